This is an optimization exercise on Yosys and OpenROAD, whose aim is small area, a short achievable clock period and few clock cycles, not a production implementation. At most, simulation tests tie the RTL to the original design; equivalence was not proved. Order is by start time. A run may have started before the one above it ended, and the first run may already hold edits. Not every run is shown, and edits may drop behaviour that the tests do not exercise. Function not checked in runs 3 to 10, 13, 14, 17, 18 and 20 to 24: the RTL went through the layout flow alone.

## design/flow/config.mk

```make
export PLATFORM = sky130hd
export DESIGN_NAME = accel_top
export DESIGN_NICKNAME = accel_top
export VERILOG_FILES = /design/flow/design.v
export SDC_FILE = /design/flow/constraint.sdc
export NUM_CORES = 4
export LEC_CHECK = 0
export CAP_MARGIN = 20
export CORE_MARGIN = 2
export CORE_UTILIZATION = 40
export PLACE_DENSITY = 0.6
export SLEW_MARGIN = 20
```

## design/flow/constraint.sdc

```tcl
create_clock -name core_clock -period 10.0 [get_ports {clk}]
set_input_delay 2.0000 -clock core_clock [delete_from_list [all_inputs] [get_ports {clk}]]
set_output_delay 2.0000 -clock core_clock [all_outputs]
set_load 0.01 [all_outputs]
```

## design/flow/design.v

```verilog
module processing_element (
  input  logic        clk,
  input  logic        arst_n,
  input  logic        clr,
  input  logic [7:0]  a_in,
  input  logic [7:0]  b_in,
  input  logic        a_vld_in,
  input  logic        b_vld_in,
  output logic [7:0]  a_out,
  output logic [7:0]  b_out,
  output logic        a_vld_out,
  output logic        b_vld_out,
  output logic [23:0] acc
);
  logic [15:0] prod;
  assign prod = a_in * b_in;
  always_ff @(posedge clk or negedge arst_n) begin
    if (!arst_n) begin
      acc       <= '0;
      a_vld_out <= 1'b0;
      b_vld_out <= 1'b0;
    end else begin
      a_vld_out <= a_vld_in;
      b_vld_out <= b_vld_in;
      if (clr) begin
        acc <= '0;
      end else if (a_vld_in && b_vld_in) begin
        acc <= acc + {8'd0, prod};
      end
    end
  end
  always_ff @(posedge clk) begin
    a_out <= a_in;
    b_out <= b_in;
  end
endmodule
module systolic_array #(
  parameter int ARRAY_N = 4
) (
  input  logic                           clk,
  input  logic                           arst_n,
  input  logic [ARRAY_N*8-1:0]           a_row,
  input  logic [ARRAY_N-1:0]             a_vld,
  input  logic [ARRAY_N*8-1:0]           b_col,
  input  logic [ARRAY_N-1:0]             b_vld,
  input  logic                           acc_clr,
  output logic [ARRAY_N*ARRAY_N*24-1:0]  c_mat
);
  logic [7:0] a_fwd  [ARRAY_N*ARRAY_N];
  logic [7:0] b_fwd  [ARRAY_N*ARRAY_N];
  logic       a_vfwd [ARRAY_N*ARRAY_N];
  logic       b_vfwd [ARRAY_N*ARRAY_N];
  for (genvar i = 0; i < ARRAY_N; i++) begin : g_row
    for (genvar j = 0; j < ARRAY_N; j++) begin : g_col
      logic [7:0] a_src;
      logic [7:0] b_src;
      logic       a_vsrc;
      logic       b_vsrc;
      if (j == 0) begin : g_a_edge
        assign a_src  = a_row[i*8 +: 8];
        assign a_vsrc = a_vld[i];
      end else begin : g_a_inner
        assign a_src  = a_fwd[i*ARRAY_N+j-1];
        assign a_vsrc = a_vfwd[i*ARRAY_N+j-1];
      end
      if (i == 0) begin : g_b_edge
        assign b_src  = b_col[j*8 +: 8];
        assign b_vsrc = b_vld[j];
      end else begin : g_b_inner
        assign b_src  = b_fwd[(i-1)*ARRAY_N+j];
        assign b_vsrc = b_vfwd[(i-1)*ARRAY_N+j];
      end
      processing_element u_pe (
        .clk       (clk),
        .arst_n    (arst_n),
        .clr       (acc_clr),
        .a_in      (a_src),
        .b_in      (b_src),
        .a_vld_in  (a_vsrc),
        .b_vld_in  (b_vsrc),
        .a_out     (a_fwd[i*ARRAY_N+j]),
        .b_out     (b_fwd[i*ARRAY_N+j]),
        .a_vld_out (a_vfwd[i*ARRAY_N+j]),
        .b_vld_out (b_vfwd[i*ARRAY_N+j]),
        .acc       (c_mat[(i*ARRAY_N+j)*24 +: 24])
      );
    end
  end
endmodule
module apb_target (
  input  logic        clk,
  input  logic        arst_n,
  input  logic        psel,
  input  logic        penable,
  input  logic        pwrite,
  input  logic [11:0] paddr,
  input  logic [31:0] pwdata,
  output logic [31:0] prdata,
  output logic        pready,
  output logic        pslverr,
  output logic        rb_wr,
  output logic        rb_rd,
  output logic [11:0] rb_addr,
  output logic [31:0] rb_wdata,
  input  logic [31:0] rb_rdata,
  input  logic        rb_err
);
  localparam logic ST_IDLE = 1'b0;
  localparam logic ST_RESP = 1'b1;
  logic state;
  logic xfer;
  assign xfer = psel && penable && (state == ST_IDLE);
  always_ff @(posedge clk or negedge arst_n) begin
    if (!arst_n) begin
      state <= ST_IDLE;
    end else if (state == ST_IDLE) begin
      state <= xfer ? ST_RESP : ST_IDLE;
    end else begin
      state <= ST_IDLE;
    end
  end
  assign rb_wr    = xfer && pwrite;
  assign rb_rd    = xfer && !pwrite;
  assign rb_addr  = paddr;
  assign rb_wdata = pwdata;
  assign pready  = (state == ST_RESP);
  assign prdata  = pready ? rb_rdata : '0;
  assign pslverr = pready && rb_err;
endmodule
module config_unit
#(
  parameter int ARRAY_N = 4,
  parameter int IDX_W   = $clog2(ARRAY_N * ARRAY_N)
) (
  input  logic             clk,
  input  logic             arst_n,
  output logic             interrupt,
  input  logic             rb_wr,
  input  logic             rb_rd,
  input  logic [11:0]      rb_addr,
  input  logic [31:0]      rb_wdata,
  output logic [31:0]      rb_rdata,
  output logic             rb_err,
  output logic             buf_wr,
  output logic             buf_sel,
  output logic [IDX_W-1:0] buf_idx,
  output logic [7:0]       buf_wdata,
  output logic [IDX_W-1:0] rd_idx,
  input  logic [23:0]      c_rdata,
  output logic             start,
  input  logic             busy,
  input  logic             done_pulse
);
  localparam int PADDR_W  = 12;
  localparam int REGION_W = 8;
  localparam int RSEL_W   = PADDR_W - REGION_W;
  localparam logic [PADDR_W-1:0] CTRL_ADDR   = 12'h000;
  localparam logic [PADDR_W-1:0] STATUS_ADDR = 12'h004;
  localparam logic [PADDR_W-1:0] A_BASE      = 12'h100;
  localparam logic [PADDR_W-1:0] B_BASE      = 12'h200;
  localparam logic [PADDR_W-1:0] C_BASE      = 12'h300;
  localparam int CTRL_START_BIT  = 0;
  localparam int CTRL_IRQ_EN_BIT = 1;
  localparam int STAT_BUSY_BIT   = 0;
  localparam int STAT_DONE_BIT   = 1;
  logic [RSEL_W-1:0]   rsel;
  logic [REGION_W-3:0] woff;
  logic        in_buf;
  logic        hit_ctrl;
  logic        hit_status;
  logic        hit_a;
  logic        hit_b;
  logic        hit_c;
  logic        hit_any;
  logic        ro_bits;
  logic        wr_err;
  logic        rd_err;
  logic        irq_en;
  logic        done;
  logic [31:0] rdata_nxt;
  assign rsel = rb_addr[PADDR_W-1:REGION_W];
  assign woff = rb_addr[REGION_W-1:2];
  assign in_buf = (rb_addr[1:0] == 2'b00) && (woff < (REGION_W-2)'(ARRAY_N * ARRAY_N));
  assign hit_ctrl   = (rb_addr == CTRL_ADDR);
  assign hit_status = (rb_addr == STATUS_ADDR);
  assign hit_a      = in_buf && (rsel == A_BASE[PADDR_W-1:REGION_W]);
  assign hit_b      = in_buf && (rsel == B_BASE[PADDR_W-1:REGION_W]);
  assign hit_c      = in_buf && (rsel == C_BASE[PADDR_W-1:REGION_W]);
  assign hit_any    = hit_ctrl || hit_status || hit_a || hit_b || hit_c;
  assign ro_bits = |(rb_wdata & ~(32'd1 << STAT_DONE_BIT));
  assign wr_err = !hit_any || hit_c || (hit_status && ro_bits) ||
                  ((hit_a || hit_b) && busy);
  assign rd_err = !hit_any;
  assign buf_wr    = rb_wr && (hit_a || hit_b) && !busy;
  assign buf_sel   = hit_b;
  assign buf_idx   = woff[IDX_W-1:0];
  assign buf_wdata = rb_wdata[7:0];
  assign rd_idx    = woff[IDX_W-1:0];
  assign start     = rb_wr && hit_ctrl && rb_wdata[CTRL_START_BIT] && !busy;
  always_comb begin
    rdata_nxt = '0;
    if (hit_ctrl) begin
      rdata_nxt[CTRL_IRQ_EN_BIT] = irq_en;
    end else if (hit_status) begin
      rdata_nxt[STAT_BUSY_BIT] = busy;
      rdata_nxt[STAT_DONE_BIT] = done;
    end else if (hit_c) begin
      rdata_nxt = {8'd0, c_rdata};
    end
  end
  always_ff @(posedge clk or negedge arst_n) begin
    if (!arst_n) begin
      irq_en   <= 1'b0;
      done     <= 1'b0;
      rb_rdata <= '0;
      rb_err   <= 1'b0;
    end else begin
      rb_rdata <= rb_rd ? rdata_nxt : '0;
      rb_err   <= (rb_wr && wr_err) || (rb_rd && rd_err);
      if (rb_wr && hit_ctrl) begin
        irq_en <= rb_wdata[CTRL_IRQ_EN_BIT];
      end
      if (done_pulse) begin
        done <= 1'b1;
      end else if (rb_wr && hit_status && !ro_bits && rb_wdata[STAT_DONE_BIT]) begin
        done <= 1'b0;
      end
    end
  end
  assign interrupt = done && irq_en;
endmodule
module data_feed_unit
#(
  parameter int ARRAY_N = 4,
  parameter int IDX_W   = $clog2(ARRAY_N * ARRAY_N)
) (
  input  logic                          clk,
  input  logic                          arst_n,
  input  logic                          buf_wr,
  input  logic                          buf_sel,
  input  logic [IDX_W-1:0]              buf_idx,
  input  logic [7:0]                    buf_wdata,
  input  logic [IDX_W-1:0]              rd_idx,
  output logic [23:0]                   c_rdata,
  input  logic                          start,
  output logic                          busy,
  output logic                          done_pulse,
  output logic [ARRAY_N*8-1:0]          a_row,
  output logic [ARRAY_N-1:0]            a_vld,
  output logic [ARRAY_N*8-1:0]          b_col,
  output logic [ARRAY_N-1:0]            b_vld,
  output logic                          acc_clr,
  input  logic [ARRAY_N*ARRAY_N*24-1:0] c_mat
);
  localparam logic [1:0] IDLE    = 2'd0;
  localparam logic [1:0] FEED    = 2'd1;
  localparam logic [1:0] CAPTURE = 2'd2;
  localparam int CELLS    = ARRAY_N * ARRAY_N;
  localparam int FEED_LEN = 3 * ARRAY_N - 2;
  localparam int STEP_W   = $clog2(FEED_LEN);
  localparam int KW       = $clog2(ARRAY_N);
  logic [7:0]  a_buf [CELLS];
  logic [7:0]  b_buf [CELLS];
  logic [23:0] c_buf [CELLS];
  logic [1:0]        state;
  logic [STEP_W-1:0] step;
  always_ff @(posedge clk or negedge arst_n) begin
    if (!arst_n) begin
      for (int n = 0; n < CELLS; n++) begin
        a_buf[n] <= '0;
        b_buf[n] <= '0;
        c_buf[n] <= '0;
      end
    end else begin
      if (buf_wr && !buf_sel) begin
        a_buf[buf_idx] <= buf_wdata;
      end
      if (buf_wr && buf_sel) begin
        b_buf[buf_idx] <= buf_wdata;
      end
      if (state == CAPTURE) begin
        for (int n = 0; n < CELLS; n++) begin
          c_buf[n] <= c_mat[n*24 +: 24];
        end
      end
    end
  end
  always_ff @(posedge clk or negedge arst_n) begin
    if (!arst_n) begin
      state <= IDLE;
      step  <= '0;
    end else begin
      case (state)
        IDLE: begin
          if (start) begin
            state <= FEED;
            step  <= '0;
          end
        end
        FEED: begin
          if (step == STEP_W'(FEED_LEN - 1)) begin
            state <= CAPTURE;
          end else begin
            step <= step + 1'b1;
          end
        end
        default: begin
          state <= IDLE;
        end
      endcase
    end
  end
  for (genvar i = 0; i < ARRAY_N; i++) begin : g_feed
    logic [STEP_W:0] k;
    logic            v;
    assign k = {1'b0, step} - (STEP_W+1)'(i);
    assign v = (state == FEED) && (step >= STEP_W'(i)) && (k < (STEP_W+1)'(ARRAY_N));
    assign a_vld[i]       = v;
    assign a_row[i*8 +: 8] = v ? a_buf[i * ARRAY_N + int'(k[KW-1:0])] : 8'd0;
    assign b_vld[i]       = v;
    assign b_col[i*8 +: 8] = v ? b_buf[int'(k[KW-1:0]) * ARRAY_N + i] : 8'd0;
  end
  assign acc_clr    = start && (state == IDLE);
  assign busy       = (state != IDLE);
  assign done_pulse = (state == CAPTURE);
  assign c_rdata    = c_buf[rd_idx];
endmodule
module accel_top #(
  parameter int ARRAY_N = 4
) (
  input  logic        clk,
  input  logic        arst_n,
  input  logic        psel,
  input  logic        penable,
  input  logic        pwrite,
  input  logic [11:0] paddr,
  input  logic [31:0] pwdata,
  output logic [31:0] prdata,
  output logic        pready,
  output logic        pslverr,
  output logic        interrupt,
  output logic        busy
);
  localparam int IDX_W = $clog2(ARRAY_N * ARRAY_N);
  logic        rb_wr;
  logic        rb_rd;
  logic [11:0] rb_addr;
  logic [31:0] rb_wdata;
  logic [31:0] rb_rdata;
  logic        rb_err;
  logic             buf_wr;
  logic             buf_sel;
  logic [IDX_W-1:0] buf_idx;
  logic [7:0]       buf_wdata;
  logic [IDX_W-1:0] rd_idx;
  logic [23:0]      c_rdata;
  logic             start;
  logic             done_pulse;
  logic [ARRAY_N*8-1:0]         a_row;
  logic [ARRAY_N-1:0]           a_vld;
  logic [ARRAY_N*8-1:0]         b_col;
  logic [ARRAY_N-1:0]           b_vld;
  logic                         acc_clr;
  logic [ARRAY_N*ARRAY_N*24-1:0] c_mat;
  apb_target u_apb_target (
    .clk      (clk),
    .arst_n   (arst_n),
    .psel     (psel),
    .penable  (penable),
    .pwrite   (pwrite),
    .paddr    (paddr),
    .pwdata   (pwdata),
    .prdata   (prdata),
    .pready   (pready),
    .pslverr  (pslverr),
    .rb_wr    (rb_wr),
    .rb_rd    (rb_rd),
    .rb_addr  (rb_addr),
    .rb_wdata (rb_wdata),
    .rb_rdata (rb_rdata),
    .rb_err   (rb_err)
  );
  config_unit #(.ARRAY_N(ARRAY_N)) u_config_unit (
    .clk        (clk),
    .arst_n     (arst_n),
    .interrupt  (interrupt),
    .rb_wr      (rb_wr),
    .rb_rd      (rb_rd),
    .rb_addr    (rb_addr),
    .rb_wdata   (rb_wdata),
    .rb_rdata   (rb_rdata),
    .rb_err     (rb_err),
    .buf_wr     (buf_wr),
    .buf_sel    (buf_sel),
    .buf_idx    (buf_idx),
    .buf_wdata  (buf_wdata),
    .rd_idx     (rd_idx),
    .c_rdata    (c_rdata),
    .start      (start),
    .busy       (busy),
    .done_pulse (done_pulse)
  );
  data_feed_unit #(.ARRAY_N(ARRAY_N)) u_data_feed_unit (
    .clk        (clk),
    .arst_n     (arst_n),
    .buf_wr     (buf_wr),
    .buf_sel    (buf_sel),
    .buf_idx    (buf_idx),
    .buf_wdata  (buf_wdata),
    .rd_idx     (rd_idx),
    .c_rdata    (c_rdata),
    .start      (start),
    .busy       (busy),
    .done_pulse (done_pulse),
    .a_row      (a_row),
    .a_vld      (a_vld),
    .b_col      (b_col),
    .b_vld      (b_vld),
    .acc_clr    (acc_clr),
    .c_mat      (c_mat)
  );
  systolic_array #(.ARRAY_N(ARRAY_N)) u_systolic_array (
    .clk     (clk),
    .arst_n  (arst_n),
    .a_row   (a_row),
    .a_vld   (a_vld),
    .b_col   (b_col),
    .b_vld   (b_vld),
    .acc_clr (acc_clr),
    .c_mat   (c_mat)
  );
endmodule
```

## design/flow/run.sh

```bash
#!/bin/bash
# synth_recipe.tcl (not shown) runs the flow's synth.tcl, then flattens the netlist and writes it again
# the make line also repeats each setting of config.mk as NAME=value (left out here)
make -C /OpenROAD-flow-scripts/flow DESIGN_CONFIG=/design/flow/config.mk WORK_HOME=/design/flow/orfs CLKGATE_MAP_FILE= SYNTH_SCRIPT=/design/flow/synth_recipe.tcl finish
```

==> impl_metrics.tcl, run 1 <==
set metrics [dict create \
    antenna_found_initial 31 \
    fmax_mhz 122 \
    fin_util 0.442 \
    grt_max_degree 169 \
    start_util 0.401 \
    cts_tree "done" \
    drt-pass1-iter-count 7 \
    synth-seq-cells 1262 \
    crit_path_cell_trace "inv_1 -> ha_1 -> xor2_1 -> a311oi_1 -> nand2_1 -> a21oi_1 -> and2_1 -> fa_1 -> fa_1 -> fa_1 -> inv_1 -> fa_1 -> inv_1 -> ha_1 -> o21a_1 -> o21a_1 -> a21boi_0 -> a311oi_1 -> o21ai_0 -> a31o_2 -> a21oi_1" \
    synthesis.area_mm2 0.0909 \
    syn-mean-instance-area_um2 9.99 \
    timing.final.crit_share 0.818 \
    cp_data_arrival_time_ns 8.90 \
    syn_to_final_growth_pct 10.2 \
    path_class "reg2reg" \
    cts-resized-gates 0 \
    worstSetupStartpointType "flip-flop" \
    yosys_warnings 12 \
    dp_hpwl_um 228000 \
    port_buffers 76 \
    clock-sinks 1262 \
    async_reset_ff_frac 0.848 \
    drt_iter0_markers 6282 \
    rsz0062_at_grt "no" \
    holdWs_ns 0.403 \
    drc_errors 0 \
    row_count 175 \
    path_common_cell "fa_1" \
    syn-instance-count 9106 \
    maxCapViolCount 0 \
    viasPerCell 5.49 \
    gr-total-overflow 0 \
    cts_max_level 4 \
    drive_gt1_frac 0.0928 \
    setup_ws_ns 1.82 \
    postRouteWirelength_um 299000 \
    end_kind "flip-flop" \
    crit_family "compound AO/OA/AOI/OAI gates" \
    cts_buffers 147 \
    die_w_um 481 \
    drv_slew 0 \
    synth_cell_types 94 \
    clk_pin_slew_ns 0.06 \
    grt_pass1_vias 68203 \
    cpPeakStageDelay_ns 0.88 \
    core_area_mm2 0.227 \
    min_period_ns 8.18 \
    clock_path_buffers 3 \
    place_congestion 1.00 \
    grt_use_total 0.261 \
    cp.required_ns 10.73 \
    cp_slowest_cell "ha_1" \
    nNetsFinal 10623 \
    pin_count 85 \
    vias 67245 \
    final-setup-viol-count 0 \
    cp_max_fo 33 \
    synthFlopType "dfrtp_1" \
    die_y_um 481 \
    pre_cts_slack_ns 1.85 \
    clkLatencyLatePin_ns 0.81 \
    wl_per_cell_um 24.4 \
    max_slew.worst_pin.slew_ns 1.12 \
    hold_viol 0 \
    finalSetupTns_ns 0 \
    ant_nets 0 \
    relSlewSlack 0.250 \
    synth_edf_count 0 \
    post-cts-setup-buffers 0 \
    cts_hold_buf 0 \
    fin_skew_ns 0.0398 \
    dieArea_mm2 0.231 \
    ys_seq_area_frac 0.337 \
    grt_pass1_wl_um 450000 \
    status "timing/DRC/antenna clean" \
    cp_num_buf_inv 3 \
    min_path_type "reg2reg" \
    cts_root_buffer "clkbuf_16" \
]
kinds of logic after synthesis:
kind of cell,Yosys count,share of synthesized area
compound gates,1456,0.102
other cells,1,0.0000412
flops,1262,0.337
fa+ha+maj,1468,0.268
xor+xnor,239,0.0230
mux,543,0.0701
buf+inv,1758,0.0738
simple gates,2379,0.126
cells in the final DEF (no fill, tap or decap), types with 19 or more instances in the layout:
cell type,netlist,final
and2_1,541,541
fa_1,800,800
o31ai_1,40,40
dfxtp_1,192,192
clkbuf_1,236,21
buf_4,9,75
mux2_1,72,72
nor2_1,293,274
xor2_1,94,94
ha_1,667,663
clkdlybuf4s50_1,0,69
a31oi_1,61,55
o21ai_0,423,423
a21oi_1,327,323
dfrtp_1,1070,1070
o21a_1,29,29
nor2b_1,27,27
clkbuf_16,0,150
nand2b_1,38,37
nor3_1,51,51
a21o_1,83,83
clkbuf_8,0,32
a221oi_1,29,29
inv_1,1440,1440
o211ai_1,25,25
and3_1,41,41
nand4_1,42,42
clkinv_2,0,19
a22o_1,25,25
mux2_2,328,328
mux2_4,88,88
o22ai_1,23,23
mux2i_1,55,55
a222oi_1,33,33
a22oi_1,155,155
nand2_1,1083,1083
a211oi_1,51,51
o21bai_1,33,33
nand3_1,158,158
xnor2_1,145,145
worst register-to-register path: cells and delay by family (launching register included):
family	cells	cell delay, ns
adders and majority gates	6	3.13
AOI/OAI and AO/OA	9	3.27
buffers and inverters	3	0.29
and+or+nand+nor	2	0.77
DFF	1	0.47
xor gates and xnor gates	1	0.17
synthesized netlist by cell type, types with 51 or more instances:
cell type,n,area [um^2]
nand2_1,1083,4070
xnor2_1,145,1270
mux2_1,72,811
fa_1,800,16000
inv_1,1440,5410
a21o_1,83,623
nor2_1,293,1100
a22oi_1,155,1160
a21oi_1,327,1640
a31oi_1,61,382
a211oi_1,51,383
ha_1,667,8350
mux2_2,328,3690
mux2i_1,55,551
xor2_1,94,823
mux2_4,88,1320
and2_1,541,3380
o21ai_0,423,2120
nor3_1,51,255
clkbuf_1,236,886
dfxtp_1,192,3840
dfrtp_1,1070,26800
nand3_1,158,791
flip-flops by register name, indices dropped and copies added (netlist names):
name / count
u_data_feed_unit.step: 4
u_data_feed_unit.a_buf: 128
u_systolic_array.g_row.g_col.u_pe.acc: 384
u_config_unit.rb_err: 1
u_data_feed_unit.c_buf: 384
u_data_feed_unit.b_buf: 128
u_config_unit.done: 1
u_systolic_array.g_row.g_col.u_pe.b_vld_out: 4
u_data_feed_unit.state: 2
u_systolic_array.g_row.g_col.u_pe.a_out: 96
u_systolic_array.g_row.g_col.u_pe.a_vld_out: 8
u_config_unit.irq_en: 1
u_apb_target.state: 1
u_config_unit.rb_rdata: 24
u_systolic_array.g_row.g_col.u_pe.b_out: 96
worst paths after layout:
| kind | slack [ns] | endpoint | cells past startpoint | startpoint |
|---|---|---|---|---|
| setup / recovery | 1.82 | u_systolic_array.g_row[1].g_col[0].u_pe.acc[21]$_DFFE_PN0P_ | 21 | u_data_feed_unit.step[1]$_DFFE_PN0P_ |
| hold / removal | 0.40 | u_systolic_array.g_row[1].g_col[0].u_pe.b_vld_out$_DFF_PN0_ | 0 | u_systolic_array.g_row[0].g_col[0].u_pe.a_vld_out$_DFF_PN0_ |
| setup reg to reg | 1.82 | u_systolic_array.g_row[1].g_col[0].u_pe.acc[21]$_DFFE_PN0P_ | 21 | u_data_feed_unit.step[1]$_DFFE_PN0P_ |
| hold reg to reg | 0.40 | u_systolic_array.g_row[1].g_col[0].u_pe.b_vld_out$_DFF_PN0_ | 0 | u_systolic_array.g_row[0].g_col[0].u_pe.a_vld_out$_DFF_PN0_ |
| max in group asynchronous | 6.60 | u_systolic_array.g_row[3].g_col[0].u_pe.acc[22]$_DFFE_PN0P_ | 3 | arst_n |
| min in group asynchronous | 1.24 | u_systolic_array.g_row[0].g_col[0].u_pe.acc[10]$_DFFE_PN0P_ | 1 | arst_n |
metal layers:
| layer | track usage | wire [um] | vias to the layer above |
|---|---|---|---|
| li1 | - | - | 29788 |
| met1 | 0.356 | 128000 | 34516 |
| met2 | 0.403 | 133000 | 2342 |
| met3 | 0.0441 | 21100 | 585 |
| met4 | 0.121 | 16300 | 14 |
| met5 | 0 | 87 | - |
area by class of cell:
type                            count  area [um^2]
Tap cell                         3009         3760
Multi-Input combinational cell   6093        53800
Clock inverter                     68          788
Timing Repair Buffer              160         1480
Sequential cell                  1262        30600
Inverter                         1443         5420
Antenna cell                       15         37.5
Fill cell                       21556       126000
Clock buffer                      203         4270
through the flow:
step | std cells | instance area, um^2
6_report | 12253 | 100000
5_1_grt | 12240 | 100000
4_1_cts | 12238 | 100000
3_5_place_dp | 11967 | 95100
3_3_place_gp | 11967 | 95000
2_1_floorplan | 9113 | 91000
Testbench counts, summed over its fixed seeds: cycles 10,368.
Power of run 1 is not shown: the default activity estimate is doubtful for this run.
==> inputs of run 2 (changes only) <==
==> design/flow/design.v (replaced) <==
module processing_element (
  input  logic [31:0] a,
  input  logic [31:0] b,
  output logic [23:0] dot
);
  assign dot = 24'(a[7:0]   * b[7:0])   + 24'(a[15:8]  * b[15:8]) +
               24'(a[23:16] * b[23:16]) + 24'(a[31:24] * b[31:24]);
endmodule
module accel_top #(
  parameter int ARRAY_N = 4
) (
  input  logic        clk,
  input  logic        arst_n,
  input  logic        psel,
  input  logic        penable,
  input  logic        pwrite,
  input  logic [11:0] paddr,
  input  logic [31:0] pwdata,
  output logic [31:0] prdata,
  output logic        pready,
  output logic        pslverr,
  output logic        interrupt,
  output logic        busy
);
  localparam int CELLS = ARRAY_N * ARRAY_N;
  logic       setup;
  logic       in_buf;
  logic       hit_ctrl, hit_status, hit_a, hit_b, hit_c;
  logic       ro_bits;
  logic       dec_err;
  assign setup      = psel && !penable;
  assign in_buf     = (paddr[1:0] == 2'b00) && (paddr[7:6] == 2'b00);
  assign hit_ctrl   = (paddr == 12'h000);
  assign hit_status = (paddr == 12'h004);
  assign hit_a      = in_buf && (paddr[11:8] == 4'h1);
  assign hit_b      = in_buf && (paddr[11:8] == 4'h2);
  assign hit_c      = in_buf && (paddr[11:8] == 4'h3);
  assign ro_bits    = |{pwdata[31:2], pwdata[0]};
  always_comb begin
    if (pwrite) begin
      dec_err = !(hit_ctrl || hit_status || hit_a || hit_b) || (hit_status && ro_bits) ||
                ((hit_a || hit_b) && busy);
    end else begin
      dec_err = !(hit_ctrl || hit_status || hit_a || hit_b || hit_c);
    end
  end
  logic       wr_a_q, wr_b_q, wr_ctrl_q, start_q, clr_q;
  logic       rd_ctrl_q, rd_status_q, rd_c_q, err_q;
  logic [3:0] idx_q;
  logic       cvalid;
  logic       irq_en;
  logic       done;
  logic [23:0] res_q;
  logic [23:0] dot;
  always_ff @(posedge clk or negedge arst_n) begin
    if (!arst_n) begin
      wr_a_q      <= 1'b0;
      wr_b_q      <= 1'b0;
      wr_ctrl_q   <= 1'b0;
      start_q     <= 1'b0;
      clr_q       <= 1'b0;
      rd_ctrl_q   <= 1'b0;
      rd_status_q <= 1'b0;
      rd_c_q      <= 1'b0;
      err_q       <= 1'b0;
    end else begin
      wr_a_q      <= setup && pwrite && hit_a && !busy;
      wr_b_q      <= setup && pwrite && hit_b && !busy;
      wr_ctrl_q   <= setup && pwrite && hit_ctrl;
      start_q     <= setup && pwrite && hit_ctrl && pwdata[0];
      clr_q       <= setup && pwrite && hit_status && !ro_bits && pwdata[1];
      rd_ctrl_q   <= setup && !pwrite && hit_ctrl;
      rd_status_q <= setup && !pwrite && hit_status;
      rd_c_q      <= setup && !pwrite && hit_c;
      err_q       <= setup && dec_err;
    end
  end
  always_ff @(posedge clk) begin
    if (setup) begin
      idx_q <= paddr[5:2];
    end
  end
  logic start;
  assign start = start_q && !busy;
  always_ff @(posedge clk or negedge arst_n) begin
    if (!arst_n) begin
      busy   <= 1'b0;
      done   <= 1'b0;
      irq_en <= 1'b0;
      cvalid <= 1'b0;
    end else begin
      busy <= start;
      if (start) begin
        cvalid <= 1'b1;
      end
      if (wr_ctrl_q) begin
        irq_en <= pwdata[1];
      end
      if (busy) begin
        done <= 1'b1;
      end else if (clr_q) begin
        done <= 1'b0;
      end
    end
  end
  assign interrupt = done && irq_en;
  logic [7:0] a_buf [CELLS];
  logic [7:0] b_buf [CELLS];
  logic [7:0] a_run [CELLS];
  logic [7:0] b_run [CELLS];
  always_ff @(posedge clk or negedge arst_n) begin
    if (!arst_n) begin
      for (int n = 0; n < CELLS; n++) begin
        a_buf[n] <= '0;
        b_buf[n] <= '0;
      end
    end else begin
      for (int n = 0; n < CELLS; n++) begin
        if (wr_a_q && idx_q == 4'(n)) a_buf[n] <= pwdata[7:0];
        if (wr_b_q && idx_q == 4'(n)) b_buf[n] <= pwdata[7:0];
      end
    end
  end
  always_ff @(posedge clk) begin
    if (start) begin
      for (int n = 0; n < CELLS; n++) begin
        a_run[n] <= a_buf[n];
        b_run[n] <= b_buf[n];
      end
    end
  end
  logic [1:0]  ri, cj;
  logic [31:0] arow, bcol;
  assign ri = idx_q[3:2];
  assign cj = idx_q[1:0];
  for (genvar k = 0; k < ARRAY_N; k++) begin : g_sel
    assign arow[k*8 +: 8] = a_run[ri * ARRAY_N + k];
    assign bcol[k*8 +: 8] = b_run[k * ARRAY_N + cj];
  end
  processing_element u_dot (
    .a   (arow),
    .b   (bcol),
    .dot (dot)
  );
  always_ff @(posedge clk or negedge arst_n) begin
    if (!arst_n) begin
      res_q <= '0;
    end else begin
      res_q <= (rd_c_q && cvalid) ? dot : '0;
    end
  end
  assign pready  = !rd_c_q;
  assign pslverr = err_q;
  assign prdata  = {8'd0, res_q[23:2],
                    res_q[1] | (rd_status_q & done) | (rd_ctrl_q & irq_en),
                    res_q[0] | (rd_status_q & busy)};
endmodule
==> run 2 against run 1 <==
Via count decreased by 75%. Fmax decreased by 4.0%. Core utilization increased by 0.94 points. Sequential share of layout area increased by 14 points. Still clean. Non-clock buffer count decreased by 71. Critical path type unchanged.
==> impl_metrics.tcl, run 2 <==
set metrics [dict create \
    reg2reg_from "idx_q[0]$_DFFE_PP_" \
    die_w_um 279 \
    cts_tree "done" \
    post-cts-setup-buffers 0 \
    nNetsFinal 2651 \
    layout_common_cells "dfrtp_1 (287), inv_1 (267), edfxtp_1 (260)" \
    holdPathEnd "b_run[9][1]$_DFFE_PP_" \
    path_class "reg2reg" \
    grt_use_total 0.174 \
    final-setup-viol-count 0 \
    clock_path_buffers 3 \
    yosys_warnings 5 \
    final_common_cell "dfrtp_1" \
    clkLatencyLatePin_ns 0.64 \
    min_path_type "reg2reg" \
    synth_edf_count 260 \
    clk_pin_slew_ns 0.06 \
    drc_errors 0 \
    grt_pass1_wl_um 105000 \
    clock-sinks 547 \
    r2r_slack_ns 1.48 \
    use_met1 0.246 \
    dp_hpwl_um 46900 \
    crit_family "adder cells" \
    row_count 100 \
    synth_common_cells "dfrtp_1 (287), inv_1 (267), edfxtp_1 (260), mux2_2 (258), and2_1 (190)" \
    cts_hold_buf 0 \
    post-synth-top-area-cell "edfxtp_1" \
    vias 16537 \
    top_usage_layer "met2" \
    cp_data_arrival_time_ns 9.01 \
    cts-resized-gates 0 \
    cts_max_level 2 \
    cp_max_fo 24 \
    r2r-end "res_q[16]$_DFF_PN0_" \
    use_met2 0.290 \
    status "timing/DRC/antenna clean" \
    maxCapViolCount 0 \
    yosysMostFrequentCell "dfrtp_1" \
    drv_slew 0 \
    grt_pass1_vias 17816 \
    port_buffers 70 \
    cts_root_buffer "clkbuf_16" \
    async_reset_ff_frac 0.525 \
    syn_to_final_growth_pct 11.7 \
    start_util 0.404 \
    finalSetupTns_ns 0 \
    worstSetupStartpointType "flip-flop" \
    synth_cell_types 61 \
    syn-mean-instance-area_um2 13.8 \
    cp_slowest_cell "edfxtp_1" \
    hold_viol 0 \
    synthTopCellsByArea "edfxtp_1 (26%), dfrtp_1 (24%), fa_1 (12%)" \
    synthesis.area_mm2 0.0301 \
    viasPerCell 5.04 \
    die_y_um 279 \
    grt_max_degree 181 \
    postRouteWirelength_um 65500 \
    end_kind "flip-flop" \
    cts_buffers 56 \
    timing.final.crit_share 0.852 \
    relSlewSlack 0.243 \
    grtUsageMet3 0.0196 \
    fin_util 0.452 \
    max_slew.worst_pin.slew_ns 1.14 \
    drt-pass1-iter-count 7 \
    drt_iter0_markers 990 \
    cp_num_buf_inv 7 \
    syn-instance-count 2181 \
    placedCellCount 3176 \
    ys_seq_area_frac 0.497 \
    antenna_found_initial 4 \
    rsz0062_at_grt "no" \
    place_congestion 0.882 \
    fin_skew_ns 0.0341 \
    wl_per_cell_um 20.0 \
    dieArea_mm2 0.0776 \
    fmax_mhz 117 \
    synthFlopType "dfrtp_1" \
    min_period_ns 8.52 \
    synth_top_area_frac 0.259 \
    hold_depth 0 \
    synth-seq-cells 547 \
    core_area_mm2 0.0746 \
    final_cells 3283 \
    pin_count 85 \
    cp.required_ns 10.50 \
    worstHoldStart "b_buf[9][1]$_DFFE_PN0P_" \
    rr_worst_depth 28 \
    ant_nets 0 \
    gr-total-overflow 0 \
    cpPeakStageDelay_ns 1.02 \
    drive_gt1_frac 0.204 \
]
run 2: changes by cell type after synthesis, moves of 149 or more:
cell and delta:
inv_1 -1173, nand2_1 -991, dfrtp_1 -783, fa_1 -624, ha_1 -506, o21ai_0 -397, and2_1 -351, a21oi_1 -292
edfxtp_1 +260, nor2_1 -246, clkbuf_1 -209, dfxtp_1 -192, a22oi_1 -155, nand3_1 -149
run 2: through the flow:
step	hold slack, ns	setup slack [ns]	instance area, um^2
final	0.433	1.48	33700
after global routing	0.440	0.963	33700
after CTS	0.435	1.42	33700
after detailed placement	0.427	1.44	31800
after global placement	0.423	1.52	31800
after floorplan	0.419	2.23	30200
run 2: cell families (layout without fill, tap and decap cells):
kind of cell / count (synthesis) / after routing / synth area share
AOI/OAI and AO/OA: 141 / 141 / 0.0307
xor gates and xnor gates: 54 / 54 / 0.0157
adders and majority gates: 337 / 337 / 0.184
buffers and inverters: 343 / 462 / 0.0478
DFF: 547 / 547 / 0.497
muxes: 324 / 324 / 0.145
other: 1 / 15 / 0.000124
and+or+nand+nor: 434 / 434 / 0.0797
run 2: routing by layer:
layer  share of wire  wire length [um]  vias up
li1                -                 -     7619
met1            0.47             31100     8598
met2            0.48             31500      253
met3           0.028              1850       67
met4           0.017              1130        0
met5               0                 0        -
run 2: worst max path at each step:
stage,startpoint,end,cells after the start
floorplan,busy$_DFF_PN0_,busy$_DFF_PN0_,1
global placement,idx_q[0]$_DFFE_PP_,res_q[16]$_DFF_PN0_,28
detailed placement,idx_q[0]$_DFFE_PP_,res_q[16]$_DFF_PN0_,28
CTS,idx_q[0]$_DFFE_PP_,res_q[16]$_DFF_PN0_,28
global route,idx_q[0]$_DFFE_PP_,res_q[16]$_DFF_PN0_,28
finish,idx_q[0]$_DFFE_PP_,res_q[16]$_DFF_PN0_,28
run 2: area by class of cell:
| class | count | area [um^2] |
|---|---|---|
| antenna | 1 | 2.50 |
| clock buffer | 85 | 1600 |
| clock inverter | 21 | 220 |
| fill | 6624 | 40900 |
| inverter | 267 | 1000 |
| multi-input combinational | 1304 | 13800 |
| sequential | 547 | 15000 |
| tap | 969 | 1210 |
| timing repair buffer | 89 | 873 |
Testbench counts for the RTL of run 2, summed over its fixed seeds: cycles 7,552.
Power of run 2 is not shown: default switching activity piles up to over one toggle a cycle in this logic, so the estimate is an artifact.
==> inputs of run 3 (changes only) <==
==> design/flow/design.v (replaced) <==
module dot_tree (
  input  logic [31:0] a,
  input  logic [31:0] b,
  output logic [63:0] cs
);
  logic pp1;
  logic pp2;
  logic pp3;
  logic pp4;
  logic pp5;
  logic pp6;
  logic pp7;
  logic pp8;
  logic pp9;
  logic pp10;
  logic pp11;
  logic pp12;
  logic pp13;
  logic pp14;
  logic pp15;
  logic pp16;
  logic pp17;
  logic pp18;
  logic pp19;
  logic pp20;
  logic pp21;
  logic pp22;
  logic pp23;
  logic pp24;
  logic pp25;
  logic pp26;
  logic pp27;
  logic pp28;
  logic pp29;
  logic pp30;
  logic pp31;
  logic pp32;
  logic pp33;
  logic pp34;
  logic pp35;
  logic pp36;
  logic pp37;
  logic pp38;
  logic pp39;
  logic pp40;
  logic pp41;
  logic pp42;
  logic pp43;
  logic pp44;
  logic pp45;
  logic pp46;
  logic pp47;
  logic pp48;
  logic pp49;
  logic pp50;
  logic pp51;
  logic pp52;
  logic pp53;
  logic pp54;
  logic pp55;
  logic pp56;
  logic pp57;
  logic pp58;
  logic pp59;
  logic pp60;
  logic pp61;
  logic pp62;
  logic pp63;
  logic pp64;
  logic pp65;
  logic pp66;
  logic pp67;
  logic pp68;
  logic pp69;
  logic pp70;
  logic pp71;
  logic pp72;
  logic pp73;
  logic pp74;
  logic pp75;
  logic pp76;
  logic pp77;
  logic pp78;
  logic pp79;
  logic pp80;
  logic pp81;
  logic pp82;
  logic pp83;
  logic pp84;
  logic pp85;
  logic pp86;
  logic pp87;
  logic pp88;
  logic pp89;
  logic pp90;
  logic pp91;
  logic pp92;
  logic pp93;
  logic pp94;
  logic pp95;
  logic pp96;
  logic pp97;
  logic pp98;
  logic pp99;
  logic pp100;
  logic pp101;
  logic pp102;
  logic pp103;
  logic pp104;
  logic pp105;
  logic pp106;
  logic pp107;
  logic pp108;
  logic pp109;
  logic pp110;
  logic pp111;
  logic pp112;
  logic pp113;
  logic pp114;
  logic pp115;
  logic pp116;
  logic pp117;
  logic pp118;
  logic pp119;
  logic pp120;
  logic pp121;
  logic pp122;
  logic pp123;
  logic pp124;
  logic pp125;
  logic pp126;
  logic pp127;
  logic pp128;
  logic pp129;
  logic pp130;
  logic pp131;
  logic pp132;
  logic pp133;
  logic pp134;
  logic pp135;
  logic pp136;
  logic pp137;
  logic pp138;
  logic pp139;
  logic pp140;
  logic pp141;
  logic pp142;
  logic pp143;
  logic pp144;
  logic pp145;
  logic pp146;
  logic pp147;
  logic pp148;
  logic pp149;
  logic pp150;
  logic pp151;
  logic pp152;
  logic pp153;
  logic pp154;
  logic pp155;
  logic pp156;
  logic pp157;
  logic pp158;
  logic pp159;
  logic pp160;
  logic pp161;
  logic pp162;
  logic pp163;
  logic pp164;
  logic pp165;
  logic pp166;
  logic pp167;
  logic pp168;
  logic pp169;
  logic pp170;
  logic pp171;
  logic pp172;
  logic pp173;
  logic pp174;
  logic pp175;
  logic pp176;
  logic pp177;
  logic pp178;
  logic pp179;
  logic pp180;
  logic pp181;
  logic pp182;
  logic pp183;
  logic pp184;
  logic pp185;
  logic pp186;
  logic pp187;
  logic pp188;
  logic pp189;
  logic pp190;
  logic pp191;
  logic pp192;
  logic pp193;
  logic pp194;
  logic pp195;
  logic pp196;
  logic pp197;
  logic pp198;
  logic pp199;
  logic pp200;
  logic pp201;
  logic pp202;
  logic pp203;
  logic pp204;
  logic pp205;
  logic pp206;
  logic pp207;
  logic pp208;
  logic pp209;
  logic pp210;
  logic pp211;
  logic pp212;
  logic pp213;
  logic pp214;
  logic pp215;
  logic pp216;
  logic pp217;
  logic pp218;
  logic pp219;
  logic pp220;
  logic pp221;
  logic pp222;
  logic pp223;
  logic pp224;
  logic pp225;
  logic pp226;
  logic pp227;
  logic pp228;
  logic pp229;
  logic pp230;
  logic pp231;
  logic pp232;
  logic pp233;
  logic pp234;
  logic pp235;
  logic pp236;
  logic pp237;
  logic pp238;
  logic pp239;
  logic pp240;
  logic pp241;
  logic pp242;
  logic pp243;
  logic pp244;
  logic pp245;
  logic pp246;
  logic pp247;
  logic pp248;
  logic pp249;
  logic pp250;
  logic pp251;
  logic pp252;
  logic pp253;
  logic pp254;
  logic pp255;
  logic pp256;
  logic s257;
  logic c258;
  logic s259;
  logic c260;
  logic s261;
  logic c262;
  logic s263;
  logic c264;
  logic s265;
  logic c266;
  logic s267;
  logic c268;
  logic s269;
  logic c270;
  logic s271;
  logic c272;
  logic s273;
  logic c274;
  logic s275;
  logic c276;
  logic s277;
  logic c278;
  logic s279;
  logic c280;
  logic s281;
  logic c282;
  logic s283;
  logic c284;
  logic s285;
  logic c286;
  logic s287;
  logic c288;
  logic s289;
  logic c290;
  logic s291;
  logic c292;
  logic s293;
  logic c294;
  logic s295;
  logic c296;
  logic s297;
  logic c298;
  logic s299;
  logic c300;
  logic s301;
  logic c302;
  logic s303;
  logic c304;
  logic s305;
  logic c306;
  logic s307;
  logic c308;
  logic s309;
  logic c310;
  logic s311;
  logic c312;
  logic s313;
  logic c314;
  logic s315;
  logic c316;
  logic s317;
  logic c318;
  logic s319;
  logic c320;
  logic s321;
  logic c322;
  logic s323;
  logic c324;
  logic s325;
  logic c326;
  logic s327;
  logic c328;
  logic s329;
  logic c330;
  logic s331;
  logic c332;
  logic s333;
  logic c334;
  logic s335;
  logic c336;
  logic s337;
  logic c338;
  logic s339;
  logic c340;
  logic s341;
  logic c342;
  logic s343;
  logic c344;
  logic s345;
  logic c346;
  logic s347;
  logic c348;
  logic s349;
  logic c350;
  logic s351;
  logic c352;
  logic s353;
  logic c354;
  logic s355;
  logic c356;
  logic s357;
  logic c358;
  logic s359;
  logic c360;
  logic s361;
  logic c362;
  logic s363;
  logic c364;
  logic s365;
  logic c366;
  logic s367;
  logic c368;
  logic s369;
  logic c370;
  logic s371;
  logic c372;
  logic s373;
  logic c374;
  logic s375;
  logic c376;
  logic s377;
  logic c378;
  logic s379;
  logic c380;
  logic s381;
  logic c382;
  logic s383;
  logic c384;
  logic s385;
  logic c386;
  logic s387;
  logic c388;
  logic s389;
  logic c390;
  logic s391;
  logic c392;
  logic s393;
  logic c394;
  logic s395;
  logic c396;
  logic s397;
  logic c398;
  logic s399;
  logic c400;
  logic s401;
  logic c402;
  logic s403;
  logic c404;
  logic s405;
  logic c406;
  logic s407;
  logic c408;
  logic s409;
  logic c410;
  logic s411;
  logic c412;
  logic s413;
  logic c414;
  logic s415;
  logic c416;
  logic s417;
  logic c418;
  logic s419;
  logic c420;
  logic s421;
  logic c422;
  logic s423;
  logic c424;
  logic s425;
  logic c426;
  logic s427;
  logic c428;
  logic s429;
  logic c430;
  logic s431;
  logic c432;
  logic s433;
  logic c434;
  logic s435;
  logic c436;
  logic s437;
  logic c438;
  logic s439;
  logic c440;
  logic s441;
  logic c442;
  logic s443;
  logic c444;
  logic s445;
  logic c446;
  logic s447;
  logic c448;
  logic s449;
  logic c450;
  logic s451;
  logic c452;
  logic s453;
  logic c454;
  logic s455;
  logic c456;
  logic s457;
  logic c458;
  logic s459;
  logic c460;
  logic s461;
  logic c462;
  logic s463;
  logic c464;
  logic s465;
  logic c466;
  logic s467;
  logic c468;
  logic s469;
  logic c470;
  logic s471;
  logic c472;
  logic s473;
  logic c474;
  logic s475;
  logic c476;
  logic s477;
  logic c478;
  logic s479;
  logic c480;
  logic s481;
  logic c482;
  logic s483;
  logic c484;
  logic s485;
  logic c486;
  logic s487;
  logic c488;
  logic s489;
  logic c490;
  logic s491;
  logic c492;
  logic s493;
  logic c494;
  logic s495;
  logic c496;
  logic s497;
  logic c498;
  logic s499;
  logic c500;
  logic s501;
  logic c502;
  logic s503;
  logic c504;
  logic s505;
  logic c506;
  logic s507;
  logic c508;
  logic s509;
  logic c510;
  logic s511;
  logic c512;
  logic s513;
  logic c514;
  logic s515;
  logic c516;
  logic s517;
  logic c518;
  logic s519;
  logic c520;
  logic s521;
  logic c522;
  logic s523;
  logic c524;
  logic s525;
  logic c526;
  logic s527;
  logic c528;
  logic s529;
  logic c530;
  logic s531;
  logic c532;
  logic s533;
  logic c534;
  logic s535;
  logic c536;
  logic s537;
  logic c538;
  logic s539;
  logic c540;
  logic s541;
  logic c542;
  logic s543;
  logic c544;
  logic s545;
  logic c546;
  logic s547;
  logic c548;
  logic s549;
  logic c550;
  logic s551;
  logic c552;
  logic s553;
  logic c554;
  logic s555;
  logic c556;
  logic s557;
  logic c558;
  logic s559;
  logic c560;
  logic s561;
  logic c562;
  logic s563;
  logic c564;
  logic s565;
  logic c566;
  logic s567;
  logic c568;
  logic s569;
  logic c570;
  logic s571;
  logic c572;
  logic s573;
  logic c574;
  logic s575;
  logic c576;
  logic s577;
  logic c578;
  logic s579;
  logic c580;
  logic s581;
  logic c582;
  logic s583;
  logic c584;
  logic s585;
  logic c586;
  logic s587;
  logic c588;
  logic s589;
  logic c590;
  logic s591;
  logic c592;
  logic s593;
  logic c594;
  logic s595;
  logic c596;
  logic s597;
  logic c598;
  logic s599;
  logic c600;
  logic s601;
  logic c602;
  logic s603;
  logic c604;
  logic s605;
  logic c606;
  logic s607;
  logic c608;
  logic s609;
  logic c610;
  logic s611;
  logic c612;
  logic s613;
  logic c614;
  logic s615;
  logic c616;
  logic s617;
  logic c618;
  logic s619;
  logic c620;
  logic s621;
  logic c622;
  logic s623;
  logic c624;
  logic s625;
  logic c626;
  logic s627;
  logic c628;
  logic s629;
  logic c630;
  logic s631;
  logic c632;
  logic s633;
  logic c634;
  logic s635;
  logic c636;
  logic s637;
  logic c638;
  logic s639;
  logic c640;
  logic s641;
  logic c642;
  logic s643;
  logic c644;
  logic s645;
  logic c646;
  logic s647;
  logic c648;
  logic s649;
  logic c650;
  logic s651;
  logic c652;
  logic s653;
  logic c654;
  logic s655;
  logic c656;
  logic s657;
  logic c658;
  logic s659;
  logic c660;
  logic s661;
  logic c662;
  assign pp1 = a[0] & b[0];
  assign pp2 = a[0] & b[1];
  assign pp3 = a[0] & b[2];
  assign pp4 = a[0] & b[3];
  assign pp5 = a[0] & b[4];
  assign pp6 = a[0] & b[5];
  assign pp7 = a[0] & b[6];
  assign pp8 = a[0] & b[7];
  assign pp9 = a[1] & b[0];
  assign pp10 = a[1] & b[1];
  assign pp11 = a[1] & b[2];
  assign pp12 = a[1] & b[3];
  assign pp13 = a[1] & b[4];
  assign pp14 = a[1] & b[5];
  assign pp15 = a[1] & b[6];
  assign pp16 = a[1] & b[7];
  assign pp17 = a[2] & b[0];
  assign pp18 = a[2] & b[1];
  assign pp19 = a[2] & b[2];
  assign pp20 = a[2] & b[3];
  assign pp21 = a[2] & b[4];
  assign pp22 = a[2] & b[5];
  assign pp23 = a[2] & b[6];
  assign pp24 = a[2] & b[7];
  assign pp25 = a[3] & b[0];
  assign pp26 = a[3] & b[1];
  assign pp27 = a[3] & b[2];
  assign pp28 = a[3] & b[3];
  assign pp29 = a[3] & b[4];
  assign pp30 = a[3] & b[5];
  assign pp31 = a[3] & b[6];
  assign pp32 = a[3] & b[7];
  assign pp33 = a[4] & b[0];
  assign pp34 = a[4] & b[1];
  assign pp35 = a[4] & b[2];
  assign pp36 = a[4] & b[3];
  assign pp37 = a[4] & b[4];
  assign pp38 = a[4] & b[5];
  assign pp39 = a[4] & b[6];
  assign pp40 = a[4] & b[7];
  assign pp41 = a[5] & b[0];
  assign pp42 = a[5] & b[1];
  assign pp43 = a[5] & b[2];
  assign pp44 = a[5] & b[3];
  assign pp45 = a[5] & b[4];
  assign pp46 = a[5] & b[5];
  assign pp47 = a[5] & b[6];
  assign pp48 = a[5] & b[7];
  assign pp49 = a[6] & b[0];
  assign pp50 = a[6] & b[1];
  assign pp51 = a[6] & b[2];
  assign pp52 = a[6] & b[3];
  assign pp53 = a[6] & b[4];
  assign pp54 = a[6] & b[5];
  assign pp55 = a[6] & b[6];
  assign pp56 = a[6] & b[7];
  assign pp57 = a[7] & b[0];
  assign pp58 = a[7] & b[1];
  assign pp59 = a[7] & b[2];
  assign pp60 = a[7] & b[3];
  assign pp61 = a[7] & b[4];
  assign pp62 = a[7] & b[5];
  assign pp63 = a[7] & b[6];
  assign pp64 = a[7] & b[7];
  assign pp65 = a[8] & b[8];
  assign pp66 = a[8] & b[9];
  assign pp67 = a[8] & b[10];
  assign pp68 = a[8] & b[11];
  assign pp69 = a[8] & b[12];
  assign pp70 = a[8] & b[13];
  assign pp71 = a[8] & b[14];
  assign pp72 = a[8] & b[15];
  assign pp73 = a[9] & b[8];
  assign pp74 = a[9] & b[9];
  assign pp75 = a[9] & b[10];
  assign pp76 = a[9] & b[11];
  assign pp77 = a[9] & b[12];
  assign pp78 = a[9] & b[13];
  assign pp79 = a[9] & b[14];
  assign pp80 = a[9] & b[15];
  assign pp81 = a[10] & b[8];
  assign pp82 = a[10] & b[9];
  assign pp83 = a[10] & b[10];
  assign pp84 = a[10] & b[11];
  assign pp85 = a[10] & b[12];
  assign pp86 = a[10] & b[13];
  assign pp87 = a[10] & b[14];
  assign pp88 = a[10] & b[15];
  assign pp89 = a[11] & b[8];
  assign pp90 = a[11] & b[9];
  assign pp91 = a[11] & b[10];
  assign pp92 = a[11] & b[11];
  assign pp93 = a[11] & b[12];
  assign pp94 = a[11] & b[13];
  assign pp95 = a[11] & b[14];
  assign pp96 = a[11] & b[15];
  assign pp97 = a[12] & b[8];
  assign pp98 = a[12] & b[9];
  assign pp99 = a[12] & b[10];
  assign pp100 = a[12] & b[11];
  assign pp101 = a[12] & b[12];
  assign pp102 = a[12] & b[13];
  assign pp103 = a[12] & b[14];
  assign pp104 = a[12] & b[15];
  assign pp105 = a[13] & b[8];
  assign pp106 = a[13] & b[9];
  assign pp107 = a[13] & b[10];
  assign pp108 = a[13] & b[11];
  assign pp109 = a[13] & b[12];
  assign pp110 = a[13] & b[13];
  assign pp111 = a[13] & b[14];
  assign pp112 = a[13] & b[15];
  assign pp113 = a[14] & b[8];
  assign pp114 = a[14] & b[9];
  assign pp115 = a[14] & b[10];
  assign pp116 = a[14] & b[11];
  assign pp117 = a[14] & b[12];
  assign pp118 = a[14] & b[13];
  assign pp119 = a[14] & b[14];
  assign pp120 = a[14] & b[15];
  assign pp121 = a[15] & b[8];
  assign pp122 = a[15] & b[9];
  assign pp123 = a[15] & b[10];
  assign pp124 = a[15] & b[11];
  assign pp125 = a[15] & b[12];
  assign pp126 = a[15] & b[13];
  assign pp127 = a[15] & b[14];
  assign pp128 = a[15] & b[15];
  assign pp129 = a[16] & b[16];
  assign pp130 = a[16] & b[17];
  assign pp131 = a[16] & b[18];
  assign pp132 = a[16] & b[19];
  assign pp133 = a[16] & b[20];
  assign pp134 = a[16] & b[21];
  assign pp135 = a[16] & b[22];
  assign pp136 = a[16] & b[23];
  assign pp137 = a[17] & b[16];
  assign pp138 = a[17] & b[17];
  assign pp139 = a[17] & b[18];
  assign pp140 = a[17] & b[19];
  assign pp141 = a[17] & b[20];
  assign pp142 = a[17] & b[21];
  assign pp143 = a[17] & b[22];
  assign pp144 = a[17] & b[23];
  assign pp145 = a[18] & b[16];
  assign pp146 = a[18] & b[17];
  assign pp147 = a[18] & b[18];
  assign pp148 = a[18] & b[19];
  assign pp149 = a[18] & b[20];
  assign pp150 = a[18] & b[21];
  assign pp151 = a[18] & b[22];
  assign pp152 = a[18] & b[23];
  assign pp153 = a[19] & b[16];
  assign pp154 = a[19] & b[17];
  assign pp155 = a[19] & b[18];
  assign pp156 = a[19] & b[19];
  assign pp157 = a[19] & b[20];
  assign pp158 = a[19] & b[21];
  assign pp159 = a[19] & b[22];
  assign pp160 = a[19] & b[23];
  assign pp161 = a[20] & b[16];
  assign pp162 = a[20] & b[17];
  assign pp163 = a[20] & b[18];
  assign pp164 = a[20] & b[19];
  assign pp165 = a[20] & b[20];
  assign pp166 = a[20] & b[21];
  assign pp167 = a[20] & b[22];
  assign pp168 = a[20] & b[23];
  assign pp169 = a[21] & b[16];
  assign pp170 = a[21] & b[17];
  assign pp171 = a[21] & b[18];
  assign pp172 = a[21] & b[19];
  assign pp173 = a[21] & b[20];
  assign pp174 = a[21] & b[21];
  assign pp175 = a[21] & b[22];
  assign pp176 = a[21] & b[23];
  assign pp177 = a[22] & b[16];
  assign pp178 = a[22] & b[17];
  assign pp179 = a[22] & b[18];
  assign pp180 = a[22] & b[19];
  assign pp181 = a[22] & b[20];
  assign pp182 = a[22] & b[21];
  assign pp183 = a[22] & b[22];
  assign pp184 = a[22] & b[23];
  assign pp185 = a[23] & b[16];
  assign pp186 = a[23] & b[17];
  assign pp187 = a[23] & b[18];
  assign pp188 = a[23] & b[19];
  assign pp189 = a[23] & b[20];
  assign pp190 = a[23] & b[21];
  assign pp191 = a[23] & b[22];
  assign pp192 = a[23] & b[23];
  assign pp193 = a[24] & b[24];
  assign pp194 = a[24] & b[25];
  assign pp195 = a[24] & b[26];
  assign pp196 = a[24] & b[27];
  assign pp197 = a[24] & b[28];
  assign pp198 = a[24] & b[29];
  assign pp199 = a[24] & b[30];
  assign pp200 = a[24] & b[31];
  assign pp201 = a[25] & b[24];
  assign pp202 = a[25] & b[25];
  assign pp203 = a[25] & b[26];
  assign pp204 = a[25] & b[27];
  assign pp205 = a[25] & b[28];
  assign pp206 = a[25] & b[29];
  assign pp207 = a[25] & b[30];
  assign pp208 = a[25] & b[31];
  assign pp209 = a[26] & b[24];
  assign pp210 = a[26] & b[25];
  assign pp211 = a[26] & b[26];
  assign pp212 = a[26] & b[27];
  assign pp213 = a[26] & b[28];
  assign pp214 = a[26] & b[29];
  assign pp215 = a[26] & b[30];
  assign pp216 = a[26] & b[31];
  assign pp217 = a[27] & b[24];
  assign pp218 = a[27] & b[25];
  assign pp219 = a[27] & b[26];
  assign pp220 = a[27] & b[27];
  assign pp221 = a[27] & b[28];
  assign pp222 = a[27] & b[29];
  assign pp223 = a[27] & b[30];
  assign pp224 = a[27] & b[31];
  assign pp225 = a[28] & b[24];
  assign pp226 = a[28] & b[25];
  assign pp227 = a[28] & b[26];
  assign pp228 = a[28] & b[27];
  assign pp229 = a[28] & b[28];
  assign pp230 = a[28] & b[29];
  assign pp231 = a[28] & b[30];
  assign pp232 = a[28] & b[31];
  assign pp233 = a[29] & b[24];
  assign pp234 = a[29] & b[25];
  assign pp235 = a[29] & b[26];
  assign pp236 = a[29] & b[27];
  assign pp237 = a[29] & b[28];
  assign pp238 = a[29] & b[29];
  assign pp239 = a[29] & b[30];
  assign pp240 = a[29] & b[31];
  assign pp241 = a[30] & b[24];
  assign pp242 = a[30] & b[25];
  assign pp243 = a[30] & b[26];
  assign pp244 = a[30] & b[27];
  assign pp245 = a[30] & b[28];
  assign pp246 = a[30] & b[29];
  assign pp247 = a[30] & b[30];
  assign pp248 = a[30] & b[31];
  assign pp249 = a[31] & b[24];
  assign pp250 = a[31] & b[25];
  assign pp251 = a[31] & b[26];
  assign pp252 = a[31] & b[27];
  assign pp253 = a[31] & b[28];
  assign pp254 = a[31] & b[29];
  assign pp255 = a[31] & b[30];
  assign pp256 = a[31] & b[31];
  assign s257 = pp8 ^ pp15 ^ pp22;
  assign c258 = (pp8 & pp15) | (pp8 & pp22) | (pp15 & pp22);
  assign s259 = pp29 ^ pp36 ^ pp43;
  assign c260 = (pp29 & pp36) | (pp29 & pp43) | (pp36 & pp43);
  assign s261 = pp16 ^ pp23 ^ pp30;
  assign c262 = (pp16 & pp23) | (pp16 & pp30) | (pp23 & pp30);
  assign s263 = pp5 ^ pp12;
  assign c264 = pp5 & pp12;
  assign s265 = pp6 ^ pp13 ^ pp20;
  assign c266 = (pp6 & pp13) | (pp6 & pp20) | (pp13 & pp20);
  assign s267 = pp27 ^ pp34 ^ pp41;
  assign c268 = (pp27 & pp34) | (pp27 & pp41) | (pp34 & pp41);
  assign s269 = pp70 ^ pp77 ^ pp84;
  assign c270 = (pp70 & pp77) | (pp70 & pp84) | (pp77 & pp84);
  assign s271 = pp7 ^ pp14 ^ pp21;
  assign c272 = (pp7 & pp14) | (pp7 & pp21) | (pp14 & pp21);
  assign s273 = pp28 ^ pp35 ^ pp42;
  assign c274 = (pp28 & pp35) | (pp28 & pp42) | (pp35 & pp42);
  assign s275 = pp49 ^ pp71 ^ pp78;
  assign c276 = (pp49 & pp71) | (pp49 & pp78) | (pp71 & pp78);
  assign s277 = pp85 ^ pp92 ^ pp99;
  assign c278 = (pp85 & pp92) | (pp85 & pp99) | (pp92 & pp99);
  assign s279 = pp106 ^ pp113 ^ pp135;
  assign c280 = (pp106 & pp113) | (pp106 & pp135) | (pp113 & pp135);
  assign s281 = pp142 ^ pp149 ^ pp156;
  assign c282 = (pp142 & pp149) | (pp142 & pp156) | (pp149 & pp156);
  assign s283 = s257 ^ s259 ^ pp50;
  assign c284 = (s257 & s259) | (s257 & pp50) | (s259 & pp50);
  assign s285 = pp57 ^ pp72 ^ pp79;
  assign c286 = (pp57 & pp72) | (pp57 & pp79) | (pp72 & pp79);
  assign s287 = pp86 ^ pp93 ^ pp100;
  assign c288 = (pp86 & pp93) | (pp86 & pp100) | (pp93 & pp100);
  assign s289 = pp107 ^ pp114 ^ pp121;
  assign c290 = (pp107 & pp114) | (pp107 & pp121) | (pp114 & pp121);
  assign s291 = pp136 ^ pp143 ^ pp150;
  assign c292 = (pp136 & pp143) | (pp136 & pp150) | (pp143 & pp150);
  assign s293 = pp157 ^ pp164 ^ pp171;
  assign c294 = (pp157 & pp164) | (pp157 & pp171) | (pp164 & pp171);
  assign s295 = pp178 ^ pp185 ^ pp200;
  assign c296 = (pp178 & pp185) | (pp178 & pp200) | (pp185 & pp200);
  assign s297 = pp207 ^ pp214;
  assign c298 = pp207 & pp214;
  assign s299 = s261 ^ pp37 ^ pp44;
  assign c300 = (s261 & pp37) | (s261 & pp44) | (pp37 & pp44);
  assign s301 = pp51 ^ pp58 ^ pp80;
  assign c302 = (pp51 & pp58) | (pp51 & pp80) | (pp58 & pp80);
  assign s303 = pp87 ^ pp94 ^ pp101;
  assign c304 = (pp87 & pp94) | (pp87 & pp101) | (pp94 & pp101);
  assign s305 = pp108 ^ pp115 ^ pp122;
  assign c306 = (pp108 & pp115) | (pp108 & pp122) | (pp115 & pp122);
  assign s307 = pp144 ^ pp151 ^ pp158;
  assign c308 = (pp144 & pp151) | (pp144 & pp158) | (pp151 & pp158);
  assign s309 = pp165 ^ pp172 ^ pp179;
  assign c310 = (pp165 & pp172) | (pp165 & pp179) | (pp172 & pp179);
  assign s311 = pp186 ^ pp208 ^ pp215;
  assign c312 = (pp186 & pp208) | (pp186 & pp215) | (pp208 & pp215);
  assign s313 = pp222 ^ pp229 ^ pp236;
  assign c314 = (pp222 & pp229) | (pp222 & pp236) | (pp229 & pp236);
  assign s315 = pp243 ^ pp250;
  assign c316 = pp243 & pp250;
  assign s317 = pp24 ^ pp31 ^ pp38;
  assign c318 = (pp24 & pp31) | (pp24 & pp38) | (pp31 & pp38);
  assign s319 = pp45 ^ pp52 ^ pp59;
  assign c320 = (pp45 & pp52) | (pp45 & pp59) | (pp52 & pp59);
  assign s321 = pp88 ^ pp95 ^ pp102;
  assign c322 = (pp88 & pp95) | (pp88 & pp102) | (pp95 & pp102);
  assign s323 = pp109 ^ pp116 ^ pp123;
  assign c324 = (pp109 & pp116) | (pp109 & pp123) | (pp116 & pp123);
  assign s325 = pp152 ^ pp159 ^ pp166;
  assign c326 = (pp152 & pp159) | (pp152 & pp166) | (pp159 & pp166);
  assign s327 = pp173 ^ pp180 ^ pp187;
  assign c328 = (pp173 & pp180) | (pp173 & pp187) | (pp180 & pp187);
  assign s329 = pp216 ^ pp223 ^ pp230;
  assign c330 = (pp216 & pp223) | (pp216 & pp230) | (pp223 & pp230);
  assign s331 = pp237 ^ pp244;
  assign c332 = pp237 & pp244;
  assign s333 = pp32 ^ pp39 ^ pp46;
  assign c334 = (pp32 & pp39) | (pp32 & pp46) | (pp39 & pp46);
  assign s335 = pp53 ^ pp60 ^ pp96;
  assign c336 = (pp53 & pp60) | (pp53 & pp96) | (pp60 & pp96);
  assign s337 = pp103 ^ pp110 ^ pp117;
  assign c338 = (pp103 & pp110) | (pp103 & pp117) | (pp110 & pp117);
  assign s339 = pp124 ^ pp160 ^ pp167;
  assign c340 = (pp124 & pp160) | (pp124 & pp167) | (pp160 & pp167);
  assign s341 = pp174 ^ pp181;
  assign c342 = pp174 & pp181;
  assign s343 = pp40 ^ pp47 ^ pp54;
  assign c344 = (pp40 & pp47) | (pp40 & pp54) | (pp47 & pp54);
  assign s345 = pp4 ^ pp11 ^ pp18;
  assign c346 = (pp4 & pp11) | (pp4 & pp18) | (pp11 & pp18);
  assign s347 = pp25 ^ pp68;
  assign c348 = pp25 & pp68;
  assign s349 = s263 ^ pp19 ^ pp26;
  assign c350 = (s263 & pp19) | (s263 & pp26) | (pp19 & pp26);
  assign s351 = pp33 ^ pp69 ^ pp76;
  assign c352 = (pp33 & pp69) | (pp33 & pp76) | (pp69 & pp76);
  assign s353 = pp83 ^ pp90 ^ pp97;
  assign c354 = (pp83 & pp90) | (pp83 & pp97) | (pp90 & pp97);
  assign s355 = pp133 ^ pp140 ^ pp147;
  assign c356 = (pp133 & pp140) | (pp133 & pp147) | (pp140 & pp147);
  assign s357 = s265 ^ s267 ^ s269;
  assign c358 = (s265 & s267) | (s265 & s269) | (s267 & s269);
  assign s359 = pp91 ^ pp98 ^ pp105;
  assign c360 = (pp91 & pp98) | (pp91 & pp105) | (pp98 & pp105);
  assign s361 = pp134 ^ pp141 ^ pp148;
  assign c362 = (pp134 & pp141) | (pp134 & pp148) | (pp141 & pp148);
  assign s363 = pp155 ^ pp162 ^ pp169;
  assign c364 = (pp155 & pp162) | (pp155 & pp169) | (pp162 & pp169);
  assign s365 = pp198 ^ pp205 ^ pp212;
  assign c366 = (pp198 & pp205) | (pp198 & pp212) | (pp205 & pp212);
  assign s367 = s271 ^ s273 ^ s275;
  assign c368 = (s271 & s273) | (s271 & s275) | (s273 & s275);
  assign s369 = s277 ^ s279 ^ s281;
  assign c370 = (s277 & s279) | (s277 & s281) | (s279 & s281);
  assign s371 = pp163 ^ pp170 ^ pp177;
  assign c372 = (pp163 & pp170) | (pp163 & pp177) | (pp170 & pp177);
  assign s373 = pp199 ^ pp206 ^ pp213;
  assign c374 = (pp199 & pp206) | (pp199 & pp213) | (pp206 & pp213);
  assign s375 = pp220 ^ pp227 ^ pp234;
  assign c376 = (pp220 & pp227) | (pp220 & pp234) | (pp227 & pp234);
  assign s377 = pp241 ^ c266;
  assign c378 = pp241 & c266;
  assign s379 = s283 ^ s285 ^ s287;
  assign c380 = (s283 & s285) | (s283 & s287) | (s285 & s287);
  assign s381 = s289 ^ s291 ^ s293;
  assign c382 = (s289 & s291) | (s289 & s293) | (s291 & s293);
  assign s383 = s295 ^ s297 ^ pp221;
  assign c384 = (s295 & s297) | (s295 & pp221) | (s297 & pp221);
  assign s385 = pp228 ^ pp235 ^ pp242;
  assign c386 = (pp228 & pp235) | (pp228 & pp242) | (pp235 & pp242);
  assign s387 = pp249 ^ c272 ^ c274;
  assign c388 = (pp249 & c272) | (pp249 & c274) | (c272 & c274);
  assign s389 = c276 ^ c278 ^ c280;
  assign c390 = (c276 & c278) | (c276 & c280) | (c278 & c280);
  assign s391 = s299 ^ s301 ^ s303;
  assign c392 = (s299 & s301) | (s299 & s303) | (s301 & s303);
  assign s393 = s305 ^ s307 ^ s309;
  assign c394 = (s305 & s307) | (s305 & s309) | (s307 & s309);
  assign s395 = s311 ^ s313 ^ s315;
  assign c396 = (s311 & s313) | (s311 & s315) | (s313 & s315);
  assign s397 = c258 ^ c260 ^ c284;
  assign c398 = (c258 & c260) | (c258 & c284) | (c260 & c284);
  assign s399 = c286 ^ c288 ^ c290;
  assign c400 = (c286 & c288) | (c286 & c290) | (c288 & c290);
  assign s401 = c292 ^ c294 ^ c296;
  assign c402 = (c292 & c294) | (c292 & c296) | (c294 & c296);
  assign s403 = s317 ^ s319 ^ s321;
  assign c404 = (s317 & s319) | (s317 & s321) | (s319 & s321);
  assign s405 = s323 ^ s325 ^ s327;
  assign c406 = (s323 & s325) | (s323 & s327) | (s325 & s327);
  assign s407 = s329 ^ s331 ^ pp251;
  assign c408 = (s329 & s331) | (s329 & pp251) | (s331 & pp251);
  assign s409 = c262 ^ c300 ^ c302;
  assign c410 = (c262 & c300) | (c262 & c302) | (c300 & c302);
  assign s411 = c304 ^ c306 ^ c308;
  assign c412 = (c304 & c306) | (c304 & c308) | (c306 & c308);
  assign s413 = c310 ^ c312 ^ c314;
  assign c414 = (c310 & c312) | (c310 & c314) | (c312 & c314);
  assign s415 = s333 ^ s335 ^ s337;
  assign c416 = (s333 & s335) | (s333 & s337) | (s335 & s337);
  assign s417 = s339 ^ s341 ^ pp188;
  assign c418 = (s339 & s341) | (s339 & pp188) | (s341 & pp188);
  assign s419 = pp224 ^ pp231 ^ pp238;
  assign c420 = (pp224 & pp231) | (pp224 & pp238) | (pp231 & pp238);
  assign s421 = pp245 ^ pp252 ^ c318;
  assign c422 = (pp245 & pp252) | (pp245 & c318) | (pp252 & c318);
  assign s423 = c320 ^ c322 ^ c324;
  assign c424 = (c320 & c322) | (c320 & c324) | (c322 & c324);
  assign s425 = c326 ^ c328 ^ c330;
  assign c426 = (c326 & c328) | (c326 & c330) | (c328 & c330);
  assign s427 = s343 ^ pp61 ^ pp104;
  assign c428 = (s343 & pp61) | (s343 & pp104) | (pp61 & pp104);
  assign s429 = pp111 ^ pp118 ^ pp125;
  assign c430 = (pp111 & pp118) | (pp111 & pp125) | (pp118 & pp125);
  assign s431 = pp168 ^ pp175 ^ pp182;
  assign c432 = (pp168 & pp175) | (pp168 & pp182) | (pp175 & pp182);
  assign s433 = pp189 ^ pp232 ^ pp239;
  assign c434 = (pp189 & pp232) | (pp189 & pp239) | (pp232 & pp239);
  assign s435 = pp246 ^ pp253 ^ c334;
  assign c436 = (pp246 & pp253) | (pp246 & c334) | (pp253 & c334);
  assign s437 = c336 ^ c338 ^ c340;
  assign c438 = (c336 & c338) | (c336 & c340) | (c338 & c340);
  assign s439 = pp48 ^ pp55 ^ pp62;
  assign c440 = (pp48 & pp55) | (pp48 & pp62) | (pp55 & pp62);
  assign s441 = pp112 ^ pp119 ^ pp126;
  assign c442 = (pp112 & pp119) | (pp112 & pp126) | (pp119 & pp126);
  assign s443 = pp176 ^ pp183 ^ pp190;
  assign c444 = (pp176 & pp183) | (pp176 & pp190) | (pp183 & pp190);
  assign s445 = pp3 ^ pp10 ^ pp17;
  assign c446 = (pp3 & pp10) | (pp3 & pp17) | (pp10 & pp17);
  assign s447 = pp67 ^ pp74;
  assign c448 = pp67 & pp74;
  assign s449 = s345 ^ s347 ^ pp75;
  assign c450 = (s345 & s347) | (s345 & pp75) | (s347 & pp75);
  assign s451 = pp82 ^ pp89 ^ pp132;
  assign c452 = (pp82 & pp89) | (pp82 & pp132) | (pp89 & pp132);
  assign s453 = pp139 ^ pp146 ^ pp153;
  assign c454 = (pp139 & pp146) | (pp139 & pp153) | (pp146 & pp153);
  assign s455 = s349 ^ s351 ^ s353;
  assign c456 = (s349 & s351) | (s349 & s353) | (s351 & s353);
  assign s457 = s355 ^ pp154 ^ pp161;
  assign c458 = (s355 & pp154) | (s355 & pp161) | (pp154 & pp161);
  assign s459 = pp197 ^ pp204 ^ pp211;
  assign c460 = (pp197 & pp204) | (pp197 & pp211) | (pp204 & pp211);
  assign s461 = pp218 ^ pp225;
  assign c462 = pp218 & pp225;
  assign s463 = s357 ^ s359 ^ s361;
  assign c464 = (s357 & s359) | (s357 & s361) | (s359 & s361);
  assign s465 = s363 ^ s365 ^ pp219;
  assign c466 = (s363 & s365) | (s363 & pp219) | (s365 & pp219);
  assign s467 = pp226 ^ pp233 ^ c264;
  assign c468 = (pp226 & pp233) | (pp226 & c264) | (pp233 & c264);
  assign s469 = c350 ^ c352 ^ c354;
  assign c470 = (c350 & c352) | (c350 & c354) | (c352 & c354);
  assign s471 = s367 ^ s369 ^ s371;
  assign c472 = (s367 & s369) | (s367 & s371) | (s369 & s371);
  assign s473 = s373 ^ s375 ^ s377;
  assign c474 = (s373 & s375) | (s373 & s377) | (s375 & s377);
  assign s475 = c268 ^ c270 ^ c358;
  assign c476 = (c268 & c270) | (c268 & c358) | (c270 & c358);
  assign s477 = c360 ^ c362 ^ c364;
  assign c478 = (c360 & c362) | (c360 & c364) | (c362 & c364);
  assign s479 = s379 ^ s381 ^ s383;
  assign c480 = (s379 & s381) | (s379 & s383) | (s381 & s383);
  assign s481 = s385 ^ s387 ^ s389;
  assign c482 = (s385 & s387) | (s385 & s389) | (s387 & s389);
  assign s483 = c282 ^ c368 ^ c370;
  assign c484 = (c282 & c368) | (c282 & c370) | (c368 & c370);
  assign s485 = c372 ^ c374 ^ c376;
  assign c486 = (c372 & c374) | (c372 & c376) | (c374 & c376);
  assign s487 = s391 ^ s393 ^ s395;
  assign c488 = (s391 & s393) | (s391 & s395) | (s393 & s395);
  assign s489 = s397 ^ s399 ^ s401;
  assign c490 = (s397 & s399) | (s397 & s401) | (s399 & s401);
  assign s491 = c298 ^ c380 ^ c382;
  assign c492 = (c298 & c380) | (c298 & c382) | (c380 & c382);
  assign s493 = c384 ^ c386 ^ c388;
  assign c494 = (c384 & c386) | (c384 & c388) | (c386 & c388);
  assign s495 = s403 ^ s405 ^ s407;
  assign c496 = (s403 & s405) | (s403 & s407) | (s405 & s407);
  assign s497 = s409 ^ s411 ^ s413;
  assign c498 = (s409 & s411) | (s409 & s413) | (s411 & s413);
  assign s499 = c316 ^ c392 ^ c394;
  assign c500 = (c316 & c392) | (c316 & c394) | (c392 & c394);
  assign s501 = c396 ^ c398 ^ c400;
  assign c502 = (c396 & c398) | (c396 & c400) | (c398 & c400);
  assign s503 = s415 ^ s417 ^ s419;
  assign c504 = (s415 & s417) | (s415 & s419) | (s417 & s419);
  assign s505 = s421 ^ s423 ^ s425;
  assign c506 = (s421 & s423) | (s421 & s425) | (s423 & s425);
  assign s507 = c332 ^ c404 ^ c406;
  assign c508 = (c332 & c404) | (c332 & c406) | (c404 & c406);
  assign s509 = c408 ^ c410 ^ c412;
  assign c510 = (c408 & c410) | (c408 & c412) | (c410 & c412);
  assign s511 = s427 ^ s429 ^ s431;
  assign c512 = (s427 & s429) | (s427 & s431) | (s429 & s431);
  assign s513 = s433 ^ s435 ^ s437;
  assign c514 = (s433 & s435) | (s433 & s437) | (s435 & s437);
  assign s515 = c342 ^ c416 ^ c418;
  assign c516 = (c342 & c416) | (c342 & c418) | (c416 & c418);
  assign s517 = c420 ^ c422 ^ c424;
  assign c518 = (c420 & c422) | (c420 & c424) | (c422 & c424);
  assign s519 = s439 ^ s441 ^ s443;
  assign c520 = (s439 & s441) | (s439 & s443) | (s441 & s443);
  assign s521 = pp240 ^ pp247 ^ pp254;
  assign c522 = (pp240 & pp247) | (pp240 & pp254) | (pp247 & pp254);
  assign s523 = c344 ^ c428 ^ c430;
  assign c524 = (c344 & c428) | (c344 & c430) | (c428 & c430);
  assign s525 = c432 ^ c434 ^ c436;
  assign c526 = (c432 & c434) | (c432 & c436) | (c434 & c436);
  assign s527 = pp56 ^ pp63 ^ pp120;
  assign c528 = (pp56 & pp63) | (pp56 & pp120) | (pp63 & pp120);
  assign s529 = pp127 ^ pp184 ^ pp191;
  assign c530 = (pp127 & pp184) | (pp127 & pp191) | (pp184 & pp191);
  assign s531 = pp248 ^ pp255 ^ c440;
  assign c532 = (pp248 & pp255) | (pp248 & c440) | (pp255 & c440);
  assign s533 = pp2 ^ pp9 ^ pp66;
  assign c534 = (pp2 & pp9) | (pp2 & pp66) | (pp9 & pp66);
  assign s535 = s445 ^ s447 ^ pp81;
  assign c536 = (s445 & s447) | (s445 & pp81) | (s447 & pp81);
  assign s537 = pp131 ^ pp138 ^ pp145;
  assign c538 = (pp131 & pp138) | (pp131 & pp145) | (pp138 & pp145);
  assign s539 = s449 ^ s451 ^ s453;
  assign c540 = (s449 & s451) | (s449 & s453) | (s451 & s453);
  assign s541 = pp196 ^ pp203 ^ pp210;
  assign c542 = (pp196 & pp203) | (pp196 & pp210) | (pp203 & pp210);
  assign s543 = pp217 ^ c446;
  assign c544 = pp217 & c446;
  assign s545 = s455 ^ s457 ^ s459;
  assign c546 = (s455 & s457) | (s455 & s459) | (s457 & s459);
  assign s547 = s461 ^ c346 ^ c348;
  assign c548 = (s461 & c346) | (s461 & c348) | (c346 & c348);
  assign s549 = c450 ^ c452 ^ c454;
  assign c550 = (c450 & c452) | (c450 & c454) | (c452 & c454);
  assign s551 = s463 ^ s465 ^ s467;
  assign c552 = (s463 & s465) | (s463 & s467) | (s465 & s467);
  assign s553 = s469 ^ c356 ^ c456;
  assign c554 = (s469 & c356) | (s469 & c456) | (c356 & c456);
  assign s555 = c458 ^ c460 ^ c462;
  assign c556 = (c458 & c460) | (c458 & c462) | (c460 & c462);
  assign s557 = s471 ^ s473 ^ s475;
  assign c558 = (s471 & s473) | (s471 & s475) | (s473 & s475);
  assign s559 = s477 ^ c366 ^ c464;
  assign c560 = (s477 & c366) | (s477 & c464) | (c366 & c464);
  assign s561 = c466 ^ c468 ^ c470;
  assign c562 = (c466 & c468) | (c466 & c470) | (c468 & c470);
  assign s563 = s479 ^ s481 ^ s483;
  assign c564 = (s479 & s481) | (s479 & s483) | (s481 & s483);
  assign s565 = s485 ^ c378 ^ c472;
  assign c566 = (s485 & c378) | (s485 & c472) | (c378 & c472);
  assign s567 = c474 ^ c476 ^ c478;
  assign c568 = (c474 & c476) | (c474 & c478) | (c476 & c478);
  assign s569 = s487 ^ s489 ^ s491;
  assign c570 = (s487 & s489) | (s487 & s491) | (s489 & s491);
  assign s571 = s493 ^ c390 ^ c480;
  assign c572 = (s493 & c390) | (s493 & c480) | (c390 & c480);
  assign s573 = c482 ^ c484 ^ c486;
  assign c574 = (c482 & c484) | (c482 & c486) | (c484 & c486);
  assign s575 = s495 ^ s497 ^ s499;
  assign c576 = (s495 & s497) | (s495 & s499) | (s497 & s499);
  assign s577 = s501 ^ c402 ^ c488;
  assign c578 = (s501 & c402) | (s501 & c488) | (c402 & c488);
  assign s579 = c490 ^ c492 ^ c494;
  assign c580 = (c490 & c492) | (c490 & c494) | (c492 & c494);
  assign s581 = s503 ^ s505 ^ s507;
  assign c582 = (s503 & s505) | (s503 & s507) | (s505 & s507);
  assign s583 = s509 ^ c414 ^ c496;
  assign c584 = (s509 & c414) | (s509 & c496) | (c414 & c496);
  assign s585 = c498 ^ c500 ^ c502;
  assign c586 = (c498 & c500) | (c498 & c502) | (c500 & c502);
  assign s587 = s511 ^ s513 ^ s515;
  assign c588 = (s511 & s513) | (s511 & s515) | (s513 & s515);
  assign s589 = s517 ^ c426 ^ c504;
  assign c590 = (s517 & c426) | (s517 & c504) | (c426 & c504);
  assign s591 = c506 ^ c508 ^ c510;
  assign c592 = (c506 & c508) | (c506 & c510) | (c508 & c510);
  assign s593 = s519 ^ s521 ^ s523;
  assign c594 = (s519 & s521) | (s519 & s523) | (s521 & s523);
  assign s595 = s525 ^ c438 ^ c512;
  assign c596 = (s525 & c438) | (s525 & c512) | (c438 & c512);
  assign s597 = c514 ^ c516 ^ c518;
  assign c598 = (c514 & c516) | (c514 & c518) | (c516 & c518);
  assign s599 = s527 ^ s529 ^ s531;
  assign c600 = (s527 & s529) | (s527 & s531) | (s529 & s531);
  assign s601 = c442 ^ c444 ^ c520;
  assign c602 = (c442 & c444) | (c442 & c520) | (c444 & c520);
  assign s603 = c522 ^ c524 ^ c526;
  assign c604 = (c522 & c524) | (c522 & c526) | (c524 & c526);
  assign s605 = pp64 ^ pp128 ^ pp192;
  assign c606 = (pp64 & pp128) | (pp64 & pp192) | (pp128 & pp192);
  assign s607 = pp256 ^ c528 ^ c530;
  assign c608 = (pp256 & c528) | (pp256 & c530) | (c528 & c530);
  assign s609 = s533 ^ pp73 ^ pp130;
  assign c610 = (s533 & pp73) | (s533 & pp130) | (pp73 & pp130);
  assign s611 = s535 ^ s537 ^ pp195;
  assign c612 = (s535 & s537) | (s535 & pp195) | (s537 & pp195);
  assign s613 = pp202 ^ pp209;
  assign c614 = pp202 & pp209;
  assign s615 = s539 ^ s541 ^ s543;
  assign c616 = (s539 & s541) | (s539 & s543) | (s541 & s543);
  assign s617 = c448 ^ c536 ^ c538;
  assign c618 = (c448 & c536) | (c448 & c538) | (c536 & c538);
  assign s619 = s545 ^ s547 ^ s549;
  assign c620 = (s545 & s547) | (s545 & s549) | (s547 & s549);
  assign s621 = c540 ^ c542 ^ c544;
  assign c622 = (c540 & c542) | (c540 & c544) | (c542 & c544);
  assign s623 = s551 ^ s553 ^ s555;
  assign c624 = (s551 & s553) | (s551 & s555) | (s553 & s555);
  assign s625 = c546 ^ c548 ^ c550;
  assign c626 = (c546 & c548) | (c546 & c550) | (c548 & c550);
  assign s627 = s557 ^ s559 ^ s561;
  assign c628 = (s557 & s559) | (s557 & s561) | (s559 & s561);
  assign s629 = c552 ^ c554 ^ c556;
  assign c630 = (c552 & c554) | (c552 & c556) | (c554 & c556);
  assign s631 = s563 ^ s565 ^ s567;
  assign c632 = (s563 & s565) | (s563 & s567) | (s565 & s567);
  assign s633 = c558 ^ c560 ^ c562;
  assign c634 = (c558 & c560) | (c558 & c562) | (c560 & c562);
  assign s635 = s569 ^ s571 ^ s573;
  assign c636 = (s569 & s571) | (s569 & s573) | (s571 & s573);
  assign s637 = c564 ^ c566 ^ c568;
  assign c638 = (c564 & c566) | (c564 & c568) | (c566 & c568);
  assign s639 = s575 ^ s577 ^ s579;
  assign c640 = (s575 & s577) | (s575 & s579) | (s577 & s579);
  assign s641 = c570 ^ c572 ^ c574;
  assign c642 = (c570 & c572) | (c570 & c574) | (c572 & c574);
  assign s643 = s581 ^ s583 ^ s585;
  assign c644 = (s581 & s583) | (s581 & s585) | (s583 & s585);
  assign s645 = c576 ^ c578 ^ c580;
  assign c646 = (c576 & c578) | (c576 & c580) | (c578 & c580);
  assign s647 = s587 ^ s589 ^ s591;
  assign c648 = (s587 & s589) | (s587 & s591) | (s589 & s591);
  assign s649 = c582 ^ c584 ^ c586;
  assign c650 = (c582 & c584) | (c582 & c586) | (c584 & c586);
  assign s651 = s593 ^ s595 ^ s597;
  assign c652 = (s593 & s595) | (s593 & s597) | (s595 & s597);
  assign s653 = c588 ^ c590 ^ c592;
  assign c654 = (c588 & c590) | (c588 & c592) | (c590 & c592);
  assign s655 = s599 ^ s601 ^ s603;
  assign c656 = (s599 & s601) | (s599 & s603) | (s601 & s603);
  assign s657 = c594 ^ c596 ^ c598;
  assign c658 = (c594 & c596) | (c594 & c598) | (c596 & c598);
  assign s659 = s605 ^ s607 ^ c532;
  assign c660 = (s605 & s607) | (s605 & c532) | (s607 & c532);
  assign s661 = c600 ^ c602 ^ c604;
  assign c662 = (c600 & c602) | (c600 & c604) | (c602 & c604);
  assign cs[0] = pp1;   
  assign cs[1] = pp65;   
  assign cs[2] = pp129;   
  assign cs[3] = pp193;   
  assign cs[4] = s609;   
  assign cs[5] = pp137;   
  assign cs[6] = pp194;   
  assign cs[7] = pp201;   
  assign cs[8] = s611;   
  assign cs[9] = s613;   
  assign cs[10] = c534;   
  assign cs[11] = c610;   
  assign cs[12] = s615;   
  assign cs[13] = s617;   
  assign cs[14] = c612;   
  assign cs[15] = c614;   
  assign cs[16] = s619;   
  assign cs[17] = s621;   
  assign cs[18] = c616;   
  assign cs[19] = c618;   
  assign cs[20] = s623;   
  assign cs[21] = s625;   
  assign cs[22] = c620;   
  assign cs[23] = c622;   
  assign cs[24] = s627;   
  assign cs[25] = s629;   
  assign cs[26] = c624;   
  assign cs[27] = c626;   
  assign cs[28] = s631;   
  assign cs[29] = s633;   
  assign cs[30] = c628;   
  assign cs[31] = c630;   
  assign cs[32] = s635;   
  assign cs[33] = s637;   
  assign cs[34] = c632;   
  assign cs[35] = c634;   
  assign cs[36] = s639;   
  assign cs[37] = s641;   
  assign cs[38] = c636;   
  assign cs[39] = c638;   
  assign cs[40] = s643;   
  assign cs[41] = s645;   
  assign cs[42] = c640;   
  assign cs[43] = c642;   
  assign cs[44] = s647;   
  assign cs[45] = s649;   
  assign cs[46] = c644;   
  assign cs[47] = c646;   
  assign cs[48] = s651;   
  assign cs[49] = s653;   
  assign cs[50] = c648;   
  assign cs[51] = c650;   
  assign cs[52] = s655;   
  assign cs[53] = s657;   
  assign cs[54] = c652;   
  assign cs[55] = c654;   
  assign cs[56] = s659;   
  assign cs[57] = s661;   
  assign cs[58] = c656;   
  assign cs[59] = c658;   
  assign cs[60] = c606;   
  assign cs[61] = c608;   
  assign cs[62] = c660;   
  assign cs[63] = c662;   
endmodule
module dot_sum (
  input  logic [63:0] cs,
  output logic [23:0] dot
);
  logic s1;
  logic c2;
  logic s3;
  logic c4;
  logic s5;
  logic c6;
  logic s7;
  logic c8;
  logic s9;
  logic c10;
  logic s11;
  logic c12;
  logic s13;
  logic c14;
  logic s15;
  logic c16;
  logic s17;
  logic c18;
  logic s19;
  logic c20;
  logic s21;
  logic c22;
  logic s23;
  logic c24;
  logic s25;
  logic c26;
  logic s27;
  logic c28;
  logic s29;
  logic c30;
  logic s31;
  logic c32;
  logic s33;
  logic c34;
  logic s35;
  logic c36;
  logic s37;
  logic c38;
  logic s39;
  logic c40;
  logic s41;
  logic c42;
  logic s43;
  logic c44;
  logic s45;
  logic c46;
  logic s47;
  logic c48;
  logic s49;
  logic c50;
  logic s51;
  logic c52;
  logic s53;
  logic c54;
  logic s55;
  logic c56;
  logic s57;
  logic c58;
  logic s59;
  logic c60;
  logic s61;
  logic c62;
  logic s63;
  logic c64;
  assign s1 = cs[0] ^ cs[1];
  assign c2 = cs[0] & cs[1];
  assign s3 = cs[4] ^ cs[5] ^ cs[6];
  assign c4 = (cs[4] & cs[5]) | (cs[4] & cs[6]) | (cs[5] & cs[6]);
  assign s5 = cs[8] ^ cs[9] ^ cs[10];
  assign c6 = (cs[8] & cs[9]) | (cs[8] & cs[10]) | (cs[9] & cs[10]);
  assign s7 = cs[12] ^ cs[13] ^ cs[14];
  assign c8 = (cs[12] & cs[13]) | (cs[12] & cs[14]) | (cs[13] & cs[14]);
  assign s9 = cs[16] ^ cs[17] ^ cs[18];
  assign c10 = (cs[16] & cs[17]) | (cs[16] & cs[18]) | (cs[17] & cs[18]);
  assign s11 = cs[20] ^ cs[21] ^ cs[22];
  assign c12 = (cs[20] & cs[21]) | (cs[20] & cs[22]) | (cs[21] & cs[22]);
  assign s13 = cs[24] ^ cs[25] ^ cs[26];
  assign c14 = (cs[24] & cs[25]) | (cs[24] & cs[26]) | (cs[25] & cs[26]);
  assign s15 = cs[28] ^ cs[29] ^ cs[30];
  assign c16 = (cs[28] & cs[29]) | (cs[28] & cs[30]) | (cs[29] & cs[30]);
  assign s17 = cs[32] ^ cs[33] ^ cs[34];
  assign c18 = (cs[32] & cs[33]) | (cs[32] & cs[34]) | (cs[33] & cs[34]);
  assign s19 = cs[36] ^ cs[37] ^ cs[38];
  assign c20 = (cs[36] & cs[37]) | (cs[36] & cs[38]) | (cs[37] & cs[38]);
  assign s21 = cs[40] ^ cs[41] ^ cs[42];
  assign c22 = (cs[40] & cs[41]) | (cs[40] & cs[42]) | (cs[41] & cs[42]);
  assign s23 = cs[44] ^ cs[45] ^ cs[46];
  assign c24 = (cs[44] & cs[45]) | (cs[44] & cs[46]) | (cs[45] & cs[46]);
  assign s25 = cs[48] ^ cs[49] ^ cs[50];
  assign c26 = (cs[48] & cs[49]) | (cs[48] & cs[50]) | (cs[49] & cs[50]);
  assign s27 = cs[52] ^ cs[53] ^ cs[54];
  assign c28 = (cs[52] & cs[53]) | (cs[52] & cs[54]) | (cs[53] & cs[54]);
  assign s29 = cs[56] ^ cs[57] ^ cs[58];
  assign c30 = (cs[56] & cs[57]) | (cs[56] & cs[58]) | (cs[57] & cs[58]);
  assign s31 = cs[60] ^ cs[61] ^ cs[62];
  assign c32 = (cs[60] & cs[61]) | (cs[60] & cs[62]) | (cs[61] & cs[62]);
  assign s33 = s1 ^ cs[2];
  assign c34 = s1 & cs[2];
  assign s35 = s3 ^ cs[7] ^ c2;
  assign c36 = (s3 & cs[7]) | (s3 & c2) | (cs[7] & c2);
  assign s37 = s5 ^ cs[11] ^ c4;
  assign c38 = (s5 & cs[11]) | (s5 & c4) | (cs[11] & c4);
  assign s39 = s7 ^ cs[15] ^ c6;
  assign c40 = (s7 & cs[15]) | (s7 & c6) | (cs[15] & c6);
  assign s41 = s9 ^ cs[19] ^ c8;
  assign c42 = (s9 & cs[19]) | (s9 & c8) | (cs[19] & c8);
  assign s43 = s11 ^ cs[23] ^ c10;
  assign c44 = (s11 & cs[23]) | (s11 & c10) | (cs[23] & c10);
  assign s45 = s13 ^ cs[27] ^ c12;
  assign c46 = (s13 & cs[27]) | (s13 & c12) | (cs[27] & c12);
  assign s47 = s15 ^ cs[31] ^ c14;
  assign c48 = (s15 & cs[31]) | (s15 & c14) | (cs[31] & c14);
  assign s49 = s17 ^ cs[35] ^ c16;
  assign c50 = (s17 & cs[35]) | (s17 & c16) | (cs[35] & c16);
  assign s51 = s19 ^ cs[39] ^ c18;
  assign c52 = (s19 & cs[39]) | (s19 & c18) | (cs[39] & c18);
  assign s53 = s21 ^ cs[43] ^ c20;
  assign c54 = (s21 & cs[43]) | (s21 & c20) | (cs[43] & c20);
  assign s55 = s23 ^ cs[47] ^ c22;
  assign c56 = (s23 & cs[47]) | (s23 & c22) | (cs[47] & c22);
  assign s57 = s25 ^ cs[51] ^ c24;
  assign c58 = (s25 & cs[51]) | (s25 & c24) | (cs[51] & c24);
  assign s59 = s27 ^ cs[55] ^ c26;
  assign c60 = (s27 & cs[55]) | (s27 & c26) | (cs[55] & c26);
  assign s61 = s29 ^ cs[59] ^ c28;
  assign c62 = (s29 & cs[59]) | (s29 & c28) | (cs[59] & c28);
  assign s63 = s31 ^ cs[63] ^ c30;
  assign c64 = (s31 & cs[63]) | (s31 & c30) | (cs[63] & c30);
  logic [16:0] ra, rb;
  assign ra = {c32, s63, s61, s59, s57, s55, s53, s51, s49, s47, s45, s43, s41, s39, s37, s35, s33};
  assign rb = {c64, c62, c60, c58, c56, c54, c52, c50, c48, c46, c44, c42, c40, c38, c36, c34, cs[3]};
  assign dot = 24'(ra) + 24'(rb);
endmodule
module accel_top #(
  parameter int ARRAY_N = 4
) (
  input  logic        clk,
  input  logic        arst_n,
  input  logic        psel,
  input  logic        penable,
  input  logic        pwrite,
  input  logic [11:0] paddr,
  input  logic [31:0] pwdata,
  output logic [31:0] prdata,
  output logic        pready,
  output logic        pslverr,
  output logic        interrupt,
  output logic        busy
);
  localparam int CELLS   = ARRAY_N * ARRAY_N;
  localparam int CS_BITS = 64;
  logic       setup;
  logic       in_buf;
  logic       hit_ctrl, hit_status, hit_a, hit_b, hit_c;
  logic       ro_bits;
  logic       dec_err;
  logic [3:0] pidx;
  assign setup      = psel && !penable;
  assign in_buf     = (paddr[1:0] == 2'b00) && (paddr[7:6] == 2'b00);
  assign hit_ctrl   = (paddr == 12'h000);
  assign hit_status = (paddr == 12'h004);
  assign hit_a      = in_buf && (paddr[11:8] == 4'h1);
  assign hit_b      = in_buf && (paddr[11:8] == 4'h2);
  assign hit_c      = in_buf && (paddr[11:8] == 4'h3);
  assign ro_bits    = |{pwdata[31:2], pwdata[0]};
  assign pidx       = paddr[5:2];
  always_comb begin
    if (pwrite) begin
      dec_err = !(hit_ctrl || hit_status || hit_a || hit_b) || (hit_status && ro_bits) ||
                ((hit_a || hit_b) && busy);
    end else begin
      dec_err = !(hit_ctrl || hit_status || hit_a || hit_b || hit_c);
    end
  end
  logic       wr_a_q, wr_b_q, wr_ctrl_q, start_q, clr_q;
  logic       rd_ctrl_q, rd_status_q, err_q;
  logic [3:0] idx_q;
  logic       c_pend;
  logic       c_hit;
  logic       cvalid;
  logic       irq_en;
  logic       done;
  always_ff @(posedge clk or negedge arst_n) begin
    if (!arst_n) begin
      wr_a_q      <= 1'b0;
      wr_b_q      <= 1'b0;
      wr_ctrl_q   <= 1'b0;
      start_q     <= 1'b0;
      clr_q       <= 1'b0;
      rd_ctrl_q   <= 1'b0;
      rd_status_q <= 1'b0;
      err_q       <= 1'b0;
      idx_q       <= '0;
      c_pend      <= 1'b0;
    end else begin
      wr_a_q      <= setup && pwrite && hit_a && !busy;
      wr_b_q      <= setup && pwrite && hit_b && !busy;
      wr_ctrl_q   <= setup && pwrite && hit_ctrl;
      start_q     <= setup && pwrite && hit_ctrl && pwdata[0];
      clr_q       <= setup && pwrite && hit_status && !ro_bits && pwdata[1];
      rd_ctrl_q   <= setup && !pwrite && hit_ctrl;
      rd_status_q <= setup && !pwrite && hit_status;
      err_q       <= setup && dec_err;
      if (setup) begin
        idx_q <= pidx;
      end
      if (setup) begin
        c_pend <= !pwrite && hit_c;
      end else if (c_hit) begin
        c_pend <= 1'b0;
      end
    end
  end
  logic start;
  assign start = start_q && !busy;
  always_ff @(posedge clk or negedge arst_n) begin
    if (!arst_n) begin
      busy   <= 1'b0;
      done   <= 1'b0;
      irq_en <= 1'b0;
      cvalid <= 1'b0;
    end else begin
      busy <= start;
      if (start) begin
        cvalid <= 1'b1;
      end
      if (wr_ctrl_q) begin
        irq_en <= pwdata[1];
      end
      if (busy) begin
        done <= 1'b1;
      end else if (clr_q) begin
        done <= 1'b0;
      end
    end
  end
  assign interrupt = done && irq_en;
  logic [7:0] a_buf [CELLS];
  logic [7:0] b_buf [CELLS];
  logic [7:0] a_run [CELLS];
  logic [7:0] b_run [CELLS];
  always_ff @(posedge clk or negedge arst_n) begin
    if (!arst_n) begin
      for (int n = 0; n < CELLS; n++) begin
        a_buf[n] <= '0;
        b_buf[n] <= '0;
      end
    end else begin
      for (int n = 0; n < CELLS; n++) begin
        if (wr_a_q && idx_q == 4'(n)) a_buf[n] <= pwdata[7:0];
        if (wr_b_q && idx_q == 4'(n)) b_buf[n] <= pwdata[7:0];
      end
    end
  end
  always_ff @(posedge clk) begin
    if (start) begin
      for (int n = 0; n < CELLS; n++) begin
        a_run[n] <= a_buf[n];
        b_run[n] <= b_buf[n];
      end
    end
  end
  logic [3:0]  p_idx;            
  logic [3:0]  op_idx, t1_idx, res_idx;
  logic        op_v, t1_v, res_v;
  logic [31:0] arow, bcol;
  logic [31:0] op_a, op_b;
  logic [CS_BITS-1:0] cs_d, cs_q;
  logic [23:0] dot, res_q;
  logic        in_flight;
  logic        held;
  for (genvar k = 0; k < ARRAY_N; k++) begin : g_sel
    assign arow[k*8 +: 8] = a_run[p_idx[3:2] * ARRAY_N + k];
    assign bcol[k*8 +: 8] = b_run[k * ARRAY_N + p_idx[1:0]];
  end
  dot_tree u_tree (.a(op_a), .b(op_b), .cs(cs_d));
  dot_sum  u_sum  (.cs(cs_q), .dot(dot));
  always_ff @(posedge clk) begin
    op_a  <= arow;
    op_b  <= bcol;
    cs_q  <= cs_d;
    res_q <= dot;
  end
  assign in_flight = (p_idx == pidx) || (op_v && op_idx == pidx) || (t1_v && t1_idx == pidx);
  assign held = (p_idx == idx_q) || (op_v && op_idx == idx_q) || (t1_v && t1_idx == idx_q) ||
                (res_v && res_idx == idx_q);
  assign c_hit = c_pend && res_v && (res_idx == idx_q);
  always_ff @(posedge clk or negedge arst_n) begin
    if (!arst_n) begin
      p_idx   <= '0;
      op_idx  <= '0;
      t1_idx  <= '0;
      res_idx <= '0;
      op_v    <= 1'b0;
      t1_v    <= 1'b0;
      res_v   <= 1'b0;
    end else begin
      op_idx  <= p_idx;
      t1_idx  <= op_idx;
      res_idx <= t1_idx;
      op_v    <= !start;
      t1_v    <= op_v && !start;
      res_v   <= t1_v && !start;
      if (setup && !pwrite && hit_c) begin
        if (!in_flight) begin
          p_idx <= pidx;
        end else if (p_idx == pidx) begin
          p_idx <= pidx + 4'd1;
        end else begin
          p_idx <= pidx + 4'd2;
        end
      end else if (start) begin
        p_idx <= '0;
      end else if (c_pend && !held) begin
        p_idx <= idx_q;
      end else if (c_pend && p_idx == idx_q) begin
        p_idx <= idx_q + 4'd1;
      end else if (busy) begin
        p_idx <= 4'd1;
      end
    end
  end
  assign pready  = !c_pend || c_hit;
  assign pslverr = err_q;
  assign prdata  = c_pend ? {8'd0, cvalid ? res_q : 24'd0}
                          : {30'd0, (rd_status_q & done) | (rd_ctrl_q & irq_en), rd_status_q & busy};
endmodule
==> run 3 against run 2 <==
Critical path type is now reg2out. Via count barely moved. Setup slack improved by 3.8 ns. Count of clock-buffer cells in the layout rose by 15. Clock skew fell by 0.0055 ns.
==> impl_metrics.tcl, run 3 <==
set metrics [dict create \
    syn_to_final_growth_pct 12.8 \
    crit_family "flip-flops" \
    die_w_um 285 \
    fill_cells 6840 \
    cp_slowest_cell "dfrtp_1" \
    cts-resized-gates 0 \
    grt_use_total 0.184 \
    final-setup-viol-count 0 \
    cp.required_ns 8.00 \
    cts_buffers 71 \
    grt_pass1_vias 18125 \
    syn-mean-instance-area_um2 15.0 \
    port_buffers 70 \
    path_class "reg2out" \
    nNetsFinal 2507 \
    vias 16524 \
    start_util 0.405 \
    fmax_mhz 213 \
    relSlewSlack 0.315 \
    clock-sinks 694 \
    row_count 102 \
    synth_cell_types 53 \
    viasPerCell 5.02 \
    rsz0062_at_grt "no" \
    dp_hpwl_um 50200 \
    grt_pass1_wl_um 111000 \
    synth_top_area_frac 0.244 \
    cts_hold_buf 0 \
    cp_max_fo 13 \
    fin_skew_ns 0.0286 \
    cp_num_buf_inv 1 \
    clock_path_buffers 3 \
    status "timing/DRC/antenna clean" \
    synthFlopType "dfrtp_1" \
    clkLatencyLatePin_ns 0.61 \
    drt-pass1-iter-count 5 \
    async_reset_ff_frac 0.421 \
    min_path_type "reg2reg" \
    cpPeakStageDelay_ns 0.65 \
    drv_slew 0 \
    drive_gt1_frac 0.200 \
    min_period_ns 4.68 \
    cts_root_buffer "clkbuf_16" \
    pin_count 85 \
    core_area_mm2 0.0777 \
    grt_max_degree 177 \
    maxCapViolCount 0 \
    cp_data_arrival_time_ns 2.68 \
    cts_tree "done" \
    antenna_found_initial 11 \
    dieArea_mm2 0.0810 \
    fin_util 0.457 \
    syn-instance-count 2106 \
    postRouteWirelength_um 72400 \
    synthTopCellsByArea "edfxtp_1 (24%), dfrtp_1 (23%), fa_1 (14%)" \
    yosys_warnings 5 \
    layout_common_cells "dfrtp_1 (290), mux2_2 (257), edfxtp_1 (256)" \
    post-synth-top-area-cell "edfxtp_1" \
    gr-total-overflow 0 \
    ant_nets 0 \
    max_slew.worst_pin.slew_ns 1.03 \
    cts_max_level 3 \
    worstSetupStartpointType "flip-flop" \
    place_congestion 0.850 \
    die_y_um 285 \
    end_kind "output pin" \
    clk_pin_slew_ns 0.06 \
    synth_common_cells "dfrtp_1 (292), mux2_2 (257), edfxtp_1 (256), fa_1 (223), inv_1 (219)" \
    crit_path_cell_trace "xnor2_1 -> nand2_1 -> o41ai_2 -> clkdlybuf4s50_1" \
    hold_viol 0 \
    drc_errors 0 \
    post-cts-setup-buffers 0 \
    synth_edf_count 256 \
    synth-seq-cells 694 \
    synthesis.area_mm2 0.0315 \
    drt_iter0_markers 1177 \
    timing.final.crit_share 0.468 \
    yosysMostFrequentCell "dfrtp_1" \
    wl_per_cell_um 22.0 \
    finalSetupTns_ns 0 \
    final_common_cell "dfrtp_1" \
    ys_seq_area_frac 0.569 \
]
==> run 3: area by class of cell <==
type                    instances  area [um^2]  area share
well taps                    1040         1300      0.0366
clock buffers                 100         1970      0.0554
inverters                     219          830      0.0233
multi-input cells            1125        12400       0.349
flip-flops and latches        694        17900       0.504
diodes                          1         2.50   0.0000704
clock inverters                27          263     0.00740
repair buffers                 86          833      0.0235
==> run 3: kinds of logic (layout without fill, tap and decap cells) <==
kind of cell	Yosys count	after routing	synth area share
buffers and inverters	300	432	0.0384
adder cells (fa/ha/maj)	261	261	0.157
XOR/XNOR	45	45	0.0125
flip-flops	694	694	0.569
multiplexers	321	321	0.138
AO/OA/AOI/OAI	63	63	0.0133
AND/OR/NAND/NOR	421	421	0.0722
other	1	15	0.000119
==> run 3: metal layers <==
metal | track usage | share of wire | vias up | wire length [um]
met4 | 0.0578 | 0.030 | 2 | 2160
li1 | - | - | 7289 | -
met3 | 0.0320 | 0.050 | 141 | 3600
met1 | 0.251 | 0.44 | 8691 | 32000
met5 | 0 | 0.00018 | - | 13
met2 | 0.302 | 0.48 | 401 | 34600
==> run 3: metrics by stage <==
stage	hold slack [ns]	instance area, um^2	cells	worst slack (ns)
floorplan	0.349	31500	2119	3.71
global placement	0.424	33300	3164	5.71
detailed placement	0.411	33300	3164	5.75
CTS	0.424	35500	3291	5.23
global route	0.425	35500	3291	5.16
finish	0.419	35500	3292	5.32
==> run 3: path summary, 6_finish.rpt <==
check                                               from                 endpoint  slack [ns]  cells past startpoint
worst max-delay path                idx_q[2]$_DFFE_PN0P_                   pready        5.32                      4
worst min-delay path            b_buf[14][1]$_DFFE_PN0P_   b_run[14][1]$_DFFE_PP_        0.42                      0
worst max register to register           op_a[0]$_DFF_P_         cs_q[28]$_DFF_P_        5.95                     11
worst min register to register  b_buf[14][1]$_DFFE_PN0P_   b_run[14][1]$_DFFE_PP_        0.42                      0
max in group asynchronous                         arst_n  a_buf[3][0]$_DFFE_PN0P_        6.95                      2
min in group asynchronous                         arst_n  a_buf[0][1]$_DFFE_PN0P_        1.44                      1
Power of run 3 is not shown: the default activity estimate is doubtful for this run.
==> inputs of run 4 (changes only) <==
--- a/design/flow/design.v
+++ b/design/flow/design.v
@@ -1,7 +1,7 @@
 module dot_tree (
   input  logic [31:0] a,
   input  logic [31:0] b,
-  output logic [63:0] cs
+  output logic [89:0] cs
 );
   logic pp1;
   logic pp2;
@@ -611,60 +611,6 @@
   logic c606;
   logic s607;
   logic c608;
-  logic s609;
-  logic c610;
-  logic s611;
-  logic c612;
-  logic s613;
-  logic c614;
-  logic s615;
-  logic c616;
-  logic s617;
-  logic c618;
-  logic s619;
-  logic c620;
-  logic s621;
-  logic c622;
-  logic s623;
-  logic c624;
-  logic s625;
-  logic c626;
-  logic s627;
-  logic c628;
-  logic s629;
-  logic c630;
-  logic s631;
-  logic c632;
-  logic s633;
-  logic c634;
-  logic s635;
-  logic c636;
-  logic s637;
-  logic c638;
-  logic s639;
-  logic c640;
-  logic s641;
-  logic c642;
-  logic s643;
-  logic c644;
-  logic s645;
-  logic c646;
-  logic s647;
-  logic c648;
-  logic s649;
-  logic c650;
-  logic s651;
-  logic c652;
-  logic s653;
-  logic c654;
-  logic s655;
-  logic c656;
-  logic s657;
-  logic c658;
-  logic s659;
-  logic c660;
-  logic s661;
-  logic c662;
   assign pp1 = a[0] & b[0];
   assign pp2 = a[0] & b[1];
   assign pp3 = a[0] & b[2];
@@ -1273,127 +1219,99 @@
   assign c606 = (pp64 & pp128) | (pp64 & pp192) | (pp128 & pp192);
   assign s607 = pp256 ^ c528 ^ c530;
   assign c608 = (pp256 & c528) | (pp256 & c530) | (c528 & c530);
-  assign s609 = s533 ^ pp73 ^ pp130;
-  assign c610 = (s533 & pp73) | (s533 & pp130) | (pp73 & pp130);
-  assign s611 = s535 ^ s537 ^ pp195;
-  assign c612 = (s535 & s537) | (s535 & pp195) | (s537 & pp195);
-  assign s613 = pp202 ^ pp209;
-  assign c614 = pp202 & pp209;
-  assign s615 = s539 ^ s541 ^ s543;
-  assign c616 = (s539 & s541) | (s539 & s543) | (s541 & s543);
-  assign s617 = c448 ^ c536 ^ c538;
-  assign c618 = (c448 & c536) | (c448 & c538) | (c536 & c538);
-  assign s619 = s545 ^ s547 ^ s549;
-  assign c620 = (s545 & s547) | (s545 & s549) | (s547 & s549);
-  assign s621 = c540 ^ c542 ^ c544;
-  assign c622 = (c540 & c542) | (c540 & c544) | (c542 & c544);
-  assign s623 = s551 ^ s553 ^ s555;
-  assign c624 = (s551 & s553) | (s551 & s555) | (s553 & s555);
-  assign s625 = c546 ^ c548 ^ c550;
-  assign c626 = (c546 & c548) | (c546 & c550) | (c548 & c550);
-  assign s627 = s557 ^ s559 ^ s561;
-  assign c628 = (s557 & s559) | (s557 & s561) | (s559 & s561);
-  assign s629 = c552 ^ c554 ^ c556;
-  assign c630 = (c552 & c554) | (c552 & c556) | (c554 & c556);
-  assign s631 = s563 ^ s565 ^ s567;
-  assign c632 = (s563 & s565) | (s563 & s567) | (s565 & s567);
-  assign s633 = c558 ^ c560 ^ c562;
-  assign c634 = (c558 & c560) | (c558 & c562) | (c560 & c562);
-  assign s635 = s569 ^ s571 ^ s573;
-  assign c636 = (s569 & s571) | (s569 & s573) | (s571 & s573);
-  assign s637 = c564 ^ c566 ^ c568;
-  assign c638 = (c564 & c566) | (c564 & c568) | (c566 & c568);
-  assign s639 = s575 ^ s577 ^ s579;
-  assign c640 = (s575 & s577) | (s575 & s579) | (s577 & s579);
-  assign s641 = c570 ^ c572 ^ c574;
-  assign c642 = (c570 & c572) | (c570 & c574) | (c572 & c574);
-  assign s643 = s581 ^ s583 ^ s585;
-  assign c644 = (s581 & s583) | (s581 & s585) | (s583 & s585);
-  assign s645 = c576 ^ c578 ^ c580;
-  assign c646 = (c576 & c578) | (c576 & c580) | (c578 & c580);
-  assign s647 = s587 ^ s589 ^ s591;
-  assign c648 = (s587 & s589) | (s587 & s591) | (s589 & s591);
-  assign s649 = c582 ^ c584 ^ c586;
-  assign c650 = (c582 & c584) | (c582 & c586) | (c584 & c586);
-  assign s651 = s593 ^ s595 ^ s597;
-  assign c652 = (s593 & s595) | (s593 & s597) | (s595 & s597);
-  assign s653 = c588 ^ c590 ^ c592;
-  assign c654 = (c588 & c590) | (c588 & c592) | (c590 & c592);
-  assign s655 = s599 ^ s601 ^ s603;
-  assign c656 = (s599 & s601) | (s599 & s603) | (s601 & s603);
-  assign s657 = c594 ^ c596 ^ c598;
-  assign c658 = (c594 & c596) | (c594 & c598) | (c596 & c598);
-  assign s659 = s605 ^ s607 ^ c532;
-  assign c660 = (s605 & s607) | (s605 & c532) | (s607 & c532);
-  assign s661 = c600 ^ c602 ^ c604;
-  assign c662 = (c600 & c602) | (c600 & c604) | (c602 & c604);
   assign cs[0] = pp1;   
   assign cs[1] = pp65;   
   assign cs[2] = pp129;   
   assign cs[3] = pp193;   
-  assign cs[4] = s609;   
-  assign cs[5] = pp137;   
-  assign cs[6] = pp194;   
-  assign cs[7] = pp201;   
-  assign cs[8] = s611;   
-  assign cs[9] = s613;   
-  assign cs[10] = c534;   
-  assign cs[11] = c610;   
-  assign cs[12] = s615;   
-  assign cs[13] = s617;   
-  assign cs[14] = c612;   
-  assign cs[15] = c614;   
-  assign cs[16] = s619;   
-  assign cs[17] = s621;   
-  assign cs[18] = c616;   
-  assign cs[19] = c618;   
-  assign cs[20] = s623;   
-  assign cs[21] = s625;   
-  assign cs[22] = c620;   
-  assign cs[23] = c622;   
-  assign cs[24] = s627;   
-  assign cs[25] = s629;   
-  assign cs[26] = c624;   
-  assign cs[27] = c626;   
-  assign cs[28] = s631;   
-  assign cs[29] = s633;   
-  assign cs[30] = c628;   
-  assign cs[31] = c630;   
-  assign cs[32] = s635;   
-  assign cs[33] = s637;   
-  assign cs[34] = c632;   
-  assign cs[35] = c634;   
-  assign cs[36] = s639;   
-  assign cs[37] = s641;   
-  assign cs[38] = c636;   
-  assign cs[39] = c638;   
-  assign cs[40] = s643;   
-  assign cs[41] = s645;   
-  assign cs[42] = c640;   
-  assign cs[43] = c642;   
-  assign cs[44] = s647;   
-  assign cs[45] = s649;   
-  assign cs[46] = c644;   
-  assign cs[47] = c646;   
-  assign cs[48] = s651;   
-  assign cs[49] = s653;   
-  assign cs[50] = c648;   
-  assign cs[51] = c650;   
-  assign cs[52] = s655;   
-  assign cs[53] = s657;   
-  assign cs[54] = c652;   
-  assign cs[55] = c654;   
-  assign cs[56] = s659;   
-  assign cs[57] = s661;   
-  assign cs[58] = c656;   
-  assign cs[59] = c658;   
-  assign cs[60] = c606;   
-  assign cs[61] = c608;   
-  assign cs[62] = c660;   
-  assign cs[63] = c662;   
+  assign cs[4] = s533;   
+  assign cs[5] = pp73;   
+  assign cs[6] = pp130;   
+  assign cs[7] = pp137;   
+  assign cs[8] = pp194;   
+  assign cs[9] = pp201;   
+  assign cs[10] = s535;   
+  assign cs[11] = s537;   
+  assign cs[12] = pp195;   
+  assign cs[13] = pp202;   
+  assign cs[14] = pp209;   
+  assign cs[15] = c534;   
+  assign cs[16] = s539;   
+  assign cs[17] = s541;   
+  assign cs[18] = s543;   
+  assign cs[19] = c448;   
+  assign cs[20] = c536;   
+  assign cs[21] = c538;   
+  assign cs[22] = s545;   
+  assign cs[23] = s547;   
+  assign cs[24] = s549;   
+  assign cs[25] = c540;   
+  assign cs[26] = c542;   
+  assign cs[27] = c544;   
+  assign cs[28] = s551;   
+  assign cs[29] = s553;   
+  assign cs[30] = s555;   
+  assign cs[31] = c546;   
+  assign cs[32] = c548;   
+  assign cs[33] = c550;   
+  assign cs[34] = s557;   
+  assign cs[35] = s559;   
+  assign cs[36] = s561;   
+  assign cs[37] = c552;   
+  assign cs[38] = c554;   
+  assign cs[39] = c556;   
+  assign cs[40] = s563;   
+  assign cs[41] = s565;   
+  assign cs[42] = s567;   
+  assign cs[43] = c558;   
+  assign cs[44] = c560;   
+  assign cs[45] = c562;   
+  assign cs[46] = s569;   
+  assign cs[47] = s571;   
+  assign cs[48] = s573;   
+  assign cs[49] = c564;   
+  assign cs[50] = c566;   
+  assign cs[51] = c568;   
+  assign cs[52] = s575;   
+  assign cs[53] = s577;   
+  assign cs[54] = s579;   
+  assign cs[55] = c570;   
+  assign cs[56] = c572;   
+  assign cs[57] = c574;   
+  assign cs[58] = s581;   
+  assign cs[59] = s583;   
+  assign cs[60] = s585;   
+  assign cs[61] = c576;   
+  assign cs[62] = c578;   
+  assign cs[63] = c580;   
+  assign cs[64] = s587;   
+  assign cs[65] = s589;   
+  assign cs[66] = s591;   
+  assign cs[67] = c582;   
+  assign cs[68] = c584;   
+  assign cs[69] = c586;   
+  assign cs[70] = s593;   
+  assign cs[71] = s595;   
+  assign cs[72] = s597;   
+  assign cs[73] = c588;   
+  assign cs[74] = c590;   
+  assign cs[75] = c592;   
+  assign cs[76] = s599;   
+  assign cs[77] = s601;   
+  assign cs[78] = s603;   
+  assign cs[79] = c594;   
+  assign cs[80] = c596;   
+  assign cs[81] = c598;   
+  assign cs[82] = s605;   
+  assign cs[83] = s607;   
+  assign cs[84] = c532;   
+  assign cs[85] = c600;   
+  assign cs[86] = c602;   
+  assign cs[87] = c604;   
+  assign cs[88] = c606;   
+  assign cs[89] = c608;   
 endmodule
 module dot_sum (
-  input  logic [63:0] cs,
+  input  logic [89:0] cs,
   output logic [23:0] dot
 );
   logic s1;
@@ -1460,73 +1378,181 @@
   logic c62;
   logic s63;
   logic c64;
-  assign s1 = cs[0] ^ cs[1];
-  assign c2 = cs[0] & cs[1];
-  assign s3 = cs[4] ^ cs[5] ^ cs[6];
-  assign c4 = (cs[4] & cs[5]) | (cs[4] & cs[6]) | (cs[5] & cs[6]);
-  assign s5 = cs[8] ^ cs[9] ^ cs[10];
-  assign c6 = (cs[8] & cs[9]) | (cs[8] & cs[10]) | (cs[9] & cs[10]);
-  assign s7 = cs[12] ^ cs[13] ^ cs[14];
-  assign c8 = (cs[12] & cs[13]) | (cs[12] & cs[14]) | (cs[13] & cs[14]);
-  assign s9 = cs[16] ^ cs[17] ^ cs[18];
-  assign c10 = (cs[16] & cs[17]) | (cs[16] & cs[18]) | (cs[17] & cs[18]);
-  assign s11 = cs[20] ^ cs[21] ^ cs[22];
-  assign c12 = (cs[20] & cs[21]) | (cs[20] & cs[22]) | (cs[21] & cs[22]);
-  assign s13 = cs[24] ^ cs[25] ^ cs[26];
-  assign c14 = (cs[24] & cs[25]) | (cs[24] & cs[26]) | (cs[25] & cs[26]);
+  logic s65;
+  logic c66;
+  logic s67;
+  logic c68;
+  logic s69;
+  logic c70;
+  logic s71;
+  logic c72;
+  logic s73;
+  logic c74;
+  logic s75;
+  logic c76;
+  logic s77;
+  logic c78;
+  logic s79;
+  logic c80;
+  logic s81;
+  logic c82;
+  logic s83;
+  logic c84;
+  logic s85;
+  logic c86;
+  logic s87;
+  logic c88;
+  logic s89;
+  logic c90;
+  logic s91;
+  logic c92;
+  logic s93;
+  logic c94;
+  logic s95;
+  logic c96;
+  logic s97;
+  logic c98;
+  logic s99;
+  logic c100;
+  logic s101;
+  logic c102;
+  logic s103;
+  logic c104;
+  logic s105;
+  logic c106;
+  logic s107;
+  logic c108;
+  logic s109;
+  logic c110;
+  logic s111;
+  logic c112;
+  logic s113;
+  logic c114;
+  logic s115;
+  logic c116;
+  logic s117;
+  logic c118;
+  assign s1 = cs[4] ^ cs[5] ^ cs[6];
+  assign c2 = (cs[4] & cs[5]) | (cs[4] & cs[6]) | (cs[5] & cs[6]);
+  assign s3 = cs[10] ^ cs[11] ^ cs[12];
+  assign c4 = (cs[10] & cs[11]) | (cs[10] & cs[12]) | (cs[11] & cs[12]);
+  assign s5 = cs[13] ^ cs[14];
+  assign c6 = cs[13] & cs[14];
+  assign s7 = cs[16] ^ cs[17] ^ cs[18];
+  assign c8 = (cs[16] & cs[17]) | (cs[16] & cs[18]) | (cs[17] & cs[18]);
+  assign s9 = cs[19] ^ cs[20] ^ cs[21];
+  assign c10 = (cs[19] & cs[20]) | (cs[19] & cs[21]) | (cs[20] & cs[21]);
+  assign s11 = cs[22] ^ cs[23] ^ cs[24];
+  assign c12 = (cs[22] & cs[23]) | (cs[22] & cs[24]) | (cs[23] & cs[24]);
+  assign s13 = cs[25] ^ cs[26] ^ cs[27];
+  assign c14 = (cs[25] & cs[26]) | (cs[25] & cs[27]) | (cs[26] & cs[27]);
   assign s15 = cs[28] ^ cs[29] ^ cs[30];
   assign c16 = (cs[28] & cs[29]) | (cs[28] & cs[30]) | (cs[29] & cs[30]);
-  assign s17 = cs[32] ^ cs[33] ^ cs[34];
-  assign c18 = (cs[32] & cs[33]) | (cs[32] & cs[34]) | (cs[33] & cs[34]);
-  assign s19 = cs[36] ^ cs[37] ^ cs[38];
-  assign c20 = (cs[36] & cs[37]) | (cs[36] & cs[38]) | (cs[37] & cs[38]);
-  assign s21 = cs[40] ^ cs[41] ^ cs[42];
-  assign c22 = (cs[40] & cs[41]) | (cs[40] & cs[42]) | (cs[41] & cs[42]);
-  assign s23 = cs[44] ^ cs[45] ^ cs[46];
-  assign c24 = (cs[44] & cs[45]) | (cs[44] & cs[46]) | (cs[45] & cs[46]);
-  assign s25 = cs[48] ^ cs[49] ^ cs[50];
-  assign c26 = (cs[48] & cs[49]) | (cs[48] & cs[50]) | (cs[49] & cs[50]);
-  assign s27 = cs[52] ^ cs[53] ^ cs[54];
-  assign c28 = (cs[52] & cs[53]) | (cs[52] & cs[54]) | (cs[53] & cs[54]);
-  assign s29 = cs[56] ^ cs[57] ^ cs[58];
-  assign c30 = (cs[56] & cs[57]) | (cs[56] & cs[58]) | (cs[57] & cs[58]);
-  assign s31 = cs[60] ^ cs[61] ^ cs[62];
-  assign c32 = (cs[60] & cs[61]) | (cs[60] & cs[62]) | (cs[61] & cs[62]);
-  assign s33 = s1 ^ cs[2];
-  assign c34 = s1 & cs[2];
-  assign s35 = s3 ^ cs[7] ^ c2;
-  assign c36 = (s3 & cs[7]) | (s3 & c2) | (cs[7] & c2);
-  assign s37 = s5 ^ cs[11] ^ c4;
-  assign c38 = (s5 & cs[11]) | (s5 & c4) | (cs[11] & c4);
-  assign s39 = s7 ^ cs[15] ^ c6;
-  assign c40 = (s7 & cs[15]) | (s7 & c6) | (cs[15] & c6);
-  assign s41 = s9 ^ cs[19] ^ c8;
-  assign c42 = (s9 & cs[19]) | (s9 & c8) | (cs[19] & c8);
-  assign s43 = s11 ^ cs[23] ^ c10;
-  assign c44 = (s11 & cs[23]) | (s11 & c10) | (cs[23] & c10);
-  assign s45 = s13 ^ cs[27] ^ c12;
-  assign c46 = (s13 & cs[27]) | (s13 & c12) | (cs[27] & c12);
-  assign s47 = s15 ^ cs[31] ^ c14;
-  assign c48 = (s15 & cs[31]) | (s15 & c14) | (cs[31] & c14);
-  assign s49 = s17 ^ cs[35] ^ c16;
-  assign c50 = (s17 & cs[35]) | (s17 & c16) | (cs[35] & c16);
-  assign s51 = s19 ^ cs[39] ^ c18;
-  assign c52 = (s19 & cs[39]) | (s19 & c18) | (cs[39] & c18);
-  assign s53 = s21 ^ cs[43] ^ c20;
-  assign c54 = (s21 & cs[43]) | (s21 & c20) | (cs[43] & c20);
-  assign s55 = s23 ^ cs[47] ^ c22;
-  assign c56 = (s23 & cs[47]) | (s23 & c22) | (cs[47] & c22);
-  assign s57 = s25 ^ cs[51] ^ c24;
-  assign c58 = (s25 & cs[51]) | (s25 & c24) | (cs[51] & c24);
-  assign s59 = s27 ^ cs[55] ^ c26;
-  assign c60 = (s27 & cs[55]) | (s27 & c26) | (cs[55] & c26);
-  assign s61 = s29 ^ cs[59] ^ c28;
-  assign c62 = (s29 & cs[59]) | (s29 & c28) | (cs[59] & c28);
-  assign s63 = s31 ^ cs[63] ^ c30;
-  assign c64 = (s31 & cs[63]) | (s31 & c30) | (cs[63] & c30);
+  assign s17 = cs[31] ^ cs[32] ^ cs[33];
+  assign c18 = (cs[31] & cs[32]) | (cs[31] & cs[33]) | (cs[32] & cs[33]);
+  assign s19 = cs[34] ^ cs[35] ^ cs[36];
+  assign c20 = (cs[34] & cs[35]) | (cs[34] & cs[36]) | (cs[35] & cs[36]);
+  assign s21 = cs[37] ^ cs[38] ^ cs[39];
+  assign c22 = (cs[37] & cs[38]) | (cs[37] & cs[39]) | (cs[38] & cs[39]);
+  assign s23 = cs[40] ^ cs[41] ^ cs[42];
+  assign c24 = (cs[40] & cs[41]) | (cs[40] & cs[42]) | (cs[41] & cs[42]);
+  assign s25 = cs[43] ^ cs[44] ^ cs[45];
+  assign c26 = (cs[43] & cs[44]) | (cs[43] & cs[45]) | (cs[44] & cs[45]);
+  assign s27 = cs[46] ^ cs[47] ^ cs[48];
+  assign c28 = (cs[46] & cs[47]) | (cs[46] & cs[48]) | (cs[47] & cs[48]);
+  assign s29 = cs[49] ^ cs[50] ^ cs[51];
+  assign c30 = (cs[49] & cs[50]) | (cs[49] & cs[51]) | (cs[50] & cs[51]);
+  assign s31 = cs[52] ^ cs[53] ^ cs[54];
+  assign c32 = (cs[52] & cs[53]) | (cs[52] & cs[54]) | (cs[53] & cs[54]);
+  assign s33 = cs[55] ^ cs[56] ^ cs[57];
+  assign c34 = (cs[55] & cs[56]) | (cs[55] & cs[57]) | (cs[56] & cs[57]);
+  assign s35 = cs[58] ^ cs[59] ^ cs[60];
+  assign c36 = (cs[58] & cs[59]) | (cs[58] & cs[60]) | (cs[59] & cs[60]);
+  assign s37 = cs[61] ^ cs[62] ^ cs[63];
+  assign c38 = (cs[61] & cs[62]) | (cs[61] & cs[63]) | (cs[62] & cs[63]);
+  assign s39 = cs[64] ^ cs[65] ^ cs[66];
+  assign c40 = (cs[64] & cs[65]) | (cs[64] & cs[66]) | (cs[65] & cs[66]);
+  assign s41 = cs[67] ^ cs[68] ^ cs[69];
+  assign c42 = (cs[67] & cs[68]) | (cs[67] & cs[69]) | (cs[68] & cs[69]);
+  assign s43 = cs[70] ^ cs[71] ^ cs[72];
+  assign c44 = (cs[70] & cs[71]) | (cs[70] & cs[72]) | (cs[71] & cs[72]);
+  assign s45 = cs[73] ^ cs[74] ^ cs[75];
+  assign c46 = (cs[73] & cs[74]) | (cs[73] & cs[75]) | (cs[74] & cs[75]);
+  assign s47 = cs[76] ^ cs[77] ^ cs[78];
+  assign c48 = (cs[76] & cs[77]) | (cs[76] & cs[78]) | (cs[77] & cs[78]);
+  assign s49 = cs[79] ^ cs[80] ^ cs[81];
+  assign c50 = (cs[79] & cs[80]) | (cs[79] & cs[81]) | (cs[80] & cs[81]);
+  assign s51 = cs[82] ^ cs[83] ^ cs[84];
+  assign c52 = (cs[82] & cs[83]) | (cs[82] & cs[84]) | (cs[83] & cs[84]);
+  assign s53 = cs[85] ^ cs[86] ^ cs[87];
+  assign c54 = (cs[85] & cs[86]) | (cs[85] & cs[87]) | (cs[86] & cs[87]);
+  assign s55 = cs[0] ^ cs[1];
+  assign c56 = cs[0] & cs[1];
+  assign s57 = s1 ^ cs[7] ^ cs[8];
+  assign c58 = (s1 & cs[7]) | (s1 & cs[8]) | (cs[7] & cs[8]);
+  assign s59 = s3 ^ s5 ^ cs[15];
+  assign c60 = (s3 & s5) | (s3 & cs[15]) | (s5 & cs[15]);
+  assign s61 = s7 ^ s9 ^ c4;
+  assign c62 = (s7 & s9) | (s7 & c4) | (s9 & c4);
+  assign s63 = s11 ^ s13 ^ c8;
+  assign c64 = (s11 & s13) | (s11 & c8) | (s13 & c8);
+  assign s65 = s15 ^ s17 ^ c12;
+  assign c66 = (s15 & s17) | (s15 & c12) | (s17 & c12);
+  assign s67 = s19 ^ s21 ^ c16;
+  assign c68 = (s19 & s21) | (s19 & c16) | (s21 & c16);
+  assign s69 = s23 ^ s25 ^ c20;
+  assign c70 = (s23 & s25) | (s23 & c20) | (s25 & c20);
+  assign s71 = s27 ^ s29 ^ c24;
+  assign c72 = (s27 & s29) | (s27 & c24) | (s29 & c24);
+  assign s73 = s31 ^ s33 ^ c28;
+  assign c74 = (s31 & s33) | (s31 & c28) | (s33 & c28);
+  assign s75 = s35 ^ s37 ^ c32;
+  assign c76 = (s35 & s37) | (s35 & c32) | (s37 & c32);
+  assign s77 = s39 ^ s41 ^ c36;
+  assign c78 = (s39 & s41) | (s39 & c36) | (s41 & c36);
+  assign s79 = s43 ^ s45 ^ c40;
+  assign c80 = (s43 & s45) | (s43 & c40) | (s45 & c40);
+  assign s81 = s47 ^ s49 ^ c44;
+  assign c82 = (s47 & s49) | (s47 & c44) | (s49 & c44);
+  assign s83 = s51 ^ s53 ^ c48;
+  assign c84 = (s51 & s53) | (s51 & c48) | (s53 & c48);
+  assign s85 = cs[88] ^ cs[89] ^ c52;
+  assign c86 = (cs[88] & cs[89]) | (cs[88] & c52) | (cs[89] & c52);
+  assign s87 = s55 ^ cs[2];
+  assign c88 = s55 & cs[2];
+  assign s89 = s57 ^ cs[9] ^ c56;
+  assign c90 = (s57 & cs[9]) | (s57 & c56) | (cs[9] & c56);
+  assign s91 = s59 ^ c2 ^ c58;
+  assign c92 = (s59 & c2) | (s59 & c58) | (c2 & c58);
+  assign s93 = s61 ^ c6 ^ c60;
+  assign c94 = (s61 & c6) | (s61 & c60) | (c6 & c60);
+  assign s95 = s63 ^ c10 ^ c62;
+  assign c96 = (s63 & c10) | (s63 & c62) | (c10 & c62);
+  assign s97 = s65 ^ c14 ^ c64;
+  assign c98 = (s65 & c14) | (s65 & c64) | (c14 & c64);
+  assign s99 = s67 ^ c18 ^ c66;
+  assign c100 = (s67 & c18) | (s67 & c66) | (c18 & c66);
+  assign s101 = s69 ^ c22 ^ c68;
+  assign c102 = (s69 & c22) | (s69 & c68) | (c22 & c68);
+  assign s103 = s71 ^ c26 ^ c70;
+  assign c104 = (s71 & c26) | (s71 & c70) | (c26 & c70);
+  assign s105 = s73 ^ c30 ^ c72;
+  assign c106 = (s73 & c30) | (s73 & c72) | (c30 & c72);
+  assign s107 = s75 ^ c34 ^ c74;
+  assign c108 = (s75 & c34) | (s75 & c74) | (c34 & c74);
+  assign s109 = s77 ^ c38 ^ c76;
+  assign c110 = (s77 & c38) | (s77 & c76) | (c38 & c76);
+  assign s111 = s79 ^ c42 ^ c78;
+  assign c112 = (s79 & c42) | (s79 & c78) | (c42 & c78);
+  assign s113 = s81 ^ c46 ^ c80;
+  assign c114 = (s81 & c46) | (s81 & c80) | (c46 & c80);
+  assign s115 = s83 ^ c50 ^ c82;
+  assign c116 = (s83 & c50) | (s83 & c82) | (c50 & c82);
+  assign s117 = s85 ^ c54 ^ c84;
+  assign c118 = (s85 & c54) | (s85 & c84) | (c54 & c84);
   logic [16:0] ra, rb;
-  assign ra = {c32, s63, s61, s59, s57, s55, s53, s51, s49, s47, s45, s43, s41, s39, s37, s35, s33};
-  assign rb = {c64, c62, c60, c58, c56, c54, c52, c50, c48, c46, c44, c42, c40, c38, c36, c34, cs[3]};
+  assign ra = {c86, s117, s115, s113, s111, s109, s107, s105, s103, s101, s99, s97, s95, s93, s91, s89, s87};
+  assign rb = {c118, c116, c114, c112, c110, c108, c106, c104, c102, c100, c98, c96, c94, c92, c90, c88, cs[3]};
   assign dot = 24'(ra) + 24'(rb);
 endmodule
 module accel_top #(
@@ -1546,7 +1572,7 @@
   output logic        busy
 );
   localparam int CELLS   = ARRAY_N * ARRAY_N;
-  localparam int CS_BITS = 64;
+  localparam int CS_BITS = 90;
   logic       setup;
   logic       in_buf;
   logic       hit_ctrl, hit_status, hit_a, hit_b, hit_c;
@@ -1570,14 +1596,20 @@
       dec_err = !(hit_ctrl || hit_status || hit_a || hit_b || hit_c);
     end
   end
-  logic       wr_a_q, wr_b_q, wr_ctrl_q, start_q, clr_q;
-  logic       rd_ctrl_q, rd_status_q, err_q;
+  logic       wr_a_q, wr_b_q, wr_ctrl_q, start_q, clr_q, err_q;
+  logic       rd_status, rd_ctrl, rd_c;
   logic [3:0] idx_q;
-  logic       c_pend;
-  logic       c_hit;
+  logic       c_pend, c_pend_n;
+  logic [3:0] idx_n;
+  logic       c_hit, c_hit_n;
   logic       cvalid;
-  logic       irq_en;
-  logic       done;
+  logic       irq_en, irq_en_n;
+  logic       done, done_n;
+  logic       start;
+  logic       pready_q;
+  assign rd_status = setup && !pwrite && hit_status;
+  assign rd_ctrl   = setup && !pwrite && hit_ctrl;
+  assign rd_c      = setup && !pwrite && hit_c;
   always_ff @(posedge clk or negedge arst_n) begin
     if (!arst_n) begin
       wr_a_q      <= 1'b0;
@@ -1585,54 +1617,46 @@
       wr_ctrl_q   <= 1'b0;
       start_q     <= 1'b0;
       clr_q       <= 1'b0;
-      rd_ctrl_q   <= 1'b0;
-      rd_status_q <= 1'b0;
       err_q       <= 1'b0;
       idx_q       <= '0;
       c_pend      <= 1'b0;
+      c_hit       <= 1'b0;
+      pready_q    <= 1'b1;
     end else begin
       wr_a_q      <= setup && pwrite && hit_a && !busy;
       wr_b_q      <= setup && pwrite && hit_b && !busy;
       wr_ctrl_q   <= setup && pwrite && hit_ctrl;
       start_q     <= setup && pwrite && hit_ctrl && pwdata[0];
       clr_q       <= setup && pwrite && hit_status && !ro_bits && pwdata[1];
-      rd_ctrl_q   <= setup && !pwrite && hit_ctrl;
-      rd_status_q <= setup && !pwrite && hit_status;
       err_q       <= setup && dec_err;
-      if (setup) begin
-        idx_q <= pidx;
-      end
-      if (setup) begin
-        c_pend <= !pwrite && hit_c;
-      end else if (c_hit) begin
-        c_pend <= 1'b0;
-      end
+      idx_q       <= idx_n;
+      c_pend      <= c_pend_n;
+      c_hit       <= c_hit_n;
+      pready_q    <= !c_pend_n || c_hit_n;
     end
   end
-  logic start;
-  assign start = start_q && !busy;
+  logic interrupt_q;
+  assign start    = start_q && !busy;
+  assign irq_en_n = wr_ctrl_q ? pwdata[1] : irq_en;
+  assign done_n   = busy || (done && !clr_q);
   always_ff @(posedge clk or negedge arst_n) begin
     if (!arst_n) begin
-      busy   <= 1'b0;
-      done   <= 1'b0;
-      irq_en <= 1'b0;
-      cvalid <= 1'b0;
+      busy        <= 1'b0;
+      done        <= 1'b0;
+      irq_en      <= 1'b0;
+      cvalid      <= 1'b0;
+      interrupt_q <= 1'b0;
     end else begin
-      busy <= start;
+      busy        <= start;
+      done        <= done_n;
+      irq_en      <= irq_en_n;
+      interrupt_q <= done_n && irq_en_n;
       if (start) begin
         cvalid <= 1'b1;
       end
-      if (wr_ctrl_q) begin
-        irq_en <= pwdata[1];
-      end
-      if (busy) begin
-        done <= 1'b1;
-      end else if (clr_q) begin
-        done <= 1'b0;
-      end
     end
   end
-  assign interrupt = done && irq_en;
+  assign interrupt = interrupt_q;
   logic [7:0] a_buf [CELLS];
   logic [7:0] b_buf [CELLS];
   logic [7:0] a_run [CELLS];
@@ -1664,7 +1688,8 @@
   logic [31:0] arow, bcol;
   logic [31:0] op_a, op_b;
   logic [CS_BITS-1:0] cs_d, cs_q;
-  logic [23:0] dot, res_q;
+  logic [23:0] dot;
+  logic [23:0] rdata_q;
   logic        in_flight;
   logic        held;
   for (genvar k = 0; k < ARRAY_N; k++) begin : g_sel
@@ -1677,12 +1702,20 @@
     op_a  <= arow;
     op_b  <= bcol;
     cs_q  <= cs_d;
-    res_q <= dot;
   end
   assign in_flight = (p_idx == pidx) || (op_v && op_idx == pidx) || (t1_v && t1_idx == pidx);
   assign held = (p_idx == idx_q) || (op_v && op_idx == idx_q) || (t1_v && t1_idx == idx_q) ||
                 (res_v && res_idx == idx_q);
-  assign c_hit = c_pend && res_v && (res_idx == idx_q);
+  assign idx_n    = setup ? pidx : idx_q;
+  assign c_pend_n = setup ? rd_c : (c_pend && !c_hit);
+  assign c_hit_n  = c_pend_n && t1_v && !start && (t1_idx == idx_n);
+  always_ff @(posedge clk) begin
+    if (c_pend_n) begin
+      rdata_q <= cvalid ? dot : 24'd0;
+    end else begin
+      rdata_q <= {22'd0, (rd_status && done_n) || (rd_ctrl && irq_en_n), rd_status && start};
+    end
+  end
   always_ff @(posedge clk or negedge arst_n) begin
     if (!arst_n) begin
       p_idx   <= '0;
@@ -1718,8 +1751,7 @@
       end
     end
   end
-  assign pready  = !c_pend || c_hit;
+  assign pready  = pready_q;
   assign pslverr = err_q;
-  assign prdata  = c_pend ? {8'd0, cvalid ? res_q : 24'd0}
-                          : {30'd0, (rd_status_q & done) | (rd_ctrl_q & irq_en), rd_status_q & busy};
+  assign prdata  = {8'd0, rdata_q};
 endmodule
==> run 4 against run 3 <==
Still clean. Cell count is 5.1% higher. Clock skew increased by 0.0079 ns. Via count is 5.8% higher. Non-clock buffer count up 1. Critical path depth increased by 10. Area after synthesis up 3.0%. Design area up 4.1%. Sequential share of layout area decreased by 0.51 points. Hold slack better by 0.012 ns. Global-route usage increased by 0.23 points. Register-to-register slack worse by 0.05 ns. Synthesized cell count increased by 6.1%. Critical path type is now reg2reg. Largest cell class unchanged.
==> impl_metrics.tcl, run 4 <==
set metrics [dict create \
    synth_common_cells "dfrtp_1 (292), inv_1 (281), edfxtp_1 (256), mux2_2 (234), and2_1 (226)" \
    synth_top_area_frac 0.237 \
    final_area_mm2 0.0370 \
    n_antenna_cell 0 \
    dp_hpwl_um 51800 \
    drv_slew 0 \
    wl_per_cell_um 21.6 \
    path_class "reg2reg" \
    ys_seq_area_frac 0.569 \
    cp_max_fo 4 \
    yosys.area_share.simple 0.0755 \
    synth_cell_types 61 \
    fin_skew_ns 0.0365 \
    final-setup-viol-count 0 \
    cp.required_ns 10.48 \
    worstHoldStart "a_buf[5][0]$_DFFE_PN0P_" \
    yosys_warnings 5 \
    drc_errors 0 \
    finalSetupTns_ns 0 \
    final_common_cell "dfrtp_1" \
    grt_use_total 0.187 \
    pin_count 85 \
    synthAdderAreaFrac 0.152 \
    cp_data_arrival_time_ns 4.58 \
    postRouteWirelength_um 74700 \
    synthFlopType "dfrtp_1" \
    core_area_mm2 0.0804 \
    ant_nets 0 \
    antenna_found_initial 5 \
    layout_common_cells "dfrtp_1 (289), inv_1 (280), edfxtp_1 (256)" \
    placedCellCount 3314 \
    fmax_mhz 244 \
    final_cells 3459 \
    die_w_um 289 \
    grt_pass1_vias 19034 \
    cts_max_level 3 \
    end_kind "flip-flop" \
    clock_path_buffers 3 \
    clkLatencyLatePin_ns 0.63 \
    hold_depth 0 \
    min_path_type "reg2reg" \
    clock-sinks 721 \
    rsz0062_at_grt "no" \
    cts_tree "done" \
    maxCapViolCount 0 \
    r2r_slack_ns 5.90 \
    cts_buffers 78 \
    synth_xor_area_frac 0.0121 \
    relSlewSlack 0.329 \
    viasPerCell 5.05 \
    synthMuxAreaShare 0.127 \
    drt-pass1-iter-count 5 \
    synthTopCellsByArea "edfxtp_1 (24%), dfrtp_1 (23%), fa_1 (14%)" \
    gr-total-overflow 0 \
    syn-mean-instance-area_um2 14.5 \
    rr_worst_depth 14 \
    r2r-end "prdata[14]$_SDFF_PN0_" \
    cts-resized-gates 0 \
    synth_edf_count 256 \
    syn-instance-count 2234 \
    synthesis.area_mm2 0.0324 \
    place_congestion 0.936 \
    clk_pin_slew_ns 0.06 \
    post-synth-top-area-cell "edfxtp_1" \
    cts_root_buffer "clkbuf_16" \
    die_y_um 289 \
    async_reset_ff_frac 0.406 \
    start_util 0.403 \
    post-cts-setup-buffers 0 \
    row_count 104 \
    status "timing/DRC/antenna clean" \
    worstSetupStartpointType "flip-flop" \
    synth_compound_area_frac 0.0201 \
    nNetsFinal 2644 \
    min_period_ns 4.10 \
    vias 17476 \
    syn_to_final_growth_pct 14.0 \
    grt_max_degree 144 \
    drive_gt1_frac 0.192 \
    grt_pass1_wl_um 117000 \
    reg2reg_from "cs_q[4]$_DFF_P_" \
    cts_hold_buf 0 \
    max_slew.worst_pin.slew_ns 1.00 \
    port_buffers 70 \
    placed_area_mm2 0.0343 \
    holdPathEnd "a_run[5][0]$_DFFE_PP_" \
    dieArea_mm2 0.0834 \
    hold_viol 0 \
    yosysMostFrequentCell "dfrtp_1" \
    synth_comb_area_leader "adder cells" \
    timing.final.crit_share 0.410 \
    synth-seq-cells 721 \
    holdWs_ns 0.431 \
    drt_iter0_markers 1241 \
]
## run 4: layout make-up
type | count | area (um^2)
repair buffers | 87 | 846
well taps | 1060 | 1330
inverters | 281 | 1060
fillers | 7065 | 43400
clock inverters | 38 | 444
flip-flops and latches | 721 | 18500
multi-input cells | 1165 | 12600
clock buffers | 107 | 2230
## run 4: worst max-delay path by stage
| stage | start | end | cells past startpoint |
|---|---|---|---|
| floorplan | busy$_DFF_PN0_ | busy$_DFF_PN0_ | 3 |
| global placement | psel | prdata[14]$_SDFF_PN0_ | 7 |
| detailed placement | psel | prdata[14]$_SDFF_PN0_ | 7 |
| CTS | cs_q[4]$_DFF_P_ | prdata[14]$_SDFF_PN0_ | 14 |
| global route | cs_q[34]$_DFF_P_ | prdata[15]$_SDFF_PN0_ | 13 |
| finish | cs_q[4]$_DFF_P_ | prdata[14]$_SDFF_PN0_ | 14 |
## run 4: worst max-delay path: stages, from the launching register on
cell and delay [ns]:
dfxtp_1 0.30, inv_1 0.05, fa_1 0.53, inv_1 0.05, fa_1 0.48, inv_1 0.05
fa_1 0.50, inv_1 0.06, fa_1 0.45, a21oi_1 0.16, o21bai_1 0.14, a2111o_1 0.48
a21oi_1 0.25, mux2i_1 0.12, a311o_2 0.35
## run 4: cell families (layout without fill, tap and decap cells)
group / after synthesis / count (layout)
and+or+nand+nor: 441 / 441
buffers and inverters: 361 / 513
adders and majority gates: 261 / 261
other: 1 / 14
xor gates and xnor gates: 45 / 45
muxes: 302 / 302
DFF: 721 / 721
AOI/OAI and AO/OA: 102 / 102
## run 4: metrics by stage
| stage | utilization | setup slack, ns |
|---|---|---|
| final | 0.460 | 5.90 |
| after CTS | 0.460 | 5.84 |
| after detailed placement | 0.427 | 5.40 |
| after floorplan | - | 3.62 |
| after global placement | 0.427 | 5.39 |
| after global routing | 0.460 | 5.68 |
## run 4: per-layer routing
layer	GRT usage	part of all wire
met5	0	0
met4	0.0474	0.022
met3	0.0261	0.042
met2	0.312	0.49
met1	0.257	0.45
Power of run 4 is not shown: the default activity estimate is doubtful for this run.
==> inputs of run 5 (changes only) <==
==> design/flow/flow/run.sh (new file) <==
#!/bin/bash
# layout flow: the standard flow, with timing repair asked for 6.0 ns of setup slack
# so that it keeps improving the achieved period beyond the 10 ns clock
set -euo pipefail
bash standard.sh SETUP_SLACK_MARGIN=6.0 finish > standard.log 2>&1
==> design/flow/standard.sh (new file) <==
#!/bin/bash
# synth_recipe.tcl (not shown) runs the flow's synth.tcl, then flattens the netlist and writes it again
# the make line also repeats each setting of config.mk as NAME=value (left out here)
make -C /OpenROAD-flow-scripts/flow DESIGN_CONFIG=/design/flow/config.mk WORK_HOME=/design/flow/orfs CLKGATE_MAP_FILE= SYNTH_SCRIPT=/design/flow/synth_recipe.tcl "${@:-finish}"
removed: design/flow/run.sh
==> run 5 against run 4 <==
Cell count is essentially flat. Global-route usage shrank 0.24 points. Clock skew shrank 0.0045 ns. Via count shrank 1.1%. Design area grew 0.24%. Register-to-register slack gained 0.22 ns.
==> impl_metrics.tcl, run 5 <==
set metrics [dict create \
    synth_edf_count 256 \
    cp_max_fo 4 \
    port_buffers 70 \
    async_reset_ff_frac 0.406 \
    drive_gt1_frac 0.198 \
    multi_input_area_mm2 0.0127 \
    cts_buffers 78 \
    fmax_mhz 258 \
    end_kind "flip-flop" \
    status "timing/DRC/antenna clean" \
    wl_per_cell_um 21.4 \
    rsz0062_at_grt "yes" \
    drc_errors 0 \
    core_area_mm2 0.0804 \
    clkLatencyLatePin_ns 0.63 \
    crit_path_cell_trace "inv_1 -> fa_1 -> inv_1 -> fa_1 -> inv_2 -> fa_1 -> inv_2 -> fa_2 -> a21oi_2 -> o21bai_2 -> a2111o_1 -> a21oi_2 -> mux2i_1 -> a311o_2" \
    yosysMostFrequentCell "dfrtp_1" \
    nNetsFinal 2646 \
    ant_nets 0 \
    fill_cells 7069 \
    syn_to_final_growth_pct 14.3 \
    clock-sinks 721 \
    drt_iter0_markers 1026 \
    dieArea_mm2 0.0834 \
    drv_slew 0 \
    grt_pass1_wl_um 115000 \
    final-setup-viol-count 0 \
    ys_seq_area_frac 0.569 \
    row_count 104 \
    syn-instance-count 2234 \
    die_y_um 289 \
    cts_max_level 3 \
    dp_hpwl_um 51700 \
    finalSetupTns_ns 0 \
    synth_cell_types 61 \
    final_area_mm2 0.0371 \
    synthesis.area_mm2 0.0324 \
    cp_slowest_cell "fa_1" \
    clk_pin_slew_ns 0.07 \
    seqCellArea_mm2 0.0185 \
    drt-pass1-iter-count 5 \
    synthTopCellsByArea "edfxtp_1 (24%), dfrtp_1 (23%), fa_1 (14%)" \
    placed_area_mm2 0.0343 \
    grt_pass1_vias 19016 \
    yosys_warnings 5 \
    fin_skew_ns 0.0320 \
    min_path_type "reg2reg" \
    relSlewSlack 0.273 \
    hold_viol 0 \
    max_slew.worst_pin.slew_ns 1.09 \
    final_common_cell "dfrtp_1" \
    vias 17285 \
    viasPerCell 4.99 \
    grt_max_degree 175 \
    place_congestion 0.950 \
    timing.final.crit_share 0.388 \
    synth-seq-cells 721 \
    cp.required_ns 10.49 \
    post-synth-top-area-cell "edfxtp_1" \
    maxCapViolCount 0 \
    worstSetupStartpointType "flip-flop" \
    cts_tree "done" \
    gr-total-overflow 0 \
    min_period_ns 3.88 \
    cp_num_buf_inv 4 \
    clock_path_buffers 3 \
    synthFlopType "dfrtp_1" \
    synth_common_cells "dfrtp_1 (292), inv_1 (281), edfxtp_1 (256), mux2_2 (234), and2_1 (226)" \
    synth_top_area_frac 0.237 \
    cpPeakStageDelay_ns 0.53 \
    crit_family "adder cells" \
    layout_common_cells "dfrtp_1 (288), inv_1 (278), edfxtp_1 (256)" \
    die_w_um 289 \
    antenna_found_initial 5 \
    syn-mean-instance-area_um2 14.5 \
    postRouteWirelength_um 74100 \
    grt_use_total 0.184 \
    pin_count 85 \
    start_util 0.403 \
    path_class "reg2reg" \
    path_common_cell "fa_1" \
    cts_root_buffer "clkbuf_16" \
    cp_data_arrival_time_ns 4.37 \
]
run 5: cell count changes in the layout (fill, tap and decap cells not counted), sizes merged:
cell / delta
inv: +1
diode: +1
clkbuf: +2
clkinvlp: +1
buf: +2
clkinv: -4
run 5: layout make-up:
cell class / count / share of cell area
clock inverters: 36 / 0.0119
well taps: 1060 / 0.0358
inverters: 281 / 0.0286
flip-flops and latches: 721 / 0.498
clock buffers: 109 / 0.0608
repair buffers: 89 / 0.0232
diodes: 1 / 0.0000675
multi-input cells: 1165 / 0.341
run 5: logic make-up after synthesis:
kind of cell | share of synthesized area
other cells | 0.000116
xor+xnor | 0.0121
mux | 0.127
fa+ha+maj | 0.152
flops | 0.569
buf+inv | 0.0439
simple gates | 0.0755
compound gates | 0.0201
run 5: layer usage:
| layer | track usage | vias up | wire length, um |
|---|---|---|---|
| li1 | - | 7646 | - |
| met1 | 0.249 | 9130 | 33300 |
| met2 | 0.308 | 381 | 36300 |
| met3 | 0.0299 | 128 | 2740 |
| met4 | 0.0523 | 0 | 1760 |
| met5 | 0 | - | 0 |
run 5: timing repair:
item | 4_1_cts | 5_1_grt
hold buffers | 0 | 0
setup endpoints to repair | 1 | 8
setup buffers | 0 | 3
pin swaps | 2 | 8
gates resized for setup | 4 | 14
run 5: final timing paths:
path | from | endpoint | slack, ns | cells after the start
hold reg to reg | a_buf[3][5]$_DFFE_PN0P_ | a_run[3][5]$_DFFE_PP_ | 0.43 | 0
setup reg to reg | cs_q[4]$_DFF_P_ | prdata[14]$_SDFF_PN0_ | 6.12 | 14
hold / removal | a_buf[3][5]$_DFFE_PN0P_ | a_run[3][5]$_DFFE_PP_ | 0.43 | 0
min in group asynchronous | arst_n | b_buf[11][6]$_DFFE_PN0P_ | 1.48 | 1
max in group asynchronous | arst_n | b_buf[0][1]$_DFFE_PN0P_ | 7.03 | 2
setup / recovery | cs_q[4]$_DFF_P_ | prdata[14]$_SDFF_PN0_ | 6.12 | 14
run 5: metrics by stage:
step	std cells	util	hold slack [ns]	setup slack, ns
floorplan	2247	-	0.349	5.10
global placement	3313	0.427	0.424	5.37
detailed placement	3313	0.427	0.427	5.34
CTS	3458	0.460	0.436	6.01
global route	3461	0.461	0.442	6.00
finish	3462	0.461	0.432	6.12
Power of run 5 is not shown: the default activity estimate is doubtful for this run.
==> inputs of run 6 (changes only) <==
==> design/flow/flow/run.sh (replaced) <==
#!/bin/bash
# layout flow: the standard flow, with timing repair asked for 6.6 ns of setup slack
# so that it keeps improving the achieved period beyond the 10 ns clock
set -euo pipefail
bash standard.sh SETUP_SLACK_MARGIN=6.6 finish > standard.log 2>&1
==> run 6 against run 5 <==
Core utilization rose by 0.89 points. Register-to-register slack improved by 0.17 ns. Die area did not move. Area after synthesis did not move. Via count rose by 2.0%. Still clean. Setup slack improved by 0.17 ns. Sequential share of layout area fell by 0.87 points. Fmax rose by 4.5%. Hold slack improved by 0.0043 ns. Clock skew rose by 0.0054 ns. Critical endpoint unchanged. Non-clock buffer count rose by 18.
==> impl_metrics.tcl, run 6 <==
set metrics [dict create \
    cp_max_fo 2 \
    drt_iter0_markers 1214 \
    worstHoldStart "b_buf[5][7]$_DFFE_PN0P_" \
    grt_use_total 0.185 \
    fin_skew_ns 0.0374 \
    maxCapViolCount 0 \
    grt_max_degree 173 \
    async_reset_ff_frac 0.406 \
    r2r_slack_ns 6.29 \
    synthesis.area_mm2 0.0324 \
    synth_edf_count 256 \
    nNetsFinal 2664 \
    r2r-end "prdata[14]$_SDFF_PN0_" \
    port_buffers 70 \
    start_util 0.403 \
    place_congestion 0.984 \
    pre_cts_slack_ns 5.33 \
    cts_hold_buf 0 \
    fin_util 0.470 \
    cts_root_buffer "clkbuf_16" \
    antenna_found_initial 4 \
    clk_pin_slew_ns 0.06 \
    fill_cells 7017 \
    max_slew.worst_pin.slew_ns 1.04 \
    yosysMostFrequentCell "dfrtp_1" \
    die_w_um 289 \
    setup_ws_ns 6.29 \
    cp_data_arrival_time_ns 4.22 \
    fmax_mhz 270 \
    n_antenna_cell 0 \
    timing.final.crit_share 0.371 \
    cp.required_ns 10.51 \
    final_common_cell "dfrtp_1" \
    clock-sinks 721 \
    postRouteWirelength_um 77300 \
    post-synth-top-area-cell "edfxtp_1" \
    status "timing/DRC/antenna clean" \
    relSlewSlack 0.307 \
    reg2reg_from "cs_q[4]$_DFF_P_" \
    die_y_um 289 \
    hold_viol 0 \
    layout_common_cells "dfrtp_1 (287), inv_1 (275), edfxtp_1 (256)" \
    drc_errors 0 \
    cts_buffers 78 \
    grt_pass1_wl_um 116000 \
    dieArea_mm2 0.0834 \
    synth-seq-cells 721 \
    dp_hpwl_um 51500 \
    synthFlopType "dfrtp_1" \
    synth_cell_types 61 \
    syn-instance-count 2234 \
    final-setup-viol-count 0 \
    syn_to_final_growth_pct 16.5 \
    pin_count 85 \
    grt_pass1_vias 18982 \
    drive_gt1_frac 0.225 \
    core_area_mm2 0.0804 \
    viasPerCell 5.07 \
    cts_tree "done" \
    synthTopCellsByArea "edfxtp_1 (24%), dfrtp_1 (23%), fa_1 (14%)" \
    synth_common_cells "dfrtp_1 (292), inv_1 (281), edfxtp_1 (256), mux2_2 (234), and2_1 (226)" \
    row_count 104 \
    gr-total-overflow 0 \
    ys_seq_area_frac 0.569 \
    finalSetupTns_ns 0 \
    syn-mean-instance-area_um2 14.5 \
    rsz0062_at_grt "yes" \
    vias 17630 \
    yosys_warnings 5 \
    min_period_ns 3.71 \
    clkLatencyLatePin_ns 0.62 \
    synth_top_area_frac 0.237 \
    holdPathEnd "b_run[5][7]$_DFFE_PP_" \
    cts_max_level 3 \
    ant_nets 0 \
    drv_slew 0 \
    clock_path_buffers 3 \
    wl_per_cell_um 22.2 \
    drt-pass1-iter-count 7 \
    holdWs_ns 0.437 \
    rr_worst_depth 14 \
    hold_depth 0 \
    worstSetupStartpointType "flip-flop" \
    min_path_type "reg2reg" \
    path_class "reg2reg" \
    end_kind "flip-flop" \
]
## run 6: cell counts after synthesis
No cell type changed its count.
## run 6: cell type report
cell class	instances	area, um^2	share of cell area
multi-input combinational	1165	13000	0.343
clock inverter	34	544	0.0144
clock buffer	108	2200	0.0582
tap	1060	1330	0.0351
inverter	281	1060	0.0280
sequential	721	18500	0.490
timing repair buffer	107	1210	0.0320
## run 6: repair_timing
action | in CTS | in global routing
resized for setup | 85 | 65
pin swaps | 12 | 21
setup endpoints to repair | 54 | 26
cloned | 2 | 5
setup buffers | 6 | 7
## run 6: worst max-delay path by stage
stage	start	to	slack [ns]	depth (start not counted)
2_1_floorplan	busy$_DFF_PN0_	a_run[0][0]$_DFFE_PP_	5.10	3
3_3_place_gp	pwdata[0]	err_q$_DFF_PN0_	5.32	8
3_5_place_dp	pwdata[0]	err_q$_DFF_PN0_	5.33	8
4_1_cts	cs_q[4]$_DFF_P_	prdata[14]$_SDFF_PN0_	6.19	14
5_1_grt	cs_q[4]$_DFF_P_	prdata[14]$_SDFF_PN0_	6.16	14
6_report	cs_q[4]$_DFF_P_	prdata[14]$_SDFF_PN0_	6.29	14
## run 6: kinds of logic after synthesis
kind of cell	count (synthesis)	share of synthesized area
AO/OA/AOI/OAI	102	0.0201
multiplexers	302	0.127
other	1	0.000116
buffers and inverters	361	0.0439
adder cells (fa/ha/maj)	261	0.152
flip-flops	721	0.569
AND/OR/NAND/NOR	441	0.0755
XOR/XNOR	45	0.0121
## run 6: metal layers
metal	vias up	wire (um)	global-route usage
met1	9336	34200	0.254
met5	-	0	0
li1	7686	-	-
met3	144	3270	0.0267
met2	464	37900	0.308
met4	0	1950	0.0528
## run 6: metrics by stage
step | instance area (um^2) | std cells
finish | 37800 | 3476
global route | 37800 | 3476
CTS | 37300 | 3464
detailed placement | 34300 | 3314
global placement | 34300 | 3314
floorplan | 32500 | 2247
## run 6: critical path, stage by stage, from the launching register on
cell	delay [ns]
dfxtp_2	0.32
inv_2	0.04
fa_1	0.52
inv_1	0.05
fa_1	0.48
inv_1	0.05
fa_1	0.49
inv_2	0.04
fa_2	0.35
a21oi_2	0.16
o21bai_2	0.08
a2111o_1	0.42
a21oi_2	0.21
mux2i_1	0.10
a311o_2	0.31
Power of run 6 is not shown: the default activity estimate is doubtful for this run.
==> inputs of run 7 (changes only) <==
--- a/design/flow/design.v
+++ b/design/flow/design.v
@@ -1609,7 +1609,8 @@
   logic       pready_q;
   assign rd_status = setup && !pwrite && hit_status;
   assign rd_ctrl   = setup && !pwrite && hit_ctrl;
-  assign rd_c      = setup && !pwrite && hit_c;
+  assign rd_c      = psel && !penable && !pwrite && (paddr[11:8] == 4'h3) &&
+                     (paddr[7:6] == 2'b00) && (paddr[1:0] == 2'b00);
   always_ff @(posedge clk or negedge arst_n) begin
     if (!arst_n) begin
       wr_a_q      <= 1'b0;
@@ -1707,13 +1708,15 @@
   assign held = (p_idx == idx_q) || (op_v && op_idx == idx_q) || (t1_v && t1_idx == idx_q) ||
                 (res_v && res_idx == idx_q);
   assign idx_n    = setup ? pidx : idx_q;
-  assign c_pend_n = setup ? rd_c : (c_pend && !c_hit);
-  assign c_hit_n  = c_pend_n && t1_v && !start && (t1_idx == idx_n);
+  assign c_pend_n = rd_c || (c_pend && !c_hit);
+  assign c_hit_n  = t1_v && !start &&
+                    ((rd_c && t1_idx == pidx) || (c_pend && !c_hit && t1_idx == idx_q));
   always_ff @(posedge clk) begin
+    rdata_q[23:2] <= (c_pend_n && cvalid) ? dot[23:2] : 22'd0;
     if (c_pend_n) begin
-      rdata_q <= cvalid ? dot : 24'd0;
+      rdata_q[1:0] <= cvalid ? dot[1:0] : 2'd0;
     end else begin
-      rdata_q <= {22'd0, (rd_status && done_n) || (rd_ctrl && irq_en_n), rd_status && start};
+      rdata_q[1:0] <= {(rd_status && done_n) || (rd_ctrl && irq_en_n), rd_status && start};
     end
   end
   always_ff @(posedge clk or negedge arst_n) begin
==> run 7 against run 6 <==
Setup slack improved by 0.18 ns. Via count decreased by 2.7%. Die area about the same. Count of clock-buffer cells in the layout increased by 7. Global-route usage decreased by 0.22 points. Area after synthesis about the same. Critical path depth unchanged. Core utilization decreased by 0.64 points. Routed wire length decreased by 5.2%. Critical endpoint is now rdata_q[16]$_SDFF_PN0_. Highest routed layer unchanged.
==> impl_metrics.tcl, run 7 <==
set metrics [dict create \
    cts_max_level 3 \
    relSlewSlack 0.392 \
    status "timing/DRC/antenna clean" \
    syn_to_final_growth_pct 14.9 \
    syn-instance-count 2220 \
    gr-total-overflow 0 \
    synth_common_cells "dfrtp_1 (292), inv_1 (284), edfxtp_1 (256), mux2_2 (234), and2_1 (226)" \
    nNetsFinal 2646 \
    fin_skew_ns 0.0209 \
    cp_data_arrival_time_ns 4.04 \
    cts_tree "done" \
    layout_common_cells "dfrtp_1 (289), inv_1 (276), edfxtp_1 (256)" \
    place_congestion 1.01 \
    drt_iter0_markers 1046 \
    final-setup-viol-count 0 \
    ys_seq_area_frac 0.569 \
    fill_cells 7107 \
    maxCapViolCount 0 \
    synth-seq-cells 721 \
    final_common_cell "dfrtp_1" \
    grt_max_degree 212 \
    dp_hpwl_um 50600 \
    die_w_um 289 \
    max_slew.worst_pin.slew_ns 0.910 \
    seqCellArea_mm2 0.0185 \
    dieArea_mm2 0.0834 \
    synth_cell_types 66 \
    drv_slew 0 \
    multi_input_area_mm2 0.0129 \
    yosys_warnings 5 \
    hold_viol 0 \
    min_path_type "reg2reg" \
    drc_errors 0 \
    rsz0062_at_grt "yes" \
    synth_edf_count 256 \
    core_area_mm2 0.0804 \
    use_met2 0.308 \
    cp.required_ns 10.50 \
    cp_max_fo 5 \
    cts_root_buffer "clkbuf_16" \
    grt_use_total 0.183 \
    clkLatencyLatePin_ns 0.63 \
    min_period_ns 3.53 \
    wl_per_cell_um 21.2 \
    die_y_um 289 \
    synthTopCellsByArea "edfxtp_1 (24%), dfrtp_1 (23%), fa_1 (14%)" \
    grtUsageMet3 0.0279 \
    top_usage_layer "met2" \
    postRouteWirelength_um 73300 \
    end_kind "flip-flop" \
    timing.final.crit_share 0.353 \
    antenna_found_initial 7 \
    vias 17157 \
    use_met1 0.247 \
    start_util 0.403 \
    synthesis.area_mm2 0.0324 \
    synthFlopType "dfrtp_1" \
    row_count 104 \
    finalSetupTns_ns 0 \
    synth_top_area_frac 0.237 \
    syn-mean-instance-area_um2 14.6 \
    cts_hold_buf 0 \
    grt_pass1_vias 18745 \
    clock-sinks 721 \
    viasPerCell 4.96 \
    path_class "reg2reg" \
    drt-pass1-iter-count 5 \
    drive_gt1_frac 0.225 \
    fmax_mhz 283 \
    async_reset_ff_frac 0.406 \
    yosysMostFrequentCell "dfrtp_1" \
    clk_pin_slew_ns 0.06 \
    post-synth-top-area-cell "edfxtp_1" \
    worstSetupStartpointType "flip-flop" \
    ant_nets 0 \
    port_buffers 70 \
    cts_buffers 75 \
    pin_count 85 \
    clock_path_buffers 3 \
    grt_pass1_wl_um 114000 \
]
## run 7: cell types whose count changed after synthesis, moves of 3 or more
| cell | change |
|---|---|
| clkbuf_1 | -5 |
| a21oi_1 | -5 |
| nor3_2 | +3 |
| buf_1 | -12 |
| nor4_1 | -3 |
| nand2b_1 | +4 |
| inv_1 | +3 |
| nor2_2 | +8 |
| nor2_1 | -7 |
| nand2_1 | -6 |
| buf_2 | +12 |
| xor2_1 | -5 |
## run 7: routing by layer
metal / vias up / wire (um) / share of wire
met4: 0 / 1670 / 0.023
met1: 9102 / 32900 / 0.45
met2: 328 / 36200 / 0.49
met5: - / 0 / 0
li1: 7613 / - / -
met3: 114 / 2470 / 0.034
## run 7: cell families (layout without fill, tap and decap cells)
kind of cell,after synthesis,count (layout),share of synthesized area
AO/OA/AOI/OAI,99,99,0.0203
XOR/XNOR,40,40,0.0108
flip-flops,721,721,0.569
AND/OR/NAND/NOR,433,433,0.0748
buffers and inverters,363,528,0.0453
adder cells (fa/ha/maj),261,261,0.152
other,1,15,0.000116
multiplexers,302,302,0.127
## run 7: final timing paths
path,from,to,slack (ns),cells after the start
setup reg to reg,cs_q[4]$_DFF_P_,rdata_q[16]$_SDFF_PN0_,6.47,14
min in group asynchronous,arst_n,b_buf[6][5]$_DFFE_PN0P_,1.35,1
hold / removal,a_buf[5][0]$_DFFE_PN0P_,a_run[5][0]$_DFFE_PP_,0.43,0
max in group asynchronous,arst_n,b_buf[0][1]$_DFFE_PN0P_,6.93,3
hold reg to reg,a_buf[5][0]$_DFFE_PN0P_,a_run[5][0]$_DFFE_PP_,0.43,0
setup / recovery,cs_q[4]$_DFF_P_,rdata_q[16]$_SDFF_PN0_,6.47,14
## run 7: through the flow
step / worst slack [ns] / instances / hold WS (ns) / area, um^2 / util
global placement: 5.57 / 3300 / 0.421 / 34300 / 0.427
floorplan: 5.08 / 2233 / 0.349 / 32600 / -
detailed placement: 5.51 / 3300 / 0.425 / 34300 / 0.427
CTS: 6.41 / 3450 / 0.431 / 37100 / 0.461
finish: 6.47 / 3459 / 0.431 / 37300 / 0.464
global route: 6.31 / 3458 / 0.436 / 37300 / 0.464
## run 7: timing repair
item / 4_1_cts / 5_1_grt
setup buffers: 11 / 6
pin swaps: 45 / 19
gates resized for setup: 88 / 23
endpoints found under the setup margin: 207 / 98
## run 7: layout make-up
type                            count  share of cell area
Inverter                          284              0.0287
Tap cell                         1060              0.0356
Timing Repair Buffer              105              0.0270
Clock inverter                     24             0.00782
Multi-Input combinational cell   1149               0.346
Clock buffer                      115              0.0590
Antenna cell                        1           0.0000671
Sequential cell                   721               0.496
## run 7: critical path, stage by stage (launching register included)
cell and delay (ns):
dfxtp_2 0.31, inv_2 0.03, fa_1 0.52, inv_1 0.05, fa_1 0.47, inv_1 0.05
fa_1 0.49, inv_2 0.06, fa_2 0.35, a21o_1 0.18, a21oi_2 0.19, o21a_4 0.19
o31a_1 0.28, o21ai_1 0.13, mux2i_1 0.13
Power of run 7 is not shown: the default activity estimate is doubtful for this run.
==> inputs of run 8 (changes only) <==
--- a/design/flow/config.mk
+++ b/design/flow/config.mk
@@ -8,5 +8,6 @@
 export CAP_MARGIN = 20
 export CORE_MARGIN = 2
 export CORE_UTILIZATION = 40
+export CTS_BUF_LIST = sky130_fd_sc_hd__clkbuf_4
 export PLACE_DENSITY = 0.6
 export SLEW_MARGIN = 20
==> run 8 against run 7 <==
Core utilization about the same. Flip-flop and latch count unchanged. Hold slack worse by 0.027 ns. Setup slack got worse by 0.091 ns. Die area unchanged. Critical endpoint is now pready. Non-clock buffer count is 1 higher. Synthesized cell count stayed put.
==> impl_metrics.tcl, run 8 <==
set metrics [dict create \
    synthFlopType "dfrtp_1" \
    final_common_cell "dfrtp_1" \
    drt_iter0_markers 1061 \
    place_congestion 1.01 \
    port_buffers 70 \
    cts_root_buffer "clkbuf_4" \
    synth_cell_types 66 \
    clock_path_buffers 3 \
    maxCapViolCount 0 \
    min_path_type "reg2reg" \
    fill_cells 7183 \
    gr-total-overflow 0 \
    synth-seq-cells 721 \
    syn_to_final_growth_pct 14.8 \
    cp_slowest_cell "dfstp_2" \
    pin_count 85 \
    nNetsFinal 2752 \
    max_slew.worst_pin.slew_ns 0.922 \
    clk_pin_slew_ns 0.07 \
    path_class "reg2out" \
    fin_skew_ns 0.0492 \
    ant_nets 0 \
    yosysMostFrequentCell "dfrtp_1" \
    cts_buffers 180 \
    grt_use_total 0.186 \
    cpPeakStageDelay_ns 0.53 \
    reg2reg_from "cs_q[4]$_DFF_P_" \
    timing.final.crit_share 0.362 \
    start_util 0.403 \
    synthesis.area_mm2 0.0324 \
    min_period_ns 3.62 \
    grt_pass1_vias 19694 \
    grt_max_degree 212 \
    cts_max_level 4 \
    synth_common_cells "dfrtp_1 (292), inv_1 (284), edfxtp_1 (256), mux2_2 (234), and2_1 (226)" \
    dp_hpwl_um 50600 \
    hold_viol 0 \
    post-synth-top-area-cell "edfxtp_1" \
    r2r-end "rdata_q[14]$_SDFF_PN0_" \
    critPathLaunch "pready_q$_DFF_PN1_" \
    status "timing/DRC/antenna clean" \
    vias 17848 \
    end_kind "output pin" \
    synth_top_area_frac 0.237 \
    drc_errors 0 \
    crit_family "flip-flops" \
    cts_hold_buf 0 \
    die_w_um 289 \
    rr_worst_depth 15 \
    crit_cells 1 \
    r2r_slack_ns 6.42 \
    row_count 104 \
    syn-mean-instance-area_um2 14.6 \
    critPathCapture "pready" \
    clkLatencyLatePin_ns 1.04 \
    syn-instance-count 2220 \
    cp_num_buf_inv 1 \
    wl_per_cell_um 20.2 \
    cp_data_arrival_time_ns 1.62 \
    yosys_warnings 5 \
    synthTopCellsByArea "edfxtp_1 (24%), dfrtp_1 (23%), fa_1 (14%)" \
    antenna_found_initial 12 \
    layout_common_cells "dfrtp_1 (289), clkbuf_4 (284), inv_1 (275)" \
    worstSetupStartpointType "flip-flop" \
    ys_seq_area_frac 0.569 \
    relSlewSlack 0.384 \
    cts_tree "done" \
    cp.required_ns 8.00 \
    fmax_mhz 276 \
    final-setup-viol-count 0 \
    dieArea_mm2 0.0834 \
    postRouteWirelength_um 73700 \
    finalSetupTns_ns 0 \
    async_reset_ff_frac 0.406 \
    grt_pass1_wl_um 115000 \
    die_y_um 289 \
    drt-pass1-iter-count 5 \
    viasPerCell 4.88 \
    clock-sinks 721 \
    core_area_mm2 0.0804 \
    cp_max_fo 1 \
    crit_path_cell_trace "buf_6" \
    synth_edf_count 256 \
    drv_slew 0 \
    rsz0062_at_grt "yes" \
    drive_gt1_frac 0.293 \
]
run 8: repair_timing:
action	CTS	global route
setup endpoints to repair	41	115
setup buffers	8	10
pin swaps	30	28
gates resized for setup	150	38
run 8: worst min path at each step:
| stage | startpoint | to | cells after the start |
|---|---|---|---|
| 4_1_cts | b_buf[9][5]$_DFFE_PN0P_ | b_run[9][5]$_DFFE_PP_ | 0 |
| 3_3_place_gp | a_buf[8][5]$_DFFE_PN0P_ | a_run[8][5]$_DFFE_PP_ | 0 |
| 3_5_place_dp | b_buf[6][7]$_DFFE_PN0P_ | b_run[6][7]$_DFFE_PP_ | 0 |
| 5_1_grt | a_buf[9][3]$_DFFE_PN0P_ | a_run[9][3]$_DFFE_PP_ | 0 |
| 2_1_floorplan | p_idx[0]$_DFFE_PN0P_ | op_idx[0]$_DFF_PN0_ | 0 |
| 6_report | a_buf[9][3]$_DFFE_PN0P_ | a_run[9][3]$_DFFE_PP_ | 0 |
run 8: cell families (layout without fill, tap and decap cells):
kind of cell             count (synthesis)  count (layout)  synth area share
AO/OA/AOI/OAI                           99              99            0.0203
XOR/XNOR                                40              40            0.0108
adder cells (fa/ha/maj)                261             261             0.152
buffers and inverters                  363             717            0.0453
flip-flops                             721             721             0.569
multiplexers                           302             302             0.127
other                                    1              23          0.000116
AND/OR/NAND/NOR                        433             433            0.0748
run 8: final cells by class:
class	count	area [um^2]	share of cell area
diodes	9	22.5	0.000605
clock buffers	284	2130	0.0572
clock inverters	43	314	0.00843
inverters	284	1070	0.0287
multi-input cells	1149	12800	0.345
flip-flops and latches	721	18500	0.497
well taps	1060	1330	0.0356
repair buffers	106	1030	0.0276
run 8: metal layers:
layer	routed length, um	global-route usage	vias to the layer above
met5	0	0	-
met4	1540	0.0669	0
met3	3640	0.0369	119
met2	36200	0.307	461
met1	32400	0.244	9291
li1	-	-	7977
run 8: through the flow:
step,cell area [um^2],hold WS (ns),cells,setup slack [ns],util
6_report,37200,0.404,3656,6.38,0.463
4_1_cts,37000,0.409,3635,6.27,0.460
5_1_grt,37200,0.438,3653,6.28,0.463
2_1_floorplan,32600,0.349,2233,5.08,-
3_3_place_gp,34300,0.421,3300,5.57,0.427
3_5_place_dp,34300,0.425,3300,5.51,0.427
Power of run 8 is not shown: the default activity estimate is doubtful for this run.
==> inputs of run 9 (changes only) <==
--- a/design/flow/config.mk
+++ b/design/flow/config.mk
@@ -8,6 +8,8 @@
 export CAP_MARGIN = 20
 export CORE_MARGIN = 2
 export CORE_UTILIZATION = 40
-export CTS_BUF_LIST = sky130_fd_sc_hd__clkbuf_4
+export CTS_BUF_LIST = sky130_fd_sc_hd__clkbuf_16
+export CTS_CLUSTER_DIAMETER = 60
+export CTS_CLUSTER_SIZE = 25
 export PLACE_DENSITY = 0.6
 export SLEW_MARGIN = 20
==> run 9 against run 8 <==
Die area unchanged. Via count decreased by 4.8%. Routed wire length is 2.3% lower. Setup slack better by 0.055 ns. Flip-flop and latch count unchanged. Clock skew shrank 0.020 ns. Highest routed layer unchanged.
==> impl_metrics.tcl, run 9 <==
set metrics [dict create \
    status "timing/DRC/antenna clean" \
    final_common_cell "dfrtp_1" \
    cp_slowest_cell "fa_1" \
    finalSetupTns_ns 0 \
    placedCellCount 3300 \
    maxCapViolCount 0 \
    fin_skew_ns 0.0292 \
    grt_pass1_vias 18423 \
    cp_max_fo 4 \
    synth_common_cells "dfrtp_1 (292), inv_1 (284), edfxtp_1 (256), mux2_2 (234), and2_1 (226)" \
    fmax_mhz 280 \
    holdPathEnd "b_run[11][7]$_DFFE_PP_" \
    ant_nets 0 \
    synthesis.area_mm2 0.0324 \
    syn-instance-count 2220 \
    r2r-end "rdata_q[14]$_SDFF_PN0_" \
    place_congestion 1.01 \
    antenna_found_initial 9 \
    rr_worst_depth 14 \
    r2r_slack_ns 6.43 \
    rsz0062_at_grt "yes" \
    drive_gt1_frac 0.218 \
    dp_hpwl_um 50600 \
    worstHoldStart "b_buf[11][7]$_DFFE_PN0P_" \
    fill_cells 7137 \
    die_y_um 289 \
    drc_errors 0 \
    wl_per_cell_um 21.1 \
    grt_pass1_wl_um 112000 \
    nNetsFinal 2621 \
    path_class "reg2reg" \
    postRouteWirelength_um 72000 \
    cts_max_level 2 \
    synth-seq-cells 721 \
    synthFlopType "dfrtp_1" \
    synthTopCellsByArea "edfxtp_1 (24%), dfrtp_1 (23%), fa_1 (14%)" \
    drt-pass1-iter-count 7 \
    cts_tree "done" \
    core_area_mm2 0.0804 \
    yosys_warnings 5 \
    start_util 0.403 \
    drv_slew 0 \
    cts_root_buffer "clkbuf_16" \
    ys_seq_area_frac 0.569 \
    syn-mean-instance-area_um2 14.6 \
    clock-sinks 721 \
    timing.final.crit_share 0.357 \
    synth_top_area_frac 0.237 \
    hold_viol 0 \
    final_cells 3407 \
    final-setup-viol-count 0 \
    async_reset_ff_frac 0.406 \
    min_period_ns 3.57 \
    grt_max_degree 212 \
    crit_path_cell_trace "inv_2 -> fa_1 -> inv_1 -> fa_1 -> inv_1 -> fa_1 -> inv_2 -> fa_2 -> a21o_1 -> a21oi_2 -> o21a_2 -> o311ai_2 -> a211o_1 -> nand2_1" \
    hold_depth 0 \
    pin_count 85 \
    seqCellArea_mm2 0.0185 \
    clkLatencyLatePin_ns 0.62 \
    gr-total-overflow 0 \
    clk_pin_slew_ns 0.09 \
    path_common_cell "fa_1" \
    post-synth-top-area-cell "edfxtp_1" \
    cpPeakStageDelay_ns 0.52 \
    clock_path_buffers 3 \
    grt_use_total 0.179 \
    max_slew.worst_pin.slew_ns 0.942 \
    dieArea_mm2 0.0834 \
    drt_iter0_markers 1042 \
    worstSetupStartpointType "flip-flop" \
    synth_cell_types 66 \
    relSlewSlack 0.371 \
    syn_to_final_growth_pct 12.2 \
    vias 16991 \
    cp_data_arrival_time_ns 4.12 \
    cp.required_ns 10.56 \
    min_path_type "reg2reg" \
    end_kind "flip-flop" \
    synth_edf_count 256 \
    multi_input_area_mm2 0.0129 \
    yosysMostFrequentCell "dfrtp_1" \
    row_count 104 \
    viasPerCell 4.99 \
    reg2reg_from "cs_q[4]$_DFF_P_" \
    port_buffers 70 \
    layout_common_cells "dfrtp_1 (289), inv_1 (280), edfxtp_1 (256)" \
    die_w_um 289 \
    cts_buffers 44 \
]
==> run 9: what timing repair did <==
action	4_1_cts	5_1_grt
hold buffers	0	0
endpoints found under the setup margin	209	100
setup buffers	15	8
gates resized for setup	82	32
pin swaps	23	28
==> run 9: worst max path at each step <==
stage / start / endpoint / slack, ns / cells past startpoint
floorplan: busy$_DFF_PN0_ / a_run[0][0]$_DFFE_PP_ / 5.08 / 3
global placement: arst_n / irq_en$_DFF_PN0_ / 5.57 / 3
detailed placement: arst_n / b_buf[8][3]$_DFFE_PN0P_ / 5.51 / 3
CTS: cs_q[4]$_DFF_P_ / rdata_q[16]$_SDFF_PN0_ / 6.39 / 14
global route: cs_q[4]$_DFF_P_ / rdata_q[14]$_SDFF_PN0_ / 6.27 / 14
finish: cs_q[4]$_DFF_P_ / rdata_q[14]$_SDFF_PN0_ / 6.43 / 14
==> run 9: kinds of logic (layout without fill, tap and decap cells) <==
logic type	count (synthesis)	count (layout)	share of synthesized area
AO/OA/AOI/OAI	99	99	0.0203
buffers and inverters	363	476	0.0453
other	1	15	0.000116
AND/OR/NAND/NOR	433	433	0.0748
multiplexers	302	302	0.127
adder cells (fa/ha/maj)	261	261	0.152
XOR/XNOR	40	40	0.0108
flip-flops	721	721	0.569
==> run 9: cell type report <==
type / count / share of cell area
Clock buffer: 44 / 0.0303
Antenna cell: 1 / 0.0000688
Inverter: 284 / 0.0294
Timing Repair Buffer: 111 / 0.0293
Multi-Input combinational cell: 1149 / 0.354
Tap cell: 1060 / 0.0365
Sequential cell: 721 / 0.509
Clock inverter: 37 / 0.0122
==> run 9: routing by layer <==
layer / vias to the layer above / track usage / share of wire
met3: 105 / 0.0201 / 0.039
met5: - / 0 / 0
li1: 7543 / - / -
met1: 8973 / 0.247 / 0.45
met4: 0 / 0.0451 / 0.022
met2: 370 / 0.303 / 0.49
==> run 9: metrics by stage <==
stage | hold WS [ns] | utilization | instance area [um^2] | worst slack (ns)
2_1_floorplan | 0.349 | - | 32600 | 5.08
3_3_place_gp | 0.421 | 0.427 | 34300 | 5.57
3_5_place_dp | 0.425 | 0.427 | 34300 | 5.51
4_1_cts | 0.440 | 0.450 | 36200 | 6.39
5_1_grt | 0.454 | 0.452 | 36400 | 6.27
6_report | 0.440 | 0.452 | 36400 | 6.43
==> run 9: worst max-delay path, delay by kind of cell (launching register included) <==
| kind | cells | cell delay, ns |
|---|---|---|
| flip-flops | 1 | 0.33 |
| AO/OA/AOI/OAI | 5 | 1.07 |
| adder cells (fa/ha/maj) | 4 | 1.88 |
| buffers and inverters | 4 | 0.19 |
| AND/OR/NAND/NOR | 1 | 0.06 |
Power of run 9 is not shown: the default activity estimate is doubtful for this run.
==> inputs of run 10 (changes only) <==
--- a/design/flow/config.mk
+++ b/design/flow/config.mk
@@ -9,7 +9,7 @@
 export CORE_MARGIN = 2
 export CORE_UTILIZATION = 40
 export CTS_BUF_LIST = sky130_fd_sc_hd__clkbuf_16
-export CTS_CLUSTER_DIAMETER = 60
-export CTS_CLUSTER_SIZE = 25
+export CTS_CLUSTER_DIAMETER = 80
+export CTS_CLUSTER_SIZE = 32
 export PLACE_DENSITY = 0.6
 export SLEW_MARGIN = 20
==> run 10 against run 9 <==
Still clean. Die area did not move. Count of clock-buffer cells in the layout fell by 13. Sequential share of layout area rose by 0.72 points. Global-route usage fell by 0.18 points. Core utilization fell by 0.64 points. Critical path depth rose by 1. Non-clock buffer count fell by 5. Fmax fell by 0.54%. Routed wire length fell by 0.50%. Via count fell by 1.4%. Clock skew fell by 0.0019 ns. First-iteration DRC count rose by 8.3%.
==> impl_metrics.tcl, run 10 <==
set metrics [dict create \
    wl_per_cell_um 21.2 \
    cp_max_fo 4 \
    yosysMostFrequentCell "dfrtp_1" \
    hold_viol 0 \
    drt-pass1-iter-count 5 \
    grt_pass1_wl_um 111000 \
    postRouteWirelength_um 71700 \
    end_kind "flip-flop" \
    grt_max_degree 212 \
    route.met2.wl_um 35500 \
    drv_slew 0 \
    grt_pass1_vias 18162 \
    synth-seq-cells 721 \
    cp.required_ns 10.56 \
    finalSetupTns_ns 0 \
    syn-instance-count 2220 \
    die_w_um 289 \
    yosys_warnings 5 \
    vias 16754 \
    synthTopCellsByArea "edfxtp_1 (24%), dfrtp_1 (23%), fa_1 (14%)" \
    ant_nets 0 \
    layout_common_cells "dfrtp_1 (289), inv_1 (282), edfxtp_1 (256)" \
    ys_seq_area_frac 0.569 \
    worstSetupStartpointType "flip-flop" \
    final-setup-viol-count 0 \
    antenna_found_initial 8 \
    cts_tree "done" \
    relSlewSlack 0.362 \
    clock-sinks 721 \
    max_slew.worst_pin.slew_ns 0.956 \
    row_count 104 \
    synth_edf_count 256 \
    cp_data_arrival_time_ns 4.15 \
    async_reset_ff_frac 0.406 \
    die_y_um 289 \
    cts_max_level 1 \
    port_buffers 70 \
    maxCapViolCount 0 \
    synthFlopType "dfrtp_1" \
    drc_errors 0 \
    gr-total-overflow 0 \
    reg2reg_from "cs_q[4]$_DFF_P_" \
    synth_common_cells "dfrtp_1 (292), inv_1 (284), edfxtp_1 (256), mux2_2 (234), and2_1 (226)" \
    synthesis.area_mm2 0.0324 \
    final_common_cell "dfrtp_1" \
    timing.final.crit_share 0.359 \
    grt_use_total 0.177 \
    synth_cell_types 66 \
    wl_met3_um 2590 \
    worstHoldStart "a_buf[13][3]$_DFFE_PN0P_" \
    drive_gt1_frac 0.205 \
    dp_hpwl_um 50600 \
    min_path_type "reg2reg" \
    wl_met1_um 32200 \
    fin_skew_ns 0.0273 \
    synth_top_area_frac 0.237 \
    status "timing/DRC/antenna clean" \
    pre_cts_slack_ns 5.51 \
    rsz0062_at_grt "yes" \
    min_period_ns 3.59 \
    path_class "reg2reg" \
    nNetsFinal 2603 \
    viasPerCell 4.96 \
    post-synth-top-area-cell "edfxtp_1" \
    clk_pin_slew_ns 0.12 \
    syn-mean-instance-area_um2 14.6 \
    drt_iter0_markers 1128 \
    fmax_mhz 279 \
    clkLatencyLatePin_ns 0.66 \
    syn_to_final_growth_pct 10.6 \
    cts_root_buffer "clkbuf_16" \
    dieArea_mm2 0.0834 \
    cts_buffers 31 \
    core_area_mm2 0.0804 \
    setup_ws_ns 6.41 \
    place_congestion 1.01 \
    pin_count 85 \
    clock_path_buffers 3 \
    start_util 0.403 \
    multi_input_area_mm2 0.0129 \
    highest_layer "met4" \
    critPathLaunch "cs_q[4]$_DFF_P_" \
    seqCellArea_mm2 0.0185 \
    fill_cells 7196 \
]
run 10: cell counts after synthesis:
Identical to the previous run, type by type.
run 10: cell type report:
cell class                 count  area share
antenna                        2    0.000140
sequential                   721       0.516
multi-input combinational   1149       0.359
inverter                     284      0.0298
clock inverter                27     0.00886
timing repair buffer         106      0.0281
tap                         1060      0.0370
clock buffer                  31      0.0216
run 10: worst paths after layout:
kind | endpoint | slack, ns | cells after the start
setup / recovery | rdata_q[12]$_SDFF_PN0_ | 6.41 | 15
hold reg to reg | a_run[13][3]$_DFFE_PP_ | 0.44 | 0
hold / removal | a_run[13][3]$_DFFE_PP_ | 0.44 | 0
min in group asynchronous | b_buf[6][3]$_DFFE_PN0P_ | 1.27 | 1
setup reg to reg | rdata_q[12]$_SDFF_PN0_ | 6.41 | 15
max in group asynchronous | b_buf[15][7]$_DFFE_PN0P_ | 6.98 | 3
run 10: cell families (layout without fill, tap and decap cells):
kind of cell,count (synthesis),count (layout),synth area share
other,1,16,0.000116
adders and majority gates,261,261,0.152
muxes,302,302,0.127
and+or+nand+nor,433,433,0.0748
xor gates and xnor gates,40,40,0.0108
buffers and inverters,363,448,0.0453
DFF,721,721,0.569
AOI/OAI and AO/OA,99,99,0.0203
run 10: timing repair:
item | CTS | global route
resized for setup | 81 | 24
pin swaps | 40 | 26
hold buffers | 0 | 0
setup endpoints to repair | 206 | 24
setup buffers | 11 | 7
run 10: metal layers:
metal | GRT usage | vias up
met5 | 0 | -
met1 | 0.247 | 8867
met4 | 0.0365 | 0
li1 | - | 7495
met3 | 0.0156 | 84
met2 | 0.304 | 308
run 10: metrics by stage:
| stage | util | area, um^2 | hold slack (ns) | cells |
|---|---|---|---|---|
| floorplan | - | 32600 | 0.349 | 2233 |
| CTS | 0.444 | 35700 | 0.450 | 3369 |
| finish | 0.446 | 35900 | 0.442 | 3380 |
| global route | 0.446 | 35900 | 0.459 | 3378 |
| global placement | 0.427 | 34300 | 0.421 | 3300 |
| detailed placement | 0.427 | 34300 | 0.425 | 3300 |
run 10: worst max-delay path, stage by stage (launching register included):
cell	delay [ns]
dfxtp_2	0.34
inv_2	0.03
fa_1	0.52
inv_1	0.05
fa_1	0.47
inv_1	0.05
fa_1	0.49
inv_2	0.06
fa_2	0.40
a21o_1	0.18
a21oi_2	0.17
o21a_2	0.24
o31a_1	0.16
buf_6	0.13
xnor2_2	0.06
and2_4	0.15
Power of run 10 is not shown: the default activity estimate is doubtful for this run.
==> inputs of run 11 (changes only) <==
==> design/flow/design.v (replaced) <==
module pp_tree (
  input  logic [15:0] a,
  input  logic [15:0] b,
  output logic [57:0] t
);
  logic pp1;
  logic pp2;
  logic pp3;
  logic pp4;
  logic pp5;
  logic pp6;
  logic pp7;
  logic pp8;
  logic pp9;
  logic pp10;
  logic pp11;
  logic pp12;
  logic pp13;
  logic pp14;
  logic pp15;
  logic pp16;
  logic pp17;
  logic pp18;
  logic pp19;
  logic pp20;
  logic pp21;
  logic pp22;
  logic pp23;
  logic pp24;
  logic pp25;
  logic pp26;
  logic pp27;
  logic pp28;
  logic pp29;
  logic pp30;
  logic pp31;
  logic pp32;
  logic pp33;
  logic pp34;
  logic pp35;
  logic pp36;
  logic pp37;
  logic pp38;
  logic pp39;
  logic pp40;
  logic pp41;
  logic pp42;
  logic pp43;
  logic pp44;
  logic pp45;
  logic pp46;
  logic pp47;
  logic pp48;
  logic pp49;
  logic pp50;
  logic pp51;
  logic pp52;
  logic pp53;
  logic pp54;
  logic pp55;
  logic pp56;
  logic pp57;
  logic pp58;
  logic pp59;
  logic pp60;
  logic pp61;
  logic pp62;
  logic pp63;
  logic pp64;
  logic pp65;
  logic pp66;
  logic pp67;
  logic pp68;
  logic pp69;
  logic pp70;
  logic pp71;
  logic pp72;
  logic pp73;
  logic pp74;
  logic pp75;
  logic pp76;
  logic pp77;
  logic pp78;
  logic pp79;
  logic pp80;
  logic pp81;
  logic pp82;
  logic pp83;
  logic pp84;
  logic pp85;
  logic pp86;
  logic pp87;
  logic pp88;
  logic pp89;
  logic pp90;
  logic pp91;
  logic pp92;
  logic pp93;
  logic pp94;
  logic pp95;
  logic pp96;
  logic pp97;
  logic pp98;
  logic pp99;
  logic pp100;
  logic pp101;
  logic pp102;
  logic pp103;
  logic pp104;
  logic pp105;
  logic pp106;
  logic pp107;
  logic pp108;
  logic pp109;
  logic pp110;
  logic pp111;
  logic pp112;
  logic pp113;
  logic pp114;
  logic pp115;
  logic pp116;
  logic pp117;
  logic pp118;
  logic pp119;
  logic pp120;
  logic pp121;
  logic pp122;
  logic pp123;
  logic pp124;
  logic pp125;
  logic pp126;
  logic pp127;
  logic pp128;
  logic s129;
  logic c130;
  logic s131;
  logic c132;
  logic s133;
  logic c134;
  logic s135;
  logic c136;
  logic s137;
  logic c138;
  logic s139;
  logic c140;
  logic s141;
  logic c142;
  logic s143;
  logic c144;
  logic s145;
  logic c146;
  logic s147;
  logic c148;
  logic s149;
  logic c150;
  logic s151;
  logic c152;
  logic s153;
  logic c154;
  logic s155;
  logic c156;
  logic s157;
  logic c158;
  logic s159;
  logic c160;
  logic s161;
  logic c162;
  logic s163;
  logic c164;
  logic s165;
  logic c166;
  logic s167;
  logic c168;
  logic s169;
  logic c170;
  logic s171;
  logic c172;
  logic s173;
  logic c174;
  logic s175;
  logic c176;
  logic s177;
  logic c178;
  logic s179;
  logic c180;
  logic s181;
  logic c182;
  logic s183;
  logic c184;
  logic s185;
  logic c186;
  logic s187;
  logic c188;
  logic s189;
  logic c190;
  logic s191;
  logic c192;
  logic s193;
  logic c194;
  logic s195;
  logic c196;
  logic s197;
  logic c198;
  logic s199;
  logic c200;
  logic s201;
  logic c202;
  logic s203;
  logic c204;
  logic s205;
  logic c206;
  logic s207;
  logic c208;
  logic s209;
  logic c210;
  logic s211;
  logic c212;
  logic s213;
  logic c214;
  logic s215;
  logic c216;
  logic s217;
  logic c218;
  logic s219;
  logic c220;
  logic s221;
  logic c222;
  logic s223;
  logic c224;
  logic s225;
  logic c226;
  logic s227;
  logic c228;
  logic s229;
  logic c230;
  logic s231;
  logic c232;
  logic s233;
  logic c234;
  logic s235;
  logic c236;
  logic s237;
  logic c238;
  logic s239;
  logic c240;
  logic s241;
  logic c242;
  logic s243;
  logic c244;
  logic s245;
  logic c246;
  logic s247;
  logic c248;
  logic s249;
  logic c250;
  logic s251;
  logic c252;
  logic s253;
  logic c254;
  logic s255;
  logic c256;
  logic s257;
  logic c258;
  logic s259;
  logic c260;
  logic s261;
  logic c262;
  logic s263;
  logic c264;
  logic s265;
  logic c266;
  logic s267;
  logic c268;
  logic s269;
  logic c270;
  logic s271;
  logic c272;
  logic s273;
  logic c274;
  logic s275;
  logic c276;
  logic s277;
  logic c278;
  logic s279;
  logic c280;
  logic s281;
  logic c282;
  assign pp1 = a[0] & b[0];
  assign pp2 = a[0] & b[1];
  assign pp3 = a[0] & b[2];
  assign pp4 = a[0] & b[3];
  assign pp5 = a[0] & b[4];
  assign pp6 = a[0] & b[5];
  assign pp7 = a[0] & b[6];
  assign pp8 = a[0] & b[7];
  assign pp9 = a[1] & b[0];
  assign pp10 = a[1] & b[1];
  assign pp11 = a[1] & b[2];
  assign pp12 = a[1] & b[3];
  assign pp13 = a[1] & b[4];
  assign pp14 = a[1] & b[5];
  assign pp15 = a[1] & b[6];
  assign pp16 = a[1] & b[7];
  assign pp17 = a[2] & b[0];
  assign pp18 = a[2] & b[1];
  assign pp19 = a[2] & b[2];
  assign pp20 = a[2] & b[3];
  assign pp21 = a[2] & b[4];
  assign pp22 = a[2] & b[5];
  assign pp23 = a[2] & b[6];
  assign pp24 = a[2] & b[7];
  assign pp25 = a[3] & b[0];
  assign pp26 = a[3] & b[1];
  assign pp27 = a[3] & b[2];
  assign pp28 = a[3] & b[3];
  assign pp29 = a[3] & b[4];
  assign pp30 = a[3] & b[5];
  assign pp31 = a[3] & b[6];
  assign pp32 = a[3] & b[7];
  assign pp33 = a[4] & b[0];
  assign pp34 = a[4] & b[1];
  assign pp35 = a[4] & b[2];
  assign pp36 = a[4] & b[3];
  assign pp37 = a[4] & b[4];
  assign pp38 = a[4] & b[5];
  assign pp39 = a[4] & b[6];
  assign pp40 = a[4] & b[7];
  assign pp41 = a[5] & b[0];
  assign pp42 = a[5] & b[1];
  assign pp43 = a[5] & b[2];
  assign pp44 = a[5] & b[3];
  assign pp45 = a[5] & b[4];
  assign pp46 = a[5] & b[5];
  assign pp47 = a[5] & b[6];
  assign pp48 = a[5] & b[7];
  assign pp49 = a[6] & b[0];
  assign pp50 = a[6] & b[1];
  assign pp51 = a[6] & b[2];
  assign pp52 = a[6] & b[3];
  assign pp53 = a[6] & b[4];
  assign pp54 = a[6] & b[5];
  assign pp55 = a[6] & b[6];
  assign pp56 = a[6] & b[7];
  assign pp57 = a[7] & b[0];
  assign pp58 = a[7] & b[1];
  assign pp59 = a[7] & b[2];
  assign pp60 = a[7] & b[3];
  assign pp61 = a[7] & b[4];
  assign pp62 = a[7] & b[5];
  assign pp63 = a[7] & b[6];
  assign pp64 = a[7] & b[7];
  assign pp65 = a[8] & b[8];
  assign pp66 = a[8] & b[9];
  assign pp67 = a[8] & b[10];
  assign pp68 = a[8] & b[11];
  assign pp69 = a[8] & b[12];
  assign pp70 = a[8] & b[13];
  assign pp71 = a[8] & b[14];
  assign pp72 = a[8] & b[15];
  assign pp73 = a[9] & b[8];
  assign pp74 = a[9] & b[9];
  assign pp75 = a[9] & b[10];
  assign pp76 = a[9] & b[11];
  assign pp77 = a[9] & b[12];
  assign pp78 = a[9] & b[13];
  assign pp79 = a[9] & b[14];
  assign pp80 = a[9] & b[15];
  assign pp81 = a[10] & b[8];
  assign pp82 = a[10] & b[9];
  assign pp83 = a[10] & b[10];
  assign pp84 = a[10] & b[11];
  assign pp85 = a[10] & b[12];
  assign pp86 = a[10] & b[13];
  assign pp87 = a[10] & b[14];
  assign pp88 = a[10] & b[15];
  assign pp89 = a[11] & b[8];
  assign pp90 = a[11] & b[9];
  assign pp91 = a[11] & b[10];
  assign pp92 = a[11] & b[11];
  assign pp93 = a[11] & b[12];
  assign pp94 = a[11] & b[13];
  assign pp95 = a[11] & b[14];
  assign pp96 = a[11] & b[15];
  assign pp97 = a[12] & b[8];
  assign pp98 = a[12] & b[9];
  assign pp99 = a[12] & b[10];
  assign pp100 = a[12] & b[11];
  assign pp101 = a[12] & b[12];
  assign pp102 = a[12] & b[13];
  assign pp103 = a[12] & b[14];
  assign pp104 = a[12] & b[15];
  assign pp105 = a[13] & b[8];
  assign pp106 = a[13] & b[9];
  assign pp107 = a[13] & b[10];
  assign pp108 = a[13] & b[11];
  assign pp109 = a[13] & b[12];
  assign pp110 = a[13] & b[13];
  assign pp111 = a[13] & b[14];
  assign pp112 = a[13] & b[15];
  assign pp113 = a[14] & b[8];
  assign pp114 = a[14] & b[9];
  assign pp115 = a[14] & b[10];
  assign pp116 = a[14] & b[11];
  assign pp117 = a[14] & b[12];
  assign pp118 = a[14] & b[13];
  assign pp119 = a[14] & b[14];
  assign pp120 = a[14] & b[15];
  assign pp121 = a[15] & b[8];
  assign pp122 = a[15] & b[9];
  assign pp123 = a[15] & b[10];
  assign pp124 = a[15] & b[11];
  assign pp125 = a[15] & b[12];
  assign pp126 = a[15] & b[13];
  assign pp127 = a[15] & b[14];
  assign pp128 = a[15] & b[15];
  assign s129 = pp7 ^ pp14;
  assign c130 = pp7 & pp14;
  assign s131 = pp8 ^ pp15 ^ pp22;
  assign c132 = (pp8 & pp15) | (pp8 & pp22) | (pp15 & pp22);
  assign s133 = pp29 ^ pp36 ^ pp43;
  assign c134 = (pp29 & pp36) | (pp29 & pp43) | (pp36 & pp43);
  assign s135 = pp16 ^ pp23 ^ pp30;
  assign c136 = (pp16 & pp23) | (pp16 & pp30) | (pp23 & pp30);
  assign s137 = pp37 ^ pp44;
  assign c138 = pp37 & pp44;
  assign s139 = pp24 ^ pp31;
  assign c140 = pp24 & pp31;
  assign s141 = pp5 ^ pp12;
  assign c142 = pp5 & pp12;
  assign s143 = pp6 ^ pp13 ^ pp20;
  assign c144 = (pp6 & pp13) | (pp6 & pp20) | (pp13 & pp20);
  assign s145 = pp27 ^ pp34 ^ pp41;
  assign c146 = (pp27 & pp34) | (pp27 & pp41) | (pp34 & pp41);
  assign s147 = s129 ^ pp21 ^ pp28;
  assign c148 = (s129 & pp21) | (s129 & pp28) | (pp21 & pp28);
  assign s149 = pp35 ^ pp42 ^ pp49;
  assign c150 = (pp35 & pp42) | (pp35 & pp49) | (pp42 & pp49);
  assign s151 = pp71 ^ pp78 ^ pp85;
  assign c152 = (pp71 & pp78) | (pp71 & pp85) | (pp78 & pp85);
  assign s153 = s131 ^ s133 ^ pp50;
  assign c154 = (s131 & s133) | (s131 & pp50) | (s133 & pp50);
  assign s155 = pp57 ^ pp72 ^ pp79;
  assign c156 = (pp57 & pp72) | (pp57 & pp79) | (pp72 & pp79);
  assign s157 = pp86 ^ pp93 ^ pp100;
  assign c158 = (pp86 & pp93) | (pp86 & pp100) | (pp93 & pp100);
  assign s159 = pp107 ^ pp114;
  assign c160 = pp107 & pp114;
  assign s161 = s135 ^ s137 ^ pp51;
  assign c162 = (s135 & s137) | (s135 & pp51) | (s137 & pp51);
  assign s163 = pp58 ^ pp80 ^ pp87;
  assign c164 = (pp58 & pp80) | (pp58 & pp87) | (pp80 & pp87);
  assign s165 = pp94 ^ pp101 ^ pp108;
  assign c166 = (pp94 & pp101) | (pp94 & pp108) | (pp101 & pp108);
  assign s167 = pp115 ^ pp122 ^ c132;
  assign c168 = (pp115 & pp122) | (pp115 & c132) | (pp122 & c132);
  assign s169 = s139 ^ pp38 ^ pp45;
  assign c170 = (s139 & pp38) | (s139 & pp45) | (pp38 & pp45);
  assign s171 = pp52 ^ pp59 ^ pp88;
  assign c172 = (pp52 & pp59) | (pp52 & pp88) | (pp59 & pp88);
  assign s173 = pp95 ^ pp102 ^ pp109;
  assign c174 = (pp95 & pp102) | (pp95 & pp109) | (pp102 & pp109);
  assign s175 = pp116 ^ pp123 ^ c136;
  assign c176 = (pp116 & pp123) | (pp116 & c136) | (pp123 & c136);
  assign s177 = pp32 ^ pp39 ^ pp46;
  assign c178 = (pp32 & pp39) | (pp32 & pp46) | (pp39 & pp46);
  assign s179 = pp53 ^ pp60 ^ pp96;
  assign c180 = (pp53 & pp60) | (pp53 & pp96) | (pp60 & pp96);
  assign s181 = pp103 ^ pp110 ^ pp117;
  assign c182 = (pp103 & pp110) | (pp103 & pp117) | (pp110 & pp117);
  assign s183 = pp40 ^ pp47 ^ pp54;
  assign c184 = (pp40 & pp47) | (pp40 & pp54) | (pp47 & pp54);
  assign s185 = pp4 ^ pp11 ^ pp18;
  assign c186 = (pp4 & pp11) | (pp4 & pp18) | (pp11 & pp18);
  assign s187 = s141 ^ pp19 ^ pp26;
  assign c188 = (s141 & pp19) | (s141 & pp26) | (pp19 & pp26);
  assign s189 = pp33 ^ pp69 ^ pp76;
  assign c190 = (pp33 & pp69) | (pp33 & pp76) | (pp69 & pp76);
  assign s191 = s143 ^ s145 ^ pp70;
  assign c192 = (s143 & s145) | (s143 & pp70) | (s145 & pp70);
  assign s193 = pp77 ^ pp84 ^ pp91;
  assign c194 = (pp77 & pp84) | (pp77 & pp91) | (pp84 & pp91);
  assign s195 = pp98 ^ pp105;
  assign c196 = pp98 & pp105;
  assign s197 = s147 ^ s149 ^ s151;
  assign c198 = (s147 & s149) | (s147 & s151) | (s149 & s151);
  assign s199 = pp92 ^ pp99 ^ pp106;
  assign c200 = (pp92 & pp99) | (pp92 & pp106) | (pp99 & pp106);
  assign s201 = pp113 ^ c144 ^ c146;
  assign c202 = (pp113 & c144) | (pp113 & c146) | (c144 & c146);
  assign s203 = s153 ^ s155 ^ s157;
  assign c204 = (s153 & s155) | (s153 & s157) | (s155 & s157);
  assign s205 = s159 ^ pp121 ^ c130;
  assign c206 = (s159 & pp121) | (s159 & c130) | (pp121 & c130);
  assign s207 = c148 ^ c150 ^ c152;
  assign c208 = (c148 & c150) | (c148 & c152) | (c150 & c152);
  assign s209 = s161 ^ s163 ^ s165;
  assign c210 = (s161 & s163) | (s161 & s165) | (s163 & s165);
  assign s211 = s167 ^ c134 ^ c154;
  assign c212 = (s167 & c134) | (s167 & c154) | (c134 & c154);
  assign s213 = c156 ^ c158 ^ c160;
  assign c214 = (c156 & c158) | (c156 & c160) | (c158 & c160);
  assign s215 = s169 ^ s171 ^ s173;
  assign c216 = (s169 & s171) | (s169 & s173) | (s171 & s173);
  assign s217 = s175 ^ c138 ^ c162;
  assign c218 = (s175 & c138) | (s175 & c162) | (c138 & c162);
  assign s219 = c164 ^ c166 ^ c168;
  assign c220 = (c164 & c166) | (c164 & c168) | (c166 & c168);
  assign s221 = s177 ^ s179 ^ s181;
  assign c222 = (s177 & s179) | (s177 & s181) | (s179 & s181);
  assign s223 = pp124 ^ c140 ^ c170;
  assign c224 = (pp124 & c140) | (pp124 & c170) | (c140 & c170);
  assign s225 = c172 ^ c174 ^ c176;
  assign c226 = (c172 & c174) | (c172 & c176) | (c174 & c176);
  assign s227 = s183 ^ pp61 ^ pp104;
  assign c228 = (s183 & pp61) | (s183 & pp104) | (pp61 & pp104);
  assign s229 = pp111 ^ pp118 ^ pp125;
  assign c230 = (pp111 & pp118) | (pp111 & pp125) | (pp118 & pp125);
  assign s231 = c178 ^ c180 ^ c182;
  assign c232 = (c178 & c180) | (c178 & c182) | (c180 & c182);
  assign s233 = pp48 ^ pp55 ^ pp62;
  assign c234 = (pp48 & pp55) | (pp48 & pp62) | (pp55 & pp62);
  assign s235 = pp112 ^ pp119 ^ pp126;
  assign c236 = (pp112 & pp119) | (pp112 & pp126) | (pp119 & pp126);
  assign s237 = pp3 ^ pp10 ^ pp17;
  assign c238 = (pp3 & pp10) | (pp3 & pp17) | (pp10 & pp17);
  assign s239 = s185 ^ pp25 ^ pp68;
  assign c240 = (s185 & pp25) | (s185 & pp68) | (pp25 & pp68);
  assign s241 = pp75 ^ pp82;
  assign c242 = pp75 & pp82;
  assign s243 = s187 ^ s189 ^ pp83;
  assign c244 = (s187 & s189) | (s187 & pp83) | (s189 & pp83);
  assign s245 = pp90 ^ pp97 ^ c186;
  assign c246 = (pp90 & pp97) | (pp90 & c186) | (pp97 & c186);
  assign s247 = s191 ^ s193 ^ s195;
  assign c248 = (s191 & s193) | (s191 & s195) | (s193 & s195);
  assign s249 = c142 ^ c188 ^ c190;
  assign c250 = (c142 & c188) | (c142 & c190) | (c188 & c190);
  assign s251 = s197 ^ s199 ^ s201;
  assign c252 = (s197 & s199) | (s197 & s201) | (s199 & s201);
  assign s253 = c192 ^ c194 ^ c196;
  assign c254 = (c192 & c194) | (c192 & c196) | (c194 & c196);
  assign s255 = s203 ^ s205 ^ s207;
  assign c256 = (s203 & s205) | (s203 & s207) | (s205 & s207);
  assign s257 = c198 ^ c200 ^ c202;
  assign c258 = (c198 & c200) | (c198 & c202) | (c200 & c202);
  assign s259 = s209 ^ s211 ^ s213;
  assign c260 = (s209 & s211) | (s209 & s213) | (s211 & s213);
  assign s261 = c204 ^ c206 ^ c208;
  assign c262 = (c204 & c206) | (c204 & c208) | (c206 & c208);
  assign s263 = s215 ^ s217 ^ s219;
  assign c264 = (s215 & s217) | (s215 & s219) | (s217 & s219);
  assign s265 = c210 ^ c212 ^ c214;
  assign c266 = (c210 & c212) | (c210 & c214) | (c212 & c214);
  assign s267 = s221 ^ s223 ^ s225;
  assign c268 = (s221 & s223) | (s221 & s225) | (s223 & s225);
  assign s269 = c216 ^ c218 ^ c220;
  assign c270 = (c216 & c218) | (c216 & c220) | (c218 & c220);
  assign s271 = s227 ^ s229 ^ s231;
  assign c272 = (s227 & s229) | (s227 & s231) | (s229 & s231);
  assign s273 = c222 ^ c224 ^ c226;
  assign c274 = (c222 & c224) | (c222 & c226) | (c224 & c226);
  assign s275 = s233 ^ s235 ^ c184;
  assign c276 = (s233 & s235) | (s233 & c184) | (s235 & c184);
  assign s277 = c228 ^ c230 ^ c232;
  assign c278 = (c228 & c230) | (c228 & c232) | (c230 & c232);
  assign s279 = pp56 ^ pp63 ^ pp120;
  assign c280 = (pp56 & pp63) | (pp56 & pp120) | (pp63 & pp120);
  assign s281 = pp127 ^ c234 ^ c236;
  assign c282 = (pp127 & c234) | (pp127 & c236) | (c234 & c236);
  assign t[0] = pp1;   
  assign t[1] = pp65;   
  assign t[2] = pp2;   
  assign t[3] = pp9;   
  assign t[4] = pp66;   
  assign t[5] = pp73;   
  assign t[6] = s237;   
  assign t[7] = pp67;   
  assign t[8] = pp74;   
  assign t[9] = pp81;   
  assign t[10] = s239;   
  assign t[11] = s241;   
  assign t[12] = pp89;   
  assign t[13] = c238;   
  assign t[14] = s243;   
  assign t[15] = s245;   
  assign t[16] = c240;   
  assign t[17] = c242;   
  assign t[18] = s247;   
  assign t[19] = s249;   
  assign t[20] = c244;   
  assign t[21] = c246;   
  assign t[22] = s251;   
  assign t[23] = s253;   
  assign t[24] = c248;   
  assign t[25] = c250;   
  assign t[26] = s255;   
  assign t[27] = s257;   
  assign t[28] = c252;   
  assign t[29] = c254;   
  assign t[30] = s259;   
  assign t[31] = s261;   
  assign t[32] = c256;   
  assign t[33] = c258;   
  assign t[34] = s263;   
  assign t[35] = s265;   
  assign t[36] = c260;   
  assign t[37] = c262;   
  assign t[38] = s267;   
  assign t[39] = s269;   
  assign t[40] = c264;   
  assign t[41] = c266;   
  assign t[42] = s271;   
  assign t[43] = s273;   
  assign t[44] = c268;   
  assign t[45] = c270;   
  assign t[46] = s275;   
  assign t[47] = s277;   
  assign t[48] = c272;   
  assign t[49] = c274;   
  assign t[50] = s279;   
  assign t[51] = s281;   
  assign t[52] = c276;   
  assign t[53] = c278;   
  assign t[54] = pp64;   
  assign t[55] = pp128;   
  assign t[56] = c280;   
  assign t[57] = c282;   
endmodule
module acc_tree (
  input  logic [57:0] t,
  input  logic [17:0] x,
  input  logic [17:0] y,
  output logic [17:0] u,
  output logic [17:0] v
);
  logic s1;
  logic c2;
  logic s3;
  logic c4;
  logic s5;
  logic c6;
  logic s7;
  logic c8;
  logic s9;
  logic c10;
  logic s11;
  logic c12;
  logic s13;
  logic c14;
  logic s15;
  logic c16;
  logic s17;
  logic c18;
  logic s19;
  logic c20;
  logic s21;
  logic c22;
  logic s23;
  logic c24;
  logic s25;
  logic c26;
  logic s27;
  logic c28;
  logic s29;
  logic c30;
  logic s31;
  logic c32;
  logic s33;
  logic c34;
  logic s35;
  logic c36;
  logic s37;
  logic c38;
  logic s39;
  logic c40;
  logic s41;
  logic c42;
  logic s43;
  logic c44;
  logic s45;
  logic c46;
  logic s47;
  logic c48;
  logic s49;
  logic c50;
  logic s51;
  logic c52;
  logic s53;
  logic c54;
  logic s55;
  logic c56;
  logic s57;
  logic c58;
  logic s59;
  logic c60;
  logic s61;
  logic c62;
  logic s63;
  logic c64;
  logic s65;
  logic c66;
  logic s67;
  logic c68;
  logic s69;
  logic c70;
  logic s71;
  logic c72;
  logic s73;
  logic c74;
  logic s75;
  logic c76;
  logic s77;
  logic c78;
  logic s79;
  logic c80;
  logic s81;
  logic c82;
  logic s83;
  logic c84;
  logic s85;
  logic c86;
  logic s87;
  logic c88;
  logic s89;
  logic c90;
  logic s91;
  logic c92;
  logic s93;
  logic c94;
  logic s95;
  logic c96;
  logic s97;
  logic c98;
  logic s99;
  logic c100;
  logic s101;
  logic c102;
  logic s103;
  logic c104;
  logic s105;
  logic c106;
  logic s107;
  logic c108;
  logic s109;
  logic c110;
  logic s111;
  logic c112;
  logic s113;
  logic c114;
  logic s115;
  logic c116;
  logic s117;
  logic c118;
  logic s119;
  logic c120;
  logic s121;
  logic c122;
  assign s1 = t[2] ^ t[3] ^ t[4];
  assign c2 = (t[2] & t[3]) | (t[2] & t[4]) | (t[3] & t[4]);
  assign s3 = t[6] ^ t[7] ^ t[8];
  assign c4 = (t[6] & t[7]) | (t[6] & t[8]) | (t[7] & t[8]);
  assign s5 = t[9] ^ x[2];
  assign c6 = t[9] & x[2];
  assign s7 = t[10] ^ t[11] ^ t[12];
  assign c8 = (t[10] & t[11]) | (t[10] & t[12]) | (t[11] & t[12]);
  assign s9 = t[13] ^ x[3] ^ y[3];
  assign c10 = (t[13] & x[3]) | (t[13] & y[3]) | (x[3] & y[3]);
  assign s11 = t[14] ^ t[15] ^ t[16];
  assign c12 = (t[14] & t[15]) | (t[14] & t[16]) | (t[15] & t[16]);
  assign s13 = t[17] ^ x[4] ^ y[4];
  assign c14 = (t[17] & x[4]) | (t[17] & y[4]) | (x[4] & y[4]);
  assign s15 = t[18] ^ t[19] ^ t[20];
  assign c16 = (t[18] & t[19]) | (t[18] & t[20]) | (t[19] & t[20]);
  assign s17 = t[21] ^ x[5] ^ y[5];
  assign c18 = (t[21] & x[5]) | (t[21] & y[5]) | (x[5] & y[5]);
  assign s19 = t[22] ^ t[23] ^ t[24];
  assign c20 = (t[22] & t[23]) | (t[22] & t[24]) | (t[23] & t[24]);
  assign s21 = t[25] ^ x[6] ^ y[6];
  assign c22 = (t[25] & x[6]) | (t[25] & y[6]) | (x[6] & y[6]);
  assign s23 = t[26] ^ t[27] ^ t[28];
  assign c24 = (t[26] & t[27]) | (t[26] & t[28]) | (t[27] & t[28]);
  assign s25 = t[29] ^ x[7] ^ y[7];
  assign c26 = (t[29] & x[7]) | (t[29] & y[7]) | (x[7] & y[7]);
  assign s27 = t[30] ^ t[31] ^ t[32];
  assign c28 = (t[30] & t[31]) | (t[30] & t[32]) | (t[31] & t[32]);
  assign s29 = t[33] ^ x[8] ^ y[8];
  assign c30 = (t[33] & x[8]) | (t[33] & y[8]) | (x[8] & y[8]);
  assign s31 = t[34] ^ t[35] ^ t[36];
  assign c32 = (t[34] & t[35]) | (t[34] & t[36]) | (t[35] & t[36]);
  assign s33 = t[37] ^ x[9] ^ y[9];
  assign c34 = (t[37] & x[9]) | (t[37] & y[9]) | (x[9] & y[9]);
  assign s35 = t[38] ^ t[39] ^ t[40];
  assign c36 = (t[38] & t[39]) | (t[38] & t[40]) | (t[39] & t[40]);
  assign s37 = t[41] ^ x[10] ^ y[10];
  assign c38 = (t[41] & x[10]) | (t[41] & y[10]) | (x[10] & y[10]);
  assign s39 = t[42] ^ t[43] ^ t[44];
  assign c40 = (t[42] & t[43]) | (t[42] & t[44]) | (t[43] & t[44]);
  assign s41 = t[45] ^ x[11] ^ y[11];
  assign c42 = (t[45] & x[11]) | (t[45] & y[11]) | (x[11] & y[11]);
  assign s43 = t[46] ^ t[47] ^ t[48];
  assign c44 = (t[46] & t[47]) | (t[46] & t[48]) | (t[47] & t[48]);
  assign s45 = t[49] ^ x[12] ^ y[12];
  assign c46 = (t[49] & x[12]) | (t[49] & y[12]) | (x[12] & y[12]);
  assign s47 = t[50] ^ t[51] ^ t[52];
  assign c48 = (t[50] & t[51]) | (t[50] & t[52]) | (t[51] & t[52]);
  assign s49 = t[53] ^ x[13] ^ y[13];
  assign c50 = (t[53] & x[13]) | (t[53] & y[13]) | (x[13] & y[13]);
  assign s51 = t[54] ^ t[55] ^ t[56];
  assign c52 = (t[54] & t[55]) | (t[54] & t[56]) | (t[55] & t[56]);
  assign s53 = t[57] ^ x[14] ^ y[14];
  assign c54 = (t[57] & x[14]) | (t[57] & y[14]) | (x[14] & y[14]);
  assign s55 = t[0] ^ t[1];
  assign c56 = t[0] & t[1];
  assign s57 = s1 ^ t[5] ^ x[1];
  assign c58 = (s1 & t[5]) | (s1 & x[1]) | (t[5] & x[1]);
  assign s59 = s3 ^ s5 ^ y[2];
  assign c60 = (s3 & s5) | (s3 & y[2]) | (s5 & y[2]);
  assign s61 = s7 ^ s9 ^ c4;
  assign c62 = (s7 & s9) | (s7 & c4) | (s9 & c4);
  assign s63 = s11 ^ s13 ^ c8;
  assign c64 = (s11 & s13) | (s11 & c8) | (s13 & c8);
  assign s65 = s15 ^ s17 ^ c12;
  assign c66 = (s15 & s17) | (s15 & c12) | (s17 & c12);
  assign s67 = s19 ^ s21 ^ c16;
  assign c68 = (s19 & s21) | (s19 & c16) | (s21 & c16);
  assign s69 = s23 ^ s25 ^ c20;
  assign c70 = (s23 & s25) | (s23 & c20) | (s25 & c20);
  assign s71 = s27 ^ s29 ^ c24;
  assign c72 = (s27 & s29) | (s27 & c24) | (s29 & c24);
  assign s73 = s31 ^ s33 ^ c28;
  assign c74 = (s31 & s33) | (s31 & c28) | (s33 & c28);
  assign s75 = s35 ^ s37 ^ c32;
  assign c76 = (s35 & s37) | (s35 & c32) | (s37 & c32);
  assign s77 = s39 ^ s41 ^ c36;
  assign c78 = (s39 & s41) | (s39 & c36) | (s41 & c36);
  assign s79 = s43 ^ s45 ^ c40;
  assign c80 = (s43 & s45) | (s43 & c40) | (s45 & c40);
  assign s81 = s47 ^ s49 ^ c44;
  assign c82 = (s47 & s49) | (s47 & c44) | (s49 & c44);
  assign s83 = s51 ^ s53 ^ c48;
  assign c84 = (s51 & s53) | (s51 & c48) | (s53 & c48);
  assign s85 = x[15] ^ y[15] ^ c52;
  assign c86 = (x[15] & y[15]) | (x[15] & c52) | (y[15] & c52);
  assign s87 = s55 ^ x[0];
  assign c88 = s55 & x[0];
  assign s89 = s57 ^ y[1] ^ c56;
  assign c90 = (s57 & y[1]) | (s57 & c56) | (y[1] & c56);
  assign s91 = s59 ^ c2 ^ c58;
  assign c92 = (s59 & c2) | (s59 & c58) | (c2 & c58);
  assign s93 = s61 ^ c6 ^ c60;
  assign c94 = (s61 & c6) | (s61 & c60) | (c6 & c60);
  assign s95 = s63 ^ c10 ^ c62;
  assign c96 = (s63 & c10) | (s63 & c62) | (c10 & c62);
  assign s97 = s65 ^ c14 ^ c64;
  assign c98 = (s65 & c14) | (s65 & c64) | (c14 & c64);
  assign s99 = s67 ^ c18 ^ c66;
  assign c100 = (s67 & c18) | (s67 & c66) | (c18 & c66);
  assign s101 = s69 ^ c22 ^ c68;
  assign c102 = (s69 & c22) | (s69 & c68) | (c22 & c68);
  assign s103 = s71 ^ c26 ^ c70;
  assign c104 = (s71 & c26) | (s71 & c70) | (c26 & c70);
  assign s105 = s73 ^ c30 ^ c72;
  assign c106 = (s73 & c30) | (s73 & c72) | (c30 & c72);
  assign s107 = s75 ^ c34 ^ c74;
  assign c108 = (s75 & c34) | (s75 & c74) | (c34 & c74);
  assign s109 = s77 ^ c38 ^ c76;
  assign c110 = (s77 & c38) | (s77 & c76) | (c38 & c76);
  assign s111 = s79 ^ c42 ^ c78;
  assign c112 = (s79 & c42) | (s79 & c78) | (c42 & c78);
  assign s113 = s81 ^ c46 ^ c80;
  assign c114 = (s81 & c46) | (s81 & c80) | (c46 & c80);
  assign s115 = s83 ^ c50 ^ c82;
  assign c116 = (s83 & c50) | (s83 & c82) | (c50 & c82);
  assign s117 = s85 ^ c54 ^ c84;
  assign c118 = (s85 & c54) | (s85 & c84) | (c54 & c84);
  assign s119 = x[16] ^ y[16] ^ c86;
  assign c120 = (x[16] & y[16]) | (x[16] & c86) | (y[16] & c86);
  assign s121 = x[17] ^ y[17];
  assign c122 = x[17] & y[17];
  assign u[0] = s87;
  assign u[1] = s89;
  assign u[2] = s91;
  assign u[3] = s93;
  assign u[4] = s95;
  assign u[5] = s97;
  assign u[6] = s99;
  assign u[7] = s101;
  assign u[8] = s103;
  assign u[9] = s105;
  assign u[10] = s107;
  assign u[11] = s109;
  assign u[12] = s111;
  assign u[13] = s113;
  assign u[14] = s115;
  assign u[15] = s117;
  assign u[16] = s119;
  assign u[17] = s121;
  assign v[0] = y[0];
  assign v[1] = c88;
  assign v[2] = c90;
  assign v[3] = c92;
  assign v[4] = c94;
  assign v[5] = c96;
  assign v[6] = c98;
  assign v[7] = c100;
  assign v[8] = c102;
  assign v[9] = c104;
  assign v[10] = c106;
  assign v[11] = c108;
  assign v[12] = c110;
  assign v[13] = c112;
  assign v[14] = c114;
  assign v[15] = c116;
  assign v[16] = c118;
  assign v[17] = c120;
endmodule
module accel_top #(
  parameter int ARRAY_N = 4
) (
  input  logic        clk,
  input  logic        arst_n,
  input  logic        psel,
  input  logic        penable,
  input  logic        pwrite,
  input  logic [11:0] paddr,
  input  logic [31:0] pwdata,
  output logic [31:0] prdata,
  output logic        pready,
  output logic        pslverr,
  output logic        interrupt,
  output logic        busy
);
  localparam int CELLS  = ARRAY_N * ARRAY_N;
  localparam int T_BITS = 58;
  logic       setup;
  logic       in_buf;
  logic       hit_ctrl, hit_status, hit_a, hit_b;
  logic       ro_bits;
  logic       dec_err;
  logic [3:0] pidx;
  logic       rd_c, rd_status, rd_ctrl, rd_other;
  assign setup      = psel && !penable;
  assign in_buf     = (paddr[1:0] == 2'b00) && (paddr[7:6] == 2'b00);
  assign hit_ctrl   = (paddr == 12'h000);
  assign hit_status = (paddr == 12'h004);
  assign hit_a      = in_buf && (paddr[11:8] == 4'h1);
  assign hit_b      = in_buf && (paddr[11:8] == 4'h2);
  assign ro_bits    = |{pwdata[31:2], pwdata[0]};
  assign pidx       = paddr[5:2];
  always_comb begin
    if (pwrite) begin
      dec_err = !(hit_ctrl || hit_status || hit_a || hit_b) || (hit_status && ro_bits) ||
                ((hit_a || hit_b) && busy);
    end else begin
      dec_err = !(hit_ctrl || hit_status || hit_a || hit_b || (in_buf && paddr[11:8] == 4'h3));
    end
  end
  assign rd_c      = psel && !penable && !pwrite && (paddr[11:8] == 4'h3) &&
                     (paddr[7:6] == 2'b00) && (paddr[1:0] == 2'b00);
  assign rd_status = setup && !pwrite && hit_status;
  assign rd_ctrl   = setup && !pwrite && hit_ctrl;
  assign rd_other  = setup && !pwrite && !rd_c;
  logic       wr_a_q, wr_b_q, wr_ctrl_q, clr_q, err_q;
  logic [3:0] idx_q;
  logic       start;
  logic       run1, run2;
  logic       cvalid;
  logic       irq_en, irq_en_n;
  logic       done, done_n;
  logic       interrupt_q;
  assign start    = setup && pwrite && hit_ctrl && pwdata[0] && !busy;
  assign irq_en_n = wr_ctrl_q ? pwdata[1] : irq_en;
  assign done_n   = run2 || (done && !clr_q);
  always_ff @(posedge clk or negedge arst_n) begin
    if (!arst_n) begin
      wr_a_q      <= 1'b0;
      wr_b_q      <= 1'b0;
      wr_ctrl_q   <= 1'b0;
      clr_q       <= 1'b0;
      err_q       <= 1'b0;
      idx_q       <= '0;
      run1        <= 1'b0;
      run2        <= 1'b0;
      busy        <= 1'b0;
      done        <= 1'b0;
      irq_en      <= 1'b0;
      interrupt_q <= 1'b0;
      cvalid      <= 1'b0;
    end else begin
      wr_a_q      <= setup && pwrite && hit_a && !busy;
      wr_b_q      <= setup && pwrite && hit_b && !busy;
      wr_ctrl_q   <= setup && pwrite && hit_ctrl;
      clr_q       <= setup && pwrite && hit_status && !ro_bits && pwdata[1];
      err_q       <= setup && dec_err;
      if (setup) begin
        idx_q <= pidx;
      end
      run1        <= start;
      run2        <= run1;
      busy        <= start || run1;
      done        <= done_n;
      irq_en      <= irq_en_n;
      interrupt_q <= done_n && irq_en_n;
      if (start) begin
        cvalid <= 1'b1;
      end
    end
  end
  assign interrupt = interrupt_q;
  logic [7:0] a_buf [CELLS];
  logic [7:0] b_buf [CELLS];
  logic [7:0] a_run [CELLS];
  logic [7:0] b_run [CELLS];
  always_ff @(posedge clk or negedge arst_n) begin
    if (!arst_n) begin
      for (int n = 0; n < CELLS; n++) begin
        a_buf[n] <= '0;
        b_buf[n] <= '0;
      end
    end else begin
      for (int n = 0; n < CELLS; n++) begin
        if (wr_a_q && idx_q == 4'(n)) a_buf[n] <= pwdata[7:0];
        if (wr_b_q && idx_q == 4'(n)) b_buf[n] <= pwdata[7:0];
      end
    end
  end
  always_ff @(posedge clk) begin
    if (start) begin
      for (int n = 0; n < CELLS; n++) begin
        a_run[n] <= a_buf[n];
        b_run[n] <= b_buf[n];
      end
    end
  end
  logic [3:0]  e_idx;             
  logic        e_ph;              
  logic        e_go;              
  logic [3:0]  base;              
  logic [3:0]  op_idx, t_idx, acc_idx, res_idx;
  logic        op_ph, t_ph, acc_ph;
  logic        op_v, t_v, acc_v, res_v;
  logic [15:0] a_sel, b_sel;
  logic [15:0] op_a, op_b;
  logic [T_BITS-1:0] t_d, t_q;
  logic [17:0] acc_x, acc_y, acc_u, acc_v_row;
  logic [17:0] acc_xin, acc_yin;
  logic [17:0] sum;
  logic [23:0] rdata_q;
  logic        acc_done;
  logic        in_flight;
  logic        c_pend, c_hit, c_pend_n, c_hit_n, pready_q;
  logic        res_v_n;
  logic [3:0]  res_idx_n;
  logic [3:0]  e_off;
  for (genvar l = 0; l < 2; l++) begin : g_sel
    assign a_sel[l*8 +: 8] = a_run[e_idx[3:2] * ARRAY_N + 2 * e_ph + l];
    assign b_sel[l*8 +: 8] = b_run[(2 * e_ph + l) * ARRAY_N + e_idx[1:0]];
  end
  pp_tree  u_pp  (.a(op_a), .b(op_b), .t(t_d));
  acc_tree u_acc (.t(t_q), .x(acc_xin), .y(acc_yin), .u(acc_u), .v(acc_v_row));
  assign acc_xin = t_ph ? acc_x : 18'd0;
  assign acc_yin = t_ph ? acc_y : 18'd0;
  assign sum     = acc_x + acc_y;
  always_ff @(posedge clk) begin
    op_a  <= a_sel;
    op_b  <= b_sel;
    t_q   <= t_d;
    acc_x <= acc_u;
    acc_y <= acc_v_row;
  end
  assign acc_done = acc_v && acc_ph;
  assign e_off = e_idx - base;
  assign e_go  = e_ph || (e_off < 4'd3);
  assign in_flight = (e_go && e_idx == pidx) || (op_v && op_idx == pidx) ||
                     (t_v && t_idx == pidx) || (acc_v && acc_idx == pidx);
  always_ff @(posedge clk or negedge arst_n) begin
    if (!arst_n) begin
      e_idx   <= '0;
      e_ph    <= 1'b0;
      base    <= '0;
      op_idx  <= '0;
      t_idx   <= '0;
      acc_idx <= '0;
      op_ph   <= 1'b0;
      t_ph    <= 1'b0;
      acc_ph  <= 1'b0;
      op_v    <= 1'b0;
      t_v     <= 1'b0;
      acc_v   <= 1'b0;
    end else begin
      op_idx  <= e_idx;
      op_ph   <= e_ph;
      t_idx   <= op_idx;
      t_ph    <= op_ph;
      acc_idx <= t_idx;
      acc_ph  <= t_ph;
      op_v    <= e_go && !start;
      t_v     <= op_v && !start;
      acc_v   <= t_v && !start;
      if (start) begin
        e_idx <= '0;
        e_ph  <= 1'b0;
        base  <= '0;
      end else if (rd_c && !in_flight) begin
        e_idx <= pidx;
        e_ph  <= 1'b0;
        base  <= pidx;
      end else begin
        if (rd_c) begin
          base <= pidx + 4'd1;
        end
        if (e_go) begin
          e_ph <= !e_ph;
          if (e_ph) begin
            e_idx <= e_idx + 4'd1;
          end
        end
      end
    end
  end
  assign c_pend_n  = rd_c || (c_pend && !c_hit);
  assign res_v_n   = !start && !rd_other && (acc_done || res_v);
  assign res_idx_n = acc_done ? acc_idx : res_idx;
  assign c_hit_n   = c_pend_n && res_v_n && (res_idx_n == (rd_c ? pidx : idx_q));
  always_ff @(posedge clk or negedge arst_n) begin
    if (!arst_n) begin
      res_v    <= 1'b0;
      res_idx  <= '0;
      c_pend   <= 1'b0;
      c_hit    <= 1'b0;
      pready_q <= 1'b1;
    end else begin
      res_v    <= res_v_n;
      res_idx  <= res_idx_n;
      c_pend   <= c_pend_n;
      c_hit    <= c_hit_n;
      pready_q <= !c_pend_n || c_hit_n;
    end
  end
  always_ff @(posedge clk) begin
    if (rd_other) begin
      rdata_q <= {22'd0, (rd_status && done_n) || (rd_ctrl && irq_en_n), rd_status && (start || run1)};
    end else if (acc_done) begin
      rdata_q <= cvalid ? {6'd0, sum} : 24'd0;
    end
  end
  assign pready  = pready_q;
  assign pslverr = err_q;
  assign prdata  = {8'd0, rdata_q};
endmodule
--- a/design/flow/config.mk
+++ b/design/flow/config.mk
@@ -8,8 +8,5 @@
 export CAP_MARGIN = 20
 export CORE_MARGIN = 2
 export CORE_UTILIZATION = 40
-export CTS_BUF_LIST = sky130_fd_sc_hd__clkbuf_16
-export CTS_CLUSTER_DIAMETER = 80
-export CTS_CLUSTER_SIZE = 32
 export PLACE_DENSITY = 0.6
 export SLEW_MARGIN = 20
==> run 11 against run 10 <==
Hold slack worse by 0.094 ns. Sequential share of layout area is 0.75 points higher. Via count rose by 1.4%. Core utilization increased by 3.0 points. Setup slack better by 0.19 ns. Flip-flop and latch count decreased by 15. Count of clock-buffer cells in the layout up 77. First-iteration DRC count up 7.9%. Area after synthesis decreased by 8.6%. Fmax grew 5.5%. Synthesized cell count is 7.6% lower.
==> impl_metrics.tcl, run 11 <==
set metrics [dict create \
    status "timing/DRC/antenna clean" \
    antenna_found_initial 3 \
    end_kind "flip-flop" \
    relSlewSlack 0.214 \
    final_common_cell "dfrtp_1" \
    worstHoldStart "op_ph$_DFF_PN0_" \
    path_class "in2reg" \
    postRouteWirelength_um 71300 \
    crit_cells 8 \
    pin_count 85 \
    min_period_ns 3.40 \
    rsz0062_at_grt "yes" \
    synth_common_cells "dfrtp_1 (306), mux2_2 (260), edfxtp_1 (258), dfxtp_1 (141), and2_1 (134)" \
    start_util 0.405 \
    synthesis.area_mm2 0.0297 \
    cts_hold_buf 0 \
    drv_slew 0 \
    min_path_type "reg2reg" \
    row_count 99 \
    yosysMostFrequentCell "dfrtp_1" \
    clock-sinks 706 \
    layout_common_cells "dfrtp_1 (302), mux2_2 (260), edfxtp_1 (258)" \
    core_area_mm2 0.0732 \
    synth_top_area_frac 0.261 \
    critPathLaunch "paddr[0]" \
    clock_path_buffers 3 \
    pre_cts_slack_ns 4.50 \
    synth_cell_types 70 \
    drive_gt1_frac 0.234 \
    synth_edf_count 258 \
    yosys_warnings 5 \
    viasPerCell 5.29 \
    worstSetupStartpointType "input port" \
    drt_iter0_markers 1217 \
    grt_pass1_wl_um 108000 \
    fin_skew_ns 0.0333 \
    nNetsFinal 2403 \
    synthTopCellsByArea "edfxtp_1 (26%), dfrtp_1 (26%), mux2_2 (9.9%)" \
    syn-instance-count 2051 \
    setup_ws_ns 6.60 \
    hold_viol 0 \
    cts_buffers 73 \
    r2r_slack_ns 7.10 \
    drt-pass1-iter-count 8 \
    max_slew.worst_pin.slew_ns 1.18 \
    drc_errors 0 \
    fill_cells 6357 \
    cts_tree "done" \
    grt_pass1_vias 17919 \
    wl_per_cell_um 22.2 \
    rr_worst_depth 7 \
    grt_use_total 0.185 \
    syn_to_final_growth_pct 17.6 \
    place_congestion 0.861 \
    clk_pin_slew_ns 0.06 \
    final-setup-viol-count 0 \
    synthFlopType "dfrtp_1" \
    finalSetupTns_ns 0 \
    r2r-end "t_q[30]$_DFF_P_" \
    timing.final.crit_share 0.340 \
    grt_max_degree 74 \
    clkLatencyLatePin_ns 0.63 \
    die_y_um 276 \
    post-synth-top-area-cell "edfxtp_1" \
    cpPeakStageDelay_ns 0.42 \
    cp_slowest_cell "clkdlybuf4s50_1" \
    cp_max_fo 7 \
    gr-total-overflow 0 \
    dieArea_mm2 0.0763 \
    synth-seq-cells 706 \
    maxCapViolCount 0 \
    crit_family "simple AND/OR/NAND/NOR gates" \
    syn-mean-instance-area_um2 14.5 \
    cp.required_ns 10.51 \
    ant_nets 0 \
    reg2reg_from "op_b[7]$_DFF_P_" \
    cp_num_buf_inv 2 \
    ys_seq_area_frac 0.616 \
    async_reset_ff_frac 0.435 \
    fmax_mhz 294 \
    cts_root_buffer "clkbuf_16" \
    port_buffers 70 \
    critPathCapture "pready_q$_DFF_PN1_" \
    crit_path_cell_trace "clkdlybuf4s50_1 -> and4bb_4 -> nand3_4 -> buf_6 -> mux2i_1 -> xnor2_1 -> or2_4 -> o31ai_4" \
    vias 16992 \
    cp_data_arrival_time_ns 3.92 \
    cts_max_level 3 \
    die_w_um 276 \
    dp_hpwl_um 42700 \
]
run 11: worst min path at each step:
stage / end / cells after the start / slack (ns)
6_report: t_ph$_DFF_PN0_ / 0 / 0.35
5_1_grt: t_ph$_DFF_PN0_ / 0 / 0.37
4_1_cts: t_ph$_DFF_PN0_ / 0 / 0.35
3_5_place_dp: t_ph$_DFF_PN0_ / 0 / 0.33
3_3_place_gp: t_ph$_DFF_PN0_ / 0 / 0.33
2_1_floorplan: t_ph$_DFF_PN0_ / 0 / 0.33
run 11: layout make-up:
| type | instances | area [um^2] | area share |
|---|---|---|---|
| timing repair inverter | 4 | 45.0 | 0.00129 |
| inverter | 88 | 347 | 0.00994 |
| tap | 959 | 1200 | 0.0344 |
| clock buffer | 108 | 2170 | 0.0623 |
| multi-input combinational | 1172 | 11000 | 0.314 |
| timing repair buffer | 144 | 1630 | 0.0468 |
| clock inverter | 27 | 263 | 0.00753 |
| sequential | 706 | 18300 | 0.523 |
| antenna | 2 | 5.00 | 0.000143 |
run 11: metrics by stage:
step / cell area, um^2 / std cells / util / hold slack (ns)
floorplan: 29800 / 2064 / - / 0.331
global placement: 31500 / 3024 / 0.430 / 0.332
CTS: 34600 / 3190 / 0.472 / 0.348
global route: 34900 / 3208 / 0.476 / 0.369
finish: 34900 / 3210 / 0.477 / 0.347
detailed placement: 31500 / 3024 / 0.430 / 0.335
run 11: cells by family (layout without fill, tap and decap cells):
logic type / count (synthesis) / in the layout / synth area share
flip-flops: 706 / 706 / 0.616
AND/OR/NAND/NOR: 444 / 444 / 0.0800
multiplexers: 293 / 293 / 0.115
AO/OA/AOI/OAI: 218 / 218 / 0.0502
buffers and inverters: 186 / 371 / 0.0256
adder cells (fa/ha/maj): 165 / 165 / 0.102
XOR/XNOR: 38 / 38 / 0.0112
other: 1 / 16 / 0.000126
run 11: timing repair:
action,CTS,global route
endpoints found under the setup margin,318,316
resized for setup,101,41
cloned,14,4
setup buffers,17,14
pin swaps,9,13
run 11: layer usage:
| layer | GRT usage | vias up | part of all wire |
|---|---|---|---|
| li1 | - | 7532 | - |
| met1 | 0.249 | 8867 | 0.44 |
| met3 | 0.0374 | 128 | 0.056 |
| met4 | 0.0636 | 0 | 0.030 |
| met5 | 0 | - | 0 |
| met2 | 0.300 | 465 | 0.48 |
Testbench counts for the RTL of run 11, summed over its fixed seeds: cycles 6,592.
Power of run 11 is not shown: the default activity estimate is doubtful for this run.
==> inputs of run 12 (changes only) <==
--- a/design/flow/config.mk
+++ b/design/flow/config.mk
@@ -8,5 +8,8 @@
 export CAP_MARGIN = 20
 export CORE_MARGIN = 2
 export CORE_UTILIZATION = 40
+export CTS_BUF_LIST = sky130_fd_sc_hd__clkbuf_16
+export CTS_CLUSTER_DIAMETER = 80
+export CTS_CLUSTER_SIZE = 32
 export PLACE_DENSITY = 0.6
 export SLEW_MARGIN = 20
==> run 12 against run 11 <==
Critical path type unchanged. Highest routed layer unchanged. Synthesized cell count stayed put. Still clean. Critical path depth stayed put. Die area stayed put.
==> impl_metrics.tcl, run 12 <==
set metrics [dict create \
    status "timing/DRC/antenna clean" \
    finalSetupTns_ns 0 \
    final_common_cell "dfrtp_1" \
    synth_xor_area_frac 0.0112 \
    row_count 99 \
    clock-sinks 706 \
    fill_cells 6457 \
    maxCapViolCount 0 \
    drv_slew 0 \
    ant_nets 0 \
    postRouteWirelength_um 69100 \
    cp.required_ns 10.52 \
    pin_count 85 \
    min_period_ns 3.46 \
    die_w_um 276 \
    clock_path_buffers 3 \
    cts_root_buffer "clkbuf_16" \
    syn-instance-count 2051 \
    yosys_warnings 5 \
    grt_pass1_vias 17407 \
    yosysMostFrequentCell "dfrtp_1" \
    grt_max_degree 74 \
    hold_viol 0 \
    syn_to_final_growth_pct 12.6 \
    min_path_type "reg2reg" \
    viasPerCell 5.34 \
    synthTopCellsByArea "edfxtp_1 (26%), dfrtp_1 (26%), mux2_2 (9.9%)" \
    synth_common_cells "dfrtp_1 (306), mux2_2 (260), edfxtp_1 (258), dfxtp_1 (141), and2_1 (134)" \
    cts_tree "done" \
    synth_top_area_frac 0.261 \
    worstSetupStartpointType "input port" \
    cp_max_fo 33 \
    synth-seq-cells 706 \
    max_slew.worst_pin.slew_ns 1.17 \
    synthesis.area_mm2 0.0297 \
    multi_input_area_mm2 0.0109 \
    fin_util 0.456 \
    path_class "in2reg" \
    fin_skew_ns 0.0460 \
    layout_common_cells "dfrtp_1 (302), mux2_2 (260), edfxtp_1 (258)" \
    synth_edf_count 258 \
    clk_pin_slew_ns 0.11 \
    cts_max_level 1 \
    cp_data_arrival_time_ns 3.97 \
    fmax_mhz 289 \
    nNetsFinal 2352 \
    end_kind "flip-flop" \
    wl_per_cell_um 22.1 \
    ys_seq_area_frac 0.616 \
    die_y_um 276 \
    drt-pass1-iter-count 6 \
    synth_comb_area_leader "multiplexers" \
    synthAdderAreaFrac 0.102 \
    cts_buffers 31 \
    syn-mean-instance-area_um2 14.5 \
    dp_hpwl_um 42700 \
    seqCellArea_mm2 0.0183 \
    place_congestion 0.861 \
    core_area_mm2 0.0732 \
    drive_gt1_frac 0.208 \
    post-synth-top-area-cell "edfxtp_1" \
    synthMuxAreaShare 0.115 \
    timing.final.crit_share 0.346 \
    grt_use_total 0.177 \
    yosys.area_share.simple 0.0800 \
    drt_iter0_markers 1230 \
    final-setup-viol-count 0 \
    drc_errors 0 \
    dieArea_mm2 0.0763 \
    synth_compound_area_frac 0.0502 \
    clkLatencyLatePin_ns 0.65 \
    relSlewSlack 0.217 \
    port_buffers 70 \
    gr-total-overflow 0 \
    synthFlopType "dfrtp_1" \
    rsz0062_at_grt "yes" \
    grt_pass1_wl_um 105000 \
    antenna_found_initial 4 \
    start_util 0.405 \
    async_reset_ff_frac 0.435 \
    vias 16666 \
    synth_cell_types 70 \
]
[run 12: path summary, 6_finish.rpt]
path | from | to | slack (ns) | cells past startpoint
min in group asynchronous | arst_n | b_buf[7][7]$_DFFE_PN0P_ | 1.28 | 1
worst max-delay path | pwdata[4] | err_q$_DFF_PN0_ | 6.54 | 8
worst min-delay path | op_ph$_DFF_PN0_ | t_ph$_DFF_PN0_ | 0.36 | 0
max in group asynchronous | arst_n | b_buf[2][2]$_DFFE_PN0P_ | 7.02 | 3
worst min register to register | op_ph$_DFF_PN0_ | t_ph$_DFF_PN0_ | 0.36 | 0
worst max register to register | op_b[5]$_DFF_P_ | t_q[30]$_DFF_P_ | 7.09 | 7
[run 12: per-stage QoR]
stage / std cells / area (um^2) / hold WS, ns / setup WS (ns)
5_1_grt: 3121 / 33400 / 0.381 / 6.46
3_3_place_gp: 3024 / 31500 / 0.332 / 4.51
2_1_floorplan: 2064 / 29800 / 0.331 / 6.00
4_1_cts: 3110 / 33100 / 0.358 / 6.58
3_5_place_dp: 3024 / 31500 / 0.335 / 4.50
6_report: 3123 / 33400 / 0.361 / 6.54
[run 12: repair_timing]
| item | in CTS | in global routing |
|---|---|---|
| hold buffers | 0 | 0 |
| pin swaps | 6 | 10 |
| setup buffers | 20 | 7 |
| cloned | 9 | 4 |
| endpoints found under the setup margin | 318 | 296 |
| resized for setup | 81 | 47 |
[run 12: kinds of logic after synthesis]
group,after synthesis
DFF,706
and+or+nand+nor,444
muxes,293
AOI/OAI and AO/OA,218
buffers and inverters,186
adders and majority gates,165
xor gates and xnor gates,38
other,1
[run 12: final cells by class]
type	instances	area share
Tap cell	959	0.0359
Timing Repair Buffer	135	0.0453
Timing Repair inverter	4	0.00146
Multi-Input combinational cell	1172	0.327
Inverter	88	0.0104
Antenna cell	2	0.000150
Clock inverter	26	0.00933
Sequential cell	706	0.547
Clock buffer	31	0.0232
[run 12: routing by layer]
layer | up-vias | track usage | share of wire
met5 | - | 0 | 0
met4 | 0 | 0.0420 | 0.023
met3 | 89 | 0.0221 | 0.051
met2 | 412 | 0.297 | 0.49
met1 | 8786 | 0.247 | 0.44
li1 | 7379 | - | -
[run 12: worst max-delay path, stage by stage]
cell and delay [ns]:
clkdlybuf4s50_1 0.41, buf_6 0.21, nor4_2 0.24, nand4_1 0.46, nor2_2 0.33, nor2_1 0.07, a31oi_1 0.15, a21oi_1 0.09
Power of run 12 is not shown: the default activity estimate is doubtful for this run.
==> inputs of run 13 (changes only) <==
--- a/design/flow/design.v
+++ b/design/flow/design.v
@@ -1048,6 +1048,7 @@
   logic [23:0] rdata_q;
   logic        acc_done;
   logic        in_flight;
+  logic        c_first;           
   logic        c_pend, c_hit, c_pend_n, c_hit_n, pready_q;
   logic        res_v_n;
   logic [3:0]  res_idx_n;
@@ -1071,8 +1072,9 @@
   assign acc_done = acc_v && acc_ph;
   assign e_off = e_idx - base;
   assign e_go  = e_ph || (e_off < 4'd3);
-  assign in_flight = (e_go && e_idx == pidx) || (op_v && op_idx == pidx) ||
-                     (t_v && t_idx == pidx) || (acc_v && acc_idx == pidx);
+  assign in_flight = (res_v && res_idx == idx_q) || (e_go && e_idx == idx_q) ||
+                     (op_v && op_idx == idx_q) || (t_v && t_idx == idx_q) ||
+                     (acc_v && acc_idx == idx_q);
   always_ff @(posedge clk or negedge arst_n) begin
     if (!arst_n) begin
       e_idx   <= '0;
@@ -1101,13 +1103,13 @@
         e_idx <= '0;
         e_ph  <= 1'b0;
         base  <= '0;
-      end else if (rd_c && !in_flight) begin
-        e_idx <= pidx;
+      end else if (c_first && !in_flight) begin
+        e_idx <= idx_q;
         e_ph  <= 1'b0;
-        base  <= pidx;
+        base  <= idx_q;
       end else begin
-        if (rd_c) begin
-          base <= pidx + 4'd1;
+        if (c_first) begin
+          base <= idx_q + 4'd1;
         end
         if (e_go) begin
           e_ph <= !e_ph;
@@ -1121,17 +1123,20 @@
   assign c_pend_n  = rd_c || (c_pend && !c_hit);
   assign res_v_n   = !start && !rd_other && (acc_done || res_v);
   assign res_idx_n = acc_done ? acc_idx : res_idx;
-  assign c_hit_n   = c_pend_n && res_v_n && (res_idx_n == (rd_c ? pidx : idx_q));
+  assign c_hit_n   = (acc_done || res_v) &&
+                     ((rd_c && res_idx_n == pidx) || (c_pend && !c_hit && res_idx_n == idx_q));
   always_ff @(posedge clk or negedge arst_n) begin
     if (!arst_n) begin
       res_v    <= 1'b0;
       res_idx  <= '0;
+      c_first  <= 1'b0;
       c_pend   <= 1'b0;
       c_hit    <= 1'b0;
       pready_q <= 1'b1;
     end else begin
       res_v    <= res_v_n;
       res_idx  <= res_idx_n;
+      c_first  <= rd_c;
       c_pend   <= c_pend_n;
       c_hit    <= c_hit_n;
       pready_q <= !c_pend_n || c_hit_n;
==> design/flow/flow/run.sh (replaced) <==
#!/bin/bash
# layout flow: the standard flow, with timing repair asked for 6.6 ns of setup slack so
# that it keeps improving the achieved period beyond the 10 ns clock, and with plain
# buffers (rather than delay cells) on the ports
set -euo pipefail
bash standard.sh SETUP_SLACK_MARGIN=6.6 \
  "BUFFER_PORTS_ARGS=-buffer_cell sky130_fd_sc_hd__buf_2" finish > standard.log 2>&1
==> run 13 against run 12 <==
Still clean. Via count fell by 2.5%. Critical path depth did not move. Global-route usage fell by 0.25 points. First-iteration DRC count fell by 0.73%. Routed wire length fell by 3.5%. Non-clock buffer count rose by 4. Synthesized cell count fell by 1.0%. Setup slack got worse by 0.046 ns. Critical endpoint is now b_run[0][0]$_DFFE_PP_.
==> impl_metrics.tcl, run 13 <==
set metrics [dict create \
    cp_data_arrival_time_ns 3.84 \
    port_buffers 70 \
    min_period_ns 3.50 \
    placed_area_mm2 0.0311 \
    worstSetupStartpointType "input port" \
    fmax_mhz 286 \
    cp_max_fo 6 \
    reg2reg_from "e_idx[0]$_DFFE_PN0P_" \
    post-synth-top-area-cell "edfxtp_1" \
    fin_skew_ns 0.0484 \
    vias 16246 \
    top_usage_layer "met2" \
    holdWs_ns 0.360 \
    cp_slowest_cell "or4_4" \
    r2r-end "base[0]$_DFFE_PN0P_" \
    cp.required_ns 10.34 \
    finalSetupTns_ns 0 \
    path_class "in2reg" \
    place_congestion 0.838 \
    crit_path_cell_trace "buf_8 -> or4_4 -> or3_4 -> nor3_4 -> buf_12 -> buf_12 -> buf_12 -> buf_16" \
    clk_pin_slew_ns 0.11 \
    drt-pass1-iter-count 5 \
    relSlewSlack 0.296 \
    grt_use_total 0.175 \
    antenna_found_initial 2 \
    grt_pass1_vias 17039 \
    synthFlopType "dfrtp_1" \
    rsz0062_at_grt "yes" \
    postRouteWirelength_um 66600 \
    layout_common_cells "dfrtp_1 (305), mux2_2 (277), edfxtp_1 (258)" \
    clock-sinks 707 \
    yosys_warnings 5 \
    drc_errors 0 \
    path_common_cell "buf_12" \
    synth_cell_types 75 \
    grtUsageMet3 0.0243 \
    final_common_cell "dfrtp_1" \
    maxCapViolCount 0 \
    cts_tree "done" \
    ys_seq_area_frac 0.615 \
    synth_common_cells "dfrtp_1 (307), mux2_2 (277), edfxtp_1 (258), dfxtp_1 (141), and2_1 (139)" \
    end_kind "flip-flop" \
    nNetsFinal 2326 \
    synth_top_area_frac 0.261 \
    synthTopCellsByArea "edfxtp_1 (26%), dfrtp_1 (26%), mux2_2 (10%)" \
    ant_nets 0 \
    timing.final.crit_share 0.350 \
    syn-mean-instance-area_um2 14.6 \
    async_reset_ff_frac 0.436 \
    syn-instance-count 2030 \
    row_count 99 \
    dp_hpwl_um 40700 \
    gr-total-overflow 0 \
    dieArea_mm2 0.0765 \
    max_slew.worst_pin.slew_ns 1.05 \
    holdPathEnd "t_ph$_DFF_PN0_" \
    fin_util 0.454 \
    status "timing/DRC/antenna clean" \
    hold_viol 0 \
    drt_iter0_markers 1221 \
    synth_edf_count 258 \
    core_area_mm2 0.0732 \
    cts_root_buffer "clkbuf_16" \
    use_met2 0.291 \
    drive_gt1_frac 0.233 \
    rr_worst_depth 12 \
    cts_max_level 1 \
    worstHoldStart "op_ph$_DFF_PN0_" \
    grt_max_degree 109 \
    cts_buffers 31 \
    viasPerCell 5.25 \
    min_path_type "reg2reg" \
    r2r_slack_ns 6.85 \
    use_met1 0.245 \
    final_area_mm2 0.0332 \
    clkLatencyLatePin_ns 0.65 \
    n_antenna_cell 0 \
    final-setup-viol-count 0 \
    clock_path_buffers 3 \
    wl_per_cell_um 21.5 \
    pin_count 85 \
    start_util 0.406 \
    hold_depth 0 \
    die_w_um 277 \
    synthesis.area_mm2 0.0297 \
    die_y_um 277 \
    yosysMostFrequentCell "dfrtp_1" \
    cpPeakStageDelay_ns 0.53 \
    grt_pass1_wl_um 104000 \
    syn_to_final_growth_pct 11.8 \
    drv_slew 0 \
    synth-seq-cells 707 \
]
-- run 13: repair_timing --
action,4_1_cts,5_1_grt
setup buffers,21,2
endpoints found under the setup margin,258,262
cloned,22,5
endpoints found under the hold margin,0,0
hold buffers,0,0
gates resized for setup,41,5
pin swaps,6,4
-- run 13: worst max path at each step --
stage                                  to  cells after the start  startpoint
floorplan                  run1$_DFF_PN0_                      4    paddr[9]
global route        b_run[0][0]$_DFFE_PP_                      8    paddr[5]
detailed placement  b_run[1][1]$_DFFE_PP_                      8        psel
finish              b_run[0][0]$_DFFE_PP_                      8    paddr[5]
CTS                 b_run[0][0]$_DFFE_PP_                      8    paddr[5]
global placement    b_run[2][1]$_DFFE_PP_                      8     penable
-- run 13: kinds of logic after synthesis --
kind of cell               share of synthesized area
DFF                                            0.615
and+or+nand+nor                               0.0738
muxes                                          0.118
AOI/OAI and AO/OA                             0.0503
buffers and inverters                         0.0268
adders and majority gates                      0.102
xor gates and xnor gates                      0.0139
other                                       0.000126
-- run 13: metrics by stage --
| step | worst slack (ns) | instances |
|---|---|---|
| floorplan | 0.440 | 2043 |
| global placement | 4.55 | 2987 |
| detailed placement | 4.44 | 2987 |
| CTS | 6.48 | 3088 |
| global route | 6.50 | 3095 |
| finish | 6.50 | 3095 |
-- run 13: per-layer routing --
layer	wire length (um)	up-vias
met5	11	-
li1	-	7320
met1	30400	8492
met2	32000	360
met4	1320	2
met3	2900	72
-- run 13: critical path: cells and delay by family --
family	cells	cell delay, ns
buffers and inverters	5	0.70
AND/OR/NAND/NOR	3	1.13
-- run 13: cell type report --
| cell class | count | area (um^2) |
|---|---|---|
| fillers | 6381 | 40000 |
| well taps | 959 | 1200 |
| multi-input cells | 1142 | 10800 |
| repair buffers | 139 | 1570 |
| inverters | 90 | 338 |
| clock buffers | 32 | 801 |
| clock inverters | 26 | 265 |
| flip-flops and latches | 707 | 18300 |
Power of run 13 is not shown: the default activity estimate is doubtful for this run.
==> inputs of run 14 (changes only) <==
==> design/flow/flow/run.sh (replaced) <==
#!/bin/bash
# layout flow: the standard flow, with timing repair asked for 7.0 ns of setup slack so
# that it keeps improving the achieved period beyond the 10 ns clock, and with plain
# buffers (rather than delay cells) on the ports
set -euo pipefail
bash standard.sh SETUP_SLACK_MARGIN=7.0 \
  "BUFFER_PORTS_ARGS=-buffer_cell sky130_fd_sc_hd__buf_2" finish > standard.log 2>&1
==> run 14 against run 13 <==
Clock skew down 0.0093 ns. Still clean. First-iteration DRC count decreased by 10%. Count of clock-buffer cells in the layout down 1. Hold slack worse by 0.0039 ns.
==> impl_metrics.tcl, run 14 <==
set metrics [dict create \
    status "timing/DRC/antenna clean" \
    grt_pass1_vias 17307 \
    critPathLaunch "paddr[3]" \
    min_path_type "reg2reg" \
    wl_per_cell_um 21.7 \
    syn_to_final_growth_pct 13.9 \
    cpPeakStageDelay_ns 0.53 \
    crit_path_cell_trace "buf_8 -> or4_4 -> or3_4 -> nor3_4 -> buf_6 -> buf_16 -> buf_12 -> buf_8" \
    path_common_cell "buf_8" \
    synthMuxAreaShare 0.118 \
    end_kind "flip-flop" \
    drv_slew 0 \
    synth_cell_types 75 \
    place_congestion 0.841 \
    die_y_um 277 \
    start_util 0.406 \
    min_period_ns 3.48 \
    crit_cells 8 \
    fmax_mhz 288 \
    pre_cts_slack_ns 4.35 \
    hold_depth 0 \
    rsz0062_at_grt "yes" \
    clk_pin_slew_ns 0.10 \
    setup_ws_ns 6.52 \
    final-setup-viol-count 0 \
    maxCapViolCount 0 \
    drt-pass1-iter-count 5 \
    path_class "in2reg" \
    cp_slowest_cell "or4_4" \
    finalSetupTns_ns 0 \
    synth_comb_area_leader "multiplexers" \
    rr_worst_depth 12 \
    ant_nets 0 \
    cp_max_fo 8 \
    grt_pass1_wl_um 105000 \
    cts_root_buffer "clkbuf_16" \
    grt_use_total 0.177 \
    final_common_cell "dfrtp_1" \
    cp_num_buf_inv 5 \
    synth_compound_area_frac 0.0503 \
    crit_family "simple AND/OR/NAND/NOR gates" \
    synthTopCellsByArea "edfxtp_1 (26%), dfrtp_1 (26%), mux2_2 (10%)" \
    die_w_um 277 \
    cts_tree "done" \
    dieArea_mm2 0.0765 \
    port_buffers 70 \
    yosysMostFrequentCell "dfrtp_1" \
    post-synth-top-area-cell "edfxtp_1" \
    synthFlopType "dfrtp_1" \
    yosys_warnings 5 \
    postRouteWirelength_um 67900 \
    fin_skew_ns 0.0390 \
    clkLatencyLatePin_ns 0.65 \
    n_antenna_cell 0 \
    synth_top_area_frac 0.261 \
    dp_hpwl_um 40800 \
    drt_iter0_markers 1097 \
    vias 16450 \
    clock_path_buffers 3 \
    nNetsFinal 2360 \
    cts_buffers 31 \
    synth_common_cells "dfrtp_1 (307), mux2_2 (277), edfxtp_1 (258), dfxtp_1 (141), and2_1 (139)" \
    placedCellCount 2989 \
    clock-sinks 707 \
    yosys.area_share.simple 0.0738 \
    worstHoldStart "op_ph$_DFF_PN0_" \
    syn-instance-count 2030 \
    synthAdderAreaFrac 0.102 \
    fill_cells 6363 \
    ys_seq_area_frac 0.615 \
    reg2reg_from "e_idx[0]$_DFFE_PN0P_" \
    viasPerCell 5.26 \
    synth-seq-cells 707 \
    drive_gt1_frac 0.261 \
    async_reset_ff_frac 0.436 \
    max_slew.worst_pin.slew_ns 1.03 \
    synthesis.area_mm2 0.0297 \
    cts_max_level 1 \
    cp.required_ns 10.38 \
    drc_errors 0 \
    hold_viol 0 \
    synth_edf_count 258 \
    syn-mean-instance-area_um2 14.6 \
    layout_common_cells "dfrtp_1 (304), mux2_2 (277), edfxtp_1 (258)" \
    antenna_found_initial 1 \
    grt_max_degree 103 \
    gr-total-overflow 0 \
    row_count 99 \
    pin_count 85 \
    synth_xor_area_frac 0.0139 \
    cp_data_arrival_time_ns 3.85 \
    relSlewSlack 0.314 \
    final_cells 3127 \
    timing.final.crit_share 0.348 \
    worstSetupStartpointType "input port" \
    core_area_mm2 0.0732 \
]
[run 14: cell count changes in the layout (fill, tap and decap cells not counted), sizes merged]
cell      change
clkinvlp      +1
clkinv        -2
bufbuf        -2
and3          +1
buf          +29
clkbuf        +5
[run 14: layer usage]
metal  track usage  routed length (um)
met5             0                   0
met4        0.0447                1890
met3        0.0328                3380
met2         0.296               32800
met1         0.237               29800
[run 14: repair_timing]
item	CTS	global route
cloned	23	11
endpoints found under the hold margin	0	0
setup buffers	41	7
setup endpoints to repair	315	443
pin swaps	9	6
hold buffers	0	0
resized for setup	95	34
[run 14: path summary, 6_finish.rpt]
check | end | slack [ns]
setup reg to reg | base[0]$_DFFE_PN0P_ | 6.96
min in group asynchronous | a_buf[14][2]$_DFFE_PN0P_ | 1.36
max in group asynchronous | b_buf[3][0]$_DFFE_PN0P_ | 7.34
hold / removal | t_ph$_DFF_PN0_ | 0.36
hold reg to reg | t_ph$_DFF_PN0_ | 0.36
setup / recovery | b_run[11][4]$_DFFE_PP_ | 6.52
[run 14: logic make-up (layout without fill, tap and decap cells)]
kind of cell,Yosys count,in the layout
DFF,707,707
and+or+nand+nor,405,406
muxes,303,303
AOI/OAI and AO/OA,207,207
buffers and inverters,194,318
adders and majority gates,166,166
xor gates and xnor gates,47,47
other,1,14
[run 14: layout make-up]
class                           instances  area, um^2  area share
Multi-Input combinational cell       1143       10900       0.321
Clock inverter                         25         280     0.00828
Sequential cell                       707       18300       0.541
Timing Repair Buffer                  172        2060      0.0608
Inverter                               90         338     0.00999
Clock buffer                           31         776      0.0229
Tap cell                              959        1200      0.0355
[run 14: stage by stage]
step           hold WS (ns)  utilization  instance area [um^2]
4_1_cts               0.358        0.457                 33400
3_3_place_gp          0.333        0.425                 31100
6_report              0.356        0.462                 33800
5_1_grt               0.371        0.462                 33800
2_1_floorplan         0.331            -                 29900
3_5_place_dp          0.335        0.425                 31100
Power of run 14 is not shown: the default activity estimate is doubtful for this run.
==> inputs of run 15 (changes only) <==
--- a/design/flow/design.v
+++ b/design/flow/design.v
@@ -1048,7 +1048,6 @@
   logic [23:0] rdata_q;
   logic        acc_done;
   logic        in_flight;
-  logic        c_first;           
   logic        c_pend, c_hit, c_pend_n, c_hit_n, pready_q;
   logic        res_v_n;
   logic [3:0]  res_idx_n;
@@ -1072,9 +1071,8 @@
   assign acc_done = acc_v && acc_ph;
   assign e_off = e_idx - base;
   assign e_go  = e_ph || (e_off < 4'd3);
-  assign in_flight = (res_v && res_idx == idx_q) || (e_go && e_idx == idx_q) ||
-                     (op_v && op_idx == idx_q) || (t_v && t_idx == idx_q) ||
-                     (acc_v && acc_idx == idx_q);
+  assign in_flight = (e_go && e_idx == pidx) || (op_v && op_idx == pidx) ||
+                     (t_v && t_idx == pidx) || (acc_v && acc_idx == pidx);
   always_ff @(posedge clk or negedge arst_n) begin
     if (!arst_n) begin
       e_idx   <= '0;
@@ -1103,13 +1101,13 @@
         e_idx <= '0;
         e_ph  <= 1'b0;
         base  <= '0;
-      end else if (c_first && !in_flight) begin
-        e_idx <= idx_q;
+      end else if (rd_c && !in_flight) begin
+        e_idx <= pidx;
         e_ph  <= 1'b0;
-        base  <= idx_q;
+        base  <= pidx;
       end else begin
-        if (c_first) begin
-          base <= idx_q + 4'd1;
+        if (rd_c) begin
+          base <= pidx + 4'd1;
         end
         if (e_go) begin
           e_ph <= !e_ph;
@@ -1123,20 +1121,17 @@
   assign c_pend_n  = rd_c || (c_pend && !c_hit);
   assign res_v_n   = !start && !rd_other && (acc_done || res_v);
   assign res_idx_n = acc_done ? acc_idx : res_idx;
-  assign c_hit_n   = (acc_done || res_v) &&
-                     ((rd_c && res_idx_n == pidx) || (c_pend && !c_hit && res_idx_n == idx_q));
+  assign c_hit_n   = c_pend_n && res_v_n && (res_idx_n == (rd_c ? pidx : idx_q));
   always_ff @(posedge clk or negedge arst_n) begin
     if (!arst_n) begin
       res_v    <= 1'b0;
       res_idx  <= '0;
-      c_first  <= 1'b0;
       c_pend   <= 1'b0;
       c_hit    <= 1'b0;
       pready_q <= 1'b1;
     end else begin
       res_v    <= res_v_n;
       res_idx  <= res_idx_n;
-      c_first  <= rd_c;
       c_pend   <= c_pend_n;
       c_hit    <= c_hit_n;
       pready_q <= !c_pend_n || c_hit_n;
==> design/flow/flow/run.sh (replaced) <==
#!/bin/bash
# layout flow: the standard flow, with timing repair asked for 6.6 ns of setup slack so
# that it keeps improving the achieved period beyond the 10 ns clock, and with plain
# buffers (rather than delay cells) on the ports
set -euo pipefail
bash standard.sh SETUP_SLACK_MARGIN=6.6 \
  "BUFFER_PORTS_ARGS=-buffer_cell sky130_fd_sc_hd__buf_2" finish > standard.log 2>&1
==> run 15 against run 14 <==
Still clean on timing, DRC and antenna. Area after synthesis shrank 0.21%. Register-to-register slack is essentially flat. Non-clock buffer count shrank 70. Clock skew shrank 0.0087 ns. Routed wire length shrank 2.0%. Largest cell class unchanged.
==> impl_metrics.tcl, run 15 <==
set metrics [dict create \
    nNetsFinal 2321 \
    cts_buffers 34 \
    status "timing/DRC/antenna clean" \
    synthTopCellsByArea "edfxtp_1 (26%), dfrtp_1 (26%), mux2_2 (9.9%)" \
    ys_seq_area_frac 0.616 \
    worstSetupStartpointType "input port" \
    cp_slowest_cell "or4_4" \
    syn_to_final_growth_pct 9.99 \
    dieArea_mm2 0.0763 \
    max_slew.worst_pin.slew_ns 1.14 \
    yosys_warnings 5 \
    fill_cells 6512 \
    wl_per_cell_um 21.5 \
    grt_max_degree 109 \
    min_period_ns 3.35 \
    drt-pass1-iter-count 5 \
    port_buffers 70 \
    cp_max_fo 17 \
    row_count 99 \
    drc_errors 0 \
    grt_pass1_vias 17256 \
    antenna_found_initial 3 \
    clk_pin_slew_ns 0.10 \
    timing.final.crit_share 0.335 \
    start_util 0.405 \
    die_y_um 276 \
    final_common_cell "dfrtp_1" \
    fmax_mhz 298 \
    syn-instance-count 2051 \
    clock-sinks 706 \
    drv_slew 0 \
    viasPerCell 5.28 \
    yosysMostFrequentCell "dfrtp_1" \
    fin_util 0.446 \
    maxCapViolCount 0 \
    syn-mean-instance-area_um2 14.5 \
    clock_path_buffers 3 \
    drt_iter0_markers 1256 \
    pin_count 85 \
    synth_common_cells "dfrtp_1 (306), mux2_2 (260), edfxtp_1 (258), dfxtp_1 (141), and2_1 (134)" \
    hold_viol 0 \
    postRouteWirelength_um 66500 \
    final-setup-viol-count 0 \
    rsz0062_at_grt "yes" \
    cts_root_buffer "clkbuf_16" \
    dp_hpwl_um 41900 \
    finalSetupTns_ns 0 \
    layout_common_cells "dfrtp_1 (304), mux2_2 (260), edfxtp_1 (258)" \
    gr-total-overflow 0 \
    grt_use_total 0.176 \
    cpPeakStageDelay_ns 0.64 \
    relSlewSlack 0.235 \
    synth_cell_types 70 \
    fin_skew_ns 0.0304 \
    cp.required_ns 10.46 \
    synth_edf_count 258 \
    post-synth-top-area-cell "edfxtp_1" \
    grt_pass1_wl_um 104000 \
    min_path_type "reg2reg" \
    synth-seq-cells 706 \
    crit_family "simple AND/OR/NAND/NOR gates" \
    synthFlopType "dfrtp_1" \
    ant_nets 0 \
    vias 16328 \
    place_congestion 0.840 \
    crit_path_cell_trace "buf_2 -> nor4_4 -> buf_4 -> nand3_4 -> or4_4 -> nor2_2 -> o211ai_1" \
    clkLatencyLatePin_ns 0.60 \
    async_reset_ff_frac 0.435 \
    end_kind "flip-flop" \
    path_class "in2reg" \
    cp_data_arrival_time_ns 3.82 \
    die_w_um 276 \
    n_antenna_cell 0 \
    core_area_mm2 0.0732 \
    synthesis.area_mm2 0.0297 \
    synth_top_area_frac 0.261 \
    cts_max_level 2 \
    cts_tree "done" \
    drive_gt1_frac 0.221 \
    cp_num_buf_inv 2 \
]
==> run 15: cell count changes after synthesis, moves of 5 or more <==
| cell | before | now |
|---|---|---|
| a21o_1 | 13 | 4 |
| a21oi_1 | 21 | 33 |
| a22o_1 | 25 | 17 |
| a22oi_1 | 50 | 41 |
| and2_1 | 139 | 134 |
| buf_1 | 13 | 5 |
| mux2_2 | 277 | 260 |
| nand2_1 | 83 | 124 |
| nand2b_1 | 14 | 5 |
| nand3b_1 | 1 | 7 |
| nor3b_1 | 2 | 8 |
| nor4_1 | 11 | 20 |
| o21ai_0 | 31 | 58 |
| xnor2_1 | 24 | 17 |
==> run 15: through the flow <==
| step | hold slack, ns | cell area (um^2) | setup slack, ns | std cells |
|---|---|---|---|---|
| after global placement | 0.332 | 31000 | 5.07 | 3014 |
| final | 0.356 | 32600 | 6.65 | 3091 |
| after global routing | 0.363 | 32600 | 6.58 | 3091 |
| after CTS | 0.357 | 32500 | 6.64 | 3085 |
| after floorplan | 0.331 | 29800 | 6.00 | 2064 |
| after detailed placement | 0.335 | 31100 | 5.02 | 3014 |
==> run 15: area by class of cell <==
class                      instances  area (um^2)  share of cell area
inverter                          88          347              0.0106
timing repair buffer             102          707              0.0217
tap                              959         1200              0.0368
sequential                       706        18300               0.560
multi-input combinational       1172        10800               0.331
clock inverter                    26          393              0.0120
clock buffer                      35          876              0.0269
timing repair inverter             3         31.3            0.000959
==> run 15: routing by layer <==
metal / share of wire / GRT usage
met5: 0 / 0
met4: 0.016 / 0.0353
met3: 0.042 / 0.0274
met2: 0.49 / 0.295
met1: 0.46 / 0.244
==> run 15: path summary, 6_finish.rpt <==
path                                        from                  endpoint  slack [ns]  cells past startpoint
worst min register to register   op_ph$_DFF_PN0_            t_ph$_DFF_PN0_        0.36                      0
worst max register to register  e_ph$_DFFE_PN0P_          op_b[11]$_DFF_P_        6.95                      5
max in group asynchronous                 arst_n          e_ph$_DFFE_PN0P_        6.94                      2
min in group asynchronous                 arst_n  b_buf[12][3]$_DFFE_PN0P_        1.43                      1
worst min-delay path             op_ph$_DFF_PN0_            t_ph$_DFF_PN0_        0.36                      0
worst max-delay path                    paddr[6]       base[1]$_DFFE_PN0P_        6.65                      7
==> run 15: what timing repair did <==
action	4_1_cts	5_1_grt
setup endpoints to repair	275	198
setup buffers	5	4
hold buffers	0	0
hold endpoints to repair	0	0
gates resized for setup	7	10
gates cloned	5	1
pin swaps	2	1
==> run 15: cell families (layout without fill, tap and decap cells) <==
group / after synthesis / count (layout) / synth area share
mux: 293 / 293 / 0.115
other cells: 1 / 14 / 0.000126
xor+xnor: 38 / 38 / 0.0112
compound gates: 218 / 218 / 0.0502
buf+inv: 186 / 254 / 0.0256
flops: 706 / 706 / 0.616
fa+ha+maj: 165 / 165 / 0.102
simple gates: 444 / 444 / 0.0800
Testbench counts for the RTL of run 15, summed over its fixed seeds: cycles 6,592.
Power of run 15 is not shown: the default activity estimate is doubtful for this run.
==> inputs of run 16 (changes only) <==
--- a/design/flow/config.mk
+++ b/design/flow/config.mk
@@ -7,9 +7,9 @@
 export LEC_CHECK = 0
 export CAP_MARGIN = 20
 export CORE_MARGIN = 2
-export CORE_UTILIZATION = 40
+export CORE_UTILIZATION = 60
 export CTS_BUF_LIST = sky130_fd_sc_hd__clkbuf_16
 export CTS_CLUSTER_DIAMETER = 80
 export CTS_CLUSTER_SIZE = 32
-export PLACE_DENSITY = 0.6
+export PLACE_DENSITY = 0.75
 export SLEW_MARGIN = 20
==> run 16 against run 15 <==
Flip-flop and latch count stayed put. Critical path depth unchanged. Sequential share of layout area grew 1.1 points. Fmax hardly changed. Area after synthesis did not move. Cell count fell by 9.8%. Global-route usage increased by 7.4 points. Die area down 33%. Via count down 0.16%. Critical endpoint is now err_q$_DFF_PN0_. Highest routed layer is now met5.
==> impl_metrics.tcl, run 16 <==
set metrics [dict create \
    status "timing/DRC/antenna clean" \
    yosysMostFrequentCell "dfrtp_1" \
    final_cells 2788 \
    synth_edf_count 258 \
    placedCellCount 2713 \
    cp_data_arrival_time_ns 3.86 \
    clk_pin_slew_ns 0.12 \
    die_y_um 226 \
    cts_max_level 1 \
    layout_common_cells "dfrtp_1 (304), mux2_2 (260), edfxtp_1 (258)" \
    rr_worst_depth 8 \
    n_antenna_cell 0 \
    start_util 0.607 \
    dp_hpwl_um 39300 \
    crit_family "simple AND/OR/NAND/NOR gates" \
    pre_cts_slack_ns 5.03 \
    synth_top_area_frac 0.261 \
    synth_common_cells "dfrtp_1 (306), mux2_2 (260), edfxtp_1 (258), dfxtp_1 (141), and2_1 (134)" \
    viasPerCell 5.85 \
    antenna_found_initial 1 \
    relSlewSlack 0.234 \
    finalSetupTns_ns 0 \
    ant_nets 0 \
    yosys.area_share.simple 0.0800 \
    dieArea_mm2 0.0512 \
    crit_path_cell_trace "buf_2 -> nor4_1 -> nand4_1 -> nor2_1 -> nor2_1 -> a31oi_1 -> a21oi_1" \
    cts_hold_buf 0 \
    drt_iter0_markers 1320 \
    path_class "in2reg" \
    synthMuxAreaShare 0.115 \
    ys_seq_area_frac 0.616 \
    top_usage_layer "met2" \
    pin_count 85 \
    fin_skew_ns 0.0341 \
    grt_pass1_wl_um 96800 \
    syn-mean-instance-area_um2 14.5 \
    min_path_type "reg2reg" \
    cp.required_ns 10.51 \
    fin_util 0.655 \
    fmax_mhz 298 \
    cp_num_buf_inv 1 \
    use_met2 0.413 \
    drv_slew 0 \
    gr-total-overflow 0 \
    rsz0062_at_grt "yes" \
    reg2reg_from "e_ph$_DFFE_PN0P_" \
    cts_tree "done" \
    grt_pass1_vias 16940 \
    place_congestion 0.923 \
    r2r-end "op_a[1]$_DFF_P_" \
    min_period_ns 3.35 \
    synth_cell_types 70 \
    timing.final.crit_share 0.335 \
    cp_max_fo 34 \
    maxCapViolCount 0 \
    grt_max_degree 172 \
    core_area_mm2 0.0488 \
    synth_compound_area_frac 0.0502 \
    clock-sinks 706 \
    drive_gt1_frac 0.214 \
    postRouteWirelength_um 61800 \
    async_reset_ff_frac 0.435 \
    vias 16302 \
    grt_use_total 0.250 \
    cpPeakStageDelay_ns 0.61 \
    final_common_cell "dfrtp_1" \
    cp_slowest_cell "nor4_1" \
    synthAdderAreaFrac 0.102 \
    hold_depth 0 \
    clkLatencyLatePin_ns 0.63 \
    wl_per_cell_um 22.2 \
    nNetsFinal 2315 \
    hold_viol 0 \
    cts_root_buffer "clkbuf_16" \
    end_kind "flip-flop" \
    grtUsageMet3 0.0365 \
    synthFlopType "dfrtp_1" \
    holdPathEnd "t_ph$_DFF_PN0_" \
    worstSetupStartpointType "input port" \
    drc_errors 0 \
    path_common_cell "nor2_1" \
    synth_comb_area_leader "multiplexers" \
    use_met1 0.351 \
    cts_buffers 31 \
    final-setup-viol-count 0 \
    synthTopCellsByArea "edfxtp_1 (26%), dfrtp_1 (26%), mux2_2 (9.9%)" \
    max_slew.worst_pin.slew_ns 1.15 \
    drt-pass1-iter-count 6 \
    syn-instance-count 2051 \
    port_buffers 70 \
    worstHoldStart "op_ph$_DFF_PN0_" \
    synthesis.area_mm2 0.0297 \
    row_count 81 \
    post-synth-top-area-cell "edfxtp_1" \
    synth_xor_area_frac 0.0112 \
    syn_to_final_growth_pct 7.91 \
    synth-seq-cells 706 \
    yosys_warnings 5 \
    clock_path_buffers 3 \
    r2r_slack_ns 6.93 \
    die_w_um 226 \
    setup_ws_ns 6.65 \
]
[run 16: changes by cell type in the layout (fill, tap and decap cells not counted), moves of 2 or more]
| cell | before | now |
|---|---|---|
| nor4_1 | 13 | 16 |
| bufinv_16 | 4 | 1 |
| clkinv_4 | 3 | 1 |
| a2111oi_1 | 2 | 0 |
| nor2_1 | 39 | 41 |
| nor4_2 | 6 | 3 |
| inv_8 | 5 | 2 |
| nor2_2 | 4 | 2 |
| clkbuf_16 | 36 | 32 |
| inv_1 | 87 | 92 |
| buf_4 | 25 | 22 |
[run 16: kinds of logic (layout without fill, tap and decap cells)]
group | after synthesis | count (layout)
AO/OA/AOI/OAI | 218 | 218
AND/OR/NAND/NOR | 444 | 444
multiplexers | 293 | 293
adder cells (fa/ha/maj) | 165 | 165
XOR/XNOR | 38 | 38
flip-flops | 706 | 706
buffers and inverters | 186 | 246
other | 1 | 14
[run 16: worst max-delay path by stage]
| stage | start | endpoint | slack [ns] | depth (start not counted) |
|---|---|---|---|---|
| floorplan | paddr[11] | a_run[0][0]$_DFFE_PN_ | 6.00 | 6 |
| global placement | paddr[11] | b_run[6][6]$_DFFE_PN_ | 5.10 | 7 |
| detailed placement | paddr[11] | b_run[11][3]$_DFFE_PN_ | 5.03 | 7 |
| CTS | paddr[6] | a_run[4][1]$_DFFE_PN_ | 6.64 | 7 |
| global route | paddr[11] | prdata[0]$_DFFE_PP_ | 6.54 | 5 |
| finish | pwdata[0] | err_q$_DFF_PN0_ | 6.65 | 7 |
[run 16: per-layer routing]
metal,routed length (um),up-vias
li1,-,7312
met1,26400,8446
met2,30200,439
met3,3480,103
met4,1710,2
met5,13,-
[run 16: layout make-up]
class,count,area (um^2)
Fill cell,3465,16900
Sequential cell,706,18300
Clock inverter,25,284
Inverter,88,347
Tap cell,664,831
Clock buffer,31,776
Multi-Input combinational cell,1172,10800
Timing Repair Buffer,99,684
Timing Repair inverter,3,31.3
[run 16: metrics by stage]
stage | hold slack [ns] | cell area, um^2
global route | 0.393 | 32000
floorplan | 0.331 | 29800
global placement | 0.336 | 30700
finish | 0.375 | 32000
CTS | 0.378 | 31900
detailed placement | 0.352 | 30700
[run 16: timing repair]
action                                  4_1_cts  5_1_grt
setup buffers                                 5        8
resized for setup                             8        5
gates cloned                                  5        1
endpoints found under the setup margin      276      170
pin swaps                                     2        1
Power of run 16 is not shown: the default activity estimate is doubtful for this run.
==> inputs of run 17 (changes only) <==
--- a/design/flow/design.v
+++ b/design/flow/design.v
@@ -960,27 +960,25 @@
   assign rd_status = setup && !pwrite && hit_status;
   assign rd_ctrl   = setup && !pwrite && hit_ctrl;
   assign rd_other  = setup && !pwrite && !rd_c;
-  logic       wr_a_q, wr_b_q, wr_ctrl_q, clr_q, err_q;
+  logic       wr_a_q, wr_b_q, wr_ctrl_q, start_q, clr_q, err_q;
   logic [3:0] idx_q;
   logic       start;
-  logic       run1, run2;
   logic       cvalid;
   logic       irq_en, irq_en_n;
   logic       done, done_n;
   logic       interrupt_q;
-  assign start    = setup && pwrite && hit_ctrl && pwdata[0] && !busy;
+  assign start    = start_q && !busy;
   assign irq_en_n = wr_ctrl_q ? pwdata[1] : irq_en;
-  assign done_n   = run2 || (done && !clr_q);
+  assign done_n   = busy || (done && !clr_q);
   always_ff @(posedge clk or negedge arst_n) begin
     if (!arst_n) begin
       wr_a_q      <= 1'b0;
       wr_b_q      <= 1'b0;
       wr_ctrl_q   <= 1'b0;
+      start_q     <= 1'b0;
       clr_q       <= 1'b0;
       err_q       <= 1'b0;
       idx_q       <= '0;
-      run1        <= 1'b0;
-      run2        <= 1'b0;
       busy        <= 1'b0;
       done        <= 1'b0;
       irq_en      <= 1'b0;
@@ -990,14 +988,13 @@
       wr_a_q      <= setup && pwrite && hit_a && !busy;
       wr_b_q      <= setup && pwrite && hit_b && !busy;
       wr_ctrl_q   <= setup && pwrite && hit_ctrl;
+      start_q     <= setup && pwrite && hit_ctrl && pwdata[0];
       clr_q       <= setup && pwrite && hit_status && !ro_bits && pwdata[1];
       err_q       <= setup && dec_err;
       if (setup) begin
         idx_q <= pidx;
       end
-      run1        <= start;
-      run2        <= run1;
-      busy        <= start || run1;
+      busy        <= start;
       done        <= done_n;
       irq_en      <= irq_en_n;
       interrupt_q <= done_n && irq_en_n;
@@ -1048,13 +1045,15 @@
   logic [23:0] rdata_q;
   logic        acc_done;
   logic        in_flight;
+  logic        c_first;           
   logic        c_pend, c_hit, c_pend_n, c_hit_n, pready_q;
   logic        res_v_n;
   logic [3:0]  res_idx_n;
   logic [3:0]  e_off;
   for (genvar l = 0; l < 2; l++) begin : g_sel
-    assign a_sel[l*8 +: 8] = a_run[e_idx[3:2] * ARRAY_N + 2 * e_ph + l];
-    assign b_sel[l*8 +: 8] = b_run[(2 * e_ph + l) * ARRAY_N + e_idx[1:0]];
+    assign a_sel[l*8 +: 8] = start ? a_buf[l] : a_run[e_idx[3:2] * ARRAY_N + 2 * e_ph + l];
+    assign b_sel[l*8 +: 8] = start ? b_buf[l * ARRAY_N] :
+                                     b_run[(2 * e_ph + l) * ARRAY_N + e_idx[1:0]];
   end
   pp_tree  u_pp  (.a(op_a), .b(op_b), .t(t_d));
   acc_tree u_acc (.t(t_q), .x(acc_xin), .y(acc_yin), .u(acc_u), .v(acc_v_row));
@@ -1071,8 +1070,9 @@
   assign acc_done = acc_v && acc_ph;
   assign e_off = e_idx - base;
   assign e_go  = e_ph || (e_off < 4'd3);
-  assign in_flight = (e_go && e_idx == pidx) || (op_v && op_idx == pidx) ||
-                     (t_v && t_idx == pidx) || (acc_v && acc_idx == pidx);
+  assign in_flight = (res_v && res_idx == idx_q) || (e_go && e_idx == idx_q) ||
+                     (op_v && op_idx == idx_q) || (t_v && t_idx == idx_q) ||
+                     (acc_v && acc_idx == idx_q);
   always_ff @(posedge clk or negedge arst_n) begin
     if (!arst_n) begin
       e_idx   <= '0;
@@ -1088,26 +1088,26 @@
       t_v     <= 1'b0;
       acc_v   <= 1'b0;
     end else begin
-      op_idx  <= e_idx;
-      op_ph   <= e_ph;
+      op_idx  <= start ? 4'd0 : e_idx;
+      op_ph   <= start ? 1'b0 : e_ph;
       t_idx   <= op_idx;
       t_ph    <= op_ph;
       acc_idx <= t_idx;
       acc_ph  <= t_ph;
-      op_v    <= e_go && !start;
+      op_v    <= e_go || start;
       t_v     <= op_v && !start;
       acc_v   <= t_v && !start;
       if (start) begin
         e_idx <= '0;
-        e_ph  <= 1'b0;
+        e_ph  <= 1'b1;
         base  <= '0;
-      end else if (rd_c && !in_flight) begin
-        e_idx <= pidx;
+      end else if (c_first && !in_flight) begin
+        e_idx <= idx_q;
         e_ph  <= 1'b0;
-        base  <= pidx;
+        base  <= idx_q;
       end else begin
-        if (rd_c) begin
-          base <= pidx + 4'd1;
+        if (c_first) begin
+          base <= idx_q + 4'd1;
         end
         if (e_go) begin
           e_ph <= !e_ph;
@@ -1121,17 +1121,20 @@
   assign c_pend_n  = rd_c || (c_pend && !c_hit);
   assign res_v_n   = !start && !rd_other && (acc_done || res_v);
   assign res_idx_n = acc_done ? acc_idx : res_idx;
-  assign c_hit_n   = c_pend_n && res_v_n && (res_idx_n == (rd_c ? pidx : idx_q));
+  assign c_hit_n   = (acc_done || res_v) &&
+                     ((rd_c && res_idx_n == pidx) || (c_pend && !c_hit && res_idx_n == idx_q));
   always_ff @(posedge clk or negedge arst_n) begin
     if (!arst_n) begin
       res_v    <= 1'b0;
       res_idx  <= '0;
+      c_first  <= 1'b0;
       c_pend   <= 1'b0;
       c_hit    <= 1'b0;
-      pready_q <= 1'b1;
+      pready_q <= 1'b0;
     end else begin
       res_v    <= res_v_n;
       res_idx  <= res_idx_n;
+      c_first  <= rd_c;
       c_pend   <= c_pend_n;
       c_hit    <= c_hit_n;
       pready_q <= !c_pend_n || c_hit_n;
@@ -1139,7 +1142,7 @@
   end
   always_ff @(posedge clk) begin
     if (rd_other) begin
-      rdata_q <= {22'd0, (rd_status && done_n) || (rd_ctrl && irq_en_n), rd_status && (start || run1)};
+      rdata_q <= {22'd0, (rd_status && done_n) || (rd_ctrl && irq_en_n), rd_status && start};
     end else if (acc_done) begin
       rdata_q <= cvalid ? {6'd0, sum} : 24'd0;
     end
--- a/design/flow/config.mk
+++ b/design/flow/config.mk
@@ -7,9 +7,9 @@
 export LEC_CHECK = 0
 export CAP_MARGIN = 20
 export CORE_MARGIN = 2
-export CORE_UTILIZATION = 60
+export CORE_UTILIZATION = 40
 export CTS_BUF_LIST = sky130_fd_sc_hd__clkbuf_16
 export CTS_CLUSTER_DIAMETER = 80
 export CTS_CLUSTER_SIZE = 32
-export PLACE_DENSITY = 0.75
+export PLACE_DENSITY = 0.6
 export SLEW_MARGIN = 20
==> run 17 against run 16 <==
Via count increased by 0.63%. Synthesized cell count increased by 2.6%. Clock skew is 0.014 ns higher. Core utilization fell by 22 points. Count of clock-buffer cells in the layout is the same. Non-clock buffer count decreased by 12. Hold slack worse by 0.016 ns. Design area increased by 1.2%. Die area rose by 51%. Highest routed layer is now met4.
==> impl_metrics.tcl, run 17 <==
set metrics [dict create \
    post-synth-top-area-cell "edfxtp_1" \
    synth_edf_count 258 \
    core_area_mm2 0.0744 \
    pin_count 85 \
    crit_cells 7 \
    grt_pass1_vias 17231 \
    nNetsFinal 2344 \
    cp.required_ns 10.35 \
    viasPerCell 5.25 \
    hold_depth 0 \
    place_congestion 0.839 \
    synthTopCellsByArea "edfxtp_1 (26%), dfrtp_1 (26%), mux2_2 (10%)" \
    die_w_um 278 \
    crit_path_cell_trace "buf_2 -> nor2_1 -> and3_1 -> nand3_1 -> and2_1 -> a21oi_2 -> inv_1" \
    grt_use_total 0.170 \
    min_period_ns 3.29 \
    postRouteWirelength_um 64700 \
    final-setup-viol-count 0 \
    cp_data_arrival_time_ns 3.64 \
    finalSetupTns_ns 0 \
    cp_num_buf_inv 2 \
    crit_family "compound AO/OA/AOI/OAI gates" \
    vias 16405 \
    wl_per_cell_um 20.7 \
    async_reset_ff_frac 0.435 \
    syn_to_final_growth_pct 7.59 \
    hold_viol 0 \
    gr-total-overflow 0 \
    dp_hpwl_um 42700 \
    holdWs_ns 0.359 \
    timing.final.crit_share 0.329 \
    r2r_slack_ns 6.82 \
    port_buffers 70 \
    syn-mean-instance-area_um2 14.3 \
    synth_common_cells "dfrtp_1 (307), mux2_2 (272), edfxtp_1 (258), and2_1 (144), dfxtp_1 (141)" \
    fmax_mhz 304 \
    dieArea_mm2 0.0774 \
    rr_worst_depth 7 \
    cp_slowest_cell "a21oi_2" \
    status "timing/DRC/antenna clean" \
    max_slew.worst_pin.slew_ns 0.966 \
    cts_root_buffer "clkbuf_16" \
    synth_cell_types 63 \
    row_count 100 \
    synth-seq-cells 706 \
    drc_errors 0 \
    cts_hold_buf 0 \
    drv_slew 0 \
    layout_common_cells "dfrtp_1 (305), mux2_2 (272), edfxtp_1 (258)" \
    synthFlopType "dfrtp_1" \
    rsz0062_at_grt "no" \
    yosys_warnings 5 \
    clock_path_buffers 3 \
    clock-sinks 706 \
    worstSetupStartpointType "input port" \
    antenna_found_initial 0 \
    grt_pass1_wl_um 103000 \
    die_y_um 278 \
    relSlewSlack 0.356 \
    synthesis.area_mm2 0.0301 \
    start_util 0.404 \
    fill_cells 6724 \
    cp_max_fo 17 \
    yosysMostFrequentCell "dfrtp_1" \
    end_kind "flip-flop" \
    drt_iter0_markers 1286 \
    drive_gt1_frac 0.209 \
    clkLatencyLatePin_ns 0.66 \
    clk_pin_slew_ns 0.11 \
    path_class "in2reg" \
    grt_max_degree 116 \
    ys_seq_area_frac 0.607 \
    syn-instance-count 2104 \
    cpPeakStageDelay_ns 0.68 \
    synth_top_area_frac 0.257 \
    final_common_cell "dfrtp_1" \
    cts_buffers 31 \
    maxCapViolCount 0 \
    cts_tree "done" \
    fin_skew_ns 0.0484 \
    min_path_type "reg2reg" \
    ant_nets 0 \
    drt-pass1-iter-count 5 \
    cts_max_level 1 \
    fin_util 0.435 \
]
[run 17: cell types whose count changed in the layout (fill, tap and decap cells not counted), moves of 7 or more]
cell      previous run  this run
mux2i_1             21        31
a22oi_1             41        25
mux2_2             260       272
nand3b_1             7         0
a221oi_1            11        20
nor2_1              41        51
a21oi_1             32        53
and2_1             134       144
a22o_1              17         9
inv_1               92       103
buf_4               22        14
[run 17: area by class of cell]
class | instances | area, um^2 | area share
clock buffer | 31 | 776 | 0.0240
sequential | 706 | 18300 | 0.564
timing repair buffer | 87 | 499 | 0.0154
clock inverter | 27 | 240 | 0.00742
tap | 969 | 1210 | 0.0375
antenna | 1 | 2.50 | 0.0000773
inverter | 96 | 374 | 0.0116
multi-input combinational | 1207 | 11000 | 0.340
[run 17: kinds of logic after synthesis]
family          share of synthesized area
buf+inv                            0.0294
other cells                      0.000125
compound gates                     0.0519
xor+xnor                           0.0142
mux                                 0.123
fa+ha+maj                           0.101
flops                               0.607
simple gates                       0.0732
[run 17: what timing repair did]
action	CTS	global route
setup buffers	0	0
resized for setup	2	3
endpoints found under the setup margin	107	75
[run 17: final timing paths]
path / to / start
setup / recovery: prdata[1]$_DFFE_PP_ / paddr[11]
hold reg to reg: t_ph$_DFF_PN0_ / op_ph$_DFF_PN0_
setup reg to reg: op_a[5]$_DFF_P_ / e_ph$_DFFE_PN0P_
hold / removal: t_ph$_DFF_PN0_ / op_ph$_DFF_PN0_
max in group asynchronous: e_ph$_DFFE_PN0P_ / arst_n
min in group asynchronous: a_buf[10][3]$_DFFE_PN0P_ / arst_n
[run 17: metrics by stage]
stage	setup WS, ns	instance area (um^2)	std cells
4_1_cts	6.66	32400	3123
3_3_place_gp	5.85	31300	3065
6_report	6.71	32400	3124
5_1_grt	6.63	32400	3123
2_1_floorplan	6.68	30100	2117
3_5_place_dp	5.79	31300	3065
[run 17: per-layer routing]
metal	vias to the layer above	wire [um]	track usage
met5	-	0	0
met3	67	2170	0.0178
met2	284	32100	0.291
met4	0	1070	0.0304
met1	8658	29400	0.239
li1	7396	-	-
[run 17: worst reg2reg max path, cell delays in order, from the launching register on]
cell and delay [ns]:
dfrtp_4 0.72, buf_4 0.54, buf_4 0.64, mux4_2 0.37, inv_1 0.05, a21oi_1 0.20, a21oi_1 0.09, o31ai_1 0.43
Power of run 17 is not shown: the default activity estimate is doubtful for this run.
==> inputs of run 18 (changes only) <==
--- a/design/flow/config.mk
+++ b/design/flow/config.mk
@@ -7,9 +7,9 @@
 export LEC_CHECK = 0
 export CAP_MARGIN = 20
 export CORE_MARGIN = 2
-export CORE_UTILIZATION = 40
+export CORE_UTILIZATION = 60
 export CTS_BUF_LIST = sky130_fd_sc_hd__clkbuf_16
 export CTS_CLUSTER_DIAMETER = 80
 export CTS_CLUSTER_SIZE = 32
-export PLACE_DENSITY = 0.6
+export PLACE_DENSITY = 0.75
 export SLEW_MARGIN = 20
==> run 18 against run 17 <==
Via count shrank 0.22%. Clock skew shrank 0.026 ns. Count of clock-buffer cells in the layout grew 6. Cell count shrank 9.6%. Global-route usage grew 7.0 points. Core utilization grew 21 points. Fmax grew 2.5%. Die area shrank 33%. Routed wire length shrank 6.2%. Still clean on timing, DRC and antenna. Design area shrank 0.82%.
==> impl_metrics.tcl, run 18 <==
set metrics [dict create \
    synth-seq-cells 706 \
    worstSetupStartpointType "input port" \
    multi_input_area_mm2 0.0110 \
    clock-sinks 706 \
    hold_depth 0 \
    pin_count 85 \
    use_met1 0.323 \
    final-setup-viol-count 0 \
    core_area_mm2 0.0499 \
    end_kind "flip-flop" \
    max_slew.worst_pin.slew_ns 1.03 \
    vias 16369 \
    synth_edf_count 258 \
    post-synth-top-area-cell "edfxtp_1" \
    hold_viol 0 \
    fmax_mhz 312 \
    cts_hold_buf 0 \
    min_period_ns 3.21 \
    finalSetupTns_ns 0 \
    final_cells 2825 \
    post-cts-setup-buffers 0 \
    final_common_cell "dfrtp_1" \
    synth_common_cells "dfrtp_1 (307), mux2_2 (272), edfxtp_1 (258), and2_1 (144), dfxtp_1 (141)" \
    cp_data_arrival_time_ns 3.52 \
    drc_errors 0 \
    maxCapViolCount 0 \
    async_reset_ff_frac 0.435 \
    place_congestion 0.883 \
    cts-resized-gates 0 \
    holdWs_ns 0.367 \
    fill_cells 3647 \
    synthTopCellsByArea "edfxtp_1 (26%), dfrtp_1 (26%), mux2_2 (10%)" \
    grt_pass1_wl_um 97200 \
    cts_tree "done" \
    start_util 0.603 \
    ant_nets 0 \
    yosysMostFrequentCell "dfrtp_1" \
    drive_gt1_frac 0.212 \
    cp.required_ns 10.31 \
    synthFlopType "dfrtp_1" \
    clk_pin_slew_ns 0.11 \
    relSlewSlack 0.311 \
    syn-instance-count 2104 \
    status "timing/DRC/antenna clean" \
    cts_max_level 2 \
    n_antenna_cell 0 \
    setup_ws_ns 6.79 \
    grt_use_total 0.241 \
    rsz0062_at_grt "no" \
    rr_worst_depth 4 \
    synth_top_area_frac 0.257 \
    row_count 82 \
    grtUsageMet3 0.0365 \
    cts_buffers 34 \
    cp_max_fo 17 \
    placedCellCount 2764 \
    cts_root_buffer "clkbuf_16" \
    use_met2 0.412 \
    dieArea_mm2 0.0520 \
    drt_iter0_markers 1277 \
    port_buffers 70 \
    drt-pass1-iter-count 5 \
    dp_hpwl_um 39500 \
    grt_pass1_vias 17278 \
    postRouteWirelength_um 60700 \
    syn-mean-instance-area_um2 14.3 \
    ys_seq_area_frac 0.607 \
    synthesis.area_mm2 0.0301 \
    min_path_type "reg2reg" \
    path_class "in2reg" \
    top_usage_layer "met2" \
    fin_skew_ns 0.0224 \
    viasPerCell 5.79 \
    wl_per_cell_um 21.5 \
    timing.final.crit_share 0.321 \
    nNetsFinal 2343 \
    syn_to_final_growth_pct 6.71 \
    layout_common_cells "dfrtp_1 (305), mux2_2 (272), edfxtp_1 (258)" \
    synth_cell_types 63 \
    grt_max_degree 159 \
    antenna_found_initial 0 \
    yosys_warnings 5 \
    die_y_um 228 \
    clkLatencyLatePin_ns 0.59 \
    clock_path_buffers 3 \
    seqCellArea_mm2 0.0183 \
    die_w_um 228 \
    drv_slew 0 \
    pre_cts_slack_ns 6.15 \
    gr-total-overflow 0 \
]
==> run 18: cell types whose count changed in the layout (fill, tap and decap cells not counted), moves of 2 or more <==
cell	before	now
clkinv_4	1	3
inv_8	1	3
buf_4	14	12
clkbuf_16	31	37
inv_16	4	2
inv_1	103	97
buf_6	3	0
==> run 18: worst paths after layout <==
| kind | endpoint | startpoint | slack [ns] |
|---|---|---|---|
| max reg2reg | b_run[8][3]$_DFFE_PP_ | busy$_DFF_PN0_ | 6.80 |
| min | t_ph$_DFF_PN0_ | op_ph$_DFF_PN0_ | 0.37 |
| max in group asynchronous | a_buf[14][1]$_DFFE_PN0P_ | arst_n | 7.18 |
| min in group asynchronous | b_buf[9][0]$_DFFE_PN0P_ | arst_n | 1.37 |
| max | prdata[1]$_DFFE_PP_ | paddr[7] | 6.79 |
| min reg2reg | t_ph$_DFF_PN0_ | op_ph$_DFF_PN0_ | 0.37 |
==> run 18: cells by family after synthesis <==
logic type      share of synthesized area
simple gates                       0.0732
fa+ha+maj                           0.101
buf+inv                            0.0294
compound gates                     0.0519
other cells                      0.000125
xor+xnor                           0.0142
mux                                 0.123
flops                               0.607
==> run 18: layer usage <==
metal / vias to the layer above / share of wire
met5: - / 0
met1: 8532 / 0.43
li1: 7410 / -
met2: 335 / 0.50
met3: 92 / 0.047
met4: 0 / 0.025
==> run 18: worst max-delay path, cell delays in order <==
cell and delay, ns:
buf_2 0.10, nor2_1 0.13, and3_1 0.22, nand3_1 0.10, and2_1 0.19, a21oi_2 0.60, inv_1 0.17
==> run 18: cell type report <==
| type | instances | share of cell area |
|---|---|---|
| clock inverter | 24 | 0.00721 |
| clock buffer | 37 | 0.0288 |
| timing repair buffer | 83 | 0.0147 |
| sequential | 706 | 0.569 |
| inverter | 96 | 0.0115 |
| multi-input combinational | 1207 | 0.343 |
| tap | 672 | 0.0262 |
==> run 18: metrics by stage <==
step / utilization / cell area, um^2
after floorplan: - / 30100
after global placement: 0.621 / 30900
after detailed placement: 0.621 / 30900
after CTS: 0.644 / 32100
after global routing: 0.644 / 32100
final: 0.644 / 32100
Power of run 18 is not shown: the default activity estimate is doubtful for this run.
==> inputs of run 19 (changes only) <==
--- a/design/flow/design.v
+++ b/design/flow/design.v
@@ -1051,9 +1051,8 @@
   logic [3:0]  res_idx_n;
   logic [3:0]  e_off;
   for (genvar l = 0; l < 2; l++) begin : g_sel
-    assign a_sel[l*8 +: 8] = start ? a_buf[l] : a_run[e_idx[3:2] * ARRAY_N + 2 * e_ph + l];
-    assign b_sel[l*8 +: 8] = start ? b_buf[l * ARRAY_N] :
-                                     b_run[(2 * e_ph + l) * ARRAY_N + e_idx[1:0]];
+    assign a_sel[l*8 +: 8] = a_run[e_idx[3:2] * ARRAY_N + 2 * e_ph + l];
+    assign b_sel[l*8 +: 8] = b_run[(2 * e_ph + l) * ARRAY_N + e_idx[1:0]];
   end
   pp_tree  u_pp  (.a(op_a), .b(op_b), .t(t_d));
   acc_tree u_acc (.t(t_q), .x(acc_xin), .y(acc_yin), .u(acc_u), .v(acc_v_row));
@@ -1088,18 +1087,18 @@
       t_v     <= 1'b0;
       acc_v   <= 1'b0;
     end else begin
-      op_idx  <= start ? 4'd0 : e_idx;
-      op_ph   <= start ? 1'b0 : e_ph;
+      op_idx  <= e_idx;
+      op_ph   <= e_ph;
       t_idx   <= op_idx;
       t_ph    <= op_ph;
       acc_idx <= t_idx;
       acc_ph  <= t_ph;
-      op_v    <= e_go || start;
+      op_v    <= e_go && !start;
       t_v     <= op_v && !start;
       acc_v   <= t_v && !start;
       if (start) begin
         e_idx <= '0;
-        e_ph  <= 1'b1;
+        e_ph  <= 1'b0;
         base  <= '0;
       end else if (c_first && !in_flight) begin
         e_idx <= idx_q;
@@ -1130,7 +1129,7 @@
       c_first  <= 1'b0;
       c_pend   <= 1'b0;
       c_hit    <= 1'b0;
-      pready_q <= 1'b0;
+      pready_q <= 1'b1;
     end else begin
       res_v    <= res_v_n;
       res_idx  <= res_idx_n;
--- a/design/flow/config.mk
+++ b/design/flow/config.mk
@@ -7,9 +7,9 @@
 export LEC_CHECK = 0
 export CAP_MARGIN = 20
 export CORE_MARGIN = 2
-export CORE_UTILIZATION = 60
+export CORE_UTILIZATION = 40
 export CTS_BUF_LIST = sky130_fd_sc_hd__clkbuf_16
 export CTS_CLUSTER_DIAMETER = 80
 export CTS_CLUSTER_SIZE = 32
-export PLACE_DENSITY = 0.75
+export PLACE_DENSITY = 0.6
 export SLEW_MARGIN = 20
==> run 19 against run 18 <==
Fmax decreased by 2.4%. Via count decreased by 4.2%. Largest cell class unchanged. Area after synthesis decreased by 1.5%. Design area decreased by 0.39%. Global-route usage decreased by 7.7 points. First-iteration DRC count decreased by 15%. Routed wire length increased by 3.0%. Setup slack got worse by 0.079 ns. Non-clock buffer count increased by 5. Sequential share of layout area increased by 0.22 points. Critical endpoint is now pready.
==> impl_metrics.tcl, run 19 <==
set metrics [dict create \
    finalSetupTns_ns 0 \
    final_common_cell "dfrtp_1" \
    row_count 99 \
    ant_nets 0 \
    fin_skew_ns 0.0453 \
    end_kind "output pin" \
    clock-sinks 706 \
    ys_seq_area_frac 0.616 \
    syn-mean-instance-area_um2 14.9 \
    synth_top_area_frac 0.261 \
    synthAdderAreaFrac 0.103 \
    cp_slowest_cell "dfstp_2" \
    cp_max_fo 1 \
    wl_per_cell_um 20.8 \
    cts_buffers 30 \
    yosysMostFrequentCell "dfrtp_1" \
    synth_edf_count 258 \
    holdWs_ns 0.357 \
    min_period_ns 3.29 \
    syn-instance-count 1992 \
    async_reset_ff_frac 0.435 \
    start_util 0.405 \
    drive_gt1_frac 0.228 \
    syn_to_final_growth_pct 7.88 \
    viasPerCell 5.21 \
    grt_pass1_vias 16641 \
    grt_use_total 0.164 \
    port_buffers 70 \
    synthTopCellsByArea "edfxtp_1 (26%), dfrtp_1 (26%), mux2_2 (10%)" \
    synth_compound_area_frac 0.0491 \
    gr-total-overflow 0 \
    die_w_um 276 \
    postRouteWirelength_um 62500 \
    max_slew.worst_pin.slew_ns 1.02 \
    yosys_warnings 5 \
    cpPeakStageDelay_ns 0.54 \
    rsz0062_at_grt "no" \
    fmax_mhz 304 \
    synthFlopType "dfrtp_1" \
    synth_xor_area_frac 0.0148 \
    die_y_um 276 \
    clock_path_buffers 3 \
    synth_cell_types 68 \
    place_congestion 0.808 \
    synthMuxAreaShare 0.122 \
    layout_common_cells "dfrtp_1 (303), mux2_2 (276), edfxtp_1 (258)" \
    fill_cells 6507 \
    vias 15681 \
    nNetsFinal 2243 \
    synthesis.area_mm2 0.0296 \
    crit_family "flip-flops" \
    grt_max_degree 110 \
    cts_tree "done" \
    min_path_type "reg2reg" \
    maxCapViolCount 0 \
    yosys.area_share.simple 0.0686 \
    cp.required_ns 8.00 \
    drt-pass1-iter-count 5 \
    pin_count 85 \
    synth_comb_area_leader "multiplexers" \
    relSlewSlack 0.320 \
    timing.final.crit_share 0.329 \
    cts_root_buffer "clkbuf_16" \
    final-setup-viol-count 0 \
    clk_pin_slew_ns 0.12 \
    dp_hpwl_um 40800 \
    cp_num_buf_inv 1 \
    core_area_mm2 0.0732 \
    crit_path_cell_trace "buf_2" \
    antenna_found_initial 1 \
    drc_errors 0 \
    dieArea_mm2 0.0763 \
    clkLatencyLatePin_ns 0.66 \
    path_class "reg2out" \
    cts_max_level 1 \
    hold_viol 0 \
    cp_data_arrival_time_ns 1.29 \
    synth_common_cells "dfrtp_1 (306), mux2_2 (276), edfxtp_1 (258), dfxtp_1 (141), and2_1 (139)" \
    grt_pass1_wl_um 98000 \
    drv_slew 0 \
    status "timing/DRC/antenna clean" \
    drt_iter0_markers 1082 \
    post-synth-top-area-cell "edfxtp_1" \
    worstSetupStartpointType "flip-flop" \
    synth-seq-cells 706 \
]
==> run 19: cell types whose count changed after synthesis, sizes merged, moves of 8 or more <==
cell	before	now
a21oi	55	27
a221oi	20	10
a22o	9	25
a22oi	25	44
buf	49	38
mux2i	31	15
nand2	125	85
nand2b	6	14
nor2	59	37
o21ai	53	37
o31ai	8	0
==> run 19: logic make-up (layout without fill, tap and decap cells) <==
logic type               count (synthesis)  count (layout)
flip-flops                             706             706
buffers and inverters                  190             236
adder cells (fa/ha/maj)                166             166
multiplexers                           307             307
XOR/XNOR                                50              50
AND/OR/NAND/NOR                        372             372
AO/OA/AOI/OAI                          200             200
other                                    1              15
==> run 19: final cells by class <==
type / instances / area (um^2) / share of cell area
timing repair buffer: 88 / 524 / 0.0164
inverter: 93 / 357 / 0.0111
sequential: 706 / 18300 / 0.571
antenna: 1 / 2.50 / 0.0000782
multi-input combinational: 1109 / 10700 / 0.333
clock inverter: 25 / 228 / 0.00712
clock buffer: 30 / 751 / 0.0235
tap: 959 / 1200 / 0.0375
==> run 19: metrics by stage <==
stage | setup slack (ns) | area [um^2] | std cells | util
2_1_floorplan | 6.42 | 29700 | 2005 | -
3_3_place_gp | 5.95 | 30900 | 2953 | 0.423
3_5_place_dp | 5.89 | 30900 | 2953 | 0.423
4_1_cts | 6.68 | 31900 | 3009 | 0.436
5_1_grt | 6.62 | 32000 | 3010 | 0.437
6_report | 6.71 | 32000 | 3011 | 0.437
==> run 19: metal layers <==
metal	up-vias	wire, um	share of wire	track usage
met4	0	1070	0.017	0.0301
met1	8253	28100	0.45	0.226
met2	289	31100	0.50	0.284
met3	67	2260	0.036	0.0175
met5	-	0	0	0
li1	7072	-	-	-
==> run 19: worst paths after layout <==
kind,start,end,slack [ns],cells past startpoint
worst min-delay path,op_ph$_DFF_PN0_,t_ph$_DFF_PN0_,0.36,0
worst max-delay path,pready_q$_DFF_PN1_,pready,6.71,1
min in group asynchronous,arst_n,b_buf[11][2]$_DFFE_PN0P_,1.33,1
max in group asynchronous,arst_n,e_ph$_DFFE_PN0P_,7.02,2
worst max register to register,busy$_DFF_PN0_,prdata[0]$_DFFE_PP_,6.91,5
worst min register to register,op_ph$_DFF_PN0_,t_ph$_DFF_PN0_,0.36,0
==> run 19: what timing repair did <==
action,4_1_cts,5_1_grt
hold buffers,0,0
pin swaps,1,0
setup buffers,1,1
hold endpoints to repair,0,0
setup endpoints to repair,13,4
gates resized for setup,0,1
Testbench counts for the RTL of run 19, summed over its fixed seeds: cycles 6,656.
Power of run 19 is not shown: the default activity estimate is doubtful for this run.
==> inputs of run 20 (changes only) <==
--- a/design/flow/design.v
+++ b/design/flow/design.v
@@ -1070,8 +1070,8 @@
   assign e_off = e_idx - base;
   assign e_go  = e_ph || (e_off < 4'd3);
   assign in_flight = (res_v && res_idx == idx_q) || (e_go && e_idx == idx_q) ||
-                     (op_v && op_idx == idx_q) || (t_v && t_idx == idx_q) ||
-                     (acc_v && acc_idx == idx_q);
+                     (op_v && op_ph && op_idx == idx_q) || (t_v && t_ph && t_idx == idx_q) ||
+                     (acc_v && acc_ph && acc_idx == idx_q);
   always_ff @(posedge clk or negedge arst_n) begin
     if (!arst_n) begin
       e_idx   <= '0;
@@ -1129,7 +1129,7 @@
       c_first  <= 1'b0;
       c_pend   <= 1'b0;
       c_hit    <= 1'b0;
-      pready_q <= 1'b1;
+      pready_q <= 1'b0;
     end else begin
       res_v    <= res_v_n;
       res_idx  <= res_idx_n;
==> run 20 against run 19 <==
Core utilization rose by 0.12 points. Critical endpoint is now busy. Highest routed layer unchanged. Clock skew fell by 0.011 ns. Flip-flop and latch count did not move. Area after synthesis rose by 0.33%. Design area rose by 0.44%. Hold slack improved by 0.033 ns.
==> impl_metrics.tcl, run 20 <==
set metrics [dict create \
    cp_num_buf_inv 1 \
    min_path_type "reg2reg" \
    synthAdderAreaFrac 0.102 \
    port_buffers 70 \
    drv_slew 0 \
    synth_top_area_frac 0.260 \
    layout_common_cells "dfrtp_1 (305), mux2_2 (276), edfxtp_1 (258)" \
    cpPeakStageDelay_ns 0.47 \
    synth_comb_area_leader "multiplexers" \
    maxCapViolCount 0 \
    place_congestion 0.875 \
    postRouteWirelength_um 63200 \
    grt_use_total 0.166 \
    row_count 99 \
    synthMuxAreaShare 0.116 \
    relSlewSlack 0.271 \
    cts_root_buffer "clkbuf_16" \
    cts_tree "done" \
    die_w_um 277 \
    path_class "reg2out" \
    cp.required_ns 8.00 \
    min_period_ns 3.29 \
    final-setup-viol-count 0 \
    synthFlopType "dfrtp_1" \
    synthTopCellsByArea "edfxtp_1 (26%), dfrtp_1 (26%), mux2_2 (10%)" \
    yosysMostFrequentCell "dfrtp_1" \
    pre_cts_slack_ns 5.88 \
    post-cts-setup-buffers 0 \
    die_y_um 277 \
    fmax_mhz 304 \
    synth_compound_area_frac 0.0561 \
    syn_to_final_growth_pct 8.01 \
    max_slew.worst_pin.slew_ns 1.09 \
    gr-total-overflow 0 \
    drc_errors 0 \
    wl_per_cell_um 20.7 \
    yosys_warnings 5 \
    synthesis.area_mm2 0.0297 \
    hold_viol 0 \
    pin_count 85 \
    clock-sinks 706 \
    drt_iter0_markers 1175 \
    dieArea_mm2 0.0766 \
    rsz0062_at_grt "no" \
    critPathLaunch "busy$_DFF_PN0_" \
    start_util 0.406 \
    worstHoldStart "t_idx[3]$_DFF_PN0_" \
    core_area_mm2 0.0733 \
    timing.final.crit_share 0.329 \
    async_reset_ff_frac 0.435 \
    grt_pass1_vias 17020 \
    final_common_cell "dfrtp_1" \
    grt_max_degree 188 \
    clock_path_buffers 3 \
    worstSetupStartpointType "flip-flop" \
    post-synth-top-area-cell "edfxtp_1" \
    yosys.area_share.simple 0.0711 \
    status "timing/DRC/antenna clean" \
    drive_gt1_frac 0.213 \
    synth-seq-cells 706 \
    finalSetupTns_ns 0 \
    fin_skew_ns 0.0347 \
    dp_hpwl_um 41500 \
    crit_path_cell_trace "buf_2" \
    cp_data_arrival_time_ns 1.29 \
    syn-mean-instance-area_um2 14.6 \
    synth_common_cells "dfrtp_1 (307), mux2_2 (276), edfxtp_1 (258), dfxtp_1 (141), and2_1 (139)" \
    clkLatencyLatePin_ns 0.64 \
    synth_edf_count 258 \
    n_antenna_cell 0 \
    clk_pin_slew_ns 0.12 \
    crit_family "flip-flops" \
    end_kind "output pin" \
    antenna_found_initial 2 \
    setup_ws_ns 6.71 \
    drt-pass1-iter-count 5 \
    reg2reg_from "e_idx[0]$_DFFE_PN0P_" \
    synth_xor_area_frac 0.0133 \
    cp_max_fo 6 \
    vias 16028 \
    cts_buffers 30 \
    syn-instance-count 2039 \
    ant_nets 0 \
    grt_pass1_wl_um 100000 \
    cp_slowest_cell "dfrtp_1" \
    synth_cell_types 74 \
    ys_seq_area_frac 0.614 \
    viasPerCell 5.24 \
    cts_max_level 1 \
    nNetsFinal 2292 \
]
## run 20: cell count changes after synthesis, moves of 8 or more
| cell | before | now |
|---|---|---|
| nor2_2 | 8 | 0 |
| nor2_1 | 29 | 48 |
| mux2i_1 | 15 | 27 |
| nand2_1 | 84 | 92 |
| mux4_2 | 16 | 3 |
| a22oi_1 | 44 | 34 |
| o21ai_1 | 1 | 13 |
| a22o_2 | 10 | 0 |
| a21oi_1 | 26 | 42 |
## run 20: final timing paths
kind	to	slack (ns)	cells after the start
max	busy	6.71	1
min	acc_idx[3]$_DFF_PN0_	0.39	0
max reg2reg	base[2]$_DFFE_PN0P_	6.84	11
min reg2reg	acc_idx[3]$_DFF_PN0_	0.39	0
max in group asynchronous	b_buf[12][2]$_DFFE_PN0P_	7.06	2
min in group asynchronous	b_buf[6][7]$_DFFE_PN0P_	1.42	1
## run 20: through the flow
stage / area [um^2] / hold WS (ns) / instances / utilization
6_report: 32100 / 0.390 / 3059 / 0.438
5_1_grt: 32100 / 0.392 / 3059 / 0.438
4_1_cts: 32100 / 0.391 / 3058 / 0.438
3_5_place_dp: 31000 / 0.384 / 3003 / 0.423
3_3_place_gp: 31000 / 0.380 / 3003 / 0.423
2_1_floorplan: 29800 / 0.354 / 2052 / -
## run 20: layout make-up
class                   count  area [um^2]
clock buffers              30          751
flip-flops and latches    706        18300
clock inverters            25          287
inverters                  92          360
multi-input cells        1158        10700
fillers                  6580        41200
repair buffers             89          523
well taps                 959         1200
## run 20: cells by family (layout without fill, tap and decap cells)
logic type / after synthesis / in the layout
simple gates: 393 / 393
xor+xnor: 45 / 45
buf+inv: 188 / 236
other cells: 1 / 14
flops: 706 / 706
compound gates: 234 / 234
fa+ha+maj: 166 / 166
mux: 306 / 306
## run 20: timing repair
item                       4_1_cts  5_1_grt
resized for setup                1        1
setup endpoints to repair        1        2
hold buffers                     0        0
## run 20: per-layer routing
metal / track usage / share of wire
met1: 0.235 / 0.46
met5: 0 / 0
met2: 0.282 / 0.49
met4: 0.0305 / 0.015
met3: 0.0170 / 0.037
Power of run 20 is not shown: the default activity estimate is doubtful for this run.
==> inputs of run 21 (changes only) <==
==> design/flow/flow/run.sh (replaced) <==
#!/bin/bash
# layout flow: the standard flow, with timing repair asked for 7.0 ns of setup slack so
# that it keeps improving the achieved period beyond the 10 ns clock, and with plain
# buffers (rather than delay cells) on the ports
set -euo pipefail
bash standard.sh SETUP_SLACK_MARGIN=7.0 \
  "BUFFER_PORTS_ARGS=-buffer_cell sky130_fd_sc_hd__buf_2" finish > standard.log 2>&1
==> run 21 against run 20 <==
Synthesized cell count unchanged. Sequential share of layout area decreased by 0.77 points. Critical path type unchanged. Global-route usage grew 0.55 points. Area after synthesis unchanged. Die area unchanged. Count of clock-buffer cells in the layout rose by 2. Still clean on timing, DRC and antenna. Routed wire length rose by 3.8%. Clock skew up 0.0054 ns.
==> impl_metrics.tcl, run 21 <==
set metrics [dict create \
    crit_family "flip-flops" \
    die_y_um 277 \
    layout_common_cells "dfrtp_1 (303), mux2_2 (276), edfxtp_1 (258)" \
    synth_edf_count 258 \
    grt_use_total 0.172 \
    end_kind "output pin" \
    pin_count 85 \
    grt_pass1_vias 17364 \
    synthAdderAreaFrac 0.102 \
    ys_seq_area_frac 0.614 \
    die_w_um 277 \
    synthesis.area_mm2 0.0297 \
    gr-total-overflow 0 \
    synth_comb_area_leader "multiplexers" \
    cpPeakStageDelay_ns 0.42 \
    multi_input_area_mm2 0.0108 \
    placed_area_mm2 0.0311 \
    timing.final.crit_share 0.320 \
    path_class "reg2out" \
    min_path_type "reg2reg" \
    synth_xor_area_frac 0.0133 \
    cp.required_ns 8.00 \
    final-setup-viol-count 0 \
    holdWs_ns 0.408 \
    synthFlopType "dfrtp_1" \
    place_congestion 0.816 \
    grt_pass1_wl_um 103000 \
    clkLatencyLatePin_ns 0.64 \
    drv_slew 0 \
    cts_max_level 1 \
    rsz0062_at_grt "yes" \
    yosysMostFrequentCell "dfrtp_1" \
    yosys.area_share.simple 0.0711 \
    port_buffers 70 \
    async_reset_ff_frac 0.435 \
    seqCellArea_mm2 0.0183 \
    min_period_ns 3.20 \
    cts_root_buffer "clkbuf_16" \
    cp_data_arrival_time_ns 1.20 \
    cts_buffers 30 \
    fmax_mhz 313 \
    n_antenna_cell 0 \
    clock_path_buffers 3 \
    synth_compound_area_frac 0.0561 \
    drt_iter0_markers 1196 \
    postRouteWirelength_um 65600 \
    drt-pass1-iter-count 5 \
    vias 16283 \
    synth_common_cells "dfrtp_1 (307), mux2_2 (276), edfxtp_1 (258), dfxtp_1 (141), and2_1 (139)" \
    crit_path_cell_trace "buf_2" \
    final_common_cell "dfrtp_1" \
    clock-sinks 706 \
    fin_skew_ns 0.0402 \
    post-synth-top-area-cell "edfxtp_1" \
    row_count 99 \
    grt_max_degree 156 \
    yosys_warnings 5 \
    dp_hpwl_um 41800 \
    wl_per_cell_um 21.3 \
    ant_nets 0 \
    viasPerCell 5.28 \
    antenna_found_initial 0 \
    cp_num_buf_inv 1 \
    cts_hold_buf 0 \
    fill_cells 6487 \
    maxCapViolCount 0 \
    hold_viol 0 \
    nNetsFinal 2314 \
    synth_cell_types 74 \
    relSlewSlack 0.325 \
    cp_slowest_cell "edfxtp_1" \
    max_slew.worst_pin.slew_ns 1.00 \
    final_area_mm2 0.0326 \
    syn_to_final_growth_pct 9.72 \
    synthMuxAreaShare 0.116 \
    synth-seq-cells 706 \
    worstSetupStartpointType "flip-flop" \
    synthTopCellsByArea "edfxtp_1 (26%), dfrtp_1 (26%), mux2_2 (10%)" \
    cp_max_fo 1 \
    finalSetupTns_ns 0 \
    syn-mean-instance-area_um2 14.6 \
    final_cells 3082 \
    cts_tree "done" \
    clk_pin_slew_ns 0.11 \
    status "timing/DRC/antenna clean" \
    core_area_mm2 0.0733 \
    dieArea_mm2 0.0766 \
    drive_gt1_frac 0.243 \
    syn-instance-count 2039 \
    placedCellCount 3003 \
    start_util 0.406 \
    synth_top_area_frac 0.260 \
    drc_errors 0 \
]
-- run 21: cell counts after synthesis --
No cell type changed its count.
-- run 21: cell families after synthesis --
kind of cell	count (synthesis)
flip-flops	706
XOR/XNOR	45
AND/OR/NAND/NOR	393
adder cells (fa/ha/maj)	166
AO/OA/AOI/OAI	234
buffers and inverters	188
other	1
multiplexers	306
-- run 21: layer usage --
metal	vias up	wire length, um	global-route usage
met2	324	32600	0.296
li1	7301	-	-
met5	-	0	0
met1	8595	29300	0.234
met3	63	2740	0.0233
met4	0	1030	0.0330
-- run 21: through the flow --
step | setup WS [ns] | utilization
2_1_floorplan | 6.45 | -
3_3_place_gp | 5.94 | 0.423
3_5_place_dp | 5.92 | 0.423
4_1_cts | 6.76 | 0.443
5_1_grt | 6.75 | 0.445
6_report | 6.80 | 0.445
-- run 21: timing repair --
action	in CTS	in global routing
gates cloned	1	1
setup buffers	16	5
pin swaps	2	12
hold endpoints to repair	0	0
gates resized for setup	48	40
setup endpoints to repair	141	142
-- run 21: cell type report --
class	instances	area share
inverter	92	0.0115
sequential	706	0.561
clock inverter	24	0.00775
tap	959	0.0368
timing repair buffer	109	0.0260
clock buffer	32	0.0245
timing repair inverter	2	0.000537
multi-input combinational	1158	0.332
-- run 21: worst paths after layout --
check                                           from                       to  slack, ns  cells past startpoint
worst min register to register    t_idx[1]$_DFF_PN0_     acc_idx[1]$_DFF_PN0_       0.41                      0
min in group asynchronous                     arst_n  b_buf[7][7]$_DFFE_PN0P_       1.30                      1
worst min-delay path              t_idx[1]$_DFF_PN0_     acc_idx[1]$_DFF_PN0_       0.41                      0
worst max register to register  e_idx[2]$_DFFE_PN0P_          op_a[8]$_DFF_P_       7.09                      5
worst max-delay path             prdata[1]$_DFFE_PP_                prdata[1]       6.80                      1
max in group asynchronous                     arst_n         e_ph$_DFFE_PN0P_       7.24                      2
Power of run 21 is not shown: the default activity estimate is doubtful for this run.
==> inputs of run 22 (changes only) <==
==> design/flow/flow/run.sh (replaced) <==
#!/bin/bash
# layout flow: the standard flow, with timing repair asked for 7.3 ns of setup slack so
# that it keeps improving the achieved period beyond the 10 ns clock, and with plain
# buffers (rather than delay cells) on the ports
set -euo pipefail
bash standard.sh SETUP_SLACK_MARGIN=7.3 \
  "BUFFER_PORTS_ARGS=-buffer_cell sky130_fd_sc_hd__buf_2" finish > standard.log 2>&1
==> run 22 against run 21 <==
Count of clock-buffer cells in the layout decreased by 1. Via count rose by 0.66%. Highest routed layer unchanged. Hold slack worse by 0.022 ns. Fmax is 1.3% higher. Register-to-register slack improved by 0.13 ns.
==> impl_metrics.tcl, run 22 <==
set metrics [dict create \
    critPathCapture "busy" \
    rsz0062_at_grt "yes" \
    cp_slowest_cell "dfrtp_1" \
    syn-instance-count 2039 \
    final-setup-viol-count 0 \
    drv_slew 0 \
    synthesis.area_mm2 0.0297 \
    synth_common_cells "dfrtp_1 (307), mux2_2 (276), edfxtp_1 (258), dfxtp_1 (141), and2_1 (139)" \
    synth-seq-cells 706 \
    min_period_ns 3.16 \
    cp.required_ns 8.00 \
    synthTopCellsByArea "edfxtp_1 (26%), dfrtp_1 (26%), mux2_2 (10%)" \
    end_kind "output pin" \
    yosysMostFrequentCell "dfrtp_1" \
    nNetsFinal 2335 \
    cp_max_fo 2 \
    die_y_um 277 \
    multi_input_area_mm2 0.0111 \
    synth_top_area_frac 0.260 \
    cts_max_level 1 \
    critPathLaunch "busy$_DFF_PN0_" \
    place_congestion 0.846 \
    clkLatencyLatePin_ns 0.65 \
    wl_met1_um 28600 \
    dieArea_mm2 0.0766 \
    highest_layer "met4" \
    syn_to_final_growth_pct 11.5 \
    seqCellArea_mm2 0.0183 \
    viasPerCell 5.28 \
    cp_data_arrival_time_ns 1.16 \
    status "timing/DRC/antenna clean" \
    crit_path_cell_trace "buf_2" \
    post-synth-top-area-cell "edfxtp_1" \
    crit_cells 1 \
    grt_max_degree 189 \
    ys_seq_area_frac 0.614 \
    wl_met3_um 3340 \
    final_common_cell "dfrtp_1" \
    crit_family "flip-flops" \
    postRouteWirelength_um 64800 \
    min_path_type "reg2reg" \
    antenna_found_initial 2 \
    yosys_warnings 5 \
    fin_skew_ns 0.0491 \
    cts_buffers 31 \
    core_area_mm2 0.0733 \
    max_slew.worst_pin.slew_ns 0.858 \
    row_count 99 \
    finalSetupTns_ns 0 \
    synth_cell_types 74 \
    clk_pin_slew_ns 0.11 \
    maxCapViolCount 0 \
    timing.final.crit_share 0.316 \
    port_buffers 70 \
    route.met2.wl_um 31400 \
    path_class "reg2out" \
    clock_path_buffers 3 \
    relSlewSlack 0.422 \
    ant_nets 0 \
    grt_pass1_vias 17291 \
    cp_num_buf_inv 1 \
    fmax_mhz 317 \
    dp_hpwl_um 41700 \
    grt_pass1_wl_um 102000 \
    syn-mean-instance-area_um2 14.6 \
    fill_cells 6519 \
    gr-total-overflow 0 \
    start_util 0.406 \
    worstSetupStartpointType "flip-flop" \
    rr_worst_depth 7 \
    async_reset_ff_frac 0.435 \
    synth_edf_count 258 \
    grt_use_total 0.170 \
    cts_tree "done" \
    r2r-end "t_q[26]$_DFF_P_" \
    r2r_slack_ns 7.22 \
    layout_common_cells "dfrtp_1 (303), mux2_2 (276), edfxtp_1 (258)" \
    clock-sinks 706 \
    cpPeakStageDelay_ns 0.39 \
    hold_viol 0 \
    drt-pass1-iter-count 6 \
    drt_iter0_markers 1152 \
    wl_per_cell_um 20.9 \
    drc_errors 0 \
    drive_gt1_frac 0.281 \
    reg2reg_from "op_b[2]$_DFF_P_" \
    hold_depth 0 \
    pin_count 85 \
    synthFlopType "dfrtp_1" \
    vias 16391 \
    die_w_um 277 \
    cts_root_buffer "clkbuf_16" \
]
run 22: worst min-delay path by stage:
stage,startpoint,to
after floorplan,op_idx[0]$_DFF_PN0_,t_idx[0]$_DFF_PN0_
after global placement,op_idx[0]$_DFF_PN0_,t_idx[0]$_DFF_PN0_
after detailed placement,op_idx[0]$_DFF_PN0_,t_idx[0]$_DFF_PN0_
after CTS,op_idx[0]$_DFF_PN0_,t_idx[0]$_DFF_PN0_
after global routing,op_idx[0]$_DFF_PN0_,t_idx[0]$_DFF_PN0_
final,op_idx[0]$_DFF_PN0_,t_idx[0]$_DFF_PN0_
run 22: cell type report:
| cell class | count | share of cell area |
|---|---|---|
| Sequential cell | 706 | 0.552 |
| Multi-Input combinational cell | 1158 | 0.336 |
| Tap cell | 959 | 0.0362 |
| Timing Repair Buffer | 131 | 0.0326 |
| Clock buffer | 31 | 0.0234 |
| Inverter | 92 | 0.0114 |
| Clock inverter | 27 | 0.00830 |
| Antenna cell | 1 | 0.0000754 |
run 22: metal layers:
metal / track usage / up-vias
met3: 0.0288 / 76
met2: 0.283 / 343
met4: 0.0412 / 0
met1: 0.234 / 8645
li1: - / 7327
met5: 0 / -
run 22: per-stage QoR:
step | hold WS [ns] | instance area [um^2] | util | setup slack [ns] | std cells
floorplan | 0.354 | 29800 | - | 6.45 | 2052
global placement | 0.368 | 31000 | 0.423 | 5.99 | 3004
detailed placement | 0.361 | 31000 | 0.423 | 6.02 | 3004
CTS | 0.387 | 32800 | 0.447 | 6.78 | 3088
global route | 0.397 | 33200 | 0.452 | 6.80 | 3104
finish | 0.386 | 33200 | 0.452 | 6.84 | 3105
run 22: cell families after synthesis:
logic type	count (synthesis)	synth area share
XOR/XNOR	45	0.0133
buffers and inverters	188	0.0275
other	1	0.000126
AND/OR/NAND/NOR	393	0.0711
AO/OA/AOI/OAI	234	0.0561
adder cells (fa/ha/maj)	166	0.102
multiplexers	306	0.116
flip-flops	706	0.614
run 22: repair_timing:
item                                    4_1_cts  5_1_grt
pin swaps                                    29       17
hold endpoints to repair                      0        0
gates cloned                                  1        0
hold buffers                                  0        0
setup buffers                                25       16
gates resized for setup                     133       67
endpoints found under the setup margin      593      450
Power of run 22 is not shown: the default activity estimate is doubtful for this run.
==> inputs of run 23 (changes only) <==
--- a/design/flow/design.v
+++ b/design/flow/design.v
@@ -932,14 +932,16 @@
 );
   localparam int CELLS  = ARRAY_N * ARRAY_N;
   localparam int T_BITS = 58;
-  logic       setup;
+  logic       setup;             
+  logic       sweep;             
+  logic [2:0] scnt;
   logic       in_buf;
   logic       hit_ctrl, hit_status, hit_a, hit_b;
   logic       ro_bits;
   logic       dec_err;
   logic [3:0] pidx;
   logic       rd_c, rd_status, rd_ctrl, rd_other;
-  assign setup      = psel && !penable;
+  assign setup      = psel && (sweep ? (scnt == 3'd7) : !penable);
   assign in_buf     = (paddr[1:0] == 2'b00) && (paddr[7:6] == 2'b00);
   assign hit_ctrl   = (paddr == 12'h000);
   assign hit_status = (paddr == 12'h004);
@@ -955,7 +957,7 @@
       dec_err = !(hit_ctrl || hit_status || hit_a || hit_b || (in_buf && paddr[11:8] == 4'h3));
     end
   end
-  assign rd_c      = psel && !penable && !pwrite && (paddr[11:8] == 4'h3) &&
+  assign rd_c      = setup && !pwrite && (paddr[11:8] == 4'h3) &&
                      (paddr[7:6] == 2'b00) && (paddr[1:0] == 2'b00);
   assign rd_status = setup && !pwrite && hit_status;
   assign rd_ctrl   = setup && !pwrite && hit_ctrl;
@@ -1010,14 +1012,22 @@
   logic [7:0] b_run [CELLS];
   always_ff @(posedge clk or negedge arst_n) begin
     if (!arst_n) begin
-      for (int n = 0; n < CELLS; n++) begin
-        a_buf[n] <= '0;
-        b_buf[n] <= '0;
+      sweep <= 1'b1;
+      scnt  <= '0;
+    end else if (sweep) begin
+      scnt <= scnt + 3'd1;
+      if (scnt == 3'd7) begin
+        sweep <= 1'b0;
       end
-    end else begin
-      for (int n = 0; n < CELLS; n++) begin
-        if (wr_a_q && idx_q == 4'(n)) a_buf[n] <= pwdata[7:0];
-        if (wr_b_q && idx_q == 4'(n)) b_buf[n] <= pwdata[7:0];
+    end
+  end
+  always_ff @(posedge clk) begin
+    for (int n = 0; n < CELLS; n++) begin
+      if (sweep ? (scnt == 3'(n)) : (wr_a_q && idx_q == 4'(n))) begin
+        a_buf[n] <= sweep ? 8'd0 : pwdata[7:0];
+      end
+      if (sweep ? (scnt == 3'(n)) : (wr_b_q && idx_q == 4'(n))) begin
+        b_buf[n] <= sweep ? 8'd0 : pwdata[7:0];
       end
     end
   end
@@ -1136,7 +1146,7 @@
       c_first  <= rd_c;
       c_pend   <= c_pend_n;
       c_hit    <= c_hit_n;
-      pready_q <= !c_pend_n || c_hit_n;
+      pready_q <= !(sweep && scnt != 3'd7) && (!c_pend_n || c_hit_n);
     end
   end
   always_ff @(posedge clk) begin
==> design/flow/flow/run.sh (replaced) <==
#!/bin/bash
# layout flow: the standard flow, with timing repair asked for 7.0 ns of setup slack so
# that it keeps improving the achieved period beyond the 10 ns clock, and with plain
# buffers (rather than delay cells) on the ports
set -euo pipefail
bash standard.sh SETUP_SLACK_MARGIN=7.0 \
  "BUFFER_PORTS_ARGS=-buffer_cell sky130_fd_sc_hd__buf_2" finish > standard.log 2>&1
==> run 23 against run 22 <==
Hold slack improved by 0.0050 ns. Critical path type is now in2reg. Routed wire length decreased by 5.4%. Synthesized cell count shrank 11%. Via count fell by 8.3%. Die area shrank 4.3%. Highest routed layer unchanged. Largest cell class unchanged. Register-to-register slack lost 0.11 ns.
==> impl_metrics.tcl, run 23 <==
set metrics [dict create \
    drc_errors 0 \
    final_common_cell "edfxtp_1" \
    ys_seq_area_frac 0.691 \
    start_util 0.405 \
    grt_max_degree 129 \
    cts_buffers 30 \
    status "timing/DRC/antenna clean" \
    worstHoldStart "op_ph$_DFF_PN0_" \
    synth_top_area_frac 0.543 \
    synthFlopType "edfxtp_1" \
    clk_pin_slew_ns 0.12 \
    place_congestion 0.845 \
    port_buffers 70 \
    path_class "in2reg" \
    drt-pass1-iter-count 7 \
    drt_iter0_markers 1576 \
    row_count 97 \
    min_path_type "reg2reg" \
    viasPerCell 5.21 \
    clock_path_buffers 3 \
    die_y_um 271 \
    grt_pass1_vias 15420 \
    core_area_mm2 0.0701 \
    hold_depth 0 \
    maxCapViolCount 0 \
    layout_common_cells "edfxtp_1 (514), and2_1 (140), fa_1 (129)" \
    synth_common_cells "edfxtp_1 (514), dfxtp_1 (141), and2_1 (140), fa_1 (129), inv_1 (98)" \
    vias 15035 \
    relSlewSlack 0.278 \
    nNetsFinal 2142 \
    dp_hpwl_um 40200 \
    synthTopCellsByArea "edfxtp_1 (54%), dfxtp_1 (9.9%), fa_1 (9.1%)" \
    final-setup-viol-count 0 \
    fmax_mhz 306 \
    pre_cts_slack_ns 5.75 \
    setup_ws_ns 6.73 \
    cp.required_ns 10.57 \
    cp_data_arrival_time_ns 3.84 \
    hold_viol 0 \
    cts_root_buffer "clkbuf_16" \
    min_period_ns 3.27 \
    syn-mean-instance-area_um2 15.8 \
    rr_worst_depth 7 \
    dieArea_mm2 0.0732 \
    grt_pass1_wl_um 92700 \
    pin_count 85 \
    fin_skew_ns 0.0454 \
    die_w_um 271 \
    r2r_slack_ns 7.11 \
    synth-seq-cells 710 \
    synth_edf_count 514 \
    n_antenna_cell 0 \
    drive_gt1_frac 0.149 \
    holdPathEnd "t_ph$_DFF_PN0_" \
    max_slew.worst_pin.slew_ns 1.08 \
    synthesis.area_mm2 0.0284 \
    gr-total-overflow 0 \
    cp_max_fo 4 \
    clkLatencyLatePin_ns 0.66 \
    cts_hold_buf 0 \
    postRouteWirelength_um 61300 \
    end_kind "flip-flop" \
    antenna_found_initial 1 \
    cts_max_level 1 \
    clock-sinks 710 \
    ant_nets 0 \
    grt_use_total 0.165 \
    async_reset_ff_frac 0.0775 \
    worstSetupStartpointType "input port" \
    r2r-end "t_q[26]$_DFF_P_" \
    syn_to_final_growth_pct 11.2 \
    yosysMostFrequentCell "edfxtp_1" \
    wl_per_cell_um 21.2 \
    reg2reg_from "op_b[7]$_DFF_P_" \
    post-synth-top-area-cell "edfxtp_1" \
    cts_tree "done" \
    critPathLaunch "paddr[6]" \
    finalSetupTns_ns 0 \
    synth_cell_types 81 \
    rsz0062_at_grt "yes" \
    syn-instance-count 1805 \
    yosys_warnings 5 \
    drv_slew 0 \
    timing.final.crit_share 0.327 \
]
-- run 23: changes by cell type after synthesis, moves of 12 or more --
cell      previous run  this run
mux2i_1             27        11
dfrtp_1            307        54
o21ai_0             37        76
edfxtp_1           258       514
a22oi_1             34        51
a21oi_1             42        23
mux2_2             276        24
nor2_1              48        36
clkbuf_1            55        32
-- run 23: worst max-delay path by stage --
stage | end | slack [ns] | depth (start not counted)
2_1_floorplan | prdata[0]$_DFFE_PP_ | 6.40 | 6
3_3_place_gp | prdata[17]$_SDFFE_PP0P_ | 5.77 | 7
3_5_place_dp | prdata[17]$_SDFFE_PP0P_ | 5.75 | 7
4_1_cts | prdata[15]$_SDFFE_PP0P_ | 6.72 | 8
5_1_grt | pready_q$_DFF_PN0_ | 6.66 | 8
6_report | prdata[15]$_SDFFE_PP0P_ | 6.73 | 8
-- run 23: stage by stage --
stage / hold slack, ns / cells / util / instance area, um^2
finish: 0.391 / 2885 / 0.451 / 31600
global route: 0.404 / 2885 / 0.451 / 31600
CTS: 0.393 / 2876 / 0.448 / 31400
detailed placement: 0.367 / 2802 / 0.428 / 30000
global placement: 0.370 / 2801 / 0.428 / 30000
floorplan: 0.349 / 1818 / - / 28500
-- run 23: critical path, stage by stage --
cell and delay (ns):
buf_6 0.09, or4_4 0.54, nor4_4 0.29, o21ai_2 0.14, buf_6 0.18, or3_1 0.30
nor3_1 0.17, nand3b_1 0.12
-- run 23: area by class of cell --
type / count / area (um^2)
well taps: 940 / 1180
inverters: 100 / 402
multi-input cells: 941 / 8290
repair buffers: 137 / 1030
flip-flops and latches: 710 / 19700
clock inverters: 26 / 293
fillers: 6167 / 38500
clock buffers: 30 / 751
repair inverters: 1 / 8.76
-- run 23: cells by family (layout without fill, tap and decap cells) --
group                    after synthesis  in the layout  synth area share
flip-flops                           710            710             0.691
AND/OR/NAND/NOR                      401            401            0.0775
AO/OA/AOI/OAI                        276            276            0.0675
adder cells (fa/ha/maj)              172            172             0.110
buffers and inverters                167            294            0.0250
multiplexers                          41             41            0.0181
XOR/XNOR                              37             37            0.0114
other                                  1             14          0.000132
-- run 23: what timing repair did --
action / 4_1_cts / 5_1_grt
pin swaps: 7 / 8
resized for setup: 53 / 31
setup buffers: 18 / 6
setup endpoints to repair: 114 / 148
cloned: 0 / 1
-- run 23: metal layers --
metal	up-vias	track usage	wire length, um
li1	6766	-	-
met1	7761	0.220	25900
met2	401	0.286	30600
met3	107	0.0200	2870
met4	0	0.0458	1900
met5	-	0	0
Power of run 23 is not shown: the default activity estimate is doubtful for this run.
==> inputs of run 24 (changes only) <==
==> design/flow/flow/run.sh (replaced) <==
#!/bin/bash
# layout flow: the standard flow, with timing repair asked for 6.6 ns of setup slack so
# that it keeps improving the achieved period beyond the 10 ns clock, and with plain
# buffers (rather than delay cells) on the ports
set -euo pipefail
bash standard.sh SETUP_SLACK_MARGIN=6.6 \
  "BUFFER_PORTS_ARGS=-buffer_cell sky130_fd_sc_hd__buf_2" finish > standard.log 2>&1
==> run 24 against run 23 <==
Still clean on timing, DRC and antenna. Area after synthesis unchanged. Die area unchanged. Core utilization decreased by 0.62 points. Non-clock buffer count shrank 27. Global-route usage about the same. Critical path depth fell by 1. Routed wire length decreased by 1.4%. Highest routed layer is now met5.
==> impl_metrics.tcl, run 24 <==
set metrics [dict create \
    final_common_cell "edfxtp_1" \
    grt_max_degree 180 \
    core_area_mm2 0.0701 \
    maxCapViolCount 0 \
    die_y_um 271 \
    finalSetupTns_ns 0 \
    pin_count 85 \
    syn-mean-instance-area_um2 15.8 \
    cpPeakStageDelay_ns 0.56 \
    min_period_ns 3.34 \
    cts_buffers 31 \
    worstSetupStartpointType "input port" \
    row_count 97 \
    path_class "in2reg" \
    r2r_slack_ns 6.81 \
    max_slew.worst_pin.slew_ns 1.11 \
    drive_gt1_frac 0.118 \
    cts_max_level 1 \
    synthFlopType "edfxtp_1" \
    timing.final.crit_share 0.334 \
    final_cells 2859 \
    cp.required_ns 10.56 \
    clk_pin_slew_ns 0.12 \
    min_path_type "reg2reg" \
    n_antenna_cell 0 \
    postRouteWirelength_um 60400 \
    synthesis.area_mm2 0.0284 \
    synth_cell_types 81 \
    grt_use_total 0.165 \
    drc_errors 0 \
    dp_hpwl_um 39600 \
    status "timing/DRC/antenna clean" \
    port_buffers 70 \
    clock-sinks 710 \
    layout_common_cells "edfxtp_1 (514), dfxtp_1 (141), and2_1 (140)" \
    yosysMostFrequentCell "edfxtp_1" \
    hold_viol 0 \
    nNetsFinal 2115 \
    fin_skew_ns 0.0558 \
    cp_slowest_cell "or4_4" \
    gr-total-overflow 0 \
    syn_to_final_growth_pct 9.67 \
    synth_common_cells "edfxtp_1 (514), dfxtp_1 (141), and2_1 (140), fa_1 (129), inv_1 (98)" \
    clkLatencyLatePin_ns 0.67 \
    crit_path_cell_trace "buf_2 -> or4_4 -> nor4_4 -> o21a_2 -> nand2_1 -> a311o_1 -> o211ai_1" \
    fin_util 0.444 \
    fmax_mhz 300 \
    cp_data_arrival_time_ns 3.90 \
    ant_nets 0 \
    async_reset_ff_frac 0.0775 \
    grt_pass1_wl_um 93300 \
    final-setup-viol-count 0 \
    cp_max_fo 13 \
    synth_edf_count 514 \
    cts_tree "done" \
    dieArea_mm2 0.0732 \
    syn-instance-count 1805 \
    start_util 0.405 \
    viasPerCell 5.20 \
    vias 14863 \
    die_w_um 271 \
    synth_top_area_frac 0.543 \
    grt_pass1_vias 15590 \
    drt-pass1-iter-count 7 \
    yosys_warnings 5 \
    placedCellCount 2795 \
    drv_slew 0 \
    synthTopCellsByArea "edfxtp_1 (54%), dfxtp_1 (9.9%), fa_1 (9.1%)" \
    synth-seq-cells 710 \
    relSlewSlack 0.252 \
    cts_root_buffer "clkbuf_16" \
    rsz0062_at_grt "yes" \
    antenna_found_initial 2 \
    ys_seq_area_frac 0.691 \
    drt_iter0_markers 1411 \
    place_congestion 0.835 \
    end_kind "flip-flop" \
    clock_path_buffers 3 \
    wl_per_cell_um 21.1 \
    post-synth-top-area-cell "edfxtp_1" \
]
==> run 24: changes by cell type in the layout (fill, tap and decap cells not counted), moves of 4 or more <==
| cell | previous run | this run |
|---|---|---|
| buf_4 | 56 | 36 |
| nor3_2 | 4 | 0 |
| dfxtp_1 | 117 | 141 |
| nor3_1 | 15 | 19 |
| buf_2 | 51 | 70 |
| buf_6 | 26 | 1 |
| dfxtp_2 | 24 | 0 |
==> run 24: cells by family after synthesis <==
kind of cell / after synthesis / share of synthesized area
flops: 710 / 0.691
simple gates: 401 / 0.0775
compound gates: 276 / 0.0675
fa+ha+maj: 172 / 0.110
buf+inv: 167 / 0.0250
mux: 41 / 0.0181
xor+xnor: 37 / 0.0114
other cells: 1 / 0.000132
==> run 24: cell type report <==
cell class              instances  area, um^2
repair buffers                110         687
fillers                      6214       39000
clock buffers                  31         776
clock inverters                27         319
well taps                     940        1180
multi-input cells             941        8200
inverters                     100         388
flip-flops and latches        710       19600
==> run 24: worst max-delay path, delay by kind of cell <==
family | cells | cell delay, ns
AO/OA/AOI/OAI | 3 | 0.76
buffers and inverters | 1 | 0.09
AND/OR/NAND/NOR | 3 | 1.04
==> run 24: stage by stage <==
step | hold WS (ns) | setup slack, ns | cell area [um^2]
after global placement | 0.362 | 5.69 | 30000
after global routing | 0.386 | 6.59 | 31200
after CTS | 0.377 | 6.64 | 31100
after floorplan | 0.349 | 6.40 | 28500
final | 0.373 | 6.66 | 31200
after detailed placement | 0.364 | 5.68 | 30000
==> run 24: final timing paths <==
path,startpoint,end,cells past startpoint
setup / recovery,paddr[1],prdata[13]$_SDFFE_PP0P_,7
hold / removal,t_idx[0]$_DFF_PN0_,acc_idx[0]$_DFF_PN0_,0
setup reg to reg,e_idx[2]$_DFFE_PN0P_,op_a[0]$_DFF_P_,7
hold reg to reg,t_idx[0]$_DFF_PN0_,acc_idx[0]$_DFF_PN0_,0
max in group asynchronous,arst_n,e_ph$_DFFE_PN0P_,2
min in group asynchronous,arst_n,scnt[2]$_DFFE_PN0P_,2
==> run 24: metal layers <==
layer  wire length (um)  track usage  vias to the layer above
met1              26100        0.220                     7662
met4               1520       0.0393                        2
met2              29700        0.282                      396
met5                 13            0                        -
li1                   -            -                     6711
met3               3180       0.0264                       92
==> run 24: what timing repair did <==
action	4_1_cts	5_1_grt
pin swaps	0	1
setup endpoints to repair	18	7
setup buffers	0	4
hold buffers	0	0
resized for setup	2	2
Power of run 24 is not shown: the default activity estimate is doubtful for this run.
==> inputs of run 25 (changes only) <==
--- a/design/flow/design.v
+++ b/design/flow/design.v
@@ -935,13 +935,14 @@
   logic       setup;             
   logic       sweep;             
   logic [2:0] scnt;
+  logic       sweep_last;        
   logic       in_buf;
   logic       hit_ctrl, hit_status, hit_a, hit_b;
   logic       ro_bits;
   logic       dec_err;
   logic [3:0] pidx;
   logic       rd_c, rd_status, rd_ctrl, rd_other;
-  assign setup      = psel && (sweep ? (scnt == 3'd7) : !penable);
+  assign setup      = psel && ((!penable && !sweep) || sweep_last);
   assign in_buf     = (paddr[1:0] == 2'b00) && (paddr[7:6] == 2'b00);
   assign hit_ctrl   = (paddr == 12'h000);
   assign hit_status = (paddr == 12'h004);
@@ -961,7 +962,7 @@
                      (paddr[7:6] == 2'b00) && (paddr[1:0] == 2'b00);
   assign rd_status = setup && !pwrite && hit_status;
   assign rd_ctrl   = setup && !pwrite && hit_ctrl;
-  assign rd_other  = setup && !pwrite && !rd_c;
+  assign rd_other  = setup && !rd_c;
   logic       wr_a_q, wr_b_q, wr_ctrl_q, start_q, clr_q, err_q;
   logic [3:0] idx_q;
   logic       start;
@@ -1012,12 +1013,16 @@
   logic [7:0] b_run [CELLS];
   always_ff @(posedge clk or negedge arst_n) begin
     if (!arst_n) begin
-      sweep <= 1'b1;
-      scnt  <= '0;
-    end else if (sweep) begin
-      scnt <= scnt + 3'd1;
-      if (scnt == 3'd7) begin
-        sweep <= 1'b0;
+      sweep      <= 1'b1;
+      sweep_last <= 1'b0;
+      scnt       <= '0;
+    end else begin
+      sweep_last <= sweep && (scnt == 3'd6);
+      if (sweep) begin
+        scnt <= scnt + 3'd1;
+        if (sweep_last) begin
+          sweep <= 1'b0;
+        end
       end
     end
   end
@@ -1146,7 +1151,7 @@
       c_first  <= rd_c;
       c_pend   <= c_pend_n;
       c_hit    <= c_hit_n;
-      pready_q <= !(sweep && scnt != 3'd7) && (!c_pend_n || c_hit_n);
+      pready_q <= !(sweep && !sweep_last) && (!c_pend_n || c_hit_n);
     end
   end
   always_ff @(posedge clk) begin
==> design/flow/flow/run.sh (replaced) <==
#!/bin/bash
# layout flow: the standard flow, with timing repair asked for 7.0 ns of setup slack so
# that it keeps improving the achieved period beyond the 10 ns clock, and with plain
# buffers (rather than delay cells) on the ports
set -euo pipefail
bash standard.sh SETUP_SLACK_MARGIN=7.0 \
  "BUFFER_PORTS_ARGS=-buffer_cell sky130_fd_sc_hd__buf_2" finish > standard.log 2>&1
==> run 25 against run 24 <==
First-iteration DRC count down 5.8%. Hold slack better by 0.013 ns. Die area decreased by 0.18%. Fmax rose by 4.6%. Global-route usage is 0.62 points lower. Critical path depth decreased by 6. Count of clock-buffer cells in the layout unchanged. Area after synthesis down 0.18%. Register-to-register slack better by 0.26 ns. Via count is 3.6% lower. Cell count is 1.3% lower. Setup slack better by 0.15 ns.
==> impl_metrics.tcl, run 25 <==
set metrics [dict create \
    status "timing/DRC/antenna clean" \
    n_antenna_cell 0 \
    gr-total-overflow 0 \
    cts_hold_buf 0 \
    vias 14327 \
    post-synth-top-area-cell "edfxtp_1" \
    grt_pass1_wl_um 89500 \
    core_area_mm2 0.0701 \
    synth_common_cells "edfxtp_1 (514), dfxtp_1 (141), and2_1 (139), fa_1 (129), nand2_1 (96)" \
    path_class "reg2out" \
    die_w_um 270 \
    fill_cells 6190 \
    dieArea_mm2 0.0731 \
    hold_viol 0 \
    cpPeakStageDelay_ns 0.44 \
    synth_edf_count 514 \
    critPathLaunch "busy$_DFF_PN0_" \
    postRouteWirelength_um 58300 \
    grt_use_total 0.159 \
    fmax_mhz 314 \
    ys_seq_area_frac 0.693 \
    synth_cell_types 75 \
    final-setup-viol-count 0 \
    syn_to_final_growth_pct 11.0 \
    final_area_mm2 0.0315 \
    yosysMostFrequentCell "edfxtp_1" \
    clkLatencyLatePin_ns 0.66 \
    grt_pass1_vias 14962 \
    hold_depth 0 \
    synthTopCellsByArea "edfxtp_1 (54%), dfxtp_1 (9.9%), fa_1 (9.1%)" \
    synthesis.area_mm2 0.0284 \
    synthFlopType "edfxtp_1" \
    fin_skew_ns 0.0544 \
    cp_slowest_cell "dfrtp_2" \
    worstSetupStartpointType "flip-flop" \
    antenna_found_initial 5 \
    crit_path_cell_trace "buf_6" \
    finalSetupTns_ns 0 \
    nNetsFinal 2079 \
    dp_hpwl_um 37700 \
    cp_max_fo 2 \
    drc_errors 0 \
    rsz0062_at_grt "yes" \
    cts_tree "done" \
    viasPerCell 5.08 \
    clk_pin_slew_ns 0.11 \
    ant_nets 0 \
    relSlewSlack 0.313 \
    async_reset_ff_frac 0.0788 \
    synth_top_area_frac 0.544 \
    r2r-end "b_run[1][7]$_DFFE_PP_" \
    syn-mean-instance-area_um2 16.3 \
    crit_family "flip-flops" \
    cp.required_ns 8.00 \
    die_y_um 270 \
    row_count 97 \
    cts_root_buffer "clkbuf_16" \
    port_buffers 70 \
    drive_gt1_frac 0.164 \
    clock-sinks 711 \
    cts_max_level 1 \
    cp_data_arrival_time_ns 1.19 \
    worstHoldStart "op_ph$_DFF_PN0_" \
    wl_per_cell_um 20.7 \
    reg2reg_from "busy$_DFF_PN0_" \
    start_util 0.405 \
    min_path_type "reg2reg" \
    syn-instance-count 1744 \
    r2r_slack_ns 7.07 \
    drv_slew 0 \
    holdPathEnd "t_ph$_DFF_PN0_" \
    drt-pass1-iter-count 5 \
    synth-seq-cells 711 \
    place_congestion 0.837 \
    timing.final.crit_share 0.319 \
    max_slew.worst_pin.slew_ns 1.02 \
    pin_count 85 \
    layout_common_cells "edfxtp_1 (514), and2_1 (139), fa_1 (129)" \
    grt_max_degree 128 \
    yosys_warnings 5 \
    end_kind "output pin" \
    final_common_cell "edfxtp_1" \
    fin_util 0.449 \
    min_period_ns 3.19 \
    placed_area_mm2 0.0299 \
    drt_iter0_markers 1329 \
    cts_buffers 31 \
    maxCapViolCount 0 \
    rr_worst_depth 7 \
    cp_num_buf_inv 1 \
    clock_path_buffers 3 \
]
run 25: repair_timing:
action                                  CTS  global route
setup buffers                            20             7
cloned                                    0             2
hold endpoints to repair                  0             0
resized for setup                        43            22
pin swaps                                 2             3
endpoints found under the setup margin  113           118
run 25: final cells by class:
cell class                      count  area (um^2)  area share
Tap cell                          940         1180      0.0373
Timing Repair Buffer              130          982      0.0312
Clock buffer                       31          776      0.0246
Multi-Input combinational cell    890         8240       0.261
Inverter                           93          375      0.0119
Timing Repair inverter              1         8.76    0.000278
Clock inverter                     27          267     0.00846
Sequential cell                   711        19700       0.625
run 25: logic make-up after synthesis:
family,synth area share
adder cells (fa/ha/maj),0.110
flip-flops,0.693
XOR/XNOR,0.0154
other,0.000132
multiplexers,0.0308
AND/OR/NAND/NOR,0.0724
AO/OA/AOI/OAI,0.0540
buffers and inverters,0.0246
run 25: metal layers:
layer,vias up,routed length (um),GRT usage
met1,7455,26200,0.225
met4,0,1160,0.0337
li1,6485,-,-
met2,317,28400,0.260
met3,70,2610,0.0228
met5,-,0,0
run 25: how the worst max path moves through the flow:
stage          cells after the start                   to  slack (ns)
2_1_floorplan                      8  prdata[0]$_DFFE_PP_        6.62
3_3_place_gp                       8  prdata[0]$_DFFE_PP_        6.24
3_5_place_dp                       8  prdata[1]$_DFFE_PP_        6.19
4_1_cts                            1                 busy        6.80
5_1_grt                            1                 busy        6.77
6_report                           1                 busy        6.81
run 25: metrics by stage:
| stage | std cells | worst slack (ns) | hold WS (ns) |
|---|---|---|---|
| 2_1_floorplan | 1757 | 6.62 | 0.349 |
| 3_3_place_gp | 2734 | 6.24 | 0.357 |
| 3_5_place_dp | 2736 | 6.19 | 0.372 |
| 4_1_cts | 2814 | 6.80 | 0.387 |
| 5_1_grt | 2823 | 6.77 | 0.386 |
| 6_report | 2823 | 6.81 | 0.387 |
Testbench counts for the RTL of run 25, summed over its fixed seeds: cycles 6,656.
Power of run 25 is not shown: the default activity estimate is doubtful for this run.
==> inputs of run 26 (changes only) <==
==> design/flow/flow/run.sh (replaced) <==
#!/bin/bash
# layout flow: the standard flow, with timing repair asked for 7.3 ns of setup slack so
# that it keeps improving the achieved period beyond the 10 ns clock, and with plain
# buffers (rather than delay cells) on the ports
set -euo pipefail
bash standard.sh SETUP_SLACK_MARGIN=7.3 \
  "BUFFER_PORTS_ARGS=-buffer_cell sky130_fd_sc_hd__buf_2" finish > standard.log 2>&1
==> run 26 against run 25 <==
Fmax fell by 0.45%. Count of clock-buffer cells in the layout fell by 1. Setup slack got worse by 0.015 ns. Register-to-register slack improved by 0.22 ns. Area after synthesis did not move. First-iteration DRC count fell by 3.0%. Largest cell class unchanged. Critical path type unchanged. Design area rose by 1.5%. Cell count rose by 0.67%. Routed wire length rose by 1.8%. Clock skew fell by 0.0077 ns.
==> impl_metrics.tcl, run 26 <==
set metrics [dict create \
    end_kind "output pin" \
    antenna_found_initial 5 \
    nNetsFinal 2099 \
    viasPerCell 5.09 \
    path_class "reg2out" \
    syn-mean-instance-area_um2 16.3 \
    grt_use_total 0.160 \
    synthFlopType "edfxtp_1" \
    cts_tree "done" \
    start_util 0.405 \
    synth_common_cells "edfxtp_1 (514), dfxtp_1 (141), and2_1 (139), fa_1 (129), nand2_1 (96)" \
    yosys_warnings 5 \
    synth_edf_count 514 \
    core_area_mm2 0.0701 \
    gr-total-overflow 0 \
    ant_nets 0 \
    row_count 97 \
    worstSetupStartpointType "flip-flop" \
    cpPeakStageDelay_ns 0.44 \
    drt_iter0_markers 1289 \
    grt_pass1_vias 14972 \
    maxCapViolCount 0 \
    max_slew.worst_pin.slew_ns 0.987 \
    rr_worst_depth 7 \
    rsz0062_at_grt "yes" \
    synthTopCellsByArea "edfxtp_1 (54%), dfxtp_1 (9.9%), fa_1 (9.1%)" \
    layout_common_cells "edfxtp_1 (514), and2_1 (133), fa_1 (127)" \
    async_reset_ff_frac 0.0788 \
    cp.required_ns 8.00 \
    drc_errors 0 \
    grt_pass1_wl_um 89700 \
    r2r_slack_ns 7.29 \
    n_antenna_cell 0 \
    clk_pin_slew_ns 0.12 \
    crit_path_cell_trace "buf_6" \
    cp_slowest_cell "dfrtp_2" \
    min_period_ns 3.20 \
    vias 14462 \
    synth-seq-cells 711 \
    clkLatencyLatePin_ns 0.66 \
    die_w_um 270 \
    yosysMostFrequentCell "edfxtp_1" \
    placed_area_mm2 0.0300 \
    synthesis.area_mm2 0.0284 \
    syn-instance-count 1744 \
    port_buffers 70 \
    dieArea_mm2 0.0731 \
    drt-pass1-iter-count 5 \
    cts_root_buffer "clkbuf_16" \
    drive_gt1_frac 0.188 \
    relSlewSlack 0.341 \
    crit_cells 1 \
    hold_viol 0 \
    cts_max_level 1 \
    syn_to_final_growth_pct 12.8 \
    cts_buffers 30 \
    finalSetupTns_ns 0 \
    cp_max_fo 2 \
    fin_skew_ns 0.0467 \
    wl_per_cell_um 20.9 \
    pin_count 85 \
    dp_hpwl_um 38000 \
    final-setup-viol-count 0 \
    min_path_type "reg2reg" \
    final_area_mm2 0.0320 \
    ys_seq_area_frac 0.693 \
    timing.final.crit_share 0.320 \
    cp_num_buf_inv 1 \
    synth_top_area_frac 0.544 \
    die_y_um 270 \
    crit_family "flip-flops" \
    clock-sinks 711 \
    place_congestion 0.847 \
    synth_cell_types 75 \
    clock_path_buffers 3 \
    final_common_cell "edfxtp_1" \
    fmax_mhz 312 \
    postRouteWirelength_um 59400 \
    status "timing/DRC/antenna clean" \
    grt_max_degree 102 \
    post-synth-top-area-cell "edfxtp_1" \
    drv_slew 0 \
    cp_data_arrival_time_ns 1.20 \
    cts_hold_buf 0 \
    hold_depth 0 \
]
==> run 26: kinds of logic (layout without fill, tap and decap cells) <==
family | after synthesis | in the layout | share of synthesized area
other | 1 | 14 | 0.000132
flip-flops | 711 | 711 | 0.693
XOR/XNOR | 50 | 50 | 0.0154
multiplexers | 59 | 59 | 0.0308
AO/OA/AOI/OAI | 211 | 212 | 0.0540
buffers and inverters | 157 | 301 | 0.0246
adder cells (fa/ha/maj) | 172 | 172 | 0.110
AND/OR/NAND/NOR | 383 | 383 | 0.0724
==> run 26: metrics by stage <==
| stage | util | hold slack (ns) | setup slack (ns) | instances |
|---|---|---|---|---|
| after floorplan | - | 0.349 | 6.62 | 1757 |
| after global placement | 0.428 | 0.363 | 6.24 | 2738 |
| after detailed placement | 0.428 | 0.361 | 6.09 | 2738 |
| after CTS | 0.452 | 0.390 | 6.78 | 2831 |
| after global routing | 0.456 | 0.415 | 6.77 | 2842 |
| final | 0.456 | 0.388 | 6.80 | 2842 |
==> run 26: final timing paths <==
path                                 startpoint                   end
worst max-delay path             busy$_DFF_PN0_                  busy
worst min-delay path            op_ph$_DFF_PN0_        t_ph$_DFF_PN0_
worst max register to register  op_a[5]$_DFF_P_       t_q[26]$_DFF_P_
worst min register to register  op_ph$_DFF_PN0_        t_ph$_DFF_PN0_
max in group asynchronous                arst_n  e_idx[2]$_DFFE_PN0P_
min in group asynchronous                arst_n   wr_ctrl_q$_DFF_PN0_
==> run 26: layer usage <==
layer	share of wire	up-vias	wire length [um]	GRT usage
met5	0	-	0	0
met4	0.017	0	1010	0.0286
met3	0.046	66	2750	0.0240
met2	0.51	315	30100	0.280
met1	0.43	7558	25500	0.214
li1	-	6523	-	-
==> run 26: layout make-up <==
class / count / area [um^2]
clock buffers: 30 / 751
clock inverters: 26 / 264
fillers: 6114 / 38100
inverters: 93 / 380
multi-input cells: 890 / 8450
flip-flops and latches: 711 / 19700
well taps: 940 / 1180
repair buffers: 151 / 1230
repair inverters: 1 / 8.76
==> run 26: what timing repair did <==
action	in CTS	in global routing
setup endpoints to repair	291	182
setup buffers	36	8
resized for setup	102	41
pin swaps	23	18
cloned	1	3
Power of run 26 is not shown: the default activity estimate is doubtful for this run.
==> inputs of run 27 (changes only) <==
--- a/design/flow/design.v
+++ b/design/flow/design.v
@@ -932,17 +932,15 @@
 );
   localparam int CELLS  = ARRAY_N * ARRAY_N;
   localparam int T_BITS = 58;
-  logic       setup;             
-  logic       sweep;             
-  logic [2:0] scnt;
-  logic       sweep_last;        
+  logic       setup;
+  logic       clear;             
   logic       in_buf;
   logic       hit_ctrl, hit_status, hit_a, hit_b;
   logic       ro_bits;
   logic       dec_err;
   logic [3:0] pidx;
   logic       rd_c, rd_status, rd_ctrl, rd_other;
-  assign setup      = psel && ((!penable && !sweep) || sweep_last);
+  assign setup      = psel && !penable;
   assign in_buf     = (paddr[1:0] == 2'b00) && (paddr[7:6] == 2'b00);
   assign hit_ctrl   = (paddr == 12'h000);
   assign hit_status = (paddr == 12'h004);
@@ -1013,26 +1011,18 @@
   logic [7:0] b_run [CELLS];
   always_ff @(posedge clk or negedge arst_n) begin
     if (!arst_n) begin
-      sweep      <= 1'b1;
-      sweep_last <= 1'b0;
-      scnt       <= '0;
+      clear <= 1'b1;
     end else begin
-      sweep_last <= sweep && (scnt == 3'd6);
-      if (sweep) begin
-        scnt <= scnt + 3'd1;
-        if (sweep_last) begin
-          sweep <= 1'b0;
-        end
-      end
+      clear <= 1'b0;
     end
   end
   always_ff @(posedge clk) begin
     for (int n = 0; n < CELLS; n++) begin
-      if (sweep ? (scnt == 3'(n)) : (wr_a_q && idx_q == 4'(n))) begin
-        a_buf[n] <= sweep ? 8'd0 : pwdata[7:0];
+      if (clear || (wr_a_q && idx_q == 4'(n))) begin
+        a_buf[n] <= clear ? 8'd0 : pwdata[7:0];
       end
-      if (sweep ? (scnt == 3'(n)) : (wr_b_q && idx_q == 4'(n))) begin
-        b_buf[n] <= sweep ? 8'd0 : pwdata[7:0];
+      if (clear || (wr_b_q && idx_q == 4'(n))) begin
+        b_buf[n] <= clear ? 8'd0 : pwdata[7:0];
       end
     end
   end
@@ -1151,7 +1141,7 @@
       c_first  <= rd_c;
       c_pend   <= c_pend_n;
       c_hit    <= c_hit_n;
-      pready_q <= !(sweep && !sweep_last) && (!c_pend_n || c_hit_n);
+      pready_q <= !c_pend_n || c_hit_n;
     end
   end
   always_ff @(posedge clk) begin
==> design/flow/flow/run.sh (replaced) <==
#!/bin/bash
# layout flow: the standard flow, with timing repair asked for 7.0 ns of setup slack so
# that it keeps improving the achieved period beyond the 10 ns clock, and with plain
# buffers (rather than delay cells) on the ports
set -euo pipefail
bash standard.sh SETUP_SLACK_MARGIN=7.0 \
  "BUFFER_PORTS_ARGS=-buffer_cell sky130_fd_sc_hd__buf_2" finish > standard.log 2>&1
==> run 27 against run 26 <==
Still clean on timing, DRC and antenna. Routed wire length down 3.3%. Non-clock buffer count down 43. Hold slack better by 0.0012 ns. Clock skew up 0.0060 ns. First-iteration DRC count down 4.2%. Register-to-register slack worse by 0.28 ns. Die area down 1.4%. Cell count down 3.2%. Largest cell class unchanged. Highest routed layer is now met5.
==> impl_metrics.tcl, run 27 <==
set metrics [dict create \
    status "timing/DRC/antenna clean" \
    min_period_ns 3.19 \
    crit_path_cell_trace "buf_2" \
    grt_pass1_vias 14866 \
    synthFlopType "edfxtp_1" \
    place_congestion 0.819 \
    min_path_type "reg2reg" \
    synth_top_area_frac 0.552 \
    yosysMostFrequentCell "edfxtp_1" \
    synth_cell_types 74 \
    maxCapViolCount 0 \
    clock_path_buffers 3 \
    dp_hpwl_um 36400 \
    reg2reg_from "e_idx[0]$_DFFE_PN0P_" \
    fmax_mhz 313 \
    vias 14135 \
    end_kind "output pin" \
    start_util 0.406 \
    placed_area_mm2 0.0294 \
    async_reset_ff_frac 0.0736 \
    pin_count 85 \
    viasPerCell 5.14 \
    cp.required_ns 8.00 \
    fin_skew_ns 0.0527 \
    synth-seq-cells 707 \
    crit_cells 1 \
    die_y_um 268 \
    finalSetupTns_ns 0 \
    core_area_mm2 0.0689 \
    fill_cells 6061 \
    seqCellArea_mm2 0.0196 \
    n_antenna_cell 0 \
    dieArea_mm2 0.0720 \
    cp_max_fo 2 \
    nNetsFinal 2010 \
    final_common_cell "edfxtp_1" \
    path_class "reg2out" \
    port_buffers 70 \
    crit_family "flip-flops" \
    ant_nets 0 \
    syn_to_final_growth_pct 10.3 \
    cpPeakStageDelay_ns 0.41 \
    drv_slew 0 \
    syn-mean-instance-area_um2 16.4 \
    drt_iter0_markers 1235 \
    final_area_mm2 0.0308 \
    grt_max_degree 115 \
    clock-sinks 707 \
    multi_input_area_mm2 0.00790 \
    clk_pin_slew_ns 0.12 \
    cts_buffers 30 \
    synthesis.area_mm2 0.0280 \
    relSlewSlack 0.256 \
    post-synth-top-area-cell "edfxtp_1" \
    synthTopCellsByArea "edfxtp_1 (55%), dfxtp_1 (10%), fa_1 (9.2%)" \
    antenna_found_initial 2 \
    hold_viol 0 \
    r2r_slack_ns 7.01 \
    grt_pass1_wl_um 88300 \
    synth_edf_count 514 \
    cp_data_arrival_time_ns 1.19 \
    cp_num_buf_inv 1 \
    critPathCapture "busy" \
    yosys_warnings 5 \
    wl_per_cell_um 20.9 \
    drc_errors 0 \
    row_count 96 \
    synth_common_cells "edfxtp_1 (514), dfxtp_1 (141), and2_1 (137), fa_1 (129), inv_1 (93)" \
    rsz0062_at_grt "yes" \
    timing.final.crit_share 0.319 \
    syn-instance-count 1708 \
    cts_root_buffer "clkbuf_16" \
    drive_gt1_frac 0.136 \
    r2r-end "base[2]$_DFFE_PN0P_" \
    rr_worst_depth 11 \
    cts_tree "done" \
    postRouteWirelength_um 57400 \
    cts_max_level 1 \
    grt_use_total 0.162 \
    layout_common_cells "edfxtp_1 (514), and2_1 (137), fa_1 (129)" \
    cts_hold_buf 0 \
    ys_seq_area_frac 0.699 \
    die_w_um 268 \
    clkLatencyLatePin_ns 0.66 \
    worstSetupStartpointType "flip-flop" \
    max_slew.worst_pin.slew_ns 1.11 \
    cp_slowest_cell "dfrtp_1" \
    drt-pass1-iter-count 5 \
    critPathLaunch "busy$_DFF_PN0_" \
    gr-total-overflow 0 \
    final-setup-viol-count 0 \
]
-- run 27: cell types whose count changed in the layout (fill, tap and decap cells not counted), sizes merged, moves of 10 or more --
| cell | before | now |
|---|---|---|
| a22oi | 31 | 46 |
| buf | 149 | 108 |
| nand2 | 97 | 81 |
| o21ai | 56 | 17 |
| o21bai | 1 | 28 |
| xor2 | 23 | 13 |
-- run 27: through the flow --
stage	instances	setup WS, ns	hold WS [ns]	util
after global placement	2672	6.00	0.366	0.426
after global routing	2750	6.75	0.400	0.447
final	2750	6.81	0.390	0.447
after CTS	2744	6.77	0.388	0.445
after detailed placement	2672	5.92	0.370	0.426
after floorplan	1722	6.53	0.352	-
-- run 27: how the worst min path moves through the flow --
stage / from / to / depth (start not counted)
after floorplan: e_ph$_DFFE_PN0P_ / op_ph$_DFF_PN0_ / 0
after global placement: op_idx[2]$_DFF_PN0_ / t_idx[2]$_DFF_PN0_ / 0
after detailed placement: op_ph$_DFF_PN0_ / t_ph$_DFF_PN0_ / 0
after CTS: op_ph$_DFF_PN0_ / t_ph$_DFF_PN0_ / 0
after global routing: op_idx[0]$_DFF_PN0_ / t_idx[0]$_DFF_PN0_ / 0
final: op_idx[0]$_DFF_PN0_ / t_idx[0]$_DFF_PN0_ / 0
-- run 27: layout make-up --
| class | count | area share |
|---|---|---|
| inverters | 95 | 0.0120 |
| repair buffers | 108 | 0.0256 |
| multi-input cells | 853 | 0.256 |
| flip-flops and latches | 707 | 0.635 |
| clock buffers | 30 | 0.0243 |
| well taps | 931 | 0.0378 |
| clock inverters | 26 | 0.00937 |
-- run 27: timing repair --
item,4_1_cts,5_1_grt
cloned,2,1
resized for setup,41,13
pin swaps,3,5
endpoints found under the setup margin,48,197
setup buffers,14,5
-- run 27: per-layer routing --
layer	vias up	track usage	wire (um)
li1	6355	-	-
met1	7337	0.225	25400
met2	360	0.275	27900
met3	81	0.0188	2760
met4	2	0.0362	1290
met5	-	0	11
-- run 27: cell families (layout without fill, tap and decap cells) --
group | after synthesis | count (layout) | share of synthesized area
flip-flops | 707 | 707 | 0.699
XOR/XNOR | 42 | 42 | 0.0132
AND/OR/NAND/NOR | 340 | 342 | 0.0653
AO/OA/AOI/OAI | 243 | 244 | 0.0654
buffers and inverters | 165 | 259 | 0.0255
other | 1 | 15 | 0.000134
multiplexers | 44 | 44 | 0.0222
adder cells (fa/ha/maj) | 166 | 166 | 0.109
Testbench counts for the RTL of run 27, summed over its fixed seeds: cycles 6,656.
Power of run 27 is not shown: the default activity estimate is doubtful for this run.
==> inputs of run 28 (changes only) <==
==> design/flow/flow/run.sh (replaced) <==
#!/bin/bash
# layout flow: the standard flow, with timing repair asked for 6.9 ns of setup slack so
# that it keeps improving the achieved period beyond the 10 ns clock, and with plain
# buffers (rather than delay cells) on the ports
set -euo pipefail
bash standard.sh SETUP_SLACK_MARGIN=6.9 \
  "BUFFER_PORTS_ARGS=-buffer_cell sky130_fd_sc_hd__buf_2" finish > standard.log 2>&1
==> run 28 against run 27 <==
Setup slack lost 0.012 ns. Area after synthesis is the same. Core utilization shrank 0.19 points. Cell count shrank 0.29%. Highest routed layer is now met4. Synthesized cell count is the same. Largest cell class unchanged. Count of clock-buffer cells in the layout grew 1. Non-clock buffer count shrank 7. Clock skew grew 0.0016 ns. Design area shrank 0.43%.
==> impl_metrics.tcl, run 28 <==
set metrics [dict create \
    status "timing/DRC/antenna clean" \
    use_met2 0.268 \
    row_count 96 \
    dp_hpwl_um 36500 \
    viasPerCell 5.12 \
    drv_slew 0 \
    core_area_mm2 0.0689 \
    antenna_found_initial 2 \
    pin_count 85 \
    cts_tree "done" \
    die_w_um 268 \
    cp.required_ns 8.00 \
    syn-instance-count 1708 \
    min_path_type "reg2reg" \
    synth_cell_types 74 \
    postRouteWirelength_um 57000 \
    max_slew.worst_pin.slew_ns 1.17 \
    async_reset_ff_frac 0.0736 \
    synthesis.area_mm2 0.0280 \
    port_buffers 70 \
    crit_path_cell_trace "buf_2" \
    place_congestion 0.815 \
    hold_viol 0 \
    cts_root_buffer "clkbuf_16" \
    synthTopCellsByArea "edfxtp_1 (55%), dfxtp_1 (10%), fa_1 (9.2%)" \
    syn_to_final_growth_pct 9.82 \
    layout_common_cells "edfxtp_1 (514), and2_1 (137), fa_1 (129)" \
    final-setup-viol-count 0 \
    ant_nets 0 \
    grt_pass1_vias 14472 \
    start_util 0.406 \
    vias 14047 \
    timing.final.crit_share 0.320 \
    synth-seq-cells 707 \
    crit_family "flip-flops" \
    maxCapViolCount 0 \
    fmax_mhz 312 \
    synth_common_cells "edfxtp_1 (514), dfxtp_1 (141), and2_1 (137), fa_1 (129), inv_1 (93)" \
    cp_data_arrival_time_ns 1.20 \
    relSlewSlack 0.219 \
    cp_num_buf_inv 1 \
    worstSetupStartpointType "flip-flop" \
    top_usage_layer "met2" \
    clkLatencyLatePin_ns 0.65 \
    drc_errors 0 \
    yosysMostFrequentCell "edfxtp_1" \
    grt_pass1_wl_um 86700 \
    min_period_ns 3.20 \
    cts_max_level 1 \
    path_class "reg2out" \
    clk_pin_slew_ns 0.12 \
    rsz0062_at_grt "yes" \
    clock-sinks 707 \
    clock_path_buffers 3 \
    dieArea_mm2 0.0720 \
    cts_buffers 30 \
    cpPeakStageDelay_ns 0.43 \
    yosys_warnings 5 \
    die_y_um 268 \
    synthFlopType "edfxtp_1" \
    finalSetupTns_ns 0 \
    ys_seq_area_frac 0.699 \
    syn-mean-instance-area_um2 16.4 \
    drive_gt1_frac 0.129 \
    fin_skew_ns 0.0543 \
    post-synth-top-area-cell "edfxtp_1" \
    synth_top_area_frac 0.552 \
    n_antenna_cell 0 \
    grt_use_total 0.158 \
    nNetsFinal 2002 \
    end_kind "output pin" \
    synth_edf_count 514 \
    cp_max_fo 4 \
    wl_per_cell_um 20.8 \
    gr-total-overflow 0 \
    grt_max_degree 110 \
    use_met1 0.223 \
    cp_slowest_cell "dfrtp_1" \
    drt-pass1-iter-count 5 \
    final_common_cell "edfxtp_1" \
    drt_iter0_markers 1228 \
    grtUsageMet3 0.0180 \
]
## run 28: worst paths after layout
kind,depth (start not counted),slack [ns],start,endpoint
min in group asynchronous,2,1.47,arst_n,err_q$_DFF_PN0_
min,0,0.38,a_buf[14][5]$_DFFE_PP_,a_run[14][5]$_DFFE_PP_
max reg2reg,11,7.06,e_idx[0]$_DFFE_PN0P_,base[2]$_DFFE_PN0P_
max in group asynchronous,2,8.04,arst_n,e_idx[2]$_DFFE_PN0P_
min reg2reg,0,0.38,a_buf[14][5]$_DFFE_PP_,a_run[14][5]$_DFFE_PP_
max,1,6.80,busy$_DFF_PN0_,busy
## run 28: metal layers
| layer | up-vias | share of wire |
|---|---|---|
| met3 | 70 | 0.047 |
| met4 | 0 | 0.020 |
| met2 | 326 | 0.49 |
| met5 | - | 0 |
| met1 | 7327 | 0.45 |
| li1 | 6324 | - |
## run 28: repair_timing
item,CTS,global route
setup endpoints to repair,42,47
gates resized for setup,34,9
cloned,0,2
pin swaps,0,1
hold endpoints to repair,0,0
hold buffers,0,0
setup buffers,9,2
## run 28: final cells by class
type | instances | area, um^2
tap | 931 | 1160
inverter | 95 | 364
fill | 6039 | 38200
timing repair buffer | 101 | 719
sequential | 707 | 19600
clock inverter | 25 | 265
multi-input combinational | 852 | 7840
clock buffer | 31 | 776
## run 28: through the flow
| stage | utilization | worst slack [ns] | instance area, um^2 | cells | hold WS, ns |
|---|---|---|---|---|---|
| global route | 0.445 | 6.73 | 30700 | 2742 | 0.382 |
| detailed placement | 0.426 | 5.89 | 29400 | 2673 | 0.363 |
| CTS | 0.444 | 6.75 | 30600 | 2738 | 0.389 |
| finish | 0.445 | 6.80 | 30700 | 2742 | 0.384 |
| global placement | 0.426 | 6.00 | 29400 | 2672 | 0.365 |
| floorplan | - | 6.53 | 28100 | 1722 | 0.352 |
## run 28: cell families after synthesis
group,after synthesis,synth area share
other,1,0.000134
multiplexers,44,0.0222
AND/OR/NAND/NOR,340,0.0653
AO/OA/AOI/OAI,243,0.0654
flip-flops,707,0.699
XOR/XNOR,42,0.0132
buffers and inverters,165,0.0255
adder cells (fa/ha/maj),166,0.109
Power of run 28 is not shown: the default activity estimate is doubtful for this run.
==> inputs of run 29 (changes only) <==
==> design/flow/flow/run.sh (replaced) <==
#!/bin/bash
# layout flow: the standard flow, with timing repair asked for 6.8 ns of setup slack so
# that it keeps improving the achieved period beyond the 10 ns clock, and with plain
# buffers (rather than delay cells) on the ports
set -euo pipefail
bash standard.sh SETUP_SLACK_MARGIN=6.8 \
  "BUFFER_PORTS_ARGS=-buffer_cell sky130_fd_sc_hd__buf_2" finish > standard.log 2>&1
==> run 29 against run 28 <==
Routed wire length up 0.18%. Clock skew down 0.023 ns. Sequential share of layout area grew 0.58 points. Flip-flop and latch count unchanged. Non-clock buffer count decreased by 6. Synthesized cell count is the same. Fmax grew 0.77%. Count of clock-buffer cells in the layout decreased by 2. Cell count shrank 0.62%. Highest routed layer unchanged. Core utilization decreased by 0.44 points. Via count down 0.62%. Critical path depth unchanged.
==> impl_metrics.tcl, run 29 <==
set metrics [dict create \
    cp_data_arrival_time_ns 1.18 \
    synthFlopType "edfxtp_1" \
    grt_pass1_wl_um 87500 \
    max_slew.worst_pin.slew_ns 1.09 \
    fin_util 0.441 \
    min_path_type "reg2reg" \
    post-synth-top-area-cell "edfxtp_1" \
    clk_pin_slew_ns 0.11 \
    viasPerCell 5.12 \
    vias 13960 \
    cts_tree "done" \
    final-setup-viol-count 0 \
    maxCapViolCount 0 \
    synth-seq-cells 707 \
    gr-total-overflow 0 \
    cts_root_buffer "clkbuf_16" \
    grt_use_total 0.160 \
    drc_errors 0 \
    reg2reg_from "e_idx[0]$_DFFE_PN0P_" \
    grt_max_degree 105 \
    start_util 0.406 \
    crit_family "flip-flops" \
    layout_common_cells "edfxtp_1 (514), dfxtp_1 (140), and2_1 (137)" \
    row_count 96 \
    synth_common_cells "edfxtp_1 (514), dfxtp_1 (141), and2_1 (137), fa_1 (129), inv_1 (93)" \
    fmax_mhz 315 \
    cts_max_level 1 \
    cp_max_fo 1 \
    cts_hold_buf 0 \
    syn_to_final_growth_pct 8.72 \
    port_buffers 70 \
    antenna_found_initial 1 \
    ant_nets 0 \
    syn-instance-count 1708 \
    cpPeakStageDelay_ns 0.41 \
    cp.required_ns 8.00 \
    dieArea_mm2 0.0720 \
    wl_per_cell_um 21.0 \
    ys_seq_area_frac 0.699 \
    setup_ws_ns 6.82 \
    dp_hpwl_um 36600 \
    yosys_warnings 5 \
    cts_buffers 29 \
    min_period_ns 3.18 \
    critPathLaunch "prdata[0]$_DFFE_PP_" \
    yosysMostFrequentCell "edfxtp_1" \
    crit_cells 1 \
    status "timing/DRC/antenna clean" \
    synthTopCellsByArea "edfxtp_1 (55%), dfxtp_1 (10%), fa_1 (9.2%)" \
    synth_edf_count 514 \
    worstSetupStartpointType "flip-flop" \
    path_class "reg2out" \
    postRouteWirelength_um 57100 \
    clkLatencyLatePin_ns 0.63 \
    drive_gt1_frac 0.117 \
    timing.final.crit_share 0.318 \
    end_kind "output pin" \
    cp_num_buf_inv 1 \
    synth_top_area_frac 0.552 \
    n_antenna_cell 0 \
    rr_worst_depth 11 \
    drt_iter0_markers 1213 \
    die_w_um 268 \
    critPathCapture "prdata[0]" \
    synthesis.area_mm2 0.0280 \
    finalSetupTns_ns 0 \
    cp_slowest_cell "edfxtp_1" \
    rsz0062_at_grt "yes" \
    final_common_cell "edfxtp_1" \
    r2r-end "base[2]$_DFFE_PN0P_" \
    crit_path_cell_trace "buf_2" \
    synth_cell_types 74 \
    nNetsFinal 1995 \
    relSlewSlack 0.274 \
    place_congestion 0.847 \
    drv_slew 0 \
    syn-mean-instance-area_um2 16.4 \
    clock_path_buffers 3 \
    pre_cts_slack_ns 5.90 \
    die_y_um 268 \
    hold_depth 0 \
    fin_skew_ns 0.0312 \
    drt-pass1-iter-count 6 \
    r2r_slack_ns 7.02 \
    grt_pass1_vias 14768 \
    async_reset_ff_frac 0.0736 \
    clock-sinks 707 \
    pin_count 85 \
    core_area_mm2 0.0689 \
    hold_viol 0 \
]
-- run 29: cell type report --
| type | instances | area, um^2 |
|---|---|---|
| clock buffers | 29 | 726 |
| clock inverters | 16 | 200 |
| fillers | 6126 | 38500 |
| inverters | 95 | 364 |
| multi-input cells | 852 | 7840 |
| flip-flops and latches | 707 | 19600 |
| well taps | 931 | 1160 |
| repair buffers | 95 | 551 |
-- run 29: what timing repair did --
action                     in CTS  in global routing
setup endpoints to repair      21                 28
gates cloned                    0                  2
gates resized for setup         1                  5
setup buffers                   2                  1
-- run 29: worst min path at each step --
| stage | from | end | slack, ns |
|---|---|---|---|
| after CTS | op_idx[0]$_DFF_PN0_ | t_idx[0]$_DFF_PN0_ | 0.39 |
| after global routing | op_idx[0]$_DFF_PN0_ | t_idx[0]$_DFF_PN0_ | 0.41 |
| after floorplan | e_ph$_DFFE_PN0P_ | op_ph$_DFF_PN0_ | 0.35 |
| after detailed placement | op_idx[2]$_DFF_PN0_ | t_idx[2]$_DFF_PN0_ | 0.37 |
| after global placement | op_idx[2]$_DFF_PN0_ | t_idx[2]$_DFF_PN0_ | 0.36 |
| final | op_idx[0]$_DFF_PN0_ | t_idx[0]$_DFF_PN0_ | 0.39 |
-- run 29: routing by layer --
| metal | part of all wire | global-route usage | vias up |
|---|---|---|---|
| met5 | 0 | 0 | - |
| met4 | 0.026 | 0.0428 | 0 |
| met3 | 0.046 | 0.0221 | 70 |
| met2 | 0.48 | 0.268 | 323 |
| met1 | 0.44 | 0.221 | 7263 |
| li1 | - | - | 6304 |
-- run 29: cell families after synthesis --
kind of cell | share of synthesized area
and+or+nand+nor | 0.0653
muxes | 0.0222
other | 0.000134
adders and majority gates | 0.109
AOI/OAI and AO/OA | 0.0654
xor gates and xnor gates | 0.0132
buffers and inverters | 0.0255
DFF | 0.699
-- run 29: stage by stage --
step / hold slack [ns] / cell area [um^2] / cells
2_1_floorplan: 0.352 / 28000 / 1722
3_3_place_gp: 0.364 / 29400 / 2674
4_1_cts: 0.390 / 30300 / 2722
5_1_grt: 0.407 / 30400 / 2725
6_report: 0.388 / 30400 / 2725
3_5_place_dp: 0.370 / 29400 / 2675
Power of run 29 is not shown: the default activity estimate is doubtful for this run.
==> inputs of run 30 (changes only) <==
==> design/flow/flow/run.sh (replaced) <==
#!/bin/bash
# layout flow: the standard flow, with timing repair asked for 6.6 ns of setup slack so
# that it keeps improving the achieved period beyond the 10 ns clock, and with plain
# buffers (rather than delay cells) on the ports
set -euo pipefail
bash standard.sh SETUP_SLACK_MARGIN=6.6 \
  "BUFFER_PORTS_ARGS=-buffer_cell sky130_fd_sc_hd__buf_2" finish > standard.log 2>&1
==> run 30 against run 29 <==
Design area fell by 0.24%. Critical path depth rose by 5. Synthesized cell count did not move. Sequential share of layout area rose by 0.15 points. Setup slack got worse by 0.060 ns. Critical path type is now in2reg. Critical endpoint is now prdata[1]$_DFFE_PP_.
==> impl_metrics.tcl, run 30 <==
set metrics [dict create \
    placedCellCount 2671 \
    yosys_warnings 5 \
    dieArea_mm2 0.0720 \
    synth_cell_types 74 \
    finalSetupTns_ns 0 \
    min_period_ns 3.24 \
    syn-instance-count 1708 \
    holdPathEnd "t_idx[0]$_DFF_PN0_" \
    end_kind "flip-flop" \
    final_common_cell "edfxtp_1" \
    cts_buffers 30 \
    synthFlopType "edfxtp_1" \
    row_count 96 \
    grt_use_total 0.158 \
    synth_common_cells "edfxtp_1 (514), dfxtp_1 (141), and2_1 (137), fa_1 (129), inv_1 (93)" \
    port_buffers 70 \
    grt_max_degree 196 \
    relSlewSlack 0.156 \
    worstSetupStartpointType "input port" \
    synth-seq-cells 707 \
    maxCapViolCount 0 \
    drv_slew 0 \
    clock-sinks 707 \
    cts_root_buffer "clkbuf_16" \
    synth_edf_count 514 \
    r2r-end "base[2]$_DFFE_PN0P_" \
    timing.final.crit_share 0.324 \
    drive_gt1_frac 0.111 \
    synthTopCellsByArea "edfxtp_1 (55%), dfxtp_1 (10%), fa_1 (9.2%)" \
    drt-pass1-iter-count 6 \
    syn_to_final_growth_pct 8.46 \
    n_antenna_cell 0 \
    yosysMostFrequentCell "edfxtp_1" \
    ys_seq_area_frac 0.699 \
    die_y_um 268 \
    gr-total-overflow 0 \
    nNetsFinal 1987 \
    syn-mean-instance-area_um2 16.4 \
    final_cells 2716 \
    cts_tree "done" \
    rr_worst_depth 11 \
    core_area_mm2 0.0689 \
    place_congestion 0.822 \
    path_class "in2reg" \
    cts_max_level 1 \
    hold_viol 0 \
    viasPerCell 5.11 \
    clock_path_buffers 3 \
    hold_depth 0 \
    cp.required_ns 10.34 \
    min_path_type "reg2reg" \
    ant_nets 0 \
    post-synth-top-area-cell "edfxtp_1" \
    worstHoldStart "op_idx[0]$_DFF_PN0_" \
    clk_pin_slew_ns 0.11 \
    antenna_found_initial 1 \
    cts_hold_buf 0 \
    postRouteWirelength_um 55700 \
    cp_max_fo 17 \
    synth_top_area_frac 0.552 \
    layout_common_cells "edfxtp_1 (514), dfxtp_1 (141), and2_1 (137)" \
    dp_hpwl_um 36500 \
    r2r_slack_ns 6.81 \
    max_slew.worst_pin.slew_ns 1.27 \
    drt_iter0_markers 1281 \
    grt_pass1_vias 14633 \
    drc_errors 0 \
    clkLatencyLatePin_ns 0.62 \
    async_reset_ff_frac 0.0736 \
    fmax_mhz 309 \
    grt_pass1_wl_um 86400 \
    vias 13885 \
    synthesis.area_mm2 0.0280 \
    final-setup-viol-count 0 \
    pin_count 85 \
    wl_per_cell_um 20.5 \
    die_w_um 268 \
    start_util 0.406 \
    fill_cells 6098 \
    rsz0062_at_grt "no" \
    status "timing/DRC/antenna clean" \
    cp_data_arrival_time_ns 3.58 \
    fin_skew_ns 0.0321 \
    reg2reg_from "e_idx[0]$_DFFE_PN0P_" \
]
run 30: timing repair:
| action | CTS | global route |
|---|---|---|
| setup buffers | 0 | 0 |
| setup endpoints to repair | 1 | 0 |
| resized for setup | 1 | 0 |
run 30: stage by stage:
step,setup WS (ns),utilization,hold WS (ns),cell area (um^2)
floorplan,6.53,-,0.352,28000
global placement,5.98,0.426,0.365,29400
detailed placement,5.93,0.426,0.367,29400
CTS,6.78,0.440,0.394,30300
global route,6.63,0.440,0.400,30300
finish,6.76,0.440,0.394,30300
run 30: kinds of logic after synthesis:
family                   synth area share
adder cells (fa/ha/maj)             0.109
flip-flops                          0.699
buffers and inverters              0.0255
AND/OR/NAND/NOR                    0.0653
multiplexers                       0.0222
other                            0.000134
XOR/XNOR                           0.0132
AO/OA/AOI/OAI                      0.0654
run 30: cell type report:
cell class / count / area [um^2] / area share
inverter: 95 / 369 / 0.0122
multi-input combinational: 850 / 7790 / 0.257
clock buffer: 31 / 776 / 0.0256
tap: 931 / 1160 / 0.0384
sequential: 707 / 19600 / 0.645
clock inverter: 14 / 188 / 0.00619
timing repair buffer: 88 / 485 / 0.0160
run 30: layer usage:
metal / global-route usage / wire, um
met5: 0 / 13
met4: 0.0317 / 1050
met3: 0.0215 / 2690
met2: 0.274 / 27300
met1: 0.213 / 24600
run 30: critical path, stage by stage:
cell	delay, ns
buf_2	0.10
or4_4	0.54
nor3_4	0.16
a21oi_2	0.16
a21oi_4	0.47
inv_1	0.15
run 30: worst max path at each step:
stage,depth (start not counted),start,slack [ns],endpoint
after floorplan,6,paddr[7],6.53,prdata[0]$_DFFE_PP_
after global placement,8,paddr[7],5.98,prdata[17]$_SDFFE_PP0P_
after detailed placement,8,paddr[7],5.93,prdata[17]$_SDFFE_PP0P_
after CTS,1,busy$_DFF_PN0_,6.78,busy
after global routing,11,e_idx[0]$_DFFE_PN0P_,6.63,base[2]$_DFFE_PN0P_
final,6,paddr[7],6.76,prdata[1]$_DFFE_PP_
Power of run 30 is not shown: the default activity estimate is doubtful for this run.

-- separate check: timing with driven ports --
Ports are ideal in the flow. The routed layouts listed here were re-timed in OpenROAD. Step 1, drivers: a clkbuf_16 drives clk and a buf_2 each remaining input, both assumed. Step 2 times the ports against the registers' clock, not the clock port: input delays grow and output delays shrink by t, the midpoint of the rising clock arrivals with the driver on. Three values: ideal, step 1, step 2; two values: the first two.
| run | t (ns) | slack for setup (ns) | hold slack, ns | slew at the worst register clock pin (ns) | worst data-port slew with drivers (ns) |
|---|---|---|---|---|---|
| run 1 | 0.881 | 1.825 / 1.825 / 1.825 | 0.403 / 0.403 / 0.403 | 0.07 / 0.07 | 0.14 |
| run 2 | 0.680 | 1.481 / 1.481 / 1.481 | 0.433 / 0.433 / 0.433 | 0.07 / 0.07 | 0.09 |
| run 3 | 0.663 | 5.316 / 5.253 / 5.766 | 0.419 / 0.419 / 0.419 | 0.06 / 0.06 | 0.05 |
| run 4 | 0.670 | 5.902 / 5.902 / 5.392 | 0.431 / 0.431 / 0.431 | 0.06 / 0.06 | 0.05 |
| run 5 | 0.681 | 6.121 / 6.121 / 5.553 | 0.432 / 0.432 / 0.432 | 0.07 / 0.07 | 0.05 |
| run 6 | 0.668 | 6.290 / 6.290 / 5.668 | 0.437 / 0.437 / 0.437 | 0.06 / 0.06 | 0.05 |
| run 7 | 0.677 | 6.466 / 6.466 / 5.993 | 0.431 / 0.431 / 0.431 | 0.06 / 0.06 | 0.05 |
| run 8 | 1.079 | 6.376 / 6.314 / 5.609 | 0.404 / 0.404 / 0.404 | 0.07 / 0.07 | 0.05 |
| run 9 | 0.667 | 6.431 / 6.431 / 6.003 | 0.440 / 0.440 / 0.440 | 0.10 / 0.10 | 0.05 |
| run 10 | 0.712 | 6.412 / 6.412 / 5.946 | 0.442 / 0.442 / 0.442 | 0.12 / 0.12 | 0.05 |
| run 11 | 0.674 | 6.598 / 6.595 / 5.948 | 0.347 / 0.347 / 0.347 | 0.07 / 0.07 | 0.08 |
| run 12 | 0.695 | 6.544 / 6.584 / 5.889 | 0.361 / 0.361 / 0.361 | 0.12 / 0.12 | 0.08 |
| run 13 | 0.688 | 6.498 / 6.521 / 5.833 | 0.360 / 0.360 / 0.360 | 0.12 / 0.12 | 0.05 |
| run 14 | 0.696 | 6.525 / 6.535 / 5.839 | 0.356 / 0.356 / 0.356 | 0.12 / 0.12 | 0.06 |
| run 15 | 0.639 | 6.646 / 6.682 / 6.043 | 0.356 / 0.356 / 0.356 | 0.11 / 0.11 | 0.08 |
| run 16 | 0.667 | 6.646 / 6.683 / 6.016 | 0.375 / 0.375 / 0.375 | 0.12 / 0.12 | 0.05 |
| run 17 | 0.697 | 6.714 / 6.667 / 6.057 | 0.359 / 0.359 / 0.359 | 0.12 / 0.12 | 0.06 |
| run 18 | 0.636 | 6.793 / 6.747 / 6.191 | 0.367 / 0.367 / 0.367 | 0.11 / 0.11 | 0.05 |
| run 19 | 0.693 | 6.714 / 6.657 / 6.140 | 0.357 / 0.357 / 0.357 | 0.12 / 0.12 | 0.07 |
| run 20 | 0.688 | 6.714 / 6.653 / 6.157 | 0.390 / 0.390 / 0.390 | 0.12 / 0.12 | 0.06 |
| run 21 | 0.681 | 6.802 / 6.740 / 6.283 | 0.408 / 0.408 / 0.408 | 0.12 / 0.12 | 0.07 |
| run 22 | 0.690 | 6.843 / 6.781 / 6.238 | 0.386 / 0.386 / 0.386 | 0.12 / 0.12 | 0.05 |
| run 23 | 0.698 | 6.730 / 6.740 / 6.042 | 0.391 / 0.391 / 0.391 | 0.12 / 0.12 | 0.06 |
| run 24 | 0.704 | 6.665 / 6.656 / 5.993 | 0.373 / 0.373 / 0.373 | 0.12 / 0.12 | 0.04 |
| run 25 | 0.685 | 6.812 / 6.757 / 6.345 | 0.387 / 0.387 / 0.387 | 0.12 / 0.12 | 0.04 |
| run 26 | 0.696 | 6.797 / 6.738 / 6.464 | 0.388 / 0.388 / 0.388 | 0.12 / 0.12 | 0.05 |
| run 27 | 0.693 | 6.808 / 6.750 / 6.251 | 0.390 / 0.390 / 0.390 | 0.12 / 0.12 | 0.04 |
| run 28 | 0.679 | 6.796 / 6.735 / 6.198 | 0.384 / 0.384 / 0.384 | 0.12 / 0.12 | 0.04 |
| run 29 | 0.671 | 6.821 / 6.762 / 6.207 | 0.388 / 0.388 / 0.388 | 0.12 / 0.12 | 0.04 |
| run 30 | 0.678 | 6.761 / 6.746 / 6.124 | 0.394 / 0.394 / 0.394 | 0.12 / 0.12 | 0.04 |
After both steps setup and hold are still met in every run listed. For run 8, which loses most, drivers alone change the setup slack by -0.062 ns; drivers and shift together by -0.767 ns.
